Source: an optimization exercise on an open RTL-to-GDS flow (aim: small area, a short achievable clock period and few clock cycles per item). Production flows keep margins and buffers that such runs may drop. Function was checked by simulation only, so behaviour that the tests miss may differ from the original. The runs stand in the order in which they began. Some may have run side by side, so a run need not build on the results above it, and the first need not be the original design. Not every run is shown, and edits may drop behaviour that the tests do not exercise.

===== flow/config.mk =====
export PLATFORM = sky130hd
export DESIGN_NAME = binaural_chord_tone_mixer_unit
export DESIGN_NICKNAME = binaural_chord_tone_mixer_unit
export VERILOG_FILES = /design/flow/design.v
export SDC_FILE = /design/flow/constraint.sdc
export NUM_CORES = 4
export LEC_CHECK = 0
export CAP_MARGIN = 20
export CORE_MARGIN = 2
export CORE_UTILIZATION = 30
export SLEW_MARGIN = 20
export SYNTH_MEMORY_MAX_BITS = 32768

===== flow/constraint.sdc =====
create_clock -name core_clock -period 10.0 [get_ports {clock}]
set_input_delay 2.0000 -clock core_clock [delete_from_list [all_inputs] [get_ports {clock}]]
set_output_delay 2.0000 -clock core_clock [all_outputs]
set_load 0.01 [all_outputs]

===== flow/design.v =====
   localparam int NUM_CHORDS = 12;
   localparam int NUM_TONES  = 88;
   localparam int TONE_AW    = 7;
   localparam int CHORD_W    = 4;
   localparam int GAIN_W     = 10;
   localparam int SAMPLE_W   = 16;
   localparam int COUNT_W    = 4;
   localparam int MHZ_W      = 20;
   localparam int RG10_W     = 14;
   localparam int PROD_W     = 31;
   localparam int ACC_W      = 32;
   localparam int QUOT_W     = 16;
   localparam int RECIP_W      = 30;
   localparam int RECIP_SHIFT  = 42;
   localparam int RECIP_PROD_W = 59;
   localparam logic [CHORD_W-1:0] MAX_CHORD = 4'd11;
   localparam logic signed [ACC_W-1:0] MIX_BIAS    = 32'sd335221755;
   localparam logic signed [ACC_W-1:0] DIV_LIMIT   = 32'sd670433280;   
   localparam logic signed [ACC_W-1:0] DIV_MAX_REM = 32'sd670433279;
   localparam logic [RECIP_W-1:0] RECIP_M = 30'd859833141;   
   localparam logic [1:0] CSR_RIVER_GAIN   = 2'd0;
   localparam logic [1:0] CSR_TONE_GAIN    = 2'd1;
   localparam logic [1:0] CSR_CHORD_SELECT = 2'd2;
   typedef logic [2:0] alu_op_type;
   localparam logic [2:0] ALU_NOP   = 3'd0;
   localparam logic [2:0] ALU_CLEAR = 3'd1;
   localparam logic [2:0] ALU_MAC   = 3'd2;
   localparam logic [2:0] ALU_BIAS  = 3'd3;
   localparam logic [2:0] ALU_CLAMP = 3'd4;
   localparam logic [2:0] ALU_RECIP = 3'd5;
   typedef struct packed {
      alu_op_type                   op;
      logic signed [SAMPLE_W-1:0]   a;
      logic        [RG10_W-1:0]     b;
   } alu_cmd_type;
   typedef struct packed {
      logic                rd_en;
      logic                adv_en;
      logic [TONE_AW-1:0]  addr;
   } phase_cmd_type;
   typedef struct packed {
      logic signed [SAMPLE_W-1:0] river_left;
      logic signed [SAMPLE_W-1:0] river_right;
      logic                       river_present;
   } req_payload_type;
   typedef struct packed {
      logic signed [SAMPLE_W-1:0] left_out;
      logic signed [SAMPLE_W-1:0] right_out;
   } rsp_payload_type;
   function automatic logic [COUNT_W-1:0] LEFT_COUNT(input logic [CHORD_W-1:0] ch);
      case (ch)
         4'd0: LEFT_COUNT = 4'd1;
         4'd1: LEFT_COUNT = 4'd1;
         4'd2: LEFT_COUNT = 4'd1;
         4'd3: LEFT_COUNT = 4'd1;
         4'd4: LEFT_COUNT = 4'd6;
         4'd5: LEFT_COUNT = 4'd8;
         4'd6: LEFT_COUNT = 4'd3;
         4'd7: LEFT_COUNT = 4'd2;
         4'd8: LEFT_COUNT = 4'd7;
         4'd9: LEFT_COUNT = 4'd6;
         4'd10: LEFT_COUNT = 4'd6;
         4'd11: LEFT_COUNT = 4'd2;
         default: LEFT_COUNT = '0;
      endcase
   endfunction
   function automatic logic [COUNT_W-1:0] RIGHT_COUNT(input logic [CHORD_W-1:0] ch);
      case (ch)
         4'd0: RIGHT_COUNT = 4'd1;
         4'd1: RIGHT_COUNT = 4'd1;
         4'd2: RIGHT_COUNT = 4'd1;
         4'd3: RIGHT_COUNT = 4'd1;
         4'd4: RIGHT_COUNT = 4'd6;
         4'd5: RIGHT_COUNT = 4'd8;
         4'd6: RIGHT_COUNT = 4'd3;
         4'd7: RIGHT_COUNT = 4'd2;
         4'd8: RIGHT_COUNT = 4'd7;
         4'd9: RIGHT_COUNT = 4'd6;
         4'd10: RIGHT_COUNT = 4'd6;
         4'd11: RIGHT_COUNT = 4'd2;
         default: RIGHT_COUNT = '0;
      endcase
   endfunction
   function automatic logic [TONE_AW-1:0] CHORD_BASE(input logic [CHORD_W-1:0] ch);
      case (ch)
         4'd0: CHORD_BASE = 7'd0;
         4'd1: CHORD_BASE = 7'd2;
         4'd2: CHORD_BASE = 7'd4;
         4'd3: CHORD_BASE = 7'd6;
         4'd4: CHORD_BASE = 7'd8;
         4'd5: CHORD_BASE = 7'd20;
         4'd6: CHORD_BASE = 7'd36;
         4'd7: CHORD_BASE = 7'd42;
         4'd8: CHORD_BASE = 7'd46;
         4'd9: CHORD_BASE = 7'd60;
         4'd10: CHORD_BASE = 7'd72;
         4'd11: CHORD_BASE = 7'd84;
         default: CHORD_BASE = '0;
      endcase
   endfunction
module bctm_mac_unit
(
   input  logic              clock,
   input  logic [32:0]       cmd_bits,   
   output logic [15:0]       quot
);
   localparam int NUM_CHORDS = 12;
   localparam int NUM_TONES  = 88;
   localparam int TONE_AW    = 7;
   localparam int CHORD_W    = 4;
   localparam int GAIN_W     = 10;
   localparam int SAMPLE_W   = 16;
   localparam int COUNT_W    = 4;
   localparam int MHZ_W      = 20;
   localparam int RG10_W     = 14;
   localparam int PROD_W     = 31;
   localparam int ACC_W      = 32;
   localparam int QUOT_W     = 16;
   localparam int RECIP_W      = 30;
   localparam int RECIP_SHIFT  = 42;
   localparam int RECIP_PROD_W = 59;
   localparam logic [CHORD_W-1:0] MAX_CHORD = 4'd11;
   localparam logic signed [ACC_W-1:0] MIX_BIAS    = 32'sd335221755;
   localparam logic signed [ACC_W-1:0] DIV_LIMIT   = 32'sd670433280;   
   localparam logic signed [ACC_W-1:0] DIV_MAX_REM = 32'sd670433279;
   localparam logic [RECIP_W-1:0] RECIP_M = 30'd859833141;   
   localparam logic [1:0] CSR_RIVER_GAIN   = 2'd0;
   localparam logic [1:0] CSR_TONE_GAIN    = 2'd1;
   localparam logic [1:0] CSR_CHORD_SELECT = 2'd2;
   typedef logic [2:0] alu_op_type;
   localparam logic [2:0] ALU_NOP   = 3'd0;
   localparam logic [2:0] ALU_CLEAR = 3'd1;
   localparam logic [2:0] ALU_MAC   = 3'd2;
   localparam logic [2:0] ALU_BIAS  = 3'd3;
   localparam logic [2:0] ALU_CLAMP = 3'd4;
   localparam logic [2:0] ALU_RECIP = 3'd5;
   typedef struct packed {
      alu_op_type                   op;
      logic signed [SAMPLE_W-1:0]   a;
      logic        [RG10_W-1:0]     b;
   } alu_cmd_type;
   typedef struct packed {
      logic                rd_en;
      logic                adv_en;
      logic [TONE_AW-1:0]  addr;
   } phase_cmd_type;
   typedef struct packed {
      logic signed [SAMPLE_W-1:0] river_left;
      logic signed [SAMPLE_W-1:0] river_right;
      logic                       river_present;
   } req_payload_type;
   typedef struct packed {
      logic signed [SAMPLE_W-1:0] left_out;
      logic signed [SAMPLE_W-1:0] right_out;
   } rsp_payload_type;
   function automatic logic [COUNT_W-1:0] LEFT_COUNT(input logic [CHORD_W-1:0] ch);
      case (ch)
         4'd0: LEFT_COUNT = 4'd1;
         4'd1: LEFT_COUNT = 4'd1;
         4'd2: LEFT_COUNT = 4'd1;
         4'd3: LEFT_COUNT = 4'd1;
         4'd4: LEFT_COUNT = 4'd6;
         4'd5: LEFT_COUNT = 4'd8;
         4'd6: LEFT_COUNT = 4'd3;
         4'd7: LEFT_COUNT = 4'd2;
         4'd8: LEFT_COUNT = 4'd7;
         4'd9: LEFT_COUNT = 4'd6;
         4'd10: LEFT_COUNT = 4'd6;
         4'd11: LEFT_COUNT = 4'd2;
         default: LEFT_COUNT = '0;
      endcase
   endfunction
   function automatic logic [COUNT_W-1:0] RIGHT_COUNT(input logic [CHORD_W-1:0] ch);
      case (ch)
         4'd0: RIGHT_COUNT = 4'd1;
         4'd1: RIGHT_COUNT = 4'd1;
         4'd2: RIGHT_COUNT = 4'd1;
         4'd3: RIGHT_COUNT = 4'd1;
         4'd4: RIGHT_COUNT = 4'd6;
         4'd5: RIGHT_COUNT = 4'd8;
         4'd6: RIGHT_COUNT = 4'd3;
         4'd7: RIGHT_COUNT = 4'd2;
         4'd8: RIGHT_COUNT = 4'd7;
         4'd9: RIGHT_COUNT = 4'd6;
         4'd10: RIGHT_COUNT = 4'd6;
         4'd11: RIGHT_COUNT = 4'd2;
         default: RIGHT_COUNT = '0;
      endcase
   endfunction
   function automatic logic [TONE_AW-1:0] CHORD_BASE(input logic [CHORD_W-1:0] ch);
      case (ch)
         4'd0: CHORD_BASE = 7'd0;
         4'd1: CHORD_BASE = 7'd2;
         4'd2: CHORD_BASE = 7'd4;
         4'd3: CHORD_BASE = 7'd6;
         4'd4: CHORD_BASE = 7'd8;
         4'd5: CHORD_BASE = 7'd20;
         4'd6: CHORD_BASE = 7'd36;
         4'd7: CHORD_BASE = 7'd42;
         4'd8: CHORD_BASE = 7'd46;
         4'd9: CHORD_BASE = 7'd60;
         4'd10: CHORD_BASE = 7'd72;
         4'd11: CHORD_BASE = 7'd84;
         default: CHORD_BASE = '0;
      endcase
   endfunction
   alu_cmd_type cmd;
   assign cmd = cmd_bits;
   logic signed [ACC_W-1:0]        acc_ff;
   logic signed [ACC_W-1:0]        acc_in;
   logic        [QUOT_W-1:0]       quot_ff;
   logic        [QUOT_W-1:0]       quot_in;
   logic signed [PROD_W-1:0]       prod;
   logic        [RECIP_PROD_W-1:0] recip_prod;
   assign prod       = cmd.a * $signed({1'b0, cmd.b});
   assign recip_prod = RECIP_PROD_W'(acc_ff[ACC_W-3:1]) * RECIP_PROD_W'(RECIP_M);
   always_comb begin
      acc_in  = acc_ff;
      quot_in = quot_ff;
      case (cmd.op)
         ALU_CLEAR: begin
            acc_in = '0;
         end
         ALU_MAC: begin
            acc_in = acc_ff + ACC_W'(prod);
         end
         ALU_BIAS: begin
            acc_in = acc_ff + MIX_BIAS;
         end
         ALU_CLAMP: begin
            if (acc_ff[ACC_W-1]) begin
               acc_in = '0;
            end else if (acc_ff >= DIV_LIMIT) begin
               acc_in = DIV_MAX_REM;
            end
         end
         ALU_RECIP: begin
            quot_in = recip_prod[RECIP_SHIFT +: QUOT_W];
         end
         default: begin
            acc_in  = acc_ff;
            quot_in = quot_ff;
         end
      endcase
   end
   always_ff @(posedge clock) begin
      acc_ff  <= acc_in;
      quot_ff <= quot_in;
   end
   assign quot = quot_ff;
endmodule
module bctm_phase_bank
#(
   parameter int SAMPLE_RATE = 44100,
   parameter int PHASE_BITS  = 24
) (
   input  logic                  clock,
   input  logic                  reset,
   input  logic [8:0]            cmd_bits,   
   output logic [PHASE_BITS-1:0] phase
);
   localparam int NUM_CHORDS = 12;
   localparam int NUM_TONES  = 88;
   localparam int TONE_AW    = 7;
   localparam int CHORD_W    = 4;
   localparam int GAIN_W     = 10;
   localparam int SAMPLE_W   = 16;
   localparam int COUNT_W    = 4;
   localparam int MHZ_W      = 20;
   localparam int RG10_W     = 14;
   localparam int PROD_W     = 31;
   localparam int ACC_W      = 32;
   localparam int QUOT_W     = 16;
   localparam int RECIP_W      = 30;
   localparam int RECIP_SHIFT  = 42;
   localparam int RECIP_PROD_W = 59;
   localparam logic [CHORD_W-1:0] MAX_CHORD = 4'd11;
   localparam logic signed [ACC_W-1:0] MIX_BIAS    = 32'sd335221755;
   localparam logic signed [ACC_W-1:0] DIV_LIMIT   = 32'sd670433280;   
   localparam logic signed [ACC_W-1:0] DIV_MAX_REM = 32'sd670433279;
   localparam logic [RECIP_W-1:0] RECIP_M = 30'd859833141;   
   localparam logic [1:0] CSR_RIVER_GAIN   = 2'd0;
   localparam logic [1:0] CSR_TONE_GAIN    = 2'd1;
   localparam logic [1:0] CSR_CHORD_SELECT = 2'd2;
   typedef logic [2:0] alu_op_type;
   localparam logic [2:0] ALU_NOP   = 3'd0;
   localparam logic [2:0] ALU_CLEAR = 3'd1;
   localparam logic [2:0] ALU_MAC   = 3'd2;
   localparam logic [2:0] ALU_BIAS  = 3'd3;
   localparam logic [2:0] ALU_CLAMP = 3'd4;
   localparam logic [2:0] ALU_RECIP = 3'd5;
   typedef struct packed {
      alu_op_type                   op;
      logic signed [SAMPLE_W-1:0]   a;
      logic        [RG10_W-1:0]     b;
   } alu_cmd_type;
   typedef struct packed {
      logic                rd_en;
      logic                adv_en;
      logic [TONE_AW-1:0]  addr;
   } phase_cmd_type;
   typedef struct packed {
      logic signed [SAMPLE_W-1:0] river_left;
      logic signed [SAMPLE_W-1:0] river_right;
      logic                       river_present;
   } req_payload_type;
   typedef struct packed {
      logic signed [SAMPLE_W-1:0] left_out;
      logic signed [SAMPLE_W-1:0] right_out;
   } rsp_payload_type;
   function automatic logic [COUNT_W-1:0] LEFT_COUNT(input logic [CHORD_W-1:0] ch);
      case (ch)
         4'd0: LEFT_COUNT = 4'd1;
         4'd1: LEFT_COUNT = 4'd1;
         4'd2: LEFT_COUNT = 4'd1;
         4'd3: LEFT_COUNT = 4'd1;
         4'd4: LEFT_COUNT = 4'd6;
         4'd5: LEFT_COUNT = 4'd8;
         4'd6: LEFT_COUNT = 4'd3;
         4'd7: LEFT_COUNT = 4'd2;
         4'd8: LEFT_COUNT = 4'd7;
         4'd9: LEFT_COUNT = 4'd6;
         4'd10: LEFT_COUNT = 4'd6;
         4'd11: LEFT_COUNT = 4'd2;
         default: LEFT_COUNT = '0;
      endcase
   endfunction
   function automatic logic [COUNT_W-1:0] RIGHT_COUNT(input logic [CHORD_W-1:0] ch);
      case (ch)
         4'd0: RIGHT_COUNT = 4'd1;
         4'd1: RIGHT_COUNT = 4'd1;
         4'd2: RIGHT_COUNT = 4'd1;
         4'd3: RIGHT_COUNT = 4'd1;
         4'd4: RIGHT_COUNT = 4'd6;
         4'd5: RIGHT_COUNT = 4'd8;
         4'd6: RIGHT_COUNT = 4'd3;
         4'd7: RIGHT_COUNT = 4'd2;
         4'd8: RIGHT_COUNT = 4'd7;
         4'd9: RIGHT_COUNT = 4'd6;
         4'd10: RIGHT_COUNT = 4'd6;
         4'd11: RIGHT_COUNT = 4'd2;
         default: RIGHT_COUNT = '0;
      endcase
   endfunction
   function automatic logic [TONE_AW-1:0] CHORD_BASE(input logic [CHORD_W-1:0] ch);
      case (ch)
         4'd0: CHORD_BASE = 7'd0;
         4'd1: CHORD_BASE = 7'd2;
         4'd2: CHORD_BASE = 7'd4;
         4'd3: CHORD_BASE = 7'd6;
         4'd4: CHORD_BASE = 7'd8;
         4'd5: CHORD_BASE = 7'd20;
         4'd6: CHORD_BASE = 7'd36;
         4'd7: CHORD_BASE = 7'd42;
         4'd8: CHORD_BASE = 7'd46;
         4'd9: CHORD_BASE = 7'd60;
         4'd10: CHORD_BASE = 7'd72;
         4'd11: CHORD_BASE = 7'd84;
         default: CHORD_BASE = '0;
      endcase
   endfunction
   phase_cmd_type cmd;
   assign cmd = cmd_bits;
   function automatic logic [23:0] inc_lut(input logic [TONE_AW-1:0] k);
      case (k)
         7'd0: inc_lut = 24'h01bdd3;
         7'd1: inc_lut = 24'h01ccaf;
         7'd2: inc_lut = 24'h01bdd3;
         7'd3: inc_lut = 24'h01d59a;
         7'd4: inc_lut = 24'h00dee9;
         7'd5: inc_lut = 24'h00e1e2;
         7'd6: inc_lut = 24'h00dee9;
         7'd7: inc_lut = 24'h00e7d4;
         7'd8: inc_lut = 24'h008312;
         7'd9: inc_lut = 24'h010625;
         7'd10: inc_lut = 24'h028f5c;
         7'd11: inc_lut = 24'h03126f;
         7'd12: inc_lut = 24'h041893;
         7'd13: inc_lut = 24'h051eb8;
         7'd14: inc_lut = 24'h008c6f;
         7'd15: inc_lut = 24'h01108c;
         7'd16: inc_lut = 24'h02b00e;
         7'd17: inc_lut = 24'h03700e;
         7'd18: inc_lut = 24'h04809a;
         7'd19: inc_lut = 24'h055a2a;
         7'd20: inc_lut = 24'h019483;
         7'd21: inc_lut = 24'h01ed61;
         7'd22: inc_lut = 24'h027216;
         7'd23: inc_lut = 24'h01ae12;
         7'd24: inc_lut = 24'h022222;
         7'd25: inc_lut = 24'h0290d9;
         7'd26: inc_lut = 24'h01b76f;
         7'd27: inc_lut = 24'h026847;
         7'd28: inc_lut = 24'h01a0e4;
         7'd29: inc_lut = 24'h01f950;
         7'd30: inc_lut = 24'h027d46;
         7'd31: inc_lut = 24'h01b9b5;
         7'd32: inc_lut = 24'h022d07;
         7'd33: inc_lut = 24'h029c7b;
         7'd34: inc_lut = 24'h01c312;
         7'd35: inc_lut = 24'h0273ea;
         7'd36: inc_lut = 24'h00a378;
         7'd37: inc_lut = 24'h017385;
         7'd38: inc_lut = 24'h02526e;
         7'd39: inc_lut = 24'h00af1b;
         7'd40: inc_lut = 24'h01918f;
         7'd41: inc_lut = 24'h028ae7;
         7'd42: inc_lut = 24'h0093dd;
         7'd43: inc_lut = 24'h012d3a;
         7'd44: inc_lut = 24'h009618;
         7'd45: inc_lut = 24'h012f75;
         7'd46: inc_lut = 24'h00949c;
         7'd47: inc_lut = 24'h012937;
         7'd48: inc_lut = 24'h017385;
         7'd49: inc_lut = 24'h01bdd3;
         7'd50: inc_lut = 24'h02526e;
         7'd51: inc_lut = 24'h02e70a;
         7'd52: inc_lut = 24'h037ba5;
         7'd53: inc_lut = 24'h0096d6;
         7'd54: inc_lut = 24'h012f29;
         7'd55: inc_lut = 24'h017977;
         7'd56: inc_lut = 24'h01c3c4;
         7'd57: inc_lut = 24'h02614b;
         7'd58: inc_lut = 24'h02f60c;
         7'd59: inc_lut = 24'h0382c8;
         7'd60: inc_lut = 24'h004a4e;
         7'd61: inc_lut = 24'h02526e;
         7'd62: inc_lut = 24'h02eb7f;
         7'd63: inc_lut = 24'h037ba5;
         7'd64: inc_lut = 24'h045a8f;
         7'd65: inc_lut = 24'h053978;
         7'd66: inc_lut = 24'h004b7e;
         7'd67: inc_lut = 24'h025860;
         7'd68: inc_lut = 24'h02f1bd;
         7'd69: inc_lut = 24'h038197;
         7'd70: inc_lut = 24'h046081;
         7'd71: inc_lut = 24'h053f6a;
         7'd72: inc_lut = 24'h012937;
         7'd73: inc_lut = 24'h017385;
         7'd74: inc_lut = 24'h01bdd3;
         7'd75: inc_lut = 24'h037ba5;
         7'd76: inc_lut = 24'h045a8f;
         7'd77: inc_lut = 24'h053978;
         7'd78: inc_lut = 24'h012f29;
         7'd79: inc_lut = 24'h017977;
         7'd80: inc_lut = 24'h01c3c4;
         7'd81: inc_lut = 24'h0393b9;
         7'd82: inc_lut = 24'h047230;
         7'd83: inc_lut = 24'h05518b;
         7'd84: inc_lut = 24'h01c9b6;
         7'd85: inc_lut = 24'h02e70a;
         7'd86: inc_lut = 24'h01de84;
         7'd87: inc_lut = 24'h02fd54;
         default: inc_lut = 24'h000000;
      endcase
   endfunction
   logic [PHASE_BITS-1:0] mem [NUM_TONES];
   logic [NUM_TONES-1:0]  valid_ff;
   logic [PHASE_BITS-1:0] rd_ff;
   logic                  rd_valid_ff;
   assign phase = rd_valid_ff ? rd_ff : '0;
   always_ff @(posedge clock) begin
      if (cmd.rd_en) begin
         rd_ff <= mem[cmd.addr];
      end
      if (cmd.adv_en) begin
         mem[cmd.addr] <= phase + PHASE_BITS'(inc_lut(cmd.addr));
      end
   end
   always_ff @(posedge clock) begin
      if (reset) begin
         valid_ff    <= '0;
         rd_valid_ff <= 1'b0;
      end else begin
         if (cmd.adv_en) begin
            valid_ff[cmd.addr] <= 1'b1;
         end
         if (cmd.rd_en) begin
            rd_valid_ff <= valid_ff[cmd.addr];
         end
      end
   end
endmodule
module bctm_sine_rom
#(
   parameter int SINE_TABLE_BITS = 10
) (
   input  logic                       clock,
   input  logic [SINE_TABLE_BITS-1:0] addr,
   output logic signed [15:0]         sine
);
   localparam int NUM_CHORDS = 12;
   localparam int NUM_TONES  = 88;
   localparam int TONE_AW    = 7;
   localparam int CHORD_W    = 4;
   localparam int GAIN_W     = 10;
   localparam int SAMPLE_W   = 16;
   localparam int COUNT_W    = 4;
   localparam int MHZ_W      = 20;
   localparam int RG10_W     = 14;
   localparam int PROD_W     = 31;
   localparam int ACC_W      = 32;
   localparam int QUOT_W     = 16;
   localparam int RECIP_W      = 30;
   localparam int RECIP_SHIFT  = 42;
   localparam int RECIP_PROD_W = 59;
   localparam logic [CHORD_W-1:0] MAX_CHORD = 4'd11;
   localparam logic signed [ACC_W-1:0] MIX_BIAS    = 32'sd335221755;
   localparam logic signed [ACC_W-1:0] DIV_LIMIT   = 32'sd670433280;   
   localparam logic signed [ACC_W-1:0] DIV_MAX_REM = 32'sd670433279;
   localparam logic [RECIP_W-1:0] RECIP_M = 30'd859833141;   
   localparam logic [1:0] CSR_RIVER_GAIN   = 2'd0;
   localparam logic [1:0] CSR_TONE_GAIN    = 2'd1;
   localparam logic [1:0] CSR_CHORD_SELECT = 2'd2;
   typedef logic [2:0] alu_op_type;
   localparam logic [2:0] ALU_NOP   = 3'd0;
   localparam logic [2:0] ALU_CLEAR = 3'd1;
   localparam logic [2:0] ALU_MAC   = 3'd2;
   localparam logic [2:0] ALU_BIAS  = 3'd3;
   localparam logic [2:0] ALU_CLAMP = 3'd4;
   localparam logic [2:0] ALU_RECIP = 3'd5;
   typedef struct packed {
      alu_op_type                   op;
      logic signed [SAMPLE_W-1:0]   a;
      logic        [RG10_W-1:0]     b;
   } alu_cmd_type;
   typedef struct packed {
      logic                rd_en;
      logic                adv_en;
      logic [TONE_AW-1:0]  addr;
   } phase_cmd_type;
   typedef struct packed {
      logic signed [SAMPLE_W-1:0] river_left;
      logic signed [SAMPLE_W-1:0] river_right;
      logic                       river_present;
   } req_payload_type;
   typedef struct packed {
      logic signed [SAMPLE_W-1:0] left_out;
      logic signed [SAMPLE_W-1:0] right_out;
   } rsp_payload_type;
   function automatic logic [COUNT_W-1:0] LEFT_COUNT(input logic [CHORD_W-1:0] ch);
      case (ch)
         4'd0: LEFT_COUNT = 4'd1;
         4'd1: LEFT_COUNT = 4'd1;
         4'd2: LEFT_COUNT = 4'd1;
         4'd3: LEFT_COUNT = 4'd1;
         4'd4: LEFT_COUNT = 4'd6;
         4'd5: LEFT_COUNT = 4'd8;
         4'd6: LEFT_COUNT = 4'd3;
         4'd7: LEFT_COUNT = 4'd2;
         4'd8: LEFT_COUNT = 4'd7;
         4'd9: LEFT_COUNT = 4'd6;
         4'd10: LEFT_COUNT = 4'd6;
         4'd11: LEFT_COUNT = 4'd2;
         default: LEFT_COUNT = '0;
      endcase
   endfunction
   function automatic logic [COUNT_W-1:0] RIGHT_COUNT(input logic [CHORD_W-1:0] ch);
      case (ch)
         4'd0: RIGHT_COUNT = 4'd1;
         4'd1: RIGHT_COUNT = 4'd1;
         4'd2: RIGHT_COUNT = 4'd1;
         4'd3: RIGHT_COUNT = 4'd1;
         4'd4: RIGHT_COUNT = 4'd6;
         4'd5: RIGHT_COUNT = 4'd8;
         4'd6: RIGHT_COUNT = 4'd3;
         4'd7: RIGHT_COUNT = 4'd2;
         4'd8: RIGHT_COUNT = 4'd7;
         4'd9: RIGHT_COUNT = 4'd6;
         4'd10: RIGHT_COUNT = 4'd6;
         4'd11: RIGHT_COUNT = 4'd2;
         default: RIGHT_COUNT = '0;
      endcase
   endfunction
   function automatic logic [TONE_AW-1:0] CHORD_BASE(input logic [CHORD_W-1:0] ch);
      case (ch)
         4'd0: CHORD_BASE = 7'd0;
         4'd1: CHORD_BASE = 7'd2;
         4'd2: CHORD_BASE = 7'd4;
         4'd3: CHORD_BASE = 7'd6;
         4'd4: CHORD_BASE = 7'd8;
         4'd5: CHORD_BASE = 7'd20;
         4'd6: CHORD_BASE = 7'd36;
         4'd7: CHORD_BASE = 7'd42;
         4'd8: CHORD_BASE = 7'd46;
         4'd9: CHORD_BASE = 7'd60;
         4'd10: CHORD_BASE = 7'd72;
         4'd11: CHORD_BASE = 7'd84;
         default: CHORD_BASE = '0;
      endcase
   endfunction
   function automatic logic [15:0] sine_lut(input logic [9:0] k);
      case (k)
         10'd0: sine_lut = 16'h0000;
         10'd1: sine_lut = 16'h00c9;
         10'd2: sine_lut = 16'h0192;
         10'd3: sine_lut = 16'h025b;
         10'd4: sine_lut = 16'h0324;
         10'd5: sine_lut = 16'h03ed;
         10'd6: sine_lut = 16'h04b6;
         10'd7: sine_lut = 16'h057f;
         10'd8: sine_lut = 16'h0648;
         10'd9: sine_lut = 16'h0711;
         10'd10: sine_lut = 16'h07d9;
         10'd11: sine_lut = 16'h08a2;
         10'd12: sine_lut = 16'h096b;
         10'd13: sine_lut = 16'h0a33;
         10'd14: sine_lut = 16'h0afb;
         10'd15: sine_lut = 16'h0bc4;
         10'd16: sine_lut = 16'h0c8c;
         10'd17: sine_lut = 16'h0d54;
         10'd18: sine_lut = 16'h0e1c;
         10'd19: sine_lut = 16'h0ee4;
         10'd20: sine_lut = 16'h0fab;
         10'd21: sine_lut = 16'h1073;
         10'd22: sine_lut = 16'h113a;
         10'd23: sine_lut = 16'h1201;
         10'd24: sine_lut = 16'h12c8;
         10'd25: sine_lut = 16'h138f;
         10'd26: sine_lut = 16'h1456;
         10'd27: sine_lut = 16'h151c;
         10'd28: sine_lut = 16'h15e2;
         10'd29: sine_lut = 16'h16a8;
         10'd30: sine_lut = 16'h176e;
         10'd31: sine_lut = 16'h1834;
         10'd32: sine_lut = 16'h18f9;
         10'd33: sine_lut = 16'h19be;
         10'd34: sine_lut = 16'h1a83;
         10'd35: sine_lut = 16'h1b48;
         10'd36: sine_lut = 16'h1c0c;
         10'd37: sine_lut = 16'h1cd0;
         10'd38: sine_lut = 16'h1d94;
         10'd39: sine_lut = 16'h1e57;
         10'd40: sine_lut = 16'h1f1a;
         10'd41: sine_lut = 16'h1fdd;
         10'd42: sine_lut = 16'h20a0;
         10'd43: sine_lut = 16'h2162;
         10'd44: sine_lut = 16'h2224;
         10'd45: sine_lut = 16'h22e6;
         10'd46: sine_lut = 16'h23a7;
         10'd47: sine_lut = 16'h2468;
         10'd48: sine_lut = 16'h2529;
         10'd49: sine_lut = 16'h25e9;
         10'd50: sine_lut = 16'h26a9;
         10'd51: sine_lut = 16'h2769;
         10'd52: sine_lut = 16'h2828;
         10'd53: sine_lut = 16'h28e7;
         10'd54: sine_lut = 16'h29a5;
         10'd55: sine_lut = 16'h2a63;
         10'd56: sine_lut = 16'h2b21;
         10'd57: sine_lut = 16'h2bde;
         10'd58: sine_lut = 16'h2c9a;
         10'd59: sine_lut = 16'h2d57;
         10'd60: sine_lut = 16'h2e13;
         10'd61: sine_lut = 16'h2ece;
         10'd62: sine_lut = 16'h2f89;
         10'd63: sine_lut = 16'h3044;
         10'd64: sine_lut = 16'h30fe;
         10'd65: sine_lut = 16'h31b7;
         10'd66: sine_lut = 16'h3270;
         10'd67: sine_lut = 16'h3329;
         10'd68: sine_lut = 16'h33e1;
         10'd69: sine_lut = 16'h3499;
         10'd70: sine_lut = 16'h3550;
         10'd71: sine_lut = 16'h3607;
         10'd72: sine_lut = 16'h36bd;
         10'd73: sine_lut = 16'h3772;
         10'd74: sine_lut = 16'h3827;
         10'd75: sine_lut = 16'h38dc;
         10'd76: sine_lut = 16'h3990;
         10'd77: sine_lut = 16'h3a43;
         10'd78: sine_lut = 16'h3af6;
         10'd79: sine_lut = 16'h3ba9;
         10'd80: sine_lut = 16'h3c5a;
         10'd81: sine_lut = 16'h3d0b;
         10'd82: sine_lut = 16'h3dbc;
         10'd83: sine_lut = 16'h3e6c;
         10'd84: sine_lut = 16'h3f1b;
         10'd85: sine_lut = 16'h3fca;
         10'd86: sine_lut = 16'h4078;
         10'd87: sine_lut = 16'h4126;
         10'd88: sine_lut = 16'h41d3;
         10'd89: sine_lut = 16'h427f;
         10'd90: sine_lut = 16'h432b;
         10'd91: sine_lut = 16'h43d5;
         10'd92: sine_lut = 16'h4480;
         10'd93: sine_lut = 16'h4529;
         10'd94: sine_lut = 16'h45d2;
         10'd95: sine_lut = 16'h467b;
         10'd96: sine_lut = 16'h4722;
         10'd97: sine_lut = 16'h47c9;
         10'd98: sine_lut = 16'h4870;
         10'd99: sine_lut = 16'h4915;
         10'd100: sine_lut = 16'h49ba;
         10'd101: sine_lut = 16'h4a5e;
         10'd102: sine_lut = 16'h4b02;
         10'd103: sine_lut = 16'h4ba5;
         10'd104: sine_lut = 16'h4c47;
         10'd105: sine_lut = 16'h4ce8;
         10'd106: sine_lut = 16'h4d88;
         10'd107: sine_lut = 16'h4e28;
         10'd108: sine_lut = 16'h4ec7;
         10'd109: sine_lut = 16'h4f65;
         10'd110: sine_lut = 16'h5003;
         10'd111: sine_lut = 16'h50a0;
         10'd112: sine_lut = 16'h513c;
         10'd113: sine_lut = 16'h51d7;
         10'd114: sine_lut = 16'h5271;
         10'd115: sine_lut = 16'h530b;
         10'd116: sine_lut = 16'h53a4;
         10'd117: sine_lut = 16'h543c;
         10'd118: sine_lut = 16'h54d3;
         10'd119: sine_lut = 16'h5569;
         10'd120: sine_lut = 16'h55ff;
         10'd121: sine_lut = 16'h5693;
         10'd122: sine_lut = 16'h5727;
         10'd123: sine_lut = 16'h57ba;
         10'd124: sine_lut = 16'h584c;
         10'd125: sine_lut = 16'h58de;
         10'd126: sine_lut = 16'h596e;
         10'd127: sine_lut = 16'h59fe;
         10'd128: sine_lut = 16'h5a8c;
         10'd129: sine_lut = 16'h5b1a;
         10'd130: sine_lut = 16'h5ba7;
         10'd131: sine_lut = 16'h5c33;
         10'd132: sine_lut = 16'h5cbf;
         10'd133: sine_lut = 16'h5d49;
         10'd134: sine_lut = 16'h5dd2;
         10'd135: sine_lut = 16'h5e5b;
         10'd136: sine_lut = 16'h5ee2;
         10'd137: sine_lut = 16'h5f69;
         10'd138: sine_lut = 16'h5fef;
         10'd139: sine_lut = 16'h6074;
         10'd140: sine_lut = 16'h60f8;
         10'd141: sine_lut = 16'h617b;
         10'd142: sine_lut = 16'h61fd;
         10'd143: sine_lut = 16'h627e;
         10'd144: sine_lut = 16'h62fe;
         10'd145: sine_lut = 16'h637d;
         10'd146: sine_lut = 16'h63fb;
         10'd147: sine_lut = 16'h6478;
         10'd148: sine_lut = 16'h64f5;
         10'd149: sine_lut = 16'h6570;
         10'd150: sine_lut = 16'h65ea;
         10'd151: sine_lut = 16'h6664;
         10'd152: sine_lut = 16'h66dc;
         10'd153: sine_lut = 16'h6753;
         10'd154: sine_lut = 16'h67ca;
         10'd155: sine_lut = 16'h683f;
         10'd156: sine_lut = 16'h68b3;
         10'd157: sine_lut = 16'h6927;
         10'd158: sine_lut = 16'h6999;
         10'd159: sine_lut = 16'h6a0a;
         10'd160: sine_lut = 16'h6a7a;
         10'd161: sine_lut = 16'h6aea;
         10'd162: sine_lut = 16'h6b58;
         10'd163: sine_lut = 16'h6bc5;
         10'd164: sine_lut = 16'h6c31;
         10'd165: sine_lut = 16'h6c9c;
         10'd166: sine_lut = 16'h6d06;
         10'd167: sine_lut = 16'h6d6f;
         10'd168: sine_lut = 16'h6dd7;
         10'd169: sine_lut = 16'h6e3e;
         10'd170: sine_lut = 16'h6ea4;
         10'd171: sine_lut = 16'h6f08;
         10'd172: sine_lut = 16'h6f6c;
         10'd173: sine_lut = 16'h6fce;
         10'd174: sine_lut = 16'h7030;
         10'd175: sine_lut = 16'h7090;
         10'd176: sine_lut = 16'h70f0;
         10'd177: sine_lut = 16'h714e;
         10'd178: sine_lut = 16'h71ab;
         10'd179: sine_lut = 16'h7207;
         10'd180: sine_lut = 16'h7262;
         10'd181: sine_lut = 16'h72bb;
         10'd182: sine_lut = 16'h7314;
         10'd183: sine_lut = 16'h736c;
         10'd184: sine_lut = 16'h73c2;
         10'd185: sine_lut = 16'h7417;
         10'd186: sine_lut = 16'h746c;
         10'd187: sine_lut = 16'h74bf;
         10'd188: sine_lut = 16'h7511;
         10'd189: sine_lut = 16'h7561;
         10'd190: sine_lut = 16'h75b1;
         10'd191: sine_lut = 16'h7600;
         10'd192: sine_lut = 16'h764d;
         10'd193: sine_lut = 16'h7699;
         10'd194: sine_lut = 16'h76e4;
         10'd195: sine_lut = 16'h772e;
         10'd196: sine_lut = 16'h7777;
         10'd197: sine_lut = 16'h77bf;
         10'd198: sine_lut = 16'h7805;
         10'd199: sine_lut = 16'h784b;
         10'd200: sine_lut = 16'h788f;
         10'd201: sine_lut = 16'h78d2;
         10'd202: sine_lut = 16'h7913;
         10'd203: sine_lut = 16'h7954;
         10'd204: sine_lut = 16'h7994;
         10'd205: sine_lut = 16'h79d2;
         10'd206: sine_lut = 16'h7a0f;
         10'd207: sine_lut = 16'h7a4b;
         10'd208: sine_lut = 16'h7a86;
         10'd209: sine_lut = 16'h7abf;
         10'd210: sine_lut = 16'h7af8;
         10'd211: sine_lut = 16'h7b2f;
         10'd212: sine_lut = 16'h7b65;
         10'd213: sine_lut = 16'h7b9a;
         10'd214: sine_lut = 16'h7bcd;
         10'd215: sine_lut = 16'h7c00;
         10'd216: sine_lut = 16'h7c31;
         10'd217: sine_lut = 16'h7c61;
         10'd218: sine_lut = 16'h7c90;
         10'd219: sine_lut = 16'h7cbd;
         10'd220: sine_lut = 16'h7cea;
         10'd221: sine_lut = 16'h7d15;
         10'd222: sine_lut = 16'h7d3f;
         10'd223: sine_lut = 16'h7d68;
         10'd224: sine_lut = 16'h7d90;
         10'd225: sine_lut = 16'h7db6;
         10'd226: sine_lut = 16'h7ddb;
         10'd227: sine_lut = 16'h7dff;
         10'd228: sine_lut = 16'h7e22;
         10'd229: sine_lut = 16'h7e43;
         10'd230: sine_lut = 16'h7e64;
         10'd231: sine_lut = 16'h7e83;
         10'd232: sine_lut = 16'h7ea1;
         10'd233: sine_lut = 16'h7ebd;
         10'd234: sine_lut = 16'h7ed9;
         10'd235: sine_lut = 16'h7ef3;
         10'd236: sine_lut = 16'h7f0c;
         10'd237: sine_lut = 16'h7f24;
         10'd238: sine_lut = 16'h7f3a;
         10'd239: sine_lut = 16'h7f50;
         10'd240: sine_lut = 16'h7f64;
         10'd241: sine_lut = 16'h7f77;
         10'd242: sine_lut = 16'h7f88;
         10'd243: sine_lut = 16'h7f99;
         10'd244: sine_lut = 16'h7fa8;
         10'd245: sine_lut = 16'h7fb6;
         10'd246: sine_lut = 16'h7fc3;
         10'd247: sine_lut = 16'h7fcf;
         10'd248: sine_lut = 16'h7fd9;
         10'd249: sine_lut = 16'h7fe2;
         10'd250: sine_lut = 16'h7fea;
         10'd251: sine_lut = 16'h7ff1;
         10'd252: sine_lut = 16'h7ff6;
         10'd253: sine_lut = 16'h7ffb;
         10'd254: sine_lut = 16'h7ffe;
         10'd255: sine_lut = 16'h7fff;
         10'd256: sine_lut = 16'h7fff;
         10'd257: sine_lut = 16'h7fff;
         10'd258: sine_lut = 16'h7ffe;
         10'd259: sine_lut = 16'h7ffb;
         10'd260: sine_lut = 16'h7ff6;
         10'd261: sine_lut = 16'h7ff1;
         10'd262: sine_lut = 16'h7fea;
         10'd263: sine_lut = 16'h7fe2;
         10'd264: sine_lut = 16'h7fd9;
         10'd265: sine_lut = 16'h7fcf;
         10'd266: sine_lut = 16'h7fc3;
         10'd267: sine_lut = 16'h7fb6;
         10'd268: sine_lut = 16'h7fa8;
         10'd269: sine_lut = 16'h7f99;
         10'd270: sine_lut = 16'h7f88;
         10'd271: sine_lut = 16'h7f77;
         10'd272: sine_lut = 16'h7f64;
         10'd273: sine_lut = 16'h7f50;
         10'd274: sine_lut = 16'h7f3a;
         10'd275: sine_lut = 16'h7f24;
         10'd276: sine_lut = 16'h7f0c;
         10'd277: sine_lut = 16'h7ef3;
         10'd278: sine_lut = 16'h7ed9;
         10'd279: sine_lut = 16'h7ebd;
         10'd280: sine_lut = 16'h7ea1;
         10'd281: sine_lut = 16'h7e83;
         10'd282: sine_lut = 16'h7e64;
         10'd283: sine_lut = 16'h7e43;
         10'd284: sine_lut = 16'h7e22;
         10'd285: sine_lut = 16'h7dff;
         10'd286: sine_lut = 16'h7ddb;
         10'd287: sine_lut = 16'h7db6;
         10'd288: sine_lut = 16'h7d90;
         10'd289: sine_lut = 16'h7d68;
         10'd290: sine_lut = 16'h7d3f;
         10'd291: sine_lut = 16'h7d15;
         10'd292: sine_lut = 16'h7cea;
         10'd293: sine_lut = 16'h7cbd;
         10'd294: sine_lut = 16'h7c90;
         10'd295: sine_lut = 16'h7c61;
         10'd296: sine_lut = 16'h7c31;
         10'd297: sine_lut = 16'h7c00;
         10'd298: sine_lut = 16'h7bcd;
         10'd299: sine_lut = 16'h7b9a;
         10'd300: sine_lut = 16'h7b65;
         10'd301: sine_lut = 16'h7b2f;
         10'd302: sine_lut = 16'h7af8;
         10'd303: sine_lut = 16'h7abf;
         10'd304: sine_lut = 16'h7a86;
         10'd305: sine_lut = 16'h7a4b;
         10'd306: sine_lut = 16'h7a0f;
         10'd307: sine_lut = 16'h79d2;
         10'd308: sine_lut = 16'h7994;
         10'd309: sine_lut = 16'h7954;
         10'd310: sine_lut = 16'h7913;
         10'd311: sine_lut = 16'h78d2;
         10'd312: sine_lut = 16'h788f;
         10'd313: sine_lut = 16'h784b;
         10'd314: sine_lut = 16'h7805;
         10'd315: sine_lut = 16'h77bf;
         10'd316: sine_lut = 16'h7777;
         10'd317: sine_lut = 16'h772e;
         10'd318: sine_lut = 16'h76e4;
         10'd319: sine_lut = 16'h7699;
         10'd320: sine_lut = 16'h764d;
         10'd321: sine_lut = 16'h7600;
         10'd322: sine_lut = 16'h75b1;
         10'd323: sine_lut = 16'h7561;
         10'd324: sine_lut = 16'h7511;
         10'd325: sine_lut = 16'h74bf;
         10'd326: sine_lut = 16'h746c;
         10'd327: sine_lut = 16'h7417;
         10'd328: sine_lut = 16'h73c2;
         10'd329: sine_lut = 16'h736c;
         10'd330: sine_lut = 16'h7314;
         10'd331: sine_lut = 16'h72bb;
         10'd332: sine_lut = 16'h7262;
         10'd333: sine_lut = 16'h7207;
         10'd334: sine_lut = 16'h71ab;
         10'd335: sine_lut = 16'h714e;
         10'd336: sine_lut = 16'h70f0;
         10'd337: sine_lut = 16'h7090;
         10'd338: sine_lut = 16'h7030;
         10'd339: sine_lut = 16'h6fce;
         10'd340: sine_lut = 16'h6f6c;
         10'd341: sine_lut = 16'h6f08;
         10'd342: sine_lut = 16'h6ea4;
         10'd343: sine_lut = 16'h6e3e;
         10'd344: sine_lut = 16'h6dd7;
         10'd345: sine_lut = 16'h6d6f;
         10'd346: sine_lut = 16'h6d06;
         10'd347: sine_lut = 16'h6c9c;
         10'd348: sine_lut = 16'h6c31;
         10'd349: sine_lut = 16'h6bc5;
         10'd350: sine_lut = 16'h6b58;
         10'd351: sine_lut = 16'h6aea;
         10'd352: sine_lut = 16'h6a7a;
         10'd353: sine_lut = 16'h6a0a;
         10'd354: sine_lut = 16'h6999;
         10'd355: sine_lut = 16'h6927;
         10'd356: sine_lut = 16'h68b3;
         10'd357: sine_lut = 16'h683f;
         10'd358: sine_lut = 16'h67ca;
         10'd359: sine_lut = 16'h6753;
         10'd360: sine_lut = 16'h66dc;
         10'd361: sine_lut = 16'h6664;
         10'd362: sine_lut = 16'h65ea;
         10'd363: sine_lut = 16'h6570;
         10'd364: sine_lut = 16'h64f5;
         10'd365: sine_lut = 16'h6478;
         10'd366: sine_lut = 16'h63fb;
         10'd367: sine_lut = 16'h637d;
         10'd368: sine_lut = 16'h62fe;
         10'd369: sine_lut = 16'h627e;
         10'd370: sine_lut = 16'h61fd;
         10'd371: sine_lut = 16'h617b;
         10'd372: sine_lut = 16'h60f8;
         10'd373: sine_lut = 16'h6074;
         10'd374: sine_lut = 16'h5fef;
         10'd375: sine_lut = 16'h5f69;
         10'd376: sine_lut = 16'h5ee2;
         10'd377: sine_lut = 16'h5e5b;
         10'd378: sine_lut = 16'h5dd2;
         10'd379: sine_lut = 16'h5d49;
         10'd380: sine_lut = 16'h5cbf;
         10'd381: sine_lut = 16'h5c33;
         10'd382: sine_lut = 16'h5ba7;
         10'd383: sine_lut = 16'h5b1a;
         10'd384: sine_lut = 16'h5a8c;
         10'd385: sine_lut = 16'h59fe;
         10'd386: sine_lut = 16'h596e;
         10'd387: sine_lut = 16'h58de;
         10'd388: sine_lut = 16'h584c;
         10'd389: sine_lut = 16'h57ba;
         10'd390: sine_lut = 16'h5727;
         10'd391: sine_lut = 16'h5693;
         10'd392: sine_lut = 16'h55ff;
         10'd393: sine_lut = 16'h5569;
         10'd394: sine_lut = 16'h54d3;
         10'd395: sine_lut = 16'h543c;
         10'd396: sine_lut = 16'h53a4;
         10'd397: sine_lut = 16'h530b;
         10'd398: sine_lut = 16'h5271;
         10'd399: sine_lut = 16'h51d7;
         10'd400: sine_lut = 16'h513c;
         10'd401: sine_lut = 16'h50a0;
         10'd402: sine_lut = 16'h5003;
         10'd403: sine_lut = 16'h4f65;
         10'd404: sine_lut = 16'h4ec7;
         10'd405: sine_lut = 16'h4e28;
         10'd406: sine_lut = 16'h4d88;
         10'd407: sine_lut = 16'h4ce8;
         10'd408: sine_lut = 16'h4c47;
         10'd409: sine_lut = 16'h4ba5;
         10'd410: sine_lut = 16'h4b02;
         10'd411: sine_lut = 16'h4a5e;
         10'd412: sine_lut = 16'h49ba;
         10'd413: sine_lut = 16'h4915;
         10'd414: sine_lut = 16'h4870;
         10'd415: sine_lut = 16'h47c9;
         10'd416: sine_lut = 16'h4722;
         10'd417: sine_lut = 16'h467b;
         10'd418: sine_lut = 16'h45d2;
         10'd419: sine_lut = 16'h4529;
         10'd420: sine_lut = 16'h4480;
         10'd421: sine_lut = 16'h43d5;
         10'd422: sine_lut = 16'h432b;
         10'd423: sine_lut = 16'h427f;
         10'd424: sine_lut = 16'h41d3;
         10'd425: sine_lut = 16'h4126;
         10'd426: sine_lut = 16'h4078;
         10'd427: sine_lut = 16'h3fca;
         10'd428: sine_lut = 16'h3f1b;
         10'd429: sine_lut = 16'h3e6c;
         10'd430: sine_lut = 16'h3dbc;
         10'd431: sine_lut = 16'h3d0b;
         10'd432: sine_lut = 16'h3c5a;
         10'd433: sine_lut = 16'h3ba9;
         10'd434: sine_lut = 16'h3af6;
         10'd435: sine_lut = 16'h3a43;
         10'd436: sine_lut = 16'h3990;
         10'd437: sine_lut = 16'h38dc;
         10'd438: sine_lut = 16'h3827;
         10'd439: sine_lut = 16'h3772;
         10'd440: sine_lut = 16'h36bd;
         10'd441: sine_lut = 16'h3607;
         10'd442: sine_lut = 16'h3550;
         10'd443: sine_lut = 16'h3499;
         10'd444: sine_lut = 16'h33e1;
         10'd445: sine_lut = 16'h3329;
         10'd446: sine_lut = 16'h3270;
         10'd447: sine_lut = 16'h31b7;
         10'd448: sine_lut = 16'h30fe;
         10'd449: sine_lut = 16'h3044;
         10'd450: sine_lut = 16'h2f89;
         10'd451: sine_lut = 16'h2ece;
         10'd452: sine_lut = 16'h2e13;
         10'd453: sine_lut = 16'h2d57;
         10'd454: sine_lut = 16'h2c9a;
         10'd455: sine_lut = 16'h2bde;
         10'd456: sine_lut = 16'h2b21;
         10'd457: sine_lut = 16'h2a63;
         10'd458: sine_lut = 16'h29a5;
         10'd459: sine_lut = 16'h28e7;
         10'd460: sine_lut = 16'h2828;
         10'd461: sine_lut = 16'h2769;
         10'd462: sine_lut = 16'h26a9;
         10'd463: sine_lut = 16'h25e9;
         10'd464: sine_lut = 16'h2529;
         10'd465: sine_lut = 16'h2468;
         10'd466: sine_lut = 16'h23a7;
         10'd467: sine_lut = 16'h22e6;
         10'd468: sine_lut = 16'h2224;
         10'd469: sine_lut = 16'h2162;
         10'd470: sine_lut = 16'h20a0;
         10'd471: sine_lut = 16'h1fdd;
         10'd472: sine_lut = 16'h1f1a;
         10'd473: sine_lut = 16'h1e57;
         10'd474: sine_lut = 16'h1d94;
         10'd475: sine_lut = 16'h1cd0;
         10'd476: sine_lut = 16'h1c0c;
         10'd477: sine_lut = 16'h1b48;
         10'd478: sine_lut = 16'h1a83;
         10'd479: sine_lut = 16'h19be;
         10'd480: sine_lut = 16'h18f9;
         10'd481: sine_lut = 16'h1834;
         10'd482: sine_lut = 16'h176e;
         10'd483: sine_lut = 16'h16a8;
         10'd484: sine_lut = 16'h15e2;
         10'd485: sine_lut = 16'h151c;
         10'd486: sine_lut = 16'h1456;
         10'd487: sine_lut = 16'h138f;
         10'd488: sine_lut = 16'h12c8;
         10'd489: sine_lut = 16'h1201;
         10'd490: sine_lut = 16'h113a;
         10'd491: sine_lut = 16'h1073;
         10'd492: sine_lut = 16'h0fab;
         10'd493: sine_lut = 16'h0ee4;
         10'd494: sine_lut = 16'h0e1c;
         10'd495: sine_lut = 16'h0d54;
         10'd496: sine_lut = 16'h0c8c;
         10'd497: sine_lut = 16'h0bc4;
         10'd498: sine_lut = 16'h0afb;
         10'd499: sine_lut = 16'h0a33;
         10'd500: sine_lut = 16'h096b;
         10'd501: sine_lut = 16'h08a2;
         10'd502: sine_lut = 16'h07d9;
         10'd503: sine_lut = 16'h0711;
         10'd504: sine_lut = 16'h0648;
         10'd505: sine_lut = 16'h057f;
         10'd506: sine_lut = 16'h04b6;
         10'd507: sine_lut = 16'h03ed;
         10'd508: sine_lut = 16'h0324;
         10'd509: sine_lut = 16'h025b;
         10'd510: sine_lut = 16'h0192;
         10'd511: sine_lut = 16'h00c9;
         10'd512: sine_lut = 16'h0000;
         10'd513: sine_lut = 16'hff37;
         10'd514: sine_lut = 16'hfe6e;
         10'd515: sine_lut = 16'hfda5;
         10'd516: sine_lut = 16'hfcdc;
         10'd517: sine_lut = 16'hfc13;
         10'd518: sine_lut = 16'hfb4a;
         10'd519: sine_lut = 16'hfa81;
         10'd520: sine_lut = 16'hf9b8;
         10'd521: sine_lut = 16'hf8ef;
         10'd522: sine_lut = 16'hf827;
         10'd523: sine_lut = 16'hf75e;
         10'd524: sine_lut = 16'hf695;
         10'd525: sine_lut = 16'hf5cd;
         10'd526: sine_lut = 16'hf505;
         10'd527: sine_lut = 16'hf43c;
         10'd528: sine_lut = 16'hf374;
         10'd529: sine_lut = 16'hf2ac;
         10'd530: sine_lut = 16'hf1e4;
         10'd531: sine_lut = 16'hf11c;
         10'd532: sine_lut = 16'hf055;
         10'd533: sine_lut = 16'hef8d;
         10'd534: sine_lut = 16'heec6;
         10'd535: sine_lut = 16'hedff;
         10'd536: sine_lut = 16'hed38;
         10'd537: sine_lut = 16'hec71;
         10'd538: sine_lut = 16'hebaa;
         10'd539: sine_lut = 16'heae4;
         10'd540: sine_lut = 16'hea1e;
         10'd541: sine_lut = 16'he958;
         10'd542: sine_lut = 16'he892;
         10'd543: sine_lut = 16'he7cc;
         10'd544: sine_lut = 16'he707;
         10'd545: sine_lut = 16'he642;
         10'd546: sine_lut = 16'he57d;
         10'd547: sine_lut = 16'he4b8;
         10'd548: sine_lut = 16'he3f4;
         10'd549: sine_lut = 16'he330;
         10'd550: sine_lut = 16'he26c;
         10'd551: sine_lut = 16'he1a9;
         10'd552: sine_lut = 16'he0e6;
         10'd553: sine_lut = 16'he023;
         10'd554: sine_lut = 16'hdf60;
         10'd555: sine_lut = 16'hde9e;
         10'd556: sine_lut = 16'hdddc;
         10'd557: sine_lut = 16'hdd1a;
         10'd558: sine_lut = 16'hdc59;
         10'd559: sine_lut = 16'hdb98;
         10'd560: sine_lut = 16'hdad7;
         10'd561: sine_lut = 16'hda17;
         10'd562: sine_lut = 16'hd957;
         10'd563: sine_lut = 16'hd897;
         10'd564: sine_lut = 16'hd7d8;
         10'd565: sine_lut = 16'hd719;
         10'd566: sine_lut = 16'hd65b;
         10'd567: sine_lut = 16'hd59d;
         10'd568: sine_lut = 16'hd4df;
         10'd569: sine_lut = 16'hd422;
         10'd570: sine_lut = 16'hd366;
         10'd571: sine_lut = 16'hd2a9;
         10'd572: sine_lut = 16'hd1ed;
         10'd573: sine_lut = 16'hd132;
         10'd574: sine_lut = 16'hd077;
         10'd575: sine_lut = 16'hcfbc;
         10'd576: sine_lut = 16'hcf02;
         10'd577: sine_lut = 16'hce49;
         10'd578: sine_lut = 16'hcd90;
         10'd579: sine_lut = 16'hccd7;
         10'd580: sine_lut = 16'hcc1f;
         10'd581: sine_lut = 16'hcb67;
         10'd582: sine_lut = 16'hcab0;
         10'd583: sine_lut = 16'hc9f9;
         10'd584: sine_lut = 16'hc943;
         10'd585: sine_lut = 16'hc88e;
         10'd586: sine_lut = 16'hc7d9;
         10'd587: sine_lut = 16'hc724;
         10'd588: sine_lut = 16'hc670;
         10'd589: sine_lut = 16'hc5bd;
         10'd590: sine_lut = 16'hc50a;
         10'd591: sine_lut = 16'hc457;
         10'd592: sine_lut = 16'hc3a6;
         10'd593: sine_lut = 16'hc2f5;
         10'd594: sine_lut = 16'hc244;
         10'd595: sine_lut = 16'hc194;
         10'd596: sine_lut = 16'hc0e5;
         10'd597: sine_lut = 16'hc036;
         10'd598: sine_lut = 16'hbf88;
         10'd599: sine_lut = 16'hbeda;
         10'd600: sine_lut = 16'hbe2d;
         10'd601: sine_lut = 16'hbd81;
         10'd602: sine_lut = 16'hbcd5;
         10'd603: sine_lut = 16'hbc2b;
         10'd604: sine_lut = 16'hbb80;
         10'd605: sine_lut = 16'hbad7;
         10'd606: sine_lut = 16'hba2e;
         10'd607: sine_lut = 16'hb985;
         10'd608: sine_lut = 16'hb8de;
         10'd609: sine_lut = 16'hb837;
         10'd610: sine_lut = 16'hb790;
         10'd611: sine_lut = 16'hb6eb;
         10'd612: sine_lut = 16'hb646;
         10'd613: sine_lut = 16'hb5a2;
         10'd614: sine_lut = 16'hb4fe;
         10'd615: sine_lut = 16'hb45b;
         10'd616: sine_lut = 16'hb3b9;
         10'd617: sine_lut = 16'hb318;
         10'd618: sine_lut = 16'hb278;
         10'd619: sine_lut = 16'hb1d8;
         10'd620: sine_lut = 16'hb139;
         10'd621: sine_lut = 16'hb09b;
         10'd622: sine_lut = 16'haffd;
         10'd623: sine_lut = 16'haf60;
         10'd624: sine_lut = 16'haec4;
         10'd625: sine_lut = 16'hae29;
         10'd626: sine_lut = 16'had8f;
         10'd627: sine_lut = 16'hacf5;
         10'd628: sine_lut = 16'hac5c;
         10'd629: sine_lut = 16'habc4;
         10'd630: sine_lut = 16'hab2d;
         10'd631: sine_lut = 16'haa97;
         10'd632: sine_lut = 16'haa01;
         10'd633: sine_lut = 16'ha96d;
         10'd634: sine_lut = 16'ha8d9;
         10'd635: sine_lut = 16'ha846;
         10'd636: sine_lut = 16'ha7b4;
         10'd637: sine_lut = 16'ha722;
         10'd638: sine_lut = 16'ha692;
         10'd639: sine_lut = 16'ha602;
         10'd640: sine_lut = 16'ha574;
         10'd641: sine_lut = 16'ha4e6;
         10'd642: sine_lut = 16'ha459;
         10'd643: sine_lut = 16'ha3cd;
         10'd644: sine_lut = 16'ha341;
         10'd645: sine_lut = 16'ha2b7;
         10'd646: sine_lut = 16'ha22e;
         10'd647: sine_lut = 16'ha1a5;
         10'd648: sine_lut = 16'ha11e;
         10'd649: sine_lut = 16'ha097;
         10'd650: sine_lut = 16'ha011;
         10'd651: sine_lut = 16'h9f8c;
         10'd652: sine_lut = 16'h9f08;
         10'd653: sine_lut = 16'h9e85;
         10'd654: sine_lut = 16'h9e03;
         10'd655: sine_lut = 16'h9d82;
         10'd656: sine_lut = 16'h9d02;
         10'd657: sine_lut = 16'h9c83;
         10'd658: sine_lut = 16'h9c05;
         10'd659: sine_lut = 16'h9b88;
         10'd660: sine_lut = 16'h9b0b;
         10'd661: sine_lut = 16'h9a90;
         10'd662: sine_lut = 16'h9a16;
         10'd663: sine_lut = 16'h999c;
         10'd664: sine_lut = 16'h9924;
         10'd665: sine_lut = 16'h98ad;
         10'd666: sine_lut = 16'h9836;
         10'd667: sine_lut = 16'h97c1;
         10'd668: sine_lut = 16'h974d;
         10'd669: sine_lut = 16'h96d9;
         10'd670: sine_lut = 16'h9667;
         10'd671: sine_lut = 16'h95f6;
         10'd672: sine_lut = 16'h9586;
         10'd673: sine_lut = 16'h9516;
         10'd674: sine_lut = 16'h94a8;
         10'd675: sine_lut = 16'h943b;
         10'd676: sine_lut = 16'h93cf;
         10'd677: sine_lut = 16'h9364;
         10'd678: sine_lut = 16'h92fa;
         10'd679: sine_lut = 16'h9291;
         10'd680: sine_lut = 16'h9229;
         10'd681: sine_lut = 16'h91c2;
         10'd682: sine_lut = 16'h915c;
         10'd683: sine_lut = 16'h90f8;
         10'd684: sine_lut = 16'h9094;
         10'd685: sine_lut = 16'h9032;
         10'd686: sine_lut = 16'h8fd0;
         10'd687: sine_lut = 16'h8f70;
         10'd688: sine_lut = 16'h8f10;
         10'd689: sine_lut = 16'h8eb2;
         10'd690: sine_lut = 16'h8e55;
         10'd691: sine_lut = 16'h8df9;
         10'd692: sine_lut = 16'h8d9e;
         10'd693: sine_lut = 16'h8d45;
         10'd694: sine_lut = 16'h8cec;
         10'd695: sine_lut = 16'h8c94;
         10'd696: sine_lut = 16'h8c3e;
         10'd697: sine_lut = 16'h8be9;
         10'd698: sine_lut = 16'h8b94;
         10'd699: sine_lut = 16'h8b41;
         10'd700: sine_lut = 16'h8aef;
         10'd701: sine_lut = 16'h8a9f;
         10'd702: sine_lut = 16'h8a4f;
         10'd703: sine_lut = 16'h8a00;
         10'd704: sine_lut = 16'h89b3;
         10'd705: sine_lut = 16'h8967;
         10'd706: sine_lut = 16'h891c;
         10'd707: sine_lut = 16'h88d2;
         10'd708: sine_lut = 16'h8889;
         10'd709: sine_lut = 16'h8841;
         10'd710: sine_lut = 16'h87fb;
         10'd711: sine_lut = 16'h87b5;
         10'd712: sine_lut = 16'h8771;
         10'd713: sine_lut = 16'h872e;
         10'd714: sine_lut = 16'h86ed;
         10'd715: sine_lut = 16'h86ac;
         10'd716: sine_lut = 16'h866c;
         10'd717: sine_lut = 16'h862e;
         10'd718: sine_lut = 16'h85f1;
         10'd719: sine_lut = 16'h85b5;
         10'd720: sine_lut = 16'h857a;
         10'd721: sine_lut = 16'h8541;
         10'd722: sine_lut = 16'h8508;
         10'd723: sine_lut = 16'h84d1;
         10'd724: sine_lut = 16'h849b;
         10'd725: sine_lut = 16'h8466;
         10'd726: sine_lut = 16'h8433;
         10'd727: sine_lut = 16'h8400;
         10'd728: sine_lut = 16'h83cf;
         10'd729: sine_lut = 16'h839f;
         10'd730: sine_lut = 16'h8370;
         10'd731: sine_lut = 16'h8343;
         10'd732: sine_lut = 16'h8316;
         10'd733: sine_lut = 16'h82eb;
         10'd734: sine_lut = 16'h82c1;
         10'd735: sine_lut = 16'h8298;
         10'd736: sine_lut = 16'h8270;
         10'd737: sine_lut = 16'h824a;
         10'd738: sine_lut = 16'h8225;
         10'd739: sine_lut = 16'h8201;
         10'd740: sine_lut = 16'h81de;
         10'd741: sine_lut = 16'h81bd;
         10'd742: sine_lut = 16'h819c;
         10'd743: sine_lut = 16'h817d;
         10'd744: sine_lut = 16'h815f;
         10'd745: sine_lut = 16'h8143;
         10'd746: sine_lut = 16'h8127;
         10'd747: sine_lut = 16'h810d;
         10'd748: sine_lut = 16'h80f4;
         10'd749: sine_lut = 16'h80dc;
         10'd750: sine_lut = 16'h80c6;
         10'd751: sine_lut = 16'h80b0;
         10'd752: sine_lut = 16'h809c;
         10'd753: sine_lut = 16'h8089;
         10'd754: sine_lut = 16'h8078;
         10'd755: sine_lut = 16'h8067;
         10'd756: sine_lut = 16'h8058;
         10'd757: sine_lut = 16'h804a;
         10'd758: sine_lut = 16'h803d;
         10'd759: sine_lut = 16'h8031;
         10'd760: sine_lut = 16'h8027;
         10'd761: sine_lut = 16'h801e;
         10'd762: sine_lut = 16'h8016;
         10'd763: sine_lut = 16'h800f;
         10'd764: sine_lut = 16'h800a;
         10'd765: sine_lut = 16'h8005;
         10'd766: sine_lut = 16'h8002;
         10'd767: sine_lut = 16'h8001;
         10'd768: sine_lut = 16'h8001;
         10'd769: sine_lut = 16'h8001;
         10'd770: sine_lut = 16'h8002;
         10'd771: sine_lut = 16'h8005;
         10'd772: sine_lut = 16'h800a;
         10'd773: sine_lut = 16'h800f;
         10'd774: sine_lut = 16'h8016;
         10'd775: sine_lut = 16'h801e;
         10'd776: sine_lut = 16'h8027;
         10'd777: sine_lut = 16'h8031;
         10'd778: sine_lut = 16'h803d;
         10'd779: sine_lut = 16'h804a;
         10'd780: sine_lut = 16'h8058;
         10'd781: sine_lut = 16'h8067;
         10'd782: sine_lut = 16'h8078;
         10'd783: sine_lut = 16'h8089;
         10'd784: sine_lut = 16'h809c;
         10'd785: sine_lut = 16'h80b0;
         10'd786: sine_lut = 16'h80c6;
         10'd787: sine_lut = 16'h80dc;
         10'd788: sine_lut = 16'h80f4;
         10'd789: sine_lut = 16'h810d;
         10'd790: sine_lut = 16'h8127;
         10'd791: sine_lut = 16'h8143;
         10'd792: sine_lut = 16'h815f;
         10'd793: sine_lut = 16'h817d;
         10'd794: sine_lut = 16'h819c;
         10'd795: sine_lut = 16'h81bd;
         10'd796: sine_lut = 16'h81de;
         10'd797: sine_lut = 16'h8201;
         10'd798: sine_lut = 16'h8225;
         10'd799: sine_lut = 16'h824a;
         10'd800: sine_lut = 16'h8270;
         10'd801: sine_lut = 16'h8298;
         10'd802: sine_lut = 16'h82c1;
         10'd803: sine_lut = 16'h82eb;
         10'd804: sine_lut = 16'h8316;
         10'd805: sine_lut = 16'h8343;
         10'd806: sine_lut = 16'h8370;
         10'd807: sine_lut = 16'h839f;
         10'd808: sine_lut = 16'h83cf;
         10'd809: sine_lut = 16'h8400;
         10'd810: sine_lut = 16'h8433;
         10'd811: sine_lut = 16'h8466;
         10'd812: sine_lut = 16'h849b;
         10'd813: sine_lut = 16'h84d1;
         10'd814: sine_lut = 16'h8508;
         10'd815: sine_lut = 16'h8541;
         10'd816: sine_lut = 16'h857a;
         10'd817: sine_lut = 16'h85b5;
         10'd818: sine_lut = 16'h85f1;
         10'd819: sine_lut = 16'h862e;
         10'd820: sine_lut = 16'h866c;
         10'd821: sine_lut = 16'h86ac;
         10'd822: sine_lut = 16'h86ed;
         10'd823: sine_lut = 16'h872e;
         10'd824: sine_lut = 16'h8771;
         10'd825: sine_lut = 16'h87b5;
         10'd826: sine_lut = 16'h87fb;
         10'd827: sine_lut = 16'h8841;
         10'd828: sine_lut = 16'h8889;
         10'd829: sine_lut = 16'h88d2;
         10'd830: sine_lut = 16'h891c;
         10'd831: sine_lut = 16'h8967;
         10'd832: sine_lut = 16'h89b3;
         10'd833: sine_lut = 16'h8a00;
         10'd834: sine_lut = 16'h8a4f;
         10'd835: sine_lut = 16'h8a9f;
         10'd836: sine_lut = 16'h8aef;
         10'd837: sine_lut = 16'h8b41;
         10'd838: sine_lut = 16'h8b94;
         10'd839: sine_lut = 16'h8be9;
         10'd840: sine_lut = 16'h8c3e;
         10'd841: sine_lut = 16'h8c94;
         10'd842: sine_lut = 16'h8cec;
         10'd843: sine_lut = 16'h8d45;
         10'd844: sine_lut = 16'h8d9e;
         10'd845: sine_lut = 16'h8df9;
         10'd846: sine_lut = 16'h8e55;
         10'd847: sine_lut = 16'h8eb2;
         10'd848: sine_lut = 16'h8f10;
         10'd849: sine_lut = 16'h8f70;
         10'd850: sine_lut = 16'h8fd0;
         10'd851: sine_lut = 16'h9032;
         10'd852: sine_lut = 16'h9094;
         10'd853: sine_lut = 16'h90f8;
         10'd854: sine_lut = 16'h915c;
         10'd855: sine_lut = 16'h91c2;
         10'd856: sine_lut = 16'h9229;
         10'd857: sine_lut = 16'h9291;
         10'd858: sine_lut = 16'h92fa;
         10'd859: sine_lut = 16'h9364;
         10'd860: sine_lut = 16'h93cf;
         10'd861: sine_lut = 16'h943b;
         10'd862: sine_lut = 16'h94a8;
         10'd863: sine_lut = 16'h9516;
         10'd864: sine_lut = 16'h9586;
         10'd865: sine_lut = 16'h95f6;
         10'd866: sine_lut = 16'h9667;
         10'd867: sine_lut = 16'h96d9;
         10'd868: sine_lut = 16'h974d;
         10'd869: sine_lut = 16'h97c1;
         10'd870: sine_lut = 16'h9836;
         10'd871: sine_lut = 16'h98ad;
         10'd872: sine_lut = 16'h9924;
         10'd873: sine_lut = 16'h999c;
         10'd874: sine_lut = 16'h9a16;
         10'd875: sine_lut = 16'h9a90;
         10'd876: sine_lut = 16'h9b0b;
         10'd877: sine_lut = 16'h9b88;
         10'd878: sine_lut = 16'h9c05;
         10'd879: sine_lut = 16'h9c83;
         10'd880: sine_lut = 16'h9d02;
         10'd881: sine_lut = 16'h9d82;
         10'd882: sine_lut = 16'h9e03;
         10'd883: sine_lut = 16'h9e85;
         10'd884: sine_lut = 16'h9f08;
         10'd885: sine_lut = 16'h9f8c;
         10'd886: sine_lut = 16'ha011;
         10'd887: sine_lut = 16'ha097;
         10'd888: sine_lut = 16'ha11e;
         10'd889: sine_lut = 16'ha1a5;
         10'd890: sine_lut = 16'ha22e;
         10'd891: sine_lut = 16'ha2b7;
         10'd892: sine_lut = 16'ha341;
         10'd893: sine_lut = 16'ha3cd;
         10'd894: sine_lut = 16'ha459;
         10'd895: sine_lut = 16'ha4e6;
         10'd896: sine_lut = 16'ha574;
         10'd897: sine_lut = 16'ha602;
         10'd898: sine_lut = 16'ha692;
         10'd899: sine_lut = 16'ha722;
         10'd900: sine_lut = 16'ha7b4;
         10'd901: sine_lut = 16'ha846;
         10'd902: sine_lut = 16'ha8d9;
         10'd903: sine_lut = 16'ha96d;
         10'd904: sine_lut = 16'haa01;
         10'd905: sine_lut = 16'haa97;
         10'd906: sine_lut = 16'hab2d;
         10'd907: sine_lut = 16'habc4;
         10'd908: sine_lut = 16'hac5c;
         10'd909: sine_lut = 16'hacf5;
         10'd910: sine_lut = 16'had8f;
         10'd911: sine_lut = 16'hae29;
         10'd912: sine_lut = 16'haec4;
         10'd913: sine_lut = 16'haf60;
         10'd914: sine_lut = 16'haffd;
         10'd915: sine_lut = 16'hb09b;
         10'd916: sine_lut = 16'hb139;
         10'd917: sine_lut = 16'hb1d8;
         10'd918: sine_lut = 16'hb278;
         10'd919: sine_lut = 16'hb318;
         10'd920: sine_lut = 16'hb3b9;
         10'd921: sine_lut = 16'hb45b;
         10'd922: sine_lut = 16'hb4fe;
         10'd923: sine_lut = 16'hb5a2;
         10'd924: sine_lut = 16'hb646;
         10'd925: sine_lut = 16'hb6eb;
         10'd926: sine_lut = 16'hb790;
         10'd927: sine_lut = 16'hb837;
         10'd928: sine_lut = 16'hb8de;
         10'd929: sine_lut = 16'hb985;
         10'd930: sine_lut = 16'hba2e;
         10'd931: sine_lut = 16'hbad7;
         10'd932: sine_lut = 16'hbb80;
         10'd933: sine_lut = 16'hbc2b;
         10'd934: sine_lut = 16'hbcd5;
         10'd935: sine_lut = 16'hbd81;
         10'd936: sine_lut = 16'hbe2d;
         10'd937: sine_lut = 16'hbeda;
         10'd938: sine_lut = 16'hbf88;
         10'd939: sine_lut = 16'hc036;
         10'd940: sine_lut = 16'hc0e5;
         10'd941: sine_lut = 16'hc194;
         10'd942: sine_lut = 16'hc244;
         10'd943: sine_lut = 16'hc2f5;
         10'd944: sine_lut = 16'hc3a6;
         10'd945: sine_lut = 16'hc457;
         10'd946: sine_lut = 16'hc50a;
         10'd947: sine_lut = 16'hc5bd;
         10'd948: sine_lut = 16'hc670;
         10'd949: sine_lut = 16'hc724;
         10'd950: sine_lut = 16'hc7d9;
         10'd951: sine_lut = 16'hc88e;
         10'd952: sine_lut = 16'hc943;
         10'd953: sine_lut = 16'hc9f9;
         10'd954: sine_lut = 16'hcab0;
         10'd955: sine_lut = 16'hcb67;
         10'd956: sine_lut = 16'hcc1f;
         10'd957: sine_lut = 16'hccd7;
         10'd958: sine_lut = 16'hcd90;
         10'd959: sine_lut = 16'hce49;
         10'd960: sine_lut = 16'hcf02;
         10'd961: sine_lut = 16'hcfbc;
         10'd962: sine_lut = 16'hd077;
         10'd963: sine_lut = 16'hd132;
         10'd964: sine_lut = 16'hd1ed;
         10'd965: sine_lut = 16'hd2a9;
         10'd966: sine_lut = 16'hd366;
         10'd967: sine_lut = 16'hd422;
         10'd968: sine_lut = 16'hd4df;
         10'd969: sine_lut = 16'hd59d;
         10'd970: sine_lut = 16'hd65b;
         10'd971: sine_lut = 16'hd719;
         10'd972: sine_lut = 16'hd7d8;
         10'd973: sine_lut = 16'hd897;
         10'd974: sine_lut = 16'hd957;
         10'd975: sine_lut = 16'hda17;
         10'd976: sine_lut = 16'hdad7;
         10'd977: sine_lut = 16'hdb98;
         10'd978: sine_lut = 16'hdc59;
         10'd979: sine_lut = 16'hdd1a;
         10'd980: sine_lut = 16'hdddc;
         10'd981: sine_lut = 16'hde9e;
         10'd982: sine_lut = 16'hdf60;
         10'd983: sine_lut = 16'he023;
         10'd984: sine_lut = 16'he0e6;
         10'd985: sine_lut = 16'he1a9;
         10'd986: sine_lut = 16'he26c;
         10'd987: sine_lut = 16'he330;
         10'd988: sine_lut = 16'he3f4;
         10'd989: sine_lut = 16'he4b8;
         10'd990: sine_lut = 16'he57d;
         10'd991: sine_lut = 16'he642;
         10'd992: sine_lut = 16'he707;
         10'd993: sine_lut = 16'he7cc;
         10'd994: sine_lut = 16'he892;
         10'd995: sine_lut = 16'he958;
         10'd996: sine_lut = 16'hea1e;
         10'd997: sine_lut = 16'heae4;
         10'd998: sine_lut = 16'hebaa;
         10'd999: sine_lut = 16'hec71;
         10'd1000: sine_lut = 16'hed38;
         10'd1001: sine_lut = 16'hedff;
         10'd1002: sine_lut = 16'heec6;
         10'd1003: sine_lut = 16'hef8d;
         10'd1004: sine_lut = 16'hf055;
         10'd1005: sine_lut = 16'hf11c;
         10'd1006: sine_lut = 16'hf1e4;
         10'd1007: sine_lut = 16'hf2ac;
         10'd1008: sine_lut = 16'hf374;
         10'd1009: sine_lut = 16'hf43c;
         10'd1010: sine_lut = 16'hf505;
         10'd1011: sine_lut = 16'hf5cd;
         10'd1012: sine_lut = 16'hf695;
         10'd1013: sine_lut = 16'hf75e;
         10'd1014: sine_lut = 16'hf827;
         10'd1015: sine_lut = 16'hf8ef;
         10'd1016: sine_lut = 16'hf9b8;
         10'd1017: sine_lut = 16'hfa81;
         10'd1018: sine_lut = 16'hfb4a;
         10'd1019: sine_lut = 16'hfc13;
         10'd1020: sine_lut = 16'hfcdc;
         10'd1021: sine_lut = 16'hfda5;
         10'd1022: sine_lut = 16'hfe6e;
         10'd1023: sine_lut = 16'hff37;
         default: sine_lut = 16'h0000;
      endcase
   endfunction
   logic signed [SAMPLE_W-1:0] sine_ff;
   always_ff @(posedge clock) begin
      sine_ff <= $signed(sine_lut(10'(addr)));
   end
   assign sine = sine_ff;
endmodule
module binaural_chord_tone_mixer_unit
(
   input  logic                clock,
   input  logic                reset,
   input  logic                req_valid,
   output logic                req_stall,
   input  logic [32:0]         req_payload,   
   output logic                rsp_valid,
   input  logic                rsp_stall,
   output logic [31:0]         rsp_payload,   
   input  logic                csr_wr_en,
   input  logic [1:0]          csr_index,
   input  logic [9:0]          csr_wr_data
);
   localparam int NUM_CHORDS = 12;
   localparam int NUM_TONES  = 88;
   localparam int TONE_AW    = 7;
   localparam int CHORD_W    = 4;
   localparam int GAIN_W     = 10;
   localparam int SAMPLE_W   = 16;
   localparam int COUNT_W    = 4;
   localparam int MHZ_W      = 20;
   localparam int RG10_W     = 14;
   localparam int PROD_W     = 31;
   localparam int ACC_W      = 32;
   localparam int QUOT_W     = 16;
   localparam int RECIP_W      = 30;
   localparam int RECIP_SHIFT  = 42;
   localparam int RECIP_PROD_W = 59;
   localparam logic [CHORD_W-1:0] MAX_CHORD = 4'd11;
   localparam logic signed [ACC_W-1:0] MIX_BIAS    = 32'sd335221755;
   localparam logic signed [ACC_W-1:0] DIV_LIMIT   = 32'sd670433280;   
   localparam logic signed [ACC_W-1:0] DIV_MAX_REM = 32'sd670433279;
   localparam logic [RECIP_W-1:0] RECIP_M = 30'd859833141;   
   localparam logic [1:0] CSR_RIVER_GAIN   = 2'd0;
   localparam logic [1:0] CSR_TONE_GAIN    = 2'd1;
   localparam logic [1:0] CSR_CHORD_SELECT = 2'd2;
   typedef logic [2:0] alu_op_type;
   localparam logic [2:0] ALU_NOP   = 3'd0;
   localparam logic [2:0] ALU_CLEAR = 3'd1;
   localparam logic [2:0] ALU_MAC   = 3'd2;
   localparam logic [2:0] ALU_BIAS  = 3'd3;
   localparam logic [2:0] ALU_CLAMP = 3'd4;
   localparam logic [2:0] ALU_RECIP = 3'd5;
   typedef struct packed {
      alu_op_type                   op;
      logic signed [SAMPLE_W-1:0]   a;
      logic        [RG10_W-1:0]     b;
   } alu_cmd_type;
   typedef struct packed {
      logic                rd_en;
      logic                adv_en;
      logic [TONE_AW-1:0]  addr;
   } phase_cmd_type;
   typedef struct packed {
      logic signed [SAMPLE_W-1:0] river_left;
      logic signed [SAMPLE_W-1:0] river_right;
      logic                       river_present;
   } req_payload_type;
   typedef struct packed {
      logic signed [SAMPLE_W-1:0] left_out;
      logic signed [SAMPLE_W-1:0] right_out;
   } rsp_payload_type;
   function automatic logic [COUNT_W-1:0] LEFT_COUNT(input logic [CHORD_W-1:0] ch);
      case (ch)
         4'd0: LEFT_COUNT = 4'd1;
         4'd1: LEFT_COUNT = 4'd1;
         4'd2: LEFT_COUNT = 4'd1;
         4'd3: LEFT_COUNT = 4'd1;
         4'd4: LEFT_COUNT = 4'd6;
         4'd5: LEFT_COUNT = 4'd8;
         4'd6: LEFT_COUNT = 4'd3;
         4'd7: LEFT_COUNT = 4'd2;
         4'd8: LEFT_COUNT = 4'd7;
         4'd9: LEFT_COUNT = 4'd6;
         4'd10: LEFT_COUNT = 4'd6;
         4'd11: LEFT_COUNT = 4'd2;
         default: LEFT_COUNT = '0;
      endcase
   endfunction
   function automatic logic [COUNT_W-1:0] RIGHT_COUNT(input logic [CHORD_W-1:0] ch);
      case (ch)
         4'd0: RIGHT_COUNT = 4'd1;
         4'd1: RIGHT_COUNT = 4'd1;
         4'd2: RIGHT_COUNT = 4'd1;
         4'd3: RIGHT_COUNT = 4'd1;
         4'd4: RIGHT_COUNT = 4'd6;
         4'd5: RIGHT_COUNT = 4'd8;
         4'd6: RIGHT_COUNT = 4'd3;
         4'd7: RIGHT_COUNT = 4'd2;
         4'd8: RIGHT_COUNT = 4'd7;
         4'd9: RIGHT_COUNT = 4'd6;
         4'd10: RIGHT_COUNT = 4'd6;
         4'd11: RIGHT_COUNT = 4'd2;
         default: RIGHT_COUNT = '0;
      endcase
   endfunction
   function automatic logic [TONE_AW-1:0] CHORD_BASE(input logic [CHORD_W-1:0] ch);
      case (ch)
         4'd0: CHORD_BASE = 7'd0;
         4'd1: CHORD_BASE = 7'd2;
         4'd2: CHORD_BASE = 7'd4;
         4'd3: CHORD_BASE = 7'd6;
         4'd4: CHORD_BASE = 7'd8;
         4'd5: CHORD_BASE = 7'd20;
         4'd6: CHORD_BASE = 7'd36;
         4'd7: CHORD_BASE = 7'd42;
         4'd8: CHORD_BASE = 7'd46;
         4'd9: CHORD_BASE = 7'd60;
         4'd10: CHORD_BASE = 7'd72;
         4'd11: CHORD_BASE = 7'd84;
         default: CHORD_BASE = '0;
      endcase
   endfunction
   localparam int SAMPLE_RATE        = 44100;
   localparam int PHASE_BITS         = 24;
   localparam int SINE_TABLE_BITS    = 10;
   localparam int MAX_TONES_PER_SIDE = 8;
   localparam int CNT_W = $clog2(MAX_TONES_PER_SIDE + 1);
   typedef enum logic [3:0] {
      ST_IDLE,
      ST_CLEAR,
      ST_READ,
      ST_LOOKUP,
      ST_ACCUM,
      ST_RIVER,
      ST_BIAS,
      ST_CLAMP,
      ST_DIVIDE,
      ST_DONE
   } state_type;
   function automatic logic [CNT_W-1:0] side_count(input logic [COUNT_W-1:0] cnt);
      if (cnt < COUNT_W'(MAX_TONES_PER_SIDE)) begin
         side_count = CNT_W'(cnt);
      end else begin
         side_count = CNT_W'(MAX_TONES_PER_SIDE);
      end
   endfunction
   logic [GAIN_W-1:0]  river_gain_ff;
   logic [GAIN_W-1:0]  tone_gain_ff;
   logic [CHORD_W-1:0] chord_sel_ff;
   state_type              state_ff,     state_in;
   logic                   side_ff,      side_in;
   logic [TONE_AW-1:0]     tone_addr_ff, tone_addr_in;
   logic [CNT_W-1:0]       tone_cnt_ff,  tone_cnt_in;
   logic [CNT_W-1:0]       tone_n_ff,    tone_n_in;
   logic [CHORD_W-1:0]     chord_ff,     chord_in;
   req_payload_type        req_ff,       req_in;
   logic [SAMPLE_W-1:0]    left_ff,      left_in;
   rsp_payload_type        rsp_ff,       rsp_in;
   logic                   rsp_valid_ff, rsp_valid_in;
   logic [CHORD_W-1:0]         chord_now;
   logic [RG10_W-1:0]          river_gain10;
   logic [SAMPLE_W-1:0]        result;
   alu_cmd_type                alu_cmd;
   phase_cmd_type              phase_cmd;
   logic [PHASE_BITS-1:0]      phase;
   logic signed [SAMPLE_W-1:0] sine;
   logic [QUOT_W-1:0]          quot;
   assign chord_now    = (chord_sel_ff > MAX_CHORD) ? MAX_CHORD : chord_sel_ff;
   assign river_gain10 = RG10_W'({river_gain_ff, 3'b000}) + RG10_W'({river_gain_ff, 1'b0});
   assign result       = {~quot[QUOT_W-1], quot[QUOT_W-2:0]};
   assign req_stall   = (state_ff != ST_IDLE);
   assign rsp_valid   = rsp_valid_ff;
   assign rsp_payload = {rsp_ff.left_out, rsp_ff.right_out};
   always_ff @(posedge clock) begin
      if (reset) begin
         river_gain_ff <= 10'd512;
         tone_gain_ff  <= 10'd512;
         chord_sel_ff  <= '0;
      end else if (csr_wr_en) begin
         unique case (csr_index)
            CSR_RIVER_GAIN:   river_gain_ff <= csr_wr_data;
            CSR_TONE_GAIN:    tone_gain_ff  <= csr_wr_data;
            CSR_CHORD_SELECT: chord_sel_ff  <= csr_wr_data[CHORD_W-1:0];
            default: begin
            end
         endcase
      end
   end
   always_comb begin
      state_in     = state_ff;
      side_in      = side_ff;
      tone_addr_in = tone_addr_ff;
      tone_cnt_in  = tone_cnt_ff;
      tone_n_in    = tone_n_ff;
      chord_in     = chord_ff;
      req_in       = req_ff;
      left_in      = left_ff;
      rsp_in       = rsp_ff;
      rsp_valid_in = rsp_valid_ff;
      alu_cmd        = '0;
      alu_cmd.op     = ALU_NOP;
      phase_cmd      = '0;
      phase_cmd.addr = tone_addr_ff;
      if (rsp_valid_ff && !rsp_stall) begin
         rsp_valid_in = 1'b0;
      end
      unique case (state_ff)
         ST_IDLE: begin
            if (req_valid) begin
               req_in.river_left    = req_payload[32:17];
               req_in.river_right   = req_payload[16:1];
               req_in.river_present = req_payload[0];
               chord_in     = chord_now;
               side_in      = 1'b0;
               tone_addr_in = CHORD_BASE(chord_now);
               tone_n_in    = side_count(LEFT_COUNT(chord_now));
               tone_cnt_in  = '0;
               state_in     = ST_CLEAR;
            end
         end
         ST_CLEAR: begin
            alu_cmd.op  = ALU_CLEAR;
            tone_cnt_in = '0;
            state_in    = (tone_n_ff == '0) ? ST_RIVER : ST_READ;
         end
         ST_READ: begin
            phase_cmd.rd_en = 1'b1;
            state_in        = ST_LOOKUP;
         end
         ST_LOOKUP: begin
            phase_cmd.adv_en = 1'b1;
            state_in         = ST_ACCUM;
         end
         ST_ACCUM: begin
            alu_cmd.op   = ALU_MAC;
            alu_cmd.a    = sine;
            alu_cmd.b    = RG10_W'(tone_gain_ff);
            tone_addr_in = tone_addr_ff + 1'b1;
            tone_cnt_in  = tone_cnt_ff + 1'b1;
            state_in     = (CNT_W'(tone_cnt_ff + 1'b1) == tone_n_ff) ? ST_RIVER : ST_READ;
         end
         ST_RIVER: begin
            if (req_ff.river_present) begin
               alu_cmd.op = ALU_MAC;
               alu_cmd.a  = side_ff ? req_ff.river_right : req_ff.river_left;
               alu_cmd.b  = river_gain10;
            end
            state_in = ST_BIAS;
         end
         ST_BIAS: begin
            alu_cmd.op = ALU_BIAS;
            state_in   = ST_CLAMP;
         end
         ST_CLAMP: begin
            alu_cmd.op = ALU_CLAMP;
            state_in   = ST_DIVIDE;
         end
         ST_DIVIDE: begin
            alu_cmd.op = ALU_RECIP;
            state_in   = ST_DONE;
         end
         ST_DONE: begin
            if (!side_ff) begin
               left_in      = result;
               side_in      = 1'b1;
               tone_addr_in = CHORD_BASE(chord_ff) + TONE_AW'(LEFT_COUNT(chord_ff));
               tone_n_in    = side_count(RIGHT_COUNT(chord_ff));
               tone_cnt_in  = '0;
               state_in     = ST_CLEAR;
            end else if (!rsp_valid_ff || !rsp_stall) begin
               rsp_in.left_out  = left_ff;
               rsp_in.right_out = result;
               rsp_valid_in = 1'b1;
               state_in     = ST_IDLE;
            end
         end
         default: begin
            state_in = ST_IDLE;
         end
      endcase
   end
   always_ff @(posedge clock) begin
      if (reset) begin
         state_ff     <= ST_IDLE;
         side_ff      <= 1'b0;
         tone_addr_ff <= '0;
         tone_cnt_ff  <= '0;
         tone_n_ff    <= '0;
         chord_ff     <= '0;
         rsp_valid_ff <= 1'b0;
      end else begin
         state_ff     <= state_in;
         side_ff      <= side_in;
         tone_addr_ff <= tone_addr_in;
         tone_cnt_ff  <= tone_cnt_in;
         tone_n_ff    <= tone_n_in;
         chord_ff     <= chord_in;
         rsp_valid_ff <= rsp_valid_in;
      end
      req_ff  <= req_in;
      left_ff <= left_in;
      rsp_ff  <= rsp_in;
   end
   bctm_phase_bank #(
      .SAMPLE_RATE (SAMPLE_RATE),
      .PHASE_BITS  (PHASE_BITS)
   ) u_phase_bank (
      .clock (clock),
      .reset (reset),
      .cmd_bits (phase_cmd),
      .phase (phase)
   );
   bctm_sine_rom #(
      .SINE_TABLE_BITS (SINE_TABLE_BITS)
   ) u_sine_rom (
      .clock (clock),
      .addr  (phase[PHASE_BITS-1 -: SINE_TABLE_BITS]),
      .sine  (sine)
   );
   bctm_mac_unit u_mac_unit (
      .clock (clock),
      .cmd_bits (alu_cmd),
      .quot  (quot)
   );
endmodule

===== flow/run.sh =====
#!/bin/bash
# synth_recipe.tcl (not shown) runs the flow's synth.tcl, then flattens the netlist and writes it again
# the make line also repeats each setting of config.mk as NAME=value (left out here)
make -C /OpenROAD-flow-scripts/flow DESIGN_CONFIG=/design/flow/config.mk WORK_HOME=/design/flow/orfs CLKGATE_MAP_FILE= SYNTH_SCRIPT=/design/flow/synth_recipe.tcl finish

==> flow_metrics.env, run 1 <==
export IMPL_outcome="finished clean"
export IMPL_drt_first_pass_iters=12
export IMPL_min_period_ps=9140
export IMPL_synth_seq_cells=2448
export IMPL_grt_pass1_vias=88700
export IMPL_hp_start="left_ff[0]"
export IMPL_place_congestion=1.05
export IMPL_multiInputGateArea_mm2=0.0493
export IMPL_vias_per_cell=5.84
export IMPL_hold_class="flop to flop"
export IMPL_worstMarginPinSlew_ps=1250
export IMPL_chipHeight_um=651
export IMPL_crit_required_ps=10660
export IMPL_num_io_pins=84
export IMPL_crit_fanout=12
export IMPL_max_slew_margin=0.161
export IMPL_drc=0
export IMPL_cts_hold_buffers=0
export IMPL_rsz0062_at_grt="false"
export IMPL_rr_worst_depth=34
export IMPL_setup_viol=0
export IMPL_maxCapViolCount=0
export IMPL_crit_arrival_ps=9800
export IMPL_fill_cells=40800
export IMPL_synth_top_cell_by_area="edfxtp_1"
export IMPL_grt_max_degree=105
export IMPL_final_nets=11200
export IMPL_min_to="rsp_ff[16]"
export IMPL_tns_ps=0
export IMPL_cts_buffers=245
export IMPL_port_buffers=83
export IMPL_path_buf_inv=3
export IMPL_post_route_period_util=0.914
export IMPL_max_freq_mhz=109
export IMPL_critPathTopFamily="adder cells"
export IMPL_insertion_delay_ps=980
export IMPL_start_kind="flop"
export IMPL_cts_setup_buffers=0
export IMPL_ys_top_cells_by_area="edfxtp_1 (54%), fa_1 (6.9%), ha_1 (5.4%)"
export IMPL_rr_endpoint="u_mac_unit.acc_ff[30]"
export IMPL_antenna_found_initial=31
export IMPL_drive_gt1_frac=0.0991
export IMPL_synth_area_mm2=0.126
export IMPL_syn_nets=11200
export IMPL_slowest_delay_ps=570
export IMPL_clock_sinks=2448
export IMPL_synth_cell_types=94
export IMPL_post_cts_resized=0
export IMPL_grt_pass1_wl_um=700000
export IMPL_synth_edff_count=2265
export IMPL_slew_viol_final=0
export IMPL_die_w_um=651
export IMPL_hold_viol_final=0
export IMPL_syn_instance_count=10200
export IMPL_worstSetupPathType="flop to flop"
export IMPL_holdPathStages=0
export IMPL_rrSetupSlack_ps=860
export IMPL_async_flop_share=0
export IMPL_regArea_mm2=0.0717
export IMPL_wl_per_cell_um=31.5
export IMPL_ys_flop_type="edfxtp_1"
export IMPL_end_kind="flop"
export IMPL_yosys_warnings=4
export IMPL_overflow=0
export IMPL_core_rowCount=237
export IMPL_area_delta_synth_final_pct=13.3
export IMPL_place_hpwl_um=323000
export IMPL_start_util=0.301
export IMPL_seq_area_frac_synth=0.571
export IMPL_worstReg2RegStart="river_gain_ff[2]"
export IMPL_crit_slowest_cell="and2_1"
export IMPL_drt_iter0_drc=11700
export IMPL_cts_buffer_depth=4
export IMPL_critPathMostFrequentCell="fa_1"
export IMPL_clk_pin_slew_worst_paths_ps=60
export IMPL_synth_common_cells="edfxtp_1 (2265), nor2_1 (709), inv_1 (678)"
export IMPL_htree_num_levels=4
export IMPL_core_area_mm2=0.417
export IMPL_grtUsageTotal=0.228
export IMPL_design_die_area_mm2=0.424
export IMPL_cts_tree="built"
export IMPL_drt_total_wl_um=502000
export IMPL_synth_most_common_cell="edfxtp_1"
export IMPL_postRouteAntennaNets=0
export IMPL_routed_via_count=93100
export IMPL_avgSynthCellArea_um2=12.3
export IMPL_synth_top_area_share=0.542
export IMPL_finClkSkew_ps=126
export IMPL_clockRootBuffer="clkbuf_16"
-- state kept, by name (all words and copies together) (netlist names), named ones only --
register	flops
u_phase_bank.rd_valid_ff	1
u_sine_rom.sine_ff	16
side_ff	1
u_mac_unit.acc_ff	32
tone_n_ff	4
u_phase_bank.mem	2112
left_ff	16
u_phase_bank.valid_ff	88
u_mac_unit.quot_ff	16
rsp_valid_ff	1
rsp_ff	32
state_ff	4
chord_sel_ff	4
river_gain_ff	10
u_phase_bank.rd_ff	24
req_ff	33
tone_gain_ff	10
tone_cnt_ff	4
tone_addr_ff	7
chord_ff	4
-- worst reg2reg max path: cells and delay by family (launching register included) --
family	cells	cell delay (ps)
AO/OA/AOI/OAI	14	2750
XOR/XNOR	1	240
adder cells (fa/ha/maj)	9	3920
buffers and inverters	3	160
flip-flops	1	320
AND/OR/NAND/NOR	7	1480
-- kinds of logic (layout without fill, tap and decap cells) --
logic type / after synthesis / count (layout) / synth area share
mux: 177 / 177 / 0.0174
buf+inv: 1376 / 1611 / 0.0422
compound gates: 3028 / 3028 / 0.165
xor+xnor: 125 / 125 / 0.00872
fa+ha+maj: 978 / 978 / 0.123
flops: 2448 / 2448 / 0.571
other cells: 0 / 29 / 0
simple gates: 2046 / 2046 / 0.0732
-- through the flow --
| step | setup slack, ps | std cells | hold WS [ps] | area, um2 | utilization |
|---|---|---|---|---|---|
| 3_5_place_dp | 925 | 15500 | 405 | 134000 | 0.323 |
| 4_1_cts | 966 | 15900 | 420 | 142000 | 0.341 |
| 2_1_floorplan | 1900 | 10200 | 400 | 126000 | - |
| 5_1_grt | 412 | 15900 | 424 | 142000 | 0.342 |
| 3_3_place_gp | 996 | 15500 | 400 | 134000 | 0.323 |
| 6_report | 863 | 15900 | 419 | 142000 | 0.342 |
-- how the worst max path moves through the flow --
| stage | cells after the start | from | to |
|---|---|---|---|
| after floorplan | 35 | river_gain_ff[2] | u_mac_unit.acc_ff[30] |
| after global placement | 34 | river_gain_ff[2] | u_mac_unit.acc_ff[30] |
| after detailed placement | 34 | river_gain_ff[2] | u_mac_unit.acc_ff[30] |
| after CTS | 34 | river_gain_ff[2] | u_mac_unit.acc_ff[30] |
| after global routing | 34 | river_gain_ff[0] | u_mac_unit.acc_ff[30] |
| final | 34 | river_gain_ff[2] | u_mac_unit.acc_ff[30] |
-- layout make-up --
type | instances | area share
Sequential cell | 2448 | 0.504
Multi-Input combinational cell | 6354 | 0.346
Antenna cell | 29 | 0.000510
Timing Repair Buffer | 475 | 0.0285
Clock inverter | 142 | 0.00949
Inverter | 684 | 0.0181
Tap cell | 5497 | 0.0483
Clock buffer | 310 | 0.0451
-- layout by cell type (no fill, tap or decap), types with 196 or more instances in the layout --
master	n
a31oi_1	196
nand2_1	631
fa_1	431
a221oi_1	258
buf_4	371
inv_1	672
edfxtp_1	2265
nor2_1	603
a22oi_1	643
ha_1	543
o21ai_0	493
a21oi_1	562
clkbuf_16	245
-- layer usage --
metal / share of wire / GRT usage / vias to the layer above
met5: 0.00077 / 0.00317 / -
met4: 0.055 / 0.105 / 26
met3: 0.096 / 0.0544 / 1247
met2: 0.44 / 0.347 / 5306
met1: 0.41 / 0.307 / 47600
li1: - / - / 38900
Testbench counts, summed over its fixed seeds: cycles 40,614, frames 1,152.
Power of run 1 is not shown: default switching activity piles up to over one toggle a cycle in this logic, so the estimate is an artifact.
==> run 2: changes to the inputs <==
==> flow/design.v (replaced) <==
   localparam logic [3:0] MAX_CHORD = 4'd11;
   localparam logic signed [31:0] MIX_BIAS  = 32'sd335221755;
   localparam logic signed [31:0] DIV_LIMIT = 32'sd670433280;   
   localparam logic [1:0] CSR_RIVER_GAIN   = 2'd0;
   localparam logic [1:0] CSR_TONE_GAIN    = 2'd1;
   localparam logic [1:0] CSR_CHORD_SELECT = 2'd2;
   localparam logic [35:0] TONES_M1_TAB = {3'd1, 3'd5, 3'd5, 3'd6, 3'd1, 3'd2,
                                           3'd7, 3'd5, 3'd0, 3'd0, 3'd0, 3'd0};
module bctm_mac_unit
(
   input  logic signed [18:0] tone_sum,
   input  logic        [17:0] tg_digits,    
   input  logic signed [15:0] x,
   input  logic        [23:0] rg_digits,    
   output logic signed [31:0] w
);
   localparam logic [3:0] MAX_CHORD = 4'd11;
   localparam logic signed [31:0] MIX_BIAS  = 32'sd335221755;
   localparam logic signed [31:0] DIV_LIMIT = 32'sd670433280;   
   localparam logic [1:0] CSR_RIVER_GAIN   = 2'd0;
   localparam logic [1:0] CSR_TONE_GAIN    = 2'd1;
   localparam logic [1:0] CSR_CHORD_SELECT = 2'd2;
   localparam logic [35:0] TONES_M1_TAB = {3'd1, 3'd5, 3'd5, 3'd6, 3'd1, 3'd2,
                                           3'd7, 3'd5, 3'd0, 3'd0, 3'd0, 3'd0};
   localparam logic [31:0] KT = 32'd1365  << 19;    
   localparam logic [31:0] KR = 32'd21845 << 16;    
   localparam logic [31:0] K  = MIX_BIAS - KT - KR;
   logic [31:0] rows [14];
   logic [31:0] negs_t, negs_r;
   always_comb begin
      negs_t = 32'd0;
      negs_r = 32'd0;
      for (int i = 0; i < 6; i++) begin
         logic [19:0] m;
         logic [19:0] r;
         m = ({20{tg_digits[3*i]}} & {tone_sum[18], tone_sum}) |
             ({20{tg_digits[3*i+1]}} & {tone_sum, 1'b0});
         r = m ^ {20{tg_digits[3*i+2]}};
         rows[i] = 32'({~r[19], r[18:0]}) << (2 * i);
         negs_t[2*i] = tg_digits[3*i+2];
      end
      for (int i = 0; i < 8; i++) begin
         logic [16:0] m;
         logic [16:0] r;
         m = ({17{rg_digits[3*i]}} & {x[15], x}) |
             ({17{rg_digits[3*i+1]}} & {x, 1'b0});
         r = m ^ {17{rg_digits[3*i+2]}};
         rows[6+i] = 32'({~r[16], r[15:0]}) << (2 * i);
         negs_r[2*i] = rg_digits[3*i+2];
      end
   end
   always_comb begin
      w = K + negs_t + negs_r;
      for (int i = 0; i < 14; i++) begin
         w = w + rows[i];
      end
   end
endmodule
module bctm_booth_enc
#(
   parameter int W = 10,
   parameter int D = 6
) (
   input  logic [W-1:0]   y,
   output logic [3*D-1:0] digits
);
   logic [2*D:0] t;    
   assign t = (2*D+1)'({y, 1'b0});
   always_comb begin
      for (int i = 0; i < D; i++) begin
         digits[3*i]   = t[2*i+1] ^ t[2*i];
         digits[3*i+1] = (t[2*i+2] & ~t[2*i+1] & ~t[2*i]) | (~t[2*i+2] & t[2*i+1] & t[2*i]);
         digits[3*i+2] = t[2*i+2];
      end
   end
endmodule
module bctm_div_step1
(
   input  logic signed [31:0] w,
   output logic               low,     
   output logic               high,    
   output logic [36:0]        z
);
   localparam logic [3:0] MAX_CHORD = 4'd11;
   localparam logic signed [31:0] MIX_BIAS  = 32'sd335221755;
   localparam logic signed [31:0] DIV_LIMIT = 32'sd670433280;   
   localparam logic [1:0] CSR_RIVER_GAIN   = 2'd0;
   localparam logic [1:0] CSR_TONE_GAIN    = 2'd1;
   localparam logic [1:0] CSR_CHORD_SELECT = 2'd2;
   localparam logic [35:0] TONES_M1_TAB = {3'd1, 3'd5, 3'd5, 3'd6, 3'd1, 3'd2,
                                           3'd7, 3'd5, 3'd0, 3'd0, 3'd0, 3'd0};
   logic [36:0] wc;
   assign wc   = {7'd0, w[29:0]};
   assign low  = w[31];
   assign high = !w[31] && (w >= DIV_LIMIT);
   assign z    = wc + (wc << 2) + (wc << 3) + (wc << 6) + (wc << 7);
endmodule
module bctm_div_step2
(
   input  logic        low,
   input  logic        high,
   input  logic [36:0] z,
   output logic [15:0] result
);
   logic [15:0] a;
   logic [21:0] t;
   logic [15:0] q;
   assign a = z[36:21];
   assign t = {5'd0, a, 1'b0} + {1'b0, z[20:0]} + 22'd2;
   always_comb begin
      if (low) begin
         q = 16'd0;
      end else if (high) begin
         q = 16'hffff;
      end else begin
         q = a + {15'd0, t[21]};
      end
   end
   assign result = {~q[15], q[14:0]};
endmodule
module bctm_inc_rom
#(
   parameter bit RIGHT = 1'b0
) (
   input  logic [3:0]  chord,
   input  logic [2:0]  tone,
   output logic [29:0] digits     
);
   function automatic logic [18:0] inc_left(input logic [6:0] k);
      case (k)
         {4'd0, 3'd0}: inc_left = 19'h1bdd3;
         {4'd1, 3'd0}: inc_left = 19'h1bdd3;
         {4'd2, 3'd0}: inc_left = 19'h0dee9;
         {4'd3, 3'd0}: inc_left = 19'h0dee9;
         {4'd4, 3'd0}: inc_left = 19'h08312;
         {4'd4, 3'd1}: inc_left = 19'h10625;
         {4'd4, 3'd2}: inc_left = 19'h28f5c;
         {4'd4, 3'd3}: inc_left = 19'h3126f;
         {4'd4, 3'd4}: inc_left = 19'h41893;
         {4'd4, 3'd5}: inc_left = 19'h51eb8;
         {4'd5, 3'd0}: inc_left = 19'h19483;
         {4'd5, 3'd1}: inc_left = 19'h1ed61;
         {4'd5, 3'd2}: inc_left = 19'h27216;
         {4'd5, 3'd3}: inc_left = 19'h1ae12;
         {4'd5, 3'd4}: inc_left = 19'h22222;
         {4'd5, 3'd5}: inc_left = 19'h290d9;
         {4'd5, 3'd6}: inc_left = 19'h1b76f;
         {4'd5, 3'd7}: inc_left = 19'h26847;
         {4'd6, 3'd0}: inc_left = 19'h0a378;
         {4'd6, 3'd1}: inc_left = 19'h17385;
         {4'd6, 3'd2}: inc_left = 19'h2526e;
         {4'd7, 3'd0}: inc_left = 19'h093dd;
         {4'd7, 3'd1}: inc_left = 19'h12d3a;
         {4'd8, 3'd0}: inc_left = 19'h0949c;
         {4'd8, 3'd1}: inc_left = 19'h12937;
         {4'd8, 3'd2}: inc_left = 19'h17385;
         {4'd8, 3'd3}: inc_left = 19'h1bdd3;
         {4'd8, 3'd4}: inc_left = 19'h2526e;
         {4'd8, 3'd5}: inc_left = 19'h2e70a;
         {4'd8, 3'd6}: inc_left = 19'h37ba5;
         {4'd9, 3'd0}: inc_left = 19'h04a4e;
         {4'd9, 3'd1}: inc_left = 19'h2526e;
         {4'd9, 3'd2}: inc_left = 19'h2eb7f;
         {4'd9, 3'd3}: inc_left = 19'h37ba5;
         {4'd9, 3'd4}: inc_left = 19'h45a8f;
         {4'd9, 3'd5}: inc_left = 19'h53978;
         {4'd10, 3'd0}: inc_left = 19'h12937;
         {4'd10, 3'd1}: inc_left = 19'h17385;
         {4'd10, 3'd2}: inc_left = 19'h1bdd3;
         {4'd10, 3'd3}: inc_left = 19'h37ba5;
         {4'd10, 3'd4}: inc_left = 19'h45a8f;
         {4'd10, 3'd5}: inc_left = 19'h53978;
         {4'd11, 3'd0}: inc_left = 19'h1c9b6;
         {4'd11, 3'd1}: inc_left = 19'h2e70a;
         default: inc_left = 19'd0;
      endcase
   endfunction
   function automatic logic [18:0] inc_right(input logic [6:0] k);
      case (k)
         {4'd0, 3'd0}: inc_right = 19'h1ccaf;
         {4'd1, 3'd0}: inc_right = 19'h1d59a;
         {4'd2, 3'd0}: inc_right = 19'h0e1e2;
         {4'd3, 3'd0}: inc_right = 19'h0e7d4;
         {4'd4, 3'd0}: inc_right = 19'h08c6f;
         {4'd4, 3'd1}: inc_right = 19'h1108c;
         {4'd4, 3'd2}: inc_right = 19'h2b00e;
         {4'd4, 3'd3}: inc_right = 19'h3700e;
         {4'd4, 3'd4}: inc_right = 19'h4809a;
         {4'd4, 3'd5}: inc_right = 19'h55a2a;
         {4'd5, 3'd0}: inc_right = 19'h1a0e4;
         {4'd5, 3'd1}: inc_right = 19'h1f950;
         {4'd5, 3'd2}: inc_right = 19'h27d46;
         {4'd5, 3'd3}: inc_right = 19'h1b9b5;
         {4'd5, 3'd4}: inc_right = 19'h22d07;
         {4'd5, 3'd5}: inc_right = 19'h29c7b;
         {4'd5, 3'd6}: inc_right = 19'h1c312;
         {4'd5, 3'd7}: inc_right = 19'h273ea;
         {4'd6, 3'd0}: inc_right = 19'h0af1b;
         {4'd6, 3'd1}: inc_right = 19'h1918f;
         {4'd6, 3'd2}: inc_right = 19'h28ae7;
         {4'd7, 3'd0}: inc_right = 19'h09618;
         {4'd7, 3'd1}: inc_right = 19'h12f75;
         {4'd8, 3'd0}: inc_right = 19'h096d6;
         {4'd8, 3'd1}: inc_right = 19'h12f29;
         {4'd8, 3'd2}: inc_right = 19'h17977;
         {4'd8, 3'd3}: inc_right = 19'h1c3c4;
         {4'd8, 3'd4}: inc_right = 19'h2614b;
         {4'd8, 3'd5}: inc_right = 19'h2f60c;
         {4'd8, 3'd6}: inc_right = 19'h382c8;
         {4'd9, 3'd0}: inc_right = 19'h04b7e;
         {4'd9, 3'd1}: inc_right = 19'h25860;
         {4'd9, 3'd2}: inc_right = 19'h2f1bd;
         {4'd9, 3'd3}: inc_right = 19'h38197;
         {4'd9, 3'd4}: inc_right = 19'h46081;
         {4'd9, 3'd5}: inc_right = 19'h53f6a;
         {4'd10, 3'd0}: inc_right = 19'h12f29;
         {4'd10, 3'd1}: inc_right = 19'h17977;
         {4'd10, 3'd2}: inc_right = 19'h1c3c4;
         {4'd10, 3'd3}: inc_right = 19'h393b9;
         {4'd10, 3'd4}: inc_right = 19'h47230;
         {4'd10, 3'd5}: inc_right = 19'h5518b;
         {4'd11, 3'd0}: inc_right = 19'h1de84;
         {4'd11, 3'd1}: inc_right = 19'h2fd54;
         default: inc_right = 19'd0;
      endcase
   endfunction
   logic [21:0] y;    
   assign y = {2'b00, (RIGHT ? inc_right({chord, tone}) : inc_left({chord, tone})), 1'b0};
   always_comb begin
      for (int i = 0; i < 10; i++) begin
         digits[3*i]   = y[2*i+1] ^ y[2*i];
         digits[3*i+1] = (y[2*i+2] & ~y[2*i+1] & ~y[2*i]) | (~y[2*i+2] & y[2*i+1] & y[2*i]);
         digits[3*i+2] = y[2*i+2];
      end
   end
endmodule
module bctm_phase_bank
(
   input  logic [29:0] digits,
   input  logic [23:0] count,
   output logic [9:0]  phase_hi
);
   logic [23:0] rows [10];
   logic [23:0] negs;
   logic [23:0] phase;
   always_comb begin
      negs = 24'd0;
      for (int i = 0; i < 10; i++) begin
         logic [23:0] m;
         m = ({24{digits[3*i]}} & count) | ({24{digits[3*i+1]}} & {count[22:0], 1'b0});
         rows[i] = (m ^ {24{digits[3*i+2]}}) << (2 * i);
         negs[2*i] = digits[3*i+2];
      end
   end
   always_comb begin
      phase = negs;
      for (int i = 0; i < 10; i++) begin
         phase = phase + rows[i];
      end
   end
   assign phase_hi = phase[23:14];
endmodule
module bctm_sine_rom
(
   input  logic [9:0]  addr,
   output logic [14:0] mag,      
   output logic        neg       
);
   function automatic logic [14:0] quarter(input logic [7:0] u);
      case (u)
         8'd0: quarter = 15'd0;
         8'd1: quarter = 15'd201;
         8'd2: quarter = 15'd402;
         8'd3: quarter = 15'd603;
         8'd4: quarter = 15'd804;
         8'd5: quarter = 15'd1005;
         8'd6: quarter = 15'd1206;
         8'd7: quarter = 15'd1407;
         8'd8: quarter = 15'd1608;
         8'd9: quarter = 15'd1809;
         8'd10: quarter = 15'd2009;
         8'd11: quarter = 15'd2210;
         8'd12: quarter = 15'd2411;
         8'd13: quarter = 15'd2611;
         8'd14: quarter = 15'd2811;
         8'd15: quarter = 15'd3012;
         8'd16: quarter = 15'd3212;
         8'd17: quarter = 15'd3412;
         8'd18: quarter = 15'd3612;
         8'd19: quarter = 15'd3812;
         8'd20: quarter = 15'd4011;
         8'd21: quarter = 15'd4211;
         8'd22: quarter = 15'd4410;
         8'd23: quarter = 15'd4609;
         8'd24: quarter = 15'd4808;
         8'd25: quarter = 15'd5007;
         8'd26: quarter = 15'd5206;
         8'd27: quarter = 15'd5404;
         8'd28: quarter = 15'd5602;
         8'd29: quarter = 15'd5800;
         8'd30: quarter = 15'd5998;
         8'd31: quarter = 15'd6196;
         8'd32: quarter = 15'd6393;
         8'd33: quarter = 15'd6590;
         8'd34: quarter = 15'd6787;
         8'd35: quarter = 15'd6984;
         8'd36: quarter = 15'd7180;
         8'd37: quarter = 15'd7376;
         8'd38: quarter = 15'd7572;
         8'd39: quarter = 15'd7767;
         8'd40: quarter = 15'd7962;
         8'd41: quarter = 15'd8157;
         8'd42: quarter = 15'd8352;
         8'd43: quarter = 15'd8546;
         8'd44: quarter = 15'd8740;
         8'd45: quarter = 15'd8934;
         8'd46: quarter = 15'd9127;
         8'd47: quarter = 15'd9320;
         8'd48: quarter = 15'd9513;
         8'd49: quarter = 15'd9705;
         8'd50: quarter = 15'd9897;
         8'd51: quarter = 15'd10089;
         8'd52: quarter = 15'd10280;
         8'd53: quarter = 15'd10471;
         8'd54: quarter = 15'd10661;
         8'd55: quarter = 15'd10851;
         8'd56: quarter = 15'd11041;
         8'd57: quarter = 15'd11230;
         8'd58: quarter = 15'd11418;
         8'd59: quarter = 15'd11607;
         8'd60: quarter = 15'd11795;
         8'd61: quarter = 15'd11982;
         8'd62: quarter = 15'd12169;
         8'd63: quarter = 15'd12356;
         8'd64: quarter = 15'd12542;
         8'd65: quarter = 15'd12727;
         8'd66: quarter = 15'd12912;
         8'd67: quarter = 15'd13097;
         8'd68: quarter = 15'd13281;
         8'd69: quarter = 15'd13465;
         8'd70: quarter = 15'd13648;
         8'd71: quarter = 15'd13831;
         8'd72: quarter = 15'd14013;
         8'd73: quarter = 15'd14194;
         8'd74: quarter = 15'd14375;
         8'd75: quarter = 15'd14556;
         8'd76: quarter = 15'd14736;
         8'd77: quarter = 15'd14915;
         8'd78: quarter = 15'd15094;
         8'd79: quarter = 15'd15273;
         8'd80: quarter = 15'd15450;
         8'd81: quarter = 15'd15627;
         8'd82: quarter = 15'd15804;
         8'd83: quarter = 15'd15980;
         8'd84: quarter = 15'd16155;
         8'd85: quarter = 15'd16330;
         8'd86: quarter = 15'd16504;
         8'd87: quarter = 15'd16678;
         8'd88: quarter = 15'd16851;
         8'd89: quarter = 15'd17023;
         8'd90: quarter = 15'd17195;
         8'd91: quarter = 15'd17365;
         8'd92: quarter = 15'd17536;
         8'd93: quarter = 15'd17705;
         8'd94: quarter = 15'd17874;
         8'd95: quarter = 15'd18043;
         8'd96: quarter = 15'd18210;
         8'd97: quarter = 15'd18377;
         8'd98: quarter = 15'd18544;
         8'd99: quarter = 15'd18709;
         8'd100: quarter = 15'd18874;
         8'd101: quarter = 15'd19038;
         8'd102: quarter = 15'd19202;
         8'd103: quarter = 15'd19365;
         8'd104: quarter = 15'd19527;
         8'd105: quarter = 15'd19688;
         8'd106: quarter = 15'd19848;
         8'd107: quarter = 15'd20008;
         8'd108: quarter = 15'd20167;
         8'd109: quarter = 15'd20325;
         8'd110: quarter = 15'd20483;
         8'd111: quarter = 15'd20640;
         8'd112: quarter = 15'd20796;
         8'd113: quarter = 15'd20951;
         8'd114: quarter = 15'd21105;
         8'd115: quarter = 15'd21259;
         8'd116: quarter = 15'd21412;
         8'd117: quarter = 15'd21564;
         8'd118: quarter = 15'd21715;
         8'd119: quarter = 15'd21865;
         8'd120: quarter = 15'd22015;
         8'd121: quarter = 15'd22163;
         8'd122: quarter = 15'd22311;
         8'd123: quarter = 15'd22458;
         8'd124: quarter = 15'd22604;
         8'd125: quarter = 15'd22750;
         8'd126: quarter = 15'd22894;
         8'd127: quarter = 15'd23038;
         8'd128: quarter = 15'd23180;
         8'd129: quarter = 15'd23322;
         8'd130: quarter = 15'd23463;
         8'd131: quarter = 15'd23603;
         8'd132: quarter = 15'd23743;
         8'd133: quarter = 15'd23881;
         8'd134: quarter = 15'd24018;
         8'd135: quarter = 15'd24155;
         8'd136: quarter = 15'd24290;
         8'd137: quarter = 15'd24425;
         8'd138: quarter = 15'd24559;
         8'd139: quarter = 15'd24692;
         8'd140: quarter = 15'd24824;
         8'd141: quarter = 15'd24955;
         8'd142: quarter = 15'd25085;
         8'd143: quarter = 15'd25214;
         8'd144: quarter = 15'd25342;
         8'd145: quarter = 15'd25469;
         8'd146: quarter = 15'd25595;
         8'd147: quarter = 15'd25720;
         8'd148: quarter = 15'd25845;
         8'd149: quarter = 15'd25968;
         8'd150: quarter = 15'd26090;
         8'd151: quarter = 15'd26212;
         8'd152: quarter = 15'd26332;
         8'd153: quarter = 15'd26451;
         8'd154: quarter = 15'd26570;
         8'd155: quarter = 15'd26687;
         8'd156: quarter = 15'd26803;
         8'd157: quarter = 15'd26919;
         8'd158: quarter = 15'd27033;
         8'd159: quarter = 15'd27146;
         8'd160: quarter = 15'd27258;
         8'd161: quarter = 15'd27370;
         8'd162: quarter = 15'd27480;
         8'd163: quarter = 15'd27589;
         8'd164: quarter = 15'd27697;
         8'd165: quarter = 15'd27804;
         8'd166: quarter = 15'd27910;
         8'd167: quarter = 15'd28015;
         8'd168: quarter = 15'd28119;
         8'd169: quarter = 15'd28222;
         8'd170: quarter = 15'd28324;
         8'd171: quarter = 15'd28424;
         8'd172: quarter = 15'd28524;
         8'd173: quarter = 15'd28622;
         8'd174: quarter = 15'd28720;
         8'd175: quarter = 15'd28816;
         8'd176: quarter = 15'd28912;
         8'd177: quarter = 15'd29006;
         8'd178: quarter = 15'd29099;
         8'd179: quarter = 15'd29191;
         8'd180: quarter = 15'd29282;
         8'd181: quarter = 15'd29371;
         8'd182: quarter = 15'd29460;
         8'd183: quarter = 15'd29548;
         8'd184: quarter = 15'd29634;
         8'd185: quarter = 15'd29719;
         8'd186: quarter = 15'd29804;
         8'd187: quarter = 15'd29887;
         8'd188: quarter = 15'd29969;
         8'd189: quarter = 15'd30049;
         8'd190: quarter = 15'd30129;
         8'd191: quarter = 15'd30208;
         8'd192: quarter = 15'd30285;
         8'd193: quarter = 15'd30361;
         8'd194: quarter = 15'd30436;
         8'd195: quarter = 15'd30510;
         8'd196: quarter = 15'd30583;
         8'd197: quarter = 15'd30655;
         8'd198: quarter = 15'd30725;
         8'd199: quarter = 15'd30795;
         8'd200: quarter = 15'd30863;
         8'd201: quarter = 15'd30930;
         8'd202: quarter = 15'd30995;
         8'd203: quarter = 15'd31060;
         8'd204: quarter = 15'd31124;
         8'd205: quarter = 15'd31186;
         8'd206: quarter = 15'd31247;
         8'd207: quarter = 15'd31307;
         8'd208: quarter = 15'd31366;
         8'd209: quarter = 15'd31423;
         8'd210: quarter = 15'd31480;
         8'd211: quarter = 15'd31535;
         8'd212: quarter = 15'd31589;
         8'd213: quarter = 15'd31642;
         8'd214: quarter = 15'd31693;
         8'd215: quarter = 15'd31744;
         8'd216: quarter = 15'd31793;
         8'd217: quarter = 15'd31841;
         8'd218: quarter = 15'd31888;
         8'd219: quarter = 15'd31933;
         8'd220: quarter = 15'd31978;
         8'd221: quarter = 15'd32021;
         8'd222: quarter = 15'd32063;
         8'd223: quarter = 15'd32104;
         8'd224: quarter = 15'd32144;
         8'd225: quarter = 15'd32182;
         8'd226: quarter = 15'd32219;
         8'd227: quarter = 15'd32255;
         8'd228: quarter = 15'd32290;
         8'd229: quarter = 15'd32323;
         8'd230: quarter = 15'd32356;
         8'd231: quarter = 15'd32387;
         8'd232: quarter = 15'd32417;
         8'd233: quarter = 15'd32445;
         8'd234: quarter = 15'd32473;
         8'd235: quarter = 15'd32499;
         8'd236: quarter = 15'd32524;
         8'd237: quarter = 15'd32548;
         8'd238: quarter = 15'd32570;
         8'd239: quarter = 15'd32592;
         8'd240: quarter = 15'd32612;
         8'd241: quarter = 15'd32631;
         8'd242: quarter = 15'd32648;
         8'd243: quarter = 15'd32665;
         8'd244: quarter = 15'd32680;
         8'd245: quarter = 15'd32694;
         8'd246: quarter = 15'd32707;
         8'd247: quarter = 15'd32719;
         8'd248: quarter = 15'd32729;
         8'd249: quarter = 15'd32738;
         8'd250: quarter = 15'd32746;
         8'd251: quarter = 15'd32753;
         8'd252: quarter = 15'd32758;
         8'd253: quarter = 15'd32763;
         8'd254: quarter = 15'd32766;
         8'd255: quarter = 15'd32767;
         default: quarter = 15'd0;
      endcase
   endfunction
   logic [7:0] u;
   assign u   = addr[8] ? (8'd0 - addr[7:0]) : addr[7:0];
   assign mag = (addr[8] && addr[7:0] == 8'd0) ? 15'd32767 : quarter(u);
   assign neg = addr[9];
endmodule
module binaural_chord_tone_mixer_unit
(
   input  logic                clock,
   input  logic                reset,
   input  logic                req_valid,
   output logic                req_stall,
   input  logic [32:0]         req_payload,   
   output logic                rsp_valid,
   input  logic                rsp_stall,
   output logic [31:0]         rsp_payload,   
   input  logic                csr_wr_en,
   input  logic [1:0]          csr_index,
   input  logic [9:0]          csr_wr_data
);
   localparam logic [3:0] MAX_CHORD = 4'd11;
   localparam logic signed [31:0] MIX_BIAS  = 32'sd335221755;
   localparam logic signed [31:0] DIV_LIMIT = 32'sd670433280;   
   localparam logic [1:0] CSR_RIVER_GAIN   = 2'd0;
   localparam logic [1:0] CSR_TONE_GAIN    = 2'd1;
   localparam logic [1:0] CSR_CHORD_SELECT = 2'd2;
   localparam logic [35:0] TONES_M1_TAB = {3'd1, 3'd5, 3'd5, 3'd6, 3'd1, 3'd2,
                                           3'd7, 3'd5, 3'd0, 3'd0, 3'd0, 3'd0};
   localparam int OUT_DEPTH = 4;
   localparam int QW = $clog2(OUT_DEPTH);
   localparam int OW = $clog2(OUT_DEPTH + 1);
   logic [17:0] tg_digits_ff;
   logic [23:0] rg_digits_ff;
   logic [3:0]  chord_ff;
   logic [17:0] tg_digits_wr;
   logic [23:0] rg_digits_wr;
   logic [13:0] rg10_wr;
   assign rg10_wr = {1'b0, csr_wr_data, 3'b000} + {3'b000, csr_wr_data, 1'b0};
   bctm_booth_enc #(.W(10), .D(6)) u_tg_enc (.y (csr_wr_data), .digits (tg_digits_wr));
   bctm_booth_enc #(.W(14), .D(8)) u_rg_enc (.y (rg10_wr), .digits (rg_digits_wr));
   localparam logic [17:0] TG_RESET = 18'o160000;
   localparam logic [23:0] RG_RESET = 24'o01100000;
   always_ff @(posedge clock) begin
      if (reset) begin
         rg_digits_ff <= RG_RESET;
         tg_digits_ff <= TG_RESET;
         chord_ff     <= 4'd0;
      end else if (csr_wr_en) begin
         case (csr_index)
            CSR_RIVER_GAIN:   rg_digits_ff <= rg_digits_wr;
            CSR_TONE_GAIN:    tg_digits_ff <= tg_digits_wr;
            CSR_CHORD_SELECT: chord_ff     <= (csr_wr_data[3:0] > MAX_CHORD) ? MAX_CHORD : csr_wr_data[3:0];
            default: begin
            end
         endcase
      end
   end
   logic          ready_ff;         
   logic          busy_ff;
   logic [2:0]    cyc_ff;
   logic [2:0]    tones_m1_ff;
   logic [2:0]    cycles_m1_ff;
   logic [3:0]    seq_chord_ff;
   logic [23:0]   count_ff;
   logic          cnt_wr_ff;        
   logic [31:0]   seq_x_ff;         
   logic [29:0]   dig_l_ff, dig_r_ff;
   logic [OW-1:0] outstanding_ff;
   logic [23:0]   cnt_mem [12];
   logic [11:0]   cnt_vld_ff;
   logic          load;
   logic          seq_last;
   logic          busy_nx;
   logic [2:0]    cyc_nx;
   logic [2:0]    cycles_m1_nx;
   logic          deliver;
   logic [OW-1:0] outstanding_nx;
   logic [2:0]    chord_tones_m1;
   logic [2:0]    chord_cycles_m1;
   logic [3:0]    rom_chord;
   logic [2:0]    rom_tone;
   logic [29:0]   dig_l, dig_r;
   assign load      = req_valid && ready_ff;
   assign seq_last  = (cyc_ff == cycles_m1_ff);
   assign req_stall = !ready_ff;
   assign chord_tones_m1  = TONES_M1_TAB[3*chord_ff +: 3];
   assign chord_cycles_m1 = (chord_tones_m1 == 3'd0) ? 3'd1 : chord_tones_m1;
   always_comb begin
      busy_nx      = busy_ff;
      cyc_nx       = cyc_ff;
      cycles_m1_nx = cycles_m1_ff;
      if (load) begin
         busy_nx      = 1'b1;
         cyc_nx       = 3'd0;
         cycles_m1_nx = chord_cycles_m1;
      end else if (busy_ff) begin
         busy_nx = !seq_last;
         cyc_nx  = cyc_ff + 3'd1;
      end
      outstanding_nx = outstanding_ff + OW'(load) - OW'(deliver);
   end
   always_ff @(posedge clock) begin
      if (reset) begin
         ready_ff       <= 1'b1;
         busy_ff        <= 1'b0;
         cyc_ff         <= 3'd0;
         cycles_m1_ff   <= 3'd1;
         cnt_wr_ff      <= 1'b0;
         outstanding_ff <= '0;
         cnt_vld_ff     <= 12'd0;
      end else begin
         busy_ff        <= busy_nx;
         cyc_ff         <= cyc_nx;
         cycles_m1_ff   <= cycles_m1_nx;
         cnt_wr_ff      <= load;
         outstanding_ff <= outstanding_nx;
         ready_ff       <= (!busy_nx || cyc_nx == cycles_m1_nx) && (outstanding_nx < OW'(OUT_DEPTH));
         if (cnt_wr_ff) begin
            cnt_vld_ff[seq_chord_ff] <= 1'b1;
         end
      end
   end
   assign rom_chord = ready_ff ? chord_ff : seq_chord_ff;
   assign rom_tone  = ready_ff ? 3'd0 : cyc_ff + 3'd1;
   bctm_inc_rom #(.RIGHT(1'b0)) u_inc_l (.chord (rom_chord), .tone (rom_tone), .digits (dig_l));
   bctm_inc_rom #(.RIGHT(1'b1)) u_inc_r (.chord (rom_chord), .tone (rom_tone), .digits (dig_r));
   always_ff @(posedge clock) begin
      if (ready_ff) begin
         seq_chord_ff <= chord_ff;
         tones_m1_ff  <= chord_tones_m1;
         count_ff     <= cnt_vld_ff[chord_ff] ? cnt_mem[chord_ff] : 24'd0;
         seq_x_ff     <= req_payload[0] ? req_payload[32:1] : 32'd0;
      end
      dig_l_ff <= dig_l;
      dig_r_ff <= dig_r;
      if (cnt_wr_ff) begin
         cnt_mem[seq_chord_ff] <= count_ff + 24'd1;
      end
   end
   logic        t1_v_ff, t1_first_ff, t1_last_ff;
   logic [9:0]  ph_l_ff, ph_r_ff;
   logic [9:0]  ph_l, ph_r;
   logic [31:0] t1_x_ff;
   logic        issue, issue_last;
   assign issue      = busy_ff && (cyc_ff <= tones_m1_ff);
   assign issue_last = busy_ff && (cyc_ff == tones_m1_ff);
   bctm_phase_bank u_phase_l (.digits (dig_l_ff), .count (count_ff), .phase_hi (ph_l));
   bctm_phase_bank u_phase_r (.digits (dig_r_ff), .count (count_ff), .phase_hi (ph_r));
   always_ff @(posedge clock) begin
      if (reset) begin
         t1_v_ff <= 1'b0;
      end else begin
         t1_v_ff <= issue;
      end
      t1_first_ff <= (cyc_ff == 3'd0);
      t1_last_ff  <= issue_last;
      ph_l_ff     <= ph_l;
      ph_r_ff     <= ph_r;
      if (issue_last) begin
         t1_x_ff <= seq_x_ff;
      end
   end
   logic [14:0]        mag_l, mag_r;
   logic               neg_l, neg_r;
   logic signed [18:0] acc_l_ff, acc_r_ff;
   logic signed [18:0] sum_l, sum_r;
   bctm_sine_rom u_sine_l (.addr (ph_l_ff), .mag (mag_l), .neg (neg_l));
   bctm_sine_rom u_sine_r (.addr (ph_r_ff), .mag (mag_r), .neg (neg_r));
   assign sum_l = (t1_first_ff ? 19'sd0 : acc_l_ff) + {{4{neg_l}}, mag_l ^ {15{neg_l}}} + 19'(neg_l);
   assign sum_r = (t1_first_ff ? 19'sd0 : acc_r_ff) + {{4{neg_r}}, mag_r ^ {15{neg_r}}} + 19'(neg_r);
   logic               right_pend_ff;
   logic signed [18:0] m_s_ff;
   logic signed [15:0] m_x_ff;
   logic               p1_v_ff, p1_right_ff;
   logic signed [31:0] w;
   logic signed [31:0] w_ff;
   logic               p2_v_ff, p2_right_ff;
   logic               p3_v_ff, p3_right_ff;
   logic               low, high, low_ff, high_ff;
   logic [36:0]        z, z_ff;
   logic               left_done;
   assign left_done = t1_v_ff && t1_last_ff;
   always_ff @(posedge clock) begin
      acc_l_ff <= sum_l;
      if (t1_v_ff) begin
         acc_r_ff <= sum_r;
      end
      if (left_done) begin
         m_s_ff <= sum_l;
         m_x_ff <= t1_x_ff[31:16];
      end else begin
         m_s_ff <= acc_r_ff;
         m_x_ff <= t1_x_ff[15:0];
      end
   end
   bctm_mac_unit u_mac (
      .tone_sum (m_s_ff), .tg_digits (tg_digits_ff), .x (m_x_ff),
      .rg_digits (rg_digits_ff), .w (w));
   bctm_div_step1 u_div1 (.w (w_ff), .low (low), .high (high), .z (z));
   always_ff @(posedge clock) begin
      if (reset) begin
         right_pend_ff <= 1'b0;
         p1_v_ff       <= 1'b0;
         p2_v_ff       <= 1'b0;
         p3_v_ff       <= 1'b0;
      end else begin
         right_pend_ff <= left_done;
         p1_v_ff       <= left_done || right_pend_ff;
         p2_v_ff       <= p1_v_ff;
         p3_v_ff       <= p2_v_ff;
      end
      p1_right_ff <= right_pend_ff;
      w_ff        <= w;
      p2_right_ff <= p1_right_ff;
      p3_right_ff <= p2_right_ff;
      low_ff      <= low;
      high_ff     <= high;
      z_ff        <= z;
   end
   logic [15:0]   result;
   logic [31:0]   out_q [OUT_DEPTH];
   logic [QW-1:0] wp_ff, rp_ff;
   logic [OW-1:0] full_cnt_ff;
   logic          rsp_valid_ff;
   logic          push;
   logic [OW-1:0] full_cnt_nx;
   bctm_div_step2 u_div2 (.low (low_ff), .high (high_ff), .z (z_ff), .result (result));
   assign push        = p3_v_ff && p3_right_ff;
   assign deliver     = rsp_valid_ff && !rsp_stall;
   assign full_cnt_nx = full_cnt_ff + OW'(push) - OW'(deliver);
   always_ff @(posedge clock) begin
      if (reset) begin
         wp_ff        <= '0;
         rp_ff        <= '0;
         full_cnt_ff  <= '0;
         rsp_valid_ff <= 1'b0;
      end else begin
         if (push) begin
            wp_ff <= (wp_ff == QW'(OUT_DEPTH - 1)) ? '0 : wp_ff + 1'b1;
         end
         if (deliver) begin
            rp_ff <= (rp_ff == QW'(OUT_DEPTH - 1)) ? '0 : rp_ff + 1'b1;
         end
         full_cnt_ff  <= full_cnt_nx;
         rsp_valid_ff <= (full_cnt_nx != '0);
      end
      if (p3_v_ff) begin
         if (p3_right_ff) begin
            out_q[wp_ff][15:0] <= result;
         end else begin
            out_q[wp_ff][31:16] <= result;
         end
      end
   end
   assign rsp_valid   = rsp_valid_ff;
   assign rsp_payload = out_q[rp_ff];
endmodule
--- a/flow/config.mk
+++ b/flow/config.mk
@@ -7,6 +7,7 @@
 export LEC_CHECK = 0
 export CAP_MARGIN = 20
 export CORE_MARGIN = 2
-export CORE_UTILIZATION = 30
+export CORE_UTILIZATION = 45
+export SETUP_SLACK_MARGIN = 4.5
 export SLEW_MARGIN = 20
 export SYNTH_MEMORY_MAX_BITS = 32768
==> run 2 against run 1 <==
Cell area decreased by 43%. Still clean on timing, DRC and antenna. Count of clock-buffer cells in the layout decreased by 198. Register-to-register slack improved by 3000 ps. Clock skew decreased by 73 ps. Largest cell class is now multi-input combinational cells. Maximum frequency increased by 49%. Via count decreased by 37%. Final cell count decreased by 41%. Core utilization increased by 19 points. Global-route usage increased by 5.8 points. Die area decreased by 63%. Critical path depth decreased by 10. Critical path type unchanged. Routed wire length decreased by 53%.
==> flow_metrics.env, run 2 <==
export IMPL_end_kind="flop"
export IMPL_hold_viol_final=0
export IMPL_ys_flop_type="edfxtp_1"
export IMPL_port_buffers=83
export IMPL_mostFrequentLayoutCell="inv_1"
export IMPL_largest_register="cnt_mem"
export IMPL_grt_max_degree=77
export IMPL_syn_instance_count=7181
export IMPL_synth_most_common_cell="inv_1"
export IMPL_hold_class="flop to flop"
export IMPL_core_area_mm2=0.154
export IMPL_crit_fanout=20
export IMPL_wl_per_cell_um=25.0
export IMPL_clk_pin_slew_worst_paths_ps=60
export IMPL_critPathTopFamily="adder cells"
export IMPL_overflow=0
export IMPL_ys_top_cells_by_area="edfxtp_1 (23%), fa_1 (13%), dfxtp_1 (8.2%)"
export IMPL_outcome="finished clean"
export IMPL_clockRootBuffer="clkbuf_16"
export IMPL_rr_worst_depth=24
export IMPL_area_delta_synth_final_pct=17.3
export IMPL_rsz0062_at_grt="true"
export IMPL_regArea_mm2=0.0218
export IMPL_rr_endpoint="w_ff[31]"
export IMPL_synth_top_cell_by_area="edfxtp_1"
export IMPL_critPathMostFrequentCell="fa_1"
export IMPL_postRouteAntennaNets=0
export IMPL_grtUsageTotal=0.287
export IMPL_grt_pass1_vias=56900
export IMPL_core_rowCount=144
export IMPL_synth_common_cells="inv_1 (547), edfxtp_1 (526), xnor2_1 (505)"
export IMPL_vias_per_cell=6.20
export IMPL_max_freq_mhz=163
export IMPL_fill_cells=13800
export IMPL_synth_seq_cells=811
export IMPL_synth_top_area_share=0.227
export IMPL_drt_iter0_drc=7103
export IMPL_final_nets=8214
export IMPL_slowest_delay_ps=560
export IMPL_crit_slowest_cell="fa_1"
export IMPL_slew_viol_final=0
export IMPL_cts_buffers=87
export IMPL_avgSynthCellArea_um2=9.70
export IMPL_placed_area_mm2=0.0723
export IMPL_crit_start="tg_digits_ff[10]"
export IMPL_finalWorstSetupSlack_ps=3870
export IMPL_start_kind="flop"
export IMPL_worstSetupPathType="flop to flop"
export IMPL_antenna_found_initial=4
export IMPL_yosys_warnings=11
export IMPL_synth_cell_types=99
export IMPL_maxCapViolCount=0
export IMPL_cp_cell_sequence="a22oi_1, xnor2_1, fa_1, fa_1, fa_1, inv_1, fa_1, inv_1, fa_1, ha_4, ha_4, a21o_1, a21oi_2, o21bai_1, a21oi_2, o21bai_1, a211oi_2, or3_4, a31oi_4, a41o_1, o31a_1, o21a_1, nor2_2, xnor2_1"
export IMPL_place_congestion=1.01
export IMPL_die_w_um=397
export IMPL_hp_start="p2_right_ff"
export IMPL_drt_first_pass_iters=9
export IMPL_drt_total_wl_um=235000
export IMPL_crit_arrival_ps=6760
export IMPL_max_slew_margin=0.251
export IMPL_holdPathStages=0
export IMPL_num_io_pins=84
export IMPL_min_period_ps=6130
export IMPL_reg_top3="cnt_mem x288, out_q x128, z_ff x36"
export IMPL_worstReg2RegStart="tg_digits_ff[10]"
export IMPL_crit_required_ps=10630
export IMPL_dp_slack_ps=2550
export IMPL_cts_tree="built"
export IMPL_final_cell_mix="inv_1 (535), edfxtp_1 (526), xnor2_1 (489)"
export IMPL_drive_gt1_frac=0.182
export IMPL_drc=0
export IMPL_synth_edff_count=526
export IMPL_setup_viol=0
export IMPL_design_die_area_mm2=0.158
export IMPL_syn_nets=8115
export IMPL_finClkSkew_ps=52.7
export IMPL_multiInputGateArea_mm2=0.0465
export IMPL_place_hpwl_um=154000
export IMPL_insertion_delay_ps=730
export IMPL_largest_register_ffs=288
export IMPL_post_route_period_util=0.613
export IMPL_async_flop_share=0
export IMPL_start_util=0.452
export IMPL_cts_buffer_depth=3
export IMPL_rrSetupSlack_ps=3870
export IMPL_path_buf_inv=2
export IMPL_grt_pass1_wl_um=351000
export IMPL_synth_area_mm2=0.0696
export IMPL_worstMarginPinSlew_ps=1120
export IMPL_cp_endpoint="w_ff[31]"
export IMPL_chipHeight_um=397
export IMPL_crit_cells=24
export IMPL_clock_sinks=811
export IMPL_tns_ps=0
export IMPL_routed_via_count=58200
export IMPL_seq_area_frac_synth=0.309
export IMPL_fin_area_mm2=0.0817
export IMPL_htree_num_levels=3
run 2: cell count changes after synthesis, moves of 152 or more:
| cell | before | now |
|---|---|---|
| edfxtp_1 | 2265 | 526 |
| xnor2_1 | 92 | 505 |
| xor2_1 | 33 | 265 |
| nor2_1 | 709 | 488 |
| a221oi_1 | 258 | 43 |
| a22oi_1 | 643 | 464 |
| a21oi_1 | 567 | 389 |
| o21ai_0 | 504 | 328 |
| a22o_1 | 166 | 7 |
| nand4_1 | 171 | 17 |
| nand2_1 | 638 | 486 |
run 2: cells by family (layout without fill, tap and decap cells):
| group | after synthesis | in the layout | share of synthesized area |
|---|---|---|---|
| flops | 811 | 811 | 0.309 |
| xor+xnor | 774 | 775 | 0.0979 |
| buf+inv | 1136 | 1308 | 0.0620 |
| other cells | 0 | 2 | 0 |
| compound gates | 1869 | 1870 | 0.179 |
| mux | 204 | 204 | 0.0468 |
| fa+ha+maj | 884 | 884 | 0.208 |
| simple gates | 1503 | 1503 | 0.0977 |
run 2: cell type report:
| cell class | instances | area share |
|---|---|---|
| Antenna cell | 2 | 0.0000613 |
| Clock buffer | 112 | 0.0294 |
| Clock inverter | 52 | 0.00740 |
| Inverter | 565 | 0.0272 |
| Multi-Input combinational cell | 5236 | 0.569 |
| Sequential cell | 811 | 0.267 |
| Tap cell | 2044 | 0.0313 |
| Timing Repair Buffer | 575 | 0.0683 |
| Timing Repair inverter | 4 | 0.000490 |
run 2: what timing repair did:
item / 4_1_cts / 5_1_grt
hold buffers: 0 / 0
resized for setup: 471 / 318
pin swaps: 112 / 199
gates cloned: 11 / 13
setup buffers: 208 / 127
hold endpoints to repair: 0 / 0
setup endpoints to repair: 105 / 70
run 2: worst min path at each step:
| stage | end | slack [ps] |
|---|---|---|
| global placement | p2_right_ff | 310 |
| CTS | p3_right_ff | 330 |
| finish | p3_right_ff | 330 |
| floorplan | p2_right_ff | 310 |
| detailed placement | p3_right_ff | 310 |
| global route | p3_right_ff | 350 |
run 2: routing by layer:
layer,GRT usage,wire (um),vias to the layer above,share of wire
met1,0.385,94700,28600,0.40
li1,-,-,25600,-
met2,0.450,106000,3179,0.45
met5,0,42,-,0.00018
met4,0.128,12600,6,0.054
met3,0.0526,21700,778,0.092
run 2: per-stage QoR:
step,instances,hold slack [ps],util
after floorplan,7181,310,-
after global placement,8876,312,0.470
after detailed placement,8876,312,0.470
after CTS,9259,327,0.514
after global routing,9399,345,0.531
final,9401,327,0.531
Testbench counts for the RTL of run 2, summed over its fixed seeds: cycles 5,346, frames 1,152.
Power of run 2 is left out for the same reason.
==> run 3: changes to the inputs <==
--- a/flow/design.v
+++ b/flow/design.v
@@ -4,14 +4,13 @@
    localparam logic [1:0] CSR_RIVER_GAIN   = 2'd0;
    localparam logic [1:0] CSR_TONE_GAIN    = 2'd1;
    localparam logic [1:0] CSR_CHORD_SELECT = 2'd2;
-   localparam logic [35:0] TONES_M1_TAB = {3'd1, 3'd5, 3'd5, 3'd6, 3'd1, 3'd2,
-                                           3'd7, 3'd5, 3'd0, 3'd0, 3'd0, 3'd0};
+   localparam logic [23:0] PAIRS_M1_TAB = {2'd0, 2'd2, 2'd2, 2'd3, 2'd0, 2'd1,
+                                           2'd3, 2'd2, 2'd0, 2'd0, 2'd0, 2'd0};
 module bctm_mac_unit
 (
    input  logic signed [18:0] tone_sum,
    input  logic        [17:0] tg_digits,    
-   input  logic signed [15:0] x,
-   input  logic        [23:0] rg_digits,    
+   input  logic signed [31:0] river,        
    output logic signed [31:0] w
 );
    localparam logic [3:0] MAX_CHORD = 4'd11;
@@ -20,16 +19,13 @@
    localparam logic [1:0] CSR_RIVER_GAIN   = 2'd0;
    localparam logic [1:0] CSR_TONE_GAIN    = 2'd1;
    localparam logic [1:0] CSR_CHORD_SELECT = 2'd2;
-   localparam logic [35:0] TONES_M1_TAB = {3'd1, 3'd5, 3'd5, 3'd6, 3'd1, 3'd2,
-                                           3'd7, 3'd5, 3'd0, 3'd0, 3'd0, 3'd0};
-   localparam logic [31:0] KT = 32'd1365  << 19;    
-   localparam logic [31:0] KR = 32'd21845 << 16;    
-   localparam logic [31:0] K  = MIX_BIAS - KT - KR;
-   logic [31:0] rows [14];
-   logic [31:0] negs_t, negs_r;
+   localparam logic [23:0] PAIRS_M1_TAB = {2'd0, 2'd2, 2'd2, 2'd3, 2'd0, 2'd1,
+                                           2'd3, 2'd2, 2'd0, 2'd0, 2'd0, 2'd0};
+   localparam logic [31:0] KT = 32'd1365 << 19;    
+   logic [31:0] rows [6];
+   logic [31:0] negs_t;
    always_comb begin
       negs_t = 32'd0;
-      negs_r = 32'd0;
       for (int i = 0; i < 6; i++) begin
          logic [19:0] m;
          logic [19:0] r;
@@ -39,20 +35,48 @@
          rows[i] = 32'({~r[19], r[18:0]}) << (2 * i);
          negs_t[2*i] = tg_digits[3*i+2];
       end
+   end
+   always_comb begin
+      w = river - KT + negs_t;
+      for (int i = 0; i < 6; i++) begin
+         w = w + rows[i];
+      end
+   end
+endmodule
+module bctm_river_unit
+(
+   input  logic signed [15:0] x,
+   input  logic        [23:0] rg_digits,
+   output logic signed [31:0] river
+);
+   localparam logic [3:0] MAX_CHORD = 4'd11;
+   localparam logic signed [31:0] MIX_BIAS  = 32'sd335221755;
+   localparam logic signed [31:0] DIV_LIMIT = 32'sd670433280;   
+   localparam logic [1:0] CSR_RIVER_GAIN   = 2'd0;
+   localparam logic [1:0] CSR_TONE_GAIN    = 2'd1;
+   localparam logic [1:0] CSR_CHORD_SELECT = 2'd2;
+   localparam logic [23:0] PAIRS_M1_TAB = {2'd0, 2'd2, 2'd2, 2'd3, 2'd0, 2'd1,
+                                           2'd3, 2'd2, 2'd0, 2'd0, 2'd0, 2'd0};
+   localparam logic [31:0] KR = 32'd21845 << 16;   
+   localparam logic [31:0] K  = MIX_BIAS - KR;
+   logic [31:0] rows [8];
+   logic [31:0] negs_r;
+   always_comb begin
+      negs_r = 32'd0;
       for (int i = 0; i < 8; i++) begin
          logic [16:0] m;
          logic [16:0] r;
          m = ({17{rg_digits[3*i]}} & {x[15], x}) |
              ({17{rg_digits[3*i+1]}} & {x, 1'b0});
          r = m ^ {17{rg_digits[3*i+2]}};
-         rows[6+i] = 32'({~r[16], r[15:0]}) << (2 * i);
+         rows[i] = 32'({~r[16], r[15:0]}) << (2 * i);
          negs_r[2*i] = rg_digits[3*i+2];
       end
    end
    always_comb begin
-      w = K + negs_t + negs_r;
-      for (int i = 0; i < 14; i++) begin
-         w = w + rows[i];
+      river = K + negs_r;
+      for (int i = 0; i < 8; i++) begin
+         river = river + rows[i];
       end
    end
 endmodule
@@ -87,8 +111,8 @@
    localparam logic [1:0] CSR_RIVER_GAIN   = 2'd0;
    localparam logic [1:0] CSR_TONE_GAIN    = 2'd1;
    localparam logic [1:0] CSR_CHORD_SELECT = 2'd2;
-   localparam logic [35:0] TONES_M1_TAB = {3'd1, 3'd5, 3'd5, 3'd6, 3'd1, 3'd2,
-                                           3'd7, 3'd5, 3'd0, 3'd0, 3'd0, 3'd0};
+   localparam logic [23:0] PAIRS_M1_TAB = {2'd0, 2'd2, 2'd2, 2'd3, 2'd0, 2'd1,
+                                           2'd3, 2'd2, 2'd0, 2'd0, 2'd0, 2'd0};
    logic [36:0] wc;
    assign wc   = {7'd0, w[29:0]};
    assign low  = w[31];
@@ -120,141 +144,167 @@
 endmodule
 module bctm_inc_rom
 #(
-   parameter bit RIGHT = 1'b0
+   parameter bit RIGHT = 1'b0,
+   parameter bit ODD   = 1'b0
 ) (
    input  logic [3:0]  chord,
-   input  logic [2:0]  tone,
-   output logic [29:0] digits     
+   input  logic [1:0]  pair,
+   output logic [34:0] digits     
 );
-   function automatic logic [18:0] inc_left(input logic [6:0] k);
+   function automatic logic [18:0] inc_left_even(input logic [5:0] k);
+      case (k)
+         {4'd0, 2'd0}: inc_left_even = 19'h1bdd3;
+         {4'd1, 2'd0}: inc_left_even = 19'h1bdd3;
+         {4'd2, 2'd0}: inc_left_even = 19'h0dee9;
+         {4'd3, 2'd0}: inc_left_even = 19'h0dee9;
+         {4'd4, 2'd0}: inc_left_even = 19'h08312;
+         {4'd4, 2'd1}: inc_left_even = 19'h28f5c;
+         {4'd4, 2'd2}: inc_left_even = 19'h41893;
+         {4'd5, 2'd0}: inc_left_even = 19'h19483;
+         {4'd5, 2'd1}: inc_left_even = 19'h27216;
+         {4'd5, 2'd2}: inc_left_even = 19'h22222;
+         {4'd5, 2'd3}: inc_left_even = 19'h1b76f;
+         {4'd6, 2'd0}: inc_left_even = 19'h0a378;
+         {4'd6, 2'd1}: inc_left_even = 19'h2526e;
+         {4'd7, 2'd0}: inc_left_even = 19'h093dd;
+         {4'd8, 2'd0}: inc_left_even = 19'h0949c;
+         {4'd8, 2'd1}: inc_left_even = 19'h17385;
+         {4'd8, 2'd2}: inc_left_even = 19'h2526e;
+         {4'd8, 2'd3}: inc_left_even = 19'h37ba5;
+         {4'd9, 2'd0}: inc_left_even = 19'h04a4e;
+         {4'd9, 2'd1}: inc_left_even = 19'h2eb7f;
+         {4'd9, 2'd2}: inc_left_even = 19'h45a8f;
+         {4'd10, 2'd0}: inc_left_even = 19'h12937;
+         {4'd10, 2'd1}: inc_left_even = 19'h1bdd3;
+         {4'd10, 2'd2}: inc_left_even = 19'h45a8f;
+         {4'd11, 2'd0}: inc_left_even = 19'h1c9b6;
+         default: inc_left_even = 19'd0;
+      endcase
+   endfunction
+   function automatic logic [18:0] inc_left_odd(input logic [5:0] k);
+      case (k)
+         {4'd4, 2'd0}: inc_left_odd = 19'h10625;
+         {4'd4, 2'd1}: inc_left_odd = 19'h3126f;
+         {4'd4, 2'd2}: inc_left_odd = 19'h51eb8;
+         {4'd5, 2'd0}: inc_left_odd = 19'h1ed61;
+         {4'd5, 2'd1}: inc_left_odd = 19'h1ae12;
+         {4'd5, 2'd2}: inc_left_odd = 19'h290d9;
+         {4'd5, 2'd3}: inc_left_odd = 19'h26847;
+         {4'd6, 2'd0}: inc_left_odd = 19'h17385;
+         {4'd7, 2'd0}: inc_left_odd = 19'h12d3a;
+         {4'd8, 2'd0}: inc_left_odd = 19'h12937;
+         {4'd8, 2'd1}: inc_left_odd = 19'h1bdd3;
+         {4'd8, 2'd2}: inc_left_odd = 19'h2e70a;
+         {4'd9, 2'd0}: inc_left_odd = 19'h2526e;
+         {4'd9, 2'd1}: inc_left_odd = 19'h37ba5;
+         {4'd9, 2'd2}: inc_left_odd = 19'h53978;
+         {4'd10, 2'd0}: inc_left_odd = 19'h17385;
+         {4'd10, 2'd1}: inc_left_odd = 19'h37ba5;
+         {4'd10, 2'd2}: inc_left_odd = 19'h53978;
+         {4'd11, 2'd0}: inc_left_odd = 19'h2e70a;
+         default: inc_left_odd = 19'd0;
+      endcase
+   endfunction
+   function automatic logic [18:0] inc_right_even(input logic [5:0] k);
       case (k)
-         {4'd0, 3'd0}: inc_left = 19'h1bdd3;
-         {4'd1, 3'd0}: inc_left = 19'h1bdd3;
-         {4'd2, 3'd0}: inc_left = 19'h0dee9;
-         {4'd3, 3'd0}: inc_left = 19'h0dee9;
-         {4'd4, 3'd0}: inc_left = 19'h08312;
-         {4'd4, 3'd1}: inc_left = 19'h10625;
-         {4'd4, 3'd2}: inc_left = 19'h28f5c;
-         {4'd4, 3'd3}: inc_left = 19'h3126f;
-         {4'd4, 3'd4}: inc_left = 19'h41893;
-         {4'd4, 3'd5}: inc_left = 19'h51eb8;
-         {4'd5, 3'd0}: inc_left = 19'h19483;
-         {4'd5, 3'd1}: inc_left = 19'h1ed61;
-         {4'd5, 3'd2}: inc_left = 19'h27216;
-         {4'd5, 3'd3}: inc_left = 19'h1ae12;
-         {4'd5, 3'd4}: inc_left = 19'h22222;
-         {4'd5, 3'd5}: inc_left = 19'h290d9;
-         {4'd5, 3'd6}: inc_left = 19'h1b76f;
-         {4'd5, 3'd7}: inc_left = 19'h26847;
-         {4'd6, 3'd0}: inc_left = 19'h0a378;
-         {4'd6, 3'd1}: inc_left = 19'h17385;
-         {4'd6, 3'd2}: inc_left = 19'h2526e;
-         {4'd7, 3'd0}: inc_left = 19'h093dd;
-         {4'd7, 3'd1}: inc_left = 19'h12d3a;
-         {4'd8, 3'd0}: inc_left = 19'h0949c;
-         {4'd8, 3'd1}: inc_left = 19'h12937;
-         {4'd8, 3'd2}: inc_left = 19'h17385;
-         {4'd8, 3'd3}: inc_left = 19'h1bdd3;
-         {4'd8, 3'd4}: inc_left = 19'h2526e;
-         {4'd8, 3'd5}: inc_left = 19'h2e70a;
-         {4'd8, 3'd6}: inc_left = 19'h37ba5;
-         {4'd9, 3'd0}: inc_left = 19'h04a4e;
-         {4'd9, 3'd1}: inc_left = 19'h2526e;
-         {4'd9, 3'd2}: inc_left = 19'h2eb7f;
-         {4'd9, 3'd3}: inc_left = 19'h37ba5;
-         {4'd9, 3'd4}: inc_left = 19'h45a8f;
-         {4'd9, 3'd5}: inc_left = 19'h53978;
-         {4'd10, 3'd0}: inc_left = 19'h12937;
-         {4'd10, 3'd1}: inc_left = 19'h17385;
-         {4'd10, 3'd2}: inc_left = 19'h1bdd3;
-         {4'd10, 3'd3}: inc_left = 19'h37ba5;
-         {4'd10, 3'd4}: inc_left = 19'h45a8f;
-         {4'd10, 3'd5}: inc_left = 19'h53978;
-         {4'd11, 3'd0}: inc_left = 19'h1c9b6;
-         {4'd11, 3'd1}: inc_left = 19'h2e70a;
-         default: inc_left = 19'd0;
+         {4'd0, 2'd0}: inc_right_even = 19'h1ccaf;
+         {4'd1, 2'd0}: inc_right_even = 19'h1d59a;
+         {4'd2, 2'd0}: inc_right_even = 19'h0e1e2;
+         {4'd3, 2'd0}: inc_right_even = 19'h0e7d4;
+         {4'd4, 2'd0}: inc_right_even = 19'h08c6f;
+         {4'd4, 2'd1}: inc_right_even = 19'h2b00e;
+         {4'd4, 2'd2}: inc_right_even = 19'h4809a;
+         {4'd5, 2'd0}: inc_right_even = 19'h1a0e4;
+         {4'd5, 2'd1}: inc_right_even = 19'h27d46;
+         {4'd5, 2'd2}: inc_right_even = 19'h22d07;
+         {4'd5, 2'd3}: inc_right_even = 19'h1c312;
+         {4'd6, 2'd0}: inc_right_even = 19'h0af1b;
+         {4'd6, 2'd1}: inc_right_even = 19'h28ae7;
+         {4'd7, 2'd0}: inc_right_even = 19'h09618;
+         {4'd8, 2'd0}: inc_right_even = 19'h096d6;
+         {4'd8, 2'd1}: inc_right_even = 19'h17977;
+         {4'd8, 2'd2}: inc_right_even = 19'h2614b;
+         {4'd8, 2'd3}: inc_right_even = 19'h382c8;
+         {4'd9, 2'd0}: inc_right_even = 19'h04b7e;
+         {4'd9, 2'd1}: inc_right_even = 19'h2f1bd;
+         {4'd9, 2'd2}: inc_right_even = 19'h46081;
+         {4'd10, 2'd0}: inc_right_even = 19'h12f29;
+         {4'd10, 2'd1}: inc_right_even = 19'h1c3c4;
+         {4'd10, 2'd2}: inc_right_even = 19'h47230;
+         {4'd11, 2'd0}: inc_right_even = 19'h1de84;
+         default: inc_right_even = 19'd0;
       endcase
    endfunction
-   function automatic logic [18:0] inc_right(input logic [6:0] k);
+   function automatic logic [18:0] inc_right_odd(input logic [5:0] k);
       case (k)
-         {4'd0, 3'd0}: inc_right = 19'h1ccaf;
-         {4'd1, 3'd0}: inc_right = 19'h1d59a;
-         {4'd2, 3'd0}: inc_right = 19'h0e1e2;
-         {4'd3, 3'd0}: inc_right = 19'h0e7d4;
-         {4'd4, 3'd0}: inc_right = 19'h08c6f;
-         {4'd4, 3'd1}: inc_right = 19'h1108c;
-         {4'd4, 3'd2}: inc_right = 19'h2b00e;
-         {4'd4, 3'd3}: inc_right = 19'h3700e;
-         {4'd4, 3'd4}: inc_right = 19'h4809a;
-         {4'd4, 3'd5}: inc_right = 19'h55a2a;
-         {4'd5, 3'd0}: inc_right = 19'h1a0e4;
-         {4'd5, 3'd1}: inc_right = 19'h1f950;
-         {4'd5, 3'd2}: inc_right = 19'h27d46;
-         {4'd5, 3'd3}: inc_right = 19'h1b9b5;
-         {4'd5, 3'd4}: inc_right = 19'h22d07;
-         {4'd5, 3'd5}: inc_right = 19'h29c7b;
-         {4'd5, 3'd6}: inc_right = 19'h1c312;
-         {4'd5, 3'd7}: inc_right = 19'h273ea;
-         {4'd6, 3'd0}: inc_right = 19'h0af1b;
-         {4'd6, 3'd1}: inc_right = 19'h1918f;
-         {4'd6, 3'd2}: inc_right = 19'h28ae7;
-         {4'd7, 3'd0}: inc_right = 19'h09618;
-         {4'd7, 3'd1}: inc_right = 19'h12f75;
-         {4'd8, 3'd0}: inc_right = 19'h096d6;
-         {4'd8, 3'd1}: inc_right = 19'h12f29;
-         {4'd8, 3'd2}: inc_right = 19'h17977;
-         {4'd8, 3'd3}: inc_right = 19'h1c3c4;
-         {4'd8, 3'd4}: inc_right = 19'h2614b;
-         {4'd8, 3'd5}: inc_right = 19'h2f60c;
-         {4'd8, 3'd6}: inc_right = 19'h382c8;
-         {4'd9, 3'd0}: inc_right = 19'h04b7e;
-         {4'd9, 3'd1}: inc_right = 19'h25860;
-         {4'd9, 3'd2}: inc_right = 19'h2f1bd;
-         {4'd9, 3'd3}: inc_right = 19'h38197;
-         {4'd9, 3'd4}: inc_right = 19'h46081;
-         {4'd9, 3'd5}: inc_right = 19'h53f6a;
-         {4'd10, 3'd0}: inc_right = 19'h12f29;
-         {4'd10, 3'd1}: inc_right = 19'h17977;
-         {4'd10, 3'd2}: inc_right = 19'h1c3c4;
-         {4'd10, 3'd3}: inc_right = 19'h393b9;
-         {4'd10, 3'd4}: inc_right = 19'h47230;
-         {4'd10, 3'd5}: inc_right = 19'h5518b;
-         {4'd11, 3'd0}: inc_right = 19'h1de84;
-         {4'd11, 3'd1}: inc_right = 19'h2fd54;
-         default: inc_right = 19'd0;
+         {4'd4, 2'd0}: inc_right_odd = 19'h1108c;
+         {4'd4, 2'd1}: inc_right_odd = 19'h3700e;
+         {4'd4, 2'd2}: inc_right_odd = 19'h55a2a;
+         {4'd5, 2'd0}: inc_right_odd = 19'h1f950;
+         {4'd5, 2'd1}: inc_right_odd = 19'h1b9b5;
+         {4'd5, 2'd2}: inc_right_odd = 19'h29c7b;
+         {4'd5, 2'd3}: inc_right_odd = 19'h273ea;
+         {4'd6, 2'd0}: inc_right_odd = 19'h1918f;
+         {4'd7, 2'd0}: inc_right_odd = 19'h12f75;
+         {4'd8, 2'd0}: inc_right_odd = 19'h12f29;
+         {4'd8, 2'd1}: inc_right_odd = 19'h1c3c4;
+         {4'd8, 2'd2}: inc_right_odd = 19'h2f60c;
+         {4'd9, 2'd0}: inc_right_odd = 19'h25860;
+         {4'd9, 2'd1}: inc_right_odd = 19'h38197;
+         {4'd9, 2'd2}: inc_right_odd = 19'h53f6a;
+         {4'd10, 2'd0}: inc_right_odd = 19'h17977;
+         {4'd10, 2'd1}: inc_right_odd = 19'h393b9;
+         {4'd10, 2'd2}: inc_right_odd = 19'h5518b;
+         {4'd11, 2'd0}: inc_right_odd = 19'h2fd54;
+         default: inc_right_odd = 19'd0;
       endcase
    endfunction
+   logic [18:0] inc;
    logic [21:0] y;    
-   assign y = {2'b00, (RIGHT ? inc_right({chord, tone}) : inc_left({chord, tone})), 1'b0};
    always_comb begin
-      for (int i = 0; i < 10; i++) begin
-         digits[3*i]   = y[2*i+1] ^ y[2*i];
-         digits[3*i+1] = (y[2*i+2] & ~y[2*i+1] & ~y[2*i]) | (~y[2*i+2] & y[2*i+1] & y[2*i]);
-         digits[3*i+2] = y[2*i+2];
+      case ({RIGHT, ODD})
+         2'b00:   inc = inc_left_even({chord, pair});
+         2'b01:   inc = inc_left_odd({chord, pair});
+         2'b10:   inc = inc_right_even({chord, pair});
+         default: inc = inc_right_odd({chord, pair});
+      endcase
+   end
+   assign y = {2'b00, inc, 1'b0};
+   always_comb begin
+      for (int i = 0; i < 7; i++) begin
+         logic [3:0] t;
+         t = y[3*i +: 4];
+         digits[5*i]   = (t == 4'b0001) || (t == 4'b0010) || (t == 4'b1101) || (t == 4'b1110);
+         digits[5*i+1] = (t == 4'b0011) || (t == 4'b0100) || (t == 4'b1011) || (t == 4'b1100);
+         digits[5*i+2] = (t == 4'b0101) || (t == 4'b0110) || (t == 4'b1001) || (t == 4'b1010);
+         digits[5*i+3] = (t == 4'b0111) || (t == 4'b1000);
+         digits[5*i+4] = t[3];
       end
    end
 endmodule
 module bctm_phase_bank
 (
-   input  logic [29:0] digits,
+   input  logic [34:0] digits,
    input  logic [23:0] count,
+   input  logic [23:0] count3,
    output logic [9:0]  phase_hi
 );
-   logic [23:0] rows [10];
+   logic [23:0] rows [7];
    logic [23:0] negs;
    logic [23:0] phase;
    always_comb begin
       negs = 24'd0;
-      for (int i = 0; i < 10; i++) begin
+      for (int i = 0; i < 7; i++) begin
          logic [23:0] m;
-         m = ({24{digits[3*i]}} & count) | ({24{digits[3*i+1]}} & {count[22:0], 1'b0});
-         rows[i] = (m ^ {24{digits[3*i+2]}}) << (2 * i);
-         negs[2*i] = digits[3*i+2];
+         m = ({24{digits[5*i]}} & count) | ({24{digits[5*i+1]}} & {count[22:0], 1'b0}) |
+             ({24{digits[5*i+2]}} & count3) | ({24{digits[5*i+3]}} & {count[21:0], 2'b00});
+         rows[i] = (m ^ {24{digits[5*i+4]}}) << (3 * i);
+         negs[3*i] = digits[5*i+4];
       end
    end
    always_comb begin
       phase = negs;
-      for (int i = 0; i < 10; i++) begin
+      for (int i = 0; i < 7; i++) begin
          phase = phase + rows[i];
       end
    end
@@ -552,9 +602,9 @@
    localparam logic [1:0] CSR_RIVER_GAIN   = 2'd0;
    localparam logic [1:0] CSR_TONE_GAIN    = 2'd1;
    localparam logic [1:0] CSR_CHORD_SELECT = 2'd2;
-   localparam logic [35:0] TONES_M1_TAB = {3'd1, 3'd5, 3'd5, 3'd6, 3'd1, 3'd2,
-                                           3'd7, 3'd5, 3'd0, 3'd0, 3'd0, 3'd0};
-   localparam int OUT_DEPTH = 4;
+   localparam logic [23:0] PAIRS_M1_TAB = {2'd0, 2'd2, 2'd2, 2'd3, 2'd0, 2'd1,
+                                           2'd3, 2'd2, 2'd0, 2'd0, 2'd0, 2'd0};
+   localparam int OUT_DEPTH = 5;
    localparam int QW = $clog2(OUT_DEPTH);
    localparam int OW = $clog2(OUT_DEPTH + 1);
    logic [17:0] tg_digits_ff;
@@ -585,45 +635,47 @@
    end
    logic          ready_ff;         
    logic          busy_ff;
-   logic [2:0]    cyc_ff;
-   logic [2:0]    tones_m1_ff;
-   logic [2:0]    cycles_m1_ff;
+   logic [1:0]    cyc_ff;
+   logic [1:0]    pairs_m1_ff;
+   logic [1:0]    cycles_m1_ff;
    logic [3:0]    seq_chord_ff;
    logic [23:0]   count_ff;
+   logic [23:0]   count3_ff;
    logic          cnt_wr_ff;        
    logic [31:0]   seq_x_ff;         
-   logic [29:0]   dig_l_ff, dig_r_ff;
+   logic [34:0]   dig_l0_ff, dig_l1_ff, dig_r0_ff, dig_r1_ff;
    logic [OW-1:0] outstanding_ff;
    logic [23:0]   cnt_mem [12];
    logic [11:0]   cnt_vld_ff;
    logic          load;
    logic          seq_last;
    logic          busy_nx;
-   logic [2:0]    cyc_nx;
-   logic [2:0]    cycles_m1_nx;
+   logic [1:0]    cyc_nx;
+   logic [1:0]    cycles_m1_nx;
    logic          deliver;
    logic [OW-1:0] outstanding_nx;
-   logic [2:0]    chord_tones_m1;
-   logic [2:0]    chord_cycles_m1;
+   logic [1:0]    chord_pairs_m1;
+   logic [1:0]    chord_cycles_m1;
    logic [3:0]    rom_chord;
-   logic [2:0]    rom_tone;
-   logic [29:0]   dig_l, dig_r;
+   logic [1:0]    rom_pair;
+   logic [34:0]   dig_l0, dig_l1, dig_r0, dig_r1;
+   logic [23:0]   count_rd;
    assign load      = req_valid && ready_ff;
    assign seq_last  = (cyc_ff == cycles_m1_ff);
    assign req_stall = !ready_ff;
-   assign chord_tones_m1  = TONES_M1_TAB[3*chord_ff +: 3];
-   assign chord_cycles_m1 = (chord_tones_m1 == 3'd0) ? 3'd1 : chord_tones_m1;
+   assign chord_pairs_m1  = PAIRS_M1_TAB[2*chord_ff +: 2];
+   assign chord_cycles_m1 = (chord_pairs_m1 == 2'd0) ? 2'd1 : chord_pairs_m1;
    always_comb begin
       busy_nx      = busy_ff;
       cyc_nx       = cyc_ff;
       cycles_m1_nx = cycles_m1_ff;
       if (load) begin
          busy_nx      = 1'b1;
-         cyc_nx       = 3'd0;
+         cyc_nx       = 2'd0;
          cycles_m1_nx = chord_cycles_m1;
       end else if (busy_ff) begin
          busy_nx = !seq_last;
-         cyc_nx  = cyc_ff + 3'd1;
+         cyc_nx  = cyc_ff + 2'd1;
       end
       outstanding_nx = outstanding_ff + OW'(load) - OW'(deliver);
    end
@@ -631,8 +683,8 @@
       if (reset) begin
          ready_ff       <= 1'b1;
          busy_ff        <= 1'b0;
-         cyc_ff         <= 3'd0;
-         cycles_m1_ff   <= 3'd1;
+         cyc_ff         <= 2'd0;
+         cycles_m1_ff   <= 2'd1;
          cnt_wr_ff      <= 1'b0;
          outstanding_ff <= '0;
          cnt_vld_ff     <= 12'd0;
@@ -649,56 +701,100 @@
       end
    end
    assign rom_chord = ready_ff ? chord_ff : seq_chord_ff;
-   assign rom_tone  = ready_ff ? 3'd0 : cyc_ff + 3'd1;
-   bctm_inc_rom #(.RIGHT(1'b0)) u_inc_l (.chord (rom_chord), .tone (rom_tone), .digits (dig_l));
-   bctm_inc_rom #(.RIGHT(1'b1)) u_inc_r (.chord (rom_chord), .tone (rom_tone), .digits (dig_r));
+   assign rom_pair  = ready_ff ? 2'd0 : cyc_ff + 2'd1;
+   bctm_inc_rom #(.RIGHT(1'b0), .ODD(1'b0)) u_inc_l0 (.chord (rom_chord), .pair (rom_pair), .digits (dig_l0));
+   bctm_inc_rom #(.RIGHT(1'b0), .ODD(1'b1)) u_inc_l1 (.chord (rom_chord), .pair (rom_pair), .digits (dig_l1));
+   bctm_inc_rom #(.RIGHT(1'b1), .ODD(1'b0)) u_inc_r0 (.chord (rom_chord), .pair (rom_pair), .digits (dig_r0));
+   bctm_inc_rom #(.RIGHT(1'b1), .ODD(1'b1)) u_inc_r1 (.chord (rom_chord), .pair (rom_pair), .digits (dig_r1));
+   assign count_rd = cnt_vld_ff[chord_ff] ? cnt_mem[chord_ff] : 24'd0;
    always_ff @(posedge clock) begin
       if (ready_ff) begin
          seq_chord_ff <= chord_ff;
-         tones_m1_ff  <= chord_tones_m1;
-         count_ff     <= cnt_vld_ff[chord_ff] ? cnt_mem[chord_ff] : 24'd0;
+         pairs_m1_ff  <= chord_pairs_m1;
+         count_ff     <= count_rd;
+         count3_ff    <= count_rd + {count_rd[22:0], 1'b0};
          seq_x_ff     <= req_payload[0] ? req_payload[32:1] : 32'd0;
       end
-      dig_l_ff <= dig_l;
-      dig_r_ff <= dig_r;
+      dig_l0_ff <= dig_l0;
+      dig_l1_ff <= dig_l1;
+      dig_r0_ff <= dig_r0;
+      dig_r1_ff <= dig_r1;
       if (cnt_wr_ff) begin
          cnt_mem[seq_chord_ff] <= count_ff + 24'd1;
       end
    end
    logic        t1_v_ff, t1_first_ff, t1_last_ff;
-   logic [9:0]  ph_l_ff, ph_r_ff;
-   logic [9:0]  ph_l, ph_r;
+   logic [9:0]  ph_l0_ff, ph_l1_ff, ph_r0_ff, ph_r1_ff;
+   logic [9:0]  ph_l0, ph_l1, ph_r0, ph_r1;
    logic [31:0] t1_x_ff;
    logic        issue, issue_last;
-   assign issue      = busy_ff && (cyc_ff <= tones_m1_ff);
-   assign issue_last = busy_ff && (cyc_ff == tones_m1_ff);
-   bctm_phase_bank u_phase_l (.digits (dig_l_ff), .count (count_ff), .phase_hi (ph_l));
-   bctm_phase_bank u_phase_r (.digits (dig_r_ff), .count (count_ff), .phase_hi (ph_r));
+   assign issue      = busy_ff && (cyc_ff <= pairs_m1_ff);
+   assign issue_last = busy_ff && (cyc_ff == pairs_m1_ff);
+   bctm_phase_bank u_phase_l0 (.digits (dig_l0_ff), .count (count_ff), .count3 (count3_ff), .phase_hi (ph_l0));
+   bctm_phase_bank u_phase_l1 (.digits (dig_l1_ff), .count (count_ff), .count3 (count3_ff), .phase_hi (ph_l1));
+   bctm_phase_bank u_phase_r0 (.digits (dig_r0_ff), .count (count_ff), .count3 (count3_ff), .phase_hi (ph_r0));
+   bctm_phase_bank u_phase_r1 (.digits (dig_r1_ff), .count (count_ff), .count3 (count3_ff), .phase_hi (ph_r1));
    always_ff @(posedge clock) begin
       if (reset) begin
          t1_v_ff <= 1'b0;
       end else begin
          t1_v_ff <= issue;
       end
-      t1_first_ff <= (cyc_ff == 3'd0);
+      t1_first_ff <= (cyc_ff == 2'd0);
       t1_last_ff  <= issue_last;
-      ph_l_ff     <= ph_l;
-      ph_r_ff     <= ph_r;
+      ph_l0_ff    <= ph_l0;
+      ph_l1_ff    <= ph_l1;
+      ph_r0_ff    <= ph_r0;
+      ph_r1_ff    <= ph_r1;
       if (issue_last) begin
          t1_x_ff <= seq_x_ff;
       end
    end
-   logic [14:0]        mag_l, mag_r;
-   logic               neg_l, neg_r;
+   logic [14:0]        mag_l0, mag_l1, mag_r0, mag_r1;
+   logic               neg_l0, neg_l1, neg_r0, neg_r1;
+   logic [15:0]        sn_l0_ff, sn_l1_ff, sn_r0_ff, sn_r1_ff;    
+   logic               t2_v_ff, t2_first_ff, t2_last_ff;
    logic signed [18:0] acc_l_ff, acc_r_ff;
    logic signed [18:0] sum_l, sum_r;
-   bctm_sine_rom u_sine_l (.addr (ph_l_ff), .mag (mag_l), .neg (neg_l));
-   bctm_sine_rom u_sine_r (.addr (ph_r_ff), .mag (mag_r), .neg (neg_r));
-   assign sum_l = (t1_first_ff ? 19'sd0 : acc_l_ff) + {{4{neg_l}}, mag_l ^ {15{neg_l}}} + 19'(neg_l);
-   assign sum_r = (t1_first_ff ? 19'sd0 : acc_r_ff) + {{4{neg_r}}, mag_r ^ {15{neg_r}}} + 19'(neg_r);
+   bctm_sine_rom u_sine_l0 (.addr (ph_l0_ff), .mag (mag_l0), .neg (neg_l0));
+   bctm_sine_rom u_sine_l1 (.addr (ph_l1_ff), .mag (mag_l1), .neg (neg_l1));
+   bctm_sine_rom u_sine_r0 (.addr (ph_r0_ff), .mag (mag_r0), .neg (neg_r0));
+   bctm_sine_rom u_sine_r1 (.addr (ph_r1_ff), .mag (mag_r1), .neg (neg_r1));
+   always_ff @(posedge clock) begin
+      if (reset) begin
+         t2_v_ff <= 1'b0;
+      end else begin
+         t2_v_ff <= t1_v_ff;
+      end
+      t2_first_ff <= t1_first_ff;
+      t2_last_ff  <= t1_last_ff;
+      sn_l0_ff    <= {neg_l0, mag_l0};
+      sn_l1_ff    <= {neg_l1, mag_l1};
+      sn_r0_ff    <= {neg_r0, mag_r0};
+      sn_r1_ff    <= {neg_r1, mag_r1};
+   end
+   function automatic logic [18:0] add2(input logic [18:0] acc, input logic [15:0] a, input logic [15:0] b);
+      add2 = acc + {{4{a[15]}}, a[14:0] ^ {15{a[15]}}} + {{4{b[15]}}, b[14:0] ^ {15{b[15]}}}
+           + {17'd0, a[15] & b[15], a[15] ^ b[15]};
+   endfunction
+   assign sum_l = add2(t2_first_ff ? 19'd0 : acc_l_ff, sn_l0_ff, sn_l1_ff);
+   assign sum_r = add2(t2_first_ff ? 19'd0 : acc_r_ff, sn_r0_ff, sn_r1_ff);
+   logic               riv_sel_r_ff;
+   logic signed [31:0] river;
+   logic signed [31:0] riv_a_ff, riv_b_ff;
+   bctm_river_unit u_river (
+      .x (riv_sel_r_ff ? t1_x_ff[15:0] : t1_x_ff[31:16]), .rg_digits (rg_digits_ff), .river (river));
+   always_ff @(posedge clock) begin
+      if (reset) begin
+         riv_sel_r_ff <= 1'b0;
+      end else begin
+         riv_sel_r_ff <= t1_v_ff && t1_last_ff;
+      end
+      riv_a_ff <= river;
+      riv_b_ff <= riv_a_ff;
+   end
    logic               right_pend_ff;
    logic signed [18:0] m_s_ff;
-   logic signed [15:0] m_x_ff;
    logic               p1_v_ff, p1_right_ff;
    logic signed [31:0] w;
    logic signed [31:0] w_ff;
@@ -707,23 +803,20 @@
    logic               low, high, low_ff, high_ff;
    logic [36:0]        z, z_ff;
    logic               left_done;
-   assign left_done = t1_v_ff && t1_last_ff;
+   assign left_done = t2_v_ff && t2_last_ff;
    always_ff @(posedge clock) begin
       acc_l_ff <= sum_l;
-      if (t1_v_ff) begin
+      if (t2_v_ff) begin
          acc_r_ff <= sum_r;
       end
       if (left_done) begin
          m_s_ff <= sum_l;
-         m_x_ff <= t1_x_ff[31:16];
       end else begin
          m_s_ff <= acc_r_ff;
-         m_x_ff <= t1_x_ff[15:0];
       end
    end
    bctm_mac_unit u_mac (
-      .tone_sum (m_s_ff), .tg_digits (tg_digits_ff), .x (m_x_ff),
-      .rg_digits (rg_digits_ff), .w (w));
+      .tone_sum (m_s_ff), .tg_digits (tg_digits_ff), .river (riv_b_ff), .w (w));
    bctm_div_step1 u_div1 (.w (w_ff), .low (low), .high (high), .z (z));
    always_ff @(posedge clock) begin
       if (reset) begin
--- a/flow/config.mk
+++ b/flow/config.mk
@@ -8,6 +8,6 @@
 export CAP_MARGIN = 20
 export CORE_MARGIN = 2
 export CORE_UTILIZATION = 45
-export SETUP_SLACK_MARGIN = 4.5
+export SETUP_SLACK_MARGIN = 5
 export SLEW_MARGIN = 20
 export SYNTH_MEMORY_MAX_BITS = 32768
==> run 3 against run 2 <==
Still clean on timing, DRC and antenna. Final cell count rose by 41%. Global-route usage rose by 3.5 points. Clock skew rose by 44 ps. Register-to-register slack improved by 530 ps. Core utilization fell by 1.8 points. Hold slack got worse by 9.2 ps. Critical path type unchanged. Critical endpoint is now z_ff[34].
==> flow_metrics.env, run 3 <==
export IMPL_outcome="finished clean"
export IMPL_cts_tree="built"
export IMPL_synth_most_common_cell="inv_1"
export IMPL_min_period_ps=5600
export IMPL_chipHeight_um=468
export IMPL_stdcell_count=13200
export IMPL_grt_pass1_wl_um=541000
export IMPL_worstSetupPathType="flop to flop"
export IMPL_syn_nets=11700
export IMPL_routed_via_count=86400
export IMPL_die_w_um=468
export IMPL_crit_slowest_cell="a2111oi_1"
export IMPL_grtUsageTotal=0.322
export IMPL_slowest_delay_ps=670
export IMPL_max_freq_mhz=179
export IMPL_drc=0
export IMPL_largest_register="cnt_mem"
export IMPL_syn_instance_count=10500
export IMPL_cp_cell_sequence="ha_1, a2111oi_1, a31oi_4, a31oi_1, o21ai_1, o311ai_1, fa_1, inv_1, fa_1, inv_1, ha_1, a21oi_2, buf_4, nand3b_1, o2111a_1, nand2b_4, a21o_1, a311oi_2"
export IMPL_synth_top_area_share=0.180
export IMPL_yosys_warnings=15
export IMPL_ys_top_cells_by_area="edfxtp_1 (18%), dfxtp_1 (10%), fa_1 (10%)"
export IMPL_cts_buffers=116
export IMPL_finalWorstSetupSlack_ps=4400
export IMPL_synth_cell_types=104
export IMPL_mostFrequentLayoutCell="inv_1"
export IMPL_insertion_delay_ps=820
export IMPL_post_route_period_util=0.560
export IMPL_max_slew_margin=0.211
export IMPL_tns_ps=0
export IMPL_ys_flop_type="edfxtp_1"
export IMPL_synth_common_cells="inv_1 (747), nor2_1 (724), clkbuf_1 (699)"
export IMPL_synth_top_cell_by_area="edfxtp_1"
export IMPL_design_die_area_mm2=0.219
export IMPL_rrSetupSlack_ps=4400
export IMPL_vias_per_cell=6.54
export IMPL_hold_viol_final=0
export IMPL_drt_iter0_drc=10600
export IMPL_cts_buffer_depth=3
export IMPL_reg_top3="cnt_mem x288, out_q x160, z_ff x36"
export IMPL_clock_sinks=1071
export IMPL_rsz0062_at_grt="true"
export IMPL_worstMarginPinSlew_ps=1180
export IMPL_grt_max_degree=85
export IMPL_drt_first_pass_iters=9
export IMPL_dp_cells=12700
export IMPL_avgSynthCellArea_um2=9.20
export IMPL_crit_arrival_ps=6260
export IMPL_place_hpwl_um=242000
export IMPL_end_kind="flop"
export IMPL_hold_class="flop to flop"
export IMPL_crit_fanout=7
export IMPL_start_util=0.452
export IMPL_synth_seq_cells=1071
export IMPL_crit_required_ps=10660
export IMPL_core_area_mm2=0.214
export IMPL_area_delta_synth_final_pct=13.5
export IMPL_seq_area_frac_synth=0.281
export IMPL_synth_edff_count=580
export IMPL_htree_num_levels=3
export IMPL_port_buffers=83
export IMPL_clk_pin_slew_worst_paths_ps=70
export IMPL_antenna_found_initial=15
export IMPL_overflow=0
export IMPL_final_cell_mix="inv_1 (717), nor2_1 (697), nand2_1 (645), xnor2_1 (645), ha_1 (591)"
export IMPL_setup_viol=0
export IMPL_dp_slack_ps=3780
export IMPL_slew_viol_final=0
export IMPL_largest_register_ffs=288
export IMPL_drive_gt1_frac=0.144
export IMPL_postRouteAntennaNets=0
export IMPL_drt_total_wl_um=365000
export IMPL_wl_per_cell_um=27.6
export IMPL_num_io_pins=84
export IMPL_maxCapViolCount=0
export IMPL_fin_area_mm2=0.110
export IMPL_place_congestion=0.968
export IMPL_async_flop_share=0
export IMPL_core_rowCount=170
export IMPL_final_nets=11500
export IMPL_synth_area_mm2=0.0969
export IMPL_start_kind="flop"
export IMPL_placed_area_mm2=0.100
export IMPL_grt_pass1_vias=84000
export IMPL_clockRootBuffer="clkbuf_16"
export IMPL_finClkSkew_ps=97.0
-- run 3: changes by cell type after synthesis, sizes merged, moves of 208 or more --
cell	before	now
ha	433	646
a22oi	464	211
a221oi	43	400
clkbuf	433	700
o21ai	340	548
nor2	490	724
a21oi	390	604
a22o	7	361
-- run 3: cell families (layout without fill, tap and decap cells) --
| kind of cell | Yosys count | in the layout | share of synthesized area |
|---|---|---|---|
| AND/OR/NAND/NOR | 2205 | 2205 | 0.104 |
| AO/OA/AOI/OAI | 3153 | 3153 | 0.229 |
| other | 0 | 7 | 0 |
| adder cells (fa/ha/maj) | 1140 | 1140 | 0.185 |
| multiplexers | 252 | 254 | 0.0419 |
| flip-flops | 1071 | 1071 | 0.281 |
| XOR/XNOR | 1010 | 1010 | 0.0919 |
| buffers and inverters | 1703 | 1541 | 0.0671 |
-- run 3: per-stage QoR --
step,utilization,hold WS (ps)
final,0.513,317
after global routing,0.513,321
after CTS,0.503,311
after detailed placement,0.467,312
after global placement,0.467,312
after floorplan,-,310
-- run 3: metal layers --
metal | up-vias | wire [um] | track usage
met5 | - | 32 | 0
met4 | 4 | 24900 | 0.179
met3 | 1248 | 32700 | 0.0584
met2 | 4956 | 165000 | 0.509
met1 | 42400 | 142000 | 0.414
li1 | 37900 | - | -
-- run 3: final timing paths --
check	startpoint	endpoint	cells after the start
min	ph_r0_ff[9]	sn_r0_ff[15]	0
max reg2reg	w_ff[14]	z_ff[34]	18
max	w_ff[14]	z_ff[34]	18
min reg2reg	ph_r0_ff[9]	sn_r0_ff[15]	0
-- run 3: final cells by class --
| type | instances | area [um2] |
|---|---|---|
| fill | 19600 | 104000 |
| multi-input combinational | 7762 | 66400 |
| sequential | 1071 | 27400 |
| timing repair buffer | 563 | 5750 |
| tap | 2838 | 3550 |
| clock buffer | 148 | 3240 |
| inverter | 761 | 2880 |
| clock inverter | 68 | 736 |
| antenna | 7 | 17.5 |
| timing repair inverter | 1 | 5.00 |
-- run 3: timing repair --
item	in CTS	in global routing
hold buffers	0	0
setup buffers	147	87
resized for setup	423	279
hold endpoints to repair	0	0
gates cloned	23	4
pin swaps	147	208
endpoints found under the setup margin	146	152
-- run 3: worst max-delay path, delay by kind of cell, from the launching register on --
| family | cells | cell delay (ps) |
|---|---|---|
| buffers and inverters | 3 | 290 |
| and+or+nand+nor | 2 | 250 |
| AOI/OAI and AO/OA | 9 | 2880 |
| DFF | 1 | 520 |
| adders and majority gates | 4 | 1560 |
Testbench counts for the RTL of run 3, summed over its fixed seeds: cycles 3,738, frames 1,152.
Power of run 3 is left out for the same reason.
==> run 4: changes to the inputs <==
--- a/flow/design.v
+++ b/flow/design.v
@@ -6,48 +6,12 @@
    localparam logic [1:0] CSR_CHORD_SELECT = 2'd2;
    localparam logic [23:0] PAIRS_M1_TAB = {2'd0, 2'd2, 2'd2, 2'd3, 2'd0, 2'd1,
                                            2'd3, 2'd2, 2'd0, 2'd0, 2'd0, 2'd0};
-module bctm_mac_unit
-(
-   input  logic signed [18:0] tone_sum,
-   input  logic        [17:0] tg_digits,    
-   input  logic signed [31:0] river,        
-   output logic signed [31:0] w
-);
-   localparam logic [3:0] MAX_CHORD = 4'd11;
-   localparam logic signed [31:0] MIX_BIAS  = 32'sd335221755;
-   localparam logic signed [31:0] DIV_LIMIT = 32'sd670433280;   
-   localparam logic [1:0] CSR_RIVER_GAIN   = 2'd0;
-   localparam logic [1:0] CSR_TONE_GAIN    = 2'd1;
-   localparam logic [1:0] CSR_CHORD_SELECT = 2'd2;
-   localparam logic [23:0] PAIRS_M1_TAB = {2'd0, 2'd2, 2'd2, 2'd3, 2'd0, 2'd1,
-                                           2'd3, 2'd2, 2'd0, 2'd0, 2'd0, 2'd0};
-   localparam logic [31:0] KT = 32'd1365 << 19;    
-   logic [31:0] rows [6];
-   logic [31:0] negs_t;
-   always_comb begin
-      negs_t = 32'd0;
-      for (int i = 0; i < 6; i++) begin
-         logic [19:0] m;
-         logic [19:0] r;
-         m = ({20{tg_digits[3*i]}} & {tone_sum[18], tone_sum}) |
-             ({20{tg_digits[3*i+1]}} & {tone_sum, 1'b0});
-         r = m ^ {20{tg_digits[3*i+2]}};
-         rows[i] = 32'({~r[19], r[18:0]}) << (2 * i);
-         negs_t[2*i] = tg_digits[3*i+2];
-      end
-   end
-   always_comb begin
-      w = river - KT + negs_t;
-      for (int i = 0; i < 6; i++) begin
-         w = w + rows[i];
-      end
-   end
-endmodule
 module bctm_river_unit
 (
    input  logic signed [15:0] x,
    input  logic        [23:0] rg_digits,
-   output logic signed [31:0] river
+   output logic        [31:0] river_s,
+   output logic        [31:0] river_c
 );
    localparam logic [3:0] MAX_CHORD = 4'd11;
    localparam logic signed [31:0] MIX_BIAS  = 32'sd335221755;
@@ -61,6 +25,14 @@
    localparam logic [31:0] K  = MIX_BIAS - KR;
    logic [31:0] rows [8];
    logic [31:0] negs_r;
+   logic [31:0] t_s0_0, t_c0_0;
+   logic [31:0] t_s0_1, t_c0_1;
+   logic [31:0] t_s0_2, t_c0_2;
+   logic [31:0] t_s1_0, t_c1_0;
+   logic [31:0] t_s1_1, t_c1_1;
+   logic [31:0] t_s2_0, t_c2_0;
+   logic [31:0] t_s3_0, t_c3_0;
+   logic [31:0] t_s4_0, t_c4_0;
    always_comb begin
       negs_r = 32'd0;
       for (int i = 0; i < 8; i++) begin
@@ -74,11 +46,79 @@
       end
    end
    always_comb begin
-      river = K + negs_r;
-      for (int i = 0; i < 8; i++) begin
-         river = river + rows[i];
+      t_s0_0 = rows[0] ^ rows[1] ^ rows[2];
+      t_c0_0 = {(rows[0] & rows[1] | rows[0] & rows[2] | rows[1] & rows[2]), 1'b0};
+      t_s0_1 = rows[3] ^ rows[4] ^ rows[5];
+      t_c0_1 = {(rows[3] & rows[4] | rows[3] & rows[5] | rows[4] & rows[5]), 1'b0};
+      t_s0_2 = rows[6] ^ rows[7] ^ negs_r;
+      t_c0_2 = {(rows[6] & rows[7] | rows[6] & negs_r | rows[7] & negs_r), 1'b0};
+      t_s1_0 = t_s0_0 ^ t_c0_0 ^ t_s0_1;
+      t_c1_0 = {(t_s0_0 & t_c0_0 | t_s0_0 & t_s0_1 | t_c0_0 & t_s0_1), 1'b0};
+      t_s1_1 = t_c0_1 ^ t_s0_2 ^ t_c0_2;
+      t_c1_1 = {(t_c0_1 & t_s0_2 | t_c0_1 & t_c0_2 | t_s0_2 & t_c0_2), 1'b0};
+      t_s2_0 = t_s1_0 ^ t_c1_0 ^ t_s1_1;
+      t_c2_0 = {(t_s1_0 & t_c1_0 | t_s1_0 & t_s1_1 | t_c1_0 & t_s1_1), 1'b0};
+      t_s3_0 = t_s2_0 ^ t_c2_0 ^ t_c1_1;
+      t_c3_0 = {(t_s2_0 & t_c2_0 | t_s2_0 & t_c1_1 | t_c2_0 & t_c1_1), 1'b0};
+      t_s4_0 = t_s3_0 ^ t_c3_0 ^ K;
+      t_c4_0 = {(t_s3_0 & t_c3_0 | t_s3_0 & K | t_c3_0 & K), 1'b0};
+   end
+   assign river_s = t_s4_0;
+   assign river_c = t_c4_0;
+endmodule
+module bctm_mac_unit
+(
+   input  logic signed [18:0] tone_sum,
+   input  logic        [17:0] tg_digits,    
+   input  logic        [31:0] river_s,
+   input  logic        [31:0] river_c,
+   output logic        [31:0] w_s,
+   output logic        [31:0] w_c
+);
+   localparam logic [31:0] KT     = 32'd1365 << 19;    
+   localparam logic [31:0] KT_NEG = 32'd0 - KT;
+   logic [31:0] rows [6];
+   logic [31:0] negs_t;
+   logic [31:0] t_s0_0, t_c0_0;
+   logic [31:0] t_s0_1, t_c0_1;
+   logic [31:0] t_s0_2, t_c0_2;
+   logic [31:0] t_s1_0, t_c1_0;
+   logic [31:0] t_s1_1, t_c1_1;
+   logic [31:0] t_s2_0, t_c2_0;
+   logic [31:0] t_s3_0, t_c3_0;
+   logic [31:0] t_s4_0, t_c4_0;
+   always_comb begin
+      negs_t = 32'd0;
+      for (int i = 0; i < 6; i++) begin
+         logic [19:0] m;
+         logic [19:0] r;
+         m = ({20{tg_digits[3*i]}} & {tone_sum[18], tone_sum}) |
+             ({20{tg_digits[3*i+1]}} & {tone_sum, 1'b0});
+         r = m ^ {20{tg_digits[3*i+2]}};
+         rows[i] = 32'({~r[19], r[18:0]}) << (2 * i);
+         negs_t[2*i] = tg_digits[3*i+2];
       end
    end
+   always_comb begin
+      t_s0_0 = rows[0] ^ rows[1] ^ rows[2];
+      t_c0_0 = {(rows[0] & rows[1] | rows[0] & rows[2] | rows[1] & rows[2]), 1'b0};
+      t_s0_1 = rows[3] ^ rows[4] ^ rows[5];
+      t_c0_1 = {(rows[3] & rows[4] | rows[3] & rows[5] | rows[4] & rows[5]), 1'b0};
+      t_s0_2 = negs_t ^ KT_NEG ^ river_s;
+      t_c0_2 = {(negs_t & KT_NEG | negs_t & river_s | KT_NEG & river_s), 1'b0};
+      t_s1_0 = t_s0_0 ^ t_c0_0 ^ t_s0_1;
+      t_c1_0 = {(t_s0_0 & t_c0_0 | t_s0_0 & t_s0_1 | t_c0_0 & t_s0_1), 1'b0};
+      t_s1_1 = t_c0_1 ^ t_s0_2 ^ t_c0_2;
+      t_c1_1 = {(t_c0_1 & t_s0_2 | t_c0_1 & t_c0_2 | t_s0_2 & t_c0_2), 1'b0};
+      t_s2_0 = t_s1_0 ^ t_c1_0 ^ t_s1_1;
+      t_c2_0 = {(t_s1_0 & t_c1_0 | t_s1_0 & t_s1_1 | t_c1_0 & t_s1_1), 1'b0};
+      t_s3_0 = t_s2_0 ^ t_c2_0 ^ t_c1_1;
+      t_c3_0 = {(t_s2_0 & t_c2_0 | t_s2_0 & t_c1_1 | t_c2_0 & t_c1_1), 1'b0};
+      t_s4_0 = t_s3_0 ^ t_c3_0 ^ river_c;
+      t_c4_0 = {(t_s3_0 & t_c3_0 | t_s3_0 & river_c | t_c3_0 & river_c), 1'b0};
+   end
+   assign w_s = t_s4_0;
+   assign w_c = t_c4_0;
 endmodule
 module bctm_booth_enc
 #(
@@ -100,10 +140,12 @@
 endmodule
 module bctm_div_step1
 (
-   input  logic signed [31:0] w,
-   output logic               low,     
-   output logic               high,    
-   output logic [36:0]        z
+   input  logic [31:0] w_s,
+   input  logic [31:0] w_c,
+   output logic        low,     
+   output logic        high,    
+   output logic [36:0] z_s,
+   output logic [36:0] z_c
 );
    localparam logic [3:0] MAX_CHORD = 4'd11;
    localparam logic signed [31:0] MIX_BIAS  = 32'sd335221755;
@@ -113,31 +155,44 @@
    localparam logic [1:0] CSR_CHORD_SELECT = 2'd2;
    localparam logic [23:0] PAIRS_M1_TAB = {2'd0, 2'd2, 2'd2, 2'd3, 2'd0, 2'd1,
                                            2'd3, 2'd2, 2'd0, 2'd0, 2'd0, 2'd0};
-   logic [36:0] wc;
-   assign wc   = {7'd0, w[29:0]};
+   logic signed [31:0] w;
+   logic        [36:0] wc37;
+   logic [36:0] t_s0_0, t_c0_0;
+   logic [36:0] t_s1_0, t_c1_0;
+   logic [36:0] t_s2_0, t_c2_0;
+   assign w    = w_s + w_c;
    assign low  = w[31];
    assign high = !w[31] && (w >= DIV_LIMIT);
-   assign z    = wc + (wc << 2) + (wc << 3) + (wc << 6) + (wc << 7);
+   assign wc37 = {7'd0, w[29:0]};
+   always_comb begin
+      t_s0_0 = wc37 ^ {wc37[34:0], 2'b00} ^ {wc37[33:0], 3'b000};
+      t_c0_0 = {(wc37 & {wc37[34:0], 2'b00} | wc37 & {wc37[33:0], 3'b000} | {wc37[34:0], 2'b00} & {wc37[33:0], 3'b000}), 1'b0};
+      t_s1_0 = t_s0_0 ^ t_c0_0 ^ {wc37[30:0], 6'b000000};
+      t_c1_0 = {(t_s0_0 & t_c0_0 | t_s0_0 & {wc37[30:0], 6'b000000} | t_c0_0 & {wc37[30:0], 6'b000000}), 1'b0};
+      t_s2_0 = t_s1_0 ^ t_c1_0 ^ {wc37[29:0], 7'b0000000};
+      t_c2_0 = {(t_s1_0 & t_c1_0 | t_s1_0 & {wc37[29:0], 7'b0000000} | t_c1_0 & {wc37[29:0], 7'b0000000}), 1'b0};
+   end
+   assign z_s = t_s2_0;
+   assign z_c = t_c2_0;
 endmodule
 module bctm_div_step2
 (
    input  logic        low,
    input  logic        high,
-   input  logic [36:0] z,
+   input  logic [36:0] z_s,
+   input  logic [36:0] z_c,
    output logic [15:0] result
 );
-   logic [15:0] a;
-   logic [21:0] t;
+   logic [36:0] n;
    logic [15:0] q;
-   assign a = z[36:21];
-   assign t = {5'd0, a, 1'b0} + {1'b0, z[20:0]} + 22'd2;
+   assign n = z_s + z_c + {20'd0, z_s[36:20]} + {20'd0, z_c[36:20]} + 37'd3;
    always_comb begin
       if (low) begin
          q = 16'd0;
       end else if (high) begin
          q = 16'hffff;
       end else begin
-         q = a + {15'd0, t[21]};
+         q = n[36:21];
       end
    end
    assign result = {~q[15], q[14:0]};
@@ -287,11 +342,19 @@
    input  logic [34:0] digits,
    input  logic [23:0] count,
    input  logic [23:0] count3,
-   output logic [9:0]  phase_hi
+   output logic [9:0]  hi_s,      
+   output logic [9:0]  hi_c,
+   output logic        lo_carry
 );
    logic [23:0] rows [7];
    logic [23:0] negs;
-   logic [23:0] phase;
+   logic [23:0] t_s0_0, t_c0_0;
+   logic [23:0] t_s0_1, t_c0_1;
+   logic [23:0] t_s1_0, t_c1_0;
+   logic [23:0] t_s1_1, t_c1_1;
+   logic [23:0] t_s2_0, t_c2_0;
+   logic [23:0] t_s3_0, t_c3_0;
+   logic [14:0] lo;
    always_comb begin
       negs = 24'd0;
       for (int i = 0; i < 7; i++) begin
@@ -303,12 +366,23 @@
       end
    end
    always_comb begin
-      phase = negs;
-      for (int i = 0; i < 7; i++) begin
-         phase = phase + rows[i];
-      end
-   end
-   assign phase_hi = phase[23:14];
+      t_s0_0 = rows[0] ^ rows[1] ^ rows[2];
+      t_c0_0 = {(rows[0] & rows[1] | rows[0] & rows[2] | rows[1] & rows[2]), 1'b0};
+      t_s0_1 = rows[3] ^ rows[4] ^ rows[5];
+      t_c0_1 = {(rows[3] & rows[4] | rows[3] & rows[5] | rows[4] & rows[5]), 1'b0};
+      t_s1_0 = t_s0_0 ^ t_c0_0 ^ t_s0_1;
+      t_c1_0 = {(t_s0_0 & t_c0_0 | t_s0_0 & t_s0_1 | t_c0_0 & t_s0_1), 1'b0};
+      t_s1_1 = t_c0_1 ^ rows[6] ^ negs;
+      t_c1_1 = {(t_c0_1 & rows[6] | t_c0_1 & negs | rows[6] & negs), 1'b0};
+      t_s2_0 = t_s1_0 ^ t_c1_0 ^ t_s1_1;
+      t_c2_0 = {(t_s1_0 & t_c1_0 | t_s1_0 & t_s1_1 | t_c1_0 & t_s1_1), 1'b0};
+      t_s3_0 = t_s2_0 ^ t_c2_0 ^ t_c1_1;
+      t_c3_0 = {(t_s2_0 & t_c2_0 | t_s2_0 & t_c1_1 | t_c2_0 & t_c1_1), 1'b0};
+   end
+   assign lo       = {1'b0, t_s3_0[13:0]} + {1'b0, t_c3_0[13:0]};
+   assign lo_carry = lo[14];
+   assign hi_s     = t_s3_0[23:14];
+   assign hi_c     = t_c3_0[23:14];
 endmodule
 module bctm_sine_rom
 (
@@ -641,12 +715,27 @@
    logic [3:0]    seq_chord_ff;
    logic [23:0]   count_ff;
    logic [23:0]   count3_ff;
-   logic          cnt_wr_ff;        
    logic [31:0]   seq_x_ff;         
    logic [34:0]   dig_l0_ff, dig_l1_ff, dig_r0_ff, dig_r1_ff;
    logic [OW-1:0] outstanding_ff;
-   logic [23:0]   cnt_mem [12];
+   logic [23:0]   ring_ff [12];
+   logic [3:0]    ptr_ff;
    logic [11:0]   cnt_vld_ff;
+   logic [23:0]   wb_val_ff;
+   logic [3:0]    wb_chord_ff;
+   logic          wb_pend_ff;
+   logic          wb_now;
+   logic          wb_pend_nx;
+   logic [3:0]    wb_chord_nx;
+   logic [3:0]    chord_nx;
+   logic [3:0]    ring_idx_ff;      
+   logic          wb_hit_ff;        
+   logic          vld_hit_ff;       
+   logic [3:0]    ptr_nx;
+   logic          ready_nx;
+   logic [3:0]    seq_chord_nx;
+   logic [3:0]    rom_chord_ff;
+   logic [1:0]    rom_pair_ff;
    logic          load;
    logic          seq_last;
    logic          busy_nx;
@@ -656,8 +745,6 @@
    logic [OW-1:0] outstanding_nx;
    logic [1:0]    chord_pairs_m1;
    logic [1:0]    chord_cycles_m1;
-   logic [3:0]    rom_chord;
-   logic [1:0]    rom_pair;
    logic [34:0]   dig_l0, dig_l1, dig_r0, dig_r1;
    logic [23:0]   count_rd;
    assign load      = req_valid && ready_ff;
@@ -682,31 +769,50 @@
    always_ff @(posedge clock) begin
       if (reset) begin
          ready_ff       <= 1'b1;
+         ring_idx_ff    <= 4'd0;
+         wb_hit_ff      <= 1'b0;
+         vld_hit_ff     <= 1'b0;
+         rom_chord_ff   <= 4'd0;
+         rom_pair_ff    <= 2'd0;
          busy_ff        <= 1'b0;
          cyc_ff         <= 2'd0;
          cycles_m1_ff   <= 2'd1;
-         cnt_wr_ff      <= 1'b0;
          outstanding_ff <= '0;
          cnt_vld_ff     <= 12'd0;
+         ptr_ff         <= 4'd0;
+         wb_pend_ff     <= 1'b0;
       end else begin
          busy_ff        <= busy_nx;
          cyc_ff         <= cyc_nx;
          cycles_m1_ff   <= cycles_m1_nx;
-         cnt_wr_ff      <= load;
          outstanding_ff <= outstanding_nx;
-         ready_ff       <= (!busy_nx || cyc_nx == cycles_m1_nx) && (outstanding_nx < OW'(OUT_DEPTH));
-         if (cnt_wr_ff) begin
-            cnt_vld_ff[seq_chord_ff] <= 1'b1;
+         ready_ff       <= ready_nx;
+         ptr_ff         <= ptr_nx;
+         ring_idx_ff    <= (chord_nx >= ptr_nx) ? chord_nx - ptr_nx : chord_nx + 4'd12 - ptr_nx;
+         wb_hit_ff      <= wb_pend_nx && (wb_chord_nx == chord_nx);
+         vld_hit_ff     <= cnt_vld_ff[chord_nx] || (load && chord_ff == chord_nx);
+         rom_chord_ff   <= ready_nx ? chord_nx : seq_chord_nx;
+         rom_pair_ff    <= ready_nx ? 2'd0 : cyc_nx + 2'd1;
+         wb_pend_ff     <= wb_pend_nx;
+         if (load) begin
+            cnt_vld_ff[chord_ff] <= 1'b1;
          end
       end
    end
-   assign rom_chord = ready_ff ? chord_ff : seq_chord_ff;
-   assign rom_pair  = ready_ff ? 2'd0 : cyc_ff + 2'd1;
-   bctm_inc_rom #(.RIGHT(1'b0), .ODD(1'b0)) u_inc_l0 (.chord (rom_chord), .pair (rom_pair), .digits (dig_l0));
-   bctm_inc_rom #(.RIGHT(1'b0), .ODD(1'b1)) u_inc_l1 (.chord (rom_chord), .pair (rom_pair), .digits (dig_l1));
-   bctm_inc_rom #(.RIGHT(1'b1), .ODD(1'b0)) u_inc_r0 (.chord (rom_chord), .pair (rom_pair), .digits (dig_r0));
-   bctm_inc_rom #(.RIGHT(1'b1), .ODD(1'b1)) u_inc_r1 (.chord (rom_chord), .pair (rom_pair), .digits (dig_r1));
-   assign count_rd = cnt_vld_ff[chord_ff] ? cnt_mem[chord_ff] : 24'd0;
+   assign ptr_nx       = (ptr_ff == 4'd11) ? 4'd0 : ptr_ff + 4'd1;
+   assign seq_chord_nx = ready_ff ? chord_ff : seq_chord_ff;
+   assign ready_nx     = (!busy_nx || cyc_nx == cycles_m1_nx) && (outstanding_nx < OW'(OUT_DEPTH))
+                         && !(wb_pend_nx && wb_chord_nx != chord_nx);
+   bctm_inc_rom #(.RIGHT(1'b0), .ODD(1'b0)) u_inc_l0 (.chord (rom_chord_ff), .pair (rom_pair_ff), .digits (dig_l0));
+   bctm_inc_rom #(.RIGHT(1'b0), .ODD(1'b1)) u_inc_l1 (.chord (rom_chord_ff), .pair (rom_pair_ff), .digits (dig_l1));
+   bctm_inc_rom #(.RIGHT(1'b1), .ODD(1'b0)) u_inc_r0 (.chord (rom_chord_ff), .pair (rom_pair_ff), .digits (dig_r0));
+   bctm_inc_rom #(.RIGHT(1'b1), .ODD(1'b1)) u_inc_r1 (.chord (rom_chord_ff), .pair (rom_pair_ff), .digits (dig_r1));
+   assign wb_now      = wb_pend_ff && (wb_chord_ff == ptr_ff);
+   assign wb_pend_nx  = load || (wb_pend_ff && !wb_now);
+   assign wb_chord_nx = load ? chord_ff : wb_chord_ff;
+   assign chord_nx    = (csr_wr_en && csr_index == CSR_CHORD_SELECT)
+                        ? ((csr_wr_data[3:0] > MAX_CHORD) ? MAX_CHORD : csr_wr_data[3:0]) : chord_ff;
+   assign count_rd    = !vld_hit_ff ? 24'd0 : wb_hit_ff ? wb_val_ff : ring_ff[ring_idx_ff];
    always_ff @(posedge clock) begin
       if (ready_ff) begin
          seq_chord_ff <= chord_ff;
@@ -719,21 +825,31 @@
       dig_l1_ff <= dig_l1;
       dig_r0_ff <= dig_r0;
       dig_r1_ff <= dig_r1;
-      if (cnt_wr_ff) begin
-         cnt_mem[seq_chord_ff] <= count_ff + 24'd1;
+      if (load) begin
+         wb_val_ff   <= count_rd + 24'd1;
+         wb_chord_ff <= chord_ff;
+      end
+      for (int i = 0; i < 11; i++) begin
+         ring_ff[i] <= ring_ff[i+1];
       end
+      ring_ff[11] <= wb_now ? wb_val_ff : ring_ff[0];
    end
    logic        t1_v_ff, t1_first_ff, t1_last_ff;
-   logic [9:0]  ph_l0_ff, ph_l1_ff, ph_r0_ff, ph_r1_ff;
+   logic [20:0] pc_l0_ff, pc_l1_ff, pc_r0_ff, pc_r1_ff;
+   logic [20:0] pc_l0, pc_l1, pc_r0, pc_r1;
    logic [9:0]  ph_l0, ph_l1, ph_r0, ph_r1;
    logic [31:0] t1_x_ff;
    logic        issue, issue_last;
    assign issue      = busy_ff && (cyc_ff <= pairs_m1_ff);
    assign issue_last = busy_ff && (cyc_ff == pairs_m1_ff);
-   bctm_phase_bank u_phase_l0 (.digits (dig_l0_ff), .count (count_ff), .count3 (count3_ff), .phase_hi (ph_l0));
-   bctm_phase_bank u_phase_l1 (.digits (dig_l1_ff), .count (count_ff), .count3 (count3_ff), .phase_hi (ph_l1));
-   bctm_phase_bank u_phase_r0 (.digits (dig_r0_ff), .count (count_ff), .count3 (count3_ff), .phase_hi (ph_r0));
-   bctm_phase_bank u_phase_r1 (.digits (dig_r1_ff), .count (count_ff), .count3 (count3_ff), .phase_hi (ph_r1));
+   bctm_phase_bank u_phase_l0 (.digits (dig_l0_ff), .count (count_ff), .count3 (count3_ff),
+                              .hi_s (pc_l0[20:11]), .hi_c (pc_l0[10:1]), .lo_carry (pc_l0[0]));
+   bctm_phase_bank u_phase_l1 (.digits (dig_l1_ff), .count (count_ff), .count3 (count3_ff),
+                              .hi_s (pc_l1[20:11]), .hi_c (pc_l1[10:1]), .lo_carry (pc_l1[0]));
+   bctm_phase_bank u_phase_r0 (.digits (dig_r0_ff), .count (count_ff), .count3 (count3_ff),
+                              .hi_s (pc_r0[20:11]), .hi_c (pc_r0[10:1]), .lo_carry (pc_r0[0]));
+   bctm_phase_bank u_phase_r1 (.digits (dig_r1_ff), .count (count_ff), .count3 (count3_ff),
+                              .hi_s (pc_r1[20:11]), .hi_c (pc_r1[10:1]), .lo_carry (pc_r1[0]));
    always_ff @(posedge clock) begin
       if (reset) begin
          t1_v_ff <= 1'b0;
@@ -742,10 +858,10 @@
       end
       t1_first_ff <= (cyc_ff == 2'd0);
       t1_last_ff  <= issue_last;
-      ph_l0_ff    <= ph_l0;
-      ph_l1_ff    <= ph_l1;
-      ph_r0_ff    <= ph_r0;
-      ph_r1_ff    <= ph_r1;
+      pc_l0_ff    <= pc_l0;
+      pc_l1_ff    <= pc_l1;
+      pc_r0_ff    <= pc_r0;
+      pc_r1_ff    <= pc_r1;
       if (issue_last) begin
          t1_x_ff <= seq_x_ff;
       end
@@ -756,10 +872,14 @@
    logic               t2_v_ff, t2_first_ff, t2_last_ff;
    logic signed [18:0] acc_l_ff, acc_r_ff;
    logic signed [18:0] sum_l, sum_r;
-   bctm_sine_rom u_sine_l0 (.addr (ph_l0_ff), .mag (mag_l0), .neg (neg_l0));
-   bctm_sine_rom u_sine_l1 (.addr (ph_l1_ff), .mag (mag_l1), .neg (neg_l1));
-   bctm_sine_rom u_sine_r0 (.addr (ph_r0_ff), .mag (mag_r0), .neg (neg_r0));
-   bctm_sine_rom u_sine_r1 (.addr (ph_r1_ff), .mag (mag_r1), .neg (neg_r1));
+   assign ph_l0 = pc_l0_ff[20:11] + pc_l0_ff[10:1] + {9'd0, pc_l0_ff[0]};
+   assign ph_l1 = pc_l1_ff[20:11] + pc_l1_ff[10:1] + {9'd0, pc_l1_ff[0]};
+   assign ph_r0 = pc_r0_ff[20:11] + pc_r0_ff[10:1] + {9'd0, pc_r0_ff[0]};
+   assign ph_r1 = pc_r1_ff[20:11] + pc_r1_ff[10:1] + {9'd0, pc_r1_ff[0]};
+   bctm_sine_rom u_sine_l0 (.addr (ph_l0), .mag (mag_l0), .neg (neg_l0));
+   bctm_sine_rom u_sine_l1 (.addr (ph_l1), .mag (mag_l1), .neg (neg_l1));
+   bctm_sine_rom u_sine_r0 (.addr (ph_r0), .mag (mag_r0), .neg (neg_r0));
+   bctm_sine_rom u_sine_r1 (.addr (ph_r1), .mag (mag_r1), .neg (neg_r1));
    always_ff @(posedge clock) begin
       if (reset) begin
          t2_v_ff <= 1'b0;
@@ -768,40 +888,44 @@
       end
       t2_first_ff <= t1_first_ff;
       t2_last_ff  <= t1_last_ff;
-      sn_l0_ff    <= {neg_l0, mag_l0};
-      sn_l1_ff    <= {neg_l1, mag_l1};
-      sn_r0_ff    <= {neg_r0, mag_r0};
-      sn_r1_ff    <= {neg_r1, mag_r1};
+      sn_l0_ff    <= {neg_l0, mag_l0 ^ {15{neg_l0}}};
+      sn_l1_ff    <= {neg_l1, mag_l1 ^ {15{neg_l1}}};
+      sn_r0_ff    <= {neg_r0, mag_r0 ^ {15{neg_r0}}};
+      sn_r1_ff    <= {neg_r1, mag_r1 ^ {15{neg_r1}}};
    end
    function automatic logic [18:0] add2(input logic [18:0] acc, input logic [15:0] a, input logic [15:0] b);
-      add2 = acc + {{4{a[15]}}, a[14:0] ^ {15{a[15]}}} + {{4{b[15]}}, b[14:0] ^ {15{b[15]}}}
-           + {17'd0, a[15] & b[15], a[15] ^ b[15]};
+      logic [18:0] ta, tb, s1, c1;
+      ta   = {{4{a[15]}}, a[14:0]};
+      tb   = {{4{b[15]}}, b[14:0]};
+      s1   = acc ^ ta ^ tb;
+      c1   = {(acc[17:0] & ta[17:0]) | (acc[17:0] & tb[17:0]) | (ta[17:0] & tb[17:0]), a[15]};
+      add2 = s1 + c1 + {18'd0, b[15]};
    endfunction
    assign sum_l = add2(t2_first_ff ? 19'd0 : acc_l_ff, sn_l0_ff, sn_l1_ff);
    assign sum_r = add2(t2_first_ff ? 19'd0 : acc_r_ff, sn_r0_ff, sn_r1_ff);
    logic               riv_sel_r_ff;
-   logic signed [31:0] river;
-   logic signed [31:0] riv_a_ff, riv_b_ff;
-   bctm_river_unit u_river (
-      .x (riv_sel_r_ff ? t1_x_ff[15:0] : t1_x_ff[31:16]), .rg_digits (rg_digits_ff), .river (river));
+   logic        [31:0] river_s, river_c;
+   logic signed [15:0] riv_x_ff;
+   logic        [31:0] riv_s_ff, riv_c_ff;
+   bctm_river_unit u_river (.x (riv_x_ff), .rg_digits (rg_digits_ff), .river_s (river_s), .river_c (river_c));
    always_ff @(posedge clock) begin
       if (reset) begin
          riv_sel_r_ff <= 1'b0;
       end else begin
          riv_sel_r_ff <= t1_v_ff && t1_last_ff;
       end
-      riv_a_ff <= river;
-      riv_b_ff <= riv_a_ff;
+      riv_x_ff <= riv_sel_r_ff ? t1_x_ff[15:0] : t1_x_ff[31:16];
+      riv_s_ff <= river_s;
+      riv_c_ff <= river_c;
    end
    logic               right_pend_ff;
    logic signed [18:0] m_s_ff;
    logic               p1_v_ff, p1_right_ff;
-   logic signed [31:0] w;
-   logic signed [31:0] w_ff;
+   logic        [31:0] w_s, w_c, w_s_ff, w_c_ff;
    logic               p2_v_ff, p2_right_ff;
    logic               p3_v_ff, p3_right_ff;
    logic               low, high, low_ff, high_ff;
-   logic [36:0]        z, z_ff;
+   logic [36:0]        z_s, z_c, z_s_ff, z_c_ff;
    logic               left_done;
    assign left_done = t2_v_ff && t2_last_ff;
    always_ff @(posedge clock) begin
@@ -816,8 +940,11 @@
       end
    end
    bctm_mac_unit u_mac (
-      .tone_sum (m_s_ff), .tg_digits (tg_digits_ff), .river (riv_b_ff), .w (w));
-   bctm_div_step1 u_div1 (.w (w_ff), .low (low), .high (high), .z (z));
+      .tone_sum (m_s_ff), .tg_digits (tg_digits_ff), .river_s (riv_s_ff), .river_c (riv_c_ff),
+      .w_s (w_s), .w_c (w_c));
+   bctm_div_step1 u_div1 (
+      .w_s (w_s_ff), .w_c (w_c_ff), .low (low), .high (high),
+      .z_s (z_s), .z_c (z_c));
    always_ff @(posedge clock) begin
       if (reset) begin
          right_pend_ff <= 1'b0;
@@ -831,12 +958,14 @@
          p3_v_ff       <= p2_v_ff;
       end
       p1_right_ff <= right_pend_ff;
-      w_ff        <= w;
+      w_s_ff      <= w_s;
+      w_c_ff      <= w_c;
       p2_right_ff <= p1_right_ff;
       p3_right_ff <= p2_right_ff;
       low_ff      <= low;
       high_ff     <= high;
-      z_ff        <= z;
+      z_s_ff      <= z_s;
+      z_c_ff      <= z_c;
    end
    logic [15:0]   result;
    logic [31:0]   out_q [OUT_DEPTH];
@@ -845,7 +974,8 @@
    logic          rsp_valid_ff;
    logic          push;
    logic [OW-1:0] full_cnt_nx;
-   bctm_div_step2 u_div2 (.low (low_ff), .high (high_ff), .z (z_ff), .result (result));
+   bctm_div_step2 u_div2 (
+      .low (low_ff), .high (high_ff), .z_s (z_s_ff), .z_c (z_c_ff), .result (result));
    assign push        = p3_v_ff && p3_right_ff;
    assign deliver     = rsp_valid_ff && !rsp_stall;
    assign full_cnt_nx = full_cnt_ff + OW'(push) - OW'(deliver);
--- a/flow/config.mk
+++ b/flow/config.mk
@@ -8,6 +8,7 @@
 export CAP_MARGIN = 20
 export CORE_MARGIN = 2
 export CORE_UTILIZATION = 45
+export CTS_BUF_LIST = sky130_fd_sc_hd__clkbuf_4 sky130_fd_sc_hd__clkbuf_8
 export SETUP_SLACK_MARGIN = 5
 export SLEW_MARGIN = 20
 export SYNTH_MEMORY_MAX_BITS = 32768
==> run 4 against run 3 <==
Global-route usage increased by 0.51 points. Setup slack improved by 600 ps. Highest routed layer unchanged. Routed wire length increased by 2.3%. Still clean on timing, DRC and antenna. Cell area decreased by 1.5%.
==> flow_metrics.env, run 4 <==
export IMPL_num_io_pins=84
export IMPL_max_slew_margin=0.232
export IMPL_antenna_found_initial=33
export IMPL_rsz0062_at_grt="true"
export IMPL_crit_arrival_ps=5780
export IMPL_ys_flop_type="dfxtp_1"
export IMPL_crit_slowest_cell="or4_2"
export IMPL_overflow=0
export IMPL_synth_top_cell_by_area="dfxtp_1"
export IMPL_cts_buffers=214
export IMPL_cts_buffer_depth=3
export IMPL_synth_edff_count=316
export IMPL_core_rowCount=170
export IMPL_hold_viol_final=0
export IMPL_insertion_delay_ps=1070
export IMPL_clk_pin_slew_worst_paths_ps=60
export IMPL_die_w_um=470
export IMPL_place_hpwl_um=259000
export IMPL_start_kind="flop"
export IMPL_crit_fanout=11
export IMPL_slowest_delay_ps=780
export IMPL_postRouteAntennaNets=0
export IMPL_grtUsageTotal=0.327
export IMPL_cts_hold_buffers=0
export IMPL_largest_register_ffs=288
export IMPL_place_congestion=1.02
export IMPL_min_period_ps=4990
export IMPL_syn_nets=11800
export IMPL_largest_register="ring_ff"
export IMPL_fill_cells=20100
export IMPL_yosys_warnings=17
export IMPL_drive_gt1_frac=0.112
export IMPL_final_nets=11500
export IMPL_wl_per_cell_um=27.9
export IMPL_worstMarginPinSlew_ps=1150
export IMPL_synth_most_common_cell="dfxtp_1"
export IMPL_grt_pass1_vias=84600
export IMPL_reg_top3="ring_ff x288, out_q x160, z_s_ff x37"
export IMPL_chipHeight_um=470
export IMPL_htree_num_levels=4
export IMPL_drt_total_wl_um=374000
export IMPL_port_buffers=83
export IMPL_synth_seq_cells=1232
export IMPL_critPathMostFrequentCell="fa_1"
export IMPL_synth_top_area_share=0.188
export IMPL_setup_viol=0
export IMPL_ys_top_cells_by_area="dfxtp_1 (19%), fa_1 (12%), edfxtp_1 (9.7%)"
export IMPL_cp_cell_sequence="fa_1, inv_1, fa_1, nand2b_1, a21oi_4, o211a_1, nor3_4, buf_12, buf_4, or4_2, a21oi_2, a21oi_1, and3_1, a2111oi_0, o21a_1, a211oi_2, xnor2_1"
export IMPL_grt_pass1_wl_um=554000
export IMPL_drt_iter0_drc=9994
export IMPL_clock_sinks=1232
export IMPL_synth_cell_types=105
export IMPL_synth_area_mm2=0.0976
export IMPL_max_freq_mhz=200
export IMPL_clockRootBuffer="clkbuf_8"
export IMPL_crit_required_ps=10780
export IMPL_seq_area_frac_synth=0.285
export IMPL_routed_via_count=86100
export IMPL_synth_common_cells="dfxtp_1 (916), inv_1 (833), xnor2_1 (684)"
export IMPL_hold_class="flop to flop"
export IMPL_maxCapViolCount=0
export IMPL_core_area_mm2=0.215
export IMPL_final_cell_mix="dfxtp_1 (909), inv_1 (823), xnor2_1 (668)"
export IMPL_area_delta_synth_final_pct=11.0
export IMPL_worstSetupPathType="flop to flop"
export IMPL_post_route_period_util=0.499
export IMPL_async_flop_share=0
export IMPL_outcome="finished clean"
export IMPL_design_die_area_mm2=0.221
export IMPL_drt_first_pass_iters=9
export IMPL_end_kind="flop"
export IMPL_mostFrequentLayoutCell="dfxtp_1"
export IMPL_drc=0
export IMPL_grt_max_degree=75
export IMPL_vias_per_cell=6.44
export IMPL_cts_tree="built"
export IMPL_start_util=0.454
export IMPL_tns_ps=0
export IMPL_syn_instance_count=10500
export IMPL_slew_viol_final=0
export IMPL_avgSynthCellArea_um2=9.27
export IMPL_finClkSkew_ps=141
-- run 4: final timing paths --
kind / from / end / slack [ps] / cells past startpoint
max: pc_r0_ff[0] / sn_r0_ff[7] / 5010 / 17
min: ring_ff[1][18] / ring_ff[0][18] / 300 / 0
max reg2reg: pc_r0_ff[0] / sn_r0_ff[7] / 5010 / 17
min reg2reg: ring_ff[1][18] / ring_ff[0][18] / 300 / 0
-- run 4: final cells by class --
type                       instances  area [um2]  share of cell area
antenna                          118         295             0.00272
inverter                         854        3280              0.0302
clock inverter                    73        1260              0.0117
timing repair inverter             1        5.00           0.0000462
timing repair buffer             393        3640              0.0336
sequential                      1232       27800               0.257
multi-input combinational       7536       64400               0.594
tap                             2838        3550              0.0328
clock buffer                     328        4110              0.0380
-- run 4: logic make-up (layout without fill, tap and decap cells) --
| family | Yosys count | count (layout) | synth area share |
|---|---|---|---|
| AO/OA/AOI/OAI | 3149 | 3149 | 0.231 |
| AND/OR/NAND/NOR | 2012 | 2013 | 0.0986 |
| buffers and inverters | 1768 | 1649 | 0.0695 |
| adder cells (fa/ha/maj) | 1255 | 1255 | 0.207 |
| flip-flops | 1232 | 1232 | 0.285 |
| XOR/XNOR | 957 | 957 | 0.0859 |
| multiplexers | 162 | 162 | 0.0222 |
| other | 0 | 118 | 0 |
-- run 4: layer usage --
metal  wire (um)  global-route usage
met1      148000               0.421
met2      163000               0.497
met3       36400              0.0727
met4       25800               0.203
met5         109                   0
-- run 4: through the flow --
| stage | cells | utilization | area [um2] | hold WS, ps | worst slack [ps] |
|---|---|---|---|---|---|
| after floorplan | 10500 | - | 97600 | 310 | 5070 |
| after global placement | 12800 | 0.468 | 101000 | 312 | 3950 |
| after detailed placement | 12800 | 0.468 | 101000 | 314 | 3960 |
| after CTS | 13200 | 0.497 | 107000 | 283 | 4780 |
| after global routing | 13400 | 0.504 | 108000 | 306 | 4890 |
| final | 13400 | 0.504 | 108000 | 299 | 5010 |
-- run 4: worst max-delay path, delay by kind of cell, from the launching register on --
kind,cells,cell delay [ps]
AOI/OAI and AO/OA,7,2010
and+or+nand+nor,4,1330
adders and majority gates,2,620
buffers and inverters,3,350
DFF,1,330
xor gates and xnor gates,1,130
-- run 4: what timing repair did --
action | in CTS | in global routing
endpoints found under the setup margin | 177 | 194
gates cloned | 3 | 3
pin swaps | 3 | 31
setup buffers | 11 | 45
gates resized for setup | 177 | 230
Testbench counts for the RTL of run 4, summed over its fixed seeds: cycles 3,743, frames 1,152.
Power of run 4 is left out for the same reason.
--- run 5: outline of the changes from run 4 ---
flow/design.v: 1008 -> 2300 lines; modules unchanged: 3
  bctm_river_unit: edited, 60 -> 410 lines, not shown
  bctm_mac_unit: edited, 54 -> 508 lines, shown in part
  bctm_booth_enc: edited, 18 -> 18 lines
  bctm_div_step1: edited, 37 -> 279 lines
  bctm_phase_bank: edited, 47 -> 289 lines
  binaural_chord_tone_mixer_unit: edited, 350 -> 354 lines
==> module bctm_mac_unit as of run 5, first 72 of 508 lines <==
module bctm_mac_unit
(
   input  logic signed [18:0] tone_sum,
   input  logic        [17:0] tg_digits,    
   input  logic        [31:0] river_s,
   input  logic        [31:0] river_c,
   output logic        [31:0] w_s,
   output logic        [31:0] w_c
);
   function automatic logic [19:0] trow(input logic [2:0] d);
      logic [19:0] m;
      logic [19:0] r;
      m = ({20{d[0]}} & {tone_sum[18], tone_sum}) | ({20{d[1]}} & {tone_sum, 1'b0});
      r = m ^ {20{d[2]}};
      trow = {~r[19], r[18:0]};
   endfunction
   logic [31:0] row0;
   logic [31:0] row1;
   logic [31:0] row2;
   logic [31:0] row3;
   logic [31:0] row4;
   logic [31:0] row5;
   logic t_s0, t_c0;
   logic t_s1, t_c1;
   logic t_s2, t_c2;
   logic t_s3, t_c3;
   logic t_s4, t_c4;
   logic t_s5, t_c5;
   logic t_s6, t_c6;
   logic t_s7, t_c7;
   logic t_s8, t_c8;
   logic t_s9, t_c9;
   logic t_s10, t_c10;
   logic t_s11, t_c11;
   logic t_s12, t_c12;
   logic t_s13, t_c13;
   logic t_s14, t_c14;
   logic t_s15, t_c15;
   logic t_s16, t_c16;
   logic t_s17, t_c17;
   logic t_s18, t_c18;
   logic t_s19, t_c19;
   logic t_s20, t_c20;
   logic t_s21, t_c21;
   logic t_s22, t_c22;
   logic t_s23, t_c23;
   logic t_s24, t_c24;
   logic t_s25, t_c25;
   logic t_s26, t_c26;
   logic t_s27, t_c27;
   logic t_s28, t_c28;
   logic t_s29, t_c29;
   logic t_s30, t_c30;
   logic t_s31, t_c31;
   logic t_s32, t_c32;
   logic t_s33, t_c33;
   logic t_s34, t_c34;
   logic t_s35, t_c35;
   logic t_s36, t_c36;
   logic t_s37, t_c37;
   logic t_s38, t_c38;
   logic t_s39, t_c39;
   logic t_s40, t_c40;
   logic t_s41, t_c41;
   logic t_s42, t_c42;
   logic t_s43, t_c43;
   logic t_s44, t_c44;
   logic t_s45, t_c45;
   logic t_s46, t_c46;
   logic t_s47, t_c47;
   logic t_s48, t_c48;
   logic t_s49, t_c49;
==> module bctm_booth_enc, changes in run 5 <==
@@ -7,7 +7,7 @@
    output logic [3*D-1:0] digits
 );
    logic [2*D:0] t;    
-   assign t = (2*D+1)'({y, 1'b0});
+   assign t = (2*D+1)'({{y, 1'b0}});
    always_comb begin
       for (int i = 0; i < D; i++) begin
          digits[3*i]   = t[2*i+1] ^ t[2*i];
==> module bctm_div_step1 as of run 5 <==
module bctm_div_step1
(
   input  logic [31:0] w_s,
   input  logic [31:0] w_c,
   output logic        low,     
   output logic        high,    
   output logic [36:0] z_s,
   output logic [36:0] z_c
);
   localparam logic [3:0] MAX_CHORD = 4'd11;
   localparam logic signed [31:0] MIX_BIAS  = 32'sd335221755;
   localparam logic signed [31:0] DIV_LIMIT = 32'sd670433280;   
   localparam logic [1:0] CSR_RIVER_GAIN   = 2'd0;
   localparam logic [1:0] CSR_TONE_GAIN    = 2'd1;
   localparam logic [1:0] CSR_CHORD_SELECT = 2'd2;
   localparam logic [23:0] PAIRS_M1_TAB = {2'd0, 2'd2, 2'd2, 2'd3, 2'd0, 2'd1,
                                           2'd3, 2'd2, 2'd0, 2'd0, 2'd0, 2'd0};
   logic signed [31:0] w;
   logic t_s0, t_c0;
   logic t_s1, t_c1;
   logic t_s2, t_c2;
   logic t_s3, t_c3;
   logic t_s4, t_c4;
   logic t_s5, t_c5;
   logic t_s6, t_c6;
   logic t_s7, t_c7;
   logic t_s8, t_c8;
   logic t_s9, t_c9;
   logic t_s10, t_c10;
   logic t_s11, t_c11;
   logic t_s12, t_c12;
   logic t_s13, t_c13;
   logic t_s14, t_c14;
   logic t_s15, t_c15;
   logic t_s16, t_c16;
   logic t_s17, t_c17;
   logic t_s18, t_c18;
   logic t_s19, t_c19;
   logic t_s20, t_c20;
   logic t_s21, t_c21;
   logic t_s22, t_c22;
   logic t_s23, t_c23;
   logic t_s24, t_c24;
   logic t_s25, t_c25;
   logic t_s26, t_c26;
   logic t_s27, t_c27;
   logic t_s28, t_c28;
   logic t_s29, t_c29;
   logic t_s30, t_c30;
   logic t_s31, t_c31;
   logic t_s32, t_c32;
   logic t_s33, t_c33;
   logic t_s34, t_c34;
   logic t_s35, t_c35;
   logic t_s36, t_c36;
   logic t_s37, t_c37;
   logic t_s38, t_c38;
   logic t_s39, t_c39;
   logic t_s40, t_c40;
   logic t_s41, t_c41;
   logic t_s42, t_c42;
   logic t_s43, t_c43;
   logic t_s44, t_c44;
   logic t_s45, t_c45;
   logic t_s46, t_c46;
   logic t_s47, t_c47;
   logic t_s48, t_c48;
   logic t_s49, t_c49;
   logic t_s50, t_c50;
   logic t_s51, t_c51;
   logic t_s52, t_c52;
   logic t_s53, t_c53;
   logic t_s54, t_c54;
   logic t_s55, t_c55;
   logic t_s56, t_c56;
   logic t_s57, t_c57;
   logic t_s58, t_c58;
   logic t_s59, t_c59;
   logic t_s60, t_c60;
   logic t_s61, t_c61;
   logic t_s62, t_c62;
   logic t_s63, t_c63;
   logic t_s64, t_c64;
   logic t_s65, t_c65;
   logic t_s66, t_c66;
   logic t_s67, t_c67;
   logic t_s68, t_c68;
   logic t_s69, t_c69;
   logic t_s70, t_c70;
   logic t_s71, t_c71;
   logic t_s72, t_c72;
   logic t_s73, t_c73;
   logic t_s74, t_c74;
   logic t_s75, t_c75;
   logic t_s76, t_c76;
   logic t_s77, t_c77;
   logic t_s78, t_c78;
   logic t_s79, t_c79;
   logic t_s80, t_c80;
   logic t_s81, t_c81;
   logic t_s82, t_c82;
   logic t_s83, t_c83;
   logic t_s84, t_c84;
   assign w    = w_s + w_c;
   assign low  = w[31];
   assign high = !w[31] && (w >= DIV_LIMIT);
   assign t_s0 = w[7] ^ w[5];
   assign t_c0 = w[7] & w[5];
   assign t_s1 = w[8] ^ w[6] ^ w[5];
   assign t_c1 = (w[8] & w[6]) | (w[8] & w[5]) | (w[6] & w[5]);
   assign t_s2 = w[9] ^ w[7] ^ w[6];
   assign t_c2 = (w[9] & w[7]) | (w[9] & w[6]) | (w[7] & w[6]);
   assign t_s3 = w[10] ^ w[8] ^ w[7];
   assign t_c3 = (w[10] & w[8]) | (w[10] & w[7]) | (w[8] & w[7]);
   assign t_s4 = w[11] ^ w[9] ^ w[8];
   assign t_c4 = (w[11] & w[9]) | (w[11] & w[8]) | (w[9] & w[8]);
   assign t_s5 = w[12] ^ w[10] ^ w[9];
   assign t_c5 = (w[12] & w[10]) | (w[12] & w[9]) | (w[10] & w[9]);
   assign t_s6 = w[13] ^ w[11] ^ w[10];
   assign t_c6 = (w[13] & w[11]) | (w[13] & w[10]) | (w[11] & w[10]);
   assign t_s7 = w[14] ^ w[12] ^ w[11];
   assign t_c7 = (w[14] & w[12]) | (w[14] & w[11]) | (w[12] & w[11]);
   assign t_s8 = w[15] ^ w[13] ^ w[12];
   assign t_c8 = (w[15] & w[13]) | (w[15] & w[12]) | (w[13] & w[12]);
   assign t_s9 = w[16] ^ w[14] ^ w[13];
   assign t_c9 = (w[16] & w[14]) | (w[16] & w[13]) | (w[14] & w[13]);
   assign t_s10 = w[17] ^ w[15] ^ w[14];
   assign t_c10 = (w[17] & w[15]) | (w[17] & w[14]) | (w[15] & w[14]);
   assign t_s11 = w[18] ^ w[16] ^ w[15];
   assign t_c11 = (w[18] & w[16]) | (w[18] & w[15]) | (w[16] & w[15]);
   assign t_s12 = w[19] ^ w[17] ^ w[16];
   assign t_c12 = (w[19] & w[17]) | (w[19] & w[16]) | (w[17] & w[16]);
   assign t_s13 = w[20] ^ w[18] ^ w[17];
   assign t_c13 = (w[20] & w[18]) | (w[20] & w[17]) | (w[18] & w[17]);
   assign t_s14 = w[21] ^ w[19] ^ w[18];
   assign t_c14 = (w[21] & w[19]) | (w[21] & w[18]) | (w[19] & w[18]);
   assign t_s15 = w[22] ^ w[20] ^ w[19];
   assign t_c15 = (w[22] & w[20]) | (w[22] & w[19]) | (w[20] & w[19]);
   assign t_s16 = w[23] ^ w[21] ^ w[20];
   assign t_c16 = (w[23] & w[21]) | (w[23] & w[20]) | (w[21] & w[20]);
   assign t_s17 = w[24] ^ w[22] ^ w[21];
   assign t_c17 = (w[24] & w[22]) | (w[24] & w[21]) | (w[22] & w[21]);
   assign t_s18 = w[25] ^ w[23] ^ w[22];
   assign t_c18 = (w[25] & w[23]) | (w[25] & w[22]) | (w[23] & w[22]);
   assign t_s19 = w[26] ^ w[24] ^ w[23];
   assign t_c19 = (w[26] & w[24]) | (w[26] & w[23]) | (w[24] & w[23]);
   assign t_s20 = w[27] ^ w[25] ^ w[24];
   assign t_c20 = (w[27] & w[25]) | (w[27] & w[24]) | (w[25] & w[24]);
   assign t_s21 = w[28] ^ w[26] ^ w[25];
   assign t_c21 = (w[28] & w[26]) | (w[28] & w[25]) | (w[26] & w[25]);
   assign t_s22 = w[29] ^ w[27] ^ w[26];
   assign t_c22 = (w[29] & w[27]) | (w[29] & w[26]) | (w[27] & w[26]);
   assign t_s23 = w[28] ^ w[27];
   assign t_c23 = w[28] & w[27];
   assign t_s24 = w[29] ^ w[28];
   assign t_c24 = w[29] & w[28];
   assign t_s25 = w[6] ^ w[4];
   assign t_c25 = w[6] & w[4];
   assign t_s26 = t_s0 ^ w[4] ^ w[1];
   assign t_c26 = (t_s0 & w[4]) | (t_s0 & w[1]) | (w[4] & w[1]);
   assign t_s27 = t_c0 ^ t_s1 ^ w[2];
   assign t_c27 = (t_c0 & t_s1) | (t_c0 & w[2]) | (t_s1 & w[2]);
   assign t_s28 = t_c1 ^ t_s2 ^ w[3];
   assign t_c28 = (t_c1 & t_s2) | (t_c1 & w[3]) | (t_s2 & w[3]);
   assign t_s29 = t_c2 ^ t_s3 ^ w[4];
   assign t_c29 = (t_c2 & t_s3) | (t_c2 & w[4]) | (t_s3 & w[4]);
   assign t_s30 = t_c3 ^ t_s4 ^ w[5];
   assign t_c30 = (t_c3 & t_s4) | (t_c3 & w[5]) | (t_s4 & w[5]);
   assign t_s31 = t_c4 ^ t_s5 ^ w[6];
   assign t_c31 = (t_c4 & t_s5) | (t_c4 & w[6]) | (t_s5 & w[6]);
   assign t_s32 = t_c5 ^ t_s6 ^ w[7];
   assign t_c32 = (t_c5 & t_s6) | (t_c5 & w[7]) | (t_s6 & w[7]);
   assign t_s33 = t_c6 ^ t_s7 ^ w[8];
   assign t_c33 = (t_c6 & t_s7) | (t_c6 & w[8]) | (t_s7 & w[8]);
   assign t_s34 = t_c7 ^ t_s8 ^ w[9];
   assign t_c34 = (t_c7 & t_s8) | (t_c7 & w[9]) | (t_s8 & w[9]);
   assign t_s35 = t_c8 ^ t_s9 ^ w[10];
   assign t_c35 = (t_c8 & t_s9) | (t_c8 & w[10]) | (t_s9 & w[10]);
   assign t_s36 = t_c9 ^ t_s10 ^ w[11];
   assign t_c36 = (t_c9 & t_s10) | (t_c9 & w[11]) | (t_s10 & w[11]);
   assign t_s37 = t_c10 ^ t_s11 ^ w[12];
   assign t_c37 = (t_c10 & t_s11) | (t_c10 & w[12]) | (t_s11 & w[12]);
   assign t_s38 = t_c11 ^ t_s12 ^ w[13];
   assign t_c38 = (t_c11 & t_s12) | (t_c11 & w[13]) | (t_s12 & w[13]);
   assign t_s39 = t_c12 ^ t_s13 ^ w[14];
   assign t_c39 = (t_c12 & t_s13) | (t_c12 & w[14]) | (t_s13 & w[14]);
   assign t_s40 = t_c13 ^ t_s14 ^ w[15];
   assign t_c40 = (t_c13 & t_s14) | (t_c13 & w[15]) | (t_s14 & w[15]);
   assign t_s41 = t_c14 ^ t_s15 ^ w[16];
   assign t_c41 = (t_c14 & t_s15) | (t_c14 & w[16]) | (t_s15 & w[16]);
   assign t_s42 = t_c15 ^ t_s16 ^ w[17];
   assign t_c42 = (t_c15 & t_s16) | (t_c15 & w[17]) | (t_s16 & w[17]);
   assign t_s43 = t_c16 ^ t_s17 ^ w[18];
   assign t_c43 = (t_c16 & t_s17) | (t_c16 & w[18]) | (t_s17 & w[18]);
   assign t_s44 = t_c17 ^ t_s18 ^ w[19];
   assign t_c44 = (t_c17 & t_s18) | (t_c17 & w[19]) | (t_s18 & w[19]);
   assign t_s45 = t_c18 ^ t_s19 ^ w[20];
   assign t_c45 = (t_c18 & t_s19) | (t_c18 & w[20]) | (t_s19 & w[20]);
   assign t_s46 = t_c19 ^ t_s20 ^ w[21];
   assign t_c46 = (t_c19 & t_s20) | (t_c19 & w[21]) | (t_s20 & w[21]);
   assign t_s47 = t_c20 ^ t_s21 ^ w[22];
   assign t_c47 = (t_c20 & t_s21) | (t_c20 & w[22]) | (t_s21 & w[22]);
   assign t_s48 = t_c21 ^ t_s22 ^ w[23];
   assign t_c48 = (t_c21 & t_s22) | (t_c21 & w[23]) | (t_s22 & w[23]);
   assign t_s49 = t_c22 ^ t_s23 ^ w[24];
   assign t_c49 = (t_c22 & t_s23) | (t_c22 & w[24]) | (t_s23 & w[24]);
   assign t_s50 = t_c23 ^ t_s24 ^ w[25];
   assign t_c50 = (t_c23 & t_s24) | (t_c23 & w[25]) | (t_s24 & w[25]);
   assign t_s51 = t_c24 ^ w[29] ^ w[26];
   assign t_c51 = (t_c24 & w[29]) | (t_c24 & w[26]) | (w[29] & w[26]);
   assign t_s52 = w[3] ^ w[1];
   assign t_c52 = w[3] & w[1];
   assign t_s53 = w[4] ^ w[2] ^ w[1];
   assign t_c53 = (w[4] & w[2]) | (w[4] & w[1]) | (w[2] & w[1]);
   assign t_s54 = w[5] ^ w[3] ^ w[2];
   assign t_c54 = (w[5] & w[3]) | (w[5] & w[2]) | (w[3] & w[2]);
   assign t_s55 = t_s25 ^ w[3] ^ w[0];
   assign t_c55 = (t_s25 & w[3]) | (t_s25 & w[0]) | (w[3] & w[0]);
   assign t_s56 = t_c25 ^ t_s26 ^ w[0];
   assign t_c56 = (t_c25 & t_s26) | (t_c25 & w[0]) | (t_s26 & w[0]);
   assign t_s57 = t_c26 ^ t_s27 ^ w[1];
   assign t_c57 = (t_c26 & t_s27) | (t_c26 & w[1]) | (t_s27 & w[1]);
   assign t_s58 = t_c27 ^ t_s28 ^ w[2];
   assign t_c58 = (t_c27 & t_s28) | (t_c27 & w[2]) | (t_s28 & w[2]);
   assign t_s59 = t_c28 ^ t_s29 ^ w[3];
   assign t_c59 = (t_c28 & t_s29) | (t_c28 & w[3]) | (t_s29 & w[3]);
   assign t_s60 = t_c29 ^ t_s30 ^ w[4];
   assign t_c60 = (t_c29 & t_s30) | (t_c29 & w[4]) | (t_s30 & w[4]);
   assign t_s61 = t_c30 ^ t_s31 ^ w[5];
   assign t_c61 = (t_c30 & t_s31) | (t_c30 & w[5]) | (t_s31 & w[5]);
   assign t_s62 = t_c31 ^ t_s32 ^ w[6];
   assign t_c62 = (t_c31 & t_s32) | (t_c31 & w[6]) | (t_s32 & w[6]);
   assign t_s63 = t_c32 ^ t_s33 ^ w[7];
   assign t_c63 = (t_c32 & t_s33) | (t_c32 & w[7]) | (t_s33 & w[7]);
   assign t_s64 = t_c33 ^ t_s34 ^ w[8];
   assign t_c64 = (t_c33 & t_s34) | (t_c33 & w[8]) | (t_s34 & w[8]);
   assign t_s65 = t_c34 ^ t_s35 ^ w[9];
   assign t_c65 = (t_c34 & t_s35) | (t_c34 & w[9]) | (t_s35 & w[9]);
   assign t_s66 = t_c35 ^ t_s36 ^ w[10];
   assign t_c66 = (t_c35 & t_s36) | (t_c35 & w[10]) | (t_s36 & w[10]);
   assign t_s67 = t_c36 ^ t_s37 ^ w[11];
   assign t_c67 = (t_c36 & t_s37) | (t_c36 & w[11]) | (t_s37 & w[11]);
   assign t_s68 = t_c37 ^ t_s38 ^ w[12];
   assign t_c68 = (t_c37 & t_s38) | (t_c37 & w[12]) | (t_s38 & w[12]);
   assign t_s69 = t_c38 ^ t_s39 ^ w[13];
   assign t_c69 = (t_c38 & t_s39) | (t_c38 & w[13]) | (t_s39 & w[13]);
   assign t_s70 = t_c39 ^ t_s40 ^ w[14];
   assign t_c70 = (t_c39 & t_s40) | (t_c39 & w[14]) | (t_s40 & w[14]);
   assign t_s71 = t_c40 ^ t_s41 ^ w[15];
   assign t_c71 = (t_c40 & t_s41) | (t_c40 & w[15]) | (t_s41 & w[15]);
   assign t_s72 = t_c41 ^ t_s42 ^ w[16];
   assign t_c72 = (t_c41 & t_s42) | (t_c41 & w[16]) | (t_s42 & w[16]);
   assign t_s73 = t_c42 ^ t_s43 ^ w[17];
   assign t_c73 = (t_c42 & t_s43) | (t_c42 & w[17]) | (t_s43 & w[17]);
   assign t_s74 = t_c43 ^ t_s44 ^ w[18];
   assign t_c74 = (t_c43 & t_s44) | (t_c43 & w[18]) | (t_s44 & w[18]);
   assign t_s75 = t_c44 ^ t_s45 ^ w[19];
   assign t_c75 = (t_c44 & t_s45) | (t_c44 & w[19]) | (t_s45 & w[19]);
   assign t_s76 = t_c45 ^ t_s46 ^ w[20];
   assign t_c76 = (t_c45 & t_s46) | (t_c45 & w[20]) | (t_s46 & w[20]);
   assign t_s77 = t_c46 ^ t_s47 ^ w[21];
   assign t_c77 = (t_c46 & t_s47) | (t_c46 & w[21]) | (t_s47 & w[21]);
   assign t_s78 = t_c47 ^ t_s48 ^ w[22];
   assign t_c78 = (t_c47 & t_s48) | (t_c47 & w[22]) | (t_s48 & w[22]);
   assign t_s79 = t_c48 ^ t_s49 ^ w[23];
   assign t_c79 = (t_c48 & t_s49) | (t_c48 & w[23]) | (t_s49 & w[23]);
   assign t_s80 = t_c49 ^ t_s50 ^ w[24];
   assign t_c80 = (t_c49 & t_s50) | (t_c49 & w[24]) | (t_s50 & w[24]);
   assign t_s81 = t_c50 ^ t_s51 ^ w[25];
   assign t_c81 = (t_c50 & t_s51) | (t_c50 & w[25]) | (t_s51 & w[25]);
   assign t_s82 = t_c51 ^ w[27] ^ w[26];
   assign t_c82 = (t_c51 & w[27]) | (t_c51 & w[26]) | (w[27] & w[26]);
   assign t_s83 = w[28] ^ w[27];
   assign t_c83 = w[28] & w[27];
   assign t_s84 = w[29] ^ w[28];
   assign t_c84 = w[29] & w[28];
   assign z_s = {t_c84, t_c83, t_c82, t_c81, t_c80, t_c79, t_c78, t_c77, t_c76, t_c75, t_c74, t_c73, t_c72, t_c71, t_c70, t_c69, t_c68, t_c67, t_c66, t_c65, t_c64, t_c63, t_c62, t_c61, t_c60, t_c59, t_c58, t_c57, t_c56, t_c55, t_c54, t_c53, t_c52, t_s52, w[2], w[1], w[0]};
   assign z_c = {w[29], t_s84, t_s83, t_s82, t_s81, t_s80, t_s79, t_s78, t_s77, t_s76, t_s75, t_s74, t_s73, t_s72, t_s71, t_s70, t_s69, t_s68, t_s67, t_s66, t_s65, t_s64, t_s63, t_s62, t_s61, t_s60, t_s59, t_s58, t_s57, t_s56, t_s55, t_s54, t_s53, w[0], w[0], 1'b0, 1'b0};
endmodule
==> module bctm_phase_bank as of run 5 <==
module bctm_phase_bank
(
   input  logic [34:0] digits,
   input  logic [23:0] count,
   input  logic [23:0] count3,
   output logic [9:0]  hi_s,      
   output logic [9:0]  hi_c,
   output logic        lo_carry
);
   logic [23:0] row0;
   logic [23:0] row1;
   logic [23:0] row2;
   logic [23:0] row3;
   logic [23:0] row4;
   logic [23:0] row5;
   logic [23:0] row6;
   logic t_s0, t_c0;
   logic t_s1, t_c1;
   logic t_s2, t_c2;
   logic t_s3, t_c3;
   logic t_s4, t_c4;
   logic t_s5, t_c5;
   logic t_s6, t_c6;
   logic t_s7, t_c7;
   logic t_s8, t_c8;
   logic t_s9, t_c9;
   logic t_s10, t_c10;
   logic t_s11, t_c11;
   logic t_s12, t_c12;
   logic t_s13, t_c13;
   logic t_s14, t_c14;
   logic t_s15, t_c15;
   logic t_s16, t_c16;
   logic t_s17, t_c17;
   logic t_s18, t_c18;
   logic t_s19, t_c19;
   logic t_s20, t_c20;
   logic t_s21, t_c21;
   logic t_s22, t_c22;
   logic t_s23, t_c23;
   logic t_s24, t_c24;
   logic t_s25, t_c25;
   logic t_s26, t_c26;
   logic t_s27, t_c27;
   logic t_s28, t_c28;
   logic t_s29, t_c29;
   logic t_s30, t_c30;
   logic t_s31, t_c31;
   logic t_s32, t_c32;
   logic t_s33, t_c33;
   logic t_s34, t_c34;
   logic t_s35, t_c35;
   logic t_s36, t_c36;
   logic t_s37, t_c37;
   logic t_s38, t_c38;
   logic t_s39, t_c39;
   logic t_s40, t_c40;
   logic t_s41, t_c41;
   logic t_s42, t_c42;
   logic t_s43, t_c43;
   logic t_s44, t_c44;
   logic t_s45, t_c45;
   logic t_s46, t_c46;
   logic t_s47, t_c47;
   logic t_s48, t_c48;
   logic t_s49, t_c49;
   logic t_s50, t_c50;
   logic t_s51, t_c51;
   logic t_s52, t_c52;
   logic t_s53, t_c53;
   logic t_s54, t_c54;
   logic t_s55, t_c55;
   logic t_s56, t_c56;
   logic t_s57, t_c57;
   logic t_s58, t_c58;
   logic t_s59, t_c59;
   logic t_s60, t_c60;
   logic t_s61, t_c61;
   logic t_s62, t_c62;
   logic t_s63, t_c63;
   logic t_s64, t_c64;
   logic t_s65, t_c65;
   logic t_s66, t_c66;
   logic t_s67, t_c67;
   logic t_s68, t_c68;
   logic t_s69, t_c69;
   logic t_s70, t_c70;
   logic t_s71, t_c71;
   logic t_s72, t_c72;
   logic t_s73, t_c73;
   logic t_s74, t_c74;
   logic t_s75, t_c75;
   logic t_s76, t_c76;
   logic t_s77, t_c77;
   logic t_s78, t_c78;
   logic t_s79, t_c79;
   logic t_s80, t_c80;
   logic [23:0] sum_s, sum_c;
   logic [14:0] lo;
   assign row0 = ((({24{digits[0]}} & count) | ({24{digits[1]}} & {count[22:0], 1'b0}) |
                  ({24{digits[2]}} & count3) | ({24{digits[3]}} & {count[21:0], 2'b00}))
                 ^ {24{digits[4]}}) << 0;
   assign row1 = ((({24{digits[5]}} & count) | ({24{digits[6]}} & {count[22:0], 1'b0}) |
                  ({24{digits[7]}} & count3) | ({24{digits[8]}} & {count[21:0], 2'b00}))
                 ^ {24{digits[9]}}) << 3;
   assign row2 = ((({24{digits[10]}} & count) | ({24{digits[11]}} & {count[22:0], 1'b0}) |
                  ({24{digits[12]}} & count3) | ({24{digits[13]}} & {count[21:0], 2'b00}))
                 ^ {24{digits[14]}}) << 6;
   assign row3 = ((({24{digits[15]}} & count) | ({24{digits[16]}} & {count[22:0], 1'b0}) |
                  ({24{digits[17]}} & count3) | ({24{digits[18]}} & {count[21:0], 2'b00}))
                 ^ {24{digits[19]}}) << 9;
   assign row4 = ((({24{digits[20]}} & count) | ({24{digits[21]}} & {count[22:0], 1'b0}) |
                  ({24{digits[22]}} & count3) | ({24{digits[23]}} & {count[21:0], 2'b00}))
                 ^ {24{digits[24]}}) << 12;
   assign row5 = ((({24{digits[25]}} & count) | ({24{digits[26]}} & {count[22:0], 1'b0}) |
                  ({24{digits[27]}} & count3) | ({24{digits[28]}} & {count[21:0], 2'b00}))
                 ^ {24{digits[29]}}) << 15;
   assign row6 = ((({24{digits[30]}} & count) | ({24{digits[31]}} & {count[22:0], 1'b0}) |
                  ({24{digits[32]}} & count3) | ({24{digits[33]}} & {count[21:0], 2'b00}))
                 ^ {24{digits[34]}}) << 18;
   assign t_s0 = row0[15] ^ row1[15];
   assign t_c0 = row0[15] & row1[15];
   assign t_s1 = row0[16] ^ row1[16];
   assign t_c1 = row0[16] & row1[16];
   assign t_s2 = row0[17] ^ row1[17];
   assign t_c2 = row0[17] & row1[17];
   assign t_s3 = row0[18] ^ row1[18] ^ row2[18];
   assign t_c3 = (row0[18] & row1[18]) | (row0[18] & row2[18]) | (row1[18] & row2[18]);
   assign t_s4 = row3[18] ^ row4[18];
   assign t_c4 = row3[18] & row4[18];
   assign t_s5 = row0[19] ^ row1[19] ^ row2[19];
   assign t_c5 = (row0[19] & row1[19]) | (row0[19] & row2[19]) | (row1[19] & row2[19]);
   assign t_s6 = row3[19] ^ row4[19];
   assign t_c6 = row3[19] & row4[19];
   assign t_s7 = row0[20] ^ row1[20] ^ row2[20];
   assign t_c7 = (row0[20] & row1[20]) | (row0[20] & row2[20]) | (row1[20] & row2[20]);
   assign t_s8 = row3[20] ^ row4[20];
   assign t_c8 = row3[20] & row4[20];
   assign t_s9 = row0[21] ^ row1[21] ^ row2[21];
   assign t_c9 = (row0[21] & row1[21]) | (row0[21] & row2[21]) | (row1[21] & row2[21]);
   assign t_s10 = row3[21] ^ row4[21];
   assign t_c10 = row3[21] & row4[21];
   assign t_s11 = row0[22] ^ row1[22] ^ row2[22];
   assign t_c11 = (row0[22] & row1[22]) | (row0[22] & row2[22]) | (row1[22] & row2[22]);
   assign t_s12 = row3[22] ^ row4[22];
   assign t_c12 = row3[22] & row4[22];
   assign t_s13 = row0[23] ^ row1[23] ^ row2[23];
   assign t_c13 = (row0[23] & row1[23]) | (row0[23] & row2[23]) | (row1[23] & row2[23]);
   assign t_s14 = row3[23] ^ row4[23];
   assign t_c14 = row3[23] & row4[23];
   assign t_s15 = row0[9] ^ row1[9];
   assign t_c15 = row0[9] & row1[9];
   assign t_s16 = row0[10] ^ row1[10];
   assign t_c16 = row0[10] & row1[10];
   assign t_s17 = row0[11] ^ row1[11];
   assign t_c17 = row0[11] & row1[11];
   assign t_s18 = row0[12] ^ row1[12] ^ row2[12];
   assign t_c18 = (row0[12] & row1[12]) | (row0[12] & row2[12]) | (row1[12] & row2[12]);
   assign t_s19 = row3[12] ^ row4[12];
   assign t_c19 = row3[12] & row4[12];
   assign t_s20 = row0[13] ^ row1[13] ^ row2[13];
   assign t_c20 = (row0[13] & row1[13]) | (row0[13] & row2[13]) | (row1[13] & row2[13]);
   assign t_s21 = row3[13] ^ row4[13];
   assign t_c21 = row3[13] & row4[13];
   assign t_s22 = row0[14] ^ row1[14] ^ row2[14];
   assign t_c22 = (row0[14] & row1[14]) | (row0[14] & row2[14]) | (row1[14] & row2[14]);
   assign t_s23 = row3[14] ^ row4[14];
   assign t_c23 = row3[14] & row4[14];
   assign t_s24 = t_s0 ^ row2[15] ^ row3[15];
   assign t_c24 = (t_s0 & row2[15]) | (t_s0 & row3[15]) | (row2[15] & row3[15]);
   assign t_s25 = row4[15] ^ row5[15] ^ digits[29];
   assign t_c25 = (row4[15] & row5[15]) | (row4[15] & digits[29]) | (row5[15] & digits[29]);
   assign t_s26 = t_c0 ^ t_s1 ^ row2[16];
   assign t_c26 = (t_c0 & t_s1) | (t_c0 & row2[16]) | (t_s1 & row2[16]);
   assign t_s27 = row3[16] ^ row4[16] ^ row5[16];
   assign t_c27 = (row3[16] & row4[16]) | (row3[16] & row5[16]) | (row4[16] & row5[16]);
   assign t_s28 = t_c1 ^ t_s2 ^ row2[17];
   assign t_c28 = (t_c1 & t_s2) | (t_c1 & row2[17]) | (t_s2 & row2[17]);
   assign t_s29 = row3[17] ^ row4[17] ^ row5[17];
   assign t_c29 = (row3[17] & row4[17]) | (row3[17] & row5[17]) | (row4[17] & row5[17]);
   assign t_s30 = t_c2 ^ t_s3 ^ t_s4;
   assign t_c30 = (t_c2 & t_s3) | (t_c2 & t_s4) | (t_s3 & t_s4);
   assign t_s31 = row5[18] ^ row6[18] ^ digits[34];
   assign t_c31 = (row5[18] & row6[18]) | (row5[18] & digits[34]) | (row6[18] & digits[34]);
   assign t_s32 = t_c3 ^ t_c4 ^ t_s5;
   assign t_c32 = (t_c3 & t_c4) | (t_c3 & t_s5) | (t_c4 & t_s5);
   assign t_s33 = t_s6 ^ row5[19] ^ row6[19];
   assign t_c33 = (t_s6 & row5[19]) | (t_s6 & row6[19]) | (row5[19] & row6[19]);
   assign t_s34 = t_c5 ^ t_c6 ^ t_s7;
   assign t_c34 = (t_c5 & t_c6) | (t_c5 & t_s7) | (t_c6 & t_s7);
   assign t_s35 = t_s8 ^ row5[20] ^ row6[20];
   assign t_c35 = (t_s8 & row5[20]) | (t_s8 & row6[20]) | (row5[20] & row6[20]);
   assign t_s36 = t_c7 ^ t_c8 ^ t_s9;
   assign t_c36 = (t_c7 & t_c8) | (t_c7 & t_s9) | (t_c8 & t_s9);
   assign t_s37 = t_s10 ^ row5[21] ^ row6[21];
   assign t_c37 = (t_s10 & row5[21]) | (t_s10 & row6[21]) | (row5[21] & row6[21]);
   assign t_s38 = t_c9 ^ t_c10 ^ t_s11;
   assign t_c38 = (t_c9 & t_c10) | (t_c9 & t_s11) | (t_c10 & t_s11);
   assign t_s39 = t_s12 ^ row5[22] ^ row6[22];
   assign t_c39 = (t_s12 & row5[22]) | (t_s12 & row6[22]) | (row5[22] & row6[22]);
   assign t_s40 = t_c11 ^ t_c12 ^ t_s13;
   assign t_c40 = (t_c11 & t_c12) | (t_c11 & t_s13) | (t_c12 & t_s13);
   assign t_s41 = t_s14 ^ row5[23] ^ row6[23];
   assign t_c41 = (t_s14 & row5[23]) | (t_s14 & row6[23]) | (row5[23] & row6[23]);
   assign t_s42 = row0[6] ^ row1[6];
   assign t_c42 = row0[6] & row1[6];
   assign t_s43 = row0[7] ^ row1[7];
   assign t_c43 = row0[7] & row1[7];
   assign t_s44 = row0[8] ^ row1[8];
   assign t_c44 = row0[8] & row1[8];
   assign t_s45 = t_s15 ^ row2[9] ^ row3[9];
   assign t_c45 = (t_s15 & row2[9]) | (t_s15 & row3[9]) | (row2[9] & row3[9]);
   assign t_s46 = t_c15 ^ t_s16 ^ row2[10];
   assign t_c46 = (t_c15 & t_s16) | (t_c15 & row2[10]) | (t_s16 & row2[10]);
   assign t_s47 = t_c16 ^ t_s17 ^ row2[11];
   assign t_c47 = (t_c16 & t_s17) | (t_c16 & row2[11]) | (t_s17 & row2[11]);
   assign t_s48 = t_c17 ^ t_s18 ^ t_s19;
   assign t_c48 = (t_c17 & t_s18) | (t_c17 & t_s19) | (t_s18 & t_s19);
   assign t_s49 = t_c18 ^ t_c19 ^ t_s20;
   assign t_c49 = (t_c18 & t_c19) | (t_c18 & t_s20) | (t_c19 & t_s20);
   assign t_s50 = t_c20 ^ t_c21 ^ t_s22;
   assign t_c50 = (t_c20 & t_c21) | (t_c20 & t_s22) | (t_c21 & t_s22);
   assign t_s51 = t_c22 ^ t_c23 ^ t_s24;
   assign t_c51 = (t_c22 & t_c23) | (t_c22 & t_s24) | (t_c23 & t_s24);
   assign t_s52 = t_c24 ^ t_c25 ^ t_s26;
   assign t_c52 = (t_c24 & t_c25) | (t_c24 & t_s26) | (t_c25 & t_s26);
   assign t_s53 = t_c26 ^ t_c27 ^ t_s28;
   assign t_c53 = (t_c26 & t_c27) | (t_c26 & t_s28) | (t_c27 & t_s28);
   assign t_s54 = t_c28 ^ t_c29 ^ t_s30;
   assign t_c54 = (t_c28 & t_c29) | (t_c28 & t_s30) | (t_c29 & t_s30);
   assign t_s55 = t_c30 ^ t_c31 ^ t_s32;
   assign t_c55 = (t_c30 & t_c31) | (t_c30 & t_s32) | (t_c31 & t_s32);
   assign t_s56 = t_c32 ^ t_c33 ^ t_s34;
   assign t_c56 = (t_c32 & t_c33) | (t_c32 & t_s34) | (t_c33 & t_s34);
   assign t_s57 = t_c34 ^ t_c35 ^ t_s36;
   assign t_c57 = (t_c34 & t_c35) | (t_c34 & t_s36) | (t_c35 & t_s36);
   assign t_s58 = t_c36 ^ t_c37 ^ t_s38;
   assign t_c58 = (t_c36 & t_c37) | (t_c36 & t_s38) | (t_c37 & t_s38);
   assign t_s59 = t_c38 ^ t_c39 ^ t_s40;
   assign t_c59 = (t_c38 & t_c39) | (t_c38 & t_s40) | (t_c39 & t_s40);
   assign t_s60 = row0[3] ^ row1[3];
   assign t_c60 = row0[3] & row1[3];
   assign t_s61 = row0[4] ^ row1[4];
   assign t_c61 = row0[4] & row1[4];
   assign t_s62 = row0[5] ^ row1[5];
   assign t_c62 = row0[5] & row1[5];
   assign t_s63 = t_s42 ^ row2[6] ^ digits[14];
   assign t_c63 = (t_s42 & row2[6]) | (t_s42 & digits[14]) | (row2[6] & digits[14]);
   assign t_s64 = t_c42 ^ t_s43 ^ row2[7];
   assign t_c64 = (t_c42 & t_s43) | (t_c42 & row2[7]) | (t_s43 & row2[7]);
   assign t_s65 = t_c43 ^ t_s44 ^ row2[8];
   assign t_c65 = (t_c43 & t_s44) | (t_c43 & row2[8]) | (t_s44 & row2[8]);
   assign t_s66 = t_c44 ^ t_s45 ^ digits[19];
   assign t_c66 = (t_c44 & t_s45) | (t_c44 & digits[19]) | (t_s45 & digits[19]);
   assign t_s67 = t_c45 ^ t_s46 ^ row3[10];
   assign t_c67 = (t_c45 & t_s46) | (t_c45 & row3[10]) | (t_s46 & row3[10]);
   assign t_s68 = t_c46 ^ t_s47 ^ row3[11];
   assign t_c68 = (t_c46 & t_s47) | (t_c46 & row3[11]) | (t_s47 & row3[11]);
   assign t_s69 = t_c47 ^ t_s48 ^ digits[24];
   assign t_c69 = (t_c47 & t_s48) | (t_c47 & digits[24]) | (t_s48 & digits[24]);
   assign t_s70 = t_c48 ^ t_s49 ^ t_s21;
   assign t_c70 = (t_c48 & t_s49) | (t_c48 & t_s21) | (t_s49 & t_s21);
   assign t_s71 = t_c49 ^ t_s50 ^ t_s23;
   assign t_c71 = (t_c49 & t_s50) | (t_c49 & t_s23) | (t_s50 & t_s23);
   assign t_s72 = t_c50 ^ t_s51 ^ t_s25;
   assign t_c72 = (t_c50 & t_s51) | (t_c50 & t_s25) | (t_s51 & t_s25);
   assign t_s73 = t_c51 ^ t_s52 ^ t_s27;
   assign t_c73 = (t_c51 & t_s52) | (t_c51 & t_s27) | (t_s52 & t_s27);
   assign t_s74 = t_c52 ^ t_s53 ^ t_s29;
   assign t_c74 = (t_c52 & t_s53) | (t_c52 & t_s29) | (t_s53 & t_s29);
   assign t_s75 = t_c53 ^ t_s54 ^ t_s31;
   assign t_c75 = (t_c53 & t_s54) | (t_c53 & t_s31) | (t_s54 & t_s31);
   assign t_s76 = t_c54 ^ t_s55 ^ t_s33;
   assign t_c76 = (t_c54 & t_s55) | (t_c54 & t_s33) | (t_s55 & t_s33);
   assign t_s77 = t_c55 ^ t_s56 ^ t_s35;
   assign t_c77 = (t_c55 & t_s56) | (t_c55 & t_s35) | (t_s56 & t_s35);
   assign t_s78 = t_c56 ^ t_s57 ^ t_s37;
   assign t_c78 = (t_c56 & t_s57) | (t_c56 & t_s37) | (t_s57 & t_s37);
   assign t_s79 = t_c57 ^ t_s58 ^ t_s39;
   assign t_c79 = (t_c57 & t_s58) | (t_c57 & t_s39) | (t_s58 & t_s39);
   assign t_s80 = t_c58 ^ t_s59 ^ t_s41;
   assign t_c80 = (t_c58 & t_s59) | (t_c58 & t_s41) | (t_s59 & t_s41);
   assign sum_s    = {t_c79, t_c78, t_c77, t_c76, t_c75, t_c74, t_c73, t_c72, t_c71, t_c70, t_c69, t_c68, t_c67, t_c66, t_c65, t_c64, t_c63, t_c62, t_c61, t_c60, t_s60, row0[2], row0[1], row0[0]};
   assign sum_c    = {t_s80, t_s79, t_s78, t_s77, t_s76, t_s75, t_s74, t_s73, t_s72, t_s71, t_s70, t_s69, t_s68, t_s67, t_s66, t_s65, t_s64, t_s63, t_s62, t_s61, digits[9], 1'b0, 1'b0, digits[4]};
   assign lo       = {1'b0, sum_s[13:0]} + {1'b0, sum_c[13:0]};
   assign lo_carry = lo[14];
   assign hi_s     = sum_s[23:14];
   assign hi_c     = sum_c[23:14];
endmodule
==> module binaural_chord_tone_mixer_unit, changes in run 5 <==
@@ -75,6 +75,8 @@
    logic          vld_hit_ff;       
    logic [3:0]    ptr_nx;
    logic          ready_nx;
+   logic          wb_block;
+   logic          idle_nx;          
    logic [3:0]    seq_chord_nx;
    logic [3:0]    rom_chord_ff;
    logic [1:0]    rom_pair_ff;
@@ -89,9 +91,10 @@
    logic [1:0]    chord_cycles_m1;
    logic [34:0]   dig_l0, dig_l1, dig_r0, dig_r1;
    logic [23:0]   count_rd;
-   assign load      = req_valid && ready_ff;
+   assign wb_block  = wb_pend_ff && (wb_chord_ff != chord_ff);
+   assign load      = req_valid && ready_ff && !wb_block;
    assign seq_last  = (cyc_ff == cycles_m1_ff);
-   assign req_stall = !ready_ff;
+   assign req_stall = !ready_ff || wb_block;
    assign chord_pairs_m1  = PAIRS_M1_TAB[2*chord_ff +: 2];
    assign chord_cycles_m1 = (chord_pairs_m1 == 2'd0) ? 2'd1 : chord_pairs_m1;
    always_comb begin
@@ -143,8 +146,9 @@
    end
    assign ptr_nx       = (ptr_ff == 4'd11) ? 4'd0 : ptr_ff + 4'd1;
    assign seq_chord_nx = ready_ff ? chord_ff : seq_chord_ff;
-   assign ready_nx     = (!busy_nx || cyc_nx == cycles_m1_nx) && (outstanding_nx < OW'(OUT_DEPTH))
-                         && !(wb_pend_nx && wb_chord_nx != chord_nx);
+   assign idle_nx      = !busy_ff || seq_last || (cyc_ff + 2'd1 == cycles_m1_ff);
+   assign ready_nx     = !load && idle_nx
+                         && (outstanding_ff < OW'(OUT_DEPTH) || (deliver && outstanding_ff == OW'(OUT_DEPTH)));
    bctm_inc_rom #(.RIGHT(1'b0), .ODD(1'b0)) u_inc_l0 (.chord (rom_chord_ff), .pair (rom_pair_ff), .digits (dig_l0));
    bctm_inc_rom #(.RIGHT(1'b0), .ODD(1'b1)) u_inc_l1 (.chord (rom_chord_ff), .pair (rom_pair_ff), .digits (dig_l1));
    bctm_inc_rom #(.RIGHT(1'b1), .ODD(1'b0)) u_inc_r0 (.chord (rom_chord_ff), .pair (rom_pair_ff), .digits (dig_r0));
--- a/flow/config.mk
+++ b/flow/config.mk
@@ -5,10 +5,10 @@
 export SDC_FILE = /design/flow/constraint.sdc
 export NUM_CORES = 4
 export LEC_CHECK = 0
+export ABC_AREA = 1
 export CAP_MARGIN = 20
 export CORE_MARGIN = 2
 export CORE_UTILIZATION = 45
-export CTS_BUF_LIST = sky130_fd_sc_hd__clkbuf_4 sky130_fd_sc_hd__clkbuf_8
 export SETUP_SLACK_MARGIN = 5
 export SLEW_MARGIN = 20
 export SYNTH_MEMORY_MAX_BITS = 32768
==> run 5 against run 4 <==
Still clean. Core utilization fell by 1.7 points. Register-to-register slack improved by 110 ps. Cell area fell by 2.7%. Clock skew shrank 55 ps. Setup slack improved by 110 ps. Final cell count is 15% higher. Synthesized area increased by 0.12%. Count of clock-buffer cells in the layout is 144 lower. Hold slack improved by 26 ps. First-iteration DRC count rose by 0.89%. Critical path depth increased by 3.
==> flow_metrics.env, run 5 <==
export IMPL_largest_register_ffs=288
export IMPL_avgSynthCellArea_um2=7.69
export IMPL_hold_viol_final=0
export IMPL_rsz0062_at_grt="false"
export IMPL_mostFrequentLayoutCell="nand2_1"
export IMPL_tns_ps=0
export IMPL_seq_area_frac_synth=0.285
export IMPL_setup_viol=0
export IMPL_htree_num_levels=4
export IMPL_synth_top_area_share=0.188
export IMPL_antenna_found_initial=5
export IMPL_syn_instance_count=12700
export IMPL_worstSetupPathType="flop to flop"
export IMPL_syn_nets=13900
export IMPL_drc=0
export IMPL_max_slew_margin=0.275
export IMPL_routed_via_count=90800
export IMPL_dp_slack_ps=4410
export IMPL_rr_endpoint="sn_l0_ff[0]"
export IMPL_worstMarginPinSlew_ps=1080
export IMPL_hp_start="ring_ff[3][16]"
export IMPL_area_delta_synth_final_pct=7.92
export IMPL_place_hpwl_um=268000
export IMPL_slew_viol_final=0
export IMPL_end_kind="flop"
export IMPL_max_freq_mhz=205
export IMPL_design_die_area_mm2=0.221
export IMPL_grt_pass1_vias=88500
export IMPL_finClkSkew_ps=85.3
export IMPL_core_area_mm2=0.217
export IMPL_yosys_warnings=12
export IMPL_start_kind="flop"
export IMPL_synth_most_common_cell="nand2_1"
export IMPL_synth_top_cell_by_area="dfxtp_1"
export IMPL_drt_first_pass_iters=9
export IMPL_synth_seq_cells=1233
export IMPL_finalWorstSetupSlack_ps=5110
export IMPL_rrSetupSlack_ps=5110
export IMPL_post_route_period_util=0.489
export IMPL_regArea_mm2=0.0279
export IMPL_reg_top3="ring_ff x288, out_q x160, z_s_ff x37"
export IMPL_chipHeight_um=470
export IMPL_port_buffers=83
export IMPL_wl_per_cell_um=24.1
export IMPL_min_to="ring_ff[2][16]"
export IMPL_grt_pass1_wl_um=555000
export IMPL_fill_cells=21400
export IMPL_synth_area_mm2=0.0977
export IMPL_grtUsageTotal=0.325
export IMPL_min_period_ps=4890
export IMPL_drive_gt1_frac=0.0557
export IMPL_clock_sinks=1233
export IMPL_insertion_delay_ps=850
export IMPL_crit_fanout=16
export IMPL_die_w_um=470
export IMPL_synth_edff_count=316
export IMPL_postRouteAntennaNets=0
export IMPL_multiInputGateArea_mm2=0.0600
export IMPL_ys_top_cells_by_area="dfxtp_1 (19%), fa_1 (11%), edfxtp_1 (9.7%)"
export IMPL_final_nets=13500
export IMPL_crit_required_ps=10670
export IMPL_ys_flop_type="dfxtp_1"
export IMPL_crit_arrival_ps=5550
export IMPL_worstReg2RegStart="pc_l0_ff[0]"
export IMPL_rr_worst_depth=20
export IMPL_clockRootBuffer="clkbuf_16"
export IMPL_cts_buffer_depth=3
export IMPL_vias_per_cell=5.90
export IMPL_holdPathStages=0
export IMPL_largest_register="ring_ff"
export IMPL_overflow=0
export IMPL_start_util=0.451
export IMPL_synth_common_cells="nand2_1 (2484), inv_1 (1743), dfxtp_1 (917)"
export IMPL_place_congestion=0.999
export IMPL_maxCapViolCount=0
export IMPL_synth_cell_types=67
export IMPL_clk_pin_slew_worst_paths_ps=60
export IMPL_cts_buffers=141
export IMPL_drt_iter0_drc=10100
export IMPL_cts_hold_buffers=0
export IMPL_num_io_pins=84
export IMPL_outcome="finished clean"
export IMPL_grt_max_degree=75
export IMPL_hold_class="flop to flop"
export IMPL_final_cell_mix="nand2_1 (2478), inv_1 (1737), dfxtp_1 (913)"
export IMPL_core_rowCount=171
export IMPL_async_flop_share=0
export IMPL_drt_total_wl_um=370000
export IMPL_cts_tree="built"
[run 5: cell types whose count changed after synthesis, moves of 337 or more]
cell and delta:
xnor2_1 -598, nor2_1 +337, a22o_1 -370, inv_1 +910
xor2_1 +468, o22ai_1 +547, nand3_1 +724, nand2_1 +1973
[run 5: worst max-delay path by stage]
| stage | slack, ps | startpoint | depth (start not counted) | to |
|---|---|---|---|---|
| 5_1_grt | 4960 | ring_idx_ff[3] | 24 | count3_ff[20] |
| 6_report | 5110 | pc_l0_ff[0] | 20 | sn_l0_ff[0] |
| 3_5_place_dp | 4410 | csr_index[1] | 13 | ring_idx_ff[3] |
| 4_1_cts | 5000 | flop | 6 | rsp_payload[5] |
| 2_1_floorplan | 5470 | csr_index[1] | 12 | ring_idx_ff[3] |
| 3_3_place_gp | 4380 | csr_index[1] | 13 | ring_idx_ff[3] |
[run 5: cells by family after synthesis]
group                    synth area share
XOR/XNOR                           0.0752
flip-flops                          0.285
buffers and inverters               0.103
AND/OR/NAND/NOR                     0.200
adder cells (fa/ha/maj)             0.183
AO/OA/AOI/OAI                       0.148
multiplexers                      0.00492
[run 5: critical path, cell delays in order (launching register included)]
cell and delay, ps:
dfxtp_1 310, fa_1 520, fa_1 460, nand2_2 110, nand2_2 80, nand3_2 110, nand2_2 90, nand2_4 100
nand2_4 130, nand2_1 110, nand2_2 350, ha_1 740, nand2_1 490, nand2_1 170, nand2_1 110, a21oi_1 190
nor2_1 70, nand2_1 190, nand3_1 220, nand3_1 140, nand2_1 50
[run 5: stage by stage]
| stage | std cells | area (um2) | hold WS (ps) | util |
|---|---|---|---|---|
| floorplan | 12700 | 97700 | 310 | - |
| global placement | 15100 | 100000 | 310 | 0.463 |
| detailed placement | 15100 | 100000 | 315 | 0.463 |
| CTS | 15400 | 105000 | 321 | 0.486 |
| global route | 15400 | 105000 | 323 | 0.487 |
| finish | 15400 | 105000 | 325 | 0.487 |
[run 5: cell type report]
cell class              count  share of cell area
repair inverters            1           0.0000475
well taps                2854              0.0339
diodes                      8            0.000190
inverters                1846              0.0661
flip-flops and latches   1233               0.264
clock inverters            78             0.00988
repair buffers            245              0.0204
clock buffers             184              0.0366
multi-input cells        8934               0.569
[run 5: repair_timing]
item,CTS,global route
setup endpoints to repair,36,69
gates resized for setup,18,58
gates cloned,1,0
setup buffers,0,7
pin swaps,0,1
endpoints found under the hold margin,0,0
[run 5: per-layer routing]
layer  global-route usage  share of wire  vias up
met3               0.0693          0.096     1185
met4                0.166          0.059        6
li1                     -              -    41400
met2                0.497           0.43     4880
met1                0.432           0.41    43300
met5                    0        0.00011        -
Testbench counts for the RTL of run 5, summed over its fixed seeds: cycles 3,743, frames 1,152.
Power of run 5 is left out for the same reason.
==> run 6: changes to the inputs <==
--- a/flow/config.mk
+++ b/flow/config.mk
@@ -8,7 +8,9 @@
 export ABC_AREA = 1
 export CAP_MARGIN = 20
 export CORE_MARGIN = 2
-export CORE_UTILIZATION = 45
+export CORE_UTILIZATION = 55
+export CTS_CLUSTER_DIAMETER = 100
+export CTS_CLUSTER_SIZE = 30
 export SETUP_SLACK_MARGIN = 5
 export SLEW_MARGIN = 20
 export SYNTH_MEMORY_MAX_BITS = 32768
==> run 6 against run 5 <==
Critical path depth rose by 2. Synthesized cell count did not move. Hold slack improved by 6.5 ps. Routed wire length fell by 1.2%. Core utilization rose by 9.0 points. Synthesized area did not move. Non-clock buffer count fell by 20. Sequential share of layout area rose by 0.98 points. Maximum frequency fell by 0.31%. Still clean. Cell area fell by 3.6%.
==> flow_metrics.env, run 6 <==
export IMPL_outcome="finished clean"
export IMPL_clockRootBuffer="clkbuf_16"
export IMPL_ys_top_cells_by_area="dfxtp_1 (19%), fa_1 (11%), edfxtp_1 (9.7%)"
export IMPL_synth_edff_count=316
export IMPL_start_kind="flop"
export IMPL_num_io_pins=84
export IMPL_synth_seq_cells=1233
export IMPL_finClkSkew_ps=43.5
export IMPL_maxCapViolCount=0
export IMPL_largest_register="ring_ff"
export IMPL_regArea_mm2=0.0279
export IMPL_place_hpwl_um=267000
export IMPL_routed_via_count=92600
export IMPL_crit_fanout=38
export IMPL_crit_required_ps=10680
export IMPL_synth_comb_area_leader="simple AND/OR/NAND/NOR gates"
export IMPL_grt_max_degree=74
export IMPL_hold_viol_final=0
export IMPL_critPathTopFamily="simple AND/OR/NAND/NOR gates"
export IMPL_drc=0
export IMPL_rrSetupSlack_ps=5100
export IMPL_reg_top3="ring_ff x288, out_q x160, z_s_ff x37"
export IMPL_cp_cell_sequence="fa_1, fa_1, nand2_2, nand2_2, nand3_2, nand3_2, nand2_2, nand2_1, nand2_1, nand2_1, buf_4, inv_2, buf_4, nand2_2, inv_2, a21oi_1, nand3_1, nand2_1, nand2_1, nand2_1, nand2_1, nand2_1"
export IMPL_crit_slowest_cell="fa_1"
export IMPL_port_buffers=83
export IMPL_hold_class="flop to flop"
export IMPL_worstMarginPinSlew_ps=1130
export IMPL_syn_instance_count=12700
export IMPL_drt_first_pass_iters=13
export IMPL_drive_gt1_frac=0.0419
export IMPL_synth_simple_area_share=0.200
export IMPL_rr_endpoint="sn_l1_ff[2]"
export IMPL_mostFrequentLayoutCell="nand2_1"
export IMPL_slowest_delay_ps=520
export IMPL_grt_pass1_vias=89800
export IMPL_synthMuxAreaShare=0.00492
export IMPL_tns_ps=0
export IMPL_cts_hold_buffers=0
export IMPL_synth_common_cells="nand2_1 (2484), inv_1 (1743), dfxtp_1 (917)"
export IMPL_cp_endpoint="sn_l1_ff[2]"
export IMPL_synth_compound_area_share=0.148
export IMPL_synth_most_common_cell="nand2_1"
export IMPL_drt_total_wl_um=366000
export IMPL_multiInputGateArea_mm2=0.0599
export IMPL_largest_register_ffs=288
export IMPL_postRouteAntennaNets=0
export IMPL_rsz0062_at_grt="true"
export IMPL_synth_top_cell_by_area="dfxtp_1"
export IMPL_critPathMostFrequentCell="nand2_1"
export IMPL_overflow=0
export IMPL_synth_area_mm2=0.0977
export IMPL_cts_tree="built"
export IMPL_synth_cell_types=67
export IMPL_utilization=0.577
export IMPL_worstSetupPathType="flop to flop"
export IMPL_insertion_delay_ps=790
export IMPL_design_die_area_mm2=0.181
export IMPL_core_rowCount=154
export IMPL_die_w_um=426
export IMPL_synth_xor_area_frac=0.0752
export IMPL_place_congestion=1.04
export IMPL_path_buf_inv=4
export IMPL_drt_iter0_drc=13300
export IMPL_min_period_ps=4900
export IMPL_yosys_warnings=12
export IMPL_seq_area_frac_synth=0.285
export IMPL_avgSynthCellArea_um2=7.69
export IMPL_antenna_found_initial=7
export IMPL_post_route_period_util=0.490
export IMPL_core_area_mm2=0.176
export IMPL_chipHeight_um=426
export IMPL_clk_pin_slew_worst_paths_ps=110
export IMPL_wl_per_cell_um=24.9
export IMPL_end_kind="flop"
export IMPL_final_cell_mix="nand2_1 (2483), inv_1 (1743), dfxtp_1 (912)"
export IMPL_max_slew_margin=0.246
export IMPL_clock_sinks=1233
export IMPL_area_delta_synth_final_pct=4.07
export IMPL_crit_cells=22
export IMPL_crit_start="pc_l1_ff[0]"
export IMPL_vias_per_cell=6.30
export IMPL_grtUsageTotal=0.393
export IMPL_synth_top_area_share=0.188
export IMPL_fill_cells=16300
export IMPL_syn_nets=13900
export IMPL_synthAdderAreaFrac=0.183
export IMPL_start_util=0.554
export IMPL_async_flop_share=0
export IMPL_max_freq_mhz=204
export IMPL_worstReg2RegStart="pc_l1_ff[0]"
export IMPL_crit_arrival_ps=5580
export IMPL_slew_viol_final=0
export IMPL_ys_flop_type="dfxtp_1"
export IMPL_grt_pass1_wl_um=550000
export IMPL_cts_buffers=60
export IMPL_htree_num_levels=2
export IMPL_rr_worst_depth=22
export IMPL_final_nets=13400
export IMPL_cts_buffer_depth=3
export IMPL_setup_viol=0
run 6: cell count changes in the layout (fill, tap and decap cells not counted), moves of 7 or more:
cell,previous run,this run
buf_4,144,126
clkinv_1,57,49
inv_6,8,1
clkbuf_16,142,62
clkinv_4,9,2
clkbuf_8,16,2
clkinvlp_4,19,3
nand2_2,71,64
clkinv_16,14,3
clkinv_2,17,1
run 6: how the worst min path moves through the flow:
stage	startpoint	end	slack (ps)	depth (start not counted)
5_1_grt	ring_ff[4][6]	ring_ff[3][6]	340	0
6_report	p2_right_ff	p3_right_ff	330	0
2_1_floorplan	p1_right_ff	p2_right_ff	310	0
4_1_cts	p2_right_ff	p3_right_ff	340	0
3_5_place_dp	p1_right_ff	p2_right_ff	310	0
3_3_place_gp	p1_right_ff	p2_right_ff	310	0
run 6: logic make-up (layout without fill, tap and decap cells):
kind of cell	after synthesis	count (layout)
multiplexers	43	43
buffers and inverters	2537	2181
other	0	2
AND/OR/NAND/NOR	4648	4648
XOR/XNOR	833	833
flip-flops	1233	1233
adder cells (fa/ha/maj)	1097	1097
AO/OA/AOI/OAI	2313	2313
run 6: timing repair:
item / in CTS / in global routing
setup buffers: 1 / 9
cloned: 0 / 1
pin swaps: 1 / 2
gates resized for setup: 13 / 33
setup endpoints to repair: 39 / 48
run 6: routing by layer:
layer | vias up | share of wire | global-route usage
met3 | 1471 | 0.12 | 0.104
met2 | 6087 | 0.43 | 0.589
li1 | 41100 | - | -
met4 | 12 | 0.061 | 0.191
met5 | - | 0.00018 | 0
met1 | 43900 | 0.40 | 0.525
run 6: metrics by stage:
stage | worst slack (ps) | cell area, um2 | hold WS [ps] | instances
after floorplan | 5470 | 97700 | 310 | 12700
after detailed placement | 4340 | 99400 | 315 | 14600
final | 5100 | 102000 | 331 | 14700
after global placement | 4460 | 99400 | 311 | 14600
after global routing | 4990 | 102000 | 341 | 14700
after CTS | 5020 | 102000 | 338 | 14700
run 6: cell type report:
cell class / instances / area share
timing repair buffer: 225 / 0.0194
inverter: 1846 / 0.0684
clock inverter: 26 / 0.00439
antenna: 2 / 0.0000492
clock buffer: 84 / 0.0161
sequential: 1233 / 0.274
tap: 2340 / 0.0288
multi-input combinational: 8934 / 0.589
Power of run 6 is left out for the same reason.
==> run 7: changes to the inputs <==
--- a/flow/design.v
+++ b/flow/design.v
@@ -1967,7 +1967,6 @@
    localparam logic [23:0] PAIRS_M1_TAB = {2'd0, 2'd2, 2'd2, 2'd3, 2'd0, 2'd1,
                                            2'd3, 2'd2, 2'd0, 2'd0, 2'd0, 2'd0};
    localparam int OUT_DEPTH = 5;
-   localparam int QW = $clog2(OUT_DEPTH);
    localparam int OW = $clog2(OUT_DEPTH + 1);
    logic [17:0] tg_digits_ff;
    logic [23:0] rg_digits_ff;
@@ -2016,7 +2015,9 @@
    logic          wb_pend_nx;
    logic [3:0]    wb_chord_nx;
    logic [3:0]    chord_nx;
-   logic [3:0]    ring_idx_ff;      
+   logic [11:0]   ring_sel_ff;      
+   logic [3:0]    ring_idx_nx;
+   logic [23:0]   ring_rd;
    logic          wb_hit_ff;        
    logic          vld_hit_ff;       
    logic [3:0]    ptr_nx;
@@ -2060,7 +2061,7 @@
    always_ff @(posedge clock) begin
       if (reset) begin
          ready_ff       <= 1'b1;
-         ring_idx_ff    <= 4'd0;
+         ring_sel_ff    <= 12'd1;
          wb_hit_ff      <= 1'b0;
          vld_hit_ff     <= 1'b0;
          rom_chord_ff   <= 4'd0;
@@ -2079,7 +2080,7 @@
          outstanding_ff <= outstanding_nx;
          ready_ff       <= ready_nx;
          ptr_ff         <= ptr_nx;
-         ring_idx_ff    <= (chord_nx >= ptr_nx) ? chord_nx - ptr_nx : chord_nx + 4'd12 - ptr_nx;
+         ring_sel_ff    <= 12'd1 << ring_idx_nx;
          wb_hit_ff      <= wb_pend_nx && (wb_chord_nx == chord_nx);
          vld_hit_ff     <= cnt_vld_ff[chord_nx] || (load && chord_ff == chord_nx);
          rom_chord_ff   <= ready_nx ? chord_nx : seq_chord_nx;
@@ -2104,7 +2105,14 @@
    assign wb_chord_nx = load ? chord_ff : wb_chord_ff;
    assign chord_nx    = (csr_wr_en && csr_index == CSR_CHORD_SELECT)
                         ? ((csr_wr_data[3:0] > MAX_CHORD) ? MAX_CHORD : csr_wr_data[3:0]) : chord_ff;
-   assign count_rd    = !vld_hit_ff ? 24'd0 : wb_hit_ff ? wb_val_ff : ring_ff[ring_idx_ff];
+   assign ring_idx_nx = (chord_nx >= ptr_nx) ? chord_nx - ptr_nx : chord_nx + 4'd12 - ptr_nx;
+   always_comb begin
+      ring_rd = 24'd0;
+      for (int i = 0; i < 12; i++) begin
+         ring_rd = ring_rd | ({24{ring_sel_ff[i]}} & ring_ff[i]);
+      end
+   end
+   assign count_rd    = !vld_hit_ff ? 24'd0 : wb_hit_ff ? wb_val_ff : ring_rd;
    always_ff @(posedge clock) begin
       if (ready_ff) begin
          seq_chord_ff <= chord_ff;
@@ -2261,7 +2269,8 @@
    end
    logic [15:0]   result;
    logic [31:0]   out_q [OUT_DEPTH];
-   logic [QW-1:0] wp_ff, rp_ff;
+   logic [OUT_DEPTH-1:0] wp_ff, rp_ff;    
+   logic [31:0]   q_rd;
    logic [OW-1:0] full_cnt_ff;
    logic          rsp_valid_ff;
    logic          push;
@@ -2273,28 +2282,42 @@
    assign full_cnt_nx = full_cnt_ff + OW'(push) - OW'(deliver);
    always_ff @(posedge clock) begin
       if (reset) begin
-         wp_ff        <= '0;
-         rp_ff        <= '0;
+         wp_ff        <= OUT_DEPTH'(1);
+         rp_ff        <= OUT_DEPTH'(1);
          full_cnt_ff  <= '0;
          rsp_valid_ff <= 1'b0;
       end else begin
          if (push) begin
-            wp_ff <= (wp_ff == QW'(OUT_DEPTH - 1)) ? '0 : wp_ff + 1'b1;
+            wp_ff <= {wp_ff[OUT_DEPTH-2:0], wp_ff[OUT_DEPTH-1]};
          end
          if (deliver) begin
-            rp_ff <= (rp_ff == QW'(OUT_DEPTH - 1)) ? '0 : rp_ff + 1'b1;
+            rp_ff <= {rp_ff[OUT_DEPTH-2:0], rp_ff[OUT_DEPTH-1]};
          end
          full_cnt_ff  <= full_cnt_nx;
          rsp_valid_ff <= (full_cnt_nx != '0);
       end
       if (p3_v_ff) begin
          if (p3_right_ff) begin
-            out_q[wp_ff][15:0] <= result;
+            for (int i = 0; i < OUT_DEPTH; i++) begin
+               if (wp_ff[i]) begin
+                  out_q[i][15:0] <= result;
+               end
+            end
          end else begin
-            out_q[wp_ff][31:16] <= result;
+            for (int i = 0; i < OUT_DEPTH; i++) begin
+               if (wp_ff[i]) begin
+                  out_q[i][31:16] <= result;
+               end
+            end
          end
       end
    end
    assign rsp_valid   = rsp_valid_ff;
-   assign rsp_payload = out_q[rp_ff];
+   always_comb begin
+      q_rd = 32'd0;
+      for (int i = 0; i < OUT_DEPTH; i++) begin
+         q_rd = q_rd | ({32{rp_ff[i]}} & out_q[i]);
+      end
+   end
+   assign rsp_payload = q_rd;
 endmodule
--- a/flow/config.mk
+++ b/flow/config.mk
@@ -9,8 +9,8 @@
 export CAP_MARGIN = 20
 export CORE_MARGIN = 2
 export CORE_UTILIZATION = 55
-export CTS_CLUSTER_DIAMETER = 100
-export CTS_CLUSTER_SIZE = 30
+export CTS_CLUSTER_DIAMETER = 90
+export CTS_CLUSTER_SIZE = 26
 export SETUP_SLACK_MARGIN = 5
 export SLEW_MARGIN = 20
 export SYNTH_MEMORY_MAX_BITS = 32768
==> run 7 against run 6 <==
Highest routed layer unchanged. Non-clock buffer count rose by 7. Largest cell class unchanged. Clock skew decreased by 7.2 ps. Via count fell by 3.3%. Register-to-register slack is essentially flat. Core utilization rose by 0.38 points. Critical endpoint is now pc_l0_ff[0].
==> flow_metrics.env, run 7 <==
export IMPL_outcome="finished clean"
export IMPL_synthMuxAreaShare=0.00349
export IMPL_clock_sinks=1242
export IMPL_hold_class="flop to flop"
export IMPL_rsz0062_at_grt="false"
export IMPL_port_buffers=83
export IMPL_grt_pass1_wl_um=535000
export IMPL_drt_iter0_drc=12400
export IMPL_slowest_delay_ps=590
export IMPL_crit_arrival_ps=5500
export IMPL_async_flop_share=0
export IMPL_post_route_period_util=0.490
export IMPL_synthAdderAreaFrac=0.188
export IMPL_slew_viol_final=0
export IMPL_start_kind="flop"
export IMPL_clockRootBuffer="clkbuf_16"
export IMPL_max_slew_margin=0.207
export IMPL_drt_total_wl_um=355000
export IMPL_ys_top_cells_by_area="dfxtp_1 (19%), fa_1 (12%), nand2_1 (11%)"
export IMPL_cts_tree="built"
export IMPL_postRouteAntennaNets=0
export IMPL_grt_max_degree=81
export IMPL_synth_edff_count=316
export IMPL_worstMarginPinSlew_ps=1180
export IMPL_max_freq_mhz=204
export IMPL_num_io_pins=84
export IMPL_htree_num_levels=3
export IMPL_syn_instance_count=12200
export IMPL_end_kind="flop"
export IMPL_synth_most_common_cell="nand2_1"
export IMPL_largest_register="ring_ff"
export IMPL_drive_gt1_frac=0.0440
export IMPL_synth_compound_area_share=0.146
export IMPL_grt_pass1_vias=86200
export IMPL_mostFrequentLayoutCell="nand2_1"
export IMPL_cts_hold_buffers=0
export IMPL_clk_pin_slew_worst_paths_ps=100
export IMPL_design_die_area_mm2=0.178
export IMPL_ys_flop_type="dfxtp_1"
export IMPL_tns_ps=0
export IMPL_final_cell_mix="nand2_1 (2762), inv_1 (1495), dfxtp_1 (921)"
export IMPL_synth_simple_area_share=0.202
export IMPL_rr_endpoint="pc_l0_ff[0]"
export IMPL_cts_buffer_depth=3
export IMPL_cp_endpoint="pc_l0_ff[0]"
export IMPL_syn_nets=13400
export IMPL_crit_slowest_cell="buf_4"
export IMPL_synth_common_cells="nand2_1 (2763), inv_1 (1502), dfxtp_1 (926)"
export IMPL_final_nets=13000
export IMPL_synth_area_mm2=0.0961
export IMPL_place_congestion=1.03
export IMPL_yosys_warnings=13
export IMPL_cp_cell_sequence="buf_4, clkinvlp_4, buf_4, o22ai_1, a221oi_1, xor2_1, fa_1, inv_1, fa_1, inv_1, ha_1, a21oi_1, o21ai_0, a21oi_1, o211ai_1"
export IMPL_rr_worst_depth=15
export IMPL_overflow=0
export IMPL_start_util=0.553
export IMPL_crit_fanout=44
export IMPL_crit_required_ps=10590
export IMPL_drt_first_pass_iters=12
export IMPL_worstSetupPathType="flop to flop"
export IMPL_cts_buffers=76
export IMPL_rrSetupSlack_ps=5100
export IMPL_worstReg2RegStart="count_ff[3]"
export IMPL_hold_viol_final=0
export IMPL_synth_top_area_share=0.193
export IMPL_grtUsageTotal=0.389
export IMPL_routed_via_count=89600
export IMPL_area_delta_synth_final_pct=5.03
export IMPL_vias_per_cell=6.27
export IMPL_avgSynthCellArea_um2=7.85
export IMPL_min_period_ps=4900
export IMPL_die_w_um=422
export IMPL_place_hpwl_um=254000
export IMPL_seq_area_frac_synth=0.292
export IMPL_largest_register_ffs=288
export IMPL_drc=0
export IMPL_wl_per_cell_um=24.9
export IMPL_antenna_found_initial=21
export IMPL_synth_cell_types=73
export IMPL_reg_top3="ring_ff x288, out_q x160, z_s_ff x37"
export IMPL_synth_comb_area_leader="simple AND/OR/NAND/NOR gates"
export IMPL_synth_xor_area_frac=0.0749
export IMPL_core_area_mm2=0.174
export IMPL_crit_start="count_ff[3]"
export IMPL_chipHeight_um=422
export IMPL_insertion_delay_ps=760
export IMPL_synth_seq_cells=1242
export IMPL_maxCapViolCount=0
export IMPL_setup_viol=0
export IMPL_synth_top_cell_by_area="dfxtp_1"
export IMPL_core_rowCount=153
export IMPL_finClkSkew_ps=36.4
run 7: final cells by class:
class                      count  area [um2]
inverter                    1606        6070
clock buffer                  94        2050
clock inverter                40         709
fill                       16100       72900
sequential                  1242       28000
antenna                       20        50.0
timing repair inverter         1        5.00
timing repair buffer         232        1990
multi-input combinational   8739       59100
tap                         2325        2910
run 7: cells by family (layout without fill, tap and decap cells):
logic type               after synthesis  count (layout)
AND/OR/NAND/NOR                     4600            4600
XOR/XNOR                             817             817
multiplexers                          30              30
flip-flops                          1242            1242
adder cells (fa/ha/maj)             1098            1098
AO/OA/AOI/OAI                       2194            2194
other                                  0              20
buffers and inverters               2265            1973
run 7: how the worst min path moves through the flow:
stage,startpoint,end,depth (start not counted),slack [ps]
floorplan,p1_right_ff,p2_right_ff,0,310
global placement,t1_first_ff,t2_first_ff,0,310
detailed placement,p1_right_ff,p2_right_ff,0,310
CTS,p1_right_ff,p2_right_ff,0,340
global route,ring_ff[6][2],ring_ff[5][2],0,350
finish,p1_right_ff,p2_right_ff,0,330
run 7: stage by stage:
| stage | utilization | instance area, um2 | setup slack (ps) | cells | hold WS [ps] |
|---|---|---|---|---|---|
| after floorplan | - | 96100 | 5240 | 12200 | 310 |
| after global placement | 0.563 | 97900 | 4430 | 14100 | 315 |
| after detailed placement | 0.563 | 97900 | 4400 | 14100 | 314 |
| after CTS | 0.579 | 101000 | 5090 | 14300 | 336 |
| after global routing | 0.581 | 101000 | 5000 | 14300 | 347 |
| final | 0.581 | 101000 | 5100 | 14300 | 334 |
run 7: per-layer routing:
layer,GRT usage,up-vias,part of all wire
li1,-,40000,-
met1,0.511,42400,0.39
met2,0.578,5782,0.42
met3,0.0986,1393,0.11
met4,0.229,18,0.074
met5,0.00296,-,0.00075
run 7: worst max-delay path, delay by kind of cell, from the launching register on:
family / cells / cell delay (ps)
xor+xnor: 1 / 210
fa+ha+maj: 3 / 1350
flops: 1 / 340
compound gates: 6 / 1110
buf+inv: 5 / 1650
run 7: timing repair:
item	in CTS	in global routing
gates resized for setup	5	17
hold endpoints to repair	0	0
gates cloned	0	1
endpoints found under the setup margin	24	45
setup buffers	2	16
pin swaps	0	0
Testbench counts for the RTL of run 7, summed over its fixed seeds: cycles 3,743, frames 1,152.
Power of run 7 is left out for the same reason.
==> run 8: changes to the inputs <==
--- a/flow/config.mk
+++ b/flow/config.mk
@@ -8,9 +8,9 @@
 export ABC_AREA = 1
 export CAP_MARGIN = 20
 export CORE_MARGIN = 2
-export CORE_UTILIZATION = 55
-export CTS_CLUSTER_DIAMETER = 90
-export CTS_CLUSTER_SIZE = 26
+export CORE_UTILIZATION = 50
+export CTS_CLUSTER_DIAMETER = 95
+export CTS_CLUSTER_SIZE = 28
 export SETUP_SLACK_MARGIN = 5
 export SLEW_MARGIN = 20
 export SYNTH_MEMORY_MAX_BITS = 32768
==> run 8 against run 7 <==
Still clean. Clock skew up 26 ps. Maximum frequency rose by 1.4%. Hold slack got worse by 6.1 ps. Core utilization is 5.3 points lower. Critical path depth grew 7.
==> flow_metrics.env, run 8 <==
export IMPL_setup_viol=0
export IMPL_crit_required_ps=10620
export IMPL_port_buffers=83
export IMPL_dp_cells=14300
export IMPL_cts_tree="built"
export IMPL_area_delta_synth_final_pct=4.57
export IMPL_async_flop_share=0
export IMPL_ys_top_cells_by_area="dfxtp_1 (19%), fa_1 (12%), nand2_1 (11%)"
export IMPL_tns_ps=0
export IMPL_worstMarginPinSlew_ps=1150
export IMPL_fill_cells=18500
export IMPL_hold_viol_final=0
export IMPL_worstSetupPathType="flop to flop"
export IMPL_clockRootBuffer="clkbuf_16"
export IMPL_final_nets=13000
export IMPL_mostFrequentLayoutCell="nand2_1"
export IMPL_drt_first_pass_iters=9
export IMPL_antenna_found_initial=9
export IMPL_drt_iter0_drc=10900
export IMPL_seq_area_frac_synth=0.292
export IMPL_post_route_period_util=0.484
export IMPL_place_congestion=1.02
export IMPL_clk_pin_slew_worst_paths_ps=110
export IMPL_critPathTopFamily="buffers and inverters"
export IMPL_overflow=0
export IMPL_stdcell_count=14400
export IMPL_synth_area_mm2=0.0961
export IMPL_end_kind="flop"
export IMPL_htree_num_levels=2
export IMPL_reg_top3="ring_ff x288, out_q x160, z_s_ff x37"
export IMPL_postRouteAntennaNets=0
export IMPL_start_kind="flop"
export IMPL_slew_viol_final=0
export IMPL_hold_class="flop to flop"
export IMPL_synth_common_cells="nand2_1 (2763), inv_1 (1502), dfxtp_1 (926)"
export IMPL_drt_total_wl_um=360000
export IMPL_fin_area_mm2=0.100
export IMPL_chipHeight_um=442
export IMPL_start_util=0.504
export IMPL_outcome="finished clean"
export IMPL_insertion_delay_ps=800
export IMPL_syn_nets=13400
export IMPL_maxCapViolCount=0
export IMPL_crit_arrival_ps=5460
export IMPL_drive_gt1_frac=0.0409
export IMPL_largest_register="ring_ff"
export IMPL_cts_buffers=61
export IMPL_core_area_mm2=0.191
export IMPL_path_buf_inv=7
export IMPL_slowest_delay_ps=940
export IMPL_crit_slowest_cell="fa_2"
export IMPL_rsz0062_at_grt="false"
export IMPL_largest_register_ffs=288
export IMPL_num_io_pins=84
export IMPL_critPathMostFrequentCell="nand2_1"
export IMPL_design_die_area_mm2=0.196
export IMPL_max_slew_margin=0.230
export IMPL_cp_cell_sequence="fa_2, inv_2, nand3_1, inv_1, nand2_1, nand2_1, nand2_2, nand2_2, buf_4, inv_2, buf_4, nand2_1, inv_1, nand2_1, nand2_1, nand2_1, nand3_1, nand2_1, inv_1, a21oi_1, nand3_1, nand2_1"
export IMPL_syn_instance_count=12200
export IMPL_clock_sinks=1242
export IMPL_crit_fanout=48
export IMPL_grt_pass1_wl_um=537000
export IMPL_grt_max_degree=83
export IMPL_grtUsageTotal=0.355
export IMPL_wl_per_cell_um=25.0
export IMPL_die_w_um=442
export IMPL_cts_buffer_depth=3
export IMPL_synth_top_area_share=0.193
export IMPL_synth_edff_count=316
export IMPL_ys_flop_type="dfxtp_1"
export IMPL_max_freq_mhz=207
export IMPL_place_hpwl_um=261000
export IMPL_synth_cell_types=73
export IMPL_final_cell_mix="nand2_1 (2761), inv_1 (1497), dfxtp_1 (922)"
export IMPL_vias_per_cell=6.15
export IMPL_min_period_ps=4840
export IMPL_synth_seq_cells=1242
export IMPL_cts_hold_buffers=0
export IMPL_placed_area_mm2=0.0982
export IMPL_routed_via_count=88800
export IMPL_drc=0
export IMPL_synth_top_cell_by_area="dfxtp_1"
export IMPL_avgSynthCellArea_um2=7.85
export IMPL_synth_most_common_cell="nand2_1"
export IMPL_core_rowCount=160
export IMPL_yosys_warnings=13
export IMPL_finClkSkew_ps=62.5
export IMPL_grt_pass1_vias=85200
==> run 8: changes by cell type in the layout (fill, tap and decap cells not counted), sizes merged, moves of 4 or more <==
cell and change:
buf -9, inv -7, clkbuf -8, clkinvlp -4
clkinv -4, diode -15
==> run 8: what timing repair did <==
item | CTS | global route
setup buffers | 0 | 1
endpoints found under the setup margin | 26 | 51
gates resized for setup | 5 | 23
pin swaps | 0 | 1
hold endpoints to repair | 0 | 0
==> run 8: cell type report <==
type | count | area, um2 | area share
clock buffer | 86 | 1670 | 0.0166
multi-input combinational | 8739 | 59200 | 0.589
antenna | 5 | 12.5 | 0.000125
inverter | 1606 | 6060 | 0.0603
sequential | 1242 | 28000 | 0.279
clock inverter | 29 | 518 | 0.00515
tap | 2511 | 3140 | 0.0313
timing repair buffer | 223 | 1890 | 0.0188
==> run 8: path summary, 6_finish.rpt <==
path | startpoint | end | slack (ps) | cells past startpoint
hold / removal | ring_ff[7][21] | ring_ff[6][21] | 330 | 0
setup / recovery | pc_r0_ff[0] | sn_r0_ff[8] | 5160 | 22
hold reg to reg | ring_ff[7][21] | ring_ff[6][21] | 330 | 0
setup reg to reg | pc_r0_ff[0] | sn_r0_ff[8] | 5160 | 22
==> run 8: through the flow <==
stage	setup slack (ps)	hold WS [ps]	util
global placement	3910	313	0.515
detailed placement	3920	312	0.515
floorplan	5240	310	-
global route	5000	340	0.527
finish	5160	328	0.527
CTS	5030	333	0.527
==> run 8: per-layer routing <==
metal	track usage	vias up	wire length [um]
met5	0.00415	-	192
met4	0.175	14	21400
met3	0.0828	1273	38200
met2	0.528	5245	152000
met1	0.483	42300	149000
li1	-	40000	-
==> run 8: kinds of logic (layout without fill, tap and decap cells) <==
| kind of cell | Yosys count | after routing | share of synthesized area |
|---|---|---|---|
| simple gates | 4600 | 4600 | 0.202 |
| buf+inv | 2265 | 1944 | 0.0938 |
| compound gates | 2194 | 2194 | 0.146 |
| flops | 1242 | 1242 | 0.292 |
| fa+ha+maj | 1098 | 1098 | 0.188 |
| xor+xnor | 817 | 817 | 0.0749 |
| mux | 30 | 30 | 0.00349 |
| other cells | 0 | 5 | 0 |
Power of run 8 is left out for the same reason.

==> port drivers added, routing unchanged <==
The flow's constraints put no driver on any port. The routed layouts listed below were extracted and timed again, unchanged, in two steps.
Step 1: set_driving_cell puts a clkbuf_16 on clock and a buf_2 on each other input, an assumption about the parent block.
Step 2 moves the port delays by t, midway between the first and last clock arrival at a register: inputs arrive t later, outputs are due t later. That takes back most of the time a late clock gives input paths.
a / b / c = ideal ports / drivers / drivers and shift; a / b = the first two.
run	t, ns	setup WS [ns]	hold slack, ns	worst register clock-pin slew, ns
run 1	1.027	0.863 / 0.863 / 0.863	0.419 / 0.419 / 0.419	0.07 / 0.07
run 2	0.794	3.873 / 3.873 / 3.873	0.327 / 0.327 / 0.327	0.08 / 0.08
run 3	0.872	4.400 / 4.400 / 4.400	0.317 / 0.317 / 0.317	0.08 / 0.08
run 4	1.084	5.005 / 5.005 / 4.319	0.299 / 0.299 / 0.299	0.08 / 0.08
run 5	0.906	5.111 / 5.035 / 4.585	0.325 / 0.325 / 0.325	0.07 / 0.07
run 6	0.867	5.096 / 5.022 / 4.426	0.331 / 0.331 / 0.331	0.12 / 0.12
run 7	0.834	5.096 / 5.052 / 4.218	0.334 / 0.334 / 0.334	0.10 / 0.10
run 8	0.855	5.163 / 5.163 / 4.484	0.328 / 0.328 / 0.328	0.11 / 0.11
After both steps setup and hold are still met in every run listed. For run 7, which loses most, drivers alone change the setup slack by -0.044 ns; drivers and shift together by -0.878 ns.
